Background: an optimization exercise with open tools, aiming at small area and a short achievable clock period. Do not read the settings as production practice.
RTL that was checked went through simulation tests only; none was proved equivalent to the original.
The runs stand in the order in which they began. Some may have run side by side, so a run need not build on the results above it, and the first need not be the original design.
Some runs may be left out. An edit can pass the tests and still lose a function that they never use.
No functional check of the RTL was part of runs 2, 5 to 15, 17, 18, 20, 25, 39, 49 and 50.

### design.v
package mdu_pkg;
    typedef enum logic [2:0] {
        OP_MULT  = 3'd0,
        OP_MULTU = 3'd1,
        OP_DIV   = 3'd2,
        OP_DIVU  = 3'd3,
        OP_MTHI  = 3'd4,
        OP_MTLO  = 3'd5,
        OP_NONE  = 3'd7
    } mdu_op_e;
    typedef enum logic {
        S_IDLE = 1'b0,
        S_RUN  = 1'b1
    } mdu_state_e;
    localparam int DEF_MULT_CYCLES = 5;
    localparam int DEF_DIV_CYCLES  = 10;
endpackage
module mdu_arith
(
    input  logic [2:0]  op,
    input  logic [31:0] in1,
    input  logic [31:0] in2,
    output logic [63:0] res,
    output logic        div0
);
    logic [63:0] a_ext;
    logic [63:0] b_ext;
    logic [63:0] prod;
    logic [31:0] div_u;
    logic [31:0] a_mag;
    logic [31:0] b_mag;
    logic [31:0] b_mag_safe;
    logic [31:0] qu;
    logic [31:0] ru;
    logic [31:0] qm;
    logic [31:0] rm;
    logic [31:0] q_s;
    logic [31:0] r_s;
    logic        is_div;
    always_comb begin
        if (op == mdu_pkg::OP_MULT) begin
            a_ext = {{32{in1[31]}}, in1};
            b_ext = {{32{in2[31]}}, in2};
        end else begin
            a_ext = {32'd0, in1};
            b_ext = {32'd0, in2};
        end
        prod = a_ext * b_ext;
    end
    always_comb begin
        div_u      = (in2 == 32'd0) ? 32'd1 : in2;
        a_mag      = in1[31] ? (32'd0 - in1) : in1;
        b_mag      = in2[31] ? (32'd0 - in2) : in2;
        b_mag_safe = (b_mag == 32'd0) ? 32'd1 : b_mag;
        qu         = in1 / div_u;
        ru         = in1 % div_u;
        qm         = a_mag / b_mag_safe;
        rm         = a_mag % b_mag_safe;
        q_s        = (in1[31] ^ in2[31]) ? (32'd0 - qm) : qm;
        r_s        = in1[31] ? (32'd0 - rm) : rm;
    end
    always_comb begin
        res = 64'd0;
        case (op)
            mdu_pkg::OP_MULT, mdu_pkg::OP_MULTU: res = prod;
            mdu_pkg::OP_DIV:            res = {r_s, q_s};
            mdu_pkg::OP_DIVU:           res = {ru, qu};
            default:           res = 64'd0;
        endcase
    end
    assign is_div = (op == mdu_pkg::OP_DIV) || (op == mdu_pkg::OP_DIVU);
    assign div0   = is_div && (in2 == 32'd0);
endmodule
module mdu_ctrl
#(
    parameter int MULT_CYCLES = mdu_pkg::DEF_MULT_CYCLES,
    parameter int DIV_CYCLES  = mdu_pkg::DEF_DIV_CYCLES
) (
    input  logic        clk,
    input  logic        reset,
    input  logic        start,
    input  logic [2:0]  op,
    input  logic        we,
    input  logic [31:0] in1,
    input  logic [31:0] in2,
    output logic        busy,
    output logic [31:0] hi,
    output logic [31:0] lo
);
    localparam logic [3:0] MULT_LOAD = 4'(MULT_CYCLES - 1);
    localparam logic [3:0] DIV_LOAD  = 4'(DIV_CYCLES - 1);
    mdu_pkg::mdu_state_e  state_q, state_d;
    logic [3:0]  cnt_q, cnt_d;
    logic [31:0] hi_q, hi_d;
    logic [31:0] lo_q, lo_d;
    logic [31:0] hi_n_q, hi_n_d;
    logic [31:0] lo_n_q, lo_n_d;
    logic        div0_q, div0_d;
    logic [63:0] res;
    logic        div0;
    logic        is_mdu_op;
    logic        is_div_op;
    mdu_arith u_arith (
        .op   (op),
        .in1  (in1),
        .in2  (in2),
        .res  (res),
        .div0 (div0)
    );
    assign is_div_op = (op == mdu_pkg::OP_DIV) || (op == mdu_pkg::OP_DIVU);
    assign is_mdu_op = is_div_op || (op == mdu_pkg::OP_MULT) || (op == mdu_pkg::OP_MULTU);
    always_comb begin
        state_d = state_q;
        cnt_d   = cnt_q;
        hi_d    = hi_q;
        lo_d    = lo_q;
        hi_n_d  = hi_n_q;
        lo_n_d  = lo_n_q;
        div0_d  = div0_q;
        case (state_q)
            mdu_pkg::S_IDLE: begin
                if (start) begin
                    if (is_mdu_op) begin
                        hi_n_d  = res[63:32];
                        lo_n_d  = res[31:0];
                        div0_d  = div0;
                        cnt_d   = is_div_op ? DIV_LOAD : MULT_LOAD;
                        state_d = mdu_pkg::S_RUN;
                    end
                end else if (we) begin
                    if (op == mdu_pkg::OP_MTHI) hi_d = in1;
                    if (op == mdu_pkg::OP_MTLO) lo_d = in1;
                end
            end
            mdu_pkg::S_RUN: begin
                if (cnt_q == 4'd0) begin
                    if (!div0_q) begin
                        hi_d = hi_n_q;
                        lo_d = lo_n_q;
                    end
                    state_d = mdu_pkg::S_IDLE;
                end else begin
                    cnt_d = cnt_q - 4'd1;
                end
            end
            default: state_d = mdu_pkg::S_IDLE;
        endcase
    end
    always_ff @(posedge clk or posedge reset) begin
        if (reset) begin
            state_q <= mdu_pkg::S_IDLE;
            cnt_q   <= 4'd0;
            hi_q    <= 32'd0;
            lo_q    <= 32'd0;
            hi_n_q  <= 32'd0;
            lo_n_q  <= 32'd0;
            div0_q  <= 1'b0;
        end else begin
            state_q <= state_d;
            cnt_q   <= cnt_d;
            hi_q    <= hi_d;
            lo_q    <= lo_d;
            hi_n_q  <= hi_n_d;
            lo_n_q  <= lo_n_d;
            div0_q  <= div0_d;
        end
    end
    assign busy = (state_q == mdu_pkg::S_RUN);
    assign hi   = hi_q;
    assign lo   = lo_q;
endmodule
### run.sh
#!/bin/bash
# synth_recipe.tcl (not shown) runs the flow's synth.tcl, then flattens the netlist and writes it again
# the make line also repeats each setting of config.mk as NAME=value (left out here)
make -C /OpenROAD-flow-scripts/flow DESIGN_CONFIG=/design/flow/config.mk WORK_HOME=/design/flow/orfs CLKGATE_MAP_FILE= SYNTH_SCRIPT=/design/flow/synth_recipe.tcl finish
### config.mk
export PLATFORM = sky130hd
export DESIGN_NAME = mdu_ctrl
export DESIGN_NICKNAME = mdu_ctrl
export VERILOG_FILES = /design/flow/design.v
export SDC_FILE = /design/flow/constraint.sdc
export NUM_CORES = 4
export LEC_CHECK = 0
export CAP_MARGIN = 20
export CORE_MARGIN = 2
export CORE_UTILIZATION = 40
export SLEW_MARGIN = 20
### constraint.sdc
create_clock -name core_clock -period 150.0 [get_ports {clk}]
set_input_delay 30.0000 -clock core_clock [delete_from_list [all_inputs] [get_ports {clk}]]
set_output_delay 30.0000 -clock core_clock [all_outputs]
set_load 0.01 [all_outputs]
==> results of run 1 <==
[layout by cell type (no fill, tap or decap), types with 92 or more instances in the layout]
master and n:
a21o_1 359, and2_1 245, nor3_1 337, o31ai_1 92, dfrtp_1 133, nor2b_1 136, nand4_1 115, nor2_1 1228
fa_1 1442, ha_1 1359, o21ai_0 712, buf_4 317, xnor2_1 563, nand2b_1 111, a211oi_1 101, nand2_1 1855
o21a_1 280, nand3_1 271, inv_1 1709, or3_1 119, o21bai_1 107, xor2_1 366, a31oi_1 148, o211ai_1 105
mux2_2 113, a21oi_1 975
[tightest hold or removal path, delay by kind of cell (launching register included)]
| kind | cells | cell delay (ns) |
|---|---|---|
| DFF | 1 | 0.34 |
| and+or+nand+nor | 2 | 0.10 |
[metal layers]
metal / wire length (µm) / part of all wire / global-route usage
met5: 191 / 0.00036 / 0
met2: 225000 / 0.42 / 0.543
met4: 50000 / 0.093 / 0.274
met3: 55200 / 0.10 / 0.0784
met1: 205000 / 0.38 / 0.449
[area by class of cell]
cell class / count / area, µm²
fill: 29300 / 163000
multi-input combinational: 12400 / 103000
inverter: 1740 / 6540
tap: 3762 / 4710
timing repair buffer: 452 / 3460
sequential: 134 / 3360
clock buffer: 17 / 425
clock inverter: 15 / 178
antenna: 18 / 45.0
[worst paths after layout]
path,start,to,slack (ns),cells after the start
max,in2[0],hi_n_q[30],19.46,338
min,div0_q,div0_q,0.47,2
max reg2reg,state_q,lo_q[16],146.97,4
min reg2reg,div0_q,div0_q,0.47,2
max in group asynchronous,reset,lo_q[15],118.17,4
min in group asynchronous,reset,lo_q[19],30.12,2
[state kept, by name, summed over array words and instances, names as in the netlist]
register,flops
div0_q,1
hi_q,32
state_q,1
cnt_q,4
hi_n_q,32
lo_q,32
lo_n_q,32
[kinds of logic after synthesis]
logic type               Yosys count  share of synthesized area
AND/OR/NAND/NOR                 4868                      0.196
flip-flops                       134                     0.0293
XOR/XNOR                         947                     0.0725
AO/OA/AOI/OAI                   3604                      0.205
buffers and inverters           2349                     0.0779
multiplexers                     185                     0.0174
adder cells (fa/ha/maj)         2802                      0.401
[metrics by stage]
stage / hold WS, ns / instances
floorplan: 0.433 / 14900
global placement: 0.455 / 18500
detailed placement: 0.455 / 18500
CTS: 0.471 / 18500
global route: 0.507 / 18500
finish: 0.466 / 18500
==> key figures, run 1 <==
Status
  – Status: no timing/DRC/antenna violations

Placement
  – Area post-placement: 121,000 µm²
  – Final GP Congestion: 1.09
  – I/O Buffers: 135
  – HPWL Detailed: 430 mm
  – Pre-CTS setup slack: 22.94 ns

Global routing
  – Initial antenna violation count: 42
  – Vias in the first global route: 111,000
  – GRT Overall Usage: 0.360
  – First-pass GRT wire length: 771 mm
  – GRT overflow: 0
  – Largest net degree at the start of global routing: 77

Detailed routing
  – Vias: 114,000
  – WL/cell: 28.9 µm
  – First-iteration detailed-routing DRC count: 12,900
  – Vias/cell: 6.17
  – Post-route ant nets: 0
  – Routed WL: 535 mm
  – Detailed Routing Iterations Pass 1: 8
  – Drc violations: 0

Clock network
  – Post_cts resized: 0
  – Hold Buf Count CTS: 0
  – Clk buf depth: 2
  – Clock tree sinks: 134
  – Clk slew on worst S/H paths: 0.07 ns
  – Post-CTS Setup Bufs: 0
  – H-tree depth: 4
  – Skew-Pair Late Insertion Delay: 0.48 ns
  – Root buf cell: clkbuf_16
  – CTS tree: built
  – CTS Buf Count: 17

STA
  – Minimum clock period: 130.54 ns
  – Final count of pins violating max slew: 0
  – Setup-failing EPs final: 0
  – RSZ-0062 raised after global routing: false
  – Slew @ Worst Pin: 1.32 ns
  – Worst Skew: 0.0114 ns
  – Setup ws final: 19.46 ns
  – Setup TNS: 0 ns
  – Tcrit/Tclk final: 0.870
  – Fmax: 0.00766 GHz
  – Hold Vio Cnt, Final: 0
  – Headroom to the max-slew limit: 0.108

Synth
  – Top cells by count, synth: nand2_1 (1,856), inv_1 (1,729), fa_1 (1,443), ha_1 (1,359), nor2_1 (1,235)
  – Post-synth EDFFs: 0
  – Seq/Total Area, Yosys: 0.0293
  – Cell variety after synth: 117
  – Mapped Cells: 14,900
  – Syn nets: 17,800
  – Avg Cell Area, Syn: 7.68 µm²
  – Area contributors post-synth: fa_1 (25%), ha_1 (15%), nand2_1 (6.1%)
  – Post-synth top flop: dfrtp_1
  – Most common cell in the netlist: nand2_1
  – Synth area leader: fa_1
  – Synthesized area: 114,000 µm²
  – Post-synthesis async set-or-reset flop share: 1.00
  – Syn. warnings: 2
  – Synth top area share: 0.253
  – Synthesized flop and latch total: 134

Die
  – Initial Utilization: 0.402
  – Die H: 539 µm
  – I/O pin count: 136
  – CORE AREA: 285,000 µm²
  – Die X: 539 µm
  – Rows: 196
  – Die area: 290,000 µm²

Job
  – Max-Cap Viols: 0

Critical path
  – Max incr delay on CP: 1.03 ns
  – WP data required: 150.28 ns
  – Startpoint Class: input port
  – Arrival time worst endpoint: 130.82 ns
  – CP delay by family, top: compound AO/OA/AOI/OAI gates
  – Buffers & Inverters on Critical Path: 33
  – WS Path Type: in2reg
  – Most frequent cell on the critical path: ha_1
  – Slowest CP cell: nor4b_1
  – Max FO, Critical Path: 57
  – Nature of the critical path endpoint: flop

Finish
  – Fin nets: 17,600
  – Finished Cell Area: 121,000 µm²
  – Final Util: 0.426
  – Fraction of layout cells with a size suffix above 1: 0.0561
  – Synthesis-to-layout area growth: 6.02%

Worst hold path
  – Hold Path Class: reg2reg
Power of run 1 is left out: the tool's default activity adds up to more than one toggle a clock period on the data nets, which glitch-free logic cannot reach.
==> inputs of run 2 (changes only) <==
==> design.v (replaced) <==
package mdu_pkg;
    typedef enum logic [2:0] {
        OP_MULT  = 3'd0,
        OP_MULTU = 3'd1,
        OP_DIV   = 3'd2,
        OP_DIVU  = 3'd3,
        OP_MTHI  = 3'd4,
        OP_MTLO  = 3'd5,
        OP_NONE  = 3'd7
    } mdu_op_e;
    localparam int DEF_MULT_CYCLES = 5;
    localparam int DEF_DIV_CYCLES  = 10;
endpackage
module mdu_arith
#(
    parameter int LO   = 0,
    parameter int HI   = 35,
    parameter int MOFF = 0,
    parameter int DOFF = 3
) (
    input  logic [HI:LO] x,
    input  logic [32:0]  m,
    input  logic         one,
    input  logic         two,
    input  logic         dv,
    input  logic         neg,
    output logic [HI:LO] s
);
    logic [HI:LO]   y;
    logic [HI+1:LO] c;
    function automatic logic mbit(input logic [32:0] v, input int i);
        if (i < 0)       mbit = 1'b0;
        else if (i > 32) mbit = v[32];
        else             mbit = v[i];
    endfunction
    assign c[LO] = neg;
    for (genvar f = LO; f <= HI; f++) begin : g_bit
        assign y[f]   = neg ^ ((one & mbit(m, f - MOFF)) | (two & mbit(m, f - MOFF - 1)) |
                               (dv & mbit(m, f - DOFF)));
        assign s[f]   = x[f] ^ y[f] ^ c[f];
        assign c[f+1] = (x[f] & y[f]) | (x[f] & c[f]) | (y[f] & c[f]);
    end
endmodule
module mdu_ctrl
(
    input  logic        clk,
    input  logic        reset,
    input  logic        start,
    input  logic [2:0]  op,
    input  logic        we,
    input  logic [31:0] in1,
    input  logic [31:0] in2,
    output logic        busy,
    output logic [31:0] hi,
    output logic [31:0] lo
);
    logic        busy_q;
    logic [3:0]  cnt_q;
    logic [31:0] hi_q, lo_q;
    logic        mul_q;       
    logic        sgn_q;       
    logic        sa_q;        
    logic        bp_q;        
    logic [31:0] a_q;         
    logic [36:0] x_q;         
    logic [31:0] d_q;         
    logic [32:0] m;
    logic        sb;
    logic        first, last;
    logic [35:0] x1, s1;      
    logic [36:2] x2, s2;      
    logic [38:1] x3, s3;      
    logic [40:0] x4, s4;      
    logic        one1, one2, one3, one4;
    logic        two1, two2, two3, two4;
    logic        dv1, dv2, dv3, dv4;
    logic        neg1, neg2, neg3, neg4;
    logic        g1, g2, g3, g4;    
    logic        accept;
    logic        commit;
    logic        div0;
    logic        nq, nr;
    logic [31:0] a_neg;
    logic [31:0] r_fix;
    logic [31:0] r_res;
    assign m     = {sgn_q & d_q[31], d_q};
    assign sb    = sgn_q & d_q[31];
    assign first = (cnt_q == 4'd0);
    assign last  = mul_q ? (cnt_q == 4'd4) : (cnt_q == 4'd9);
    function automatic logic [2:0] booth(input logic b2, input logic b1, input logic b0);
        booth = {b1 ^ b0, (b2 & ~b1 & ~b0) | (~b2 & b1 & b0), b2 & ~(b1 & b0)};
    endfunction
    assign x1 = {x_q[35:4], mul_q ? x_q[3:0] : a_q[31:28]};
    assign x2 = {s1[35], s1[35:2]};
    assign x3 = {{2{s2[36]}}, s2[36:2], s1[1]};
    assign x4 = {{2{s3[38]}}, s3[38:1], s1[0]};
    assign g1 = ~s1[35];
    assign g2 = ~s2[34];
    assign g3 = ~s3[33];
    assign g4 = ~s4[32];
    always_comb begin
        {one1, two1, dv1, neg1} = 4'b0000;
        {one2, two2, dv2, neg2} = 4'b0000;
        {one3, two3, dv3, neg3} = 4'b0000;
        {one4, two4, dv4, neg4} = 4'b0000;
        if (mul_q) begin
            if (last) begin
                one1 = ~sgn_q & bp_q;
            end else begin
                {one1, two1, neg1} = booth(a_q[1], a_q[0], bp_q);
                {one2, two2, neg2} = booth(a_q[3], a_q[2], a_q[1]);
                {one3, two3, neg3} = booth(a_q[5], a_q[4], a_q[3]);
                {one4, two4, neg4} = booth(a_q[7], a_q[6], a_q[5]);
            end
        end else begin
            if (last) begin
                one3 = x_q[36];
                neg3 = sb;
            end else begin
                dv1 = 1'b1; neg1 = ~x_q[36] ^ sb;
                dv2 = 1'b1; neg2 = g1 ^ sb;
                dv3 = 1'b1; neg3 = g2 ^ sb;
                dv4 = 1'b1; neg4 = g3 ^ sb;
            end
        end
    end
    mdu_arith #(.LO(0), .HI(35), .MOFF(0), .DOFF(3)) u_s1 (.x(x1), .m(m), .one(one1), .two(two1), .dv(dv1), .neg(neg1), .s(s1));
    mdu_arith #(.LO(2), .HI(36), .MOFF(2), .DOFF(2)) u_s2 (.x(x2), .m(m), .one(one2), .two(two2), .dv(dv2), .neg(neg2), .s(s2));
    mdu_arith #(.LO(1), .HI(38), .MOFF(4), .DOFF(1)) u_s3 (.x(x3), .m(m), .one(one3), .two(two3), .dv(dv3), .neg(neg3), .s(s3));
    mdu_arith #(.LO(0), .HI(40), .MOFF(6), .DOFF(0)) u_s4 (.x(x4), .m(m), .one(one4), .two(two4), .dv(dv4), .neg(neg4), .s(s4));
    function automatic logic [31:0] cneg(input logic [31:0] v, input logic n);
        logic t;
        t = 1'b0;
        for (int i = 0; i < 32; i++) begin
            cneg[i] = v[i] ^ t;
            t = t | (n & v[i]);
        end
    endfunction
    assign nq    = first ? (sgn_q & a_q[31]) : (!mul_q && (sa_q ^ sb));
    assign a_neg = cneg(a_q, nq);
    assign nr    = !mul_q && sa_q;
    assign r_fix = cneg(s4[35:4], nr);
    assign r_res = mul_q ? s4[31:0] : r_fix;
    assign accept = !busy_q && start && (op[2] == 1'b0);
    assign div0   = !mul_q && (d_q == 32'd0);
    assign commit = busy_q && last && !div0;
    always_ff @(posedge clk or posedge reset) begin
        if (reset) begin
            busy_q <= 1'b0;
            cnt_q  <= 4'd0;
            hi_q   <= 32'd0;
            lo_q   <= 32'd0;
        end else begin
            if (busy_q) begin
                busy_q <= !last;
                cnt_q  <= cnt_q + 4'd1;
            end else begin
                busy_q <= accept;
                cnt_q  <= 4'd0;
            end
            if (commit) begin
                hi_q <= r_res;
                lo_q <= a_neg;
            end else if (!busy_q && !start && we) begin
                if (op == mdu_pkg::OP_MTHI) hi_q <= in1;
                if (op == mdu_pkg::OP_MTLO) lo_q <= in1;
            end
        end
    end
    always_ff @(posedge clk) begin
        if (!busy_q) begin
            mul_q <= !op[1];
            sgn_q <= !op[0];
            bp_q  <= 1'b0;
            a_q   <= in1;
            x_q   <= 37'd0;
            d_q   <= in2;
        end else if (mul_q) begin
            bp_q <= a_q[7];
            a_q  <= {s4[7:0], a_q[31:8]};
            x_q  <= {{4{s4[40]}}, s4[40:8]};
        end else if (first) begin
            sa_q <= sgn_q & a_q[31];
            a_q  <= a_neg;
        end else begin
            a_q  <= {a_q[27:0], g1, g2, g3, g4};
            x_q  <= {s4[32:0], 4'd0};
        end
    end
    assign busy = busy_q;
    assign hi   = hi_q;
    assign lo   = lo_q;
endmodule
==> run 2 against run 1 <==
Still clean on timing, DRC and antenna. Register-to-register slack worse by 52 ns. Area after synthesis is 86% lower. Die area is 86% lower. Routed wire length is 91% lower. Sequential cell count is 40 higher. Largest cell class unchanged. Clock skew is 0.0041 ns higher. Maximum frequency is 140% higher. Global-route usage is 11 points lower. Cell count is 88% lower. Highest routed layer is now met4. First-iteration DRC count is 83% lower.
==> key figures, run 2 <==
Clock network
  – Clk slew on worst S/H paths: 0.08 ns
  – CTS Buf Count: 17
  – Post-CTS Setup Bufs: 0
  – Hold Buf Count CTS: 0
  – Root buf cell: clkbuf_16
  – Skew-Pair Late Insertion Delay: 0.47 ns
  – Post_cts resized: 0
  – CTS tree: built
  – H-tree depth: 4
  – Clock tree sinks: 174
  – Clk buf depth: 2

Status
  – Status: no timing/DRC/antenna violations

Global routing
  – First-pass GRT wire length: 79.0 mm
  – Initial antenna violation count: 1
  – Largest net degree at the start of global routing: 158
  – Vias in the first global route: 13,300
  – GRT Overall Usage: 0.248
  – GRT overflow: 0

Critical path
  – WS Path Type: reg2reg
  – Levels on crit path: 182
  – Most frequent cell on the critical path: fa_1
  – Max FO, Critical Path: 157
  – Max incr delay on CP: 0.71 ns
  – Slowest CP cell: a2bb2oi_1
  – CP delay by family, top: adder cells
  – Buffers & Inverters on Critical Path: 27
  – WP data required: 150.38 ns
  – Startpoint Class: flop
  – R2r worst-path depth: 182
  – Arrival time worst endpoint: 55.39 ns
  – Nature of the critical path endpoint: flop

STA
  – Slew @ Worst Pin: 0.902 ns
  – Setup-failing EPs final: 0
  – Fmax: 0.0182 GHz
  – Headroom to the max-slew limit: 0.399
  – Worst Skew: 0.0155 ns
  – Final count of pins violating max slew: 0
  – Tcrit/Tclk final: 0.367
  – RSZ-0062 raised after global routing: false
  – Minimum clock period: 55.01 ns
  – Hold Vio Cnt, Final: 0
  – Setup TNS: 0 ns

Synth
  – Top cells by count, synth: nand2_1 (166), clkbuf_1 (149), fa_1 (142), xor2_1 (127), nor2_1 (108)
  – Cell variety after synth: 70
  – Post-synth EDFFs: 36
  – Post-synthesis async set-or-reset flop share: 0.397
  – Syn nets: 1,952
  – Synth area leader: fa_1
  – Syn. warnings: 5
  – Synthesized flop and latch total: 174
  – Area contributors post-synth: fa_1 (18%), dfrtp_1 (11%), dfxtp_1 (8.8%)
  – Synthesized area: 15,700 µm²
  – Mapped Cells: 1,733
  – Most common cell in the netlist: nand2_1
  – Post-synth top flop: dfxtp_1
  – Synth top area share: 0.181
  – Avg Cell Area, Syn: 9.08 µm²
  – Seq/Total Area, Yosys: 0.266

Die
  – Rows: 72
  – CORE AREA: 38,700 µm²
  – I/O pin count: 136
  – Die X: 202 µm
  – Initial Utilization: 0.406
  – Die H: 202 µm
  – Die area: 40,900 µm²

Finish
  – Fraction of layout cells with a size suffix above 1: 0.0776
  – Ant diodes: 0
  – Max reg flops: 37
  – Synthesis-to-layout area growth: 14.6%
  – Largest reg by FF count: x_q
  – Most frequent cells in the layout: nand2_1 (164), fa_1 (142), clkdlybuf4s50_1 (135)
  – Count of non-filler cells in the finished layout: 2,270
  – Fillers: 3,756
  – Most common cell after layout, fill and taps aside: nand2_1
  – Fin nets: 1,958

Detailed routing
  – First-iteration detailed-routing DRC count: 2,204
  – Vias: 13,700
  – Detailed Routing Iterations Pass 1: 12
  – WL/cell: 22.2 µm
  – Routed WL: 50.3 mm
  – Post-route ant nets: 0
  – Drc violations: 0
  – Vias/cell: 6.02

Worst hold path
  – Hold-critical path depth: 2
  – Hold Path Class: reg2reg

Placement
  – HPWL Detailed: 35.7 mm
  – Final GP Congestion: 0.876
  – Dpl cells: 2,238
  – I/O Buffers: 135

Job
  – Max-Cap Viols: 0
run 2: cell types whose count changed after synthesis, moves of 257 or more:
cell,delta
nor3_1,-327
o21a_1,-273
a21o_1,-357
ha_1,-1353
o21ai_0,-613
nand2_1,-1690
a21oi_1,-877
xnor2_1,-505
inv_1,-1630
clkbuf_1,-307
nand3_1,-257
fa_1,-1301
nor2_1,-1127
run 2: final timing paths:
check / start / end / slack, ns
max in group asynchronous: reset / busy_q / 119.23
min: x_q[2] / x_q[2] / 0.46
min reg2reg: x_q[2] / x_q[2] / 0.46
max reg2reg: mul_q / x_q[36] / 94.99
min in group asynchronous: reset / hi_q[11] / 30.13
max: mul_q / x_q[36] / 94.99
run 2: per-layer routing:
layer	wire length (µm)	GRT usage	up-vias
met4	1530	0.0871	0
met1	21400	0.348	6724
li1	-	-	6154
met2	23000	0.386	700
met3	4350	0.0424	84
met5	0	0	-
run 2: worst min-delay path, delay by kind of cell, from the launching register on:
kind            cells  cell delay, ns
compound gates      1            0.05
flops               1            0.32
simple gates        1            0.05
run 2: final cells by class:
class,count,area [µm²],area share
tap,518,648,0.0360
multi-input combinational,1282,10600,0.587
timing repair buffer,164,1580,0.0877
clock buffer,17,425,0.0236
inverter,100,375,0.0208
sequential,174,4190,0.232
clock inverter,15,221,0.0123
run 2: through the flow:
step / instance area, µm² / setup slack (ns) / utilization / hold WS (ns)
final: 18000 / 94.99 / 0.465 / 0.460
after global routing: 18000 / 92.93 / 0.465 / 0.479
after CTS: 18000 / 95.05 / 0.465 / 0.461
after detailed placement: 17400 / 95.21 / 0.449 / 0.449
after global placement: 17400 / 96.01 / 0.449 / 0.446
after floorplan: 15700 / 98.22 / - / 0.436
run 2: cells by family after synthesis:
kind of cell	count (synthesis)	share of synthesized area
compound gates	463	0.202
simple gates	392	0.114
buf+inv	277	0.0672
xor+xnor	203	0.113
flops	174	0.266
fa+ha+maj	148	0.185
mux	76	0.0521
Power of run 2 is left out for the same reason.
==> inputs of run 3 (changes only) <==
--- a/design.v
+++ b/design.v
@@ -16,7 +16,8 @@
     parameter int LO   = 0,
     parameter int HI   = 35,
     parameter int MOFF = 0,
-    parameter int DOFF = 3
+    parameter int DOFF = 3,
+    parameter int BLK  = 7
 ) (
     input  logic [HI:LO] x,
     input  logic [32:0]  m,
@@ -26,19 +27,45 @@
     input  logic         neg,
     output logic [HI:LO] s
 );
-    logic [HI:LO]   y;
-    logic [HI+1:LO] c;
+    localparam int W  = HI - LO + 1;
+    localparam int NB = (W + BLK - 1) / BLK;
+    logic [W-1:0] xv, yv, sv, gv, tv;
+    logic [W:0]   c;
+    logic [NB:0]  cb;
     function automatic logic mbit(input logic [32:0] v, input int i);
         if (i < 0)       mbit = 1'b0;
         else if (i > 32) mbit = v[32];
         else             mbit = v[i];
     endfunction
-    assign c[LO] = neg;
-    for (genvar f = LO; f <= HI; f++) begin : g_bit
-        assign y[f]   = neg ^ ((one & mbit(m, f - MOFF)) | (two & mbit(m, f - MOFF - 1)) |
-                               (dv & mbit(m, f - DOFF)));
-        assign s[f]   = x[f] ^ y[f] ^ c[f];
-        assign c[f+1] = (x[f] & y[f]) | (x[f] & c[f]) | (y[f] & c[f]);
+    assign xv = x;
+    assign s  = sv;
+    for (genvar f = LO; f <= HI; f++) begin : g_op
+        assign yv[f-LO] = neg ^ ((one & mbit(m, f - MOFF)) | (two & mbit(m, f - MOFF - 1)) |
+                                 (dv & mbit(m, f - DOFF)));
+    end
+    assign gv = xv & yv;
+    assign tv = xv | yv;
+    assign cb[0] = neg;
+    for (genvar b = 0; b < NB; b++) begin : g_blk
+        localparam int B0 = b * BLK;
+        localparam int B1 = (b * BLK + BLK - 1 < W - 1) ? b * BLK + BLK - 1 : W - 1;
+        logic gb, pb;
+        always_comb begin
+            gb = 1'b0;
+            pb = 1'b1;
+            for (int i = B0; i <= B1; i++) begin
+                gb = gv[i] | (tv[i] & gb);
+                pb = pb & tv[i];
+            end
+        end
+        assign cb[b+1] = gb | (pb & cb[b]);
+        assign c[B0] = cb[b];
+        for (genvar i = B0; i <= B1; i++) begin : g_fa
+            assign sv[i] = xv[i] ^ (yv[i] ^ c[i]);
+            if (i < B1) begin : g_c
+                assign c[i+1] = (xv[i] & yv[i]) | (xv[i] & c[i]) | (yv[i] & c[i]);
+            end
+        end
     end
 endmodule
 module mdu_ctrl
==> run 3 against run 2 <==
Setup slack better by 23 ns. Clock skew is 0.0052 ns lower. Final area is 15% higher. Die area is 17% higher. Routed wire length is 30% higher. First-iteration DRC count is 1.2% higher. Worst hold slack better by 0.046 ns. Via count is 29% higher. Utilization is 0.98 points lower. Area after synthesis is 17% higher. Clock-buffer cell count stayed put. Sequential share of layout area is 3.0 points lower. Critical endpoint is now busy.
==> key figures, run 3 <==
Job
  – Max-Cap Viols: 0

Die
  – CORE AREA: 45,400 µm²
  – Rows: 78
  – Initial Utilization: 0.405
  – Die X: 218 µm
  – Die H: 218 µm
  – Die area: 47,700 µm²
  – I/O pin count: 136

Finish
  – Largest reg by FF count: x_q
  – Count of non-filler cells in the finished layout: 2,858
  – Max reg flops: 37
  – Fin nets: 2,445
  – Ant diodes: 0
  – Fillers: 4,505
  – Most frequent cells in the layout: nand2_1 (306), nor2_1 (174), o21ai_0 (167)
  – Sequential Area: 4190 µm²
  – Fraction of layout cells with a size suffix above 1: 0.0624
  – Multi-input gate area: 13,100 µm²
  – Most common cell after layout, fill and taps aside: nand2_1
  – Synthesis-to-layout area growth: 12.4%
  – Finished Cell Area: 20,700 µm²

STA
  – Setup-failing EPs final: 0
  – Tcrit/Tclk final: 0.212
  – Setup ws final: 118.21 ns
  – Worst Skew: 0.0103 ns
  – Final count of pins violating max slew: 0
  – RSZ-0062 raised after global routing: false
  – Minimum clock period: 31.79 ns
  – Setup TNS: 0 ns
  – Slew @ Worst Pin: 1.03 ns
  – Headroom to the max-slew limit: 0.312
  – Hold Vio Cnt, Final: 0
  – Fmax: 0.0315 GHz

Synth
  – Synthesized area: 18,400 µm²
  – Post-synth top flop: dfxtp_1
  – Most common cell in the netlist: nand2_1
  – Mapped Cells: 2,236
  – Syn. warnings: 5
  – Post-synthesis async set-or-reset flop share: 0.397
  – Seq/Total Area, Yosys: 0.228
  – Synth top area share: 0.134
  – Synthesized flop and latch total: 174
  – Area contributors post-synth: fa_1 (13%), dfrtp_1 (9.4%), xnor2_1 (7.9%)
  – Avg Cell Area, Syn: 8.23 µm²
  – Top cells by count, synth: nand2_1 (306), nor2_1 (176), o21ai_0 (167), xnor2_1 (166), inv_1 (124)
  – Cell variety after synth: 100
  – Post-synth EDFFs: 36
  – Synth area leader: fa_1
  – Syn nets: 2,436

Placement
  – HPWL Detailed: 47.4 mm
  – Dpl cells: 2,826
  – Pre-CTS setup slack: 118.01 ns
  – Final GP Congestion: 0.923
  – Area post-placement: 20,000 µm²
  – I/O Buffers: 135

Clock network
  – Post-CTS Setup Bufs: 0
  – CTS Buf Count: 17
  – H-tree depth: 4
  – Root buf cell: clkbuf_16
  – Post_cts resized: 0
  – Clk slew on worst S/H paths: 0.08 ns
  – Hold Buf Count CTS: 0
  – Skew-Pair Late Insertion Delay: 0.50 ns
  – Clock tree sinks: 174
  – CTS tree: built
  – Clk buf depth: 2

Critical path
  – CP delay by family, top: flip-flops
  – Worst-path cell chain: clkdlybuf4s50_1
  – Worst R2R Start: d_q[31]
  – WS Path Type: reg2out
  – Nature of the critical path endpoint: primary output
  – Max incr delay on CP: 0.66 ns
  – Startpoint Class: flop
  – Buffers & Inverters on Critical Path: 1
  – Arrival time worst endpoint: 1.79 ns
  – WP data required: 120.00 ns
  – Critical Path Source: busy_q
  – Max FO, Critical Path: 13
  – Slowest CP cell: dfrtp_2

Global routing
  – Largest net degree at the start of global routing: 160
  – Vias in the first global route: 16,500
  – First-pass GRT wire length: 100 mm
  – GRT overflow: 0
  – GRT Overall Usage: 0.275
  – Initial antenna violation count: 1

Detailed routing
  – First-iteration detailed-routing DRC count: 2,231
  – Detailed Routing Iterations Pass 1: 7
  – Drc violations: 0
  – Vias/cell: 6.15
  – Post-route ant nets: 0
  – Routed WL: 65.5 mm
  – Vias: 17,600
  – WL/cell: 22.9 µm

Worst hold path
  – Hold Path Origin: x_q[3]
  – Hold Path Class: reg2reg

Status
  – Status: no timing/DRC/antenna violations
[run 3: per-stage QoR]
step	hold slack (ns)	util
floorplan	0.451	-
global placement	0.472	0.442
detailed placement	0.484	0.442
CTS	0.504	0.455
global route	0.526	0.456
finish	0.505	0.456
[run 3: worst paths after layout]
kind | cells after the start | endpoint | slack, ns
worst max-delay path | 1 | busy | 118.21
worst min-delay path | 2 | x_q[3] | 0.51
worst max register to register | 89 | hi_q[31] | 124.05
worst min register to register | 2 | x_q[3] | 0.51
max in group asynchronous | 3 | busy_q | 119.24
min in group asynchronous | 3 | lo_q[20] | 30.11
[run 3: cell families (layout without fill, tap and decap cells)]
group / Yosys count / after routing / synth area share
simple gates: 651 / 651 / 0.157
flops: 174 / 174 / 0.228
fa+ha+maj: 156 / 156 / 0.153
compound gates: 671 / 671 / 0.252
mux: 53 / 53 / 0.0320
buf+inv: 299 / 321 / 0.0658
xor+xnor: 232 / 232 / 0.112
[run 3: metal layers]
metal | global-route usage | up-vias | part of all wire
li1 | - | 8001 | -
met1 | 0.377 | 8625 | 0.42
met2 | 0.441 | 848 | 0.46
met3 | 0.0479 | 90 | 0.090
met4 | 0.0855 | 0 | 0.025
met5 | 0 | - | 0
[run 3: layout make-up]
| cell class | instances | share of cell area |
|---|---|---|
| Tap cell | 600 | 0.0363 |
| Sequential cell | 174 | 0.203 |
| Clock buffer | 17 | 0.0206 |
| Inverter | 126 | 0.0229 |
| Clock inverter | 15 | 0.00968 |
| Multi-Input combinational cell | 1763 | 0.631 |
| Timing Repair Buffer | 163 | 0.0763 |
Power of run 3 is left out for the same reason.
==> inputs of run 4 (changes only) <==
==> flow/run.sh (new file) <==
#!/bin/bash
# Standard layout, but the port buffers use the smallest plain buffer.
set -e
cp standard.sh flow_standard_copy.txt
export BUFFER_PORTS_ARGS="-buffer_cell sky130_fd_sc_hd__buf_1"
bash standard.sh > standard.log 2>&1
==> standard.sh (new file) <==
#!/bin/bash
# synth_recipe.tcl (not shown) runs the flow's synth.tcl, then flattens the netlist and writes it again
# the make line also repeats each setting of config.mk as NAME=value (left out here)
make -C /OpenROAD-flow-scripts/flow DESIGN_CONFIG=/design/flow/config.mk WORK_HOME=/design/flow/orfs CLKGATE_MAP_FILE= SYNTH_SCRIPT=/design/flow/synth_recipe.tcl "${@:-finish}"
removed: run.sh
==> run 4 against run 3 <==
Worst hold slack better by 0.027 ns. Area after synthesis stayed put. Still clean. Clock skew up 0.0043 ns.
==> key figures, run 4 <==
Critical path
  – Startpoint Class: flop
  – Nature of the critical path endpoint: primary output
  – Critical Path Source: busy_q
  – R2R Setup Slk: 123.45 ns
  – Slowest CP cell: dfrtp_2
  – Arrival time worst endpoint: 1.40 ns
  – CP delay by family, top: flip-flops
  – Worst R2R Start: cnt_q[0]
  – R2r worst-path depth: 92
  – WS Path Type: reg2out
  – Max FO, Critical Path: 18
  – Worst-path cell chain: buf_1
  – Critical path capture point: busy
  – Reg-to-reg endpoint: hi_q[31]
  – Levels on crit path: 1
  – WP data required: 120.00 ns
  – Buffers & Inverters on Critical Path: 1
  – Max incr delay on CP: 0.70 ns

Clock network
  – Skew-Pair Late Insertion Delay: 0.50 ns
  – H-tree depth: 4
  – Clk buf depth: 2
  – CTS tree: built
  – Post_cts resized: 0
  – Clock tree sinks: 174
  – Clk slew on worst S/H paths: 0.08 ns
  – CTS Buf Count: 17
  – Root buf cell: clkbuf_16
  – Hold Buf Count CTS: 0
  – Post-CTS Setup Bufs: 0

Placement
  – Pre-CTS setup slack: 118.25 ns
  – I/O Buffers: 135
  – Final GP Congestion: 0.890
  – HPWL Detailed: 47.1 mm
  – Area post-placement: 19,200 µm²

Finish
  – Max reg flops: 37
  – Final Util: 0.437
  – Most common cell after layout, fill and taps aside: nand2_1
  – Fraction of layout cells with a size suffix above 1: 0.0633
  – Finished Cell Area: 19,800 µm²
  – Ant diodes: 0
  – Most frequent cells in the layout: nand2_1 (306), nor2_1 (174), o21ai_0 (167)
  – Synthesis-to-layout area growth: 7.77%
  – Fin nets: 2,447
  – Largest reg by FF count: x_q

Synth
  – XOR/XNOR Fraction of Synth Area: 0.112
  – Avg Cell Area, Syn: 8.23 µm²
  – Synthesized area: 18,400 µm²
  – Synthesized flop and latch total: 174
  – Compound-Gate Fraction of Synth Area: 0.252
  – Seq/Total Area, Yosys: 0.228
  – Mapped Cells: 2,236
  – Most common cell in the netlist: nand2_1
  – Area contributors post-synth: fa_1 (13%), dfrtp_1 (9.4%), xnor2_1 (7.9%)
  – Post-synth EDFFs: 36
  – Cell variety after synth: 100
  – Post-synthesis simple-gate area fraction: 0.157
  – Synth area leader: fa_1
  – Post-synth top flop: dfxtp_1
  – Post-synthesis async set-or-reset flop share: 0.397
  – Top cells by count, synth: nand2_1 (306), nor2_1 (176), o21ai_0 (167), xnor2_1 (166), inv_1 (124)
  – Main combinational cell family by area after synthesis: compound AO/OA/AOI/OAI gates
  – Syn. warnings: 5
  – Adder-cell share of the synthesized area: 0.153
  – Synth top area share: 0.134
  – Post-synthesis mux area share: 0.0320
  – Syn nets: 2,436

Global routing
  – First-pass GRT wire length: 100 mm
  – GRT Overall Usage: 0.275
  – Largest net degree at the start of global routing: 159
  – Vias in the first global route: 16,600
  – Initial antenna violation count: 0
  – GRT overflow: 0

STA
  – RSZ-0062 raised after global routing: false
  – Final count of pins violating max slew: 0
  – Fmax: 0.0318 GHz
  – Setup TNS: 0 ns
  – Tcrit/Tclk final: 0.209
  – Slew @ Worst Pin: 1.07 ns
  – Headroom to the max-slew limit: 0.288
  – Worst Skew: 0.0146 ns
  – Minimum clock period: 31.40 ns
  – Setup ws final: 118.60 ns
  – Setup-failing EPs final: 0
  – Hold Vio Cnt, Final: 0

Die
  – Die X: 218 µm
  – Die H: 218 µm
  – Initial Utilization: 0.405
  – I/O pin count: 136
  – Rows: 78
  – Die area: 47,700 µm²
  – CORE AREA: 45,400 µm²

Detailed routing
  – WL/cell: 22.8 µm
  – Vias: 17,600
  – Drc violations: 0
  – Routed WL: 65.2 mm
  – Post-route ant nets: 0
  – Vias/cell: 6.16
  – Detailed Routing Iterations Pass 1: 10
  – First-iteration detailed-routing DRC count: 2,120

Job
  – Max-Cap Viols: 0

Status
  – Status: no timing/DRC/antenna violations

Worst hold path
  – Hold Path Class: reg2reg
  – Hold-critical path depth: 2
[run 4: cell counts after synthesis]
No cell type changed its count.
[run 4: worst min-delay path: stages, from the launching register on]
cell     delay [ns]
dfxtp_1        0.34
a21oi_1        0.07
nor2_1         0.08
[run 4: routing by layer]
| layer | vias to the layer above | track usage | routed length, µm |
|---|---|---|---|
| li1 | 8000 | - | - |
| met1 | 8625 | 0.376 | 27900 |
| met4 | 0 | 0.0941 | 2030 |
| met5 | - | 0 | 0 |
| met2 | 877 | 0.441 | 29800 |
| met3 | 114 | 0.0431 | 5530 |
[run 4: worst min path at each step]
stage / startpoint / to / slack [ns]
floorplan: x_q[0] / x_q[0] / 0.45
global placement: x_q[3] / x_q[3] / 0.47
detailed placement: x_q[3] / x_q[3] / 0.49
CTS: x_q[2] / x_q[2] / 0.52
global route: hi_q[28] / hi_q[28] / 0.57
finish: x_q[2] / x_q[2] / 0.53
[run 4: kinds of logic after synthesis]
| family | after synthesis |
|---|---|
| buf+inv | 299 |
| flops | 174 |
| compound gates | 671 |
| xor+xnor | 232 |
| fa+ha+maj | 156 |
| simple gates | 651 |
| mux | 53 |
[run 4: area by class of cell]
class / instances / area (µm²)
fillers: 4552 / 25600
inverters: 126 / 474
clock inverters: 14 / 171
well taps: 600 / 751
clock buffers: 18 / 439
flip-flops and latches: 174 / 4190
repair buffers: 165 / 744
multi-input cells: 1763 / 13100
[run 4: per-stage QoR]
stage / instances / hold WS [ns]
finish: 2860 / 0.532
floorplan: 2236 / 0.451
CTS: 2860 / 0.523
global route: 2860 / 0.569
detailed placement: 2828 / 0.489
global placement: 2828 / 0.474
Power of run 4 is left out for the same reason.
==> inputs of run 5 (changes only) <==
--- a/design.v
+++ b/design.v
@@ -17,7 +17,9 @@
     parameter int HI   = 35,
     parameter int MOFF = 0,
     parameter int DOFF = 3,
-    parameter int BLK  = 7
+    parameter int TOP  = 35,    
+    parameter int F    = 6,     
+    parameter int BLK  = 7      
 ) (
     input  logic [HI:LO] x,
     input  logic [32:0]  m,
@@ -28,10 +30,11 @@
     output logic [HI:LO] s
 );
     localparam int W  = HI - LO + 1;
-    localparam int NB = (W + BLK - 1) / BLK;
+    localparam int T  = HI - LO;                   
+    localparam int NB = (T - F + BLK) / BLK;       
     logic [W-1:0] xv, yv, sv, gv, tv;
     logic [W:0]   c;
-    logic [NB:0]  cb;
+    logic [NB:0]  cb;                              
     function automatic logic mbit(input logic [32:0] v, input int i);
         if (i < 0)       mbit = 1'b0;
         else if (i > 32) mbit = v[32];
@@ -45,10 +48,9 @@
     end
     assign gv = xv & yv;
     assign tv = xv | yv;
-    assign cb[0] = neg;
-    for (genvar b = 0; b < NB; b++) begin : g_blk
-        localparam int B0 = b * BLK;
-        localparam int B1 = (b * BLK + BLK - 1 < W - 1) ? b * BLK + BLK - 1 : W - 1;
+    for (genvar b = 0; b < NB - 1; b++) begin : g_blk
+        localparam int B0 = F + b * BLK;
+        localparam int B1 = B0 + BLK - 1;
         logic gb, pb;
         always_comb begin
             gb = 1'b0;
@@ -59,12 +61,17 @@
             end
         end
         assign cb[b+1] = gb | (pb & cb[b]);
-        assign c[B0] = cb[b];
-        for (genvar i = B0; i <= B1; i++) begin : g_fa
-            assign sv[i] = xv[i] ^ (yv[i] ^ c[i]);
-            if (i < B1) begin : g_c
-                assign c[i+1] = (xv[i] & yv[i]) | (xv[i] & c[i]) | (yv[i] & c[i]);
-            end
+    end
+    assign c[0] = neg;
+    for (genvar i = 0; i < W; i++) begin : g_fa
+        assign sv[i] = xv[i] ^ (yv[i] ^ c[i]);
+        if (i + 1 >= F && i + 1 < F + NB * BLK && i + 1 <= T && ((i + 1 - F) % BLK) == 0) begin : g_cb
+            if (i + 1 == F) begin : g_first
+                assign cb[0] = (xv[i] & yv[i]) | (xv[i] & c[i]) | (yv[i] & c[i]);
+            end
+            assign c[i+1] = cb[(i + 1 - F) / BLK];
+        end else begin : g_c
+            assign c[i+1] = (xv[i] & yv[i]) | (xv[i] & c[i]) | (yv[i] & c[i]);
         end
     end
 endmodule
@@ -81,7 +88,8 @@
     output logic [31:0] hi,
     output logic [31:0] lo
 );
-    logic        busy_q;
+    logic        busy_q;      
+    logic        idle_q;      
     logic [3:0]  cnt_q;
     logic [31:0] hi_q, lo_q;
     logic        mul_q;       
@@ -151,10 +159,10 @@
             end
         end
     end
-    mdu_arith #(.LO(0), .HI(35), .MOFF(0), .DOFF(3)) u_s1 (.x(x1), .m(m), .one(one1), .two(two1), .dv(dv1), .neg(neg1), .s(s1));
-    mdu_arith #(.LO(2), .HI(36), .MOFF(2), .DOFF(2)) u_s2 (.x(x2), .m(m), .one(one2), .two(two2), .dv(dv2), .neg(neg2), .s(s2));
-    mdu_arith #(.LO(1), .HI(38), .MOFF(4), .DOFF(1)) u_s3 (.x(x3), .m(m), .one(one3), .two(two3), .dv(dv3), .neg(neg3), .s(s3));
-    mdu_arith #(.LO(0), .HI(40), .MOFF(6), .DOFF(0)) u_s4 (.x(x4), .m(m), .one(one4), .two(two4), .dv(dv4), .neg(neg4), .s(s4));
+    mdu_arith #(.LO(0), .HI(35), .MOFF(0), .DOFF(3), .TOP(35)) u_s1 (.x(x1), .m(m), .one(one1), .two(two1), .dv(dv1), .neg(neg1), .s(s1));
+    mdu_arith #(.LO(2), .HI(36), .MOFF(2), .DOFF(2), .TOP(34)) u_s2 (.x(x2), .m(m), .one(one2), .two(two2), .dv(dv2), .neg(neg2), .s(s2));
+    mdu_arith #(.LO(1), .HI(38), .MOFF(4), .DOFF(1), .TOP(33)) u_s3 (.x(x3), .m(m), .one(one3), .two(two3), .dv(dv3), .neg(neg3), .s(s3));
+    mdu_arith #(.LO(0), .HI(40), .MOFF(6), .DOFF(0), .TOP(32)) u_s4 (.x(x4), .m(m), .one(one4), .two(two4), .dv(dv4), .neg(neg4), .s(s4));
     function automatic logic [31:0] cneg(input logic [31:0] v, input logic n);
         logic t;
         t = 1'b0;
@@ -168,34 +176,37 @@
     assign nr    = !mul_q && sa_q;
     assign r_fix = cneg(s4[35:4], nr);
     assign r_res = mul_q ? s4[31:0] : r_fix;
-    assign accept = !busy_q && start && (op[2] == 1'b0);
+    assign accept = idle_q && start && (op[2] == 1'b0);
     assign div0   = !mul_q && (d_q == 32'd0);
-    assign commit = busy_q && last && !div0;
+    assign commit = !idle_q && last && !div0;
     always_ff @(posedge clk or posedge reset) begin
         if (reset) begin
             busy_q <= 1'b0;
+            idle_q <= 1'b1;
             cnt_q  <= 4'd0;
             hi_q   <= 32'd0;
             lo_q   <= 32'd0;
         end else begin
-            if (busy_q) begin
+            if (!idle_q) begin
                 busy_q <= !last;
+                idle_q <= last;
                 cnt_q  <= cnt_q + 4'd1;
             end else begin
                 busy_q <= accept;
+                idle_q <= !accept;
                 cnt_q  <= 4'd0;
             end
             if (commit) begin
                 hi_q <= r_res;
                 lo_q <= a_neg;
-            end else if (!busy_q && !start && we) begin
+            end else if (idle_q && !start && we) begin
                 if (op == mdu_pkg::OP_MTHI) hi_q <= in1;
                 if (op == mdu_pkg::OP_MTLO) lo_q <= in1;
             end
         end
     end
     always_ff @(posedge clk) begin
-        if (!busy_q) begin
+        if (idle_q) begin
             mul_q <= !op[1];
             sgn_q <= !op[0];
             bp_q  <= 1'b0;
==> flow/run.sh (replaced) <==
#!/bin/bash
# Standard layout, but the port buffers use the smallest plain buffer.
set -e
export BUFFER_PORTS_ARGS="-buffer_cell sky130_fd_sc_hd__buf_1"
bash standard.sh > standard.log 2>&1
--- a/config.mk
+++ b/config.mk
@@ -5,6 +5,7 @@
 export SDC_FILE = /design/flow/constraint.sdc
 export NUM_CORES = 4
 export LEC_CHECK = 0
+export ABC_AREA = 1
 export CAP_MARGIN = 20
 export CORE_MARGIN = 2
 export CORE_UTILIZATION = 40
==> run 5 against run 4 <==
First-iteration DRC count shrank 15%. Critical path type is now in2reg. Largest cell class unchanged. Highest routed layer unchanged. Register-to-register slack lost 4.5 ns. Still clean. Cell count is essentially flat. Clock-buffer cell count shrank 1. Critical path depth grew 9. Utilization grew 0.66 points. Setup slack lost 0.76 ns.
==> key figures, run 5 <==
Status
  – Status: no timing/DRC/antenna violations

Die
  – CORE AREA: 42,200 µm²
  – Initial Utilization: 0.407
  – Die X: 211 µm
  – Die area: 44,700 µm²
  – Die H: 211 µm
  – Rows: 75
  – I/O pin count: 136

Detailed routing
  – Vias/cell: 5.75
  – Detailed Routing Iterations Pass 1: 5
  – First-iteration detailed-routing DRC count: 1,811
  – Routed WL: 58.9 mm
  – Post-route ant nets: 0
  – Vias: 16,400
  – WL/cell: 20.6 µm
  – Drc violations: 0

Job
  – Max-Cap Viols: 0

Synth
  – Top cells by count, synth: nand2_1 (507), inv_1 (315), xor2_1 (160), o221ai_1 (133), fa_1 (126)
  – Syn. warnings: 5
  – Cell variety after synth: 61
  – Post-synthesis async set-or-reset flop share: 0.400
  – Synthesized area: 17,200 µm²
  – Most common cell in the netlist: nand2_1
  – Synth area leader: fa_1
  – Synthesized flop and latch total: 175
  – Seq/Total Area, Yosys: 0.245
  – Synth top area share: 0.147
  – Mapped Cells: 2,238
  – Post-synth EDFFs: 36
  – Post-synth top flop: dfxtp_1
  – Syn nets: 2,441
  – Avg Cell Area, Syn: 7.68 µm²
  – Area contributors post-synth: fa_1 (15%), nand2_1 (11%), dfrtp_1 (10%)

Critical path
  – Startpoint Class: input port
  – Reg-to-reg endpoint: hi_q[22]
  – R2r worst-path depth: 142
  – R2R Setup Slk: 118.99 ns
  – Worst R2R Start: mul_q
  – WS Path Type: in2reg
  – Arrival time worst endpoint: 32.57 ns
  – Nature of the critical path endpoint: flop
  – Max FO, Critical Path: 23
  – WP data required: 150.41 ns

Global routing
  – Largest net degree at the start of global routing: 73
  – First-pass GRT wire length: 92.5 mm
  – GRT overflow: 0
  – Vias in the first global route: 15,900
  – GRT Overall Usage: 0.270
  – Initial antenna violation count: 0

STA
  – RSZ-0062 raised after global routing: false
  – Hold slack final: 0.472 ns
  – Minimum clock period: 32.16 ns
  – Fmax: 0.0311 GHz
  – Hold Vio Cnt, Final: 0
  – Slew @ Worst Pin: 1.05 ns
  – Setup TNS: 0 ns
  – Headroom to the max-slew limit: 0.295
  – Setup-failing EPs final: 0
  – Tcrit/Tclk final: 0.214
  – Worst Skew: 0.0184 ns
  – Final count of pins violating max slew: 0

Clock network
  – Clk slew on worst S/H paths: 0.09 ns
  – Hold Buf Count CTS: 0
  – Post-CTS Setup Bufs: 0
  – Post_cts resized: 0
  – Clock tree sinks: 175
  – CTS Buf Count: 17
  – Skew-Pair Late Insertion Delay: 0.51 ns
  – Root buf cell: clkbuf_16
  – Clk buf depth: 2
  – CTS tree: built
  – H-tree depth: 4

Finish
  – Synthesis-to-layout area growth: 8.88%
  – Largest reg by FF count: x_q
  – Fraction of layout cells with a size suffix above 1: 0.0663
  – Most frequent cells in the layout: nand2_1 (505), inv_1 (313), xor2_1 (160)
  – Most common cell after layout, fill and taps aside: nand2_1
  – Fin nets: 2,513
  – Count of non-filler cells in the finished layout: 2,862
  – Max reg flops: 37
  – Final Util: 0.443
  – Ant diodes: 0
  – Fillers: 4,329

Placement
  – I/O Buffers: 135
  – Dpl cells: 2,829
  – HPWL Detailed: 44.2 mm
  – Final GP Congestion: 0.922

Worst hold path
  – Hold Path Origin: x_q[12]
  – Hold-critical path depth: 2
  – Hold Path Class: reg2reg
  – Worst-case hold path end point: x_q[12]
==> run 5: changes by cell type after synthesis, moves of 58 or more <==
cell,delta
nand2_1,+201
inv_1,+191
xnor2_1,-142
o221ai_1,+126
xor2_1,+97
nor2_1,-88
a21oi_1,-76
o22ai_1,+58
==> run 5: metal layers <==
metal | track usage | routed length [µm] | vias to the layer above
met3 | 0.0377 | 4660 | 82
met2 | 0.421 | 26400 | 718
li1 | - | - | 7617
met4 | 0.102 | 1720 | 0
met5 | 0 | 0 | -
met1 | 0.381 | 26100 | 8026
==> run 5: final cells by class <==
class,count,area [µm²],share of cell area
Inverter,353,1330,0.0708
Multi-Input combinational cell,1602,11200,0.597
Sequential cell,175,4220,0.225
Tap cell,539,674,0.0360
Clock inverter,15,186,0.00996
Clock buffer,17,425,0.0227
Timing Repair Buffer,161,722,0.0386
==> run 5: per-stage QoR <==
stage / setup WS, ns / instance area, µm²
floorplan: 118.23 / 17200
global placement: 117.42 / 18100
detailed placement: 117.37 / 18100
CTS: 117.88 / 18700
global route: 117.01 / 18700
finish: 117.84 / 18700
==> run 5: cells by family after synthesis <==
logic type | count (synthesis) | synth area share
AND/OR/NAND/NOR | 777 | 0.195
AO/OA/AOI/OAI | 496 | 0.197
flip-flops | 175 | 0.245
buffers and inverters | 461 | 0.106
adder cells (fa/ha/maj) | 132 | 0.151
XOR/XNOR | 197 | 0.106
==> run 5: worst max path at each step <==
stage,to,cells past startpoint,startpoint
detailed placement,hi_q[26],10,start
global placement,hi_q[27],10,start
global route,hi_q[22],142,mul_q
finish,hi_q[23],10,start
CTS,hi_q[23],10,start
floorplan,busy_q,1,reset
==> run 5: worst max-delay path, cell delays in order <==
cell and delay [ns]:
buf_1 0.09, nor2_1 0.05, nand2_1 0.05, nor3_1 0.05
nand2_1 0.66, inv_1 0.36, nor2_2 0.67, buf_4 0.39
nand2_1 0.09, o211ai_1 0.11
Power of run 5 is left out for the same reason.
==> inputs of run 6 (changes only) <==
--- a/config.mk
+++ b/config.mk
@@ -9,4 +9,4 @@
 export CAP_MARGIN = 20
 export CORE_MARGIN = 2
 export CORE_UTILIZATION = 40
-export SLEW_MARGIN = 20
+export SLEW_MARGIN = 70
==> run 6 against run 5 <==
Maximum frequency increased by 2.8%. Clock-buffer cell count unchanged. Worst hold slack improved by 0.0068 ns. Sequential cell count unchanged. Synthesized cell count unchanged. Via count increased by 0.47%. Critical path type unchanged. Largest cell class unchanged.
==> key figures, run 6 <==
Worst hold path
  – Worst-case hold path end point: x_q[3]
  – Hold-critical path depth: 2
  – Hold Path Origin: x_q[3]
  – Hold Path Class: reg2reg

Global routing
  – GRT Overall Usage: 0.269
  – Initial antenna violation count: 1
  – Largest net degree at the start of global routing: 68
  – First-pass GRT wire length: 91.1 mm
  – GRT overflow: 0
  – Vias in the first global route: 15,600

Detailed routing
  – Detailed Routing Iterations Pass 1: 6
  – Routed WL: 58.8 mm
  – Vias/cell: 5.76
  – Vias: 16,500
  – Drc violations: 0
  – Post-route ant nets: 0
  – First-iteration detailed-routing DRC count: 1,835
  – WL/cell: 20.5 µm

Clock network
  – CTS Buf Count: 17
  – CTS tree: built
  – Skew-Pair Late Insertion Delay: 0.51 ns
  – H-tree depth: 4
  – Clk slew on worst S/H paths: 0.09 ns
  – Post-CTS Setup Bufs: 0
  – Hold Buf Count CTS: 0
  – Post_cts resized: 0
  – Clock tree sinks: 175
  – Clk buf depth: 2
  – Root buf cell: clkbuf_16

STA
  – Hold Vio Cnt, Final: 0
  – Final count of pins violating max slew: 0
  – Worst Skew: 0.0180 ns
  – Minimum clock period: 31.27 ns
  – Fmax: 0.0320 GHz
  – Tcrit/Tclk final: 0.208
  – Slew @ Worst Pin: 0.444 ns
  – Setup-failing EPs final: 0
  – Setup TNS: 0 ns
  – RSZ-0062 raised after global routing: false
  – Headroom to the max-slew limit: 0.701

Job
  – Max-Cap Viols: 0

Synth
  – Post-synth top flop: dfxtp_1
  – Synthesized flop and latch total: 175
  – Area contributors post-synth: fa_1 (15%), nand2_1 (11%), dfrtp_1 (10%)
  – Avg Cell Area, Syn: 7.68 µm²
  – Synth area leader: fa_1
  – Synthesized area: 17,200 µm²
  – Cell variety after synth: 61
  – Top cells by count, synth: nand2_1 (507), inv_1 (315), xor2_1 (160), o221ai_1 (133), fa_1 (126)
  – Synth top area share: 0.147
  – Mapped Cells: 2,238
  – Syn. warnings: 5
  – Post-synth EDFFs: 36
  – Post-synthesis async set-or-reset flop share: 0.400
  – Seq/Total Area, Yosys: 0.245
  – Syn nets: 2,441
  – Most common cell in the netlist: nand2_1

Critical path
  – Worst R2R Start: mul_q
  – Reg-to-reg endpoint: hi_q[26]
  – WS Path Type: in2reg
  – Arrival time worst endpoint: 31.65 ns
  – Startpoint Class: input port
  – WP data required: 150.38 ns
  – R2R Setup Slk: 120.87 ns
  – R2r worst-path depth: 145
  – Max FO, Critical Path: 23
  – Nature of the critical path endpoint: flop

Placement
  – Final GP Congestion: 0.922
  – I/O Buffers: 135
  – HPWL Detailed: 44.5 mm

Finish
  – Max reg flops: 37
  – Synthesis-to-layout area growth: 10.5%
  – Fillers: 4,291
  – Most frequent cells in the layout: nand2_1 (503), inv_1 (308), xor2_1 (154)
  – Fraction of layout cells with a size suffix above 1: 0.0760
  – Most common cell after layout, fill and taps aside: nand2_1
  – Largest reg by FF count: x_q
  – Fin nets: 2,519

Status
  – Status: no timing/DRC/antenna violations

Die
  – I/O pin count: 136
  – Initial Utilization: 0.407
  – Die X: 211 µm
  – Die H: 211 µm
  – Die area: 44,700 µm²
  – CORE AREA: 42,200 µm²
  – Rows: 75
-- run 6: cell counts after synthesis --
Identical to the previous run, type by type.
-- run 6: through the flow --
stage / util / hold slack (ns) / instances / cell area, µm² / setup WS (ns)
floorplan: - / 0.441 / 2238 / 17200 / 118.23
global placement: 0.428 / 0.454 / 2829 / 18100 / 117.42
detailed placement: 0.432 / 0.462 / 2831 / 18300 / 117.99
CTS: 0.446 / 0.477 / 2863 / 18800 / 118.52
global route: 0.450 / 0.506 / 2868 / 19000 / 118.60
finish: 0.450 / 0.479 / 2869 / 19000 / 118.73
-- run 6: metal layers --
| metal | share of wire | vias up | GRT usage |
|---|---|---|---|
| li1 | - | 7632 | - |
| met1 | 0.44 | 8035 | 0.375 |
| met2 | 0.45 | 760 | 0.411 |
| met3 | 0.079 | 94 | 0.0478 |
| met4 | 0.035 | 0 | 0.110 |
| met5 | 0 | - | 0 |
-- run 6: cell families after synthesis --
group,after synthesis,synth area share
AOI/OAI and AO/OA,496,0.197
xor gates and xnor gates,197,0.106
adders and majority gates,132,0.151
buffers and inverters,461,0.106
DFF,175,0.245
and+or+nand+nor,777,0.195
-- run 6: area by class of cell --
cell class	count	area, µm²	share of cell area
clock buffer	17	425	0.0224
inverter	353	1340	0.0702
multi-input combinational	1602	11300	0.594
timing repair buffer	167	898	0.0473
antenna	1	2.50	0.000132
tap	539	674	0.0355
sequential	175	4220	0.222
clock inverter	15	166	0.00875
-- run 6: how the worst max path moves through the flow --
stage	from	endpoint
3_3_place_gp	start	hi_q[27]
4_1_cts	start	hi_q[23]
6_report	start	hi_q[27]
3_5_place_dp	start	hi_q[22]
2_1_floorplan	reset	busy_q
5_1_grt	start	hi_q[18]
-- run 6: worst max-delay path, stage by stage --
cell and delay [ns]:
buf_1 0.08, nor2_1 0.11, nand2_1 0.07, nor3_2 0.23, nand2_4 0.24, inv_1 0.33, nor2_4 0.13, buf_4 0.24
nand2_1 0.10, o211ai_1 0.09
Power of run 6 is left out for the same reason.
==> inputs of run 7 (changes only) <==
--- a/config.mk
+++ b/config.mk
@@ -9,4 +9,5 @@
 export CAP_MARGIN = 20
 export CORE_MARGIN = 2
 export CORE_UTILIZATION = 40
-export SLEW_MARGIN = 70
+export CTS_BUF_LIST = sky130_fd_sc_hd__clkbuf_8
+export SLEW_MARGIN = 20
==> run 7 against run 6 <==
Register-to-register slack lost 1.9 ns. Via count shrank 0.98%. Sequential share of layout area increased by 0.61 points. Area after synthesis is the same. Synthesized cell count is the same. Utilization fell by 1.2 points. First-iteration DRC count decreased by 1.5%. Clock-buffer cell count did not move. Final area decreased by 2.7%. Critical endpoint is now hi_q[23].
==> key figures, run 7 <==
Synth
  – Most common cell in the netlist: nand2_1
  – Post-synth top flop: dfxtp_1
  – XOR/XNOR Fraction of Synth Area: 0.106
  – Top cells by count, synth: nand2_1 (507), inv_1 (315), xor2_1 (160), o221ai_1 (133), fa_1 (126)
  – Synth area leader: fa_1
  – Synthesized area: 17,200 µm²
  – Post-synthesis async set-or-reset flop share: 0.400
  – Post-synth EDFFs: 36
  – Post-synthesis simple-gate area fraction: 0.195
  – Avg Cell Area, Syn: 7.68 µm²
  – Main combinational cell family by area after synthesis: compound AO/OA/AOI/OAI gates
  – Compound-Gate Fraction of Synth Area: 0.197
  – Cell variety after synth: 61
  – Seq/Total Area, Yosys: 0.245
  – Mapped Cells: 2,238
  – Syn. warnings: 5
  – Area contributors post-synth: fa_1 (15%), nand2_1 (11%), dfrtp_1 (10%)
  – Synthesized flop and latch total: 175
  – Adder-cell share of the synthesized area: 0.151
  – Syn nets: 2,441
  – Post-synthesis mux area share: 0
  – Synth top area share: 0.147

STA
  – RSZ-0062 raised after global routing: false
  – Setup TNS: 0 ns
  – Final count of pins violating max slew: 0
  – Slew @ Worst Pin: 1.08 ns
  – Setup ws final: 117.87 ns
  – Minimum clock period: 32.13 ns
  – Setup-failing EPs final: 0
  – Tcrit/Tclk final: 0.214
  – Worst Skew: 0.0294 ns
  – Hold Vio Cnt, Final: 0
  – Headroom to the max-slew limit: 0.280
  – Fmax: 0.0311 GHz

Finish
  – Largest reg by FF count: x_q
  – Max reg flops: 37
  – Most common cell after layout, fill and taps aside: nand2_1
  – Fillers: 4,364
  – Final Util: 0.438
  – Count of non-filler cells in the finished layout: 2,861
  – Ant diodes: 0
  – Most frequent cells in the layout: nand2_1 (505), inv_1 (313), xor2_1 (160)
  – Fin nets: 2,512
  – Synthesis-to-layout area growth: 7.60%
  – Fraction of layout cells with a size suffix above 1: 0.0659

Detailed routing
  – Detailed Routing Iterations Pass 1: 6
  – Post-route ant nets: 0
  – Routed WL: 58.8 mm
  – Vias/cell: 5.72
  – WL/cell: 20.5 µm
  – Vias: 16,400
  – First-iteration detailed-routing DRC count: 1,807
  – Drc violations: 0

Clock network
  – CTS tree: built
  – Hold Buf Count CTS: 0
  – Skew-Pair Late Insertion Delay: 0.58 ns
  – Clock tree sinks: 175
  – CTS Buf Count: 17
  – H-tree depth: 4
  – Post-CTS Setup Bufs: 0
  – Clk slew on worst S/H paths: 0.12 ns
  – Root buf cell: clkbuf_8
  – Post_cts resized: 0
  – Clk buf depth: 2

Critical path
  – Startpoint Class: input port
  – WP data required: 150.48 ns
  – Arrival time worst endpoint: 32.61 ns
  – Most frequent cell on the critical path: nand2_1
  – Slowest CP cell: nand2_1
  – CP delay by family, top: simple AND/OR/NAND/NOR gates
  – Worst-path cell chain: buf_1, nor2_1, nand2_1, nor3_1, nand2_1, inv_1, nor2_2, buf_4, nand2_1, o211ai_1
  – Max incr delay on CP: 0.69 ns
  – Nature of the critical path endpoint: flop
  – Max FO, Critical Path: 23
  – Buffers & Inverters on Critical Path: 3
  – WS Path Type: in2reg

Global routing
  – GR Util met2: 0.419
  – GRT Overall Usage: 0.269
  – Largest net degree at the start of global routing: 73
  – Initial antenna violation count: 0
  – Vias in the first global route: 15,900
  – GR Util met3: 0.0433
  – GRT overflow: 0
  – GRT busiest layer: met2
  – Met1 usage in global routing: 0.380
  – First-pass GRT wire length: 92.2 mm

Die
  – Die area: 44,700 µm²
  – CORE AREA: 42,200 µm²
  – Die H: 211 µm
  – Die X: 211 µm
  – Rows: 75
  – I/O pin count: 136
  – Initial Utilization: 0.407

Status
  – Status: no timing/DRC/antenna violations

Job
  – Max-Cap Viols: 0

Placement
  – Dpl cells: 2,829
  – Pre-CTS setup slack: 117.37 ns
  – I/O Buffers: 135
  – Final GP Congestion: 0.922
  – HPWL Detailed: 44.2 mm

Worst hold path
  – Hold Path Class: reg2reg
## run 7: cells by family (layout without fill, tap and decap cells)
group | Yosys count | count (layout)
buf+inv | 461 | 545
fa+ha+maj | 132 | 132
xor+xnor | 197 | 197
simple gates | 777 | 777
flops | 175 | 175
compound gates | 496 | 496
## run 7: cell type report
| cell class | instances | area (µm²) | area share |
|---|---|---|---|
| clock buffers | 17 | 234 | 0.0126 |
| repair buffers | 160 | 694 | 0.0375 |
| inverters | 353 | 1330 | 0.0716 |
| flip-flops and latches | 175 | 4220 | 0.228 |
| well taps | 539 | 674 | 0.0364 |
| clock inverters | 15 | 186 | 0.0101 |
| multi-input cells | 1602 | 11200 | 0.604 |
## run 7: stage by stage
| step | area [µm²] | hold WS, ns |
|---|---|---|
| 2_1_floorplan | 17200 | 0.441 |
| 3_3_place_gp | 18100 | 0.454 |
| 3_5_place_dp | 18100 | 0.459 |
| 4_1_cts | 18500 | 0.478 |
| 5_1_grt | 18500 | 0.503 |
| 6_report | 18500 | 0.478 |
## run 7: metal layers
metal / vias up / routed length, µm
met4: 0 / 1590
met2: 678 / 26200
met3: 93 / 4630
met1: 7971 / 26400
li1: 7617 / -
met5: - / 0
## run 7: final timing paths
path / from / endpoint / slack, ns / cells past startpoint
max: start / hi_q[23] / 117.87 / 10
min: x_q[12] / x_q[12] / 0.48 / 2
max in group asynchronous: reset / hi_q[23] / 119.73 / 3
min in group asynchronous: reset / hi_q[10] / 29.66 / 3
min reg2reg: x_q[12] / x_q[12] / 0.48 / 2
max reg2reg: mul_q / hi_q[22] / 118.97 / 142
## run 7: worst min-delay path, cell delays in order, from the launching register on
cell     delay, ns
dfxtp_1       0.33
nand2_1       0.06
a21oi_1       0.05
Power of run 7 is left out for the same reason.
==> inputs of run 8 (changes only) <==
==> design.v (replaced) <==
package mdu_pkg;
    typedef enum logic [2:0] {
        OP_MULT  = 3'd0,
        OP_MULTU = 3'd1,
        OP_DIV   = 3'd2,
        OP_DIVU  = 3'd3,
        OP_MTHI  = 3'd4,
        OP_MTLO  = 3'd5,
        OP_NONE  = 3'd7
    } mdu_op_e;
    localparam int DEF_MULT_CYCLES = 5;
    localparam int DEF_DIV_CYCLES  = 10;
endpackage
module mdu_arith
#(
    parameter int LO   = 0,
    parameter int HI   = 35,
    parameter int MOFF = 0,
    parameter int DOFF = 3,
    parameter int TOP  = 35,    
    parameter int F    = 6,     
    parameter int BLK  = 7      
) (
    input  logic [HI:LO] x,
    input  logic [32:0]  m,
    input  logic         one,
    input  logic         two,
    input  logic         dv,
    input  logic         neg,
    output logic [HI:LO] s
);
    localparam int W  = HI - LO + 1;
    localparam int T  = HI - LO;                   
    localparam int NB = (T - F + BLK) / BLK;       
    logic [W-1:0] xv, yv, sv, gv, tv;
    logic [W:0]   c;
    logic [NB:0]  cb;                              
    function automatic logic mbit(input logic [32:0] v, input int i);
        if (i < 0)       mbit = 1'b0;
        else if (i > 32) mbit = v[32];
        else             mbit = v[i];
    endfunction
    assign xv = x;
    assign s  = sv;
    for (genvar f = LO; f <= HI; f++) begin : g_op
        assign yv[f-LO] = neg ^ ((one & mbit(m, f - MOFF)) | (two & mbit(m, f - MOFF - 1)) |
                                 (dv & mbit(m, f - DOFF)));
    end
    assign gv = xv & yv;
    assign tv = xv | yv;
    for (genvar b = 0; b < NB - 1; b++) begin : g_blk
        localparam int B0 = F + b * BLK;
        localparam int B1 = B0 + BLK - 1;
        logic gb, pb;
        always_comb begin
            gb = 1'b0;
            pb = 1'b1;
            for (int i = B0; i <= B1; i++) begin
                gb = gv[i] | (tv[i] & gb);
                pb = pb & tv[i];
            end
        end
        assign cb[b+1] = gb | (pb & cb[b]);
    end
    assign c[0] = neg;
    for (genvar i = 0; i < W; i++) begin : g_fa
        assign sv[i] = xv[i] ^ (yv[i] ^ c[i]);
        if (i + 1 >= F && i + 1 < F + NB * BLK && i + 1 <= T && ((i + 1 - F) % BLK) == 0) begin : g_cb
            if (i + 1 == F) begin : g_first
                assign cb[0] = (xv[i] & yv[i]) | (xv[i] & c[i]) | (yv[i] & c[i]);
            end
            assign c[i+1] = cb[(i + 1 - F) / BLK];
        end else begin : g_c
            assign c[i+1] = (xv[i] & yv[i]) | (xv[i] & c[i]) | (yv[i] & c[i]);
        end
    end
endmodule
module mdu_ctrl
(
    input  logic        clk,
    input  logic        reset,
    input  logic        start,
    input  logic [2:0]  op,
    input  logic        we,
    input  logic [31:0] in1,
    input  logic [31:0] in2,
    output logic        busy,
    output logic [31:0] hi,
    output logic [31:0] lo
);
    logic        busy_q;      
    logic        idle_q;      
    logic        mlast_q;     
    logic        dlast_q;     
    logic [3:0]  cnt_q;       
    logic        mstep_q;     
    logic        dfirst_q;    
    logic        dstep_q;     
    logic [31:0] hi_q, lo_q;
    logic        mul_q;       
    logic        sgn_q;       
    logic        sa_q;        
    logic        bp_q;        
    logic [31:0] a_q;         
    logic [36:0] x_q;         
    logic [31:0] d_q;         
    logic [32:0] m;
    logic        sb;
    logic [35:0] x1, s1;      
    logic [36:2] x2, s2;      
    logic [38:1] x3, s3;      
    logic [40:0] x4, s4;      
    logic        one1, one2, one3, one4;
    logic        two1, two2, two3, two4;
    logic        neg1, neg2, neg3, neg4;
    logic        g1, g2, g3, g4;    
    logic [2:0]  b1, b2, b3, b4;    
    logic        accept;
    logic        commit;
    logic        div0;
    logic        nq, nr;
    logic [31:0] a_neg;
    logic [31:0] r_fix;
    logic [31:0] r_res;
    logic        wr_hi, wr_lo;
    assign m  = {sgn_q & d_q[31], d_q};
    assign sb = sgn_q & d_q[31];
    function automatic logic [2:0] booth(input logic b2, input logic b1, input logic b0);
        booth = {b1 ^ b0, (b2 & ~b1 & ~b0) | (~b2 & b1 & b0), b2 & ~(b1 & b0)};
    endfunction
    assign x1 = {x_q[35:4], dstep_q ? a_q[31:28] : x_q[3:0]};
    assign x2 = {s1[35], s1[35:2]};
    assign x3 = {{2{s2[36]}}, s2[36:2], s1[1]};
    assign x4 = {{2{s3[38]}}, s3[38:1], s1[0]};
    assign g1 = ~s1[35];
    assign g2 = ~s2[34];
    assign g3 = ~s3[33];
    assign g4 = ~s4[32];
    assign b1 = booth(a_q[1], a_q[0], bp_q);
    assign b2 = booth(a_q[3], a_q[2], a_q[1]);
    assign b3 = booth(a_q[5], a_q[4], a_q[3]);
    assign b4 = booth(a_q[7], a_q[6], a_q[5]);
    assign one1 = (mstep_q & b1[2]) | (mlast_q & ~sgn_q & bp_q);
    assign two1 = mstep_q & b1[1];
    assign neg1 = (mstep_q & b1[0]) | (dstep_q & (~x_q[36] ^ sb));
    assign one2 = mstep_q & b2[2];
    assign two2 = mstep_q & b2[1];
    assign neg2 = (mstep_q & b2[0]) | (dstep_q & (g1 ^ sb));
    assign one3 = (mstep_q & b3[2]) | (dlast_q & x_q[36]);
    assign two3 = mstep_q & b3[1];
    assign neg3 = (mstep_q & b3[0]) | (dstep_q & (g2 ^ sb)) | (dlast_q & sb);
    assign one4 = mstep_q & b4[2];
    assign two4 = mstep_q & b4[1];
    assign neg4 = (mstep_q & b4[0]) | (dstep_q & (g3 ^ sb));
    mdu_arith #(.LO(0), .HI(35), .MOFF(0), .DOFF(3), .TOP(35)) u_s1 (.x(x1), .m(m), .one(one1), .two(two1), .dv(dstep_q), .neg(neg1), .s(s1));
    mdu_arith #(.LO(2), .HI(36), .MOFF(2), .DOFF(2), .TOP(34)) u_s2 (.x(x2), .m(m), .one(one2), .two(two2), .dv(dstep_q), .neg(neg2), .s(s2));
    mdu_arith #(.LO(1), .HI(38), .MOFF(4), .DOFF(1), .TOP(33)) u_s3 (.x(x3), .m(m), .one(one3), .two(two3), .dv(dstep_q), .neg(neg3), .s(s3));
    mdu_arith #(.LO(0), .HI(40), .MOFF(6), .DOFF(0), .TOP(32)) u_s4 (.x(x4), .m(m), .one(one4), .two(two4), .dv(dstep_q), .neg(neg4), .s(s4));
    function automatic logic [31:0] cneg(input logic [31:0] v, input logic n);
        logic t;
        t = 1'b0;
        for (int i = 0; i < 32; i++) begin
            cneg[i] = v[i] ^ t;
            t = t | (n & v[i]);
        end
    endfunction
    assign nq    = dfirst_q ? (sgn_q & a_q[31]) : (dlast_q & (sa_q ^ sb));
    assign a_neg = cneg(a_q, nq);
    assign nr    = dlast_q & sa_q;
    assign r_fix = cneg(s4[35:4], nr);
    assign r_res = mul_q ? s4[31:0] : r_fix;
    assign accept = idle_q & start & ~op[2];
    assign div0   = ~mul_q & (d_q == 32'd0);
    assign commit = (mlast_q | dlast_q) & ~div0;
    assign wr_hi  = idle_q & ~start & we & (op == mdu_pkg::OP_MTHI);
    assign wr_lo  = idle_q & ~start & we & (op == mdu_pkg::OP_MTLO);
    always_ff @(posedge clk or posedge reset) begin
        if (reset) begin
            busy_q  <= 1'b0;
            idle_q  <= 1'b1;
            mlast_q <= 1'b0;
            dlast_q <= 1'b0;
            hi_q    <= 32'd0;
            lo_q    <= 32'd0;
        end else begin
            if (idle_q) begin
                busy_q  <= accept;
                idle_q  <= ~accept;
                mlast_q <= 1'b0;
                dlast_q <= 1'b0;
            end else begin
                busy_q  <= ~(mlast_q | dlast_q);
                idle_q  <= mlast_q | dlast_q;
                mlast_q <= mul_q & (cnt_q == 4'd3);
                dlast_q <= ~mul_q & (cnt_q == 4'd8);
            end
            hi_q <= wr_hi ? in1 : (commit ? r_res : hi_q);
            lo_q <= wr_lo ? in1 : (commit ? a_neg : lo_q);
        end
    end
    always_ff @(posedge clk) begin
        if (idle_q) begin
            cnt_q    <= 4'd0;
            mstep_q  <= ~op[1];
            dfirst_q <= op[1];
            dstep_q  <= 1'b0;
            mul_q    <= ~op[1];
            sgn_q    <= ~op[0];
            bp_q     <= 1'b0;
            a_q      <= in1;
            x_q      <= 37'd0;
            d_q      <= in2;
        end else begin
            cnt_q    <= cnt_q + 4'd1;
            mstep_q  <= mul_q & (cnt_q <= 4'd2);
            dfirst_q <= 1'b0;
            dstep_q  <= ~mul_q & (cnt_q <= 4'd7);
            if (mul_q) begin
                bp_q <= a_q[7];
                a_q  <= {s4[7:0], a_q[31:8]};
                x_q  <= {{4{s4[40]}}, s4[40:8]};
            end else if (dfirst_q) begin
                sa_q <= sgn_q & a_q[31];
                a_q  <= a_neg;
            end else begin
                a_q  <= {a_q[27:0], g1, g2, g3, g4};
                x_q  <= {s4[32:0], 4'd0};
            end
        end
    end
    assign busy = busy_q;
    assign hi   = hi_q;
    assign lo   = lo_q;
endmodule
--- a/config.mk
+++ b/config.mk
@@ -9,5 +9,4 @@
 export CAP_MARGIN = 20
 export CORE_MARGIN = 2
 export CORE_UTILIZATION = 40
-export CTS_BUF_LIST = sky130_fd_sc_hd__clkbuf_8
-export SLEW_MARGIN = 20
+export SLEW_MARGIN = 70
==> run 8 against run 7 <==
Sequential cell count grew 5. Global-route usage grew 1.6 points. Critical path type unchanged. Critical path depth grew 2. Routed wire length grew 6.9%. Critical endpoint is now hi_q[27]. Worst hold slack lost 0.022 ns. Still clean. Clock-buffer cell count grew 1. First-iteration DRC count shrank 2.2%. Via count grew 2.6%. Sequential share of layout area shrank 0.26 points. Final area grew 3.3%. Non-clock buffer count grew 4.
==> key figures, run 8 <==
STA
  – RSZ-0062 raised after global routing: false
  – Hold slack final: 0.456 ns
  – Setup TNS: 0 ns
  – Fmax: 0.0318 GHz
  – Worst Skew: 0.0135 ns
  – Slew @ Worst Pin: 0.484 ns
  – Headroom to the max-slew limit: 0.678
  – Hold Vio Cnt, Final: 0
  – Setup ws final: 118.55 ns
  – Setup-failing EPs final: 0
  – Tcrit/Tclk final: 0.210
  – Final count of pins violating max slew: 0
  – Minimum clock period: 31.45 ns

Die
  – I/O pin count: 136
  – Die area: 44,700 µm²
  – Die H: 211 µm
  – Initial Utilization: 0.408
  – Rows: 75
  – Die X: 211 µm
  – CORE AREA: 42,200 µm²

Finish
  – Most frequent cells in the layout: nand2_1 (506), inv_1 (302), xor2_1 (144)
  – Fraction of layout cells with a size suffix above 1: 0.0716
  – Fin nets: 2,551
  – Synthesis-to-layout area growth: 11.1%
  – Most common cell after layout, fill and taps aside: nand2_1
  – Largest reg by FF count: x_q
  – Max reg flops: 37
  – Fillers: 4,306

Clock network
  – CTS tree: built
  – Hold Buf Count CTS: 0
  – Clock tree sinks: 180
  – Clk slew on worst S/H paths: 0.08 ns
  – Root buf cell: clkbuf_16
  – CTS Buf Count: 17
  – H-tree depth: 4
  – Post_cts resized: 0
  – Clk buf depth: 2
  – Post-CTS Setup Bufs: 0
  – Skew-Pair Late Insertion Delay: 0.50 ns

Critical path
  – Most frequent cell on the critical path: nand2_1
  – Max incr delay on CP: 0.32 ns
  – R2R Setup Slk: 122.21 ns
  – Startpoint Class: input port
  – R2r worst-path depth: 139
  – WP data required: 150.39 ns
  – Worst-path cell chain: buf_1, nor2_1, nand2_1, nor3_2, buf_4, inv_6, nand2_1, inv_1, buf_6, a21oi_1, nand2_1, nand2_1
  – Worst R2R Start: d_q[31]
  – Arrival time worst endpoint: 31.84 ns
  – Max FO, Critical Path: 53
  – WS Path Type: in2reg
  – Reg-to-reg endpoint: hi_q[31]
  – Slowest CP cell: buf_6
  – Nature of the critical path endpoint: flop

Status
  – Status: no timing/DRC/antenna violations

Synth
  – Top cells by count, synth: nand2_1 (507), inv_1 (313), xor2_1 (151), o21ai_0 (140), fa_1 (126)
  – Cell variety after synth: 62
  – Mapped Cells: 2,265
  – Synthesized area: 17,200 µm²
  – Post-synthesis async set-or-reset flop share: 0.378
  – Area contributors post-synth: fa_1 (15%), nand2_1 (11%), dfrtp_1 (9.7%)
  – Synthesized flop and latch total: 180
  – Post-synth top flop: dfxtp_1
  – Seq/Total Area, Yosys: 0.250
  – Synth area leader: fa_1
  – Synth top area share: 0.147
  – Most common cell in the netlist: nand2_1
  – Post-synth EDFFs: 36
  – Avg Cell Area, Syn: 7.60 µm²
  – Syn nets: 2,469
  – Syn. warnings: 5

Global routing
  – Vias in the first global route: 15,900
  – GRT Overall Usage: 0.285
  – Initial antenna violation count: 1
  – Largest net degree at the start of global routing: 54
  – First-pass GRT wire length: 95.8 mm
  – GRT overflow: 0

Placement
  – Final GP Congestion: 0.976
  – HPWL Detailed: 48.5 mm
  – I/O Buffers: 135
  – Pre-CTS setup slack: 117.85 ns

Detailed routing
  – Vias/cell: 5.79
  – Vias: 16,800
  – Detailed Routing Iterations Pass 1: 5
  – WL/cell: 21.7 µm
  – Routed WL: 62.8 mm
  – First-iteration detailed-routing DRC count: 1,767
  – Drc violations: 0
  – Post-route ant nets: 0

Worst hold path
  – Hold-critical path depth: 1
  – Worst-case hold path end point: dstep_q
  – Hold Path Class: reg2reg
  – Hold Path Origin: cnt_q[3]

Job
  – Max-Cap Viols: 0
run 8: area by class of cell:
type,instances,area (µm²),area share
Clock inverter,14,198,0.0103
Sequential cell,180,4310,0.225
Inverter,344,1320,0.0688
Timing Repair Buffer,164,813,0.0425
Clock buffer,18,450,0.0236
Antenna cell,1,2.50,0.000131
Tap cell,539,674,0.0353
Multi-Input combinational cell,1640,11400,0.594
run 8: cell families after synthesis:
| group | Yosys count | share of synthesized area |
|---|---|---|
| and+or+nand+nor | 813 | 0.203 |
| adders and majority gates | 133 | 0.152 |
| buffers and inverters | 445 | 0.101 |
| AOI/OAI and AO/OA | 502 | 0.192 |
| DFF | 180 | 0.250 |
| xor gates and xnor gates | 192 | 0.103 |
run 8: worst max-delay path by stage:
stage | from | cells past startpoint | endpoint | slack [ns]
final | start | 12 | hi_q[27] | 118.55
after floorplan | start | 10 | hi_q[17] | 118.27
after global placement | start | 12 | hi_q[27] | 117.25
after detailed placement | op[1] | 12 | hi_q[29] | 117.85
after CTS | op[1] | 12 | hi_q[29] | 118.38
after global routing | start | 11 | hi_q[25] | 118.37
run 8: worst max-delay path: cells and delay by family:
family                 cells  cell delay, ns
AOI/OAI and AO/OA          1            0.07
buffers and inverters      5            1.07
and+or+nand+nor            6            0.63
run 8: layer usage:
layer,GRT usage,wire [µm]
met2,0.427,27400
met1,0.407,27700
met4,0.107,2170
met5,0,0
met3,0.0521,5630
run 8: metrics by stage:
| stage | util | cell area, µm² | std cells |
|---|---|---|---|
| floorplan | - | 17200 | 2265 |
| global placement | 0.429 | 18100 | 2858 |
| detailed placement | 0.435 | 18400 | 2865 |
| CTS | 0.450 | 19000 | 2897 |
| global route | 0.453 | 19100 | 2899 |
| finish | 0.453 | 19100 | 2900 |
Power of run 8 is left out for the same reason.
==> inputs of run 9 (changes only) <==
--- a/config.mk
+++ b/config.mk
@@ -9,4 +9,5 @@
 export CAP_MARGIN = 20
 export CORE_MARGIN = 2
 export CORE_UTILIZATION = 40
+export CTS_BUF_LIST = sky130_fd_sc_hd__clkbuf_8 sky130_fd_sc_hd__clkbuf_16
 export SLEW_MARGIN = 70
==> run 9 against run 8 <==
Utilization unchanged. Via count unchanged. Maximum frequency unchanged. Worst hold slack unchanged. Synthesized cell count is the same. Largest cell class unchanged. Die area unchanged.
==> key figures, run 9 <==
Synth
  – Synthesized flop and latch total: 180
  – Area contributors post-synth: fa_1 (15%), nand2_1 (11%), dfrtp_1 (9.7%)
  – Synthesized area: 17,200 µm²
  – Post-synth EDFFs: 36
  – Top cells by count, synth: nand2_1 (507), inv_1 (313), xor2_1 (151), o21ai_0 (140), fa_1 (126)
  – Synth area leader: fa_1
  – Seq/Total Area, Yosys: 0.250
  – Post-synthesis async set-or-reset flop share: 0.378
  – Cell variety after synth: 62
  – Mapped Cells: 2,265
  – Avg Cell Area, Syn: 7.60 µm²
  – Synth top area share: 0.147
  – Most common cell in the netlist: nand2_1
  – Syn nets: 2,469
  – Syn. warnings: 5
  – Post-synth top flop: dfxtp_1

STA
  – Worst Skew: 0.0135 ns
  – Hold Vio Cnt, Final: 0
  – Slew @ Worst Pin: 0.484 ns
  – Fmax: 0.0318 GHz
  – Minimum clock period: 31.45 ns
  – Setup-failing EPs final: 0
  – Tcrit/Tclk final: 0.210
  – Headroom to the max-slew limit: 0.678
  – Setup TNS: 0 ns
  – RSZ-0062 raised after global routing: false
  – Final count of pins violating max slew: 0

Clock network
  – Root buf cell: clkbuf_16
  – Clk buf depth: 2
  – Post_cts resized: 0
  – Clk slew on worst S/H paths: 0.08 ns
  – CTS Buf Count: 17
  – Post-CTS Setup Bufs: 0
  – H-tree depth: 4
  – Hold Buf Count CTS: 0
  – Skew-Pair Late Insertion Delay: 0.50 ns
  – Clock tree sinks: 180
  – CTS tree: built

Finish
  – Multi-input gate area: 11,400 µm²
  – Max reg flops: 37
  – Largest reg by FF count: x_q
  – Synthesis-to-layout area growth: 11.1%
  – Sequential Area: 4310 µm²
  – Fraction of layout cells with a size suffix above 1: 0.0716
  – Most common cell after layout, fill and taps aside: nand2_1
  – Most frequent cells in the layout: nand2_1 (506), inv_1 (302), xor2_1 (144)
  – Fillers: 4,306
  – Fin nets: 2,551

Placement
  – I/O Buffers: 135
  – Final GP Congestion: 0.976
  – HPWL Detailed: 48.5 mm

Detailed routing
  – Routed WL: 62.8 mm
  – Post-route ant nets: 0
  – First-iteration detailed-routing DRC count: 1,767
  – Detailed Routing Iterations Pass 1: 5
  – Drc violations: 0
  – Vias/cell: 5.79
  – Vias: 16,800
  – WL/cell: 21.7 µm
  – Met1 Wirelength: 27.7 mm
  – Max Used Layer: met4
  – Met2 Routed Length: 27.4 mm
  – Routed met3 length: 5.63 mm

Status
  – Status: no timing/DRC/antenna violations

Die
  – Initial Utilization: 0.408
  – Die H: 211 µm
  – Die area: 44,700 µm²
  – Rows: 75
  – CORE AREA: 42,200 µm²
  – I/O pin count: 136
  – Die X: 211 µm

Critical path
  – Buffers & Inverters on Critical Path: 5
  – Most frequent cell on the critical path: nand2_1
  – Startpoint Class: input port
  – Worst-path cell chain: buf_1, nor2_1, nand2_1, nor3_2, buf_4, inv_6, nand2_1, inv_1, buf_6, a21oi_1, nand2_1, nand2_1
  – Max FO, Critical Path: 53
  – WS Path Type: in2reg
  – CP delay by family, top: buffers and inverters
  – Nature of the critical path endpoint: flop
  – Slowest CP cell: buf_6
  – Arrival time worst endpoint: 31.84 ns
  – Max incr delay on CP: 0.32 ns
  – WP data required: 150.39 ns

Global routing
  – Initial antenna violation count: 1
  – First-pass GRT wire length: 95.8 mm
  – Largest net degree at the start of global routing: 54
  – GRT overflow: 0
  – GRT Overall Usage: 0.285
  – Vias in the first global route: 15,900

Worst hold path
  – Hold Path Class: reg2reg

Job
  – Max-Cap Viols: 0
==> run 9: kinds of logic after synthesis <==
family | share of synthesized area
AND/OR/NAND/NOR | 0.203
AO/OA/AOI/OAI | 0.192
flip-flops | 0.250
buffers and inverters | 0.101
adder cells (fa/ha/maj) | 0.152
XOR/XNOR | 0.103
==> run 9: metrics by stage <==
step / setup WS [ns] / hold slack, ns / instances / area (µm²) / util
6_report: 118.55 / 0.456 / 2900 / 19100 / 0.453
5_1_grt: 118.37 / 0.486 / 2899 / 19100 / 0.453
4_1_cts: 118.38 / 0.462 / 2897 / 19000 / 0.450
3_5_place_dp: 117.85 / 0.450 / 2865 / 18400 / 0.435
3_3_place_gp: 117.25 / 0.445 / 2858 / 18100 / 0.429
2_1_floorplan: 118.27 / 0.413 / 2265 / 17200 / -
==> run 9: per-layer routing <==
| layer | track usage | vias up |
|---|---|---|
| met5 | 0 | - |
| met4 | 0.107 | 0 |
| met3 | 0.0521 | 104 |
| met2 | 0.427 | 848 |
| met1 | 0.407 | 8125 |
| li1 | - | 7715 |
==> run 9: final timing paths <==
kind,start,to,slack [ns],cells past startpoint
setup / recovery,start,hi_q[27],118.55,12
hold / removal,cnt_q[3],dstep_q,0.46,1
setup reg to reg,d_q[31],hi_q[31],122.21,139
hold reg to reg,cnt_q[3],dstep_q,0.46,1
max in group asynchronous,reset,idle_q,119.95,4
min in group asynchronous,reset,hi_q[18],29.49,3
==> run 9: area by class of cell <==
type / instances / area share
diodes: 1 / 0.000131
clock buffers: 18 / 0.0236
clock inverters: 14 / 0.0103
inverters: 344 / 0.0688
multi-input cells: 1640 / 0.594
flip-flops and latches: 180 / 0.225
well taps: 539 / 0.0353
repair buffers: 164 / 0.0425
Power of run 9 is left out for the same reason.
==> inputs of run 10 (changes only) <==
==> design.v: back to that of run 5 <==
--- a/config.mk
+++ b/config.mk
@@ -9,5 +9,4 @@
 export CAP_MARGIN = 20
 export CORE_MARGIN = 2
 export CORE_UTILIZATION = 40
-export CTS_BUF_LIST = sky130_fd_sc_hd__clkbuf_8 sky130_fd_sc_hd__clkbuf_16
-export SLEW_MARGIN = 70
+export SLEW_MARGIN = 85
==> run 10 against run 9 <==
Sequential share of layout area down 5.0 points. Clock-buffer cell count down 1. Critical endpoint is now hi_q[23]. Cell count up 4.4%. Maximum frequency down 0.26%. Still clean. Sequential cell count down 5. Largest cell class unchanged. Area after synthesis about the same.
==> key figures, run 10 <==
Status
  – Status: no timing/DRC/antenna violations

Synth
  – Post-synthesis async set-or-reset flop share: 0.400
  – Avg Cell Area, Syn: 7.68 µm²
  – Syn. warnings: 5
  – Synthesized area: 17,200 µm²
  – Synth area leader: fa_1
  – Cell variety after synth: 61
  – Syn nets: 2,441
  – Synth top area share: 0.147
  – Top cells by count, synth: nand2_1 (507), inv_1 (315), xor2_1 (160), o221ai_1 (133), fa_1 (126)
  – Post-synth top flop: dfxtp_1
  – Most common cell in the netlist: nand2_1
  – Seq/Total Area, Yosys: 0.245
  – Area contributors post-synth: fa_1 (15%), nand2_1 (11%), dfrtp_1 (10%)
  – Synthesized flop and latch total: 175
  – Post-synth EDFFs: 36
  – Mapped Cells: 2,238

Detailed routing
  – Detailed Routing Iterations Pass 1: 5
  – Vias/cell: 5.86
  – WL/cell: 21.4 µm
  – Routed WL: 64.7 mm
  – Post-route ant nets: 0
  – Drc violations: 0
  – First-iteration detailed-routing DRC count: 1,864
  – Routed met3 length: 5.10 mm
  – Vias: 17,800
  – Met1 Wirelength: 26.7 mm
  – Met2 Routed Length: 30.5 mm
  – Max Used Layer: met4

Finish
  – Multi-input gate area: 14,600 µm²
  – Max reg flops: 37
  – Fillers: 3,524
  – Ant diodes: 0
  – Sequential Area: 4250 µm²
  – Most frequent cells in the layout: nand2_1 (454), inv_1 (293), buf_1 (156)
  – Fin nets: 2,679
  – Largest reg by FF count: x_q
  – Fraction of layout cells with a size suffix above 1: 0.283
  – Most common cell after layout, fill and taps aside: nand2_1
  – Synthesis-to-layout area growth: 40.7%

Placement
  – HPWL Detailed: 49.5 mm
  – I/O Buffers: 135
  – Final GP Congestion: 0.922

STA
  – Minimum clock period: 31.53 ns
  – Final count of pins violating max slew: 0
  – Setup-failing EPs final: 0
  – Slew @ Worst Pin: 0.240 ns
  – RSZ-0062 raised after global routing: false
  – Worst Skew: 0.0182 ns
  – Fmax: 0.0317 GHz
  – Tcrit/Tclk final: 0.210
  – Hold Vio Cnt, Final: 0
  – Setup TNS: 0 ns
  – Headroom to the max-slew limit: 0.840

Global routing
  – First-pass GRT wire length: 97.2 mm
  – GRT overflow: 0
  – GRT Overall Usage: 0.283
  – Initial antenna violation count: 0
  – Vias in the first global route: 17,000
  – Largest net degree at the start of global routing: 37

Die
  – Die H: 211 µm
  – Die area: 44,700 µm²
  – Rows: 75
  – CORE AREA: 42,200 µm²
  – I/O pin count: 136
  – Die X: 211 µm
  – Initial Utilization: 0.407

Critical path
  – Arrival time worst endpoint: 31.87 ns
  – R2r worst-path depth: 148
  – Buffers & Inverters on Critical Path: 6
  – WS Path Type: in2reg
  – Levels on crit path: 13
  – Worst-path cell chain: buf_1, nor2_1, nand2_1, nor3_2, clkdlybuf4s50_1, nand2_4, buf_4, inv_4, nor2_4, buf_2, buf_6, nand2_1, o211ai_1
  – CP delay by family, top: buffers and inverters
  – Slowest CP cell: clkdlybuf4s50_1
  – Most frequent cell on the critical path: nand2_1
  – Nature of the critical path endpoint: flop
  – WP data required: 150.34 ns
  – Max FO, Critical Path: 23
  – Startpoint Class: input port
  – Max incr delay on CP: 0.55 ns

Clock network
  – Root buf cell: clkbuf_16
  – Post_cts resized: 0
  – Clk slew on worst S/H paths: 0.08 ns
  – Hold Buf Count CTS: 0
  – Clk buf depth: 2
  – CTS Buf Count: 17
  – CTS tree: built
  – H-tree depth: 4
  – Post-CTS Setup Bufs: 0
  – Clock tree sinks: 175
  – Skew-Pair Late Insertion Delay: 0.48 ns

Job
  – Max-Cap Viols: 0

Worst hold path
  – Hold-critical path depth: 2
  – Hold Path Class: reg2reg
## run 10: cell types whose count changed in the layout (fill, tap and decap cells not counted), sizes merged, moves of 18 or more
cell           before  now
buf               164  260
clkbuf             18   61
o211ai             25   65
a21oi              78   41
nor2              132  105
a31oi              12   36
o21ai             148  126
clkdlybuf4s50       0   18
## run 10: logic make-up (layout without fill, tap and decap cells)
group / count (synthesis) / after routing / synth area share
AOI/OAI and AO/OA: 496 / 496 / 0.197
xor gates and xnor gates: 197 / 197 / 0.106
adders and majority gates: 132 / 132 / 0.151
buffers and inverters: 461 / 712 / 0.106
DFF: 175 / 175 / 0.245
and+or+nand+nor: 777 / 777 / 0.195
## run 10: path summary, 6_finish.rpt
path                       endpoint  startpoint  slack [ns]
hold reg to reg              x_q[0]      x_q[0]        0.47
setup reg to reg           hi_q[31]       mul_q      121.72
min in group asynchronous   hi_q[8]       reset       29.45
hold / removal               x_q[0]      x_q[0]        0.47
max in group asynchronous  hi_q[29]       reset      119.89
setup / recovery           hi_q[23]       start      118.47
## run 10: layout make-up
cell class | instances | share of cell area
Clock buffer | 17 | 0.0176
Clock inverter | 15 | 0.00734
Inverter | 353 | 0.0620
Multi-Input combinational cell | 1602 | 0.601
Sequential cell | 175 | 0.176
Tap cell | 539 | 0.0279
Timing Repair Buffer | 327 | 0.108
## run 10: per-stage QoR
stage	instances	instance area [µm²]	setup WS [ns]	hold slack, ns	util
after floorplan	2238	17200	118.23	0.441	-
after global placement	2829	18100	117.42	0.454	0.428
after detailed placement	2946	21900	118.02	0.459	0.519
after CTS	2978	22500	118.51	0.473	0.533
after global routing	3028	24200	118.33	0.492	0.573
final	3028	24200	118.47	0.470	0.573
## run 10: layer usage
metal,track usage,vias to the layer above
li1,-,7958
met1,0.385,8753
met2,0.455,876
met3,0.0482,165
met4,0.0998,0
met5,0,-
## run 10: worst min-delay path: cells and delay by family (launching register included)
kind                   cells  cell delay, ns
buffers and inverters      1            0.06
AOI/OAI and AO/OA          1            0.07
DFF                        1            0.30
Power of run 10 is left out for the same reason.
==> inputs of run 11 (changes only) <==
--- a/config.mk
+++ b/config.mk
@@ -9,4 +9,5 @@
 export CAP_MARGIN = 20
 export CORE_MARGIN = 2
 export CORE_UTILIZATION = 40
-export SLEW_MARGIN = 85
+export GPL_TIMING_DRIVEN = 0
+export SLEW_MARGIN = 70
==> run 11 against run 10 <==
Clock skew fell by 0.0016 ns. Critical endpoint is now hi_q[30]. Sequential cell count did not move. Synthesized cell count did not move. Area after synthesis did not move. Utilization fell by 12 points. Maximum frequency fell by 1.5%. Largest cell class unchanged. Via count fell by 5.2%.
==> key figures, run 11 <==
Detailed routing
  – Post-route ant nets: 0
  – Drc violations: 0
  – Vias: 16,800
  – First-iteration detailed-routing DRC count: 1,618
  – Detailed Routing Iterations Pass 1: 6
  – Routed WL: 64.4 mm
  – WL/cell: 21.9 µm
  – Vias/cell: 5.71

Synth
  – Syn. warnings: 5
  – Seq/Total Area, Yosys: 0.245
  – Synthesized area: 17,200 µm²
  – Synth area leader: fa_1
  – Post-synth top flop: dfxtp_1
  – Syn nets: 2,441
  – Post-synthesis async set-or-reset flop share: 0.400
  – Avg Cell Area, Syn: 7.68 µm²
  – Mapped Cells: 2,238
  – Synthesized flop and latch total: 175
  – Cell variety after synth: 61
  – Synth top area share: 0.147
  – Most common cell in the netlist: nand2_1
  – Post-synth EDFFs: 36
  – Area contributors post-synth: fa_1 (15%), nand2_1 (11%), dfrtp_1 (10%)
  – Top cells by count, synth: nand2_1 (507), inv_1 (315), xor2_1 (160), o221ai_1 (133), fa_1 (126)

Placement
  – HPWL Detailed: 52.9 mm
  – Final GP Congestion: 0.997
  – I/O Buffers: 135

Finish
  – Fillers: 4,371
  – Fin nets: 2,597
  – Max reg flops: 37
  – Most common cell after layout, fill and taps aside: nand2_1
  – Most frequent cells in the layout: nand2_1 (504), inv_1 (314), xor2_1 (151)
  – Fraction of layout cells with a size suffix above 1: 0.102
  – Largest reg by FF count: x_q
  – Synthesis-to-layout area growth: 12.0%
  – Ant diodes: 0

Clock network
  – Skew-Pair Late Insertion Delay: 0.50 ns
  – Hold Buf Count CTS: 0
  – Clk slew on worst S/H paths: 0.08 ns
  – Clock tree sinks: 175
  – Post-CTS Setup Bufs: 0
  – CTS Buf Count: 17
  – Root buf cell: clkbuf_16
  – CTS tree: built
  – Clk buf depth: 2
  – H-tree depth: 4
  – Post_cts resized: 0

Global routing
  – Initial antenna violation count: 0
  – GRT Overall Usage: 0.293
  – Vias in the first global route: 16,500
  – First-pass GRT wire length: 97.8 mm
  – GRT overflow: 0
  – Largest net degree at the start of global routing: 40

STA
  – Minimum clock period: 32.02 ns
  – Final count of pins violating max slew: 0
  – Worst Skew: 0.0166 ns
  – Fmax: 0.0312 GHz
  – Hold Vio Cnt, Final: 0
  – RSZ-0062 raised after global routing: false
  – Tcrit/Tclk final: 0.213
  – Slew @ Worst Pin: 0.473 ns
  – Headroom to the max-slew limit: 0.683
  – Setup TNS: 0 ns
  – Setup-failing EPs final: 0

Die
  – Initial Utilization: 0.407
  – I/O pin count: 136
  – CORE AREA: 42,200 µm²
  – Die area: 44,700 µm²
  – Die H: 211 µm
  – Die X: 211 µm
  – Rows: 75

Critical path
  – Nature of the critical path endpoint: flop
  – Max incr delay on CP: 0.67 ns
  – Reg-to-reg endpoint: hi_q[30]
  – Worst R2R Start: a_q[0]
  – WS Path Type: reg2reg
  – Max FO, Critical Path: 10
  – R2R Setup Slk: 117.98 ns
  – Most frequent cell on the critical path: fa_1
  – Critical Path Source: a_q[0]
  – Slowest CP cell: fa_1
  – R2r worst-path depth: 155
  – WP data required: 150.44 ns
  – Startpoint Class: flop
  – Critical path capture point: hi_q[30]
  – Arrival time worst endpoint: 32.46 ns

Worst hold path
  – Hold Path Class: reg2reg

Status
  – Status: no timing/DRC/antenna violations

Job
  – Max-Cap Viols: 0
run 11: cell counts after synthesis:
Identical to the previous run, type by type.
run 11: cell type report:
type	instances	area, µm²	area share
Timing Repair Buffer	137	547	0.0284
Sequential cell	175	4220	0.219
Clock inverter	14	134	0.00695
Multi-Input combinational cell	1602	11300	0.588
Clock buffer	18	429	0.0223
Inverter	353	1330	0.0692
Tap cell	539	674	0.0350
Buffer	108	599	0.0311
run 11: per-stage QoR:
step                      hold WS [ns]  area, µm²  instances  utilization  setup WS [ns]
after floorplan                  0.441      17200       2238            -         118.23
after global placement           0.452      18400       2912        0.435         117.26
after detailed placement         0.461      18600       2914        0.441         117.79
after CTS                        0.471      19200       2946        0.455         118.13
after global routing             0.499      19300       2946        0.456         115.98
final                            0.475      19300       2946        0.456         117.98
run 11: worst max-delay path: cells and delay by family (launching register included):
kind,cells,cell delay [ns]
simple gates,60,6.18
compound gates,21,3.18
buf+inv,28,5.32
xor+xnor,7,1.44
fa+ha+maj,39,15.21
flops,1,0.54
run 11: worst min-delay path by stage:
stage | start | endpoint | slack (ns) | cells after the start
3_5_place_dp | x_q[3] | x_q[3] | 0.46 | 2
6_report | x_q[3] | x_q[3] | 0.48 | 2
4_1_cts | x_q[3] | x_q[3] | 0.47 | 2
2_1_floorplan | x_q[3] | x_q[3] | 0.44 | 2
3_3_place_gp | x_q[3] | x_q[3] | 0.45 | 2
5_1_grt | x_q[3] | x_q[3] | 0.50 | 2
run 11: layer usage:
metal / share of wire / global-route usage
met3: 0.077 / 0.0558
met5: 0 / 0
met4: 0.041 / 0.127
met2: 0.46 / 0.474
met1: 0.42 / 0.382
run 11: logic make-up after synthesis:
group,after synthesis,synth area share
simple gates,777,0.195
flops,175,0.245
buf+inv,461,0.106
compound gates,496,0.197
xor+xnor,197,0.106
fa+ha+maj,132,0.151
Power of run 11 is left out for the same reason.
==> inputs of run 12 (changes only) <==
--- a/config.mk
+++ b/config.mk
@@ -6,8 +6,7 @@
 export NUM_CORES = 4
 export LEC_CHECK = 0
 export ABC_AREA = 1
-export CAP_MARGIN = 20
+export CAP_MARGIN = 50
 export CORE_MARGIN = 2
 export CORE_UTILIZATION = 40
-export GPL_TIMING_DRIVEN = 0
 export SLEW_MARGIN = 70
==> run 12 against run 11 <==
Sequential cell count unchanged. Maximum frequency rose by 2.4%. Cell count down 2.6%. Die area stayed put. Global-route usage decreased by 2.4 points. Utilization down 0.57 points. Worst hold slack better by 0.0039 ns.
==> key figures, run 12 <==
Die
  – Rows: 75
  – Die H: 211 µm
  – CORE AREA: 42,200 µm²
  – Die area: 44,700 µm²
  – I/O pin count: 136
  – Initial Utilization: 0.407
  – Die X: 211 µm

Worst hold path
  – Hold Path Class: reg2reg

Synth
  – Mapped Cells: 2,238
  – Top cells by count, synth: nand2_1 (507), inv_1 (315), xor2_1 (160), o221ai_1 (133), fa_1 (126)
  – Synthesized area: 17,200 µm²
  – Most common cell in the netlist: nand2_1
  – Post-synth EDFFs: 36
  – Seq/Total Area, Yosys: 0.245
  – Synth area leader: fa_1
  – Area contributors post-synth: fa_1 (15%), nand2_1 (11%), dfrtp_1 (10%)
  – Avg Cell Area, Syn: 7.68 µm²
  – Post-synthesis async set-or-reset flop share: 0.400
  – Synth top area share: 0.147
  – Syn. warnings: 5
  – Post-synth top flop: dfxtp_1
  – Syn nets: 2,441
  – Cell variety after synth: 61
  – Synthesized flop and latch total: 175

Detailed routing
  – First-iteration detailed-routing DRC count: 1,835
  – Vias/cell: 5.76
  – Vias: 16,500
  – WL/cell: 20.5 µm
  – Drc violations: 0
  – Detailed Routing Iterations Pass 1: 6
  – Post-route ant nets: 0
  – Routed WL: 58.8 mm

Finish
  – Max reg flops: 37
  – Largest reg by FF count: x_q
  – Synthesis-to-layout area growth: 10.5%
  – Multi-input gate area: 11,300 µm²
  – Fraction of layout cells with a size suffix above 1: 0.0760
  – Count of non-filler cells in the finished layout: 2,869
  – Most frequent cells in the layout: nand2_1 (503), inv_1 (308), xor2_1 (154)
  – Most common cell after layout, fill and taps aside: nand2_1
  – Fin nets: 2,519
  – Fillers: 4,291
  – Sequential Area: 4220 µm²
  – Finished Cell Area: 19,000 µm²

STA
  – Final count of pins violating max slew: 0
  – Tcrit/Tclk final: 0.208
  – Minimum clock period: 31.27 ns
  – Setup TNS: 0 ns
  – Setup-failing EPs final: 0
  – RSZ-0062 raised after global routing: false
  – Setup ws final: 118.73 ns
  – Headroom to the max-slew limit: 0.701
  – Fmax: 0.0320 GHz
  – Hold Vio Cnt, Final: 0
  – Worst Skew: 0.0180 ns
  – Slew @ Worst Pin: 0.444 ns

Placement
  – Dpl cells: 2,831
  – Pre-CTS setup slack: 117.99 ns
  – Area post-placement: 18,300 µm²
  – Final GP Congestion: 0.922
  – HPWL Detailed: 44.5 mm
  – I/O Buffers: 135

Clock network
  – Clk slew on worst S/H paths: 0.09 ns
  – Hold Buf Count CTS: 0
  – Root buf cell: clkbuf_16
  – CTS tree: built
  – Clk buf depth: 2
  – Skew-Pair Late Insertion Delay: 0.51 ns
  – H-tree depth: 4
  – Clock tree sinks: 175
  – Post_cts resized: 0
  – Post-CTS Setup Bufs: 0
  – CTS Buf Count: 17

Job
  – Max-Cap Viols: 0

Critical path
  – Max FO, Critical Path: 23
  – WP data required: 150.38 ns
  – Startpoint Class: input port
  – Arrival time worst endpoint: 31.65 ns
  – Nature of the critical path endpoint: flop
  – WS Path Type: in2reg

Global routing
  – GRT overflow: 0
  – Vias in the first global route: 15,600
  – First-pass GRT wire length: 91.1 mm
  – Initial antenna violation count: 1
  – Largest net degree at the start of global routing: 68
  – GRT Overall Usage: 0.269

Status
  – Status: no timing/DRC/antenna violations
==> run 12: cell counts after synthesis <==
No cell type changed its count.
==> run 12: routing by layer <==
metal  vias up  GRT usage  part of all wire  wire (µm)
li1       7632          -                 -          -
met1      8035      0.375              0.44      26000
met2       760      0.411              0.45      26200
met3        94     0.0478             0.079       4650
met4         0      0.110             0.035       2030
met5         -          0                 0          0
==> run 12: cell families after synthesis <==
| logic type | Yosys count | share of synthesized area |
|---|---|---|
| compound gates | 496 | 0.197 |
| simple gates | 777 | 0.195 |
| buf+inv | 461 | 0.106 |
| xor+xnor | 197 | 0.106 |
| fa+ha+maj | 132 | 0.151 |
| flops | 175 | 0.245 |
==> run 12: cell type report <==
cell class | instances | share of cell area
Antenna cell | 1 | 0.000132
Clock buffer | 17 | 0.0224
Clock inverter | 15 | 0.00875
Inverter | 353 | 0.0702
Multi-Input combinational cell | 1602 | 0.594
Sequential cell | 175 | 0.222
Tap cell | 539 | 0.0355
Timing Repair Buffer | 167 | 0.0473
==> run 12: metrics by stage <==
stage / hold WS (ns) / utilization
detailed placement: 0.462 / 0.432
global placement: 0.454 / 0.428
global route: 0.506 / 0.450
CTS: 0.477 / 0.446
floorplan: 0.441 / -
finish: 0.479 / 0.450
==> run 12: worst paths after layout <==
kind / endpoint / startpoint / slack [ns] / cells after the start
max reg2reg: hi_q[26] / mul_q / 120.87 / 145
min reg2reg: x_q[3] / x_q[3] / 0.48 / 2
max: hi_q[27] / start / 118.73 / 10
max in group asynchronous: hi_q[27] / reset / 120.01 / 4
min: x_q[3] / x_q[3] / 0.48 / 2
min in group asynchronous: hi_q[13] / reset / 29.49 / 3
==> run 12: critical path, stage by stage <==
cell and delay, ns:
buf_1 0.08, nor2_1 0.11, nand2_1 0.07, nor3_2 0.23, nand2_4 0.24, inv_1 0.33
nor2_4 0.13, buf_4 0.24, nand2_1 0.10, o211ai_1 0.09
Power of run 12 is left out for the same reason.
==> inputs of run 13 (changes only) <==
--- a/config.mk
+++ b/config.mk
@@ -6,7 +6,7 @@
 export NUM_CORES = 4
 export LEC_CHECK = 0
 export ABC_AREA = 1
-export CAP_MARGIN = 50
+export CAP_MARGIN = 20
 export CORE_MARGIN = 2
-export CORE_UTILIZATION = 40
+export CORE_UTILIZATION = 60
 export SLEW_MARGIN = 70
==> run 13 against run 12 <==
Highest routed layer is now met5. Clock-buffer cell count is 1 higher. Critical endpoint is now lo_q[5]. Register-to-register slack lost 0.55 ns. Non-clock buffer count decreased by 3. Utilization grew 22 points. Final area decreased by 0.75%. Routed wire length down 0.98%. Setup slack worse by 0.16 ns.
==> key figures, run 13 <==
Global routing
  – GRT Overall Usage: 0.387
  – Initial antenna violation count: 2
  – Vias in the first global route: 16,200
  – GRT overflow: 0
  – Largest net degree at the start of global routing: 68
  – First-pass GRT wire length: 90.7 mm

Finish
  – Ant diodes: 0
  – Most common cell after layout, fill and taps aside: nand2_1
  – Multi-input gate area: 11,400 µm²
  – Sequential Area: 4220 µm²
  – Largest reg by FF count: x_q
  – Count of non-filler cells in the finished layout: 2,704
  – Fin nets: 2,516
  – Fillers: 2,496
  – Max reg flops: 37
  – Most frequent cells in the layout: nand2_1 (500), inv_1 (307), xor2_1 (151)
  – Fraction of layout cells with a size suffix above 1: 0.0795
  – Synthesis-to-layout area growth: 9.71%

Detailed routing
  – Routed WL: 58.2 mm
  – WL/cell: 21.5 µm
  – Detailed Routing Iterations Pass 1: 6
  – Drc violations: 0
  – Vias: 17,100
  – Post-route ant nets: 0
  – First-iteration detailed-routing DRC count: 2,263
  – Vias/cell: 6.31

Synth
  – Most common cell in the netlist: nand2_1
  – Syn. warnings: 5
  – Post-synthesis async set-or-reset flop share: 0.400
  – Synth area leader: fa_1
  – Syn nets: 2,441
  – Seq/Total Area, Yosys: 0.245
  – Post-synth EDFFs: 36
  – Synthesized flop and latch total: 175
  – Cell variety after synth: 61
  – Mapped Cells: 2,238
  – Avg Cell Area, Syn: 7.68 µm²
  – Synthesized area: 17,200 µm²
  – Top cells by count, synth: nand2_1 (507), inv_1 (315), xor2_1 (160), o221ai_1 (133), fa_1 (126)
  – Post-synth top flop: dfxtp_1
  – Synth top area share: 0.147
  – Area contributors post-synth: fa_1 (15%), nand2_1 (11%), dfrtp_1 (10%)

Clock network
  – CTS Buf Count: 17
  – Post-CTS Setup Bufs: 0
  – Post_cts resized: 0
  – Clock tree sinks: 175
  – Skew-Pair Late Insertion Delay: 0.47 ns
  – Hold Buf Count CTS: 0
  – CTS tree: built
  – Clk buf depth: 2
  – Root buf cell: clkbuf_16
  – Clk slew on worst S/H paths: 0.08 ns
  – H-tree depth: 4

Placement
  – I/O Buffers: 135
  – Dpl cells: 2,668
  – HPWL Detailed: 43.9 mm
  – Final GP Congestion: 0.977

Die
  – CORE AREA: 28,000 µm²
  – I/O pin count: 136
  – Rows: 61
  – Die X: 173 µm
  – Die H: 173 µm
  – Initial Utilization: 0.614
  – Die area: 30,000 µm²

Critical path
  – Nature of the critical path endpoint: flop
  – WS Path Type: in2reg
  – Startpoint Class: input port
  – R2r worst-path depth: 146
  – Max FO, Critical Path: 26
  – WP data required: 150.31 ns
  – Arrival time worst endpoint: 31.75 ns

Worst hold path
  – Hold Path Class: reg2reg
  – Hold-critical path depth: 2

STA
  – Setup-failing EPs final: 0
  – Fmax: 0.0318 GHz
  – Hold slack final: 0.473 ns
  – Tcrit/Tclk final: 0.210
  – RSZ-0062 raised after global routing: false
  – Final count of pins violating max slew: 0
  – Setup TNS: 0 ns
  – Slew @ Worst Pin: 0.440 ns
  – Headroom to the max-slew limit: 0.707
  – Worst Skew: 0.0181 ns
  – Minimum clock period: 31.44 ns
  – Hold Vio Cnt, Final: 0

Status
  – Status: no timing/DRC/antenna violations

Job
  – Max-Cap Viols: 0
run 13: cell counts after synthesis:
No cell type changed its count.
run 13: worst paths after layout:
| path | slack, ns | from | endpoint |
|---|---|---|---|
| worst min register to register | 0.47 | x_q[3] | x_q[3] |
| worst max-delay path | 118.57 | start | lo_q[5] |
| max in group asynchronous | 119.90 | reset | idle_q |
| min in group asynchronous | 29.53 | reset | lo_q[18] |
| worst max register to register | 120.32 | cnt_q[0] | hi_q[30] |
| worst min-delay path | 0.47 | x_q[3] | x_q[3] |
run 13: cells by family after synthesis:
group           share of synthesized area
flops                               0.245
buf+inv                             0.106
compound gates                      0.197
fa+ha+maj                           0.151
xor+xnor                            0.106
simple gates                        0.195
run 13: worst max-delay path, cell delays in order:
cell	delay, ns
buf_1	0.10
nor2_1	0.05
nand2_1	0.07
nor3_1	0.05
nand2_1	0.07
buf_4	0.30
inv_1	0.15
nor2_4	0.30
buf_4	0.24
buf_4	0.25
o21ai_0	0.15
run 13: through the flow:
step | setup WS (ns) | cell area [µm²] | util
finish | 118.57 | 18900 | 0.674
global placement | 117.69 | 17900 | 0.637
global route | 118.36 | 18900 | 0.674
floorplan | 118.23 | 17200 | -
detailed placement | 118.12 | 18100 | 0.647
CTS | 118.61 | 18700 | 0.668
run 13: routing by layer:
| layer | share of wire | GRT usage |
|---|---|---|
| met1 | 0.40 | 0.541 |
| met2 | 0.45 | 0.592 |
| met3 | 0.11 | 0.0750 |
| met4 | 0.038 | 0.160 |
| met5 | 0.00048 | 0 |
run 13: layout make-up:
| cell class | count | share of cell area |
|---|---|---|
| clock buffers | 18 | 0.0227 |
| clock inverters | 14 | 0.00889 |
| inverters | 353 | 0.0708 |
| multi-input cells | 1602 | 0.602 |
| flip-flops and latches | 175 | 0.224 |
| well taps | 378 | 0.0251 |
| repair buffers | 164 | 0.0469 |
Power of run 13 is left out for the same reason.
==> inputs of run 14 (changes only) <==
==> flow/run.sh (replaced) <==
#!/bin/bash
# Standard layout with two changes: the port buffers use the smallest plain
# buffer, and ABC's area script maps with &nf and leaves buffering to the
# placer. The ORFS scripts folder is mirrored with links, and only
# abc_area.script is replaced.
set -e
mkdir -p scripts
for f in "$FLOW_HOME"/scripts/*; do ln -sf "$f" scripts/; done
rm -f scripts/abc_area.script
cp flow/abc_area.script scripts/abc_area.script
export BUFFER_PORTS_ARGS="-buffer_cell sky130_fd_sc_hd__buf_1"
bash standard.sh SCRIPTS_DIR="$PWD/scripts" finish > standard.log 2>&1
==> flow/abc_area.script (new file) <==
strash
&get -n
&dch
&nf -R 20
&put
topo
stime -c
upsize -c
dnsize -c
--- a/config.mk
+++ b/config.mk
@@ -8,5 +8,5 @@
 export ABC_AREA = 1
 export CAP_MARGIN = 20
 export CORE_MARGIN = 2
-export CORE_UTILIZATION = 60
+export CORE_UTILIZATION = 40
 export SLEW_MARGIN = 70
==> run 14 against run 13 <==
First-iteration DRC count decreased by 26%. Final area decreased by 2.4%. Setup slack got worse by 0.56 ns. Maximum frequency decreased by 1.8%. Clock-buffer cell count increased by 2. Sequential share of layout area increased by 0.56 points. Area after synthesis decreased by 8.3%. Non-clock buffer count increased by 38. Critical endpoint is now hi_q[31].
==> key figures, run 14 <==
Die
  – CORE AREA: 38,700 µm²
  – Rows: 72
  – Die area: 41,000 µm²
  – Die X: 203 µm
  – I/O pin count: 136
  – Initial Utilization: 0.407
  – Die H: 203 µm

STA
  – Slew @ Worst Pin: 0.443 ns
  – Setup TNS: 0 ns
  – Tcrit/Tclk final: 0.213
  – Hold Vio Cnt, Final: 0
  – Setup-failing EPs final: 0
  – Headroom to the max-slew limit: 0.702
  – Final count of pins violating max slew: 0
  – Worst Skew: 0.0207 ns
  – RSZ-0062 raised after global routing: false
  – Minimum clock period: 32.00 ns
  – Fmax: 0.0313 GHz

Finish
  – Most common cell after layout, fill and taps aside: nand2_1
  – Synthesis-to-layout area growth: 16.8%
  – Largest reg by FF count: x_q
  – Fin nets: 2,147
  – Ant diodes: 0
  – Fraction of layout cells with a size suffix above 1: 0.0828
  – Max reg flops: 37
  – Most frequent cells in the layout: nand2_1 (250), buf_1 (136), fa_1 (126)
  – Final Util: 0.475

Detailed routing
  – First-iteration detailed-routing DRC count: 1,674
  – Routed WL: 55.7 mm
  – Vias/cell: 6.09
  – Drc violations: 0
  – Vias: 15,100
  – Post-route ant nets: 0
  – WL/cell: 22.5 µm
  – Detailed Routing Iterations Pass 1: 10

Global routing
  – GRT overflow: 0
  – Vias in the first global route: 14,600
  – First-pass GRT wire length: 87.3 mm
  – Largest net degree at the start of global routing: 63
  – GRT Overall Usage: 0.274
  – Initial antenna violation count: 0

Synth
  – Mapped Cells: 1,723
  – Cell variety after synth: 74
  – Synth area leader: fa_1
  – Post-synthesis simple-gate area fraction: 0.132
  – Post-synth top flop: dfxtp_1
  – Area contributors post-synth: fa_1 (16%), dfrtp_1 (11%), dfxtp_1 (8.8%)
  – Compound-Gate Fraction of Synth Area: 0.264
  – Top cells by count, synth: nand2_1 (253), fa_1 (126), xnor2_1 (123), nor2_1 (115), xor2_1 (105)
  – XOR/XNOR Fraction of Synth Area: 0.133
  – Syn nets: 1,926
  – Post-synthesis mux area share: 0.00468
  – Post-synthesis async set-or-reset flop share: 0.400
  – Seq/Total Area, Yosys: 0.267
  – Synthesized area: 15,800 µm²
  – Adder-cell share of the synthesized area: 0.172
  – Most common cell in the netlist: nand2_1
  – Post-synth EDFFs: 36
  – Synth top area share: 0.160
  – Syn. warnings: 5
  – Synthesized flop and latch total: 175
  – Main combinational cell family by area after synthesis: compound AO/OA/AOI/OAI gates
  – Avg Cell Area, Syn: 9.15 µm²

Critical path
  – Slowest CP cell: fa_1
  – Max incr delay on CP: 0.68 ns
  – Arrival time worst endpoint: 32.32 ns
  – Startpoint Class: flop
  – Max FO, Critical Path: 62
  – Worst R2R Start: mul_q
  – Most frequent cell on the critical path: fa_1
  – Buffers & Inverters on Critical Path: 14
  – Nature of the critical path endpoint: flop
  – CP delay by family, top: adder cells
  – WS Path Type: reg2reg
  – Critical Path Source: mul_q
  – WP data required: 150.32 ns

Clock network
  – Clk slew on worst S/H paths: 0.08 ns
  – Clock tree sinks: 175
  – CTS Buf Count: 17
  – H-tree depth: 4
  – Hold Buf Count CTS: 0
  – Skew-Pair Late Insertion Delay: 0.46 ns
  – Post_cts resized: 0
  – Root buf cell: clkbuf_16
  – Clk buf depth: 2
  – Post-CTS Setup Bufs: 0
  – CTS tree: built

Job
  – Max-Cap Viols: 0

Worst hold path
  – Hold Path Class: reg2reg
  – Hold Path Origin: x_q[3]

Placement
  – HPWL Detailed: 42.4 mm
  – Final GP Congestion: 0.906
  – I/O Buffers: 135

Status
  – Status: no timing/DRC/antenna violations
[run 14: cell families after synthesis]
kind of cell | count (synthesis)
AO/OA/AOI/OAI | 583
XOR/XNOR | 233
adder cells (fa/ha/maj) | 143
buffers and inverters | 104
flip-flops | 175
multiplexers | 7
AND/OR/NAND/NOR | 478
[run 14: worst paths after layout]
kind | endpoint | slack [ns] | depth (start not counted)
setup / recovery | hi_q[31] | 118.00 | 126
hold / removal | x_q[3] | 0.48 | 2
setup reg to reg | hi_q[31] | 118.00 | 126
hold reg to reg | x_q[3] | 0.48 | 2
max in group asynchronous | hi_q[27] | 119.88 | 5
min in group asynchronous | lo_q[5] | 29.49 | 3
[run 14: area by class of cell]
type                    instances  area [µm²]
flip-flops and latches        175        4220
multi-input cells            1444       11400
well taps                     518         648
fillers                      3789       20300
repair buffers                202        1150
clock inverters                12         113
inverters                     104         418
clock buffers                  20         437
[run 14: per-layer routing]
metal  vias up  part of all wire  track usage
li1       6853                 -            -
met1      7440              0.44        0.392
met2       706              0.45        0.425
met3        83             0.084       0.0494
met4         0             0.028       0.0803
met5         -                 0            0
[run 14: through the flow]
step	hold slack (ns)	cell area (µm²)	std cells	worst slack [ns]
finish	0.476	18400	2475	118.00
global route	0.505	18400	2475	115.97
CTS	0.474	18200	2463	118.12
detailed placement	0.459	17700	2431	118.21
global placement	0.445	17200	2405	117.63
floorplan	0.434	15800	1723	117.31
[run 14: tightest hold or removal path, stage by stage (launching register included)]
cell and delay [ns]:
dfxtp_1 0.32, nand2_1 0.05, a21oi_1 0.06
Power of run 14 is left out for the same reason.
==> inputs of run 15 (changes only) <==
==> flow/abc_area.script (replaced) <==
strash
dch
map -B 0.9
topo
stime -c
upsize -c
dnsize -c
==> run 15 against run 14 <==
Non-clock buffer count decreased by 39. Cell count increased by 15%. First-iteration DRC count increased by 10%. Area after synthesis increased by 5.5%. Clock-buffer cell count decreased by 2. Via count increased by 9.8%. Still clean. Critical path type is now in2reg. Worst hold slack got worse by 0.0067 ns.
==> key figures, run 15 <==
Worst hold path
  – Hold-critical path depth: 2
  – Hold Path Origin: x_q[3]
  – Hold Path Class: reg2reg
  – Worst-case hold path end point: x_q[3]

Global routing
  – First-pass GRT wire length: 92.1 mm
  – GRT overflow: 0
  – Vias in the first global route: 16,000
  – Largest net degree at the start of global routing: 66
  – Initial antenna violation count: 0
  – GRT Overall Usage: 0.275

Synth
  – Post-synth top flop: dfxtp_1
  – Synth area leader: fa_1
  – Post-synth EDFFs: 36
  – Seq/Total Area, Yosys: 0.254
  – Top cells by count, synth: nand2_1 (511), clkinv_1 (344), xor2_1 (164), o221ai_1 (133), fa_1 (126)
  – Mapped Cells: 2,130
  – Syn nets: 2,333
  – Most common cell in the netlist: nand2_1
  – Synthesized flop and latch total: 175
  – Cell variety after synth: 58
  – Post-synthesis async set-or-reset flop share: 0.400
  – Synth top area share: 0.152
  – Syn. warnings: 5
  – Area contributors post-synth: fa_1 (15%), nand2_1 (12%), dfrtp_1 (10%)
  – Avg Cell Area, Syn: 7.80 µm²
  – Synthesized area: 16,600 µm²

STA
  – RSZ-0062 raised after global routing: false
  – Setup-failing EPs final: 0
  – Slew @ Worst Pin: 0.448 ns
  – Fmax: 0.0318 GHz
  – Hold Vio Cnt, Final: 0
  – Minimum clock period: 31.42 ns
  – Tcrit/Tclk final: 0.209
  – Final count of pins violating max slew: 0
  – Setup TNS: 0 ns
  – Worst Skew: 0.0226 ns
  – Hold slack final: 0.469 ns
  – Headroom to the max-slew limit: 0.698

Finish
  – Most common cell after layout, fill and taps aside: nand2_1
  – Ant diodes: 0
  – Most frequent cells in the layout: nand2_1 (508), clkinv_1 (337), xor2_1 (158)
  – Count of non-filler cells in the finished layout: 2,857
  – Fraction of layout cells with a size suffix above 1: 0.0624
  – Max reg flops: 37
  – Synthesis-to-layout area growth: 13.8%
  – Largest reg by FF count: x_q
  – Fin nets: 2,515

Clock network
  – Clock tree sinks: 175
  – H-tree depth: 4
  – Hold Buf Count CTS: 0
  – Skew-Pair Late Insertion Delay: 0.51 ns
  – CTS tree: built
  – Clk slew on worst S/H paths: 0.08 ns
  – Post_cts resized: 0
  – CTS Buf Count: 17
  – Root buf cell: clkbuf_16
  – Post-CTS Setup Bufs: 0
  – Clk buf depth: 2

Critical path
  – Nature of the critical path endpoint: flop
  – WS Path Type: in2reg
  – R2r worst-path depth: 141
  – Worst R2R Start: mul_q
  – Startpoint Class: input port
  – Arrival time worst endpoint: 31.82 ns
  – Max FO, Critical Path: 34
  – Reg-to-reg endpoint: hi_q[22]
  – R2R Setup Slk: 119.96 ns
  – WP data required: 150.41 ns

Detailed routing
  – Post-route ant nets: 0
  – Vias: 16,600
  – Detailed Routing Iterations Pass 1: 6
  – Routed WL: 59.1 mm
  – Drc violations: 0
  – First-iteration detailed-routing DRC count: 1,841
  – WL/cell: 20.7 µm
  – Vias/cell: 5.80

Status
  – Status: no timing/DRC/antenna violations

Die
  – Die H: 208 µm
  – Initial Utilization: 0.406
  – CORE AREA: 40,900 µm²
  – Die area: 43,200 µm²
  – Die X: 208 µm
  – I/O pin count: 136
  – Rows: 74

Placement
  – Dpl cells: 2,825
  – HPWL Detailed: 44.8 mm
  – Final GP Congestion: 0.941
  – I/O Buffers: 135

Job
  – Max-Cap Viols: 0
[run 15: changes by cell type in the layout (fill, tap and decap cells not counted), sizes merged, moves of 26 or more]
cell | previous run | this run
a221oi | 51 | 1
o211ai | 27 | 65
xor2 | 107 | 170
xnor2 | 125 | 27
buf | 196 | 160
o221ai | 50 | 133
a31oi | 10 | 36
nand3 | 9 | 79
clkinv | 105 | 351
a21oi | 105 | 41
nand2 | 255 | 523
a22oi | 97 | 4
o22ai | 25 | 71
[run 15: how the worst max path moves through the flow]
stage,cells after the start,endpoint,slack (ns),from
floorplan,8,hi_q[1],117.66,start
global placement,10,hi_q[19],117.45,start
detailed placement,10,hi_q[20],118.08,start
CTS,10,hi_q[20],118.62,start
global route,143,hi_q[26],118.20,mul_q
finish,10,hi_q[28],118.59,start
[run 15: logic make-up after synthesis]
| family | share of synthesized area |
|---|---|
| fa+ha+maj | 0.156 |
| compound gates | 0.204 |
| flops | 0.254 |
| simple gates | 0.196 |
| xor+xnor | 0.108 |
| buf+inv | 0.0817 |
[run 15: final cells by class]
| class | count | area (µm²) |
|---|---|---|
| clock buffer | 18 | 439 |
| clock inverter | 14 | 171 |
| fill | 4119 | 22000 |
| inverter | 353 | 1380 |
| multi-input combinational | 1602 | 11200 |
| sequential | 175 | 4220 |
| tap | 532 | 666 |
| timing repair buffer | 163 | 842 |
[run 15: routing by layer]
metal	routed length, µm	global-route usage	share of wire
met5	0	0	0
met4	2410	0.120	0.041
met2	25600	0.414	0.43
met3	4740	0.0552	0.080
met1	26300	0.383	0.45
[run 15: metrics by stage]
stage | worst slack, ns | cell area, µm² | utilization
4_1_cts | 118.62 | 18800 | 0.460
5_1_grt | 118.20 | 18900 | 0.462
3_5_place_dp | 118.08 | 18200 | 0.446
6_report | 118.59 | 18900 | 0.462
2_1_floorplan | 117.66 | 16600 | -
3_3_place_gp | 117.45 | 18000 | 0.439
[run 15: critical path: stages]
cell and delay (ns):
buf_1 0.09, nor2_1 0.05, nand2_1 0.07, nor3_1 0.07, nand2_4 0.27, clkinv_1 0.31
nor2_2 0.29, buf_4 0.43, nand2_1 0.10, o211ai_1 0.12
Power of run 15 is left out for the same reason.
==> inputs of run 16 (changes only) <==
--- a/design.v
+++ b/design.v
@@ -174,8 +174,8 @@
     assign nq    = first ? (sgn_q & a_q[31]) : (!mul_q && (sa_q ^ sb));
     assign a_neg = cneg(a_q, nq);
     assign nr    = !mul_q && sa_q;
-    assign r_fix = cneg(s4[35:4], nr);
-    assign r_res = mul_q ? s4[31:0] : r_fix;
+    assign r_fix = cneg(s3[35:4], nr);
+    assign r_res = mul_q ? {s3[31:1], s1[0]} : r_fix;
     assign accept = idle_q && start && (op[2] == 1'b0);
     assign div0   = !mul_q && (d_q == 32'd0);
     assign commit = !idle_q && last && !div0;
==> flow/run.sh (replaced) <==
#!/bin/bash
# Standard layout, but the port buffers use the smallest plain buffer.
set -e
export BUFFER_PORTS_ARGS="-buffer_cell sky130_fd_sc_hd__buf_1"
bash standard.sh > standard.log 2>&1
removed: flow/abc_area.script
==> run 16 against run 15 <==
Clock-buffer cell count unchanged. Global-route usage down 0.14 points. Routed wire length up 2.5%. Utilization down 1.5 points. First-iteration DRC count down 2.4%. Sequential share of layout area down 0.33 points. Sequential cell count unchanged. Cell count up 2.1%. Critical endpoint is now hi_q[30].
==> key figures, run 16 <==
Detailed routing
  – First-iteration detailed-routing DRC count: 1,796
  – Detailed Routing Iterations Pass 1: 6
  – Drc violations: 0
  – WL/cell: 20.8 µm
  – Post-route ant nets: 0
  – Routed WL: 60.6 mm
  – Vias: 16,500
  – Vias/cell: 5.67

STA
  – Worst Skew: 0.0145 ns
  – Final count of pins violating max slew: 0
  – Headroom to the max-slew limit: 0.687
  – Slew @ Worst Pin: 0.467 ns
  – Setup-failing EPs final: 0
  – Tcrit/Tclk final: 0.211
  – Setup TNS: 0 ns
  – Fmax: 0.0315 GHz
  – Minimum clock period: 31.71 ns
  – RSZ-0062 raised after global routing: false
  – Hold Vio Cnt, Final: 0

Finish
  – Most common cell after layout, fill and taps aside: nand2_1
  – Largest reg by FF count: x_q
  – Ant diodes: 0
  – Most frequent cells in the layout: nand2_1 (461), inv_1 (287), xor2_1 (159)
  – Max reg flops: 37
  – Finished Cell Area: 19,200 µm²
  – Fraction of layout cells with a size suffix above 1: 0.0837
  – Synthesis-to-layout area growth: 10.6%
  – Fin nets: 2,521

Synth
  – Compound-Gate Fraction of Synth Area: 0.193
  – Main combinational cell family by area after synthesis: simple AND/OR/NAND/NOR gates
  – Adder-cell share of the synthesized area: 0.150
  – Syn. warnings: 5
  – Synthesized flop and latch total: 175
  – Post-synthesis simple-gate area fraction: 0.198
  – Post-synthesis mux area share: 0
  – Syn nets: 2,444
  – Mapped Cells: 2,241
  – Area contributors post-synth: fa_1 (15%), nand2_1 (10%), dfrtp_1 (9.9%)
  – Cell variety after synth: 68
  – Top cells by count, synth: nand2_1 (463), inv_1 (293), xor2_1 (162), nor2_1 (128), fa_1 (126)
  – Synthesized area: 17,400 µm²
  – Synth top area share: 0.145
  – Seq/Total Area, Yosys: 0.243
  – Post-synthesis async set-or-reset flop share: 0.400
  – Post-synth EDFFs: 36
  – XOR/XNOR Fraction of Synth Area: 0.113
  – Most common cell in the netlist: nand2_1
  – Avg Cell Area, Syn: 7.74 µm²
  – Post-synth top flop: dfxtp_1
  – Synth area leader: fa_1

Clock network
  – Post_cts resized: 0
  – Root buf cell: clkbuf_16
  – Clk slew on worst S/H paths: 0.07 ns
  – CTS Buf Count: 17
  – H-tree depth: 4
  – Clk buf depth: 2
  – Post-CTS Setup Bufs: 0
  – CTS tree: built
  – Skew-Pair Late Insertion Delay: 0.50 ns
  – Clock tree sinks: 175
  – Hold Buf Count CTS: 0

Die
  – Die X: 212 µm
  – Rows: 76
  – Initial Utilization: 0.404
  – CORE AREA: 43,000 µm²
  – I/O pin count: 136
  – Die H: 212 µm
  – Die area: 45,100 µm²

Job
  – Max-Cap Viols: 0

Placement
  – HPWL Detailed: 47.1 mm
  – Final GP Congestion: 0.949
  – Area post-placement: 18,500 µm²
  – I/O Buffers: 135

Global routing
  – First-pass GRT wire length: 93.0 mm
  – Largest net degree at the start of global routing: 75
  – Initial antenna violation count: 1
  – GRT overflow: 0
  – Vias in the first global route: 15,900
  – GRT Overall Usage: 0.274

Critical path
  – Max FO, Critical Path: 30
  – R2R Setup Slk: 121.69 ns
  – Worst R2R Start: mul_q
  – Critical Path Source: start
  – WS Path Type: in2reg
  – Nature of the critical path endpoint: flop
  – Startpoint Class: input port
  – Arrival time worst endpoint: 32.09 ns
  – Critical path capture point: hi_q[30]
  – R2r worst-path depth: 130
  – WP data required: 150.38 ns
  – Reg-to-reg endpoint: x_q[36]

Status
  – Status: no timing/DRC/antenna violations

Worst hold path
  – Hold Path Class: reg2reg
## run 16: cell count changes after synthesis, sizes merged, moves of 31 or more
cell / change
nand2: -42
nor2: +38
buf: +33
clkbuf: +78
a21oi: +41
inv: +298
o21ai: -31
clkinv: -317
## run 16: worst min-delay path by stage
| stage | from | end | slack [ns] | cells past startpoint |
|---|---|---|---|---|
| finish | x_q[3] | x_q[3] | 0.48 | 1 |
| global placement | x_q[3] | x_q[3] | 0.45 | 1 |
| CTS | x_q[3] | x_q[3] | 0.48 | 1 |
| detailed placement | x_q[3] | x_q[3] | 0.46 | 1 |
| global route | x_q[0] | x_q[0] | 0.51 | 2 |
| floorplan | x_q[3] | x_q[3] | 0.44 | 1 |
## run 16: logic make-up after synthesis
kind of cell | after synthesis
flops | 175
compound gates | 499
simple gates | 774
fa+ha+maj | 133
buf+inv | 445
xor+xnor | 215
## run 16: through the flow
step	setup WS, ns	hold WS, ns	util	instances
finish	118.29	0.485	0.447	2916
floorplan	118.23	0.442	-	2241
global placement	117.61	0.452	0.425	2874
detailed placement	117.83	0.462	0.431	2879
global route	118.11	0.510	0.447	2916
CTS	118.36	0.481	0.444	2911
## run 16: per-layer routing
metal | vias to the layer above | GRT usage | routed length (µm)
met5 | - | 0 | 13
met4 | 2 | 0.115 | 2430
met3 | 114 | 0.0526 | 4940
met2 | 765 | 0.425 | 27100
met1 | 8014 | 0.373 | 26100
li1 | 7649 | - | -
## run 16: worst max-delay path, stage by stage
cell,delay [ns]
buf_1,0.09
nor2_1,0.10
nand2_1,0.05
nor3_1,0.21
nand2_1,0.25
nand2_2,0.42
buf_4,0.38
inv_1,0.28
nor2_1,0.20
a21oi_2,0.07
## run 16: area by class of cell
cell class	instances	area (µm²)
fillers	4377	23800
multi-input cells	1621	11500
flip-flops and latches	175	4220
inverters	333	1270
repair buffers	170	922
well taps	585	732
clock buffers	18	429
clock inverters	14	146
Power of run 16 is left out for the same reason.
==> inputs of run 17 (changes only) <==
--- a/design.v
+++ b/design.v
@@ -63,6 +63,9 @@
         assign cb[b+1] = gb | (pb & cb[b]);
     end
     assign c[0] = neg;
+    if (F == 0) begin : g_f0
+        assign cb[0] = neg;
+    end
     for (genvar i = 0; i < W; i++) begin : g_fa
         assign sv[i] = xv[i] ^ (yv[i] ^ c[i]);
         if (i + 1 >= F && i + 1 < F + NB * BLK && i + 1 <= T && ((i + 1 - F) % BLK) == 0) begin : g_cb
@@ -99,6 +102,11 @@
     logic [31:0] a_q;         
     logic [36:0] x_q;         
     logic [31:0] d_q;         
+    localparam int BLK = 7;
+    localparam int F1  = 7;
+    localparam int F2  = 4;
+    localparam int F3  = 4;
+    localparam int F4  = 4;
     logic [32:0] m;
     logic        sb;
     logic        first, last;
@@ -159,10 +167,10 @@
             end
         end
     end
-    mdu_arith #(.LO(0), .HI(35), .MOFF(0), .DOFF(3), .TOP(35)) u_s1 (.x(x1), .m(m), .one(one1), .two(two1), .dv(dv1), .neg(neg1), .s(s1));
-    mdu_arith #(.LO(2), .HI(36), .MOFF(2), .DOFF(2), .TOP(34)) u_s2 (.x(x2), .m(m), .one(one2), .two(two2), .dv(dv2), .neg(neg2), .s(s2));
-    mdu_arith #(.LO(1), .HI(38), .MOFF(4), .DOFF(1), .TOP(33)) u_s3 (.x(x3), .m(m), .one(one3), .two(two3), .dv(dv3), .neg(neg3), .s(s3));
-    mdu_arith #(.LO(0), .HI(40), .MOFF(6), .DOFF(0), .TOP(32)) u_s4 (.x(x4), .m(m), .one(one4), .two(two4), .dv(dv4), .neg(neg4), .s(s4));
+    mdu_arith #(.LO(0), .HI(35), .MOFF(0), .DOFF(3), .TOP(35), .F(F1), .BLK(BLK)) u_s1 (.x(x1), .m(m), .one(one1), .two(two1), .dv(dv1), .neg(neg1), .s(s1));
+    mdu_arith #(.LO(2), .HI(36), .MOFF(2), .DOFF(2), .TOP(34), .F(F2), .BLK(BLK)) u_s2 (.x(x2), .m(m), .one(one2), .two(two2), .dv(dv2), .neg(neg2), .s(s2));
+    mdu_arith #(.LO(1), .HI(38), .MOFF(4), .DOFF(1), .TOP(33), .F(F3), .BLK(BLK)) u_s3 (.x(x3), .m(m), .one(one3), .two(two3), .dv(dv3), .neg(neg3), .s(s3));
+    mdu_arith #(.LO(0), .HI(40), .MOFF(6), .DOFF(0), .TOP(32), .F(F4), .BLK(BLK)) u_s4 (.x(x4), .m(m), .one(one4), .two(two4), .dv(dv4), .neg(neg4), .s(s4));
     function automatic logic [31:0] cneg(input logic [31:0] v, input logic n);
         logic t;
         t = 1'b0;
==> flow/run.sh (replaced) <==
#!/bin/bash
# Standard layout with two changes: the port buffers use the smallest plain
# buffer, and ABC's area script maps with &nf and leaves buffering to the
# placer. The ORFS scripts folder is mirrored with links, and only
# abc_area.script is replaced.
set -e
mkdir -p scripts
for f in "$FLOW_HOME"/scripts/*; do ln -sf "$f" scripts/; done
rm -f scripts/abc_area.script
cp flow/abc_area.script scripts/abc_area.script
export BUFFER_PORTS_ARGS="-buffer_cell sky130_fd_sc_hd__buf_1"
bash standard.sh SCRIPTS_DIR="$PWD/scripts" finish > standard.log 2>&1
==> flow/abc_area.script (new file) <==
strash
&get -n
&dch
&nf -R 20
&put
topo
stime -c
upsize -c
dnsize -c
==> run 17 against run 16 <==
Still clean on timing, DRC and antenna. Area after synthesis decreased by 8.5%. Setup slack gained 0.077 ns. Sequential cell count stayed put. Critical path type unchanged. Largest cell class unchanged. Highest routed layer is now met4.
==> key figures, run 17 <==
Die
  – Die X: 203 µm
  – Die area: 41,300 µm²
  – I/O pin count: 136
  – Rows: 73
  – Initial Utilization: 0.403
  – CORE AREA: 39,500 µm²
  – Die H: 203 µm

STA
  – Hold slack final: 0.468 ns
  – Headroom to the max-slew limit: 0.696
  – Hold Vio Cnt, Final: 0
  – Setup ws final: 118.37 ns
  – Setup-failing EPs final: 0
  – Minimum clock period: 31.63 ns
  – Slew @ Worst Pin: 0.452 ns
  – Worst Skew: 0.0156 ns
  – Fmax: 0.0316 GHz
  – Tcrit/Tclk final: 0.211
  – Final count of pins violating max slew: 0
  – Setup TNS: 0 ns
  – RSZ-0062 raised after global routing: false

Clock network
  – Skew-Pair Late Insertion Delay: 0.47 ns
  – CTS Buf Count: 17
  – Clock tree sinks: 175
  – Clk slew on worst S/H paths: 0.08 ns
  – Clk buf depth: 2
  – Post_cts resized: 0
  – Root buf cell: clkbuf_16
  – Hold Buf Count CTS: 0
  – H-tree depth: 4
  – CTS tree: built
  – Post-CTS Setup Bufs: 0

Critical path
  – Max incr delay on CP: 0.56 ns
  – CP delay by family, top: simple AND/OR/NAND/NOR gates
  – Startpoint Class: input port
  – Most frequent cell on the critical path: buf_4
  – Critical Path Source: start
  – Max FO, Critical Path: 32
  – Buffers & Inverters on Critical Path: 3
  – Worst-path cell chain: buf_1, nand3b_1, or4b_1, buf_4, and2_2, buf_4, nand2_1, o221ai_1
  – Worst R2R Start: mul_q
  – Slowest CP cell: or4b_1
  – WP data required: 150.32 ns
  – Nature of the critical path endpoint: flop
  – WS Path Type: in2reg
  – Arrival time worst endpoint: 31.95 ns

Detailed routing
  – Vias/cell: 6.11
  – Drc violations: 0
  – Detailed Routing Iterations Pass 1: 9
  – Post-route ant nets: 0
  – First-iteration detailed-routing DRC count: 1,565
  – Routed WL: 55.8 mm
  – Vias: 15,300
  – WL/cell: 22.3 µm

Synth
  – Post-synth top flop: dfxtp_1
  – Area contributors post-synth: fa_1 (16%), dfrtp_1 (11%), xnor2_1 (8.9%)
  – Synthesized flop and latch total: 175
  – Mapped Cells: 1,746
  – Cell variety after synth: 77
  – Syn nets: 1,948
  – Top cells by count, synth: nand2_1 (196), xnor2_1 (161), clkinv_1 (135), nor2_1 (129), fa_1 (125)
  – Synth area leader: fa_1
  – Post-synth EDFFs: 36
  – Seq/Total Area, Yosys: 0.265
  – Syn. warnings: 5
  – Avg Cell Area, Syn: 9.10 µm²
  – Synthesized area: 15,900 µm²
  – Most common cell in the netlist: nand2_1
  – Post-synthesis async set-or-reset flop share: 0.400
  – Synth top area share: 0.158

Finish
  – Fin nets: 2,170
  – Ant diodes: 0
  – Most frequent cells in the layout: nand2_1 (194), xnor2_1 (151), buf_1 (135)
  – Synthesis-to-layout area growth: 17.2%
  – Final Util: 0.472
  – Max reg flops: 37
  – Largest reg by FF count: x_q
  – Most common cell after layout, fill and taps aside: nand2_1
  – Fraction of layout cells with a size suffix above 1: 0.0818

Global routing
  – Vias in the first global route: 15,000
  – Largest net degree at the start of global routing: 71
  – First-pass GRT wire length: 87.6 mm
  – GRT Overall Usage: 0.273
  – Initial antenna violation count: 1
  – GRT overflow: 0

Job
  – Max-Cap Viols: 0

Placement
  – I/O Buffers: 135
  – HPWL Detailed: 42.1 mm
  – Pre-CTS setup slack: 117.83 ns
  – Final GP Congestion: 0.948

Worst hold path
  – Hold Path Class: reg2reg
  – Hold Path Origin: x_q[3]

Status
  – Status: no timing/DRC/antenna violations
-- run 17: cell types whose count changed after synthesis, sizes merged, moves of 78 or more --
| cell | delta |
|---|---|
| clkbuf | -78 |
| xnor2 | +114 |
| a22oi | +107 |
| xor2 | -92 |
| clkinv | +108 |
| inv | -305 |
| nand3 | -79 |
| nand2 | -284 |
-- run 17: cells by family after synthesis --
logic type	after synthesis	share of synthesized area
compound gates	625	0.280
xor+xnor	237	0.131
fa+ha+maj	137	0.166
buf+inv	136	0.0325
flops	175	0.265
mux	9	0.00606
simple gates	427	0.119
-- run 17: per-stage QoR --
step | area (µm²) | instances
after detailed placement | 17800 | 2467
after global routing | 18600 | 2506
after floorplan | 15900 | 1746
final | 18600 | 2506
after CTS | 18400 | 2499
after global placement | 17300 | 2434
-- run 17: final cells by class --
cell class	count	area, µm²
clock buffer	18	429
clock inverter	14	129
fill	3892	20800
inverter	136	517
multi-input combinational	1435	11400
sequential	175	4220
tap	525	657
timing repair buffer	203	1260
-- run 17: path summary, 6_finish.rpt --
path                       endpoint  depth (start not counted)  slack [ns]
min                          x_q[3]                          2        0.47
min in group asynchronous  lo_q[29]                          3       29.50
max reg2reg                 x_q[29]                        100      125.59
min reg2reg                  x_q[3]                          2        0.47
max in group asynchronous    idle_q                          4      120.07
max                        lo_q[29]                          8      118.37
-- run 17: routing by layer --
layer,global-route usage,routed length [µm],vias up,part of all wire
li1,-,-,6976,-
met1,0.373,23700,7507,0.42
met2,0.426,25600,738,0.46
met3,0.0441,4570,103,0.082
met4,0.121,1990,0,0.036
met5,0,0,-,0
-- run 17: worst register-to-register path, delay by kind of cell, from the launching register on --
kind	cells	cell delay, ns
AO/OA/AOI/OAI	44	8.04
multiplexers	3	0.91
adder cells (fa/ha/maj)	28	10.32
flip-flops	1	0.36
buffers and inverters	11	2.02
AND/OR/NAND/NOR	9	1.83
XOR/XNOR	5	0.87
Power of run 17 is left out for the same reason.
==> inputs of run 18 (changes only) <==
--- a/design.v
+++ b/design.v
@@ -102,11 +102,11 @@
     logic [31:0] a_q;         
     logic [36:0] x_q;         
     logic [31:0] d_q;         
-    localparam int BLK = 7;
-    localparam int F1  = 7;
-    localparam int F2  = 4;
-    localparam int F3  = 4;
-    localparam int F4  = 4;
+    localparam int BLK = 11;
+    localparam int F1  = 2;
+    localparam int F2  = 10;
+    localparam int F3  = 10;
+    localparam int F4  = 10;
     logic [32:0] m;
     logic        sb;
     logic        first, last;
==> run 18 against run 17 <==
Sequential cell count did not move. First-iteration DRC count grew 0.70%. Register-to-register slack got worse by 3.0 ns. Worst hold slack got worse by 0.0099 ns. Critical endpoint is now lo_q[12]. Largest cell class unchanged. Highest routed layer unchanged.
==> key figures, run 18 <==
Synth
  – Synth area leader: fa_1
  – Cell variety after synth: 73
  – Seq/Total Area, Yosys: 0.267
  – Post-synthesis async set-or-reset flop share: 0.400
  – Post-synth EDFFs: 36
  – Mapped Cells: 1,700
  – Synthesized area: 15,800 µm²
  – Post-synth top flop: dfxtp_1
  – Synth top area share: 0.169
  – Area contributors post-synth: fa_1 (17%), dfrtp_1 (11%), dfxtp_1 (8.8%)
  – Syn nets: 1,910
  – Synthesized flop and latch total: 175
  – Avg Cell Area, Syn: 9.28 µm²
  – Top cells by count, synth: nand2_1 (206), a22oi_1 (141), xnor2_1 (138), fa_1 (133), a21oi_1 (129)
  – Syn. warnings: 5
  – Most common cell in the netlist: nand2_1

STA
  – Setup TNS: 0 ns
  – Headroom to the max-slew limit: 0.692
  – Final count of pins violating max slew: 0
  – Setup-failing EPs final: 0
  – Slew @ Worst Pin: 0.461 ns
  – Minimum clock period: 31.67 ns
  – Hold Vio Cnt, Final: 0
  – Tcrit/Tclk final: 0.211
  – Worst Skew: 0.0172 ns
  – Fmax: 0.0316 GHz
  – RSZ-0062 raised after global routing: false

Clock network
  – Clk slew on worst S/H paths: 0.07 ns
  – Hold Buf Count CTS: 0
  – Root buf cell: clkbuf_16
  – Skew-Pair Late Insertion Delay: 0.47 ns
  – H-tree depth: 4
  – CTS tree: built
  – Post_cts resized: 0
  – Post-CTS Setup Bufs: 0
  – Clk buf depth: 2
  – Clock tree sinks: 175
  – CTS Buf Count: 17

Critical path
  – Slowest CP cell: or4b_1
  – Worst R2R Start: mul_q
  – WP data required: 150.34 ns
  – Most frequent cell on the critical path: buf_4
  – Arrival time worst endpoint: 32.01 ns
  – Worst-path cell chain: buf_1, nand3b_1, or4b_1, buf_4, and2_0, buf_4, a221o_1
  – R2r worst-path depth: 94
  – R2R Setup Slk: 122.61 ns
  – CP delay by family, top: simple AND/OR/NAND/NOR gates
  – Max incr delay on CP: 0.52 ns
  – WS Path Type: in2reg
  – Reg-to-reg endpoint: x_q[33]
  – Nature of the critical path endpoint: flop
  – Startpoint Class: input port
  – Buffers & Inverters on Critical Path: 3
  – Max FO, Critical Path: 32

Finish
  – Count of non-filler cells in the finished layout: 2,469
  – Fraction of layout cells with a size suffix above 1: 0.0820
  – Fillers: 3,805
  – Most frequent cells in the layout: nand2_1 (205), a22oi_1 (141), buf_1 (137)
  – Fin nets: 2,148
  – Synthesis-to-layout area growth: 17.2%
  – Max reg flops: 37
  – Ant diodes: 0
  – Most common cell after layout, fill and taps aside: nand2_1
  – Largest reg by FF count: x_q

Worst hold path
  – Worst-case hold path end point: x_q[0]
  – Hold Path Class: reg2reg
  – Hold Path Origin: x_q[0]
  – Hold-critical path depth: 2

Detailed routing
  – Vias/cell: 6.20
  – Met2 Routed Length: 25.7 mm
  – Vias: 15,300
  – Routed met3 length: 4.62 mm
  – First-iteration detailed-routing DRC count: 1,576
  – Drc violations: 0
  – Met1 Wirelength: 24.2 mm
  – Max Used Layer: met4
  – Routed WL: 56.5 mm
  – WL/cell: 22.9 µm
  – Detailed Routing Iterations Pass 1: 6
  – Post-route ant nets: 0

Placement
  – I/O Buffers: 135
  – Dpl cells: 2,428
  – HPWL Detailed: 43.0 mm
  – Final GP Congestion: 0.898

Job
  – Max-Cap Viols: 0

Die
  – Initial Utilization: 0.406
  – I/O pin count: 136
  – Die area: 41,100 µm²
  – Rows: 72
  – Die H: 203 µm
  – CORE AREA: 38,800 µm²
  – Die X: 203 µm

Global routing
  – First-pass GRT wire length: 88.8 mm
  – Initial antenna violation count: 0
  – Largest net degree at the start of global routing: 70
  – GRT Overall Usage: 0.278
  – GRT overflow: 0
  – Vias in the first global route: 15,100

Status
  – Status: no timing/DRC/antenna violations
-- run 18: final cells by class --
cell class | instances | area, µm² | area share
timing repair buffer | 219 | 1300 | 0.0703
clock buffer | 21 | 460 | 0.0249
tap | 518 | 648 | 0.0350
sequential | 175 | 4220 | 0.228
multi-input combinational | 1396 | 11300 | 0.609
inverter | 129 | 488 | 0.0264
clock inverter | 11 | 108 | 0.00582
-- run 18: how the worst max path moves through the flow --
stage / from / endpoint / slack (ns) / depth (start not counted)
2_1_floorplan: start / hi_q[1] / 117.42 / 6
3_3_place_gp: start / lo_q[23] / 117.85 / 7
3_5_place_dp: start / lo_q[28] / 117.86 / 7
4_1_cts: start / lo_q[30] / 118.35 / 7
5_1_grt: start / lo_q[29] / 118.24 / 7
6_report: start / lo_q[12] / 118.33 / 7
-- run 18: cells by family (layout without fill, tap and decap cells) --
group	count (synthesis)	in the layout	share of synthesized area
AO/OA/AOI/OAI	617	617	0.282
AND/OR/NAND/NOR	408	408	0.114
XOR/XNOR	222	222	0.126
flip-flops	175	175	0.267
adder cells (fa/ha/maj)	139	139	0.173
buffers and inverters	129	380	0.0307
multiplexers	10	10	0.00674
-- run 18: worst register-to-register path, delay by kind of cell (launching register included) --
| family | cells | cell delay, ns |
|---|---|---|
| AOI/OAI and AO/OA | 33 | 6.45 |
| xor gates and xnor gates | 5 | 0.97 |
| adders and majority gates | 37 | 15.03 |
| buffers and inverters | 7 | 1.77 |
| DFF | 1 | 0.52 |
| muxes | 2 | 0.38 |
| and+or+nand+nor | 10 | 2.20 |
-- run 18: metrics by stage --
stage                util  hold slack [ns]  worst slack, ns  cell area, µm²
finish              0.476            0.458           118.33           18500
CTS                 0.473            0.461           118.35           18400
global route        0.476            0.494           118.24           18500
floorplan               -            0.421           117.42           15800
detailed placement  0.458            0.447           117.86           17800
global placement    0.443            0.432           117.85           17200
-- run 18: layer usage --
layer	up-vias	global-route usage
met5	-	0
met4	0	0.111
met3	97	0.0467
met2	747	0.437
met1	7578	0.383
li1	6879	-
Power of run 18 is left out for the same reason.
==> inputs of run 19 (changes only) <==
--- a/design.v
+++ b/design.v
@@ -63,9 +63,6 @@
         assign cb[b+1] = gb | (pb & cb[b]);
     end
     assign c[0] = neg;
-    if (F == 0) begin : g_f0
-        assign cb[0] = neg;
-    end
     for (genvar i = 0; i < W; i++) begin : g_fa
         assign sv[i] = xv[i] ^ (yv[i] ^ c[i]);
         if (i + 1 >= F && i + 1 < F + NB * BLK && i + 1 <= T && ((i + 1 - F) % BLK) == 0) begin : g_cb
@@ -102,11 +99,6 @@
     logic [31:0] a_q;         
     logic [36:0] x_q;         
     logic [31:0] d_q;         
-    localparam int BLK = 11;
-    localparam int F1  = 2;
-    localparam int F2  = 10;
-    localparam int F3  = 10;
-    localparam int F4  = 10;
     logic [32:0] m;
     logic        sb;
     logic        first, last;
@@ -167,10 +159,10 @@
             end
         end
     end
-    mdu_arith #(.LO(0), .HI(35), .MOFF(0), .DOFF(3), .TOP(35), .F(F1), .BLK(BLK)) u_s1 (.x(x1), .m(m), .one(one1), .two(two1), .dv(dv1), .neg(neg1), .s(s1));
-    mdu_arith #(.LO(2), .HI(36), .MOFF(2), .DOFF(2), .TOP(34), .F(F2), .BLK(BLK)) u_s2 (.x(x2), .m(m), .one(one2), .two(two2), .dv(dv2), .neg(neg2), .s(s2));
-    mdu_arith #(.LO(1), .HI(38), .MOFF(4), .DOFF(1), .TOP(33), .F(F3), .BLK(BLK)) u_s3 (.x(x3), .m(m), .one(one3), .two(two3), .dv(dv3), .neg(neg3), .s(s3));
-    mdu_arith #(.LO(0), .HI(40), .MOFF(6), .DOFF(0), .TOP(32), .F(F4), .BLK(BLK)) u_s4 (.x(x4), .m(m), .one(one4), .two(two4), .dv(dv4), .neg(neg4), .s(s4));
+    mdu_arith #(.LO(0), .HI(35), .MOFF(0), .DOFF(3), .TOP(35)) u_s1 (.x(x1), .m(m), .one(one1), .two(two1), .dv(dv1), .neg(neg1), .s(s1));
+    mdu_arith #(.LO(2), .HI(36), .MOFF(2), .DOFF(2), .TOP(34)) u_s2 (.x(x2), .m(m), .one(one2), .two(two2), .dv(dv2), .neg(neg2), .s(s2));
+    mdu_arith #(.LO(1), .HI(38), .MOFF(4), .DOFF(1), .TOP(33)) u_s3 (.x(x3), .m(m), .one(one3), .two(two3), .dv(dv3), .neg(neg3), .s(s3));
+    mdu_arith #(.LO(0), .HI(40), .MOFF(6), .DOFF(0), .TOP(32)) u_s4 (.x(x4), .m(m), .one(one4), .two(two4), .dv(dv4), .neg(neg4), .s(s4));
     function automatic logic [31:0] cneg(input logic [31:0] v, input logic n);
         logic t;
         t = 1'b0;
==> run 19 against run 18 <==
Die area rose by 0.68%. Sequential share of layout area decreased by 0.17 points. Final area rose by 0.74%. Synthesized cell count increased by 2.4%. Worst hold slack gained 0.00070 ns. Utilization fell by 0.41 points. First-iteration DRC count increased by 5.6%. Critical path type is now reg2out. Highest routed layer unchanged.
==> key figures, run 19 <==
STA
  – Setup TNS: 0 ns
  – Tcrit/Tclk final: 0.207
  – Worst Skew: 0.0185 ns
  – Headroom to the max-slew limit: 0.684
  – RSZ-0062 raised after global routing: false
  – Slew @ Worst Pin: 0.472 ns
  – Final count of pins violating max slew: 0
  – Minimum clock period: 31.04 ns
  – Hold slack final: 0.459 ns
  – Setup ws final: 118.96 ns
  – Fmax: 0.0322 GHz
  – Hold Vio Cnt, Final: 0
  – Setup-failing EPs final: 0

Global routing
  – First-pass GRT wire length: 88.8 mm
  – Initial antenna violation count: 0
  – GRT overflow: 0
  – GRT Overall Usage: 0.278
  – Vias in the first global route: 15,000
  – Largest net degree at the start of global routing: 81

Synth
  – Avg Cell Area, Syn: 9.13 µm²
  – Top cells by count, synth: nand2_1 (236), clkinv_1 (132), a21oi_1 (127), fa_1 (126), xnor2_1 (122)
  – Cell variety after synth: 73
  – Post-synthesis async set-or-reset flop share: 0.400
  – Mapped Cells: 1,741
  – Most common cell in the netlist: nand2_1
  – Syn nets: 1,944
  – Post-synth top flop: dfxtp_1
  – Post-synth EDFFs: 36
  – Synthesized area: 15,900 µm²
  – Synth top area share: 0.159
  – Synth area leader: fa_1
  – Synthesized flop and latch total: 175
  – Area contributors post-synth: fa_1 (16%), dfrtp_1 (11%), dfxtp_1 (8.7%)
  – Seq/Total Area, Yosys: 0.265
  – Syn. warnings: 5

Status
  – Status: no timing/DRC/antenna violations

Critical path
  – Buffers & Inverters on Critical Path: 1
  – WP data required: 120.00 ns
  – WS Path Type: reg2out
  – Max FO, Critical Path: 1
  – Worst-path cell chain: buf_1
  – CP delay by family, top: flip-flops
  – Arrival time worst endpoint: 1.04 ns
  – Nature of the critical path endpoint: primary output
  – Startpoint Class: flop
  – Max incr delay on CP: 0.38 ns
  – Slowest CP cell: dfrtp_1

Detailed routing
  – First-iteration detailed-routing DRC count: 1,665
  – Max Used Layer: met4
  – Vias: 15,600
  – Detailed Routing Iterations Pass 1: 8
  – Routed met3 length: 4.48 mm
  – Post-route ant nets: 0
  – Met2 Routed Length: 25.8 mm
  – Met1 Wirelength: 24.7 mm
  – Drc violations: 0
  – WL/cell: 22.6 µm
  – Vias/cell: 6.22
  – Routed WL: 56.8 mm

Clock network
  – CTS Buf Count: 17
  – H-tree depth: 4
  – Clock tree sinks: 175
  – CTS tree: built
  – Root buf cell: clkbuf_16
  – Post-CTS Setup Bufs: 0
  – Clk buf depth: 2
  – Clk slew on worst S/H paths: 0.08 ns
  – Hold Buf Count CTS: 0
  – Skew-Pair Late Insertion Delay: 0.48 ns
  – Post_cts resized: 0

Finish
  – Multi-input gate area: 11,400 µm²
  – Count of non-filler cells in the finished layout: 2,507
  – Ant diodes: 0
  – Fin nets: 2,172
  – Largest reg by FF count: x_q
  – Synthesis-to-layout area growth: 17.3%
  – Sequential Area: 4220 µm²
  – Most frequent cells in the layout: nand2_1 (234), buf_1 (135), clkinv_1 (130)
  – Most common cell after layout, fill and taps aside: nand2_1
  – Fillers: 3,824
  – Fraction of layout cells with a size suffix above 1: 0.0832
  – Max reg flops: 37

Placement
  – HPWL Detailed: 43.2 mm
  – Dpl cells: 2,463
  – Pre-CTS setup slack: 118.50 ns
  – I/O Buffers: 135
  – Final GP Congestion: 0.921

Worst hold path
  – Hold Path Class: reg2reg

Die
  – Die area: 41,300 µm²
  – Die H: 203 µm
  – CORE AREA: 39,500 µm²
  – Rows: 73
  – I/O pin count: 136
  – Initial Utilization: 0.403
  – Die X: 203 µm

Job
  – Max-Cap Viols: 0
run 19: cell count changes in the layout (fill, tap and decap cells not counted), sizes merged, moves of 9 or more:
| cell | change |
|---|---|
| a211oi | +9 |
| a221oi | -20 |
| a222oi | +16 |
| a22o | +13 |
| nand2 | +29 |
| a22oi | -21 |
| and2 | -19 |
| xor2 | +26 |
| o21ai | +35 |
| xnor2 | -16 |
| buf | -11 |
run 19: final timing paths:
kind                        start       end  slack (ns)  depth (start not counted)
max                        busy_q      busy      118.96                          1
min                        x_q[2]    x_q[2]        0.46                          2
max reg2reg                 mul_q   x_q[32]      119.18                        118
min reg2reg                x_q[2]    x_q[2]        0.46                          2
max in group asynchronous   reset  cnt_q[3]      119.97                          4
min in group asynchronous   reset  lo_q[28]       29.54                          3
run 19: logic make-up (layout without fill, tap and decap cells):
logic type	Yosys count	after routing	synth area share
xor+xnor	233	233	0.130
fa+ha+maj	140	140	0.169
flops	175	175	0.265
buf+inv	133	374	0.0331
mux	11	11	0.00740
simple gates	411	411	0.110
compound gates	638	638	0.285
run 19: layer usage:
| metal | global-route usage | up-vias |
|---|---|---|
| met5 | 0 | - |
| met4 | 0.114 | 0 |
| met3 | 0.0404 | 100 |
| met2 | 0.429 | 733 |
| met1 | 0.391 | 7781 |
| li1 | - | 6972 |
run 19: worst register-to-register path: cells and delay by family (launching register included):
family	cells	cell delay (ns)
AND/OR/NAND/NOR	4	0.51
adder cells (fa/ha/maj)	45	17.21
buffers and inverters	12	2.27
multiplexers	1	0.36
flip-flops	1	0.36
AO/OA/AOI/OAI	49	8.32
XOR/XNOR	7	1.67
run 19: layout make-up:
type                    instances  share of cell area
clock buffers                  18              0.0230
clock inverters                14             0.00799
inverters                     133              0.0283
multi-input cells            1433               0.614
flip-flops and latches        175               0.226
well taps                     525              0.0352
repair buffers                209              0.0653
run 19: through the flow:
step / area (µm²) / utilization
finish: 18600 / 0.472
CTS: 18400 / 0.467
floorplan: 15900 / -
global placement: 17300 / 0.439
detailed placement: 17900 / 0.452
global route: 18600 / 0.472
Power of run 19 is left out for the same reason.
==> inputs of run 20 (changes only) <==
--- a/design.v
+++ b/design.v
@@ -63,6 +63,9 @@
         assign cb[b+1] = gb | (pb & cb[b]);
     end
     assign c[0] = neg;
+    if (F == 0) begin : g_f0
+        assign cb[0] = neg;
+    end
     for (genvar i = 0; i < W; i++) begin : g_fa
         assign sv[i] = xv[i] ^ (yv[i] ^ c[i]);
         if (i + 1 >= F && i + 1 < F + NB * BLK && i + 1 <= T && ((i + 1 - F) % BLK) == 0) begin : g_cb
@@ -92,6 +95,7 @@
     logic        idle_q;      
     logic [3:0]  cnt_q;
     logic [31:0] hi_q, lo_q;
+    logic [31:0] hi_n, lo_n;
     logic        mul_q;       
     logic        sgn_q;       
     logic        sa_q;        
@@ -99,6 +103,11 @@
     logic [31:0] a_q;         
     logic [36:0] x_q;         
     logic [31:0] d_q;         
+    localparam int BLK = 7;
+    localparam int F1  = 7;
+    localparam int F2  = 4;
+    localparam int F3  = 4;
+    localparam int F4  = 4;
     logic [32:0] m;
     logic        sb;
     logic        first, last;
@@ -159,10 +168,10 @@
             end
         end
     end
-    mdu_arith #(.LO(0), .HI(35), .MOFF(0), .DOFF(3), .TOP(35)) u_s1 (.x(x1), .m(m), .one(one1), .two(two1), .dv(dv1), .neg(neg1), .s(s1));
-    mdu_arith #(.LO(2), .HI(36), .MOFF(2), .DOFF(2), .TOP(34)) u_s2 (.x(x2), .m(m), .one(one2), .two(two2), .dv(dv2), .neg(neg2), .s(s2));
-    mdu_arith #(.LO(1), .HI(38), .MOFF(4), .DOFF(1), .TOP(33)) u_s3 (.x(x3), .m(m), .one(one3), .two(two3), .dv(dv3), .neg(neg3), .s(s3));
-    mdu_arith #(.LO(0), .HI(40), .MOFF(6), .DOFF(0), .TOP(32)) u_s4 (.x(x4), .m(m), .one(one4), .two(two4), .dv(dv4), .neg(neg4), .s(s4));
+    mdu_arith #(.LO(0), .HI(35), .MOFF(0), .DOFF(3), .TOP(35), .F(F1), .BLK(BLK)) u_s1 (.x(x1), .m(m), .one(one1), .two(two1), .dv(dv1), .neg(neg1), .s(s1));
+    mdu_arith #(.LO(2), .HI(36), .MOFF(2), .DOFF(2), .TOP(34), .F(F2), .BLK(BLK)) u_s2 (.x(x2), .m(m), .one(one2), .two(two2), .dv(dv2), .neg(neg2), .s(s2));
+    mdu_arith #(.LO(1), .HI(38), .MOFF(4), .DOFF(1), .TOP(33), .F(F3), .BLK(BLK)) u_s3 (.x(x3), .m(m), .one(one3), .two(two3), .dv(dv3), .neg(neg3), .s(s3));
+    mdu_arith #(.LO(0), .HI(40), .MOFF(6), .DOFF(0), .TOP(32), .F(F4), .BLK(BLK)) u_s4 (.x(x4), .m(m), .one(one4), .two(two4), .dv(dv4), .neg(neg4), .s(s4));
     function automatic logic [31:0] cneg(input logic [31:0] v, input logic n);
         logic t;
         t = 1'b0;
@@ -184,8 +193,6 @@
             busy_q <= 1'b0;
             idle_q <= 1'b1;
             cnt_q  <= 4'd0;
-            hi_q   <= 32'd0;
-            lo_q   <= 32'd0;
         end else begin
             if (!idle_q) begin
                 busy_q <= !last;
@@ -196,15 +203,23 @@
                 idle_q <= !accept;
                 cnt_q  <= 4'd0;
             end
-            if (commit) begin
-                hi_q <= r_res;
-                lo_q <= a_neg;
-            end else if (idle_q && !start && we) begin
-                if (op == mdu_pkg::OP_MTHI) hi_q <= in1;
-                if (op == mdu_pkg::OP_MTLO) lo_q <= in1;
-            end
-        end
-    end
+        end
+    end
+    assign hi_n = commit ? r_res : hi_q;
+    assign lo_n = commit ? a_neg : lo_q;
+    mdu_hilo u_hilo (
+        .clk   (clk),
+        .reset (reset),
+        .idle  (idle_q),
+        .start (start),
+        .op    (op),
+        .we    (we),
+        .in1   (in1),
+        .hi_n  (hi_n),
+        .lo_n  (lo_n),
+        .hi    (hi_q),
+        .lo    (lo_q)
+    );
     always_ff @(posedge clk) begin
         if (idle_q) begin
             mul_q <= !op[1];
@@ -229,3 +244,33 @@
     assign hi   = hi_q;
     assign lo   = lo_q;
 endmodule
+module mdu_hilo
+(
+    input  logic        clk,
+    input  logic        reset,
+    input  logic        idle,
+    input  logic        start,
+    input  logic [2:0]  op,
+    input  logic        we,
+    input  logic [31:0] in1,
+    input  logic [31:0] hi_n,
+    input  logic [31:0] lo_n,
+    output logic [31:0] hi,
+    output logic [31:0] lo
+);
+    logic [31:0] hi_q, lo_q;
+    logic        wr_hi, wr_lo;
+    assign wr_hi = idle && !start && we && (op == mdu_pkg::OP_MTHI);
+    assign wr_lo = idle && !start && we && (op == mdu_pkg::OP_MTLO);
+    always_ff @(posedge clk or posedge reset) begin
+        if (reset) begin
+            hi_q <= 32'd0;
+            lo_q <= 32'd0;
+        end else begin
+            hi_q <= wr_hi ? in1 : hi_n;
+            lo_q <= wr_lo ? in1 : lo_n;
+        end
+    end
+    assign hi = hi_q;
+    assign lo = lo_q;
+endmodule
==> flow/run.sh (replaced) <==
#!/bin/bash
# Standard layout with two changes: the port buffers use the smallest plain
# buffer, and ABC's area script maps with &nf and leaves buffering to the
# placer; the HI/LO register module is mapped on its own. The ORFS scripts folder is mirrored with links, and only
# abc_area.script is replaced.
set -e
mkdir -p scripts
for f in "$FLOW_HOME"/scripts/*; do ln -sf "$f" scripts/; done
rm -f scripts/abc_area.script
cp flow/abc_area.script scripts/abc_area.script
export BUFFER_PORTS_ARGS="-buffer_cell sky130_fd_sc_hd__buf_1"
bash standard.sh SCRIPTS_DIR="$PWD/scripts" SYNTH_KEEP_MODULES=mdu_hilo finish > standard.log 2>&1
==> run 20 against run 19 <==
Setup slack worse by 0.052 ns. Final area grew 2.8%. Synthesized cell count rose by 2.0%. Area after synthesis increased by 2.7%. Cell count grew 1.4%. Critical path type is now in2reg. Critical endpoint is now u_hilo.lo_q[28]. Highest routed layer unchanged.
==> key figures, run 20 <==
Status
  – Status: no timing/DRC/antenna violations

STA
  – Fmax: 0.0322 GHz
  – Headroom to the max-slew limit: 0.684
  – Slew @ Worst Pin: 0.469 ns
  – Setup TNS: 0 ns
  – Final count of pins violating max slew: 0
  – Hold Vio Cnt, Final: 0
  – Minimum clock period: 31.10 ns
  – Tcrit/Tclk final: 0.207
  – RSZ-0062 raised after global routing: false
  – Setup-failing EPs final: 0
  – Worst Skew: 0.0158 ns

Clock network
  – CTS tree: built
  – Clock tree sinks: 175
  – Post-CTS Setup Bufs: 0
  – Clk slew on worst S/H paths: 0.08 ns
  – CTS Buf Count: 17
  – H-tree depth: 4
  – Hold Buf Count CTS: 0
  – Post_cts resized: 0
  – Skew-Pair Late Insertion Delay: 0.48 ns
  – Root buf cell: clkbuf_16
  – Clk buf depth: 2

Detailed routing
  – Routed WL: 56.1 mm
  – WL/cell: 22.1 µm
  – Vias: 15,500
  – Post-route ant nets: 0
  – First-iteration detailed-routing DRC count: 1,582
  – Detailed Routing Iterations Pass 1: 8
  – Vias/cell: 6.08
  – Drc violations: 0

Placement
  – I/O Buffers: 135
  – HPWL Detailed: 41.7 mm
  – Final GP Congestion: 0.909

Critical path
  – WP data required: 150.36 ns
  – R2R Setup Slk: 124.89 ns
  – Max FO, Critical Path: 16
  – Worst R2R Start: cnt_q[0]
  – Reg-to-reg endpoint: x_q[30]
  – Nature of the critical path endpoint: flop
  – Arrival time worst endpoint: 31.45 ns
  – Startpoint Class: input port
  – R2r worst-path depth: 105
  – WS Path Type: in2reg

Worst hold path
  – Hold Path Origin: x_q[3]
  – Hold-critical path depth: 2
  – Hold Path Class: reg2reg
  – Worst-case hold path end point: x_q[3]

Synth
  – Syn nets: 1,977
  – Most common cell in the netlist: nand2_1
  – Synth area leader: fa_1
  – Post-synth EDFFs: 36
  – Post-synthesis async set-or-reset flop share: 0.400
  – Synthesized area: 16,300 µm²
  – Synthesized flop and latch total: 175
  – Top cells by count, synth: nand2_1 (209), xnor2_1 (163), clkinv_1 (139), o21ai_0 (126), fa_1 (125)
  – Cell variety after synth: 82
  – Post-synth top flop: dfxtp_1
  – Mapped Cells: 1,775
  – Area contributors post-synth: fa_1 (15%), dfrtp_1 (11%), xnor2_1 (8.8%)
  – Avg Cell Area, Syn: 9.19 µm²
  – Synth top area share: 0.153
  – Seq/Total Area, Yosys: 0.258
  – Syn. warnings: 6

Finish
  – Largest reg by FF count: x_q
  – Most frequent cells in the layout: nand2_1 (207), xnor2_1 (154), clkinv_1 (137)
  – Fraction of layout cells with a size suffix above 1: 0.0809
  – Fin nets: 2,205
  – Ant diodes: 0
  – Most common cell after layout, fill and taps aside: nand2_1
  – Synthesis-to-layout area growth: 17.4%
  – Max reg flops: 37

Global routing
  – Vias in the first global route: 14,700
  – GRT Overall Usage: 0.265
  – Initial antenna violation count: 0
  – First-pass GRT wire length: 86.7 mm
  – GRT overflow: 0
  – Largest net degree at the start of global routing: 78

Die
  – Die X: 206 µm
  – CORE AREA: 40,000 µm²
  – Rows: 73
  – Die area: 42,400 µm²
  – Initial Utilization: 0.408
  – Die H: 206 µm
  – I/O pin count: 136

Job
  – Max-Cap Viols: 0
run 20: cell types whose count changed after synthesis, sizes merged, moves of 10 or more:
cell | previous run | this run
a211oi | 15 | 4
a21o | 18 | 2
a221o | 20 | 2
a221oi | 35 | 45
a22oi | 120 | 104
and3 | 4 | 16
mux2 | 6 | 70
nand2 | 236 | 209
o21ai | 115 | 133
o221ai | 42 | 24
xnor2 | 123 | 163
xor2 | 109 | 75
run 20: per-module statistics from Yosys (local to each module, per instance):
module | copies in the design | flip-flops and latches
mdu_ctrl | 1 | 111
mdu_hilo | 1 | 64
run 20: cell families after synthesis:
family / share of synthesized area
multiplexers: 0.0508
AO/OA/AOI/OAI: 0.252
AND/OR/NAND/NOR: 0.113
XOR/XNOR: 0.128
buffers and inverters: 0.0341
adder cells (fa/ha/maj): 0.164
flip-flops: 0.258
run 20: final cells by class:
type | count | area, µm²
multi-input combinational | 1459 | 11800
sequential | 175 | 4220
fill | 3885 | 20900
clock inverter | 14 | 120
clock buffer | 18 | 439
inverter | 141 | 561
tap | 525 | 657
timing repair buffer | 209 | 1370
run 20: metrics by stage:
stage / std cells / instance area [µm²] / hold WS, ns / setup slack (ns) / util
6_report: 2541 / 19200 / 0.465 / 118.91 / 0.479
4_1_cts: 2528 / 18900 / 0.460 / 118.93 / 0.472
3_3_place_gp: 2459 / 17700 / 0.442 / 118.48 / 0.442
5_1_grt: 2541 / 19200 / 0.491 / 118.86 / 0.479
2_1_floorplan: 1775 / 16300 / 0.425 / 118.76 / -
3_5_place_dp: 2496 / 18300 / 0.449 / 118.44 / 0.458
run 20: how the worst max path moves through the flow:
stage,start,depth (start not counted),slack (ns),end
after global placement,start,4,118.48,u_hilo.lo_q[23]
final,start,6,118.91,u_hilo.lo_q[28]
after detailed placement,start,6,118.44,u_hilo.lo_q[15]
after global routing,start,6,118.86,u_hilo.lo_q[26]
after CTS,start,6,118.93,u_hilo.lo_q[15]
after floorplan,start,3,118.76,u_hilo.lo_q[0]
run 20: critical path: stages:
cell and delay, ns:
buf_1 0.08, and3b_1 0.27, and4b_4 0.36, buf_8 0.21, buf_8 0.18, mux2_1 0.34
run 20: metal layers:
layer	vias up	share of wire	track usage
li1	7034	-	-
met1	7635	0.43	0.369
met2	697	0.46	0.424
met3	84	0.078	0.0325
met4	0	0.028	0.0941
met5	-	0	0
Power of run 20 is left out for the same reason.
==> inputs of run 21 (changes only) <==
==> design.v: back to that of run 16 <==
==> flow/run.sh (replaced) <==
#!/bin/bash
# Standard layout with two changes: the port buffers use the smallest plain
# buffer, and ABC's area script maps with &nf and leaves buffering to the
# placer. The ORFS scripts folder is mirrored with links, and only
# abc_area.script is replaced.
set -e
mkdir -p scripts
for f in "$FLOW_HOME"/scripts/*; do ln -sf "$f" scripts/; done
rm -f scripts/abc_area.script
cp flow/abc_area.script scripts/abc_area.script
export BUFFER_PORTS_ARGS="-buffer_cell sky130_fd_sc_hd__buf_1"
bash standard.sh SCRIPTS_DIR="$PWD/scripts" finish > standard.log 2>&1
--- a/config.mk
+++ b/config.mk
@@ -9,4 +9,6 @@
 export CAP_MARGIN = 20
 export CORE_MARGIN = 2
 export CORE_UTILIZATION = 40
+export CTS_CLUSTER_DIAMETER = 300
+export CTS_CLUSTER_SIZE = 60
 export SLEW_MARGIN = 70
==> run 21 against run 20 <==
Still clean. Clock skew up 0.0027 ns. Area after synthesis fell by 2.6%. Non-clock buffer count is the same. Final area decreased by 2.7%. Clock-buffer cell count unchanged. Critical endpoint is now busy. Highest routed layer unchanged.
==> key figures, run 21 <==
Status
  – Status: no timing/DRC/antenna violations

Placement
  – Dpl cells: 2,463
  – Final GP Congestion: 0.921
  – HPWL Detailed: 43.2 mm
  – Pre-CTS setup slack: 118.50 ns
  – I/O Buffers: 135
  – Area post-placement: 17,900 µm²

Critical path
  – Startpoint Class: flop
  – Slowest CP cell: dfrtp_1
  – CP delay by family, top: flip-flops
  – Worst-path cell chain: buf_1
  – Buffers & Inverters on Critical Path: 1
  – Nature of the critical path endpoint: primary output
  – WS Path Type: reg2out
  – WP data required: 120.00 ns
  – Max incr delay on CP: 0.38 ns
  – Arrival time worst endpoint: 1.04 ns
  – Max FO, Critical Path: 1

Die
  – Initial Utilization: 0.403
  – Rows: 73
  – I/O pin count: 136
  – Die X: 203 µm
  – CORE AREA: 39,500 µm²
  – Die area: 41,300 µm²
  – Die H: 203 µm

Detailed routing
  – Vias: 15,600
  – Drc violations: 0
  – Routed WL: 56.8 mm
  – Vias/cell: 6.22
  – First-iteration detailed-routing DRC count: 1,665
  – WL/cell: 22.6 µm
  – Detailed Routing Iterations Pass 1: 8
  – Post-route ant nets: 0

STA
  – Tcrit/Tclk final: 0.207
  – Fmax: 0.0322 GHz
  – Hold Vio Cnt, Final: 0
  – Worst Skew: 0.0185 ns
  – Final count of pins violating max slew: 0
  – Setup ws final: 118.96 ns
  – Slew @ Worst Pin: 0.472 ns
  – Setup TNS: 0 ns
  – Setup-failing EPs final: 0
  – RSZ-0062 raised after global routing: false
  – Headroom to the max-slew limit: 0.684
  – Minimum clock period: 31.04 ns

Synth
  – Syn nets: 1,944
  – Synth top area share: 0.159
  – Seq/Total Area, Yosys: 0.265
  – Post-synth EDFFs: 36
  – Post-synthesis async set-or-reset flop share: 0.400
  – Syn. warnings: 5
  – Most common cell in the netlist: nand2_1
  – Mapped Cells: 1,741
  – Post-synth top flop: dfxtp_1
  – Cell variety after synth: 73
  – Area contributors post-synth: fa_1 (16%), dfrtp_1 (11%), dfxtp_1 (8.7%)
  – Top cells by count, synth: nand2_1 (236), clkinv_1 (132), a21oi_1 (127), fa_1 (126), xnor2_1 (122)
  – Avg Cell Area, Syn: 9.13 µm²
  – Synthesized area: 15,900 µm²
  – Synth area leader: fa_1
  – Synthesized flop and latch total: 175

Clock network
  – Root buf cell: clkbuf_16
  – Post_cts resized: 0
  – Hold Buf Count CTS: 0
  – Clk slew on worst S/H paths: 0.08 ns
  – Clock tree sinks: 175
  – Post-CTS Setup Bufs: 0
  – Skew-Pair Late Insertion Delay: 0.48 ns
  – CTS Buf Count: 17
  – CTS tree: built
  – Clk buf depth: 2
  – H-tree depth: 4

Finish
  – Fin nets: 2,172
  – Finished Cell Area: 18,600 µm²
  – Most frequent cells in the layout: nand2_1 (234), buf_1 (135), clkinv_1 (130)
  – Multi-input gate area: 11,400 µm²
  – Max reg flops: 37
  – Fillers: 3,824
  – Count of non-filler cells in the finished layout: 2,507
  – Sequential Area: 4220 µm²
  – Fraction of layout cells with a size suffix above 1: 0.0832
  – Most common cell after layout, fill and taps aside: nand2_1
  – Ant diodes: 0
  – Synthesis-to-layout area growth: 17.3%
  – Largest reg by FF count: x_q

Global routing
  – Largest net degree at the start of global routing: 81
  – Vias in the first global route: 15,000
  – GRT Overall Usage: 0.278
  – First-pass GRT wire length: 88.8 mm
  – Initial antenna violation count: 0
  – GRT overflow: 0

Worst hold path
  – Hold Path Class: reg2reg

Job
  – Max-Cap Viols: 0
==> run 21: changes by cell type in the layout (fill, tap and decap cells not counted), moves of 9 or more <==
cell / before / now
a21o_1: 2 / 18
mux2_1: 69 / 6
buf_2: 16 / 25
o221ai_1: 24 / 42
xor2_1: 72 / 101
xnor2_1: 154 / 117
o21ai_0: 120 / 104
a22oi_1: 104 / 120
and3_1: 16 / 4
nand2_1: 207 / 234
a221oi_1: 44 / 35
a221o_1: 2 / 20
==> run 21: logic make-up after synthesis <==
logic type      after synthesis  synth area share
buf+inv                     133            0.0331
simple gates                411             0.110
fa+ha+maj                   140             0.169
xor+xnor                    233             0.130
flops                       175             0.265
mux                          11           0.00740
compound gates              638             0.285
==> run 21: cell type report <==
cell class	instances	share of cell area
Clock buffer	18	0.0230
Clock inverter	14	0.00799
Inverter	133	0.0283
Multi-Input combinational cell	1433	0.614
Sequential cell	175	0.226
Tap cell	525	0.0352
Timing Repair Buffer	209	0.0653
==> run 21: worst paths after layout <==
| check | startpoint | end | slack [ns] | cells after the start |
|---|---|---|---|---|
| max | busy_q | busy | 118.96 | 1 |
| min | x_q[2] | x_q[2] | 0.46 | 2 |
| max reg2reg | mul_q | x_q[32] | 119.18 | 118 |
| min reg2reg | x_q[2] | x_q[2] | 0.46 | 2 |
| max in group asynchronous | reset | cnt_q[3] | 119.97 | 4 |
| min in group asynchronous | reset | lo_q[28] | 29.54 | 3 |
==> run 21: routing by layer <==
metal  wire length [µm]  track usage  up-vias
met5                  0            0        -
met4               1830        0.114        0
met3               4480       0.0404      100
met2              25800        0.429      733
met1              24700        0.391     7781
li1                   -            -     6972
==> run 21: worst min-delay path, stage by stage, from the launching register on <==
cell	delay, ns
dfxtp_1	0.33
nand2_1	0.05
o21ai_0	0.05
==> run 21: through the flow <==
stage | utilization | hold slack [ns]
after floorplan | - | 0.425
after global placement | 0.439 | 0.436
after detailed placement | 0.452 | 0.444
after CTS | 0.467 | 0.461
after global routing | 0.472 | 0.490
final | 0.472 | 0.459
Power of run 21 is left out for the same reason.
==> inputs of run 22 (changes only) <==
--- a/config.mk
+++ b/config.mk
@@ -9,6 +9,6 @@
 export CAP_MARGIN = 20
 export CORE_MARGIN = 2
 export CORE_UTILIZATION = 40
-export CTS_CLUSTER_DIAMETER = 300
-export CTS_CLUSTER_SIZE = 60
+export CTS_CLUSTER_DIAMETER = 150
+export CTS_CLUSTER_SIZE = 40
 export SLEW_MARGIN = 70
==> run 22 against run 21 <==
Still clean on timing, DRC and antenna. Critical path depth stayed put. Sequential cell count did not move. Final area did not move. Clock skew unchanged. Utilization stayed put. Area after synthesis unchanged. Routed wire length did not move. Cell count did not move. Die area unchanged. Synthesized cell count unchanged. Critical path type unchanged. Critical endpoint unchanged.
==> key figures, run 22 <==
Synth
  – Mapped Cells: 1,741
  – Cell variety after synth: 73
  – Synth top area share: 0.159
  – Avg Cell Area, Syn: 9.13 µm²
  – Seq/Total Area, Yosys: 0.265
  – Most common cell in the netlist: nand2_1
  – Top cells by count, synth: nand2_1 (236), clkinv_1 (132), a21oi_1 (127), fa_1 (126), xnor2_1 (122)
  – Post-synthesis async set-or-reset flop share: 0.400
  – Post-synth EDFFs: 36
  – Post-synth top flop: dfxtp_1
  – Syn. warnings: 5
  – Syn nets: 1,944
  – Synthesized flop and latch total: 175
  – Synth area leader: fa_1
  – Synthesized area: 15,900 µm²
  – Area contributors post-synth: fa_1 (16%), dfrtp_1 (11%), dfxtp_1 (8.7%)

STA
  – Setup-failing EPs final: 0
  – Headroom to the max-slew limit: 0.684
  – Tcrit/Tclk final: 0.207
  – Final count of pins violating max slew: 0
  – Setup ws final: 118.96 ns
  – Fmax: 0.0322 GHz
  – Minimum clock period: 31.04 ns
  – Hold Vio Cnt, Final: 0
  – Slew @ Worst Pin: 0.472 ns
  – Setup TNS: 0 ns
  – RSZ-0062 raised after global routing: false
  – Worst Skew: 0.0185 ns

Placement
  – Final GP Congestion: 0.921
  – HPWL Detailed: 43.2 mm
  – Pre-CTS setup slack: 118.50 ns
  – Dpl cells: 2,463
  – I/O Buffers: 135

Worst hold path
  – Hold Path Class: reg2reg

Clock network
  – Post-CTS Setup Bufs: 0
  – H-tree depth: 4
  – CTS tree: built
  – CTS Buf Count: 17
  – Hold Buf Count CTS: 0
  – Clk buf depth: 2
  – Root buf cell: clkbuf_16
  – Clk slew on worst S/H paths: 0.08 ns
  – Post_cts resized: 0
  – Clock tree sinks: 175
  – Skew-Pair Late Insertion Delay: 0.48 ns

Finish
  – Max reg flops: 37
  – Fin nets: 2,172
  – Ant diodes: 0
  – Sequential Area: 4220 µm²
  – Fraction of layout cells with a size suffix above 1: 0.0832
  – Largest reg by FF count: x_q
  – Fillers: 3,824
  – Most frequent cells in the layout: nand2_1 (234), buf_1 (135), clkinv_1 (130)
  – Synthesis-to-layout area growth: 17.3%
  – Count of non-filler cells in the finished layout: 2,507
  – Multi-input gate area: 11,400 µm²
  – Most common cell after layout, fill and taps aside: nand2_1

Critical path
  – WP data required: 120.00 ns
  – WS Path Type: reg2out
  – Worst-path cell chain: buf_1
  – Nature of the critical path endpoint: primary output
  – Max incr delay on CP: 0.38 ns
  – Startpoint Class: flop
  – CP delay by family, top: flip-flops
  – Max FO, Critical Path: 1
  – Buffers & Inverters on Critical Path: 1
  – R2R Setup Slk: 119.18 ns
  – Arrival time worst endpoint: 1.04 ns
  – Slowest CP cell: dfrtp_1

Detailed routing
  – Drc violations: 0
  – Vias: 15,600
  – Detailed Routing Iterations Pass 1: 8
  – First-iteration detailed-routing DRC count: 1,665
  – Routed WL: 56.8 mm
  – Vias/cell: 6.22
  – WL/cell: 22.6 µm
  – Post-route ant nets: 0

Global routing
  – GRT overflow: 0
  – Vias in the first global route: 15,000
  – Largest net degree at the start of global routing: 81
  – First-pass GRT wire length: 88.8 mm
  – GRT Overall Usage: 0.278
  – Initial antenna violation count: 0

Job
  – Max-Cap Viols: 0

Die
  – CORE AREA: 39,500 µm²
  – I/O pin count: 136
  – Die area: 41,300 µm²
  – Die X: 203 µm
  – Initial Utilization: 0.403
  – Rows: 73
  – Die H: 203 µm

Status
  – Status: no timing/DRC/antenna violations
-- run 22: cell counts after synthesis --
Identical to the previous run, type by type.
-- run 22: area by class of cell --
class | instances | share of cell area
Sequential cell | 175 | 0.226
Tap cell | 525 | 0.0352
Timing Repair Buffer | 209 | 0.0653
Multi-Input combinational cell | 1433 | 0.614
Inverter | 133 | 0.0283
Clock inverter | 14 | 0.00799
Clock buffer | 18 | 0.0230
-- run 22: cell families (layout without fill, tap and decap cells) --
family                   Yosys count  in the layout  share of synthesized area
AO/OA/AOI/OAI                    638            638                      0.285
AND/OR/NAND/NOR                  411            411                      0.110
XOR/XNOR                         233            233                      0.130
flip-flops                       175            175                      0.265
adder cells (fa/ha/maj)          140            140                      0.169
buffers and inverters            133            374                     0.0331
multiplexers                      11             11                    0.00740
-- run 22: through the flow --
step	area (µm²)	util	hold WS [ns]
3_5_place_dp	17900	0.452	0.444
6_report	18600	0.472	0.459
5_1_grt	18600	0.472	0.490
2_1_floorplan	15900	-	0.425
3_3_place_gp	17300	0.439	0.436
4_1_cts	18400	0.467	0.461
-- run 22: final timing paths --
path	cells past startpoint	end	from
min in group asynchronous	3	lo_q[28]	reset
min	2	x_q[2]	x_q[2]
max in group asynchronous	4	cnt_q[3]	reset
max reg2reg	118	x_q[32]	mul_q
min reg2reg	2	x_q[2]	x_q[2]
max	1	busy	busy_q
-- run 22: metal layers --
metal / global-route usage / vias to the layer above / share of wire
li1: - / 6972 / -
met1: 0.391 / 7781 / 0.44
met3: 0.0404 / 100 / 0.079
met5: 0 / - / 0
met2: 0.429 / 733 / 0.45
met4: 0.114 / 0 / 0.032
Power of run 22 is left out for the same reason.
==> inputs of run 23 (changes only) <==
--- a/config.mk
+++ b/config.mk
@@ -9,6 +9,4 @@
 export CAP_MARGIN = 20
 export CORE_MARGIN = 2
 export CORE_UTILIZATION = 40
-export CTS_CLUSTER_DIAMETER = 150
-export CTS_CLUSTER_SIZE = 40
-export SLEW_MARGIN = 70
+export SLEW_MARGIN = 78
==> run 23 against run 22 <==
Still clean on timing, DRC and antenna. Critical path depth grew 7. Area after synthesis stayed put. Worst hold slack gained 0.021 ns. Clock-buffer cell count unchanged. Sequential share of layout area down 1.8 points. Via count is 2.4% higher. Cell count rose by 3.3%. Non-clock buffer count is 81 higher. Register-to-register slack gained 0.58 ns. Routed wire length up 3.5%. Setup slack improved by 0.0060 ns. Critical endpoint is now hi_q[2].
==> key figures, run 23 <==
Status
  – Status: no timing/DRC/antenna violations

Clock network
  – CTS tree: built
  – Clk buf depth: 2
  – Clock tree sinks: 175
  – Skew-Pair Late Insertion Delay: 0.48 ns
  – Root buf cell: clkbuf_16
  – H-tree depth: 4
  – Post-CTS Setup Bufs: 0
  – Hold Buf Count CTS: 0
  – Post_cts resized: 0
  – CTS Buf Count: 17
  – Clk slew on worst S/H paths: 0.08 ns

Die
  – CORE AREA: 39,500 µm²
  – I/O pin count: 136
  – Die H: 203 µm
  – Initial Utilization: 0.403
  – Die area: 41,300 µm²
  – Die X: 203 µm
  – Rows: 73

Detailed routing
  – WL/cell: 22.7 µm
  – Routed WL: 58.7 mm
  – Drc violations: 0
  – Post-route ant nets: 0
  – Vias: 16,000
  – Vias/cell: 6.16
  – Detailed Routing Iterations Pass 1: 7
  – First-iteration detailed-routing DRC count: 1,718

Critical path
  – Nature of the critical path endpoint: flop
  – Levels on crit path: 8
  – Slowest CP cell: mux2_1
  – Arrival time worst endpoint: 31.40 ns
  – Worst-path cell chain: buf_1, nand3b_1, nor3_2, buf_1, a21oi_4, buf_8, buf_16, mux2_1
  – CP delay by family, top: buffers and inverters
  – Buffers & Inverters on Critical Path: 4
  – Max incr delay on CP: 0.31 ns
  – Max FO, Critical Path: 32
  – WS Path Type: in2reg
  – R2r worst-path depth: 119
  – WP data required: 150.36 ns
  – Startpoint Class: input port
  – Most frequent cell on the critical path: buf_1

Global routing
  – GRT Overall Usage: 0.284
  – Initial antenna violation count: 1
  – GRT overflow: 0
  – Largest net degree at the start of global routing: 50
  – First-pass GRT wire length: 90.6 mm
  – Vias in the first global route: 15,600

Worst hold path
  – Hold-critical path depth: 1
  – Hold Path Class: reg2reg

Synth
  – Synthesized area: 15,900 µm²
  – Post-synthesis async set-or-reset flop share: 0.400
  – Cell variety after synth: 73
  – Avg Cell Area, Syn: 9.13 µm²
  – Area contributors post-synth: fa_1 (16%), dfrtp_1 (11%), dfxtp_1 (8.7%)
  – Mapped Cells: 1,741
  – Seq/Total Area, Yosys: 0.265
  – Post-synth top flop: dfxtp_1
  – Syn nets: 1,944
  – Synth area leader: fa_1
  – Top cells by count, synth: nand2_1 (236), clkinv_1 (132), a21oi_1 (127), fa_1 (126), xnor2_1 (122)
  – Most common cell in the netlist: nand2_1
  – Synthesized flop and latch total: 175
  – Post-synth EDFFs: 36
  – Syn. warnings: 5
  – Synth top area share: 0.159

Finish
  – Most common cell after layout, fill and taps aside: nand2_1
  – Fillers: 3,628
  – Max reg flops: 37
  – Most frequent cells in the layout: nand2_1 (232), buf_1 (145), clkinv_1 (129)
  – Fraction of layout cells with a size suffix above 1: 0.163
  – Largest reg by FF count: x_q
  – Fin nets: 2,253
  – Synthesis-to-layout area growth: 27.6%

Placement
  – I/O Buffers: 135
  – Final GP Congestion: 0.921
  – HPWL Detailed: 45.3 mm

Job
  – Max-Cap Viols: 0

STA
  – Fmax: 0.0322 GHz
  – RSZ-0062 raised after global routing: false
  – Hold slack final: 0.480 ns
  – Worst Skew: 0.0183 ns
  – Slew @ Worst Pin: 0.491 ns
  – Tcrit/Tclk final: 0.207
  – Setup-failing EPs final: 0
  – Headroom to the max-slew limit: 0.673
  – Hold Vio Cnt, Final: 0
  – Final count of pins violating max slew: 0
  – Setup TNS: 0 ns
  – Minimum clock period: 31.04 ns
run 23: cell count changes in the layout (fill, tap and decap cells not counted), moves of 20 or more:
| cell | change |
|---|---|
| xor2_1 | -35 |
| buf_2 | +36 |
| xnor2_2 | +34 |
| xnor2_1 | -36 |
| clkdlybuf4s50_1 | +20 |
| xor2_2 | +32 |
run 23: cells by family (layout without fill, tap and decap cells):
logic type,Yosys count,in the layout,share of synthesized area
XOR/XNOR,233,233,0.130
adder cells (fa/ha/maj),140,140,0.169
multiplexers,11,11,0.00740
AO/OA/AOI/OAI,638,638,0.285
other,0,1,0
flip-flops,175,175,0.265
buffers and inverters,133,455,0.0331
AND/OR/NAND/NOR,411,411,0.110
run 23: final cells by class:
class,instances,area (µm²),area share
Clock inverter,14,143,0.00703
Antenna cell,1,2.50,0.000123
Inverter,133,532,0.0262
Clock buffer,18,439,0.0217
Multi-Input combinational cell,1433,12200,0.603
Timing Repair Buffer,290,2050,0.101
Sequential cell,175,4230,0.209
Tap cell,525,657,0.0324
run 23: worst reg2reg max path, delay by kind of cell, from the launching register on:
family                   cells  cell delay (ns)
flip-flops                   1             0.37
XOR/XNOR                     6             1.22
AO/OA/AOI/OAI               52             8.43
buffers and inverters       14             2.85
multiplexers                 1             0.32
adder cells (fa/ha/maj)     43            16.61
AND/OR/NAND/NOR              3             0.48
run 23: through the flow:
stage | setup slack [ns] | std cells | cell area (µm²) | util
2_1_floorplan | 117.21 | 1741 | 15900 | -
3_3_place_gp | 118.01 | 2429 | 17300 | 0.439
3_5_place_dp | 118.48 | 2538 | 19000 | 0.482
4_1_cts | 118.95 | 2570 | 19600 | 0.497
5_1_grt | 118.50 | 2588 | 20300 | 0.514
6_report | 118.96 | 2589 | 20300 | 0.514
run 23: worst paths after layout:
check	start	slack, ns	to
hold reg to reg	hi_q[13]	0.48	hi_q[13]
max in group asynchronous	reset	119.90	cnt_q[3]
hold / removal	hi_q[13]	0.48	hi_q[13]
min in group asynchronous	reset	29.49	lo_q[31]
setup / recovery	start	118.96	hi_q[2]
setup reg to reg	mul_q	119.76	x_q[34]
run 23: metal layers:
metal  GRT usage  wire length [µm]  vias up
met1       0.386             24700     7925
met5           0                 0        -
met3      0.0534              4980      120
met4       0.130              2320        0
li1            -                 -     7085
met2       0.439             26700      826
Power of run 23 is left out for the same reason.
==> inputs of run 24 (changes only) <==
--- a/config.mk
+++ b/config.mk
@@ -9,4 +9,4 @@
 export CAP_MARGIN = 20
 export CORE_MARGIN = 2
 export CORE_UTILIZATION = 40
-export SLEW_MARGIN = 78
+export SLEW_MARGIN = 42
==> run 24 against run 23 <==
Non-clock buffer count decreased by 126. Routed wire length decreased by 3.7%. Global-route usage decreased by 0.80 points. Critical path type is now reg2reg. Sequential cell count unchanged. Largest cell class unchanged. Final area decreased by 12%. Register-to-register slack got worse by 1.7 ns. Sequential share of layout area increased by 2.7 points. Highest routed layer unchanged.
==> key figures, run 24 <==
Die
  – Die area: 41,300 µm²
  – Initial Utilization: 0.403
  – Die X: 203 µm
  – CORE AREA: 39,500 µm²
  – I/O pin count: 136
  – Rows: 73
  – Die H: 203 µm

Global routing
  – Vias in the first global route: 15,100
  – Initial antenna violation count: 1
  – Largest net degree at the start of global routing: 81
  – GRT Overall Usage: 0.276
  – First-pass GRT wire length: 88.4 mm
  – GRT overflow: 0

Clock network
  – Post-CTS Setup Bufs: 0
  – Post_cts resized: 0
  – CTS tree: built
  – Hold Buf Count CTS: 0
  – CTS Buf Count: 17
  – Root buf cell: clkbuf_16
  – Clk buf depth: 2
  – Skew-Pair Late Insertion Delay: 0.48 ns
  – Clock tree sinks: 175
  – H-tree depth: 4
  – Clk slew on worst S/H paths: 0.08 ns

Critical path
  – Startpoint Class: flop
  – Most frequent cell on the critical path: fa_1
  – R2R Setup Slk: 118.02 ns
  – WP data required: 150.36 ns
  – Arrival time worst endpoint: 32.35 ns
  – R2r worst-path depth: 116
  – Max FO, Critical Path: 72
  – Reg-to-reg endpoint: x_q[32]
  – Max incr delay on CP: 0.75 ns
  – WS Path Type: reg2reg
  – Slowest CP cell: buf_4
  – Worst R2R Start: mul_q
  – Nature of the critical path endpoint: flop

STA
  – Fmax: 0.0313 GHz
  – Setup-failing EPs final: 0
  – Tcrit/Tclk final: 0.213
  – Worst Skew: 0.0133 ns
  – RSZ-0062 raised after global routing: false
  – Hold Vio Cnt, Final: 0
  – Final count of pins violating max slew: 0
  – Slew @ Worst Pin: 0.810 ns
  – Minimum clock period: 31.98 ns
  – Headroom to the max-slew limit: 0.452
  – Setup TNS: 0 ns

Placement
  – Final GP Congestion: 0.921
  – HPWL Detailed: 41.7 mm
  – I/O Buffers: 135

Synth
  – Synth area leader: fa_1
  – Post-synth EDFFs: 36
  – Post-synthesis async set-or-reset flop share: 0.400
  – Mapped Cells: 1,741
  – Avg Cell Area, Syn: 9.13 µm²
  – Area contributors post-synth: fa_1 (16%), dfrtp_1 (11%), dfxtp_1 (8.7%)
  – Syn nets: 1,944
  – Syn. warnings: 5
  – Synthesized flop and latch total: 175
  – Seq/Total Area, Yosys: 0.265
  – Synth top area share: 0.159
  – Post-synth top flop: dfxtp_1
  – Cell variety after synth: 73
  – Most common cell in the netlist: nand2_1
  – Synthesized area: 15,900 µm²
  – Top cells by count, synth: nand2_1 (236), clkinv_1 (132), a21oi_1 (127), fa_1 (126), xnor2_1 (122)

Finish
  – Ant diodes: 0
  – Most frequent cells in the layout: nand2_1 (235), buf_1 (135), clkinv_1 (131)
  – Fraction of layout cells with a size suffix above 1: 0.0490
  – Most common cell after layout, fill and taps aside: nand2_1
  – Synthesis-to-layout area growth: 12.8%
  – Largest reg by FF count: x_q
  – Fin nets: 2,127
  – Max reg flops: 37

Detailed routing
  – Post-route ant nets: 0
  – Max Used Layer: met4
  – Vias: 15,400
  – Vias/cell: 6.26
  – Met2 Routed Length: 25.6 mm
  – Drc violations: 0
  – Met1 Wirelength: 24.3 mm
  – First-iteration detailed-routing DRC count: 1,692
  – WL/cell: 23.0 µm
  – Detailed Routing Iterations Pass 1: 7
  – Routed met3 length: 4.71 mm
  – Routed WL: 56.6 mm

Worst hold path
  – Hold-critical path depth: 2
  – Worst-case hold path end point: x_q[2]
  – Hold Path Class: reg2reg
  – Hold Path Origin: x_q[2]

Status
  – Status: no timing/DRC/antenna violations

Job
  – Max-Cap Viols: 0
-- run 24: cell counts after synthesis --
No cell type changed its count.
-- run 24: how the worst max path moves through the flow --
stage,from,end,slack (ns),cells after the start
final,mul_q,x_q[32],118.02,116
after global routing,mul_q,x_q[32],116.37,116
after CTS,mul_q,x_q[32],118.09,116
after detailed placement,mul_q,x_q[32],118.16,116
after global placement,start,lo_q[31],118.01,5
after floorplan,start,hi_q[0],117.21,6
-- run 24: layer usage --
metal	track usage	vias to the layer above
li1	-	6878
met1	0.382	7666
met2	0.431	770
met3	0.0433	100
met4	0.113	0
met5	0	-
-- run 24: worst max-delay path: cells and delay by family, from the launching register on --
family / cells / cell delay, ns
simple gates: 5 / 0.72
flops: 1 / 0.32
xor+xnor: 6 / 1.45
fa+ha+maj: 45 / 17.20
compound gates: 48 / 7.95
buf+inv: 10 / 3.47
mux: 2 / 0.61
-- run 24: kinds of logic after synthesis --
logic type	Yosys count	synth area share
AO/OA/AOI/OAI	638	0.285
AND/OR/NAND/NOR	411	0.110
XOR/XNOR	233	0.130
flip-flops	175	0.265
adder cells (fa/ha/maj)	140	0.169
buffers and inverters	133	0.0331
multiplexers	11	0.00740
-- run 24: through the flow --
| step | cell area, µm² | std cells | utilization | hold slack, ns | worst slack, ns |
|---|---|---|---|---|---|
| 6_report | 17900 | 2462 | 0.454 | 0.462 | 118.02 |
| 5_1_grt | 17900 | 2462 | 0.454 | 0.491 | 116.37 |
| 4_1_cts | 17900 | 2462 | 0.454 | 0.461 | 118.09 |
| 3_5_place_dp | 17400 | 2430 | 0.440 | 0.444 | 118.16 |
| 3_3_place_gp | 17300 | 2429 | 0.439 | 0.436 | 118.01 |
| 2_1_floorplan | 15900 | 1741 | - | 0.425 | 117.21 |
-- run 24: layout make-up --
class                   count  area (µm²)
inverters                 133         526
clock buffers              17         425
flip-flops and latches    175        4220
fillers                  3911       21500
clock inverters            15         130
multi-input cells        1433       11200
repair buffers            164         741
well taps                 525         657
Power of run 24 is left out for the same reason.
==> inputs of run 25 (changes only) <==
--- a/design.v
+++ b/design.v
@@ -63,6 +63,9 @@
         assign cb[b+1] = gb | (pb & cb[b]);
     end
     assign c[0] = neg;
+    if (F == 0) begin : g_f0
+        assign cb[0] = neg;
+    end
     for (genvar i = 0; i < W; i++) begin : g_fa
         assign sv[i] = xv[i] ^ (yv[i] ^ c[i]);
         if (i + 1 >= F && i + 1 < F + NB * BLK && i + 1 <= T && ((i + 1 - F) % BLK) == 0) begin : g_cb
@@ -99,6 +102,11 @@
     logic [31:0] a_q;         
     logic [36:0] x_q;         
     logic [31:0] d_q;         
+    localparam int BLK = 7;
+    localparam int F1  = 7;
+    localparam int F2  = 4;
+    localparam int F3  = 4;
+    localparam int F4  = 4;
     logic [32:0] m;
     logic        sb;
     logic        first, last;
@@ -113,6 +121,7 @@
     logic        g1, g2, g3, g4;    
     logic        accept;
     logic        commit;
+    logic        wr_hi, wr_lo;
     logic        div0;
     logic        nq, nr;
     logic [31:0] a_neg;
@@ -159,10 +168,10 @@
             end
         end
     end
-    mdu_arith #(.LO(0), .HI(35), .MOFF(0), .DOFF(3), .TOP(35)) u_s1 (.x(x1), .m(m), .one(one1), .two(two1), .dv(dv1), .neg(neg1), .s(s1));
-    mdu_arith #(.LO(2), .HI(36), .MOFF(2), .DOFF(2), .TOP(34)) u_s2 (.x(x2), .m(m), .one(one2), .two(two2), .dv(dv2), .neg(neg2), .s(s2));
-    mdu_arith #(.LO(1), .HI(38), .MOFF(4), .DOFF(1), .TOP(33)) u_s3 (.x(x3), .m(m), .one(one3), .two(two3), .dv(dv3), .neg(neg3), .s(s3));
-    mdu_arith #(.LO(0), .HI(40), .MOFF(6), .DOFF(0), .TOP(32)) u_s4 (.x(x4), .m(m), .one(one4), .two(two4), .dv(dv4), .neg(neg4), .s(s4));
+    mdu_arith #(.LO(0), .HI(35), .MOFF(0), .DOFF(3), .TOP(35), .F(F1), .BLK(BLK)) u_s1 (.x(x1), .m(m), .one(one1), .two(two1), .dv(dv1), .neg(neg1), .s(s1));
+    mdu_arith #(.LO(2), .HI(36), .MOFF(2), .DOFF(2), .TOP(34), .F(F2), .BLK(BLK)) u_s2 (.x(x2), .m(m), .one(one2), .two(two2), .dv(dv2), .neg(neg2), .s(s2));
+    mdu_arith #(.LO(1), .HI(38), .MOFF(4), .DOFF(1), .TOP(33), .F(F3), .BLK(BLK)) u_s3 (.x(x3), .m(m), .one(one3), .two(two3), .dv(dv3), .neg(neg3), .s(s3));
+    mdu_arith #(.LO(0), .HI(40), .MOFF(6), .DOFF(0), .TOP(32), .F(F4), .BLK(BLK)) u_s4 (.x(x4), .m(m), .one(one4), .two(two4), .dv(dv4), .neg(neg4), .s(s4));
     function automatic logic [31:0] cneg(input logic [31:0] v, input logic n);
         logic t;
         t = 1'b0;
@@ -176,6 +185,14 @@
     assign nr    = !mul_q && sa_q;
     assign r_fix = cneg(s3[35:4], nr);
     assign r_res = mul_q ? {s3[31:1], s1[0]} : r_fix;
+    mdu_wdec u_wdec (
+        .idle  (idle_q),
+        .start (start),
+        .op    (op),
+        .we    (we),
+        .wr_hi (wr_hi),
+        .wr_lo (wr_lo)
+    );
     assign accept = idle_q && start && (op[2] == 1'b0);
     assign div0   = !mul_q && (d_q == 32'd0);
     assign commit = !idle_q && last && !div0;
@@ -199,9 +216,9 @@
             if (commit) begin
                 hi_q <= r_res;
                 lo_q <= a_neg;
-            end else if (idle_q && !start && we) begin
-                if (op == mdu_pkg::OP_MTHI) hi_q <= in1;
-                if (op == mdu_pkg::OP_MTLO) lo_q <= in1;
+            end else begin
+                if (wr_hi) hi_q <= in1;
+                if (wr_lo) lo_q <= in1;
             end
         end
     end
@@ -229,3 +246,15 @@
     assign hi   = hi_q;
     assign lo   = lo_q;
 endmodule
+module mdu_wdec
+(
+    input  logic       idle,
+    input  logic       start,
+    input  logic [2:0] op,
+    input  logic       we,
+    output logic       wr_hi,
+    output logic       wr_lo
+);
+    assign wr_hi = idle && !start && we && (op == mdu_pkg::OP_MTHI);
+    assign wr_lo = idle && !start && we && (op == mdu_pkg::OP_MTLO);
+endmodule
==> flow/run.sh (replaced) <==
#!/bin/bash
# Standard layout with two changes: the port buffers use the smallest plain
# buffer, and ABC's area script maps with &nf and leaves buffering to the
# placer; the MTHI/MTLO write decode is mapped on its own. The ORFS scripts folder is mirrored with links, and only
# abc_area.script is replaced.
set -e
mkdir -p scripts
for f in "$FLOW_HOME"/scripts/*; do ln -sf "$f" scripts/; done
rm -f scripts/abc_area.script
cp flow/abc_area.script scripts/abc_area.script
export BUFFER_PORTS_ARGS="-buffer_cell sky130_fd_sc_hd__buf_1"
bash standard.sh SCRIPTS_DIR="$PWD/scripts" SYNTH_KEEP_MODULES=mdu_wdec finish > standard.log 2>&1
--- a/config.mk
+++ b/config.mk
@@ -9,4 +9,4 @@
 export CAP_MARGIN = 20
 export CORE_MARGIN = 2
 export CORE_UTILIZATION = 40
-export SLEW_MARGIN = 42
+export SLEW_MARGIN = 55
==> run 25 against run 24 <==
First-iteration DRC count decreased by 4.0%. Largest cell class unchanged. Routed wire length decreased by 2.4%. Highest routed layer unchanged. Still clean. Sequential share of layout area decreased by 0.35 points. Final area increased by 1.5%. Area after synthesis increased by 0.82%.
==> key figures, run 25 <==
STA
  – Slew @ Worst Pin: 0.609 ns
  – Headroom to the max-slew limit: 0.594
  – Tcrit/Tclk final: 0.207
  – Final count of pins violating max slew: 0
  – RSZ-0062 raised after global routing: false
  – Setup TNS: 0 ns
  – Fmax: 0.0322 GHz
  – Hold Vio Cnt, Final: 0
  – Setup-failing EPs final: 0
  – Minimum clock period: 31.02 ns
  – Worst Skew: 0.0143 ns

Critical path
  – Startpoint Class: flop
  – Worst-path cell chain: buf_1
  – Max incr delay on CP: 0.37 ns
  – Arrival time worst endpoint: 1.02 ns
  – Worst R2R Start: mul_q
  – WP data required: 120.00 ns
  – CP delay by family, top: flip-flops
  – Buffers & Inverters on Critical Path: 1
  – Max FO, Critical Path: 2
  – WS Path Type: reg2out
  – Nature of the critical path endpoint: primary output
  – Slowest CP cell: dfrtp_1
  – Reg-to-reg endpoint: x_q[29]
  – R2r worst-path depth: 105
  – R2R Setup Slk: 124.60 ns

Placement
  – Final GP Congestion: 0.914
  – HPWL Detailed: 40.8 mm
  – I/O Buffers: 135

Synth
  – Seq/Total Area, Yosys: 0.263
  – Syn nets: 1,982
  – Post-synthesis mux area share: 0.00851
  – Adder-cell share of the synthesized area: 0.163
  – Cell variety after synth: 77
  – Synth top area share: 0.156
  – Syn. warnings: 5
  – Area contributors post-synth: fa_1 (16%), dfrtp_1 (11%), dfxtp_1 (8.6%)
  – Post-synth top flop: dfxtp_1
  – Synth area leader: fa_1
  – Post-synthesis async set-or-reset flop share: 0.400
  – Synthesized flop and latch total: 175
  – Synthesized area: 16,000 µm²
  – Compound-Gate Fraction of Synth Area: 0.286
  – Most common cell in the netlist: nand2_1
  – Top cells by count, synth: nand2_1 (176), a21oi_1 (165), xnor2_1 (152), clkinv_1 (134), nor2_1 (132)
  – Main combinational cell family by area after synthesis: compound AO/OA/AOI/OAI gates
  – Post-synthesis simple-gate area fraction: 0.124
  – Avg Cell Area, Syn: 9.00 µm²
  – Mapped Cells: 1,780
  – XOR/XNOR Fraction of Synth Area: 0.122
  – Post-synth EDFFs: 36

Detailed routing
  – WL/cell: 22.0 µm
  – Vias: 15,300
  – First-iteration detailed-routing DRC count: 1,625
  – Routed WL: 55.2 mm
  – Vias/cell: 6.09
  – Detailed Routing Iterations Pass 1: 9
  – Drc violations: 0
  – Post-route ant nets: 0

Clock network
  – Clk buf depth: 2
  – Clk slew on worst S/H paths: 0.08 ns
  – Root buf cell: clkbuf_16
  – H-tree depth: 4
  – Post-CTS Setup Bufs: 0
  – CTS Buf Count: 17
  – Skew-Pair Late Insertion Delay: 0.47 ns
  – CTS tree: built
  – Clock tree sinks: 175
  – Hold Buf Count CTS: 0
  – Post_cts resized: 0

Die
  – Initial Utilization: 0.404
  – CORE AREA: 39,600 µm²
  – Die H: 204 µm
  – I/O pin count: 136
  – Die X: 204 µm
  – Die area: 41,700 µm²
  – Rows: 73

Finish
  – Ant diodes: 0
  – Fraction of layout cells with a size suffix above 1: 0.0535
  – Max reg flops: 37
  – Most frequent cells in the layout: nand2_1 (175), a21oi_1 (165), xnor2_1 (151)
  – Fin nets: 2,171
  – Synthesis-to-layout area growth: 13.6%
  – Largest reg by FF count: x_q
  – Most common cell after layout, fill and taps aside: nand2_1

Global routing
  – First-pass GRT wire length: 86.3 mm
  – Largest net degree at the start of global routing: 71
  – GRT overflow: 0
  – Vias in the first global route: 14,700
  – Initial antenna violation count: 0
  – GRT Overall Usage: 0.267

Worst hold path
  – Hold Path Origin: x_q[3]
  – Hold Path Class: reg2reg
  – Hold-critical path depth: 2
  – Worst-case hold path end point: x_q[3]

Job
  – Max-Cap Viols: 0

Status
  – Status: no timing/DRC/antenna violations
-- run 25: tightest hold or removal path, cell delays in order (launching register included) --
cell     delay, ns
dfxtp_1       0.33
nand2_1       0.05
o21ai_0       0.06
-- run 25: layout make-up --
class / instances / area [µm²]
Clock buffer: 18 / 439
Clock inverter: 14 / 143
Tap cell: 525 / 657
Sequential cell: 175 / 4220
Inverter: 135 / 534
Multi-Input combinational cell: 1470 / 11300
Fill cell: 3903 / 21400
Timing Repair Buffer: 170 / 852
-- run 25: metrics by stage --
stage	hold slack (ns)	util	worst slack [ns]	area, µm²	std cells
finish	0.467	0.459	118.98	18200	2507
global route	0.497	0.459	118.81	18200	2507
global placement	0.431	0.440	118.39	17400	2468
floorplan	0.421	-	117.53	16000	1780
CTS	0.465	0.458	118.95	18200	2506
detailed placement	0.446	0.444	118.49	17600	2474
-- run 25: worst max-delay path by stage --
| stage | from | cells after the start | end |
|---|---|---|---|
| detailed placement | start | 8 | lo_q[14] |
| floorplan | start | 4 | hi_q[0] |
| global placement | start | 5 | hi_q[30] |
| CTS | lo_q[3] | 1 | lo[3] |
| finish | lo_q[3] | 1 | lo[3] |
| global route | start | 8 | lo_q[23] |
-- run 25: kinds of logic after synthesis --
| group | count (synthesis) |
|---|---|
| AO/OA/AOI/OAI | 668 |
| XOR/XNOR | 220 |
| adder cells (fa/ha/maj) | 135 |
| buffers and inverters | 135 |
| flip-flops | 175 |
| multiplexers | 13 |
| AND/OR/NAND/NOR | 434 |
-- run 25: Yosys stat by module, one instance, submodules excluded --
| module | flip-flops and latches | cell area, µm² | copies in the design |
|---|---|---|---|
| mdu_wdec | 0 | 46.3 | 1 |
| mdu_ctrl | 175 | 16000 | 1 |
-- run 25: routing by layer --
metal  wire [µm]  vias up  GRT usage
met5           0        -          0
met1       24400     7506      0.378
met4        1690        0      0.106
li1            -     7043          -
met3        4100       85     0.0352
met2       25100      623      0.414
Power of run 25 is left out for the same reason.
==> inputs of run 26 (changes only) <==
==> design.v: back to that of run 16 <==
==> flow/run.sh (replaced) <==
#!/bin/bash
# Standard layout with two changes: the port buffers use the smallest plain
# buffer, and ABC's area script maps with &nf and leaves buffering to the
# placer. The ORFS scripts folder is mirrored with links, and only
# abc_area.script is replaced.
set -e
mkdir -p scripts
for f in "$FLOW_HOME"/scripts/*; do ln -sf "$f" scripts/; done
rm -f scripts/abc_area.script
cp flow/abc_area.script scripts/abc_area.script
export BUFFER_PORTS_ARGS="-buffer_cell sky130_fd_sc_hd__buf_1"
bash standard.sh SCRIPTS_DIR="$PWD/scripts" finish > standard.log 2>&1
==> run 26 against run 25 <==
Final area decreased by 0.34%. First-iteration DRC count decreased by 2.5%. Synthesized cell count decreased by 2.2%. Clock-buffer cell count decreased by 1. Still clean on timing, DRC and antenna. Die area decreased by 0.80%. Global-route usage increased by 0.96 points. Setup slack got worse by 0.091 ns.
==> key figures, run 26 <==
Synth
  – Post-synth top flop: dfxtp_1
  – Synth top area share: 0.159
  – Top cells by count, synth: nand2_1 (236), clkinv_1 (132), a21oi_1 (127), fa_1 (126), xnor2_1 (122)
  – Synthesized area: 15,900 µm²
  – Cell variety after synth: 73
  – Avg Cell Area, Syn: 9.13 µm²
  – Post-synth EDFFs: 36
  – Most common cell in the netlist: nand2_1
  – Syn nets: 1,944
  – Synthesized flop and latch total: 175
  – Synth area leader: fa_1
  – Syn. warnings: 5
  – Post-synthesis async set-or-reset flop share: 0.400
  – Seq/Total Area, Yosys: 0.265
  – Area contributors post-synth: fa_1 (16%), dfrtp_1 (11%), dfxtp_1 (8.7%)
  – Mapped Cells: 1,741

Detailed routing
  – Drc violations: 0
  – Routed WL: 56.9 mm
  – Detailed Routing Iterations Pass 1: 13
  – Post-route ant nets: 0
  – WL/cell: 23.1 µm
  – Vias/cell: 6.28
  – Vias: 15,500
  – First-iteration detailed-routing DRC count: 1,584

Finish
  – Most frequent cells in the layout: nand2_1 (234), buf_1 (135), clkinv_1 (130)
  – Finished Cell Area: 18,100 µm²
  – Count of non-filler cells in the finished layout: 2,464
  – Fillers: 3,896
  – Fin nets: 2,129
  – Synthesis-to-layout area growth: 14.1%
  – Ant diodes: 0
  – Largest reg by FF count: x_q
  – Most common cell after layout, fill and taps aside: nand2_1
  – Fraction of layout cells with a size suffix above 1: 0.0536
  – Max reg flops: 37

Clock network
  – Clk buf depth: 2
  – Root buf cell: clkbuf_16
  – H-tree depth: 4
  – Hold Buf Count CTS: 0
  – CTS tree: built
  – Clk slew on worst S/H paths: 0.08 ns
  – Post_cts resized: 0
  – CTS Buf Count: 17
  – Post-CTS Setup Bufs: 0
  – Clock tree sinks: 175
  – Skew-Pair Late Insertion Delay: 0.48 ns

Die
  – Die X: 203 µm
  – Die H: 203 µm
  – CORE AREA: 39,500 µm²
  – Rows: 73
  – Die area: 41,300 µm²
  – I/O pin count: 136
  – Initial Utilization: 0.403

Placement
  – HPWL Detailed: 41.6 mm
  – Final GP Congestion: 0.921
  – Area post-placement: 17,400 µm²
  – Dpl cells: 2,429
  – I/O Buffers: 135

Critical path
  – Slowest CP cell: fa_1
  – Nature of the critical path endpoint: flop
  – Startpoint Class: flop
  – WP data required: 150.39 ns
  – Max FO, Critical Path: 70
  – Max incr delay on CP: 0.59 ns
  – Most frequent cell on the critical path: fa_1
  – Arrival time worst endpoint: 31.50 ns
  – WS Path Type: reg2reg

STA
  – Worst Skew: 0.0152 ns
  – Slew @ Worst Pin: 0.635 ns
  – Hold Vio Cnt, Final: 0
  – Minimum clock period: 31.11 ns
  – RSZ-0062 raised after global routing: false
  – Fmax: 0.0321 GHz
  – Hold slack final: 0.467 ns
  – Setup TNS: 0 ns
  – Tcrit/Tclk final: 0.207
  – Final count of pins violating max slew: 0
  – Setup-failing EPs final: 0
  – Headroom to the max-slew limit: 0.576

Global routing
  – Largest net degree at the start of global routing: 81
  – GRT Overall Usage: 0.277
  – Vias in the first global route: 14,900
  – GRT overflow: 0
  – First-pass GRT wire length: 88.7 mm
  – Initial antenna violation count: 0

Job
  – Max-Cap Viols: 0

Status
  – Status: no timing/DRC/antenna violations

Worst hold path
  – Hold Path Class: reg2reg
-- run 26: changes by cell type in the layout (fill, tap and decap cells not counted), moves of 31 or more --
| cell | delta |
|---|---|
| xnor2_1 | -31 |
| xor2_1 | +43 |
| nand2_1 | +59 |
| a21oi_1 | -42 |
| nor2_1 | -32 |
| and3_1 | -36 |
-- run 26: kinds of logic after synthesis --
kind of cell,count (synthesis),share of synthesized area
AO/OA/AOI/OAI,638,0.285
flip-flops,175,0.265
buffers and inverters,133,0.0331
AND/OR/NAND/NOR,411,0.110
adder cells (fa/ha/maj),140,0.169
XOR/XNOR,233,0.130
multiplexers,11,0.00740
-- run 26: cell type report --
| cell class | instances | area [µm²] | share of cell area |
|---|---|---|---|
| clock buffers | 17 | 425 | 0.0235 |
| repair buffers | 166 | 815 | 0.0449 |
| flip-flops and latches | 175 | 4220 | 0.233 |
| multi-input cells | 1433 | 11300 | 0.622 |
| clock inverters | 15 | 219 | 0.0121 |
| well taps | 525 | 657 | 0.0362 |
| inverters | 133 | 527 | 0.0291 |
-- run 26: metrics by stage --
stage,setup slack [ns],utilization
after detailed placement,118.26,0.441
final,118.89,0.460
after global routing,117.35,0.460
after floorplan,117.21,-
after CTS,118.41,0.457
after global placement,118.01,0.439
-- run 26: critical path: cells and delay by family, from the launching register on --
family | cells | cell delay, ns
compound gates | 49 | 8.41
xor+xnor | 6 | 1.44
fa+ha+maj | 45 | 17.20
buf+inv | 10 | 2.47
flops | 1 | 0.35
mux | 2 | 0.52
simple gates | 4 | 0.51
-- run 26: layer usage --
layer	track usage	up-vias	wire length, µm
met4	0.100	0	1780
met1	0.390	7696	24200
met3	0.0412	101	4920
met5	0	-	0
li1	-	6887	-
met2	0.433	797	26000
-- run 26: final timing paths --
check | start | end | slack (ns) | cells past startpoint
hold / removal | x_q[0] | x_q[0] | 0.47 | 2
hold reg to reg | x_q[0] | x_q[0] | 0.47 | 2
min in group asynchronous | reset | lo_q[22] | 29.63 | 3
setup / recovery | mul_q | x_q[32] | 118.89 | 116
setup reg to reg | mul_q | x_q[32] | 118.89 | 116
max in group asynchronous | reset | cnt_q[1] | 119.97 | 3
Power of run 26 is left out for the same reason.
==> inputs of run 27 (changes only) <==
--- a/design.v
+++ b/design.v
@@ -63,6 +63,9 @@
         assign cb[b+1] = gb | (pb & cb[b]);
     end
     assign c[0] = neg;
+    if (F == 0) begin : g_f0
+        assign cb[0] = neg;
+    end
     for (genvar i = 0; i < W; i++) begin : g_fa
         assign sv[i] = xv[i] ^ (yv[i] ^ c[i]);
         if (i + 1 >= F && i + 1 < F + NB * BLK && i + 1 <= T && ((i + 1 - F) % BLK) == 0) begin : g_cb
@@ -99,6 +102,11 @@
     logic [31:0] a_q;         
     logic [36:0] x_q;         
     logic [31:0] d_q;         
+    localparam int BLK = 11;
+    localparam int F1  = 2;
+    localparam int F2  = 10;
+    localparam int F3  = 10;
+    localparam int F4  = 10;
     logic [32:0] m;
     logic        sb;
     logic        first, last;
@@ -113,6 +121,7 @@
     logic        g1, g2, g3, g4;    
     logic        accept;
     logic        commit;
+    logic        wr_hi, wr_lo;
     logic        div0;
     logic        nq, nr;
     logic [31:0] a_neg;
@@ -159,10 +168,10 @@
             end
         end
     end
-    mdu_arith #(.LO(0), .HI(35), .MOFF(0), .DOFF(3), .TOP(35)) u_s1 (.x(x1), .m(m), .one(one1), .two(two1), .dv(dv1), .neg(neg1), .s(s1));
-    mdu_arith #(.LO(2), .HI(36), .MOFF(2), .DOFF(2), .TOP(34)) u_s2 (.x(x2), .m(m), .one(one2), .two(two2), .dv(dv2), .neg(neg2), .s(s2));
-    mdu_arith #(.LO(1), .HI(38), .MOFF(4), .DOFF(1), .TOP(33)) u_s3 (.x(x3), .m(m), .one(one3), .two(two3), .dv(dv3), .neg(neg3), .s(s3));
-    mdu_arith #(.LO(0), .HI(40), .MOFF(6), .DOFF(0), .TOP(32)) u_s4 (.x(x4), .m(m), .one(one4), .two(two4), .dv(dv4), .neg(neg4), .s(s4));
+    mdu_arith #(.LO(0), .HI(35), .MOFF(0), .DOFF(3), .TOP(35), .F(F1), .BLK(BLK)) u_s1 (.x(x1), .m(m), .one(one1), .two(two1), .dv(dv1), .neg(neg1), .s(s1));
+    mdu_arith #(.LO(2), .HI(36), .MOFF(2), .DOFF(2), .TOP(34), .F(F2), .BLK(BLK)) u_s2 (.x(x2), .m(m), .one(one2), .two(two2), .dv(dv2), .neg(neg2), .s(s2));
+    mdu_arith #(.LO(1), .HI(38), .MOFF(4), .DOFF(1), .TOP(33), .F(F3), .BLK(BLK)) u_s3 (.x(x3), .m(m), .one(one3), .two(two3), .dv(dv3), .neg(neg3), .s(s3));
+    mdu_arith #(.LO(0), .HI(40), .MOFF(6), .DOFF(0), .TOP(32), .F(F4), .BLK(BLK)) u_s4 (.x(x4), .m(m), .one(one4), .two(two4), .dv(dv4), .neg(neg4), .s(s4));
     function automatic logic [31:0] cneg(input logic [31:0] v, input logic n);
         logic t;
         t = 1'b0;
@@ -176,6 +185,14 @@
     assign nr    = !mul_q && sa_q;
     assign r_fix = cneg(s3[35:4], nr);
     assign r_res = mul_q ? {s3[31:1], s1[0]} : r_fix;
+    mdu_wdec u_wdec (
+        .idle  (idle_q),
+        .start (start),
+        .op    (op),
+        .we    (we),
+        .wr_hi (wr_hi),
+        .wr_lo (wr_lo)
+    );
     assign accept = idle_q && start && (op[2] == 1'b0);
     assign div0   = !mul_q && (d_q == 32'd0);
     assign commit = !idle_q && last && !div0;
@@ -199,9 +216,9 @@
             if (commit) begin
                 hi_q <= r_res;
                 lo_q <= a_neg;
-            end else if (idle_q && !start && we) begin
-                if (op == mdu_pkg::OP_MTHI) hi_q <= in1;
-                if (op == mdu_pkg::OP_MTLO) lo_q <= in1;
+            end else begin
+                if (wr_hi) hi_q <= in1;
+                if (wr_lo) lo_q <= in1;
             end
         end
     end
@@ -229,3 +246,15 @@
     assign hi   = hi_q;
     assign lo   = lo_q;
 endmodule
+module mdu_wdec
+(
+    input  logic       idle,
+    input  logic       start,
+    input  logic [2:0] op,
+    input  logic       we,
+    output logic       wr_hi,
+    output logic       wr_lo
+);
+    assign wr_hi = idle && !start && we && (op == mdu_pkg::OP_MTHI);
+    assign wr_lo = idle && !start && we && (op == mdu_pkg::OP_MTLO);
+endmodule
==> flow/run.sh (replaced) <==
#!/bin/bash
# Standard layout with two changes: the port buffers use the smallest plain
# buffer, and ABC's area script maps with &nf and leaves buffering to the
# placer; the MTHI/MTLO write decode is mapped on its own. The ORFS scripts folder is mirrored with links, and only
# abc_area.script is replaced.
set -e
mkdir -p scripts
for f in "$FLOW_HOME"/scripts/*; do ln -sf "$f" scripts/; done
rm -f scripts/abc_area.script
cp flow/abc_area.script scripts/abc_area.script
export BUFFER_PORTS_ARGS="-buffer_cell sky130_fd_sc_hd__buf_1"
bash standard.sh SCRIPTS_DIR="$PWD/scripts" SYNTH_KEEP_MODULES=mdu_wdec finish > standard.log 2>&1
==> run 27 against run 26 <==
Still clean. Worst hold slack worse by 0.0074 ns. Maximum frequency up 0.19%. Die area down 0.73%. Cell count down 1.1%. Utilization up 0.16 points. Largest cell class unchanged. Sequential cell count unchanged. Critical endpoint is now lo_q[31]. Critical path type is now in2reg.
==> key figures, run 27 <==
Global routing
  – First-pass GRT wire length: 87.8 mm
  – GRT Overall Usage: 0.274
  – Vias in the first global route: 14,600
  – GRT overflow: 0
  – Initial antenna violation count: 0
  – Largest net degree at the start of global routing: 92

Synth
  – Seq/Total Area, Yosys: 0.267
  – Syn nets: 1,936
  – Synthesized area: 15,800 µm²
  – Syn. warnings: 5
  – Synth top area share: 0.169
  – Synthesized flop and latch total: 175
  – Post-synth EDFFs: 36
  – Top cells by count, synth: a21oi_1 (173), nand2_1 (161), fa_1 (133), clkinv_1 (126), a22oi_1 (121)
  – Post-synth top flop: dfxtp_1
  – Area contributors post-synth: fa_1 (17%), dfrtp_1 (11%), dfxtp_1 (8.8%)
  – Synth area leader: fa_1
  – Most common cell in the netlist: a21oi_1
  – Cell variety after synth: 75
  – Mapped Cells: 1,726
  – Post-synthesis async set-or-reset flop share: 0.400
  – Avg Cell Area, Syn: 9.14 µm²

Clock network
  – H-tree depth: 4
  – Skew-Pair Late Insertion Delay: 0.46 ns
  – CTS tree: built
  – Hold Buf Count CTS: 0
  – Root buf cell: clkbuf_16
  – CTS Buf Count: 17
  – Clk slew on worst S/H paths: 0.08 ns
  – Clk buf depth: 2
  – Post_cts resized: 0
  – Post-CTS Setup Bufs: 0
  – Clock tree sinks: 175

STA
  – Fmax: 0.0322 GHz
  – Minimum clock period: 31.05 ns
  – Worst Skew: 0.0162 ns
  – RSZ-0062 raised after global routing: false
  – Final count of pins violating max slew: 0
  – Setup ws final: 118.95 ns
  – Setup-failing EPs final: 0
  – Headroom to the max-slew limit: 0.590
  – Setup TNS: 0 ns
  – Hold Vio Cnt, Final: 0
  – Tcrit/Tclk final: 0.207
  – Slew @ Worst Pin: 0.614 ns

Critical path
  – WS Path Type: in2reg
  – Startpoint Class: input port
  – Nature of the critical path endpoint: flop
  – Arrival time worst endpoint: 31.37 ns
  – WP data required: 150.31 ns
  – Max FO, Critical Path: 34

Finish
  – Max reg flops: 37
  – Fraction of layout cells with a size suffix above 1: 0.0495
  – Ant diodes: 0
  – Most common cell after layout, fill and taps aside: a21oi_1
  – Largest reg by FF count: x_q
  – Most frequent cells in the layout: a21oi_1 (171), nand2_1 (160), buf_1 (135)
  – Fin nets: 2,117
  – Synthesis-to-layout area growth: 13.5%

Detailed routing
  – Routed WL: 55.9 mm
  – Vias/cell: 6.16
  – WL/cell: 22.9 µm
  – Post-route ant nets: 0
  – Vias: 15,000
  – Drc violations: 0
  – Detailed Routing Iterations Pass 1: 6
  – First-iteration detailed-routing DRC count: 1,590

Die
  – Die X: 203 µm
  – Die area: 41,000 µm²
  – Die H: 203 µm
  – I/O pin count: 136
  – Initial Utilization: 0.406
  – CORE AREA: 38,800 µm²
  – Rows: 72

Placement
  – Pre-CTS setup slack: 118.51 ns
  – Final GP Congestion: 0.893
  – HPWL Detailed: 40.8 mm
  – I/O Buffers: 135

Status
  – Status: no timing/DRC/antenna violations

Worst hold path
  – Hold Path Class: reg2reg

Job
  – Max-Cap Viols: 0
## run 27: path summary, 6_finish.rpt
| check | to | cells past startpoint | slack (ns) | startpoint |
|---|---|---|---|---|
| worst max-delay path | lo_q[31] | 8 | 118.95 | op[1] |
| worst min register to register | x_q[2] | 2 | 0.46 | x_q[2] |
| worst max register to register | x_q[33] | 99 | 120.79 | mul_q |
| max in group asynchronous | hi_q[2] | 3 | 119.98 | reset |
| worst min-delay path | x_q[2] | 2 | 0.46 | x_q[2] |
| min in group asynchronous | hi_q[31] | 3 | 29.64 | reset |
## run 27: logic make-up after synthesis
logic type      count (synthesis)  synth area share
mux                             8           0.00531
simple gates                  407             0.123
fa+ha+maj                     140             0.174
buf+inv                       128            0.0313
compound gates                663             0.284
flops                         175             0.267
xor+xnor                      205             0.115
## run 27: cell type report
class,instances,area [µm²]
multi-input cells,1423,11100
flip-flops and latches,175,4220
repair buffers,162,811
clock buffers,18,439
clock inverters,14,148
inverters,128,495
fillers,3868,20900
well taps,518,648
## run 27: critical path, stage by stage
cell      delay (ns)
buf_1           0.11
nand3b_1        0.16
nor2_1          0.13
buf_4           0.32
nor2b_2         0.07
buf_4           0.25
a21oi_1         0.18
o21ai_0         0.10
## run 27: per-layer routing
| layer | track usage | up-vias | routed length (µm) |
|---|---|---|---|
| met4 | 0.0952 | 0 | 1710 |
| met1 | 0.393 | 7468 | 25200 |
| met3 | 0.0335 | 81 | 3910 |
| met2 | 0.426 | 633 | 25100 |
| met5 | 0 | - | 0 |
| li1 | - | 6839 | - |
## run 27: per-module statistics from Yosys, one instance, submodules excluded
| module | area, µm² | cells | flops+latches |
|---|---|---|---|
| mdu_ctrl | 15700 | 1722 | 175 |
| mdu_wdec | 46.3 | 4 | 0 |
## run 27: stage by stage
stage	instance area, µm²	hold slack [ns]	instances	utilization
global route	17900	0.472	2438	0.461
finish	17900	0.459	2438	0.461
CTS	17900	0.457	2437	0.460
floorplan	15800	0.421	1726	-
detailed placement	17300	0.441	2405	0.445
global placement	17100	0.431	2400	0.442
Power of run 27 is left out for the same reason.
==> inputs of run 28 (changes only) <==
--- a/config.mk
+++ b/config.mk
@@ -9,4 +9,4 @@
 export CAP_MARGIN = 20
 export CORE_MARGIN = 2
 export CORE_UTILIZATION = 40
-export SLEW_MARGIN = 55
+export SLEW_MARGIN = 42
==> run 28 against run 27 <==
Via count unchanged. Setup slack got worse by 0.054 ns. Die area unchanged. Critical path type unchanged.
==> key figures, run 28 <==
Status
  – Status: no timing/DRC/antenna violations

STA
  – Hold Vio Cnt, Final: 0
  – Headroom to the max-slew limit: 0.453
  – Tcrit/Tclk final: 0.207
  – Worst Skew: 0.0124 ns
  – Setup TNS: 0 ns
  – RSZ-0062 raised after global routing: false
  – Setup-failing EPs final: 0
  – Setup ws final: 118.89 ns
  – Minimum clock period: 31.11 ns
  – Final count of pins violating max slew: 0
  – Fmax: 0.0321 GHz
  – Hold slack final: 0.466 ns
  – Slew @ Worst Pin: 0.818 ns

Clock network
  – Post_cts resized: 0
  – Clock tree sinks: 175
  – CTS Buf Count: 17
  – H-tree depth: 4
  – Skew-Pair Late Insertion Delay: 0.47 ns
  – Root buf cell: clkbuf_16
  – Clk slew on worst S/H paths: 0.07 ns
  – Post-CTS Setup Bufs: 0
  – CTS tree: built
  – Hold Buf Count CTS: 0
  – Clk buf depth: 2

Synth
  – Most common cell in the netlist: a21oi_1
  – Syn nets: 1,936
  – Avg Cell Area, Syn: 9.14 µm²
  – Seq/Total Area, Yosys: 0.267
  – Area contributors post-synth: fa_1 (17%), dfrtp_1 (11%), dfxtp_1 (8.8%)
  – Top cells by count, synth: a21oi_1 (173), nand2_1 (161), fa_1 (133), clkinv_1 (126), a22oi_1 (121)
  – Synthesized area: 15,800 µm²
  – Post-synth top flop: dfxtp_1
  – Cell variety after synth: 75
  – Synth top area share: 0.169
  – Synth area leader: fa_1
  – Mapped Cells: 1,726
  – Synthesized flop and latch total: 175
  – Post-synth EDFFs: 36
  – Syn. warnings: 5
  – Post-synthesis async set-or-reset flop share: 0.400

Finish
  – Ant diodes: 0
  – Fillers: 3,922
  – Fraction of layout cells with a size suffix above 1: 0.0454
  – Synthesis-to-layout area growth: 12.6%
  – Most common cell after layout, fill and taps aside: a21oi_1
  – Most frequent cells in the layout: a21oi_1 (171), nand2_1 (160), buf_1 (135)
  – Largest reg by FF count: x_q
  – Fin nets: 2,113
  – Max reg flops: 37

Critical path
  – Most frequent cell on the critical path: buf_4
  – WS Path Type: in2reg
  – Startpoint Class: input port
  – Worst-path cell chain: buf_1, nand3b_1, nor2_1, buf_4, nor2b_2, buf_4, a21oi_1, o21ai_0
  – Slowest CP cell: buf_4
  – WP data required: 150.31 ns
  – CP delay by family, top: buffers and inverters
  – Nature of the critical path endpoint: flop
  – Max FO, Critical Path: 34
  – Max incr delay on CP: 0.34 ns
  – Buffers & Inverters on Critical Path: 3
  – Arrival time worst endpoint: 31.41 ns

Die
  – CORE AREA: 38,800 µm²
  – Die area: 41,000 µm²
  – Initial Utilization: 0.406
  – Rows: 72
  – Die H: 203 µm
  – I/O pin count: 136
  – Die X: 203 µm

Placement
  – I/O Buffers: 135
  – Pre-CTS setup slack: 118.48 ns
  – HPWL Detailed: 40.4 mm
  – Final GP Congestion: 0.893

Global routing
  – GRT overflow: 0
  – First-pass GRT wire length: 87.7 mm
  – Initial antenna violation count: 0
  – Largest net degree at the start of global routing: 151
  – GRT Overall Usage: 0.274
  – Vias in the first global route: 14,500

Detailed routing
  – Drc violations: 0
  – WL/cell: 22.9 µm
  – Vias/cell: 6.17
  – Vias: 15,000
  – First-iteration detailed-routing DRC count: 1,569
  – Routed WL: 55.8 mm
  – Post-route ant nets: 0
  – Detailed Routing Iterations Pass 1: 8

Job
  – Max-Cap Viols: 0

Worst hold path
  – Hold Path Class: reg2reg
## run 28: path summary, 6_finish.rpt
check | startpoint | slack (ns) | cells after the start | endpoint
setup / recovery | op[1] | 118.89 | 8 | lo_q[27]
hold / removal | x_q[2] | 0.47 | 2 | x_q[2]
setup reg to reg | mul_q | 120.16 | 98 | x_q[33]
hold reg to reg | x_q[2] | 0.47 | 2 | x_q[2]
max in group asynchronous | reset | 119.88 | 3 | lo_q[6]
min in group asynchronous | reset | 29.67 | 3 | busy_q
## run 28: cells by family (layout without fill, tap and decap cells)
kind of cell    Yosys count  in the layout  share of synthesized area
simple gates            407            407                      0.123
flops                   175            175                      0.267
xor+xnor                205            205                      0.115
fa+ha+maj               140            140                      0.174
buf+inv                 128            318                     0.0313
compound gates          663            663                      0.284
mux                       8              8                    0.00531
## run 28: layer usage
layer  GRT usage  up-vias  share of wire  wire [µm]
li1            -     6845              -          -
met1       0.391     7491           0.45      25300
met3      0.0321       74          0.063       3530
met5           0        -              0          0
met4      0.0920        0          0.027       1520
met2       0.432      611           0.46      25500
## run 28: Yosys stat by module, one instance, submodules excluded
| module | flops+latches | cells inside | area, µm² |
|---|---|---|---|
| mdu_ctrl | 175 | 1722 | 15700 |
| mdu_wdec | 0 | 4 | 46.3 |
## run 28: area by class of cell
type	instances	area [µm²]	area share
inverter	128	495	0.0279
clock buffer	19	443	0.0249
multi-input combinational	1423	11100	0.626
clock inverter	13	108	0.00606
sequential	175	4220	0.238
timing repair buffer	158	727	0.0409
tap	518	648	0.0365
## run 28: worst min-delay path, stage by stage, from the launching register on
cell	delay, ns
dfxtp_1	0.33
nand2_1	0.05
o21ai_0	0.06
## run 28: metrics by stage
stage | area (µm²) | util | std cells
2_1_floorplan | 15800 | - | 1726
3_3_place_gp | 17100 | 0.442 | 2400
3_5_place_dp | 17200 | 0.443 | 2402
4_1_cts | 17800 | 0.457 | 2434
5_1_grt | 17800 | 0.457 | 2434
6_report | 17800 | 0.457 | 2434
Power of run 28 is left out for the same reason.
==> inputs of run 29 (changes only) <==
==> flow/run.sh (replaced) <==
#!/bin/bash
# Standard layout with two changes: the port buffers use the smallest plain
# buffer, and ABC's area script maps with &nf and leaves buffering to the
# placer; the MTHI/MTLO write decode is mapped on its own; CTS adds no dummy loads. The ORFS scripts folder is mirrored with links, and only
# abc_area.script is replaced.
set -e
mkdir -p scripts
for f in "$FLOW_HOME"/scripts/*; do ln -sf "$f" scripts/; done
rm -f scripts/abc_area.script
cp flow/abc_area.script scripts/abc_area.script
export BUFFER_PORTS_ARGS="-buffer_cell sky130_fd_sc_hd__buf_1"
bash standard.sh SCRIPTS_DIR="$PWD/scripts" SYNTH_KEEP_MODULES=mdu_wdec CTS_ARGS="-sink_clustering_enable -repair_clock_nets -dont_use_dummy_load" finish > standard.log 2>&1
--- a/config.mk
+++ b/config.mk
@@ -9,4 +9,4 @@
 export CAP_MARGIN = 20
 export CORE_MARGIN = 2
 export CORE_UTILIZATION = 40
-export SLEW_MARGIN = 42
+export SLEW_MARGIN = 55
==> run 29 against run 28 <==
First-iteration DRC count is 1.5% lower. Sequential cell count stayed put. Highest routed layer unchanged. Critical path type unchanged. Largest cell class unchanged. Still clean. Synthesized cell count stayed put. Routed wire length is 0.20% lower. Maximum frequency is 0.17% higher. Critical endpoint is now lo_q[31].
==> key figures, run 29 <==
Status
  – Status: no timing/DRC/antenna violations

Clock network
  – Hold Buf Count CTS: 0
  – Skew-Pair Late Insertion Delay: 0.45 ns
  – Clock tree sinks: 175
  – Clk slew on worst S/H paths: 0.08 ns
  – CTS tree: built
  – Clk buf depth: 2
  – Post-CTS Setup Bufs: 0
  – CTS Buf Count: 17
  – Root buf cell: clkbuf_16
  – Post_cts resized: 0
  – H-tree depth: 4

STA
  – Worst Skew: 0.0178 ns
  – Slew @ Worst Pin: 0.606 ns
  – Minimum clock period: 31.05 ns
  – Setup-failing EPs final: 0
  – Tcrit/Tclk final: 0.207
  – Headroom to the max-slew limit: 0.593
  – Hold Vio Cnt, Final: 0
  – Setup TNS: 0 ns
  – Final count of pins violating max slew: 0
  – RSZ-0062 raised after global routing: false
  – Fmax: 0.0322 GHz

Finish
  – Max reg flops: 37
  – Most common cell after layout, fill and taps aside: a21oi_1
  – Ant diodes: 0
  – Most frequent cells in the layout: a21oi_1 (171), nand2_1 (160), buf_1 (135)
  – Final Util: 0.457
  – Synthesis-to-layout area growth: 12.5%
  – Largest reg by FF count: x_q
  – Fin nets: 2,117
  – Fraction of layout cells with a size suffix above 1: 0.0420

Synth
  – Compound-Gate Fraction of Synth Area: 0.284
  – XOR/XNOR Fraction of Synth Area: 0.115
  – Top cells by count, synth: a21oi_1 (173), nand2_1 (161), fa_1 (133), clkinv_1 (126), a22oi_1 (121)
  – Synth top area share: 0.169
  – Area contributors post-synth: fa_1 (17%), dfrtp_1 (11%), dfxtp_1 (8.8%)
  – Post-synthesis mux area share: 0.00531
  – Synthesized flop and latch total: 175
  – Post-synthesis async set-or-reset flop share: 0.400
  – Post-synth top flop: dfxtp_1
  – Synth area leader: fa_1
  – Synthesized area: 15,800 µm²
  – Syn nets: 1,936
  – Avg Cell Area, Syn: 9.14 µm²
  – Most common cell in the netlist: a21oi_1
  – Mapped Cells: 1,726
  – Main combinational cell family by area after synthesis: compound AO/OA/AOI/OAI gates
  – Seq/Total Area, Yosys: 0.267
  – Adder-cell share of the synthesized area: 0.174
  – Cell variety after synth: 75
  – Syn. warnings: 5
  – Post-synth EDFFs: 36
  – Post-synthesis simple-gate area fraction: 0.123

Die
  – Rows: 72
  – I/O pin count: 136
  – Die area: 41,000 µm²
  – Die H: 203 µm
  – Initial Utilization: 0.406
  – CORE AREA: 38,800 µm²
  – Die X: 203 µm

Placement
  – I/O Buffers: 135
  – HPWL Detailed: 40.8 mm
  – Final GP Congestion: 0.893

Critical path
  – Critical Path Source: op[1]
  – Nature of the critical path endpoint: flop
  – R2R Setup Slk: 120.77 ns
  – Arrival time worst endpoint: 31.36 ns
  – Worst R2R Start: mul_q
  – Reg-to-reg endpoint: x_q[33]
  – R2r worst-path depth: 99
  – WP data required: 150.31 ns
  – Startpoint Class: input port
  – Max FO, Critical Path: 34
  – Critical path capture point: lo_q[31]
  – WS Path Type: in2reg

Detailed routing
  – WL/cell: 23.0 µm
  – Vias: 15,000
  – Drc violations: 0
  – Post-route ant nets: 0
  – Routed WL: 55.7 mm
  – Detailed Routing Iterations Pass 1: 8
  – First-iteration detailed-routing DRC count: 1,545
  – Vias/cell: 6.19

Global routing
  – Vias in the first global route: 14,600
  – Largest net degree at the start of global routing: 92
  – Initial antenna violation count: 0
  – First-pass GRT wire length: 87.6 mm
  – GRT Overall Usage: 0.273
  – GRT overflow: 0

Worst hold path
  – Hold Path Class: reg2reg

Job
  – Max-Cap Viols: 0
==> run 29: cell counts after synthesis <==
Identical to the previous run, type by type.
==> run 29: per-module statistics from Yosys (local to each module, per instance) <==
module    copies in the design  cell area (µm²)  cells  flops+latches
mdu_ctrl                     1            15700   1722            175
mdu_wdec                     1             46.3      4              0
==> run 29: cell type report <==
cell class / instances / area, µm²
inverter: 128 / 495
multi-input combinational: 1423 / 11100
tap: 518 / 648
sequential: 175 / 4220
fill: 3879 / 21100
clock buffer: 17 / 425
timing repair buffer: 162 / 811
==> run 29: critical path: stages <==
cell	delay [ns]
buf_1	0.11
nand3b_1	0.16
nor2_1	0.13
buf_4	0.32
nor2b_2	0.07
buf_4	0.25
a21oi_1	0.18
o21ai_0	0.10
==> run 29: cells by family (layout without fill, tap and decap cells) <==
kind of cell	Yosys count	count (layout)
AO/OA/AOI/OAI	663	663
XOR/XNOR	205	205
adder cells (fa/ha/maj)	140	140
buffers and inverters	128	307
flip-flops	175	175
multiplexers	8	8
AND/OR/NAND/NOR	407	407
==> run 29: stage by stage <==
stage               instances  hold WS [ns]  worst slack, ns  instance area [µm²]
finish                   2423         0.456           118.95                17700
global route             2423         0.469           118.77                17700
CTS                      2422         0.454           118.97                17700
detailed placement       2405         0.441           118.51                17300
global placement         2400         0.431           118.42                17100
floorplan                1726         0.421           117.54                15800
==> run 29: per-layer routing <==
metal	wire length [µm]	vias to the layer above	global-route usage
li1	-	6827	-
met1	24700	7434	0.390
met2	25100	662	0.426
met3	4260	75	0.0353
met4	1660	0	0.0946
met5	0	-	0
==> run 29: worst min-delay path by stage <==
| stage | start | to | slack (ns) | depth (start not counted) |
|---|---|---|---|---|
| 6_report | x_q[3] | x_q[3] | 0.46 | 2 |
| 5_1_grt | x_q[1] | x_q[1] | 0.47 | 2 |
| 4_1_cts | x_q[3] | x_q[3] | 0.45 | 2 |
| 3_5_place_dp | x_q[3] | x_q[3] | 0.44 | 2 |
| 3_3_place_gp | x_q[3] | x_q[3] | 0.43 | 2 |
| 2_1_floorplan | x_q[2] | x_q[2] | 0.42 | 2 |
Power of run 29 is left out for the same reason.
==> inputs of run 30 (changes only) <==
--- a/config.mk
+++ b/config.mk
@@ -9,4 +9,4 @@
 export CAP_MARGIN = 20
 export CORE_MARGIN = 2
 export CORE_UTILIZATION = 40
-export SLEW_MARGIN = 55
+export SLEW_MARGIN = 30
==> run 30 against run 29 <==
First-iteration DRC count grew 1.0%. Worst hold slack lost 0.0033 ns. Die area is the same. Critical path depth is the same. Cell count shrank 0.21%. Critical path type unchanged. Non-clock buffer count shrank 5. Still clean on timing, DRC and antenna. Highest routed layer unchanged. Clock-buffer cell count is the same.
==> key figures, run 30 <==
Status
  – Status: no timing/DRC/antenna violations

Detailed routing
  – WL/cell: 23.0 µm
  – First-iteration detailed-routing DRC count: 1,561
  – Detailed Routing Iterations Pass 1: 9
  – Vias: 14,900
  – Routed WL: 55.7 mm
  – Post-route ant nets: 0
  – Vias/cell: 6.16
  – Drc violations: 0

Die
  – Die H: 203 µm
  – Rows: 72
  – Initial Utilization: 0.406
  – Die X: 203 µm
  – I/O pin count: 136
  – Die area: 41,000 µm²
  – CORE AREA: 38,800 µm²

Placement
  – I/O Buffers: 135
  – HPWL Detailed: 40.4 mm
  – Final GP Congestion: 0.893

STA
  – Final count of pins violating max slew: 0
  – Hold Vio Cnt, Final: 0
  – Setup-failing EPs final: 0
  – Fmax: 0.0322 GHz
  – Worst Skew: 0.0136 ns
  – Slew @ Worst Pin: 0.964 ns
  – Tcrit/Tclk final: 0.207
  – Setup TNS: 0 ns
  – Headroom to the max-slew limit: 0.357
  – Minimum clock period: 31.05 ns
  – RSZ-0062 raised after global routing: false

Synth
  – Cell variety after synth: 75
  – Synthesized flop and latch total: 175
  – Synth area leader: fa_1
  – Mapped Cells: 1,726
  – Top cells by count, synth: a21oi_1 (173), nand2_1 (161), fa_1 (133), clkinv_1 (126), a22oi_1 (121)
  – Synth top area share: 0.169
  – Most common cell in the netlist: a21oi_1
  – Seq/Total Area, Yosys: 0.267
  – Syn. warnings: 5
  – Syn nets: 1,936
  – Avg Cell Area, Syn: 9.14 µm²
  – Post-synth top flop: dfxtp_1
  – Area contributors post-synth: fa_1 (17%), dfrtp_1 (11%), dfxtp_1 (8.8%)
  – Post-synth EDFFs: 36
  – Synthesized area: 15,800 µm²
  – Post-synthesis async set-or-reset flop share: 0.400

Job
  – Max-Cap Viols: 0

Finish
  – Fraction of layout cells with a size suffix above 1: 0.0368
  – Largest reg by FF count: x_q
  – Fillers: 3,883
  – Ant diodes: 0
  – Max reg flops: 37
  – Synthesis-to-layout area growth: 11.6%
  – Most frequent cells in the layout: a21oi_1 (171), nand2_1 (161), buf_1 (135)
  – Fin nets: 2,112
  – Most common cell after layout, fill and taps aside: a21oi_1

Global routing
  – Initial antenna violation count: 0
  – GRT Overall Usage: 0.272
  – First-pass GRT wire length: 87.2 mm
  – Largest net degree at the start of global routing: 151
  – Vias in the first global route: 14,600
  – GRT overflow: 0

Clock network
  – Post_cts resized: 0
  – CTS Buf Count: 17
  – CTS tree: built
  – Root buf cell: clkbuf_16
  – Clock tree sinks: 175
  – Post-CTS Setup Bufs: 0
  – Hold Buf Count CTS: 0
  – Skew-Pair Late Insertion Delay: 0.45 ns
  – Clk slew on worst S/H paths: 0.07 ns
  – Clk buf depth: 2
  – H-tree depth: 4

Critical path
  – Nature of the critical path endpoint: flop
  – Startpoint Class: input port
  – WS Path Type: in2reg
  – WP data required: 150.29 ns
  – Arrival time worst endpoint: 31.34 ns
  – Max FO, Critical Path: 34

Worst hold path
  – Hold Path Class: reg2reg
## run 30: cell count changes in the layout (fill, tap and decap cells not counted), moves of 2 or more
cell    change
buf_4       +5
buf_6       -5
buf_12      -2
buf_8       -2
## run 30: Yosys stat by module, one instance, submodules excluded
module | copies in the design | cells inside | flops+latches | cell area, µm²
mdu_wdec | 1 | 4 | 0 | 46.3
mdu_ctrl | 1 | 1722 | 175 | 15700
## run 30: path summary, 6_finish.rpt
path	slack, ns	startpoint	cells past startpoint	end
setup / recovery	118.95	start	8	lo_q[25]
hold reg to reg	0.45	x_q[3]	2	x_q[3]
max in group asynchronous	119.85	reset	3	cnt_q[0]
setup reg to reg	120.08	mul_q	98	x_q[33]
hold / removal	0.45	x_q[3]	2	x_q[3]
min in group asynchronous	29.69	reset	3	hi_q[27]
## run 30: logic make-up (layout without fill, tap and decap cells)
logic type | count (synthesis) | in the layout | synth area share
xor+xnor | 205 | 205 | 0.115
compound gates | 663 | 663 | 0.284
mux | 8 | 8 | 0.00531
fa+ha+maj | 140 | 140 | 0.174
buf+inv | 128 | 302 | 0.0313
simple gates | 407 | 407 | 0.123
flops | 175 | 175 | 0.267
## run 30: stage by stage
stage | utilization | std cells | area, µm² | setup slack (ns) | hold slack (ns)
floorplan | - | 1726 | 15800 | 117.54 | 0.421
global placement | 0.442 | 2400 | 17100 | 118.42 | 0.431
detailed placement | 0.442 | 2401 | 17200 | 118.49 | 0.441
CTS | 0.453 | 2418 | 17600 | 118.96 | 0.454
global route | 0.453 | 2418 | 17600 | 118.78 | 0.484
finish | 0.453 | 2418 | 17600 | 118.95 | 0.453
## run 30: critical path, stage by stage
cell and delay, ns:
buf_1 0.08, nand3b_4 0.15, nor2_1 0.16, buf_4 0.32, nor2b_2 0.07, buf_4 0.25
a21oi_1 0.18, o21ai_0 0.09
## run 30: area by class of cell
class	instances	area [µm²]	share of cell area
multi-input combinational	1423	11100	0.631
sequential	175	4220	0.240
clock buffer	17	425	0.0242
timing repair buffer	157	708	0.0402
inverter	128	495	0.0281
tap	518	648	0.0368
## run 30: metal layers
metal,routed length (µm),GRT usage,vias up
met1,24300,0.384,7311
met2,25100,0.421,692
met3,4640,0.0429,82
li1,-,-,6803
met5,0,0,-
met4,1690,0.104,0
Power of run 30 is left out for the same reason.
==> inputs of run 31 (changes only) <==
--- a/config.mk
+++ b/config.mk
@@ -9,4 +9,4 @@
 export CAP_MARGIN = 20
 export CORE_MARGIN = 2
 export CORE_UTILIZATION = 40
-export SLEW_MARGIN = 30
+export SLEW_MARGIN = 42
==> run 31 against run 30 <==
Still clean. Critical endpoint is now lo_q[27]. Global-route usage grew 0.086 points. Critical path type unchanged. First-iteration DRC count shrank 1.9%. Via count grew 0.70%. Setup slack lost 0.036 ns.
==> key figures, run 31 <==
Status
  – Status: no timing/DRC/antenna violations

STA
  – Worst Skew: 0.0141 ns
  – Fmax: 0.0322 GHz
  – Headroom to the max-slew limit: 0.430
  – Tcrit/Tclk final: 0.207
  – Hold Vio Cnt, Final: 0
  – RSZ-0062 raised after global routing: false
  – Final count of pins violating max slew: 0
  – Minimum clock period: 31.09 ns
  – Slew @ Worst Pin: 0.852 ns
  – Setup TNS: 0 ns
  – Setup-failing EPs final: 0

Finish
  – Most common cell after layout, fill and taps aside: a21oi_1
  – Synthesis-to-layout area growth: 11.8%
  – Fillers: 3,935
  – Largest reg by FF count: x_q
  – Sequential Area: 4220 µm²
  – Ant diodes: 0
  – Max reg flops: 37
  – Fin nets: 2,113
  – Most frequent cells in the layout: a21oi_1 (171), nand2_1 (160), buf_1 (135)
  – Multi-input gate area: 11,100 µm²
  – Fraction of layout cells with a size suffix above 1: 0.0384
  – Final Util: 0.454
  – Finished Cell Area: 17,600 µm²

Synth
  – Synth top area share: 0.169
  – Area contributors post-synth: fa_1 (17%), dfrtp_1 (11%), dfxtp_1 (8.8%)
  – Mapped Cells: 1,726
  – Cell variety after synth: 75
  – Adder-cell share of the synthesized area: 0.174
  – Most common cell in the netlist: a21oi_1
  – Post-synth EDFFs: 36
  – Post-synthesis async set-or-reset flop share: 0.400
  – Syn nets: 1,936
  – Seq/Total Area, Yosys: 0.267
  – Main combinational cell family by area after synthesis: compound AO/OA/AOI/OAI gates
  – Post-synth top flop: dfxtp_1
  – Top cells by count, synth: a21oi_1 (173), nand2_1 (161), fa_1 (133), clkinv_1 (126), a22oi_1 (121)
  – Synthesized flop and latch total: 175
  – Synthesized area: 15,800 µm²
  – Compound-Gate Fraction of Synth Area: 0.284
  – Avg Cell Area, Syn: 9.14 µm²
  – Synth area leader: fa_1
  – Syn. warnings: 5
  – Post-synthesis simple-gate area fraction: 0.123
  – XOR/XNOR Fraction of Synth Area: 0.115
  – Post-synthesis mux area share: 0.00531

Critical path
  – Slowest CP cell: buf_4
  – WP data required: 150.30 ns
  – Arrival time worst endpoint: 31.39 ns
  – Max incr delay on CP: 0.33 ns
  – Max FO, Critical Path: 34
  – Worst-path cell chain: buf_1, nand3b_1, nor2_1, buf_4, nor2b_2, buf_4, a21oi_1, o21ai_0
  – WS Path Type: in2reg
  – Startpoint Class: input port
  – Nature of the critical path endpoint: flop
  – Most frequent cell on the critical path: buf_4

Global routing
  – Vias in the first global route: 14,500
  – GRT overflow: 0
  – First-pass GRT wire length: 87.5 mm
  – Largest net degree at the start of global routing: 151
  – Initial antenna violation count: 0
  – GRT Overall Usage: 0.273

Clock network
  – Skew-Pair Late Insertion Delay: 0.46 ns
  – Post_cts resized: 0
  – Root buf cell: clkbuf_16
  – Clk slew on worst S/H paths: 0.07 ns
  – H-tree depth: 4
  – CTS tree: built
  – Clock tree sinks: 175
  – Post-CTS Setup Bufs: 0
  – Hold Buf Count CTS: 0
  – Clk buf depth: 2
  – CTS Buf Count: 17

Detailed routing
  – WL/cell: 23.0 µm
  – Post-route ant nets: 0
  – Vias/cell: 6.20
  – Vias: 15,000
  – Routed WL: 55.7 mm
  – Detailed Routing Iterations Pass 1: 6
  – First-iteration detailed-routing DRC count: 1,531
  – Drc violations: 0

Die
  – Die H: 203 µm
  – CORE AREA: 38,800 µm²
  – Die area: 41,000 µm²
  – Die X: 203 µm
  – Rows: 72
  – Initial Utilization: 0.406
  – I/O pin count: 136

Placement
  – Area post-placement: 17,200 µm²
  – I/O Buffers: 135
  – Final GP Congestion: 0.893
  – HPWL Detailed: 40.4 mm

Job
  – Max-Cap Viols: 0

Worst hold path
  – Hold Path Class: reg2reg
[run 31: cell types whose count changed in the layout (fill, tap and decap cells not counted)]
cell     delta
buf_4       -1
buf_6       +1
nand2_1     -1
nand2_2     +1
xnor2_1     -1
xnor2_2     +1
buf_8       +1
[run 31: stage by stage]
| step | hold WS (ns) | cells | worst slack [ns] |
|---|---|---|---|
| 2_1_floorplan | 0.421 | 1726 | 117.54 |
| 3_3_place_gp | 0.431 | 2400 | 118.42 |
| 3_5_place_dp | 0.441 | 2402 | 118.48 |
| 4_1_cts | 0.458 | 2419 | 118.95 |
| 5_1_grt | 0.479 | 2419 | 118.77 |
| 6_report | 0.460 | 2419 | 118.91 |
[run 31: worst max-delay path: cells and delay by family]
family	cells	cell delay, ns
buf+inv	3	0.70
simple gates	3	0.37
compound gates	2	0.29
[run 31: area by class of cell]
class / instances / area share
Inverter: 128 / 0.0281
Tap cell: 518 / 0.0368
Timing Repair Buffer: 158 / 0.0412
Multi-Input combinational cell: 1423 / 0.631
Sequential cell: 175 / 0.239
Clock buffer: 17 / 0.0241
[run 31: worst paths after layout]
| kind | start | to | slack, ns | cells after the start |
|---|---|---|---|---|
| worst min register to register | x_q[2] | x_q[2] | 0.46 | 2 |
| max in group asynchronous | reset | cnt_q[0] | 119.86 | 3 |
| worst max-delay path | op[1] | lo_q[27] | 118.91 | 8 |
| worst min-delay path | x_q[2] | x_q[2] | 0.46 | 2 |
| min in group asynchronous | reset | busy_q | 29.68 | 3 |
| worst max register to register | mul_q | x_q[33] | 120.15 | 98 |
[run 31: routing by layer]
metal / GRT usage / vias up / routed length, µm / share of wire
li1: - / 6820 / - / -
met1: 0.389 / 7444 / 24700 / 0.44
met2: 0.433 / 659 / 25500 / 0.46
met3: 0.0310 / 69 / 4050 / 0.073
met4: 0.0918 / 0 / 1510 / 0.027
met5: 0 / - / 0 / 0
[run 31: cells by family after synthesis]
kind of cell | after synthesis
flops | 175
xor+xnor | 205
compound gates | 663
mux | 8
fa+ha+maj | 140
buf+inv | 128
simple gates | 407
[run 31: modules after synthesis, one instance, submodules excluded]
module    flip-flops and latches  cells inside  area (µm²)  copies in the design
mdu_ctrl                     175          1722       15700                     1
mdu_wdec                       0             4        46.3                     1
Power of run 31 is left out for the same reason.
==> inputs of run 32 (changes only) <==
--- a/config.mk
+++ b/config.mk
@@ -9,4 +9,4 @@
 export CAP_MARGIN = 20
 export CORE_MARGIN = 2
 export CORE_UTILIZATION = 40
-export SLEW_MARGIN = 42
+export SLEW_MARGIN = 20
==> run 32 against run 31 <==
Utilization about the same. Setup slack worse by 0.0030 ns. Non-clock buffer count unchanged. Routed wire length down 0.37%. Register-to-register slack got worse by 0.11 ns. Final area hardly changed. Clock skew grew 0.0021 ns. Critical path type unchanged. Largest cell class unchanged. Highest routed layer unchanged.
==> key figures, run 32 <==
Finish
  – Fraction of layout cells with a size suffix above 1: 0.0368
  – Most frequent cells in the layout: a21oi_1 (171), nand2_1 (161), buf_1 (135)
  – Synthesis-to-layout area growth: 11.7%
  – Max reg flops: 37
  – Most common cell after layout, fill and taps aside: a21oi_1
  – Fillers: 3,879
  – Ant diodes: 0
  – Fin nets: 2,113
  – Largest reg by FF count: x_q

STA
  – Headroom to the max-slew limit: 0.362
  – Fmax: 0.0322 GHz
  – Final count of pins violating max slew: 0
  – Minimum clock period: 31.09 ns
  – Setup-failing EPs final: 0
  – Slew @ Worst Pin: 0.956 ns
  – Hold Vio Cnt, Final: 0
  – Setup TNS: 0 ns
  – Tcrit/Tclk final: 0.207
  – Worst Skew: 0.0161 ns
  – RSZ-0062 raised after global routing: false

Die
  – CORE AREA: 38,800 µm²
  – Die H: 203 µm
  – Die area: 41,000 µm²
  – Initial Utilization: 0.406
  – Die X: 203 µm
  – I/O pin count: 136
  – Rows: 72

Clock network
  – Clk slew on worst S/H paths: 0.07 ns
  – Clk buf depth: 2
  – Hold Buf Count CTS: 0
  – Post_cts resized: 0
  – CTS Buf Count: 17
  – Clock tree sinks: 175
  – Skew-Pair Late Insertion Delay: 0.45 ns
  – Post-CTS Setup Bufs: 0
  – CTS tree: built
  – Root buf cell: clkbuf_16
  – H-tree depth: 4

Detailed routing
  – Drc violations: 0
  – Post-route ant nets: 0
  – Routed WL: 55.5 mm
  – Detailed Routing Iterations Pass 1: 6
  – Vias/cell: 6.19
  – Vias: 15,000
  – First-iteration detailed-routing DRC count: 1,605
  – WL/cell: 22.9 µm

Synth
  – Avg Cell Area, Syn: 9.14 µm²
  – Area contributors post-synth: fa_1 (17%), dfrtp_1 (11%), dfxtp_1 (8.8%)
  – Seq/Total Area, Yosys: 0.267
  – Synth area leader: fa_1
  – Synth top area share: 0.169
  – Synthesized area: 15,800 µm²
  – Cell variety after synth: 75
  – Post-synth EDFFs: 36
  – Top cells by count, synth: a21oi_1 (173), nand2_1 (161), fa_1 (133), clkinv_1 (126), a22oi_1 (121)
  – Post-synth top flop: dfxtp_1
  – Mapped Cells: 1,726
  – Most common cell in the netlist: a21oi_1
  – Post-synthesis async set-or-reset flop share: 0.400
  – Syn nets: 1,936
  – Syn. warnings: 5
  – Synthesized flop and latch total: 175

Job
  – Max-Cap Viols: 0

Critical path
  – Worst-path cell chain: buf_1, nand3b_4, nor2_1, buf_4, nor2b_2, buf_4, a21oi_1, o21ai_0
  – CP delay by family, top: buffers and inverters
  – Slowest CP cell: buf_4
  – WP data required: 150.28 ns
  – WS Path Type: in2reg
  – Max FO, Critical Path: 34
  – Nature of the critical path endpoint: flop
  – Most frequent cell on the critical path: buf_4
  – Max incr delay on CP: 0.32 ns
  – Arrival time worst endpoint: 31.37 ns
  – Buffers & Inverters on Critical Path: 3
  – Startpoint Class: input port

Placement
  – HPWL Detailed: 40.3 mm
  – Final GP Congestion: 0.893
  – I/O Buffers: 135

Worst hold path
  – Hold Path Class: reg2reg

Global routing
  – Largest net degree at the start of global routing: 151
  – Vias in the first global route: 14,500
  – Initial antenna violation count: 0
  – GRT overflow: 0
  – First-pass GRT wire length: 87.3 mm
  – GRT Overall Usage: 0.272

Status
  – Status: no timing/DRC/antenna violations
-- run 32: worst paths after layout --
check / start / slack, ns / cells past startpoint / endpoint
worst max-delay path: start / 118.91 / 8 / lo_q[27]
worst min-delay path: x_q[2] / 0.46 / 2 / x_q[2]
worst max register to register: mul_q / 120.04 / 98 / x_q[33]
worst min register to register: x_q[2] / 0.46 / 2 / x_q[2]
max in group asynchronous: reset / 119.62 / 3 / lo_q[2]
min in group asynchronous: reset / 29.79 / 3 / lo_q[31]
-- run 32: per-layer routing --
metal / global-route usage / share of wire
met1: 0.389 / 0.44
met2: 0.423 / 0.45
met3: 0.0350 / 0.074
met4: 0.0959 / 0.032
met5: 0 / 0
-- run 32: tightest hold or removal path: stages (launching register included) --
cell and delay (ns):
dfxtp_1 0.33, nand2_1 0.05, o21ai_0 0.06
-- run 32: layout make-up --
type                       count  area [µm²]  area share
inverter                     128         494      0.0280
timing repair buffer         158         724      0.0411
clock buffer                  17         425      0.0241
sequential                   175        4220       0.239
multi-input combinational   1423       11100       0.630
tap                          518         648      0.0368
-- run 32: kinds of logic (layout without fill, tap and decap cells) --
logic type | count (synthesis) | after routing | synth area share
adders and majority gates | 140 | 140 | 0.174
muxes | 8 | 8 | 0.00531
xor gates and xnor gates | 205 | 205 | 0.115
DFF | 175 | 175 | 0.267
and+or+nand+nor | 407 | 407 | 0.123
buffers and inverters | 128 | 303 | 0.0313
AOI/OAI and AO/OA | 663 | 663 | 0.284
-- run 32: per-stage QoR --
| step | cells | hold WS, ns | util | setup WS, ns | cell area, µm² |
|---|---|---|---|---|---|
| finish | 2419 | 0.462 | 0.454 | 118.91 | 17600 |
| global route | 2419 | 0.470 | 0.454 | 118.76 | 17600 |
| CTS | 2417 | 0.459 | 0.453 | 118.79 | 17600 |
| detailed placement | 2400 | 0.441 | 0.442 | 118.33 | 17100 |
| global placement | 2400 | 0.431 | 0.442 | 118.42 | 17100 |
| floorplan | 1726 | 0.421 | - | 117.54 | 15800 |
-- run 32: per-module statistics from Yosys (local to each module, per instance) --
module	cell area, µm²	flip-flops and latches
mdu_wdec	46.3	0
mdu_ctrl	15700	175
Power of run 32 is left out for the same reason.
==> inputs of run 33 (changes only) <==
--- a/design.v
+++ b/design.v
@@ -121,7 +121,7 @@
     logic        g1, g2, g3, g4;    
     logic        accept;
     logic        commit;
-    logic        wr_hi, wr_lo;
+    logic [2:0]  hsel, lsel;      
     logic        div0;
     logic        nq, nr;
     logic [31:0] a_neg;
@@ -186,12 +186,13 @@
     assign r_fix = cneg(s3[35:4], nr);
     assign r_res = mul_q ? {s3[31:1], s1[0]} : r_fix;
     mdu_wdec u_wdec (
-        .idle  (idle_q),
-        .start (start),
-        .op    (op),
-        .we    (we),
-        .wr_hi (wr_hi),
-        .wr_lo (wr_lo)
+        .idle   (idle_q),
+        .commit (commit),
+        .start  (start),
+        .op     (op),
+        .we     (we),
+        .hsel   (hsel),
+        .lsel   (lsel)
     );
     assign accept = idle_q && start && (op[2] == 1'b0);
     assign div0   = !mul_q && (d_q == 32'd0);
@@ -213,13 +214,8 @@
                 idle_q <= !accept;
                 cnt_q  <= 4'd0;
             end
-            if (commit) begin
-                hi_q <= r_res;
-                lo_q <= a_neg;
-            end else begin
-                if (wr_hi) hi_q <= in1;
-                if (wr_lo) lo_q <= in1;
-            end
+            hi_q <= ({32{hsel[2]}} & in1) | ({32{hsel[1]}} & r_res) | ({32{hsel[0]}} & hi_q);
+            lo_q <= ({32{lsel[2]}} & in1) | ({32{lsel[1]}} & a_neg) | ({32{lsel[0]}} & lo_q);
         end
     end
     always_ff @(posedge clk) begin
@@ -249,12 +245,16 @@
 module mdu_wdec
 (
     input  logic       idle,
+    input  logic       commit,
     input  logic       start,
     input  logic [2:0] op,
     input  logic       we,
-    output logic       wr_hi,
-    output logic       wr_lo
+    output logic [2:0] hsel,
+    output logic [2:0] lsel
 );
+    logic wr_hi, wr_lo;
     assign wr_hi = idle && !start && we && (op == mdu_pkg::OP_MTHI);
     assign wr_lo = idle && !start && we && (op == mdu_pkg::OP_MTLO);
+    assign hsel = {wr_hi, commit, !wr_hi && !commit};
+    assign lsel = {wr_lo, commit, !wr_lo && !commit};
 endmodule
--- a/config.mk
+++ b/config.mk
@@ -9,4 +9,4 @@
 export CAP_MARGIN = 20
 export CORE_MARGIN = 2
 export CORE_UTILIZATION = 40
-export SLEW_MARGIN = 20
+export SLEW_MARGIN = 42
==> run 33 against run 32 <==
Still clean. Register-to-register slack better by 0.17 ns. Utilization about the same. Worst hold slack worse by 0.0093 ns. Clock skew up 0.0026 ns. Via count down 1.9%.
==> key figures, run 33 <==
Synth
  – Synthesized flop and latch total: 175
  – Adder-cell share of the synthesized area: 0.175
  – Post-synth EDFFs: 36
  – Cell variety after synth: 74
  – Top cells by count, synth: clkinv_1 (168), a22oi_1 (152), nand2_1 (150), xnor2_1 (139), fa_1 (133)
  – Post-synthesis async set-or-reset flop share: 0.400
  – Avg Cell Area, Syn: 9.53 µm²
  – Compound-Gate Fraction of Synth Area: 0.284
  – Post-synthesis mux area share: 0.00383
  – Most common cell in the netlist: clkinv_1
  – XOR/XNOR Fraction of Synth Area: 0.130
  – Seq/Total Area, Yosys: 0.269
  – Syn nets: 1,856
  – Syn. warnings: 5
  – Post-synth top flop: dfxtp_1
  – Main combinational cell family by area after synthesis: compound AO/OA/AOI/OAI gates
  – Synth area leader: fa_1
  – Mapped Cells: 1,646
  – Post-synthesis simple-gate area fraction: 0.0964
  – Synthesized area: 15,700 µm²
  – Area contributors post-synth: fa_1 (17%), dfrtp_1 (11%), dfxtp_1 (8.8%)
  – Synth top area share: 0.170

Critical path
  – Nature of the critical path endpoint: flop
  – Critical Path Source: start
  – Worst R2R Start: mul_q
  – Max incr delay on CP: 0.72 ns
  – Max FO, Critical Path: 32
  – Startpoint Class: input port
  – Arrival time worst endpoint: 31.53 ns
  – WP data required: 150.39 ns
  – Worst-path cell chain: buf_1, and3b_1, and4_2, a22oi_1, o21a_1, clkinv_1
  – WS Path Type: in2reg
  – Buffers & Inverters on Critical Path: 2
  – Slowest CP cell: and4_2
  – CP delay by family, top: simple AND/OR/NAND/NOR gates

STA
  – Minimum clock period: 31.14 ns
  – Setup TNS: 0 ns
  – RSZ-0062 raised after global routing: false
  – Final count of pins violating max slew: 0
  – Tcrit/Tclk final: 0.208
  – Setup-failing EPs final: 0
  – Headroom to the max-slew limit: 0.418
  – Fmax: 0.0321 GHz
  – Slew @ Worst Pin: 0.867 ns
  – Worst Skew: 0.0187 ns
  – Hold Vio Cnt, Final: 0

Detailed routing
  – Vias: 14,700
  – Vias/cell: 6.28
  – Drc violations: 0
  – Routed WL: 54.7 mm
  – WL/cell: 23.4 µm
  – First-iteration detailed-routing DRC count: 1,890
  – Detailed Routing Iterations Pass 1: 10
  – Post-route ant nets: 0

Finish
  – Max reg flops: 37
  – Synthesis-to-layout area growth: 11.9%
  – Finished Cell Area: 17,600 µm²
  – Fraction of layout cells with a size suffix above 1: 0.0422
  – Largest reg by FF count: x_q
  – Most frequent cells in the layout: clkinv_1 (167), a22oi_1 (152), nand2_1 (148)
  – Fin nets: 2,035
  – Ant diodes: 0
  – Most common cell after layout, fill and taps aside: clkinv_1
  – Fillers: 3,857

Die
  – Die H: 202 µm
  – Initial Utilization: 0.406
  – Rows: 72
  – I/O pin count: 136
  – CORE AREA: 38,600 µm²
  – Die X: 202 µm
  – Die area: 40,800 µm²

Global routing
  – Largest net degree at the start of global routing: 81
  – Vias in the first global route: 14,300
  – GRT Overall Usage: 0.268
  – First-pass GRT wire length: 85.8 mm
  – GRT overflow: 0
  – Initial antenna violation count: 0

Status
  – Status: no timing/DRC/antenna violations

Clock network
  – Root buf cell: clkbuf_16
  – H-tree depth: 4
  – Clk buf depth: 2
  – Post-CTS Setup Bufs: 0
  – Hold Buf Count CTS: 0
  – CTS Buf Count: 17
  – Clock tree sinks: 175
  – Post_cts resized: 0
  – Clk slew on worst S/H paths: 0.07 ns
  – CTS tree: built
  – Skew-Pair Late Insertion Delay: 0.45 ns

Worst hold path
  – Hold Path Origin: x_q[2]
  – Hold Path Class: reg2reg

Job
  – Max-Cap Viols: 0

Placement
  – HPWL Detailed: 40.0 mm
  – Area post-placement: 17,100 µm²
  – Final GP Congestion: 0.930
  – I/O Buffers: 135
-- run 33: cell families (layout without fill, tap and decap cells) --
family | count (synthesis) | after routing
XOR/XNOR | 229 | 229
AO/OA/AOI/OAI | 583 | 583
flip-flops | 175 | 175
multiplexers | 6 | 6
AND/OR/NAND/NOR | 340 | 340
adder cells (fa/ha/maj) | 140 | 140
buffers and inverters | 173 | 350
-- run 33: worst paths after layout --
kind | endpoint | slack, ns | cells past startpoint
worst min-delay path | x_q[2] | 0.45 | 2
worst max-delay path | lo_q[23] | 118.86 | 6
worst max register to register | x_q[23] | 120.21 | 94
worst min register to register | x_q[2] | 0.45 | 2
min in group asynchronous | lo_q[2] | 29.69 | 3
max in group asynchronous | lo_q[29] | 119.83 | 3
-- run 33: routing by layer --
| layer | vias to the layer above | wire (µm) | track usage |
|---|---|---|---|
| met1 | 7269 | 23200 | 0.377 |
| met3 | 95 | 4490 | 0.0305 |
| met4 | 0 | 1960 | 0.112 |
| met2 | 769 | 25000 | 0.421 |
| li1 | 6566 | - | - |
| met5 | - | 0 | 0 |
-- run 33: per-module statistics from Yosys (local to each module, per instance) --
module | flops+latches | area [µm²]
mdu_ctrl | 175 | 15600
mdu_wdec | 0 | 76.3
-- run 33: worst reg2reg max path: cells and delay by family, from the launching register on --
| kind | cells | cell delay [ns] |
|---|---|---|
| xor gates and xnor gates | 6 | 1.90 |
| and+or+nand+nor | 9 | 2.60 |
| muxes | 2 | 0.46 |
| buffers and inverters | 6 | 1.97 |
| adders and majority gates | 39 | 15.79 |
| AOI/OAI and AO/OA | 32 | 6.64 |
| DFF | 1 | 0.33 |
-- run 33: through the flow --
stage               hold slack (ns)  instances  setup slack [ns]   util
finish                        0.453       2341            118.86  0.454
global route                  0.485       2341            118.80  0.454
CTS                           0.452       2341            118.89  0.454
detailed placement            0.443       2324            118.45  0.443
global placement              0.435       2322            118.10  0.441
floorplan                     0.425       1646            118.04      -
-- run 33: cell type report --
cell class	instances	area, µm²	share of cell area
Multi-Input combinational cell	1298	10900	0.619
Sequential cell	175	4220	0.240
Timing Repair Buffer	164	764	0.0436
Tap cell	518	648	0.0369
Inverter	169	634	0.0361
Clock buffer	17	425	0.0242
Power of run 33 is left out for the same reason.
==> inputs of run 34 (changes only) <==
--- a/config.mk
+++ b/config.mk
@@ -9,4 +9,4 @@
 export CAP_MARGIN = 20
 export CORE_MARGIN = 2
 export CORE_UTILIZATION = 40
-export SLEW_MARGIN = 42
+export SLEW_MARGIN = 30
==> run 34 against run 33 <==
Maximum frequency is essentially flat. Routed wire length grew 0.61%. Utilization shrank 0.084 points. Area after synthesis is the same. Critical endpoint is now lo_q[26]. Critical path type unchanged. Synthesized cell count is the same. Sequential share of layout area is essentially flat. First-iteration DRC count grew 2.2%. Worst hold slack lost 0.0018 ns. Global-route usage grew 0.17 points. Die area is the same. Via count grew 0.11%. Sequential cell count is the same.
==> key figures, run 34 <==
Status
  – Status: no timing/DRC/antenna violations

STA
  – Fmax: 0.0321 GHz
  – Setup TNS: 0 ns
  – Final count of pins violating max slew: 0
  – RSZ-0062 raised after global routing: false
  – Slew @ Worst Pin: 0.976 ns
  – Minimum clock period: 31.13 ns
  – Setup-failing EPs final: 0
  – Worst Skew: 0.0182 ns
  – Headroom to the max-slew limit: 0.349
  – Hold Vio Cnt, Final: 0
  – Tcrit/Tclk final: 0.208

Placement
  – Final GP Congestion: 0.930
  – I/O Buffers: 135
  – HPWL Detailed: 39.6 mm

Detailed routing
  – Drc violations: 0
  – Vias/cell: 6.29
  – WL/cell: 23.5 µm
  – Detailed Routing Iterations Pass 1: 10
  – First-iteration detailed-routing DRC count: 1,931
  – Routed WL: 55.0 mm
  – Vias: 14,700
  – Post-route ant nets: 0

Clock network
  – Clock tree sinks: 175
  – Clk buf depth: 2
  – H-tree depth: 4
  – Clk slew on worst S/H paths: 0.07 ns
  – CTS Buf Count: 17
  – Hold Buf Count CTS: 0
  – Skew-Pair Late Insertion Delay: 0.46 ns
  – CTS tree: built
  – Post-CTS Setup Bufs: 0
  – Root buf cell: clkbuf_16
  – Post_cts resized: 0

Finish
  – Max reg flops: 37
  – Synthesis-to-layout area growth: 11.7%
  – Fillers: 3,818
  – Fin nets: 2,034
  – Largest reg by FF count: x_q
  – Fraction of layout cells with a size suffix above 1: 0.0406
  – Most common cell after layout, fill and taps aside: clkinv_1
  – Most frequent cells in the layout: clkinv_1 (167), a22oi_1 (152), nand2_1 (149)
  – Ant diodes: 0

Synth
  – Syn nets: 1,856
  – Most common cell in the netlist: clkinv_1
  – Synthesized flop and latch total: 175
  – Synthesized area: 15,700 µm²
  – Synth top area share: 0.170
  – Synth area leader: fa_1
  – Mapped Cells: 1,646
  – Post-synth EDFFs: 36
  – Syn. warnings: 5
  – Post-synth top flop: dfxtp_1
  – Seq/Total Area, Yosys: 0.269
  – Cell variety after synth: 74
  – Avg Cell Area, Syn: 9.53 µm²
  – Top cells by count, synth: clkinv_1 (168), a22oi_1 (152), nand2_1 (150), xnor2_1 (139), fa_1 (133)
  – Area contributors post-synth: fa_1 (17%), dfrtp_1 (11%), dfxtp_1 (8.8%)
  – Post-synthesis async set-or-reset flop share: 0.400

Die
  – Initial Utilization: 0.406
  – CORE AREA: 38,600 µm²
  – I/O pin count: 136
  – Die H: 202 µm
  – Die area: 40,800 µm²
  – Rows: 72
  – Die X: 202 µm

Critical path
  – Max incr delay on CP: 0.73 ns
  – R2R Setup Slk: 120.25 ns
  – Arrival time worst endpoint: 31.52 ns
  – Worst R2R Start: mul_q
  – Critical Path Source: start
  – Nature of the critical path endpoint: flop
  – Reg-to-reg endpoint: x_q[23]
  – R2r worst-path depth: 93
  – WP data required: 150.39 ns
  – WS Path Type: in2reg
  – Max FO, Critical Path: 32
  – Worst-path cell chain: buf_1, and3b_1, and4_2, a22oi_1, o21a_1, clkinv_1
  – Slowest CP cell: and4_2
  – Startpoint Class: input port

Global routing
  – GRT Overall Usage: 0.270
  – GRT overflow: 0
  – Largest net degree at the start of global routing: 82
  – Vias in the first global route: 14,300
  – First-pass GRT wire length: 86.0 mm
  – Initial antenna violation count: 0

Worst hold path
  – Hold Path Class: reg2reg
  – Hold Path Origin: x_q[2]
  – Worst-case hold path end point: x_q[2]
  – Hold-critical path depth: 2

Job
  – Max-Cap Viols: 0
[run 34: cell counts after synthesis]
No cell type changed its count.
[run 34: cell type report]
| type | instances | area (µm²) | area share |
|---|---|---|---|
| Clock buffer | 17 | 425 | 0.0243 |
| Inverter | 169 | 634 | 0.0362 |
| Multi-Input combinational cell | 1298 | 10900 | 0.619 |
| Sequential cell | 175 | 4220 | 0.241 |
| Tap cell | 518 | 648 | 0.0370 |
| Timing Repair Buffer | 163 | 741 | 0.0423 |
[run 34: worst max-delay path: cells and delay by family]
kind | cells | cell delay (ns)
and+or+nand+nor | 2 | 1.02
AOI/OAI and AO/OA | 2 | 0.35
buffers and inverters | 2 | 0.12
[run 34: how the worst max path moves through the flow]
| stage | endpoint | depth (start not counted) | slack (ns) |
|---|---|---|---|
| global placement | lo_q[26] | 6 | 118.10 |
| global route | lo_q[20] | 6 | 118.81 |
| CTS | lo_q[26] | 6 | 118.86 |
| detailed placement | lo_q[26] | 6 | 118.38 |
| finish | lo_q[26] | 6 | 118.87 |
| floorplan | hi_q[13] | 4 | 118.04 |
[run 34: logic make-up after synthesis]
logic type,after synthesis,share of synthesized area
buf+inv,173,0.0424
compound gates,583,0.284
simple gates,340,0.0964
mux,6,0.00383
flops,175,0.269
fa+ha+maj,140,0.175
xor+xnor,229,0.130
[run 34: per-stage QoR]
stage | util | cells | hold WS (ns) | instance area, µm² | setup WS (ns)
after floorplan | - | 1646 | 0.425 | 15700 | 118.04
after global placement | 0.441 | 2322 | 0.435 | 17100 | 118.10
after detailed placement | 0.442 | 2322 | 0.443 | 17100 | 118.38
after CTS | 0.453 | 2339 | 0.452 | 17500 | 118.86
after global routing | 0.453 | 2340 | 0.485 | 17500 | 118.81
final | 0.453 | 2340 | 0.451 | 17500 | 118.87
[run 34: routing by layer]
layer	up-vias	GRT usage	part of all wire
met4	0	0.109	0.035
li1	6583	-	-
met1	7294	0.380	0.43
met3	102	0.0332	0.078
met5	-	0	0
met2	736	0.423	0.46
[run 34: modules after synthesis (local to each module, per instance)]
module | flip-flops and latches | cell area, µm² | cells inside
mdu_ctrl | 175 | 15600 | 1635
mdu_wdec | 0 | 76.3 | 11
Power of run 34 is left out for the same reason.
==> inputs of run 35 (changes only) <==
--- a/config.mk
+++ b/config.mk
@@ -9,4 +9,4 @@
 export CAP_MARGIN = 20
 export CORE_MARGIN = 2
 export CORE_UTILIZATION = 40
-export SLEW_MARGIN = 30
+export SLEW_MARGIN = 55
==> run 35 against run 34 <==
Final area rose by 0.76%. Critical path depth fell by 5. Critical endpoint is now lo[29]. Non-clock buffer count rose by 5. Highest routed layer unchanged. Setup slack improved by 0.10 ns.
==> key figures, run 35 <==
Die
  – Die area: 40,800 µm²
  – Die H: 202 µm
  – Initial Utilization: 0.406
  – Rows: 72
  – I/O pin count: 136
  – Die X: 202 µm
  – CORE AREA: 38,600 µm²

Synth
  – Seq/Total Area, Yosys: 0.269
  – Compound-Gate Fraction of Synth Area: 0.284
  – Post-synthesis mux area share: 0.00383
  – Top cells by count, synth: clkinv_1 (168), a22oi_1 (152), nand2_1 (150), xnor2_1 (139), fa_1 (133)
  – Avg Cell Area, Syn: 9.53 µm²
  – Post-synth EDFFs: 36
  – Adder-cell share of the synthesized area: 0.175
  – Main combinational cell family by area after synthesis: compound AO/OA/AOI/OAI gates
  – Post-synthesis async set-or-reset flop share: 0.400
  – Post-synthesis simple-gate area fraction: 0.0964
  – Most common cell in the netlist: clkinv_1
  – Syn nets: 1,856
  – Cell variety after synth: 74
  – Synthesized area: 15,700 µm²
  – Syn. warnings: 5
  – XOR/XNOR Fraction of Synth Area: 0.130
  – Area contributors post-synth: fa_1 (17%), dfrtp_1 (11%), dfxtp_1 (8.8%)
  – Synth area leader: fa_1
  – Synthesized flop and latch total: 175
  – Mapped Cells: 1,646
  – Post-synth top flop: dfxtp_1
  – Synth top area share: 0.170

Global routing
  – Largest net degree at the start of global routing: 81
  – Initial antenna violation count: 0
  – Vias in the first global route: 14,400
  – GRT Overall Usage: 0.269
  – GRT overflow: 0
  – First-pass GRT wire length: 86.0 mm

Worst hold path
  – Hold Path Origin: x_q[3]
  – Hold Path Class: reg2reg

Clock network
  – Post_cts resized: 0
  – CTS tree: built
  – Hold Buf Count CTS: 0
  – Clk slew on worst S/H paths: 0.06 ns
  – Post-CTS Setup Bufs: 0
  – Clk buf depth: 2
  – H-tree depth: 4
  – Root buf cell: clkbuf_16
  – Clock tree sinks: 175
  – Skew-Pair Late Insertion Delay: 0.45 ns
  – CTS Buf Count: 17

Placement
  – HPWL Detailed: 40.3 mm
  – I/O Buffers: 135
  – Final GP Congestion: 0.930

Detailed routing
  – Vias/cell: 6.28
  – First-iteration detailed-routing DRC count: 1,969
  – Met1 Wirelength: 22.7 mm
  – Routed met3 length: 4.76 mm
  – Routed WL: 54.4 mm
  – Drc violations: 0
  – Met2 Routed Length: 24.8 mm
  – Vias: 14,700
  – Max Used Layer: met4
  – Detailed Routing Iterations Pass 1: 7
  – WL/cell: 23.2 µm
  – Post-route ant nets: 0

Finish
  – Largest reg by FF count: x_q
  – Most frequent cells in the layout: clkinv_1 (166), a22oi_1 (152), nand2_1 (148)
  – Ant diodes: 0
  – Fraction of layout cells with a size suffix above 1: 0.0460
  – Fillers: 3,803
  – Fin nets: 2,039
  – Max reg flops: 37
  – Synthesis-to-layout area growth: 12.6%
  – Most common cell after layout, fill and taps aside: clkinv_1

Critical path
  – Max incr delay on CP: 0.39 ns
  – Buffers & Inverters on Critical Path: 1
  – CP delay by family, top: flip-flops
  – Critical Path Source: lo_q[29]
  – Slowest CP cell: dfrtp_1
  – Startpoint Class: flop
  – WS Path Type: reg2out
  – Max FO, Critical Path: 2
  – Nature of the critical path endpoint: primary output
  – Arrival time worst endpoint: 1.03 ns
  – WP data required: 120.00 ns
  – Worst R2R Start: mul_q
  – Worst-path cell chain: buf_1

STA
  – Fmax: 0.0322 GHz
  – Hold Vio Cnt, Final: 0
  – Worst Skew: 0.0185 ns
  – Tcrit/Tclk final: 0.207
  – Slew @ Worst Pin: 0.651 ns
  – Headroom to the max-slew limit: 0.566
  – Setup-failing EPs final: 0
  – Final count of pins violating max slew: 0
  – Setup TNS: 0 ns
  – Minimum clock period: 31.03 ns
  – RSZ-0062 raised after global routing: false

Status
  – Status: no timing/DRC/antenna violations

Job
  – Max-Cap Viols: 0
## run 35: cell families (layout without fill, tap and decap cells)
logic type | Yosys count | after routing
muxes | 6 | 6
adders and majority gates | 140 | 140
AOI/OAI and AO/OA | 583 | 583
DFF | 175 | 175
buffers and inverters | 173 | 354
and+or+nand+nor | 340 | 340
xor gates and xnor gates | 229 | 229
## run 35: layout make-up
cell class / count / area (µm²) / share of cell area
clock buffer: 17 / 425 / 0.0241
inverter: 169 / 636 / 0.0360
multi-input combinational: 1298 / 10900 / 0.617
sequential: 175 / 4220 / 0.239
tap: 518 / 648 / 0.0367
timing repair buffer: 168 / 842 / 0.0477
## run 35: worst reg2reg max path, delay by kind of cell (launching register included)
kind	cells	cell delay, ns
adders and majority gates	39	15.61
and+or+nand+nor	12	3.06
buffers and inverters	7	1.73
xor gates and xnor gates	7	1.76
DFF	1	0.34
AOI/OAI and AO/OA	28	5.30
muxes	1	0.20
## run 35: Yosys stat by module (local to each module, per instance)
module	cells	area, µm²	times used	flops+latches
mdu_ctrl	1635	15600	1	175
mdu_wdec	11	76.3	1	0
## run 35: per-stage QoR
stage	cells	util	setup WS, ns	hold WS, ns	cell area, µm²
CTS	2345	0.456	118.92	0.456	17600
global placement	2322	0.441	118.10	0.435	17100
finish	2345	0.457	118.97	0.451	17700
detailed placement	2328	0.445	118.44	0.442	17200
global route	2345	0.457	118.88	0.480	17700
floorplan	1646	-	118.04	0.425	15700
## run 35: layer usage
metal,track usage,vias to the layer above
li1,-,6593
met1,0.373,7238
met2,0.423,787
met3,0.0355,97
met4,0.115,0
met5,0,-
## run 35: worst paths after layout
check                           endpoint  slack (ns)  cells past startpoint
worst max-delay path              lo[29]      118.97                      1
worst min-delay path              x_q[3]        0.45                      2
worst max register to register   x_q[23]      121.86                     94
worst min register to register    x_q[3]        0.45                      2
max in group asynchronous       hi_q[22]      119.93                      3
min in group asynchronous        hi_q[5]       29.64                      3
Power of run 35 is left out for the same reason.
==> inputs of run 36 (changes only) <==
--- a/design.v
+++ b/design.v
@@ -201,22 +201,22 @@
         if (reset) begin
             busy_q <= 1'b0;
             idle_q <= 1'b1;
-            cnt_q  <= 4'd0;
             hi_q   <= 32'd0;
             lo_q   <= 32'd0;
         end else begin
             if (!idle_q) begin
                 busy_q <= !last;
                 idle_q <= last;
-                cnt_q  <= cnt_q + 4'd1;
             end else begin
                 busy_q <= accept;
                 idle_q <= !accept;
-                cnt_q  <= 4'd0;
             end
             hi_q <= ({32{hsel[2]}} & in1) | ({32{hsel[1]}} & r_res) | ({32{hsel[0]}} & hi_q);
             lo_q <= ({32{lsel[2]}} & in1) | ({32{lsel[1]}} & a_neg) | ({32{lsel[0]}} & lo_q);
         end
+    end
+    always_ff @(posedge clk) begin
+        cnt_q <= idle_q ? 4'd0 : cnt_q + 4'd1;
     end
     always_ff @(posedge clk) begin
         if (idle_q) begin
--- a/config.mk
+++ b/config.mk
@@ -9,4 +9,4 @@
 export CAP_MARGIN = 20
 export CORE_MARGIN = 2
 export CORE_UTILIZATION = 40
-export SLEW_MARGIN = 55
+export SLEW_MARGIN = 30
==> run 36 against run 35 <==
Still clean. Clock-buffer cell count is the same. Non-clock buffer count shrank 5. Cell count shrank 0.43%. Routed wire length grew 0.31%. First-iteration DRC count shrank 5.9%. Final area shrank 1.3%. Setup slack lost 0.042 ns. Utilization shrank 0.47 points. Area after synthesis shrank 0.38%. Global-route usage is essentially flat. Critical path depth is the same. Sequential share of layout area grew 0.19 points. Largest cell class unchanged.
==> key figures, run 36 <==
STA
  – Tcrit/Tclk final: 0.207
  – Fmax: 0.0322 GHz
  – Setup TNS: 0 ns
  – Final count of pins violating max slew: 0
  – RSZ-0062 raised after global routing: false
  – Minimum clock period: 31.07 ns
  – Headroom to the max-slew limit: 0.357
  – Setup-failing EPs final: 0
  – Slew @ Worst Pin: 0.959 ns
  – Worst Skew: 0.0370 ns
  – Hold Vio Cnt, Final: 0

Die
  – I/O pin count: 136
  – Die area: 40,700 µm²
  – CORE AREA: 38,600 µm²
  – Initial Utilization: 0.405
  – Die X: 202 µm
  – Die H: 202 µm
  – Rows: 72

Finish
  – Synthesis-to-layout area growth: 11.6%
  – Largest reg by FF count: x_q
  – Max reg flops: 37
  – Fraction of layout cells with a size suffix above 1: 0.0358
  – Most common cell after layout, fill and taps aside: xnor2_1
  – Ant diodes: 0
  – Fin nets: 2,029
  – Most frequent cells in the layout: xnor2_1 (170), clkinv_1 (163), nand2_1 (154)

Synth
  – Adder-cell share of the synthesized area: 0.178
  – Area contributors post-synth: fa_1 (17%), dfrtp_1 (10%), xnor2_1 (9.5%)
  – Seq/Total Area, Yosys: 0.269
  – Compound-Gate Fraction of Synth Area: 0.283
  – Post-synthesis simple-gate area fraction: 0.0944
  – Syn nets: 1,851
  – Synthesized area: 15,600 µm²
  – Most common cell in the netlist: xnor2_1
  – Post-synthesis async set-or-reset flop share: 0.377
  – Post-synth EDFFs: 36
  – Synth top area share: 0.170
  – Cell variety after synth: 66
  – Avg Cell Area, Syn: 9.52 µm²
  – Post-synth top flop: dfxtp_1
  – Post-synthesis mux area share: 0.00256
  – Main combinational cell family by area after synthesis: compound AO/OA/AOI/OAI gates
  – Synth area leader: fa_1
  – Mapped Cells: 1,641
  – Syn. warnings: 5
  – Top cells by count, synth: xnor2_1 (170), clkinv_1 (164), nand2_1 (155), a22oi_1 (150), fa_1 (133)
  – XOR/XNOR Fraction of Synth Area: 0.132
  – Synthesized flop and latch total: 175

Detailed routing
  – Routed WL: 54.6 mm
  – Met2 Routed Length: 24.2 mm
  – Max Used Layer: met5
  – Drc violations: 0
  – WL/cell: 23.4 µm
  – Met1 Wirelength: 23.5 mm
  – Vias: 14,700
  – Post-route ant nets: 0
  – First-iteration detailed-routing DRC count: 1,852
  – Vias/cell: 6.31
  – Detailed Routing Iterations Pass 1: 10
  – Routed met3 length: 5.02 mm

Placement
  – Final GP Congestion: 0.914
  – HPWL Detailed: 39.8 mm
  – I/O Buffers: 135

Global routing
  – Largest net degree at the start of global routing: 85
  – First-pass GRT wire length: 84.9 mm
  – Vias in the first global route: 14,100
  – Initial antenna violation count: 2
  – GRT overflow: 0
  – GRT Overall Usage: 0.269

Clock network
  – CTS Buf Count: 17
  – Root buf cell: clkbuf_16
  – Post-CTS Setup Bufs: 0
  – Clock tree sinks: 175
  – CTS tree: built
  – H-tree depth: 4
  – Clk buf depth: 2
  – Post_cts resized: 0
  – Clk slew on worst S/H paths: 0.08 ns
  – Skew-Pair Late Insertion Delay: 0.46 ns
  – Hold Buf Count CTS: 0

Critical path
  – Arrival time worst endpoint: 1.07 ns
  – Nature of the critical path endpoint: primary output
  – Max incr delay on CP: 0.43 ns
  – CP delay by family, top: flip-flops
  – WP data required: 120.00 ns
  – Worst-path cell chain: buf_1
  – Slowest CP cell: dfrtp_1
  – WS Path Type: reg2out
  – Max FO, Critical Path: 2
  – Buffers & Inverters on Critical Path: 1
  – Startpoint Class: flop

Worst hold path
  – Hold Path Class: reg2reg

Job
  – Max-Cap Viols: 0

Status
  – Status: no timing/DRC/antenna violations
## run 36: path summary, 6_finish.rpt
path | startpoint | slack (ns) | end | cells after the start
setup / recovery | hi_q[13] | 118.93 | hi[13] | 1
hold / removal | x_q[3] | 0.46 | x_q[3] | 2
setup reg to reg | mul_q | 120.84 | x_q[35] | 93
hold reg to reg | x_q[3] | 0.46 | x_q[3] | 2
max in group asynchronous | reset | 119.66 | hi_q[29] | 3
min in group asynchronous | reset | 29.76 | hi_q[2] | 3
## run 36: logic make-up (layout without fill, tap and decap cells)
logic type | Yosys count | in the layout
AOI/OAI and AO/OA | 586 | 586
adders and majority gates | 143 | 143
muxes | 4 | 4
and+or+nand+nor | 331 | 331
DFF | 175 | 175
xor gates and xnor gates | 233 | 233
buffers and inverters | 169 | 345
## run 36: routing by layer
metal / global-route usage / up-vias
li1: - / 6565
met1: 0.388 / 7236
met2: 0.413 / 836
met3: 0.0389 / 102
met4: 0.0951 / 4
met5: 0 / -
## run 36: area by class of cell
cell class / instances / area [µm²]
fill: 3868 / 21100
multi-input combinational: 1297 / 10800
sequential: 175 / 4200
timing repair buffer: 163 / 721
tap: 518 / 648
inverter: 165 / 619
clock buffer: 17 / 425
## run 36: worst min-delay path, delay by kind of cell (launching register included)
| family | cells | cell delay (ns) |
|---|---|---|
| flops | 1 | 0.33 |
| compound gates | 1 | 0.05 |
| simple gates | 1 | 0.05 |
## run 36: stage by stage
step	setup slack (ns)	instance area (µm²)	util	hold slack, ns	std cells
after floorplan	118.04	15600	-	0.425	1641
after global routing	118.87	17400	0.452	0.489	2335
after CTS	118.93	17400	0.452	0.460	2335
after detailed placement	118.56	17000	0.441	0.444	2318
final	118.93	17400	0.452	0.460	2335
after global placement	118.61	17000	0.441	0.436	2318
## run 36: modules after synthesis (local to each module, per instance)
module	times used	cell area, µm²	flip-flops and latches	cells inside
mdu_ctrl	1	15500	175	1630
mdu_wdec	1	76.3	0	11
Power of run 36 is left out for the same reason.
==> inputs of run 37 (changes only) <==
==> flow/abc_area.script (replaced) <==
strash
&get -n
&dch
&nf -R 20 -E 50
&put
topo
stime -c
upsize -c
dnsize -c
==> run 37 against run 36 <==
Critical path depth did not move. Die area is 0.19% lower. Synthesized cell count decreased by 2.5%. First-iteration DRC count rose by 5.0%. Maximum frequency is essentially flat. Setup slack lost 0.025 ns. Clock skew down 0.0051 ns. Critical path type unchanged. Largest cell class unchanged.
==> key figures, run 37 <==
Status
  – Status: no timing/DRC/antenna violations

STA
  – Worst Skew: 0.0319 ns
  – Setup TNS: 0 ns
  – Tcrit/Tclk final: 0.207
  – RSZ-0062 raised after global routing: false
  – Hold Vio Cnt, Final: 0
  – Fmax: 0.0322 GHz
  – Headroom to the max-slew limit: 0.392
  – Final count of pins violating max slew: 0
  – Slew @ Worst Pin: 0.912 ns
  – Minimum clock period: 31.09 ns
  – Setup-failing EPs final: 0

Clock network
  – Post-CTS Setup Bufs: 0
  – Hold Buf Count CTS: 0
  – Skew-Pair Late Insertion Delay: 0.48 ns
  – CTS tree: built
  – Post_cts resized: 0
  – H-tree depth: 4
  – CTS Buf Count: 17
  – Root buf cell: clkbuf_16
  – Clk slew on worst S/H paths: 0.07 ns
  – Clk buf depth: 2
  – Clock tree sinks: 175

Die
  – Die X: 201 µm
  – Rows: 72
  – CORE AREA: 38,600 µm²
  – I/O pin count: 136
  – Die area: 40,600 µm²
  – Die H: 201 µm
  – Initial Utilization: 0.404

Placement
  – Final GP Congestion: 0.925
  – I/O Buffers: 135
  – HPWL Detailed: 40.0 mm

Critical path
  – WS Path Type: reg2out
  – Startpoint Class: flop
  – Slowest CP cell: dfrtp_1
  – WP data required: 120.00 ns
  – Buffers & Inverters on Critical Path: 1
  – Arrival time worst endpoint: 1.09 ns
  – Max FO, Critical Path: 2
  – CP delay by family, top: flip-flops
  – R2R Setup Slk: 119.85 ns
  – Worst-path cell chain: buf_1
  – Max incr delay on CP: 0.44 ns
  – Nature of the critical path endpoint: primary output

Finish
  – Most frequent cells in the layout: clkinv_1 (173), xnor2_1 (162), buf_1 (135)
  – Fillers: 3,832
  – Ant diodes: 0
  – Fin nets: 1,990
  – Sequential Area: 4200 µm²
  – Max reg flops: 37
  – Multi-input gate area: 10,800 µm²
  – Most common cell after layout, fill and taps aside: clkinv_1
  – Synthesis-to-layout area growth: 11.9%
  – Fraction of layout cells with a size suffix above 1: 0.0450
  – Largest reg by FF count: x_q

Synth
  – Mapped Cells: 1,600
  – Cell variety after synth: 74
  – Synth area leader: fa_1
  – Avg Cell Area, Syn: 9.74 µm²
  – Synth top area share: 0.171
  – Syn nets: 1,810
  – Area contributors post-synth: fa_1 (17%), dfrtp_1 (10%), dfxtp_1 (9.4%)
  – Post-synthesis async set-or-reset flop share: 0.377
  – Post-synth top flop: dfxtp_1
  – Syn. warnings: 5
  – Top cells by count, synth: clkinv_1 (174), xnor2_1 (162), fa_1 (133), nand2_1 (129), a22oi_1 (128)
  – Post-synth EDFFs: 36
  – Most common cell in the netlist: clkinv_1
  – Synthesized flop and latch total: 175
  – Seq/Total Area, Yosys: 0.269
  – Synthesized area: 15,600 µm²

Detailed routing
  – Detailed Routing Iterations Pass 1: 8
  – Vias: 14,600
  – Post-route ant nets: 0
  – WL/cell: 24.0 µm
  – Drc violations: 0
  – Routed WL: 55.1 mm
  – Vias/cell: 6.37
  – First-iteration detailed-routing DRC count: 1,944

Global routing
  – GRT Overall Usage: 0.271
  – Vias in the first global route: 14,000
  – GRT overflow: 0
  – First-pass GRT wire length: 84.6 mm
  – Largest net degree at the start of global routing: 92
  – Initial antenna violation count: 0

Worst hold path
  – Hold Path Class: reg2reg

Job
  – Max-Cap Viols: 0
==> run 37: changes by cell type in the layout (fill, tap and decap cells not counted), sizes merged, moves of 19 or more <==
cell and delta:
a21oi -24, a221oi -28, a222oi +61, a22oi -22, and2 -19, nand2 -26
==> run 37: path summary, 6_finish.rpt <==
check                          from        to  depth (start not counted)
max                        hi_q[27]    hi[27]                          1
min                          x_q[1]    x_q[1]                          2
max reg2reg                   mul_q   x_q[22]                         90
min reg2reg                  x_q[1]    x_q[1]                          2
max in group asynchronous     reset  hi_q[18]                          3
min in group asynchronous     reset   hi_q[4]                          3
==> run 37: layout make-up <==
type,count,area share
inverter,175,0.0392
sequential,175,0.241
multi-input combinational,1246,0.617
tap,518,0.0372
clock buffer,17,0.0244
timing repair buffer,165,0.0420
==> run 37: Yosys stat by module (local to each module, per instance) <==
module    cells inside  area, µm²  times used  flip-flops and latches
mdu_wdec            11       76.3           1                       0
mdu_ctrl          1589      15500           1                     175
==> run 37: per-stage QoR <==
| step | utilization | cell area, µm² | hold WS [ns] | cells | worst slack (ns) |
|---|---|---|---|---|---|
| floorplan | - | 15600 | 0.425 | 1600 | 118.08 |
| global placement | 0.441 | 17000 | 0.435 | 2279 | 118.61 |
| detailed placement | 0.441 | 17000 | 0.444 | 2279 | 118.56 |
| CTS | 0.452 | 17400 | 0.455 | 2296 | 118.89 |
| global route | 0.452 | 17400 | 0.460 | 2296 | 118.75 |
| finish | 0.452 | 17400 | 0.456 | 2296 | 118.91 |
==> run 37: logic make-up (layout without fill, tap and decap cells) <==
group	after synthesis	count (layout)	share of synthesized area
AOI/OAI and AO/OA	551	551	0.283
and+or+nand+nor	322	322	0.0936
xor gates and xnor gates	228	228	0.130
buffers and inverters	179	357	0.0457
DFF	175	175	0.269
adders and majority gates	140	140	0.176
muxes	5	5	0.00321
==> run 37: worst reg2reg max path, delay by kind of cell (launching register included) <==
kind / cells / cell delay, ns
fa+ha+maj: 40 / 16.10
compound gates: 28 / 6.99
simple gates: 9 / 3.06
buf+inv: 6 / 1.92
xor+xnor: 5 / 1.15
mux: 2 / 0.52
flops: 1 / 0.33
==> run 37: per-layer routing <==
metal  global-route usage  vias up  routed length, µm
li1                     -     6517                  -
met1                0.375     7227              23100
met2                0.409      779              24300
met3               0.0533       95               5310
met4                0.127        0               2390
met5                    0        -                  0
Power of run 37 is left out for the same reason.
==> inputs of run 38 (changes only) <==
==> flow/run.sh (replaced) <==
#!/bin/bash
# The standard layout (standard.sh, the ORFS flow), with these changes:
#  - synthesis: ABC's area script is replaced by flow/abc_area.script (&nf
#    mapping, no ABC buffering; the placer buffers). The ORFS scripts folder
#    is mirrored here with links so that only abc_area.script differs.
#  - synthesis: module mdu_wdec (the MTHI/MTLO select decode of the control
#    inputs) is kept apart while ABC maps, so that this short path from the
#    inputs is mapped on its own; the netlist is flattened afterwards as usual.
#  - placement: every port still gets a buffer, the smallest plain one (buf_1).
#  - CTS: no dummy loads.
# Each tool's output is in standard.log and in orfs/logs.
set -e
mkdir -p scripts
for f in "$FLOW_HOME"/scripts/*; do ln -sf "$f" scripts/; done
rm -f scripts/abc_area.script
cp flow/abc_area.script scripts/abc_area.script
export BUFFER_PORTS_ARGS="-buffer_cell sky130_fd_sc_hd__buf_1"
bash standard.sh SCRIPTS_DIR="$PWD/scripts" SYNTH_KEEP_MODULES=mdu_wdec \
  CTS_ARGS="-sink_clustering_enable -repair_clock_nets -dont_use_dummy_load" \
  finish > standard.log 2>&1
==> flow/abc_area.script (replaced) <==
strash
&get -n
&dch
&nf -R 20
&put
topo
stime -c
upsize -c
dnsize -c
==> run 38 against run 37 <==
Clock skew up 0.0051 ns. Register-to-register slack improved by 0.99 ns. Sequential cell count unchanged. Utilization is essentially flat. Routed wire length is 0.90% lower. Maximum frequency barely moved.
==> key figures, run 38 <==
STA
  – Tcrit/Tclk final: 0.207
  – Hold Vio Cnt, Final: 0
  – Fmax: 0.0322 GHz
  – Setup TNS: 0 ns
  – Setup-failing EPs final: 0
  – RSZ-0062 raised after global routing: false
  – Minimum clock period: 31.07 ns
  – Slew @ Worst Pin: 0.959 ns
  – Worst Skew: 0.0370 ns
  – Final count of pins violating max slew: 0
  – Headroom to the max-slew limit: 0.357

Detailed routing
  – First-iteration detailed-routing DRC count: 1,852
  – Vias/cell: 6.31
  – Post-route ant nets: 0
  – Drc violations: 0
  – Vias: 14,700
  – Routed WL: 54.6 mm
  – Detailed Routing Iterations Pass 1: 10
  – WL/cell: 23.4 µm

Global routing
  – GRT Overall Usage: 0.269
  – Vias in the first global route: 14,100
  – Largest net degree at the start of global routing: 85
  – First-pass GRT wire length: 84.9 mm
  – GRT overflow: 0
  – Initial antenna violation count: 2

Critical path
  – Buffers & Inverters on Critical Path: 1
  – R2r worst-path depth: 93
  – Max incr delay on CP: 0.43 ns
  – WP data required: 120.00 ns
  – Slowest CP cell: dfrtp_1
  – Worst R2R Start: mul_q
  – WS Path Type: reg2out
  – Worst-path cell chain: buf_1
  – CP delay by family, top: flip-flops
  – Reg-to-reg endpoint: x_q[35]
  – Nature of the critical path endpoint: primary output
  – R2R Setup Slk: 120.84 ns
  – Startpoint Class: flop
  – Arrival time worst endpoint: 1.07 ns
  – Max FO, Critical Path: 2

Finish
  – Most common cell after layout, fill and taps aside: xnor2_1
  – Count of non-filler cells in the finished layout: 2,335
  – Max reg flops: 37
  – Synthesis-to-layout area growth: 11.6%
  – Ant diodes: 0
  – Fraction of layout cells with a size suffix above 1: 0.0358
  – Finished Cell Area: 17,400 µm²
  – Largest reg by FF count: x_q
  – Most frequent cells in the layout: xnor2_1 (170), clkinv_1 (163), nand2_1 (154)
  – Fin nets: 2,029
  – Final Util: 0.452

Clock network
  – Post-CTS Setup Bufs: 0
  – CTS Buf Count: 17
  – H-tree depth: 4
  – Root buf cell: clkbuf_16
  – Post_cts resized: 0
  – CTS tree: built
  – Clk buf depth: 2
  – Clk slew on worst S/H paths: 0.08 ns
  – Hold Buf Count CTS: 0
  – Clock tree sinks: 175
  – Skew-Pair Late Insertion Delay: 0.46 ns

Die
  – Initial Utilization: 0.405
  – CORE AREA: 38,600 µm²
  – Die X: 202 µm
  – I/O pin count: 136
  – Die H: 202 µm
  – Die area: 40,700 µm²
  – Rows: 72

Synth
  – Synthesized area: 15,600 µm²
  – Cell variety after synth: 66
  – Syn nets: 1,851
  – Seq/Total Area, Yosys: 0.269
  – Post-synth EDFFs: 36
  – Synth area leader: fa_1
  – Mapped Cells: 1,641
  – Syn. warnings: 5
  – Avg Cell Area, Syn: 9.52 µm²
  – Most common cell in the netlist: xnor2_1
  – Top cells by count, synth: xnor2_1 (170), clkinv_1 (164), nand2_1 (155), a22oi_1 (150), fa_1 (133)
  – Synthesized flop and latch total: 175
  – Synth top area share: 0.170
  – Post-synthesis async set-or-reset flop share: 0.377
  – Area contributors post-synth: fa_1 (17%), dfrtp_1 (10%), xnor2_1 (9.5%)
  – Post-synth top flop: dfxtp_1

Placement
  – I/O Buffers: 135
  – Final GP Congestion: 0.914
  – Dpl cells: 2,318
  – Area post-placement: 17,000 µm²
  – HPWL Detailed: 39.8 mm

Worst hold path
  – Worst-case hold path end point: x_q[3]
  – Hold Path Origin: x_q[3]
  – Hold-critical path depth: 2
  – Hold Path Class: reg2reg

Status
  – Status: no timing/DRC/antenna violations

Job
  – Max-Cap Viols: 0
## run 38: area by class of cell
type	instances	area, µm²
Multi-Input combinational cell	1297	10800
Tap cell	518	648
Timing Repair Buffer	163	721
Sequential cell	175	4200
Inverter	165	619
Clock buffer	17	425
Fill cell	3868	21100
## run 38: per-module statistics from Yosys, one instance, submodules excluded
module    area, µm²  cells  flops+latches  times used
mdu_wdec       76.3     11              0           1
mdu_ctrl      15500   1630            175           1
## run 38: routing by layer
layer	wire, µm	GRT usage	vias up
met5	22	0	-
met2	24200	0.413	836
met3	5020	0.0389	102
met4	1750	0.0951	4
li1	-	-	6565
met1	23500	0.388	7236
## run 38: worst max path at each step
stage / startpoint / endpoint / slack (ns) / depth (start not counted)
2_1_floorplan: we / hi_q[13] / 118.04 / 4
3_3_place_gp: start / lo_q[12] / 118.61 / 6
3_5_place_dp: start / lo_q[1] / 118.56 / 6
4_1_cts: hi_q[13] / hi[13] / 118.93 / 1
5_1_grt: start / lo_q[24] / 118.87 / 6
6_report: hi_q[13] / hi[13] / 118.93 / 1
## run 38: cells by family (layout without fill, tap and decap cells)
logic type               after synthesis  in the layout  share of synthesized area
AO/OA/AOI/OAI                        586            586                      0.283
AND/OR/NAND/NOR                      331            331                     0.0944
XOR/XNOR                             233            233                      0.132
flip-flops                           175            175                      0.269
buffers and inverters                169            345                     0.0416
adder cells (fa/ha/maj)              143            143                      0.178
multiplexers                           4              4                    0.00256
## run 38: worst min-delay path: stages (launching register included)
cell and delay (ns):
dfxtp_1 0.33, nand2_1 0.05, o31ai_1 0.05
## run 38: through the flow
step                hold slack (ns)  setup slack, ns
finish                        0.460           118.93
global route                  0.489           118.87
CTS                           0.460           118.93
global placement              0.436           118.61
detailed placement            0.444           118.56
floorplan                     0.425           118.04
Power of run 38 is left out for the same reason.
==> inputs of run 39 (changes only) <==
--- a/design.v
+++ b/design.v
@@ -97,8 +97,7 @@
     logic [31:0] hi_q, lo_q;
     logic        mul_q;       
     logic        sgn_q;       
-    logic        sa_q;        
-    logic        bp_q;        
+    logic        aux_q;       
     logic [31:0] a_q;         
     logic [36:0] x_q;         
     logic [31:0] d_q;         
@@ -149,9 +148,9 @@
         {one4, two4, dv4, neg4} = 4'b0000;
         if (mul_q) begin
             if (last) begin
-                one1 = ~sgn_q & bp_q;
+                one1 = ~sgn_q & aux_q;
             end else begin
-                {one1, two1, neg1} = booth(a_q[1], a_q[0], bp_q);
+                {one1, two1, neg1} = booth(a_q[1], a_q[0], aux_q);
                 {one2, two2, neg2} = booth(a_q[3], a_q[2], a_q[1]);
                 {one3, two3, neg3} = booth(a_q[5], a_q[4], a_q[3]);
                 {one4, two4, neg4} = booth(a_q[7], a_q[6], a_q[5]);
@@ -180,9 +179,9 @@
             t = t | (n & v[i]);
         end
     endfunction
-    assign nq    = first ? (sgn_q & a_q[31]) : (!mul_q && (sa_q ^ sb));
+    assign nq    = first ? (sgn_q & a_q[31]) : (!mul_q && (aux_q ^ sb));
     assign a_neg = cneg(a_q, nq);
-    assign nr    = !mul_q && sa_q;
+    assign nr    = !mul_q && aux_q;
     assign r_fix = cneg(s3[35:4], nr);
     assign r_res = mul_q ? {s3[31:1], s1[0]} : r_fix;
     mdu_wdec u_wdec (
@@ -222,16 +221,16 @@
         if (idle_q) begin
             mul_q <= !op[1];
             sgn_q <= !op[0];
-            bp_q  <= 1'b0;
+            aux_q <= 1'b0;
             a_q   <= in1;
             x_q   <= 37'd0;
             d_q   <= in2;
         end else if (mul_q) begin
-            bp_q <= a_q[7];
+            aux_q <= a_q[7];
             a_q  <= {s4[7:0], a_q[31:8]};
             x_q  <= {{4{s4[40]}}, s4[40:8]};
         end else if (first) begin
-            sa_q <= sgn_q & a_q[31];
+            aux_q <= sgn_q & a_q[31];
             a_q  <= a_neg;
         end else begin
             a_q  <= {a_q[27:0], g1, g2, g3, g4};
==> run 39 against run 38 <==
First-iteration DRC count down 12%. Non-clock buffer count increased by 3. Critical path depth up 4. Register-to-register slack gained 0.05 ns. Cell count grew 1.9%. Routed wire length up 0.91%. Via count decreased by 0.37%. Global-route usage up 0.085 points. Critical path type is now in2reg.
==> key figures, run 39 <==
Status
  – Status: no timing/DRC/antenna violations

Die
  – Rows: 72
  – Initial Utilization: 0.407
  – I/O pin count: 136
  – Die H: 202 µm
  – CORE AREA: 38,700 µm²
  – Die area: 41,000 µm²
  – Die X: 202 µm

Synth
  – Post-synth top flop: dfxtp_1
  – Synthesized flop and latch total: 174
  – Cell variety after synth: 71
  – Synth area leader: fa_1
  – Most common cell in the netlist: clkinv_1
  – Synthesized area: 15,800 µm²
  – Syn. warnings: 5
  – Post-synthesis async set-or-reset flop share: 0.379
  – Top cells by count, synth: clkinv_1 (189), nand2_1 (175), xnor2_1 (171), a21oi_1 (142), fa_1 (133)
  – Area contributors post-synth: fa_1 (17%), dfrtp_1 (10%), xnor2_1 (9.5%)
  – Synth top area share: 0.169
  – Post-synth EDFFs: 35
  – Syn nets: 1,892
  – Mapped Cells: 1,682
  – Avg Cell Area, Syn: 9.37 µm²
  – Seq/Total Area, Yosys: 0.264

Critical path
  – Startpoint Class: input port
  – Slowest CP cell: and4_2
  – WP data required: 150.33 ns
  – Worst-path cell chain: buf_1, and3b_1, and4_2, a222oi_1, clkinv_1
  – WS Path Type: in2reg
  – CP delay by family, top: simple AND/OR/NAND/NOR gates
  – Nature of the critical path endpoint: flop
  – Max incr delay on CP: 0.47 ns
  – Buffers & Inverters on Critical Path: 2
  – Max FO, Critical Path: 32
  – Arrival time worst endpoint: 31.37 ns

Detailed routing
  – Routed WL: 55.1 mm
  – Detailed Routing Iterations Pass 1: 10
  – Drc violations: 0
  – First-iteration detailed-routing DRC count: 1,625
  – WL/cell: 23.1 µm
  – Post-route ant nets: 0
  – Vias: 14,700
  – Vias/cell: 6.17

STA
  – Setup-failing EPs final: 0
  – RSZ-0062 raised after global routing: false
  – Setup ws final: 118.96 ns
  – Fmax: 0.0322 GHz
  – Headroom to the max-slew limit: 0.334
  – Slew @ Worst Pin: 0.993 ns
  – Hold Vio Cnt, Final: 0
  – Worst Skew: 0.0177 ns
  – Setup TNS: 0 ns
  – Final count of pins violating max slew: 0
  – Minimum clock period: 31.04 ns
  – Tcrit/Tclk final: 0.207

Clock network
  – Skew-Pair Late Insertion Delay: 0.46 ns
  – CTS tree: built
  – Post_cts resized: 0
  – Post-CTS Setup Bufs: 0
  – Hold Buf Count CTS: 0
  – Clk buf depth: 2
  – Clock tree sinks: 174
  – Clk slew on worst S/H paths: 0.07 ns
  – H-tree depth: 4
  – CTS Buf Count: 17
  – Root buf cell: clkbuf_16

Placement
  – Pre-CTS setup slack: 118.52 ns
  – Final GP Congestion: 0.902
  – I/O Buffers: 135
  – HPWL Detailed: 40.0 mm

Finish
  – Largest reg by FF count: x_q
  – Fraction of layout cells with a size suffix above 1: 0.0435
  – Ant diodes: 0
  – Fin nets: 2,073
  – Max reg flops: 37
  – Most frequent cells in the layout: clkinv_1 (188), nand2_1 (174), xnor2_1 (171)
  – Synthesis-to-layout area growth: 12.0%
  – Most common cell after layout, fill and taps aside: clkinv_1

Global routing
  – GRT overflow: 0
  – GR Util met3: 0.0555
  – Largest net degree at the start of global routing: 87
  – Met1 usage in global routing: 0.373
  – GR Util met2: 0.411
  – Vias in the first global route: 14,200
  – First-pass GRT wire length: 85.5 mm
  – GRT Overall Usage: 0.270
  – GRT busiest layer: met2
  – Initial antenna violation count: 0

Job
  – Max-Cap Viols: 0

Worst hold path
  – Hold Path Class: reg2reg
[run 39: changes by cell type after synthesis, moves of 13 or more]
cell      previous run  this run
a21oi_1             78       142
a221o_1             16        29
a221oi_1            57        44
a22oi_1            150       126
clkinv_1           164       189
nand2_1            155       175
nor2_1              90        63
o221ai_1            20         4
[run 39: metal layers]
| metal | wire [µm] | vias up | part of all wire |
|---|---|---|---|
| met2 | 24400 | 724 | 0.44 |
| met4 | 2120 | 0 | 0.038 |
| met1 | 23600 | 7210 | 0.43 |
| met5 | 0 | - | 0 |
| met3 | 4920 | 113 | 0.089 |
| li1 | - | 6642 | - |
[run 39: layout make-up]
type / instances / area, µm²
Multi-Input combinational cell: 1314 / 10900
Clock buffer: 17 / 425
Fill cell: 3866 / 21100
Tap cell: 518 / 648
Sequential cell: 174 / 4170
Inverter: 190 / 713
Timing Repair Buffer: 166 / 759
[run 39: kinds of logic (layout without fill, tap and decap cells)]
group	count (synthesis)	count (layout)	synth area share
DFF	174	174	0.264
buffers and inverters	194	373	0.0472
xor gates and xnor gates	230	230	0.130
and+or+nand+nor	330	330	0.0944
AOI/OAI and AO/OA	610	610	0.287
muxes	4	4	0.00254
adders and majority gates	140	140	0.174
[run 39: stage by stage]
stage	area, µm²	hold slack, ns	instances	util
after floorplan	15800	0.425	1682	-
after global placement	17200	0.435	2361	0.444
after detailed placement	17200	0.443	2361	0.444
after CTS	17600	0.453	2378	0.455
after global routing	17600	0.470	2379	0.455
final	17600	0.457	2379	0.455
[run 39: modules after synthesis, one instance, submodules excluded]
module	cells inside	area [µm²]
mdu_wdec	11	76.3
mdu_ctrl	1671	15700
[run 39: final timing paths]
kind	startpoint	endpoint	slack, ns	cells past startpoint
max in group asynchronous	reset	hi_q[26]	119.91	4
min in group asynchronous	reset	hi_q[2]	29.54	3
hold / removal	x_q[1]	x_q[1]	0.46	2
setup / recovery	start	lo_q[18]	118.96	5
setup reg to reg	mul_q	x_q[23]	120.89	97
hold reg to reg	x_q[1]	x_q[1]	0.46	2
[run 39: worst reg2reg max path: cells and delay by family, from the launching register on]
family	cells	cell delay (ns)
DFF	1	0.33
muxes	1	0.23
buffers and inverters	7	2.98
and+or+nand+nor	8	1.40
xor gates and xnor gates	6	1.84
adders and majority gates	40	16.00
AOI/OAI and AO/OA	35	6.20
Power of run 39 is left out for the same reason.
==> inputs of run 40 (changes only) <==
--- a/design.v
+++ b/design.v
@@ -97,7 +97,8 @@
     logic [31:0] hi_q, lo_q;
     logic        mul_q;       
     logic        sgn_q;       
-    logic        aux_q;       
+    logic        sa_q;        
+    logic        bp_q;        
     logic [31:0] a_q;         
     logic [36:0] x_q;         
     logic [31:0] d_q;         
@@ -148,9 +149,9 @@
         {one4, two4, dv4, neg4} = 4'b0000;
         if (mul_q) begin
             if (last) begin
-                one1 = ~sgn_q & aux_q;
+                one1 = ~sgn_q & bp_q;
             end else begin
-                {one1, two1, neg1} = booth(a_q[1], a_q[0], aux_q);
+                {one1, two1, neg1} = booth(a_q[1], a_q[0], bp_q);
                 {one2, two2, neg2} = booth(a_q[3], a_q[2], a_q[1]);
                 {one3, two3, neg3} = booth(a_q[5], a_q[4], a_q[3]);
                 {one4, two4, neg4} = booth(a_q[7], a_q[6], a_q[5]);
@@ -179,9 +180,9 @@
             t = t | (n & v[i]);
         end
     endfunction
-    assign nq    = first ? (sgn_q & a_q[31]) : (!mul_q && (aux_q ^ sb));
+    assign nq    = first ? (sgn_q & a_q[31]) : (!mul_q && (sa_q ^ sb));
     assign a_neg = cneg(a_q, nq);
-    assign nr    = !mul_q && aux_q;
+    assign nr    = !mul_q && sa_q;
     assign r_fix = cneg(s3[35:4], nr);
     assign r_res = mul_q ? {s3[31:1], s1[0]} : r_fix;
     mdu_wdec u_wdec (
@@ -221,16 +222,16 @@
         if (idle_q) begin
             mul_q <= !op[1];
             sgn_q <= !op[0];
-            aux_q <= 1'b0;
+            bp_q  <= 1'b0;
             a_q   <= in1;
             x_q   <= 37'd0;
             d_q   <= in2;
         end else if (mul_q) begin
-            aux_q <= a_q[7];
+            bp_q <= a_q[7];
             a_q  <= {s4[7:0], a_q[31:8]};
             x_q  <= {{4{s4[40]}}, s4[40:8]};
         end else if (first) begin
-            aux_q <= sgn_q & a_q[31];
+            sa_q <= sgn_q & a_q[31];
             a_q  <= a_neg;
         end else begin
             a_q  <= {a_q[27:0], g1, g2, g3, g4};
--- a/config.mk
+++ b/config.mk
@@ -8,5 +8,5 @@
 export ABC_AREA = 1
 export CAP_MARGIN = 20
 export CORE_MARGIN = 2
-export CORE_UTILIZATION = 40
+export CORE_UTILIZATION = 55
 export SLEW_MARGIN = 30
==> run 40 against run 39 <==
Area after synthesis is 0.84% lower. Highest routed layer unchanged. Clock skew is 0.018 ns higher. Critical path depth is 1 higher. Largest cell class unchanged. Critical path type unchanged. Via count is 0.37% lower. Cell count is 7.8% lower.
==> key figures, run 40 <==
STA
  – Minimum clock period: 31.12 ns
  – Setup ws final: 118.88 ns
  – Slew @ Worst Pin: 0.961 ns
  – Headroom to the max-slew limit: 0.355
  – Setup TNS: 0 ns
  – Worst Skew: 0.0353 ns
  – Final count of pins violating max slew: 0
  – Tcrit/Tclk final: 0.207
  – RSZ-0062 raised after global routing: false
  – Setup-failing EPs final: 0
  – Fmax: 0.0321 GHz
  – Hold Vio Cnt, Final: 0

Clock network
  – Skew-Pair Late Insertion Delay: 0.46 ns
  – Root buf cell: clkbuf_16
  – CTS Buf Count: 17
  – Post-CTS Setup Bufs: 0
  – H-tree depth: 4
  – Clk buf depth: 2
  – Clk slew on worst S/H paths: 0.08 ns
  – Post_cts resized: 0
  – CTS tree: built
  – Clock tree sinks: 175
  – Hold Buf Count CTS: 0

Placement
  – HPWL Detailed: 38.1 mm
  – I/O Buffers: 135
  – Final GP Congestion: 0.961
  – Pre-CTS setup slack: 118.48 ns

Critical path
  – CP delay by family, top: simple AND/OR/NAND/NOR gates
  – Slowest CP cell: and4_2
  – Nature of the critical path endpoint: flop
  – Worst-path cell chain: buf_1, and3b_1, and4_2, a22oi_1, o21a_1, clkinv_1
  – Max FO, Critical Path: 32
  – Arrival time worst endpoint: 31.52 ns
  – WS Path Type: in2reg
  – Startpoint Class: input port
  – WP data required: 150.40 ns
  – Max incr delay on CP: 0.71 ns
  – Buffers & Inverters on Critical Path: 2

Detailed routing
  – WL/cell: 23.8 µm
  – Vias/cell: 6.67
  – Routed WL: 52.2 mm
  – Vias: 14,600
  – Drc violations: 0
  – First-iteration detailed-routing DRC count: 1,980
  – Detailed Routing Iterations Pass 1: 8
  – Post-route ant nets: 0

Finish
  – Fraction of layout cells with a size suffix above 1: 0.0358
  – Most frequent cells in the layout: xnor2_1 (170), clkinv_1 (163), nand2_1 (154)
  – Fillers: 2,444
  – Ant diodes: 0
  – Most common cell after layout, fill and taps aside: xnor2_1
  – Max reg flops: 37
  – Final Util: 0.619
  – Synthesis-to-layout area growth: 10.4%
  – Fin nets: 2,028
  – Largest reg by FF count: x_q

Die
  – I/O pin count: 136
  – CORE AREA: 27,900 µm²
  – Die area: 29,800 µm²
  – Die H: 173 µm
  – Initial Utilization: 0.561
  – Die X: 173 µm
  – Rows: 61

Synth
  – Top cells by count, synth: xnor2_1 (170), clkinv_1 (164), nand2_1 (155), a22oi_1 (150), fa_1 (133)
  – Synth top area share: 0.170
  – Syn nets: 1,851
  – Area contributors post-synth: fa_1 (17%), dfrtp_1 (10%), xnor2_1 (9.5%)
  – Avg Cell Area, Syn: 9.52 µm²
  – Synthesized area: 15,600 µm²
  – Mapped Cells: 1,641
  – Seq/Total Area, Yosys: 0.269
  – Synthesized flop and latch total: 175
  – Post-synthesis async set-or-reset flop share: 0.377
  – Synth area leader: fa_1
  – Most common cell in the netlist: xnor2_1
  – Cell variety after synth: 66
  – Post-synth top flop: dfxtp_1
  – Post-synth EDFFs: 36
  – Syn. warnings: 5

Global routing
  – Vias in the first global route: 14,000
  – First-pass GRT wire length: 81.8 mm
  – Largest net degree at the start of global routing: 92
  – GRT overflow: 0
  – Initial antenna violation count: 0
  – GRT Overall Usage: 0.351

Job
  – Max-Cap Viols: 0

Status
  – Status: no timing/DRC/antenna violations

Worst hold path
  – Hold Path Class: reg2reg
-- run 40: logic make-up after synthesis --
kind of cell,Yosys count,share of synthesized area
buffers and inverters,169,0.0416
adder cells (fa/ha/maj),143,0.178
XOR/XNOR,233,0.132
AND/OR/NAND/NOR,331,0.0944
multiplexers,4,0.00256
AO/OA/AOI/OAI,586,0.283
flip-flops,175,0.269
-- run 40: worst min-delay path: stages, from the launching register on --
cell and delay [ns]:
dfxtp_1 0.33, nand2_1 0.05, o31ai_1 0.05
-- run 40: per-stage QoR --
step / instance area [µm²] / hold WS (ns) / std cells
floorplan: 15600 / 0.425 / 1641
CTS: 17200 / 0.461 / 2194
detailed placement: 16800 / 0.444 / 2177
global route: 17300 / 0.488 / 2194
finish: 17300 / 0.461 / 2194
global placement: 16800 / 0.441 / 2177
-- run 40: worst paths after layout --
path | startpoint | endpoint | slack (ns) | cells after the start
setup / recovery | start | lo_q[17] | 118.88 | 6
hold / removal | x_q[3] | x_q[3] | 0.46 | 2
setup reg to reg | mul_q | x_q[35] | 120.83 | 94
hold reg to reg | x_q[3] | x_q[3] | 0.46 | 2
max in group asynchronous | reset | lo_q[28] | 119.64 | 3
min in group asynchronous | reset | lo_q[4] | 29.77 | 3
-- run 40: final cells by class --
type | count | area [µm²] | area share
multi-input cells | 1297 | 10800 | 0.627
flip-flops and latches | 175 | 4200 | 0.243
repair buffers | 162 | 713 | 0.0413
inverters | 165 | 619 | 0.0359
well taps | 378 | 473 | 0.0274
clock buffers | 17 | 425 | 0.0247
-- run 40: layer usage --
layer | up-vias | track usage | routed length (µm)
met5 | - | 0 | 0
met4 | 0 | 0.140 | 2150
met3 | 118 | 0.0660 | 4910
met2 | 845 | 0.551 | 23600
met1 | 7123 | 0.481 | 21600
li1 | 6549 | - | -
-- run 40: Yosys stat by module, one instance, submodules excluded --
module | flip-flops and latches | cells inside | copies in the design | cell area [µm²]
mdu_wdec | 0 | 11 | 1 | 76.3
mdu_ctrl | 175 | 1630 | 1 | 15500
Power of run 40 is left out for the same reason.
==> inputs of run 41 (changes only) <==
--- a/config.mk
+++ b/config.mk
@@ -8,5 +8,6 @@
 export ABC_AREA = 1
 export CAP_MARGIN = 20
 export CORE_MARGIN = 2
-export CORE_UTILIZATION = 55
+export CORE_UTILIZATION = 40
+export PLACE_DENSITY = 0.75
 export SLEW_MARGIN = 30
==> run 41 against run 40 <==
Via count rose by 2.4%. Still clean on timing, DRC and antenna. Setup slack worse by 0.039 ns. Critical path type unchanged. Maximum frequency fell by 0.12%.
==> key figures, run 41 <==
Global routing
  – GRT Overall Usage: 0.262
  – GRT overflow: 0
  – Initial antenna violation count: 0
  – First-pass GRT wire length: 83.6 mm
  – Vias in the first global route: 14,400
  – Largest net degree at the start of global routing: 87

Synth
  – Top cells by count, synth: xnor2_1 (170), clkinv_1 (164), nand2_1 (155), a22oi_1 (150), fa_1 (133)
  – Avg Cell Area, Syn: 9.52 µm²
  – Synth top area share: 0.170
  – Post-synth top flop: dfxtp_1
  – Syn nets: 1,851
  – Seq/Total Area, Yosys: 0.269
  – Mapped Cells: 1,641
  – Post-synthesis async set-or-reset flop share: 0.377
  – Cell variety after synth: 66
  – Post-synth EDFFs: 36
  – Area contributors post-synth: fa_1 (17%), dfrtp_1 (10%), xnor2_1 (9.5%)
  – Synthesized flop and latch total: 175
  – Most common cell in the netlist: xnor2_1
  – Syn. warnings: 5
  – Synthesized area: 15,600 µm²
  – Synth area leader: fa_1

STA
  – Hold slack final: 0.464 ns
  – Setup-failing EPs final: 0
  – Worst Skew: 0.0281 ns
  – Tcrit/Tclk final: 0.208
  – Hold Vio Cnt, Final: 0
  – Fmax: 0.0321 GHz
  – Headroom to the max-slew limit: 0.351
  – Slew @ Worst Pin: 0.973 ns
  – Setup TNS: 0 ns
  – Final count of pins violating max slew: 0
  – Minimum clock period: 31.16 ns
  – RSZ-0062 raised after global routing: false

Clock network
  – CTS Buf Count: 17
  – Clk buf depth: 2
  – H-tree depth: 4
  – Clk slew on worst S/H paths: 0.07 ns
  – Hold Buf Count CTS: 0
  – CTS tree: built
  – Post-CTS Setup Bufs: 0
  – Post_cts resized: 0
  – Root buf cell: clkbuf_16
  – Clock tree sinks: 175
  – Skew-Pair Late Insertion Delay: 0.45 ns

Detailed routing
  – WL/cell: 23.0 µm
  – Routed WL: 53.7 mm
  – Vias: 15,000
  – Vias/cell: 6.42
  – Detailed Routing Iterations Pass 1: 8
  – First-iteration detailed-routing DRC count: 2,182
  – Post-route ant nets: 0
  – Drc violations: 0

Finish
  – Ant diodes: 0
  – Fin nets: 2,028
  – Most common cell after layout, fill and taps aside: xnor2_1
  – Most frequent cells in the layout: xnor2_1 (170), clkinv_1 (163), nand2_1 (154)
  – Fillers: 3,781
  – Largest reg by FF count: x_q
  – Fraction of layout cells with a size suffix above 1: 0.0363
  – Max reg flops: 37
  – Synthesis-to-layout area growth: 11.5%

Status
  – Status: no timing/DRC/antenna violations

Die
  – Die H: 202 µm
  – Rows: 72
  – Initial Utilization: 0.405
  – I/O pin count: 136
  – Die X: 202 µm
  – Die area: 40,700 µm²
  – CORE AREA: 38,600 µm²

Critical path
  – Critical Path Source: start
  – Critical path capture point: lo_q[20]
  – WP data required: 150.39 ns
  – Worst R2R Start: mul_q
  – Reg-to-reg endpoint: x_q[35]
  – R2R Setup Slk: 120.66 ns
  – WS Path Type: in2reg
  – Nature of the critical path endpoint: flop
  – Startpoint Class: input port
  – R2r worst-path depth: 94
  – Arrival time worst endpoint: 31.55 ns
  – Max FO, Critical Path: 32

Placement
  – I/O Buffers: 135
  – HPWL Detailed: 39.0 mm
  – Final GP Congestion: 0.969

Job
  – Max-Cap Viols: 0

Worst hold path
  – Hold Path Class: reg2reg
## run 41: cell counts after synthesis
No cell type changed its count.
## run 41: metrics by stage
step	instances	instance area [µm²]	util	setup slack (ns)
global route	2334	17400	0.452	118.76
floorplan	1641	15600	-	118.04
finish	2334	17400	0.452	118.84
detailed placement	2317	17000	0.441	118.40
CTS	2334	17400	0.452	118.85
global placement	2317	17000	0.441	118.05
## run 41: kinds of logic (layout without fill, tap and decap cells)
family	after synthesis	after routing	synth area share
compound gates	586	586	0.283
buf+inv	169	344	0.0416
mux	4	4	0.00256
flops	175	175	0.269
xor+xnor	233	233	0.132
simple gates	331	331	0.0944
fa+ha+maj	143	143	0.178
## run 41: worst min path at each step
stage,from,to,slack [ns],cells past startpoint
finish,x_q[1],x_q[1],0.46,2
global route,x_q[3],x_q[3],0.48,2
CTS,x_q[1],x_q[1],0.46,2
detailed placement,x_q[1],x_q[1],0.45,2
global placement,x_q[3],x_q[3],0.45,2
floorplan,x_q[0],x_q[0],0.42,2
## run 41: modules after synthesis (local to each module, per instance)
| module | times used | flops+latches | cells inside | cell area [µm²] |
|---|---|---|---|---|
| mdu_ctrl | 1 | 175 | 1630 | 15500 |
| mdu_wdec | 1 | 0 | 11 | 76.3 |
## run 41: critical path: stages
cell and delay, ns:
buf_1 0.08, and3b_1 0.29, and4_2 0.75, a22oi_1 0.20
o21a_1 0.16, clkinv_1 0.05
## run 41: area by class of cell
cell class | instances | area, µm² | area share
Tap cell | 518 | 648 | 0.0372
Sequential cell | 175 | 4200 | 0.241
Timing Repair Buffer | 162 | 709 | 0.0407
Clock buffer | 17 | 425 | 0.0244
Inverter | 165 | 619 | 0.0355
Multi-Input combinational cell | 1297 | 10800 | 0.621
## run 41: metal layers
metal  share of wire  global-route usage
met3            0.12              0.0525
met4           0.034              0.0972
met2            0.44               0.401
met1            0.40               0.366
met5               0                   0
Power of run 41 is left out for the same reason.
==> inputs of run 42 (changes only) <==
--- a/flow/run.sh
+++ b/flow/run.sh
@@ -6,6 +6,8 @@
 #  - synthesis: module mdu_wdec (the MTHI/MTLO select decode of the control
 #    inputs) is kept apart while ABC maps, so that this short path from the
 #    inputs is mapped on its own; the netlist is flattened afterwards as usual.
+#  - synthesis: no ABC pass inside yosys synth (-noabc), so full adders are
+#    extracted from the RTL's own gate structure.
 #  - placement: every port still gets a buffer, the smallest plain one (buf_1).
 #  - CTS: no dummy loads.
 # Each tool's output is in standard.log and in orfs/logs.
@@ -15,6 +17,6 @@
 rm -f scripts/abc_area.script
 cp flow/abc_area.script scripts/abc_area.script
 export BUFFER_PORTS_ARGS="-buffer_cell sky130_fd_sc_hd__buf_1"
-bash standard.sh SCRIPTS_DIR="$PWD/scripts" SYNTH_KEEP_MODULES=mdu_wdec \
+bash standard.sh SCRIPTS_DIR="$PWD/scripts" SYNTH_KEEP_MODULES=mdu_wdec SYNTH_ARGS=-noabc \
   CTS_ARGS="-sink_clustering_enable -repair_clock_nets -dont_use_dummy_load" \
   finish > standard.log 2>&1
--- a/config.mk
+++ b/config.mk
@@ -9,5 +9,4 @@
 export CAP_MARGIN = 20
 export CORE_MARGIN = 2
 export CORE_UTILIZATION = 40
-export PLACE_DENSITY = 0.75
 export SLEW_MARGIN = 30
==> run 42 against run 41 <==
Routed wire length rose by 4.2%. Global-route usage rose by 1.6 points. Non-clock buffer count rose by 2. Worst hold slack improved by 0.0073 ns. Die area fell by 0.57%. Critical endpoint is now x_q[35]. Largest cell class unchanged.
==> key figures, run 42 <==
Status
  – Status: no timing/DRC/antenna violations

Synth
  – Post-synthesis simple-gate area fraction: 0.104
  – Synth area leader: fa_1
  – Synthesized flop and latch total: 175
  – Post-synthesis mux area share: 0.00290
  – Syn nets: 1,804
  – Synthesized area: 15,500 µm²
  – Post-synth EDFFs: 36
  – Syn. warnings: 5
  – Post-synthesis async set-or-reset flop share: 0.377
  – Post-synth top flop: dfxtp_1
  – Seq/Total Area, Yosys: 0.270
  – Mapped Cells: 1,586
  – Cell variety after synth: 72
  – Top cells by count, synth: xnor2_1 (170), nand2_1 (143), fa_1 (137), a22oi_1 (121), a221oi_1 (118)
  – Main combinational cell family by area after synthesis: compound AO/OA/AOI/OAI gates
  – XOR/XNOR Fraction of Synth Area: 0.126
  – Synth top area share: 0.177
  – Adder-cell share of the synthesized area: 0.185
  – Most common cell in the netlist: xnor2_1
  – Area contributors post-synth: fa_1 (18%), dfrtp_1 (10%), xnor2_1 (9.6%)
  – Compound-Gate Fraction of Synth Area: 0.286
  – Avg Cell Area, Syn: 9.79 µm²

Global routing
  – First-pass GRT wire length: 87.5 mm
  – Vias in the first global route: 14,500
  – GR Util met3: 0.0406
  – Initial antenna violation count: 0
  – GRT busiest layer: met2
  – Largest net degree at the start of global routing: 83
  – Met1 usage in global routing: 0.381
  – GR Util met2: 0.454
  – GRT overflow: 0
  – GRT Overall Usage: 0.278

Critical path
  – WS Path Type: reg2reg
  – Nature of the critical path endpoint: flop
  – CP delay by family, top: adder cells
  – Reg-to-reg endpoint: x_q[35]
  – Most frequent cell on the critical path: fa_1
  – Startpoint Class: flop
  – Slowest CP cell: fa_1
  – Max incr delay on CP: 0.74 ns
  – R2R Setup Slk: 118.66 ns
  – WP data required: 150.33 ns
  – R2r worst-path depth: 92
  – Arrival time worst endpoint: 31.66 ns
  – Buffers & Inverters on Critical Path: 11
  – Max FO, Critical Path: 67
  – Worst R2R Start: mul_q

Clock network
  – CTS Buf Count: 17
  – H-tree depth: 4
  – Skew-Pair Late Insertion Delay: 0.46 ns
  – Clk buf depth: 2
  – Clock tree sinks: 175
  – CTS tree: built
  – Post-CTS Setup Bufs: 0
  – Root buf cell: clkbuf_16
  – Hold Buf Count CTS: 0
  – Post_cts resized: 0
  – Clk slew on worst S/H paths: 0.06 ns

Detailed routing
  – Vias/cell: 6.42
  – Post-route ant nets: 0
  – WL/cell: 24.5 µm
  – First-iteration detailed-routing DRC count: 1,569
  – Drc violations: 0
  – Detailed Routing Iterations Pass 1: 7
  – Vias: 14,700
  – Routed WL: 55.9 mm

STA
  – Tcrit/Tclk final: 0.209
  – Fmax: 0.0319 GHz
  – Slew @ Worst Pin: 0.954 ns
  – Worst Skew: 0.0239 ns
  – Setup-failing EPs final: 0
  – Setup TNS: 0 ns
  – Headroom to the max-slew limit: 0.359
  – Minimum clock period: 31.34 ns
  – RSZ-0062 raised after global routing: false
  – Hold Vio Cnt, Final: 0
  – Final count of pins violating max slew: 0

Finish
  – Max reg flops: 37
  – Synthesis-to-layout area growth: 11.9%
  – Multi-input gate area: 11,000 µm²
  – Largest reg by FF count: x_q
  – Most frequent cells in the layout: xnor2_1 (170), nand2_1 (143), fa_1 (137)
  – Fillers: 3,717
  – Fin nets: 1,983
  – Fraction of layout cells with a size suffix above 1: 0.0397
  – Sequential Area: 4200 µm²
  – Ant diodes: 0
  – Most common cell after layout, fill and taps aside: xnor2_1

Worst hold path
  – Worst-case hold path end point: x_q[1]
  – Hold-critical path depth: 1
  – Hold Path Class: reg2reg
  – Hold Path Origin: x_q[1]

Die
  – Die X: 201 µm
  – Die H: 201 µm
  – Rows: 72
  – Initial Utilization: 0.404
  – Die area: 40,400 µm²
  – I/O pin count: 136
  – CORE AREA: 38,500 µm²

Placement
  – HPWL Detailed: 41.1 mm
  – I/O Buffers: 135
  – Final GP Congestion: 0.916

Job
  – Max-Cap Viols: 0
-- run 42: cell count changes after synthesis, sizes merged, moves of 9 or more --
cell	change
o211ai	-25
clkinv	-71
a22o	-9
or2	+11
a222oi	-33
a221oi	+61
nor2	-24
o21ai	+34
o31ai	+10
a21oi	+17
nand2	-12
a22oi	-29
-- run 42: worst reg2reg max path, delay by kind of cell (launching register included) --
| family | cells | cell delay (ns) |
|---|---|---|
| buf+inv | 11 | 3.75 |
| flops | 1 | 0.33 |
| fa+ha+maj | 48 | 20.66 |
| xor+xnor | 4 | 0.82 |
| simple gates | 10 | 1.20 |
| compound gates | 19 | 4.38 |
-- run 42: area by class of cell --
class                   instances  share of cell area
clock buffers                  17              0.0245
inverters                      95              0.0213
multi-input cells            1312               0.633
flip-flops and latches        175               0.242
well taps                     518              0.0373
repair buffers                164              0.0428
-- run 42: metal layers --
metal / vias up / share of wire / routed length (µm)
li1: 6460 / - / -
met1: 7344 / 0.43 / 24100
met2: 737 / 0.47 / 26100
met3: 111 / 0.076 / 4250
met4: 0 / 0.027 / 1520
met5: - / 0 / 0
-- run 42: worst max-delay path by stage --
| stage | startpoint | endpoint | depth (start not counted) |
|---|---|---|---|
| 2_1_floorplan | start | hi_q[10] | 4 |
| 3_3_place_gp | start | lo_q[9] | 6 |
| 3_5_place_dp | start | lo_q[9] | 6 |
| 4_1_cts | mul_q | x_q[35] | 92 |
| 5_1_grt | mul_q | x_q[35] | 92 |
| 6_report | mul_q | x_q[35] | 92 |
-- run 42: per-module statistics from Yosys (local to each module, per instance) --
module,flops+latches,cells inside,copies in the design
mdu_ctrl,175,1575,1
mdu_wdec,0,11,1
-- run 42: through the flow --
stage	setup WS (ns)	cell area (µm²)	hold slack [ns]	utilization	std cells
after floorplan	118.05	15500	0.438	-	1586
after global routing	117.35	17400	0.496	0.452	2281
after CTS	118.74	17400	0.475	0.451	2280
after global placement	118.12	16900	0.453	0.440	2263
final	118.66	17400	0.471	0.452	2281
after detailed placement	118.47	16900	0.457	0.440	2263
-- run 42: kinds of logic after synthesis --
| group | count (synthesis) |
|---|---|
| buffers and inverters | 99 |
| and+or+nand+nor | 336 |
| adders and majority gates | 147 |
| xor gates and xnor gates | 224 |
| muxes | 4 |
| DFF | 175 |
| AOI/OAI and AO/OA | 601 |
Power of run 42 is left out for the same reason.
==> inputs of run 43 (changes only) <==
--- a/flow/run.sh
+++ b/flow/run.sh
@@ -6,8 +6,6 @@
 #  - synthesis: module mdu_wdec (the MTHI/MTLO select decode of the control
 #    inputs) is kept apart while ABC maps, so that this short path from the
 #    inputs is mapped on its own; the netlist is flattened afterwards as usual.
-#  - synthesis: no ABC pass inside yosys synth (-noabc), so full adders are
-#    extracted from the RTL's own gate structure.
 #  - placement: every port still gets a buffer, the smallest plain one (buf_1).
 #  - CTS: no dummy loads.
 # Each tool's output is in standard.log and in orfs/logs.
@@ -17,6 +15,6 @@
 rm -f scripts/abc_area.script
 cp flow/abc_area.script scripts/abc_area.script
 export BUFFER_PORTS_ARGS="-buffer_cell sky130_fd_sc_hd__buf_1"
-bash standard.sh SCRIPTS_DIR="$PWD/scripts" SYNTH_KEEP_MODULES=mdu_wdec SYNTH_ARGS=-noabc \
+bash standard.sh SCRIPTS_DIR="$PWD/scripts" SYNTH_KEEP_MODULES=mdu_wdec \
   CTS_ARGS="-sink_clustering_enable -repair_clock_nets -dont_use_dummy_load" \
   finish > standard.log 2>&1
--- a/config.mk
+++ b/config.mk
@@ -9,4 +9,5 @@
 export CAP_MARGIN = 20
 export CORE_MARGIN = 2
 export CORE_UTILIZATION = 40
+export GPL_ROUTABILITY_DRIVEN = 0
 export SLEW_MARGIN = 30
==> run 43 against run 42 <==
Area after synthesis rose by 0.58%. Maximum frequency rose by 0.87%. Critical path depth fell by 91. Register-to-register slack improved by 2.5 ns. Sequential cell count did not move. Utilization barely moved. Cell count rose by 2.4%. Via count fell by 0.56%. Routed wire length fell by 2.0%.
==> key figures, run 43 <==
Clock network
  – H-tree depth: 4
  – Clk buf depth: 2
  – Skew-Pair Late Insertion Delay: 0.47 ns
  – Hold Buf Count CTS: 0
  – Clock tree sinks: 175
  – CTS tree: built
  – Post_cts resized: 0
  – Root buf cell: clkbuf_16
  – CTS Buf Count: 17
  – Clk slew on worst S/H paths: 0.08 ns
  – Post-CTS Setup Bufs: 0

Finish
  – Fraction of layout cells with a size suffix above 1: 0.0358
  – Most common cell after layout, fill and taps aside: xnor2_1
  – Synthesis-to-layout area growth: 11.6%
  – Max reg flops: 37
  – Count of non-filler cells in the finished layout: 2,335
  – Ant diodes: 0
  – Fillers: 3,828
  – Largest reg by FF count: x_q
  – Most frequent cells in the layout: xnor2_1 (170), clkinv_1 (163), nand2_1 (154)
  – Fin nets: 2,029

Placement
  – I/O Buffers: 135
  – HPWL Detailed: 40.1 mm
  – Pre-CTS setup slack: 118.58 ns
  – Dpl cells: 2,318

Synth
  – Syn. warnings: 5
  – Main combinational cell family by area after synthesis: compound AO/OA/AOI/OAI gates
  – Most common cell in the netlist: xnor2_1
  – Synth area leader: fa_1
  – XOR/XNOR Fraction of Synth Area: 0.132
  – Synthesized area: 15,600 µm²
  – Seq/Total Area, Yosys: 0.269
  – Synth top area share: 0.170
  – Syn nets: 1,851
  – Area contributors post-synth: fa_1 (17%), dfrtp_1 (10%), xnor2_1 (9.5%)
  – Post-synth top flop: dfxtp_1
  – Post-synthesis async set-or-reset flop share: 0.377
  – Top cells by count, synth: xnor2_1 (170), clkinv_1 (164), nand2_1 (155), a22oi_1 (150), fa_1 (133)
  – Compound-Gate Fraction of Synth Area: 0.283
  – Synthesized flop and latch total: 175
  – Mapped Cells: 1,641
  – Post-synthesis simple-gate area fraction: 0.0944
  – Adder-cell share of the synthesized area: 0.178
  – Post-synth EDFFs: 36
  – Post-synthesis mux area share: 0.00256
  – Avg Cell Area, Syn: 9.52 µm²
  – Cell variety after synth: 66

Die
  – Die area: 40,700 µm²
  – Initial Utilization: 0.405
  – Die H: 202 µm
  – CORE AREA: 38,600 µm²
  – Die X: 202 µm
  – Rows: 72
  – I/O pin count: 136

Detailed routing
  – Vias: 14,600
  – WL/cell: 23.5 µm
  – Vias/cell: 6.24
  – Routed WL: 54.8 mm
  – First-iteration detailed-routing DRC count: 1,755
  – Drc violations: 0
  – Detailed Routing Iterations Pass 1: 8
  – Post-route ant nets: 0

Critical path
  – Slowest CP cell: dfrtp_1
  – Arrival time worst endpoint: 1.07 ns
  – Max incr delay on CP: 0.42 ns
  – Max FO, Critical Path: 2
  – Nature of the critical path endpoint: primary output
  – R2R Setup Slk: 121.15 ns
  – Buffers & Inverters on Critical Path: 1
  – Startpoint Class: flop
  – WP data required: 120.00 ns
  – Critical Path Source: hi_q[13]
  – CP delay by family, top: flip-flops
  – Worst-path cell chain: buf_1
  – WS Path Type: reg2out
  – Worst R2R Start: mul_q
  – Reg-to-reg endpoint: x_q[23]
  – R2r worst-path depth: 93

STA
  – Hold Vio Cnt, Final: 0
  – Setup TNS: 0 ns
  – Setup ws final: 118.93 ns
  – Headroom to the max-slew limit: 0.347
  – Slew @ Worst Pin: 0.979 ns
  – Minimum clock period: 31.07 ns
  – RSZ-0062 raised after global routing: false
  – Tcrit/Tclk final: 0.207
  – Setup-failing EPs final: 0
  – Fmax: 0.0322 GHz
  – Worst Skew: 0.0364 ns
  – Final count of pins violating max slew: 0

Worst hold path
  – Hold-critical path depth: 2
  – Hold Path Origin: x_q[2]
  – Worst-case hold path end point: x_q[2]
  – Hold Path Class: reg2reg

Global routing
  – Vias in the first global route: 14,100
  – Initial antenna violation count: 0
  – First-pass GRT wire length: 84.9 mm
  – Largest net degree at the start of global routing: 87
  – GRT overflow: 0
  – GRT Overall Usage: 0.268

Job
  – Max-Cap Viols: 0

Status
  – Status: no timing/DRC/antenna violations
## run 43: cell count changes after synthesis, moves of 12 or more
cell / previous run / this run
nor2_1: 66 / 90
o21ai_0: 80 / 46
a222oi_1: 24 / 57
a221oi_1: 118 / 57
o211ai_1: 7 / 32
nand2_1: 143 / 155
a22oi_1: 121 / 150
clkinv_1: 93 / 164
a21oi_1: 95 / 78
## run 43: stage by stage
stage	utilization	hold slack (ns)	area (µm²)
final	0.452	0.468	17400
after detailed placement	0.441	0.455	17000
after global placement	0.441	0.445	17000
after global routing	0.452	0.496	17400
after floorplan	-	0.425	15600
after CTS	0.452	0.463	17400
## run 43: worst max path at each step
stage	to	slack, ns	cells after the start
after floorplan	hi_q[13]	118.04	4
after global placement	lo_q[9]	118.61	6
after CTS	hi[13]	118.93	1
final	hi[13]	118.93	1
after global routing	hi[13]	118.90	1
after detailed placement	lo_q[3]	118.58	6
## run 43: area by class of cell
class,instances,area [µm²],area share
clock buffers,17,425,0.0244
multi-input cells,1297,10800,0.621
flip-flops and latches,175,4200,0.241
repair buffers,163,717,0.0411
inverters,165,619,0.0355
well taps,518,648,0.0372
## run 43: modules after synthesis, one instance, submodules excluded
module / times used / flip-flops and latches / area [µm²]
mdu_ctrl: 1 / 175 / 15500
mdu_wdec: 1 / 0 / 76.3
## run 43: tightest hold or removal path, delay by kind of cell, from the launching register on
family,cells,cell delay (ns)
AOI/OAI and AO/OA,1,0.06
buffers and inverters,1,0.06
DFF,1,0.30
## run 43: kinds of logic after synthesis
logic type | count (synthesis)
mux | 4
buf+inv | 169
xor+xnor | 233
fa+ha+maj | 143
compound gates | 586
simple gates | 331
flops | 175
## run 43: metal layers
| layer | global-route usage | part of all wire | up-vias | wire (µm) |
|---|---|---|---|---|
| met5 | 0 | 0 | - | 0 |
| met4 | 0.0974 | 0.029 | 0 | 1580 |
| met3 | 0.0489 | 0.091 | 91 | 5010 |
| met2 | 0.415 | 0.45 | 785 | 24600 |
| met1 | 0.376 | 0.43 | 7149 | 23600 |
| li1 | - | - | 6545 | - |
Power of run 43 is left out for the same reason.
==> inputs of run 44 (changes only) <==
--- a/config.mk
+++ b/config.mk
@@ -7,7 +7,8 @@
 export LEC_CHECK = 0
 export ABC_AREA = 1
 export CAP_MARGIN = 20
+export CELL_PAD_IN_SITES_DETAIL_PLACEMENT = 0
+export CELL_PAD_IN_SITES_GLOBAL_PLACEMENT = 0
 export CORE_MARGIN = 2
 export CORE_UTILIZATION = 40
-export GPL_ROUTABILITY_DRIVEN = 0
 export SLEW_MARGIN = 30
==> run 44 against run 43 <==
Cell count is the same. Setup slack lost 0.0020 ns. Maximum frequency is essentially flat. Highest routed layer is now met5. Worst hold slack lost 0.0083 ns. Critical path type unchanged.
==> key figures, run 44 <==
Synth
  – Synthesized area: 15,600 µm²
  – Area contributors post-synth: fa_1 (17%), dfrtp_1 (10%), xnor2_1 (9.5%)
  – Synth top area share: 0.170
  – Avg Cell Area, Syn: 9.52 µm²
  – Synth area leader: fa_1
  – Post-synth top flop: dfxtp_1
  – Post-synthesis async set-or-reset flop share: 0.377
  – Syn nets: 1,851
  – Synthesized flop and latch total: 175
  – Most common cell in the netlist: xnor2_1
  – Post-synth EDFFs: 36
  – Seq/Total Area, Yosys: 0.269
  – Top cells by count, synth: xnor2_1 (170), clkinv_1 (164), nand2_1 (155), a22oi_1 (150), fa_1 (133)
  – Cell variety after synth: 66
  – Syn. warnings: 5
  – Mapped Cells: 1,641

Die
  – CORE AREA: 38,600 µm²
  – Initial Utilization: 0.405
  – Die area: 40,700 µm²
  – Rows: 72
  – Die H: 202 µm
  – Die X: 202 µm
  – I/O pin count: 136

Placement
  – Final GP Congestion: 0.914
  – HPWL Detailed: 39.8 mm
  – I/O Buffers: 135

Worst hold path
  – Worst-case hold path end point: x_q[3]
  – Hold Path Origin: x_q[3]
  – Hold-critical path depth: 2
  – Hold Path Class: reg2reg

Critical path
  – Slowest CP cell: dfrtp_1
  – Startpoint Class: flop
  – WS Path Type: reg2out
  – Nature of the critical path endpoint: primary output
  – Buffers & Inverters on Critical Path: 1
  – WP data required: 120.00 ns
  – R2r worst-path depth: 93
  – Worst-path cell chain: buf_1
  – Arrival time worst endpoint: 1.07 ns
  – Reg-to-reg endpoint: x_q[35]
  – CP delay by family, top: flip-flops
  – Max FO, Critical Path: 2
  – Worst R2R Start: mul_q
  – Max incr delay on CP: 0.43 ns
  – R2R Setup Slk: 120.84 ns

Detailed routing
  – WL/cell: 23.4 µm
  – Routed WL: 54.6 mm
  – Detailed Routing Iterations Pass 1: 10
  – Drc violations: 0
  – Vias: 14,700
  – Post-route ant nets: 0
  – First-iteration detailed-routing DRC count: 1,852
  – Vias/cell: 6.31

Finish
  – Max reg flops: 37
  – Ant diodes: 0
  – Fin nets: 2,029
  – Synthesis-to-layout area growth: 11.6%
  – Fraction of layout cells with a size suffix above 1: 0.0358
  – Largest reg by FF count: x_q
  – Most frequent cells in the layout: xnor2_1 (170), clkinv_1 (163), nand2_1 (154)
  – Most common cell after layout, fill and taps aside: xnor2_1

STA
  – Headroom to the max-slew limit: 0.357
  – Tcrit/Tclk final: 0.207
  – Setup-failing EPs final: 0
  – Minimum clock period: 31.07 ns
  – Slew @ Worst Pin: 0.959 ns
  – RSZ-0062 raised after global routing: false
  – Worst Skew: 0.0370 ns
  – Setup TNS: 0 ns
  – Fmax: 0.0322 GHz
  – Hold Vio Cnt, Final: 0
  – Final count of pins violating max slew: 0

Global routing
  – GRT Overall Usage: 0.269
  – Largest net degree at the start of global routing: 85
  – Vias in the first global route: 14,100
  – GRT overflow: 0
  – Initial antenna violation count: 2
  – First-pass GRT wire length: 84.9 mm

Clock network
  – Clk buf depth: 2
  – Clock tree sinks: 175
  – H-tree depth: 4
  – Post-CTS Setup Bufs: 0
  – Hold Buf Count CTS: 0
  – CTS Buf Count: 17
  – Clk slew on worst S/H paths: 0.08 ns
  – Skew-Pair Late Insertion Delay: 0.46 ns
  – CTS tree: built
  – Post_cts resized: 0
  – Root buf cell: clkbuf_16

Job
  – Max-Cap Viols: 0

Status
  – Status: no timing/DRC/antenna violations
-- run 44: metal layers --
metal,wire length [µm],track usage
met1,23500,0.388
met3,5020,0.0389
met2,24200,0.413
met5,22,0
met4,1750,0.0951
-- run 44: layout make-up --
| type | count | area, µm² |
|---|---|---|
| Sequential cell | 175 | 4200 |
| Fill cell | 3868 | 21100 |
| Timing Repair Buffer | 163 | 721 |
| Multi-Input combinational cell | 1297 | 10800 |
| Clock buffer | 17 | 425 |
| Tap cell | 518 | 648 |
| Inverter | 165 | 619 |
-- run 44: worst max-delay path by stage --
| stage | startpoint | endpoint | slack [ns] | cells after the start |
|---|---|---|---|---|
| 2_1_floorplan | we | hi_q[13] | 118.04 | 4 |
| 3_3_place_gp | start | lo_q[12] | 118.61 | 6 |
| 3_5_place_dp | start | lo_q[1] | 118.56 | 6 |
| 4_1_cts | hi_q[13] | hi[13] | 118.93 | 1 |
| 5_1_grt | start | lo_q[24] | 118.87 | 6 |
| 6_report | hi_q[13] | hi[13] | 118.93 | 1 |
-- run 44: logic make-up (layout without fill, tap and decap cells) --
kind of cell	count (synthesis)	in the layout	share of synthesized area
AND/OR/NAND/NOR	331	331	0.0944
XOR/XNOR	233	233	0.132
adder cells (fa/ha/maj)	143	143	0.178
multiplexers	4	4	0.00256
buffers and inverters	169	345	0.0416
flip-flops	175	175	0.269
AO/OA/AOI/OAI	586	586	0.283
-- run 44: per-module statistics from Yosys, one instance, submodules excluded --
| module | flops+latches | copies in the design | cells inside | cell area [µm²] |
|---|---|---|---|---|
| mdu_wdec | 0 | 1 | 11 | 76.3 |
| mdu_ctrl | 175 | 1 | 1630 | 15500 |
-- run 44: per-stage QoR --
| step | hold WS (ns) | instances | cell area [µm²] | setup WS (ns) | utilization |
|---|---|---|---|---|---|
| after CTS | 0.460 | 2335 | 17400 | 118.93 | 0.452 |
| after global placement | 0.436 | 2318 | 17000 | 118.61 | 0.441 |
| after detailed placement | 0.444 | 2318 | 17000 | 118.56 | 0.441 |
| final | 0.460 | 2335 | 17400 | 118.93 | 0.452 |
| after floorplan | 0.425 | 1641 | 15600 | 118.04 | - |
| after global routing | 0.489 | 2335 | 17400 | 118.87 | 0.452 |
Power of run 44 is left out for the same reason.
==> inputs of run 45 (changes only) <==
--- a/design.v
+++ b/design.v
@@ -134,7 +134,7 @@
     function automatic logic [2:0] booth(input logic b2, input logic b1, input logic b0);
         booth = {b1 ^ b0, (b2 & ~b1 & ~b0) | (~b2 & b1 & b0), b2 & ~(b1 & b0)};
     endfunction
-    assign x1 = {x_q[35:4], mul_q ? x_q[3:0] : a_q[31:28]};
+    assign x1 = {x_q[35:4], (mul_q || first) ? x_q[3:0] : a_q[31:28]};
     assign x2 = {s1[35], s1[35:2]};
     assign x3 = {{2{s2[36]}}, s2[36:2], s1[1]};
     assign x4 = {{2{s3[38]}}, s3[38:1], s1[0]};
@@ -157,7 +157,8 @@
                 {one4, two4, neg4} = booth(a_q[7], a_q[6], a_q[5]);
             end
         end else begin
-            if (last) begin
+            if (first) begin
+            end else if (last) begin
                 one3 = x_q[36];
                 neg3 = sb;
             end else begin
@@ -233,6 +234,7 @@
         end else if (first) begin
             sa_q <= sgn_q & a_q[31];
             a_q  <= a_neg;
+            x_q  <= {s4[32:0], 4'd0};
         end else begin
             a_q  <= {a_q[27:0], g1, g2, g3, g4};
             x_q  <= {s4[32:0], 4'd0};
--- a/config.mk
+++ b/config.mk
@@ -7,8 +7,6 @@
 export LEC_CHECK = 0
 export ABC_AREA = 1
 export CAP_MARGIN = 20
-export CELL_PAD_IN_SITES_DETAIL_PLACEMENT = 0
-export CELL_PAD_IN_SITES_GLOBAL_PLACEMENT = 0
 export CORE_MARGIN = 2
 export CORE_UTILIZATION = 40
 export SLEW_MARGIN = 30
==> run 45 against run 44 <==
Sequential share of layout area grew 0.56 points. Routed wire length shrank 1.5%. Critical path depth grew 5. Die area shrank 2.2%. Maximum frequency shrank 0.12%. Synthesized cell count shrank 4.9%. Still clean on timing, DRC and antenna. Clock-buffer cell count is the same. Critical endpoint is now lo_q[26]. Cell count shrank 3.9%. Final area shrank 2.3%. Register-to-register slack lost 0.27 ns. Setup slack lost 0.036 ns.
==> key figures, run 45 <==
Status
  – Status: no timing/DRC/antenna violations

Critical path
  – Worst R2R Start: mul_q
  – R2R Setup Slk: 120.57 ns
  – Max incr delay on CP: 0.71 ns
  – Nature of the critical path endpoint: flop
  – Arrival time worst endpoint: 31.49 ns
  – Worst-path cell chain: buf_1, and3b_1, and4_2, a22oi_1, o21a_1, clkinv_1
  – Startpoint Class: input port
  – R2r worst-path depth: 85
  – WS Path Type: in2reg
  – Max FO, Critical Path: 32
  – Reg-to-reg endpoint: x_q[22]
  – Slowest CP cell: and4_2
  – WP data required: 150.39 ns

Job
  – Max-Cap Viols: 0

Synth
  – Synth top area share: 0.174
  – Synthesized area: 15,300 µm²
  – Syn nets: 1,770
  – Avg Cell Area, Syn: 9.79 µm²
  – Cell variety after synth: 74
  – Post-synth EDFFs: 36
  – Synthesized flop and latch total: 175
  – Synth area leader: fa_1
  – Post-synthesis async set-or-reset flop share: 0.377
  – Area contributors post-synth: fa_1 (17%), dfrtp_1 (11%), xnor2_1 (10%)
  – Seq/Total Area, Yosys: 0.275
  – Top cells by count, synth: xnor2_1 (177), clkinv_1 (152), fa_1 (133), nand2_1 (127), a22oi_1 (98)
  – Post-synth top flop: dfxtp_1
  – Syn. warnings: 5
  – Mapped Cells: 1,560
  – Most common cell in the netlist: xnor2_1

Die
  – Rows: 71
  – Die area: 39,800 µm²
  – I/O pin count: 136
  – Initial Utilization: 0.405
  – Die H: 199 µm
  – CORE AREA: 37,700 µm²
  – Die X: 199 µm

Detailed routing
  – Drc violations: 0
  – WL/cell: 24.0 µm
  – Vias/cell: 6.26
  – Post-route ant nets: 0
  – First-iteration detailed-routing DRC count: 1,862
  – Routed WL: 53.7 mm
  – Detailed Routing Iterations Pass 1: 9
  – Vias: 14,000

Worst hold path
  – Hold-critical path depth: 2
  – Worst-case hold path end point: lo_q[14]
  – Hold Path Class: reg2reg
  – Hold Path Origin: lo_q[14]

Finish
  – Largest reg by FF count: x_q
  – Max reg flops: 37
  – Most common cell after layout, fill and taps aside: xnor2_1
  – Ant diodes: 0
  – Most frequent cells in the layout: xnor2_1 (177), clkinv_1 (151), buf_1 (135)
  – Fillers: 3,722
  – Synthesis-to-layout area growth: 11.6%
  – Fraction of layout cells with a size suffix above 1: 0.0404
  – Fin nets: 1,944

Global routing
  – Initial antenna violation count: 0
  – Largest net degree at the start of global routing: 67
  – First-pass GRT wire length: 83.7 mm
  – Vias in the first global route: 13,800
  – GRT overflow: 0
  – GRT Overall Usage: 0.276

STA
  – Final count of pins violating max slew: 0
  – Tcrit/Tclk final: 0.207
  – Worst Skew: 0.0194 ns
  – Slew @ Worst Pin: 1.01 ns
  – Setup-failing EPs final: 0
  – RSZ-0062 raised after global routing: false
  – Setup TNS: 0 ns
  – Fmax: 0.0322 GHz
  – Hold Vio Cnt, Final: 0
  – Minimum clock period: 31.10 ns
  – Headroom to the max-slew limit: 0.327

Placement
  – I/O Buffers: 135
  – HPWL Detailed: 39.1 mm
  – Final GP Congestion: 0.911

Clock network
  – CTS tree: built
  – Skew-Pair Late Insertion Delay: 0.45 ns
  – Clk slew on worst S/H paths: 0.07 ns
  – Post_cts resized: 0
  – CTS Buf Count: 17
  – Post-CTS Setup Bufs: 0
  – Root buf cell: clkbuf_16
  – Clk buf depth: 2
  – H-tree depth: 4
  – Clock tree sinks: 175
  – Hold Buf Count CTS: 0
## run 45: worst max-delay path: cells and delay by family
family | cells | cell delay [ns]
buffers and inverters | 2 | 0.12
AO/OA/AOI/OAI | 2 | 0.34
AND/OR/NAND/NOR | 2 | 0.99
## run 45: cell families (layout without fill, tap and decap cells)
| kind of cell | count (synthesis) | after routing | share of synthesized area |
|---|---|---|---|
| muxes | 5 | 5 | 0.00344 |
| adders and majority gates | 140 | 140 | 0.180 |
| xor gates and xnor gates | 232 | 232 | 0.136 |
| DFF | 175 | 175 | 0.275 |
| AOI/OAI and AO/OA | 550 | 550 | 0.275 |
| and+or+nand+nor | 295 | 295 | 0.0897 |
| buffers and inverters | 163 | 335 | 0.0411 |
## run 45: final cells by class
cell class                      instances  area (µm²)  area share
Multi-Input combinational cell       1222       10500       0.616
Sequential cell                       175        4200       0.246
Timing Repair Buffer                  159         687      0.0403
Tap cell                              511         639      0.0375
Inverter                              159         597      0.0350
Clock buffer                           17         425      0.0250
## run 45: per-layer routing
metal,vias to the layer above,part of all wire,GRT usage
met4,0,0.029,0.102
met2,714,0.45,0.427
met5,-,0,0
li1,6256,-,-
met3,90,0.084,0.0390
met1,6980,0.43,0.393
## run 45: Yosys stat by module, one instance, submodules excluded
module	flops+latches	copies in the design	area (µm²)
mdu_ctrl	175	1	15200
mdu_wdec	0	1	76.3
## run 45: worst max path at each step
stage / cells after the start / slack (ns) / to / startpoint
after floorplan: 4 / 118.04 / hi_q[13] / we
after global placement: 6 / 118.05 / lo_q[20] / start
after detailed placement: 6 / 118.42 / lo_q[20] / start
after CTS: 6 / 118.89 / lo_q[26] / start
after global routing: 6 / 118.76 / lo_q[26] / start
final: 6 / 118.90 / lo_q[26] / start
## run 45: through the flow
step / util / area, µm² / worst slack (ns) / hold WS, ns / instances
3_3_place_gp: 0.441 / 16600 / 118.05 / 0.465 / 2226
5_1_grt: 0.452 / 17000 / 118.76 / 0.511 / 2243
3_5_place_dp: 0.441 / 16600 / 118.42 / 0.463 / 2226
2_1_floorplan: - / 15300 / 118.04 / 0.441 / 1560
6_report: 0.452 / 17000 / 118.90 / 0.478 / 2243
4_1_cts: 0.452 / 17000 / 118.89 / 0.480 / 2243
Power of run 45 is left out for the same reason.
==> inputs of run 46 (changes only) <==
--- a/design.v
+++ b/design.v
@@ -121,12 +121,12 @@
     logic        g1, g2, g3, g4;    
     logic        accept;
     logic        commit;
-    logic [2:0]  hsel, lsel;      
+    logic [3:0]  hsel;            
+    logic [2:0]  lsel;            
     logic        div0;
     logic        nq, nr;
     logic [31:0] a_neg;
     logic [31:0] r_fix;
-    logic [31:0] r_res;
     assign m     = {sgn_q & d_q[31], d_q};
     assign sb    = sgn_q & d_q[31];
     assign first = (cnt_q == 4'd0);
@@ -185,10 +185,10 @@
     assign a_neg = cneg(a_q, nq);
     assign nr    = !mul_q && sa_q;
     assign r_fix = cneg(s3[35:4], nr);
-    assign r_res = mul_q ? {s3[31:1], s1[0]} : r_fix;
     mdu_wdec u_wdec (
         .idle   (idle_q),
         .commit (commit),
+        .mul    (mul_q),
         .start  (start),
         .op     (op),
         .we     (we),
@@ -212,23 +212,23 @@
                 busy_q <= accept;
                 idle_q <= !accept;
             end
-            hi_q <= ({32{hsel[2]}} & in1) | ({32{hsel[1]}} & r_res) | ({32{hsel[0]}} & hi_q);
+            hi_q <= ({32{hsel[3]}} & in1) | ({32{hsel[2]}} & {s3[31:1], s1[0]}) |
+                    ({32{hsel[1]}} & r_fix) | ({32{hsel[0]}} & hi_q);
             lo_q <= ({32{lsel[2]}} & in1) | ({32{lsel[1]}} & a_neg) | ({32{lsel[0]}} & lo_q);
         end
     end
     always_ff @(posedge clk) begin
         cnt_q <= idle_q ? 4'd0 : cnt_q + 4'd1;
+        bp_q  <= idle_q ? 1'b0 : a_q[7];     
     end
     always_ff @(posedge clk) begin
         if (idle_q) begin
             mul_q <= !op[1];
             sgn_q <= !op[0];
-            bp_q  <= 1'b0;
             a_q   <= in1;
             x_q   <= 37'd0;
             d_q   <= in2;
         end else if (mul_q) begin
-            bp_q <= a_q[7];
             a_q  <= {s4[7:0], a_q[31:8]};
             x_q  <= {{4{s4[40]}}, s4[40:8]};
         end else if (first) begin
@@ -248,15 +248,16 @@
 (
     input  logic       idle,
     input  logic       commit,
+    input  logic       mul,
     input  logic       start,
     input  logic [2:0] op,
     input  logic       we,
-    output logic [2:0] hsel,
+    output logic [3:0] hsel,
     output logic [2:0] lsel
 );
     logic wr_hi, wr_lo;
     assign wr_hi = idle && !start && we && (op == mdu_pkg::OP_MTHI);
     assign wr_lo = idle && !start && we && (op == mdu_pkg::OP_MTLO);
-    assign hsel = {wr_hi, commit, !wr_hi && !commit};
+    assign hsel = {wr_hi, commit && mul, commit && !mul, !wr_hi && !commit};
     assign lsel = {wr_lo, commit, !wr_lo && !commit};
 endmodule
==> run 46 against run 45 <==
Highest routed layer unchanged. Non-clock buffer count is 1 higher. Largest cell class unchanged. Routed wire length is 2.3% higher. Global-route usage is 0.82 points higher. First-iteration DRC count is 1.6% higher. Utilization is 0.16 points lower. Synthesized cell count is 1.7% lower. Register-to-register slack hardly changed. Cell count is 1.1% lower. Setup slack worse by 0.011 ns. Maximum frequency hardly changed. Worst hold slack better by 0.0017 ns.
==> key figures, run 46 <==
STA
  – Tcrit/Tclk final: 0.207
  – Setup-failing EPs final: 0
  – Headroom to the max-slew limit: 0.329
  – RSZ-0062 raised after global routing: false
  – Slew @ Worst Pin: 1.00 ns
  – Hold Vio Cnt, Final: 0
  – Setup TNS: 0 ns
  – Worst Skew: 0.0203 ns
  – Final count of pins violating max slew: 0
  – Minimum clock period: 31.11 ns
  – Fmax: 0.0321 GHz

Detailed routing
  – Detailed Routing Iterations Pass 1: 9
  – First-iteration detailed-routing DRC count: 1,891
  – Drc violations: 0
  – Vias/cell: 6.29
  – Routed WL: 55.0 mm
  – WL/cell: 24.8 µm
  – Post-route ant nets: 0
  – Vias: 14,000

Die
  – I/O pin count: 136
  – Die H: 198 µm
  – Die area: 39,300 µm²
  – Die X: 198 µm
  – Rows: 71
  – CORE AREA: 37,400 µm²
  – Initial Utilization: 0.403

Clock network
  – Clock tree sinks: 175
  – Post-CTS Setup Bufs: 0
  – Post_cts resized: 0
  – Hold Buf Count CTS: 0
  – Root buf cell: clkbuf_16
  – Skew-Pair Late Insertion Delay: 0.47 ns
  – Clk buf depth: 2
  – CTS tree: built
  – Clk slew on worst S/H paths: 0.07 ns
  – CTS Buf Count: 17
  – H-tree depth: 4

Finish
  – Ant diodes: 0
  – Max reg flops: 37
  – Fraction of layout cells with a size suffix above 1: 0.0422
  – Multi-input gate area: 10,300 µm²
  – Most common cell after layout, fill and taps aside: clkinv_1
  – Fin nets: 1,919
  – Synthesis-to-layout area growth: 11.8%
  – Most frequent cells in the layout: clkinv_1 (163), xnor2_1 (135), buf_1 (135)
  – Largest reg by FF count: x_q
  – Fillers: 3,696
  – Sequential Area: 4200 µm²

Synth
  – Synthesized area: 15,100 µm²
  – Synthesized flop and latch total: 175
  – Synth top area share: 0.177
  – Post-synthesis async set-or-reset flop share: 0.377
  – Most common cell in the netlist: clkinv_1
  – Synth area leader: fa_1
  – Cell variety after synth: 74
  – Mapped Cells: 1,533
  – Avg Cell Area, Syn: 9.84 µm²
  – Post-synth top flop: dfxtp_1
  – Syn nets: 1,743
  – Top cells by count, synth: clkinv_1 (164), xnor2_1 (135), fa_1 (133), nand2_1 (98), o21ai_0 (97)
  – Seq/Total Area, Yosys: 0.278
  – Syn. warnings: 5
  – Area contributors post-synth: fa_1 (18%), dfrtp_1 (11%), dfxtp_1 (9.7%)
  – Post-synth EDFFs: 36

Critical path
  – WP data required: 120.00 ns
  – Max incr delay on CP: 0.43 ns
  – Reg-to-reg endpoint: x_q[22]
  – Max FO, Critical Path: 2
  – R2r worst-path depth: 91
  – Nature of the critical path endpoint: primary output
  – Startpoint Class: flop
  – Worst R2R Start: cnt_q[0]
  – Arrival time worst endpoint: 1.11 ns
  – Worst-path cell chain: buf_1
  – R2R Setup Slk: 120.57 ns
  – Buffers & Inverters on Critical Path: 1
  – Slowest CP cell: dfrtp_1
  – WS Path Type: reg2out
  – CP delay by family, top: flip-flops

Worst hold path
  – Hold Path Class: reg2reg
  – Worst-case hold path end point: lo_q[11]
  – Hold-critical path depth: 2
  – Hold Path Origin: lo_q[11]

Global routing
  – Initial antenna violation count: 0
  – Largest net degree at the start of global routing: 67
  – GRT Overall Usage: 0.284
  – Vias in the first global route: 13,700
  – GRT overflow: 0
  – First-pass GRT wire length: 84.6 mm

Status
  – Status: no timing/DRC/antenna violations

Job
  – Max-Cap Viols: 0

Placement
  – HPWL Detailed: 40.9 mm
  – Final GP Congestion: 0.925
  – I/O Buffers: 135
==> run 46: changes by cell type after synthesis, sizes merged, moves of 14 or more <==
cell	previous run	this run
xnor2	179	136
xor2	52	88
o211ai	31	2
nand2	127	99
o21ai	75	103
a221oi	47	61
a22o	53	39
==> run 46: worst max-delay path by stage <==
stage	startpoint	to	slack [ns]	cells past startpoint
6_report	hi_q[19]	hi[19]	118.89	1
3_5_place_dp	start	lo_q[23]	118.48	6
4_1_cts	hi_q[19]	hi[19]	118.88	1
2_1_floorplan	we	lo_q[17]	118.09	5
5_1_grt	start	lo_q[20]	118.82	6
3_3_place_gp	start	lo_q[20]	118.18	6
==> run 46: per-layer routing <==
layer  global-route usage  vias up  share of wire
met3               0.0484       88          0.089
met4               0.0983        0          0.026
met5                    0        -              0
met2                0.450      735           0.47
li1                     -     6156              -
met1                0.393     6978           0.42
==> run 46: cells by family (layout without fill, tap and decap cells) <==
group / count (synthesis) / count (layout) / share of synthesized area
compound gates: 536 / 536 / 0.272
flops: 175 / 175 / 0.278
fa+ha+maj: 140 / 140 / 0.182
buf+inv: 169 / 343 / 0.0428
xor+xnor: 224 / 224 / 0.132
simple gates: 281 / 281 / 0.0873
mux: 8 / 8 / 0.00572
==> run 46: per-stage QoR <==
stage | instance area [µm²] | instances | hold slack (ns) | util | setup slack (ns)
floorplan | 15100 | 1533 | 0.442 | - | 118.09
global placement | 16400 | 2201 | 0.463 | 0.439 | 118.18
detailed placement | 16400 | 2201 | 0.462 | 0.439 | 118.48
CTS | 16900 | 2218 | 0.480 | 0.451 | 118.88
global route | 16900 | 2218 | 0.510 | 0.451 | 118.82
finish | 16900 | 2218 | 0.480 | 0.451 | 118.89
==> run 46: cell type report <==
type | instances | area share
clock buffers | 17 | 0.0252
inverters | 166 | 0.0370
multi-input cells | 1189 | 0.609
flip-flops and latches | 175 | 0.249
well taps | 511 | 0.0379
repair buffers | 160 | 0.0414
==> run 46: worst register-to-register path, delay by kind of cell, from the launching register on <==
| family | cells | cell delay (ns) |
|---|---|---|
| xor+xnor | 7 | 1.62 |
| simple gates | 9 | 2.62 |
| flops | 1 | 0.37 |
| fa+ha+maj | 41 | 16.95 |
| compound gates | 26 | 5.18 |
| mux | 1 | 0.26 |
| buf+inv | 7 | 2.24 |
==> run 46: modules after synthesis (local to each module, per instance) <==
module	area [µm²]	copies in the design	flip-flops and latches
mdu_ctrl	15000	1	175
mdu_wdec	81.3	1	0
Power of run 46 is left out for the same reason.
==> inputs of run 47 (changes only) <==
--- a/config.mk
+++ b/config.mk
@@ -9,4 +9,4 @@
 export CAP_MARGIN = 20
 export CORE_MARGIN = 2
 export CORE_UTILIZATION = 40
-export SLEW_MARGIN = 30
+export SLEW_MARGIN = 20
==> run 47 against run 46 <==
Area after synthesis did not move. Final area hardly changed. First-iteration DRC count rose by 3.0%. Routed wire length about the same. Still clean on timing, DRC and antenna.
==> key figures, run 47 <==
STA
  – Minimum clock period: 31.11 ns
  – Headroom to the max-slew limit: 0.351
  – Final count of pins violating max slew: 0
  – Tcrit/Tclk final: 0.207
  – Worst Skew: 0.0186 ns
  – Fmax: 0.0321 GHz
  – Setup TNS: 0 ns
  – Slew @ Worst Pin: 0.973 ns
  – Setup-failing EPs final: 0
  – Hold Vio Cnt, Final: 0
  – RSZ-0062 raised after global routing: false

Die
  – Die area: 39,300 µm²
  – Die H: 198 µm
  – Initial Utilization: 0.403
  – CORE AREA: 37,400 µm²
  – I/O pin count: 136
  – Rows: 71
  – Die X: 198 µm

Finish
  – Synthesis-to-layout area growth: 11.7%
  – Max reg flops: 37
  – Largest reg by FF count: x_q
  – Fin nets: 1,919
  – Fillers: 3,683
  – Fraction of layout cells with a size suffix above 1: 0.0422
  – Most frequent cells in the layout: clkinv_1 (163), xnor2_1 (135), buf_1 (135)
  – Ant diodes: 0
  – Most common cell after layout, fill and taps aside: clkinv_1

Critical path
  – Max FO, Critical Path: 2
  – Worst-path cell chain: buf_1
  – Buffers & Inverters on Critical Path: 1
  – WP data required: 120.00 ns
  – WS Path Type: reg2out
  – CP delay by family, top: flip-flops
  – Arrival time worst endpoint: 1.11 ns
  – Slowest CP cell: dfrtp_1
  – Startpoint Class: flop
  – Nature of the critical path endpoint: primary output
  – Max incr delay on CP: 0.44 ns
  – R2R Setup Slk: 120.63 ns

Synth
  – Synth area leader: fa_1
  – Post-synthesis async set-or-reset flop share: 0.377
  – Adder-cell share of the synthesized area: 0.182
  – Area contributors post-synth: fa_1 (18%), dfrtp_1 (11%), dfxtp_1 (9.7%)
  – Cell variety after synth: 74
  – Most common cell in the netlist: clkinv_1
  – Post-synthesis mux area share: 0.00572
  – Synthesized area: 15,100 µm²
  – Syn nets: 1,743
  – Post-synth top flop: dfxtp_1
  – Post-synthesis simple-gate area fraction: 0.0873
  – XOR/XNOR Fraction of Synth Area: 0.132
  – Top cells by count, synth: clkinv_1 (164), xnor2_1 (135), fa_1 (133), nand2_1 (98), o21ai_0 (97)
  – Synthesized flop and latch total: 175
  – Synth top area share: 0.177
  – Mapped Cells: 1,533
  – Main combinational cell family by area after synthesis: compound AO/OA/AOI/OAI gates
  – Post-synth EDFFs: 36
  – Seq/Total Area, Yosys: 0.278
  – Syn. warnings: 5
  – Avg Cell Area, Syn: 9.84 µm²
  – Compound-Gate Fraction of Synth Area: 0.272

Detailed routing
  – Detailed Routing Iterations Pass 1: 8
  – Vias/cell: 6.32
  – Drc violations: 0
  – WL/cell: 24.8 µm
  – Post-route ant nets: 0
  – Routed WL: 54.9 mm
  – First-iteration detailed-routing DRC count: 1,947
  – Vias: 14,000

Global routing
  – GRT overflow: 0
  – Initial antenna violation count: 1
  – GR Util met3: 0.0501
  – Met1 usage in global routing: 0.386
  – First-pass GRT wire length: 84.0 mm
  – GRT Overall Usage: 0.283
  – GRT busiest layer: met2
  – Vias in the first global route: 13,700
  – Largest net degree at the start of global routing: 67
  – GR Util met2: 0.446

Status
  – Status: no timing/DRC/antenna violations

Clock network
  – Root buf cell: clkbuf_16
  – H-tree depth: 4
  – Post-CTS Setup Bufs: 0
  – Post_cts resized: 0
  – CTS tree: built
  – Hold Buf Count CTS: 0
  – Clk slew on worst S/H paths: 0.07 ns
  – CTS Buf Count: 17
  – Clock tree sinks: 175
  – Clk buf depth: 2
  – Skew-Pair Late Insertion Delay: 0.46 ns

Placement
  – HPWL Detailed: 40.9 mm
  – I/O Buffers: 135
  – Final GP Congestion: 0.925

Job
  – Max-Cap Viols: 0

Worst hold path
  – Hold Path Class: reg2reg
[run 47: cell type report]
class | instances | area (µm²) | share of cell area
Multi-Input combinational cell | 1189 | 10300 | 0.610
Sequential cell | 175 | 4200 | 0.249
Timing Repair Buffer | 160 | 694 | 0.0412
Tap cell | 511 | 639 | 0.0379
Inverter | 166 | 623 | 0.0370
Clock buffer | 17 | 425 | 0.0252
[run 47: path summary, 6_finish.rpt]
kind                            end  cells past startpoint  startpoint
setup / recovery             hi[19]                      1    hi_q[19]
hold / removal             lo_q[11]                      2    lo_q[11]
setup reg to reg            x_q[22]                     91    cnt_q[0]
hold reg to reg            lo_q[11]                      2    lo_q[11]
max in group asynchronous   hi_q[3]                      3       reset
min in group asynchronous  hi_q[26]                      3       reset
[run 47: Yosys stat by module (local to each module, per instance)]
module	copies in the design	flip-flops and latches	cell area [µm²]
mdu_wdec	1	0	81.3
mdu_ctrl	1	175	15000
[run 47: per-layer routing]
layer	share of wire	wire length, µm	up-vias
met1	0.42	22800	7006
met2	0.46	25400	757
met5	0	0	-
met4	0.034	1870	0
li1	-	-	6148
met3	0.089	4900	107
[run 47: through the flow]
stage | hold WS (ns) | setup WS, ns | utilization | area [µm²] | instances
floorplan | 0.442 | 118.09 | - | 15100 | 1533
global placement | 0.463 | 118.18 | 0.439 | 16400 | 2201
detailed placement | 0.457 | 118.10 | 0.439 | 16400 | 2201
CTS | 0.475 | 118.55 | 0.451 | 16900 | 2218
global route | 0.512 | 118.80 | 0.451 | 16900 | 2218
finish | 0.478 | 118.89 | 0.451 | 16900 | 2218
[run 47: cells by family after synthesis]
logic type | Yosys count
flip-flops | 175
adder cells (fa/ha/maj) | 140
AND/OR/NAND/NOR | 281
buffers and inverters | 169
XOR/XNOR | 224
AO/OA/AOI/OAI | 536
multiplexers | 8
[run 47: worst reg2reg max path, delay by kind of cell (launching register included)]
family	cells	cell delay (ns)
AO/OA/AOI/OAI	26	5.10
buffers and inverters	7	2.23
AND/OR/NAND/NOR	9	2.69
adder cells (fa/ha/maj)	41	16.93
flip-flops	1	0.36
multiplexers	1	0.26
XOR/XNOR	7	1.61
Power of run 47 is left out for the same reason.
==> inputs of run 48 (changes only) <==
--- a/flow/run.sh
+++ b/flow/run.sh
@@ -6,6 +6,8 @@
 #  - synthesis: module mdu_wdec (the MTHI/MTLO select decode of the control
 #    inputs) is kept apart while ABC maps, so that this short path from the
 #    inputs is mapped on its own; the netlist is flattened afterwards as usual.
+#  - synthesis: no ABC pass inside yosys synth (-noabc), so full adders are
+#    extracted from the RTL's own gate structure.
 #  - placement: every port still gets a buffer, the smallest plain one (buf_1).
 #  - CTS: no dummy loads.
 # Each tool's output is in standard.log and in orfs/logs.
@@ -15,6 +17,6 @@
 rm -f scripts/abc_area.script
 cp flow/abc_area.script scripts/abc_area.script
 export BUFFER_PORTS_ARGS="-buffer_cell sky130_fd_sc_hd__buf_1"
-bash standard.sh SCRIPTS_DIR="$PWD/scripts" SYNTH_KEEP_MODULES=mdu_wdec \
+bash standard.sh SCRIPTS_DIR="$PWD/scripts" SYNTH_KEEP_MODULES=mdu_wdec SYNTH_ARGS=-noabc \
   CTS_ARGS="-sink_clustering_enable -repair_clock_nets -dont_use_dummy_load" \
   finish > standard.log 2>&1
--- a/config.mk
+++ b/config.mk
@@ -9,4 +9,4 @@
 export CAP_MARGIN = 20
 export CORE_MARGIN = 2
 export CORE_UTILIZATION = 40
-export SLEW_MARGIN = 20
+export SLEW_MARGIN = 30
==> run 48 against run 47 <==
Still clean on timing, DRC and antenna. Critical path depth rose by 96. Clock-buffer cell count did not move. Maximum frequency fell by 1.2%. Die area fell by 2.7%. Non-clock buffer count rose by 1. Routed wire length fell by 4.7%. Global-route usage fell by 0.76 points. First-iteration DRC count rose by 13%. Largest cell class unchanged.
==> key figures, run 48 <==
Status
  – Status: no timing/DRC/antenna violations

Global routing
  – GRT overflow: 0
  – Initial antenna violation count: 0
  – Vias in the first global route: 13,100
  – First-pass GRT wire length: 80.8 mm
  – Largest net degree at the start of global routing: 82
  – GRT Overall Usage: 0.275

Critical path
  – Startpoint Class: flop
  – Max incr delay on CP: 0.83 ns
  – Nature of the critical path endpoint: flop
  – WS Path Type: reg2reg
  – WP data required: 150.33 ns
  – Max FO, Critical Path: 41
  – Slowest CP cell: edfxtp_1
  – Arrival time worst endpoint: 31.83 ns
  – Most frequent cell on the critical path: fa_1

STA
  – Setup TNS: 0 ns
  – Fmax: 0.0317 GHz
  – Minimum clock period: 31.50 ns
  – RSZ-0062 raised after global routing: false
  – Hold Vio Cnt, Final: 0
  – Headroom to the max-slew limit: 0.319
  – Tcrit/Tclk final: 0.210
  – Worst Skew: 0.0389 ns
  – Slew @ Worst Pin: 1.02 ns
  – Final count of pins violating max slew: 0
  – Setup-failing EPs final: 0

Synth
  – Syn nets: 1,641
  – Post-synth EDFFs: 36
  – Area contributors post-synth: fa_1 (19%), dfrtp_1 (11%), dfxtp_1 (10%)
  – Mapped Cells: 1,423
  – Post-synthesis async set-or-reset flop share: 0.377
  – Seq/Total Area, Yosys: 0.286
  – Cell variety after synth: 65
  – Synthesized area: 14,700 µm²
  – Synth top area share: 0.187
  – Avg Cell Area, Syn: 10.3 µm²
  – Top cells by count, synth: fa_1 (137), nand2_1 (137), a222oi_1 (129), xnor2_1 (123), xor2_1 (91)
  – Post-synth top flop: dfxtp_1
  – Synth area leader: fa_1
  – Syn. warnings: 5
  – Synthesized flop and latch total: 175

Detailed routing
  – Post-route ant nets: 0
  – WL/cell: 25.3 µm
  – Vias: 13,600
  – First-iteration detailed-routing DRC count: 2,208
  – Vias/cell: 6.58
  – Drc violations: 0
  – Detailed Routing Iterations Pass 1: 17
  – Routed WL: 52.4 mm

Clock network
  – CTS tree: built
  – H-tree depth: 4
  – Skew-Pair Late Insertion Delay: 0.47 ns
  – Post_cts resized: 0
  – Root buf cell: clkbuf_16
  – Hold Buf Count CTS: 0
  – CTS Buf Count: 17
  – Clock tree sinks: 175
  – Clk slew on worst S/H paths: 0.07 ns
  – Post-CTS Setup Bufs: 0
  – Clk buf depth: 2

Die
  – Die area: 38,200 µm²
  – I/O pin count: 136
  – Die X: 196 µm
  – Rows: 70
  – Initial Utilization: 0.404
  – Die H: 196 µm
  – CORE AREA: 36,300 µm²

Finish
  – Ant diodes: 0
  – Most frequent cells in the layout: nand2_1 (137), fa_1 (137), buf_1 (135)
  – Largest reg by FF count: x_q
  – Max reg flops: 37
  – Synthesis-to-layout area growth: 12.3%
  – Fraction of layout cells with a size suffix above 1: 0.0444
  – Fin nets: 1,818

Placement
  – I/O Buffers: 135
  – HPWL Detailed: 38.5 mm
  – Final GP Congestion: 0.962

Worst hold path
  – Hold Path Class: reg2reg

Job
  – Max-Cap Viols: 0
[run 48: cell types whose count changed after synthesis, moves of 11 or more]
| cell | delta |
|---|---|
| o21ai_0 | -19 |
| a22oi_1 | -29 |
| a222oi_1 | +34 |
| nor2_1 | -13 |
| clkinv_1 | -102 |
| xnor2_1 | -12 |
| and3_1 | -12 |
| o22a_1 | +11 |
| nand2_1 | +39 |
[run 48: area by class of cell]
type / count / area (µm²)
inverters: 63 / 236
well taps: 468 / 586
fillers: 3474 / 19900
repair buffers: 161 / 713
multi-input cells: 1182 / 10300
clock buffers: 17 / 425
flip-flops and latches: 175 / 4200
[run 48: per-module statistics from Yosys (local to each module, per instance)]
module / cells / cell area, µm²
mdu_wdec: 12 / 81.3
mdu_ctrl: 1411 / 14600
[run 48: metal layers]
layer	routed length (µm)	GRT usage	up-vias
met4	1680	0.0964	0
met5	0	0	-
met3	4400	0.0551	102
li1	-	-	5928
met2	24600	0.433	677
met1	21700	0.379	6887
[run 48: final timing paths]
path,start,endpoint,slack [ns],cells past startpoint
setup / recovery,mul_q,x_q[35],118.50,97
hold / removal,hi_q[3],hi_q[3],0.47,2
setup reg to reg,mul_q,x_q[35],118.50,97
hold reg to reg,hi_q[3],hi_q[3],0.47,2
max in group asynchronous,reset,lo_q[6],119.86,3
min in group asynchronous,reset,hi_q[24],29.69,3
[run 48: through the flow]
step           setup WS, ns  cells  hold WS, ns   util  area [µm²]
2_1_floorplan        117.42   1423        0.473      -       14700
3_3_place_gp         118.42   2048        0.457  0.441       16000
3_5_place_dp         118.47   2049        0.459  0.441       16000
4_1_cts              118.57   2066        0.473  0.453       16500
5_1_grt              116.89   2066        0.483  0.453       16500
6_report             118.50   2066        0.469  0.453       16500
[run 48: worst max-delay path, delay by kind of cell, from the launching register on]
kind	cells	cell delay, ns
flops	1	0.83
compound gates	24	4.07
fa+ha+maj	49	21.17
simple gates	10	1.53
buf+inv	9	2.56
xor+xnor	5	0.95
[run 48: kinds of logic (layout without fill, tap and decap cells)]
logic type	Yosys count	count (layout)	synth area share
AOI/OAI and AO/OA	507	507	0.273
and+or+nand+nor	310	310	0.0971
xor gates and xnor gates	216	216	0.130
DFF	175	175	0.286
adders and majority gates	149	149	0.197
buffers and inverters	66	241	0.0177
Power of run 48 is left out for the same reason.
==> inputs of run 49 (changes only) <==
--- a/design.v
+++ b/design.v
@@ -102,11 +102,11 @@
     logic [31:0] a_q;         
     logic [36:0] x_q;         
     logic [31:0] d_q;         
-    localparam int BLK = 11;
-    localparam int F1  = 2;
-    localparam int F2  = 10;
-    localparam int F3  = 10;
-    localparam int F4  = 10;
+    localparam int BLK = 7;
+    localparam int F1  = 7;
+    localparam int F2  = 4;
+    localparam int F3  = 4;
+    localparam int F4  = 4;
     logic [32:0] m;
     logic        sb;
     logic        first, last;
--- a/flow/run.sh
+++ b/flow/run.sh
@@ -6,8 +6,6 @@
 #  - synthesis: module mdu_wdec (the MTHI/MTLO select decode of the control
 #    inputs) is kept apart while ABC maps, so that this short path from the
 #    inputs is mapped on its own; the netlist is flattened afterwards as usual.
-#  - synthesis: no ABC pass inside yosys synth (-noabc), so full adders are
-#    extracted from the RTL's own gate structure.
 #  - placement: every port still gets a buffer, the smallest plain one (buf_1).
 #  - CTS: no dummy loads.
 # Each tool's output is in standard.log and in orfs/logs.
@@ -17,6 +15,6 @@
 rm -f scripts/abc_area.script
 cp flow/abc_area.script scripts/abc_area.script
 export BUFFER_PORTS_ARGS="-buffer_cell sky130_fd_sc_hd__buf_1"
-bash standard.sh SCRIPTS_DIR="$PWD/scripts" SYNTH_KEEP_MODULES=mdu_wdec SYNTH_ARGS=-noabc \
+bash standard.sh SCRIPTS_DIR="$PWD/scripts" SYNTH_KEEP_MODULES=mdu_wdec \
   CTS_ARGS="-sink_clustering_enable -repair_clock_nets -dont_use_dummy_load" \
   finish > standard.log 2>&1
==> run 49 against run 48 <==
Register-to-register slack gained 4.7 ns. Sequential cell count is the same. Critical path depth shrank 92. Critical path type is now in2reg. Highest routed layer unchanged. Synthesized cell count grew 11%. Die area grew 4.4%. Still clean. Non-clock buffer count shrank 1. Utilization grew 0.27 points. Routed wire length grew 1.1%.
==> key figures, run 49 <==
Critical path
  – R2R Setup Slk: 123.20 ns
  – WP data required: 150.35 ns
  – Max FO, Critical Path: 32
  – Reg-to-reg endpoint: x_q[30]
  – WS Path Type: in2reg
  – R2r worst-path depth: 101
  – Worst R2R Start: mul_q
  – Startpoint Class: input port
  – Nature of the critical path endpoint: flop
  – Arrival time worst endpoint: 31.43 ns

STA
  – Minimum clock period: 31.07 ns
  – RSZ-0062 raised after global routing: false
  – Hold Vio Cnt, Final: 0
  – Setup TNS: 0 ns
  – Fmax: 0.0322 GHz
  – Worst Skew: 0.0265 ns
  – Setup-failing EPs final: 0
  – Tcrit/Tclk final: 0.207
  – Setup ws final: 118.93 ns
  – Hold slack final: 0.475 ns
  – Slew @ Worst Pin: 0.992 ns
  – Final count of pins violating max slew: 0
  – Headroom to the max-slew limit: 0.334

Clock network
  – Post-CTS Setup Bufs: 0
  – Post_cts resized: 0
  – Hold Buf Count CTS: 0
  – Root buf cell: clkbuf_16
  – Clk slew on worst S/H paths: 0.07 ns
  – CTS tree: built
  – H-tree depth: 4
  – CTS Buf Count: 17
  – Clk buf depth: 2
  – Clock tree sinks: 175
  – Skew-Pair Late Insertion Delay: 0.46 ns

Die
  – Die X: 200 µm
  – CORE AREA: 37,700 µm²
  – Initial Utilization: 0.407
  – Die area: 39,900 µm²
  – Rows: 71
  – Die H: 200 µm
  – I/O pin count: 136

Worst hold path
  – Hold-critical path depth: 2
  – Hold Path Origin: lo_q[14]
  – Hold Path Class: reg2reg
  – Worst-case hold path end point: lo_q[14]

Finish
  – Largest reg by FF count: x_q
  – Finished Cell Area: 17,200 µm²
  – Sequential Area: 4200 µm²
  – Most common cell after layout, fill and taps aside: clkinv_1
  – Fin nets: 1,963
  – Fillers: 3,674
  – Fraction of layout cells with a size suffix above 1: 0.0495
  – Most frequent cells in the layout: clkinv_1 (170), buf_1 (135), xnor2_1 (130)
  – Max reg flops: 37
  – Ant diodes: 0
  – Multi-input gate area: 10,500 µm²
  – Synthesis-to-layout area growth: 12.0%

Synth
  – Synthesized area: 15,300 µm²
  – Syn nets: 1,787
  – Avg Cell Area, Syn: 9.67 µm²
  – Mapped Cells: 1,585
  – Post-synthesis async set-or-reset flop share: 0.377
  – Most common cell in the netlist: clkinv_1
  – Area contributors post-synth: fa_1 (16%), dfrtp_1 (11%), dfxtp_1 (9.5%)
  – Post-synth EDFFs: 36
  – Top cells by count, synth: clkinv_1 (171), xnor2_1 (130), fa_1 (125), nand2_1 (108), o21ai_0 (107)
  – Seq/Total Area, Yosys: 0.274
  – Synth top area share: 0.163
  – Synth area leader: fa_1
  – Syn. warnings: 5
  – Post-synth top flop: dfxtp_1
  – Cell variety after synth: 84
  – Synthesized flop and latch total: 175

Detailed routing
  – Post-route ant nets: 0
  – First-iteration detailed-routing DRC count: 1,702
  – Drc violations: 0
  – Routed WL: 52.9 mm
  – Detailed Routing Iterations Pass 1: 8
  – Vias/cell: 6.21
  – WL/cell: 23.3 µm
  – Vias: 14,100

Placement
  – Pre-CTS setup slack: 118.50 ns
  – Final GP Congestion: 0.929
  – HPWL Detailed: 39.5 mm
  – Area post-placement: 16,700 µm²
  – I/O Buffers: 135

Status
  – Status: no timing/DRC/antenna violations

Global routing
  – GRT Overall Usage: 0.271
  – Vias in the first global route: 13,700
  – Initial antenna violation count: 0
  – First-pass GRT wire length: 82.2 mm
  – Largest net degree at the start of global routing: 80
  – GRT overflow: 0

Job
  – Max-Cap Viols: 0
[run 49: cell count changes after synthesis, moves of 7 or more]
cell / previous run / this run
o22ai_1: 23 / 44
xnor2_1: 123 / 130
o31ai_1: 15 / 8
a22o_1: 45 / 24
a222oi_1: 129 / 105
o21ai_0: 78 / 107
clkinv_1: 62 / 171
a221oi_1: 54 / 70
o211ai_1: 2 / 9
nand2_1: 137 / 108
nor2_1: 70 / 92
o22a_1: 12 / 3
fa_1: 137 / 125
xor2_1: 91 / 103
[run 49: metrics by stage]
step / util / instances
after floorplan: - / 1585
after global routing: 0.456 / 2270
after CTS: 0.454 / 2268
after global placement: 0.443 / 2251
after detailed placement: 0.443 / 2251
final: 0.456 / 2270
[run 49: layout make-up]
type                       instances  share of cell area
clock buffer                      17              0.0248
inverter                         175              0.0391
sequential                       175               0.245
timing repair buffer             160              0.0423
tap                              511              0.0372
multi-input combinational       1232               0.612
[run 49: routing by layer]
layer  GRT usage  share of wire  vias to the layer above
li1            -              -                     6336
met2       0.427           0.45                      717
met1       0.376           0.43                     6968
met5           0              0                        -
met4      0.0949          0.030                        0
met3      0.0459          0.088                       79
[run 49: critical path, stage by stage]
cell and delay, ns:
buf_1 0.08, and3b_1 0.28, and3_2 0.67, a222oi_1 0.24, o21ai_0 0.13
[run 49: how the worst max path moves through the flow]
stage / from / depth (start not counted) / endpoint
after floorplan: we / 4 / hi_q[31]
after global placement: start / 5 / hi_q[29]
after detailed placement: start / 6 / lo_q[26]
after CTS: hi_q[18] / 1 / hi[18]
after global routing: start / 5 / hi_q[26]
final: start / 5 / hi_q[25]
[run 49: kinds of logic after synthesis]
family / Yosys count / synth area share
AO/OA/AOI/OAI: 549 / 0.275
AND/OR/NAND/NOR: 303 / 0.0922
XOR/XNOR: 237 / 0.137
buffers and inverters: 178 / 0.0452
flip-flops: 175 / 0.274
adder cells (fa/ha/maj): 136 / 0.171
multiplexers: 7 / 0.00498
[run 49: Yosys stat by module (local to each module, per instance)]
module / flops+latches / copies in the design / area [µm²]
mdu_wdec: 0 / 1 / 81.3
mdu_ctrl: 175 / 1 / 15200
Power of run 49 is left out for the same reason.
==> inputs of run 50 (changes only) <==
--- a/flow/run.sh
+++ b/flow/run.sh
@@ -6,6 +6,8 @@
 #  - synthesis: module mdu_wdec (the MTHI/MTLO select decode of the control
 #    inputs) is kept apart while ABC maps, so that this short path from the
 #    inputs is mapped on its own; the netlist is flattened afterwards as usual.
+#  - synthesis: no ABC pass inside yosys synth (-noabc), so full adders are
+#    extracted from the RTL's own gate structure.
 #  - placement: every port still gets a buffer, the smallest plain one (buf_1).
 #  - CTS: no dummy loads.
 # Each tool's output is in standard.log and in orfs/logs.
@@ -15,6 +17,6 @@
 rm -f scripts/abc_area.script
 cp flow/abc_area.script scripts/abc_area.script
 export BUFFER_PORTS_ARGS="-buffer_cell sky130_fd_sc_hd__buf_1"
-bash standard.sh SCRIPTS_DIR="$PWD/scripts" SYNTH_KEEP_MODULES=mdu_wdec \
+bash standard.sh SCRIPTS_DIR="$PWD/scripts" SYNTH_KEEP_MODULES=mdu_wdec SYNTH_ARGS=-noabc \
   CTS_ARGS="-sink_clustering_enable -repair_clock_nets -dont_use_dummy_load" \
   finish > standard.log 2>&1
==> run 50 against run 49 <==
Still clean on timing, DRC and antenna. Area after synthesis fell by 1.8%. Cell count fell by 3.1%. Critical path depth increased by 1.
==> key figures, run 50 <==
Global routing
  – GRT overflow: 0
  – First-pass GRT wire length: 82.7 mm
  – GRT Overall Usage: 0.278
  – Initial antenna violation count: 0
  – Vias in the first global route: 13,400
  – Largest net degree at the start of global routing: 67

Critical path
  – R2R Setup Slk: 120.83 ns
  – Worst R2R Start: d_q[31]
  – Buffers & Inverters on Critical Path: 2
  – Reg-to-reg endpoint: x_q[30]
  – Max FO, Critical Path: 32
  – Startpoint Class: input port
  – Slowest CP cell: and4_2
  – R2r worst-path depth: 97
  – WP data required: 150.38 ns
  – Max incr delay on CP: 0.72 ns
  – Worst-path cell chain: buf_1, and3b_1, and4_2, a22oi_1, o21a_1, clkinv_1
  – CP delay by family, top: simple AND/OR/NAND/NOR gates
  – Arrival time worst endpoint: 31.49 ns
  – WS Path Type: in2reg
  – Nature of the critical path endpoint: flop

Synth
  – Synthesized flop and latch total: 175
  – Post-synth top flop: dfxtp_1
  – Top cells by count, synth: xnor2_1 (180), nand2_1 (165), fa_1 (129), a222oi_1 (107), o21ai_0 (102)
  – Cell variety after synth: 69
  – Synth area leader: fa_1
  – Syn nets: 1,719
  – Area contributors post-synth: fa_1 (17%), dfrtp_1 (11%), xnor2_1 (10%)
  – Post-synthesis async set-or-reset flop share: 0.377
  – Most common cell in the netlist: xnor2_1
  – Mapped Cells: 1,509
  – Avg Cell Area, Syn: 9.97 µm²
  – Seq/Total Area, Yosys: 0.279
  – Post-synth EDFFs: 36
  – Synth top area share: 0.172
  – Syn. warnings: 5
  – Synthesized area: 15,000 µm²

Die
  – Die X: 198 µm
  – Rows: 71
  – I/O pin count: 136
  – CORE AREA: 37,400 µm²
  – Die area: 39,200 µm²
  – Initial Utilization: 0.402
  – Die H: 198 µm

STA
  – Headroom to the max-slew limit: 0.320
  – Setup-failing EPs final: 0
  – Slew @ Worst Pin: 1.01 ns
  – Minimum clock period: 31.11 ns
  – Final count of pins violating max slew: 0
  – Hold Vio Cnt, Final: 0
  – RSZ-0062 raised after global routing: false
  – Fmax: 0.0321 GHz
  – Setup TNS: 0 ns
  – Worst Skew: 0.0323 ns
  – Setup ws final: 118.89 ns
  – Tcrit/Tclk final: 0.207

Finish
  – Fin nets: 1,900
  – Max reg flops: 37
  – Fraction of layout cells with a size suffix above 1: 0.0432
  – Synthesis-to-layout area growth: 12.3%
  – Finished Cell Area: 16,900 µm²
  – Largest reg by FF count: x_q
  – Most common cell after layout, fill and taps aside: xnor2_1
  – Count of non-filler cells in the finished layout: 2,200
  – Most frequent cells in the layout: xnor2_1 (180), nand2_1 (165), buf_1 (135)

Detailed routing
  – Detailed Routing Iterations Pass 1: 12
  – Vias: 14,000
  – WL/cell: 24.6 µm
  – Drc violations: 0
  – Vias/cell: 6.36
  – Post-route ant nets: 0
  – First-iteration detailed-routing DRC count: 2,248
  – Routed WL: 54.0 mm

Clock network
  – Clk slew on worst S/H paths: 0.06 ns
  – Clock tree sinks: 175
  – Hold Buf Count CTS: 0
  – CTS tree: built
  – CTS Buf Count: 17
  – H-tree depth: 4
  – Clk buf depth: 2
  – Skew-Pair Late Insertion Delay: 0.46 ns
  – Post_cts resized: 0
  – Post-CTS Setup Bufs: 0
  – Root buf cell: clkbuf_16

Placement
  – Area post-placement: 16,500 µm²
  – Final GP Congestion: 0.916
  – Pre-CTS setup slack: 118.46 ns
  – I/O Buffers: 135
  – HPWL Detailed: 39.8 mm
  – Dpl cells: 2,182

Worst hold path
  – Hold Path Origin: hi_q[12]
  – Hold-critical path depth: 2
  – Worst-case hold path end point: hi_q[12]
  – Hold Path Class: reg2reg

Status
  – Status: no timing/DRC/antenna violations

Job
  – Max-Cap Viols: 0
run 50: cell types whose count changed in the layout (fill, tap and decap cells not counted), sizes merged, moves of 16 or more:
cell,change
a22o,+17
nand2,+57
o22ai,-25
a221oi,-16
nor2,-24
clkinv,-105
xor2,-62
xnor2,+50
a22oi,+18
run 50: through the flow:
step / utilization / hold WS (ns)
CTS: 0.452 / 0.476
floorplan: - / 0.481
global placement: 0.440 / 0.459
finish: 0.452 / 0.473
detailed placement: 0.440 / 0.462
global route: 0.452 / 0.489
run 50: modules after synthesis, one instance, submodules excluded:
module	copies in the design	flip-flops and latches	cells	area, µm²
mdu_ctrl	1	175	1497	15000
mdu_wdec	1	0	12	81.3
run 50: kinds of logic (layout without fill, tap and decap cells):
logic type,Yosys count,in the layout,synth area share
other cells,0,1,0
simple gates,346,346,0.106
fa+ha+maj,145,145,0.184
buf+inv,69,248,0.0188
compound gates,548,548,0.280
flops,175,175,0.279
xor+xnor,226,226,0.133
run 50: final cells by class:
class | instances | area, µm²
fill | 3665 | 20500
multi-input combinational | 1265 | 10600
sequential | 175 | 4200
timing repair buffer | 165 | 736
tap | 511 | 639
clock buffer | 17 | 425
inverter | 66 | 260
antenna | 1 | 2.50
run 50: how the worst max path moves through the flow:
stage                     startpoint  endpoint  slack, ns  cells after the start
after floorplan                start  lo_q[20]     118.08                      5
after global placement         start  lo_q[23]     118.10                      6
after detailed placement       start  lo_q[26]     118.46                      6
after CTS                   hi_q[25]    hi[25]     118.90                      1
after global routing           start  lo_q[20]     118.79                      6
final                          start  lo_q[20]     118.89                      6
run 50: worst min-delay path: stages (launching register included):
cell and delay [ns]:
dfrtp_1 0.34, nand2_1 0.05, nand2_1 0.05
run 50: layer usage:
metal / global-route usage / routed length, µm
met3: 0.0451 / 4670
met1: 0.397 / 23400
met2: 0.440 / 25000
met5: 0 / 0
met4: 0.0677 / 1020
Power of run 50 is left out for the same reason.

## separate check: timing with driven ports
The results above use ideal ports. As a check the final layouts listed here were re-extracted and re-timed, cells and wires unchanged. Step 1 sets driving cells, clkbuf_16 on the clock port and buf_2 on the other inputs (assumed; they add their load-dependent delay and slew). Step 2 also shifts input and output timing later by t, the mid clock arrival at the registers, as if the neighbouring blocks saw the same clock. Slacks: no drivers / after step 1 / after step 2; pairs: no drivers / after step 1.
| run | shift t [ns] | setup slack, ns | hold slack, ns | slew at the worst register clock pin (ns) | worst data-port slew with drivers (ns) |
|---|---|---|---|---|---|
| run 1 | 0.541 | 19.456 / 19.503 / 18.962 | 0.466 / 0.466 / 0.466 | 0.08 / 0.08 | 0.25 |
| run 2 | 0.516 | 94.991 / 94.991 / 94.991 | 0.460 / 0.460 / 0.460 | 0.08 / 0.08 | 0.05 |
| run 3 | 0.550 | 118.209 / 118.152 / 118.021 | 0.505 / 0.505 / 0.505 | 0.08 / 0.08 | 0.06 |
| run 4 | 0.556 | 118.596 / 118.534 / 118.249 | 0.532 / 0.532 / 0.532 | 0.09 / 0.09 | 0.07 |
| run 5 | 0.558 | 117.839 / 117.873 / 117.315 | 0.472 / 0.472 / 0.472 | 0.09 / 0.09 | 0.05 |
| run 6 | 0.555 | 118.729 / 118.763 / 118.208 | 0.479 / 0.479 / 0.479 | 0.09 / 0.09 | 0.05 |
| run 7 | 0.619 | 117.867 / 117.896 / 117.277 | 0.478 / 0.478 / 0.478 | 0.12 / 0.12 | 0.05 |
| run 8 | 0.554 | 118.551 / 118.584 / 118.030 | 0.456 / 0.456 / 0.456 | 0.09 / 0.09 | 0.04 |
| run 9 | 0.554 | 118.551 / 118.584 / 118.030 | 0.456 / 0.456 / 0.456 | 0.09 / 0.09 | 0.04 |
| run 10 | 0.528 | 118.470 / 118.506 / 117.977 | 0.470 / 0.470 / 0.470 | 0.09 / 0.09 | 0.04 |
| run 11 | 0.552 | 117.983 / 117.983 / 117.874 | 0.475 / 0.475 / 0.475 | 0.08 / 0.08 | 0.04 |
| run 12 | 0.555 | 118.729 / 118.763 / 118.208 | 0.479 / 0.479 / 0.479 | 0.09 / 0.09 | 0.05 |
| run 13 | 0.514 | 118.565 / 118.591 / 118.078 | 0.473 / 0.473 / 0.473 | 0.09 / 0.09 | 0.05 |
| run 14 | 0.509 | 118.001 / 118.001 / 118.001 | 0.476 / 0.476 / 0.476 | 0.09 / 0.09 | 0.06 |
| run 15 | 0.550 | 118.585 / 118.619 / 118.069 | 0.469 / 0.469 / 0.469 | 0.09 / 0.09 | 0.05 |
| run 16 | 0.548 | 118.292 / 118.326 / 117.778 | 0.485 / 0.485 / 0.485 | 0.08 / 0.08 | 0.05 |
| run 17 | 0.518 | 118.369 / 118.404 / 117.886 | 0.468 / 0.468 / 0.468 | 0.08 / 0.08 | 0.05 |
| run 18 | 0.523 | 118.329 / 118.364 / 117.841 | 0.458 / 0.458 / 0.458 | 0.08 / 0.08 | 0.04 |
| run 19 | 0.528 | 118.957 / 118.900 / 118.543 | 0.459 / 0.459 / 0.459 | 0.09 / 0.09 | 0.05 |
| run 20 | 0.526 | 118.905 / 118.883 / 118.412 | 0.465 / 0.465 / 0.465 | 0.08 / 0.08 | 0.05 |
| run 21 | 0.528 | 118.957 / 118.900 / 118.543 | 0.459 / 0.459 / 0.459 | 0.09 / 0.09 | 0.05 |
| run 22 | 0.528 | 118.957 / 118.900 / 118.543 | 0.459 / 0.459 / 0.459 | 0.09 / 0.09 | 0.05 |
| run 23 | 0.528 | 118.963 / 118.918 / 118.472 | 0.480 / 0.480 / 0.480 | 0.09 / 0.09 | 0.05 |
| run 24 | 0.527 | 118.019 / 118.019 / 118.019 | 0.462 / 0.462 / 0.462 | 0.08 / 0.08 | 0.05 |
| run 25 | 0.522 | 118.980 / 118.922 / 118.501 | 0.467 / 0.467 / 0.467 | 0.08 / 0.08 | 0.06 |
| run 26 | 0.526 | 118.889 / 118.889 / 118.503 | 0.467 / 0.467 / 0.467 | 0.08 / 0.08 | 0.05 |
| run 27 | 0.517 | 118.947 / 118.907 / 118.467 | 0.459 / 0.459 / 0.459 | 0.09 / 0.09 | 0.04 |
| run 28 | 0.517 | 118.893 / 118.906 / 118.413 | 0.466 / 0.466 / 0.466 | 0.08 / 0.08 | 0.05 |
| run 29 | 0.504 | 118.947 / 118.914 / 118.480 | 0.456 / 0.456 / 0.456 | 0.08 / 0.08 | 0.04 |
| run 30 | 0.504 | 118.949 / 118.918 / 118.482 | 0.453 / 0.453 / 0.453 | 0.07 / 0.07 | 0.05 |
| run 31 | 0.509 | 118.913 / 118.918 / 118.443 | 0.460 / 0.460 / 0.460 | 0.07 / 0.07 | 0.05 |
| run 32 | 0.498 | 118.910 / 118.926 / 118.448 | 0.462 / 0.462 / 0.462 | 0.07 / 0.07 | 0.05 |
| run 33 | 0.493 | 118.858 / 118.891 / 118.398 | 0.453 / 0.453 / 0.453 | 0.07 / 0.07 | 0.04 |
| run 34 | 0.509 | 118.872 / 118.905 / 118.404 | 0.451 / 0.451 / 0.451 | 0.07 / 0.07 | 0.04 |
| run 35 | 0.502 | 118.974 / 118.917 / 118.571 | 0.451 / 0.451 / 0.451 | 0.07 / 0.07 | 0.04 |
| run 36 | 0.494 | 118.932 / 118.876 / 118.549 | 0.460 / 0.460 / 0.460 | 0.08 / 0.08 | 0.05 |
| run 37 | 0.517 | 118.907 / 118.851 / 118.553 | 0.456 / 0.456 / 0.456 | 0.08 / 0.08 | 0.04 |
| run 38 | 0.494 | 118.932 / 118.876 / 118.549 | 0.460 / 0.460 / 0.460 | 0.08 / 0.08 | 0.05 |
| run 39 | 0.510 | 118.959 / 118.918 / 118.482 | 0.457 / 0.457 / 0.457 | 0.07 / 0.07 | 0.04 |
| run 40 | 0.499 | 118.880 / 118.895 / 118.413 | 0.461 / 0.461 / 0.461 | 0.08 / 0.08 | 0.04 |
| run 41 | 0.494 | 118.841 / 118.878 / 118.384 | 0.464 / 0.464 / 0.464 | 0.08 / 0.08 | 0.06 |
| run 42 | 0.501 | 118.662 / 118.662 / 118.447 | 0.471 / 0.471 / 0.471 | 0.07 / 0.07 | 0.05 |
| run 43 | 0.507 | 118.934 / 118.877 / 118.577 | 0.468 / 0.468 / 0.468 | 0.08 / 0.08 | 0.05 |
| run 44 | 0.494 | 118.932 / 118.876 / 118.549 | 0.460 / 0.460 / 0.460 | 0.08 / 0.08 | 0.05 |
| run 45 | 0.499 | 118.896 / 118.921 / 118.433 | 0.478 / 0.478 / 0.478 | 0.07 / 0.07 | 0.05 |
| run 46 | 0.514 | 118.885 / 118.827 / 118.446 | 0.480 / 0.480 / 0.480 | 0.07 / 0.07 | 0.04 |
| run 47 | 0.505 | 118.891 / 118.835 / 118.460 | 0.478 / 0.478 / 0.478 | 0.07 / 0.07 | 0.05 |
| run 48 | 0.499 | 118.502 / 118.502 / 118.469 | 0.469 / 0.469 / 0.469 | 0.08 / 0.08 | 0.05 |
| run 49 | 0.510 | 118.927 / 118.873 / 118.455 | 0.475 / 0.475 / 0.475 | 0.08 / 0.08 | 0.05 |
| run 50 | 0.503 | 118.893 / 118.859 / 118.426 | 0.473 / 0.473 / 0.473 | 0.08 / 0.08 | 0.06 |
After both steps setup and hold are still met in every run listed. The setup slack of run 7, which loses most, moves by +0.029 ns with the drivers and by -0.590 ns with both steps.
